This is an optimization exercise on Yosys and OpenROAD, whose aim is small area and a short achievable clock period, not a production implementation.
At most, simulation tests tie the RTL to the original design; equivalence was not proved.
The runs stand in the order in which they began. Some may have run side by side, so a run need not build on the results above it, and the first need not be the original design.
The series may have gaps, and a smaller design here may also do less where the tests do not look.
The RTL of runs 3 to 7, 12 to 14, 19, 20, 33 and 38 was laid out without a check of its function.
No driver is modelled on the clock port, so clock power and skew are understated where the tree is cut down; a real chip needs a root buffer or a tree.

`flow/design.v`:
```
package spi_mem_pkg;
    typedef enum logic [2:0] {
        ADDR,
        CMD,
        WRITE,
        READ,
        DONE
    } state_t;
    localparam logic [7:0] CMD_READ = 8'h00;
    localparam logic [7:0] IDLE_TX  = 8'h00;
endpackage
module spi_bit_engine #(
    parameter int unsigned CPOL      = 0,
    parameter int unsigned CPHA      = 0,
    parameter int unsigned MSB_FIRST = 0
) (
    input  logic       clk,
    input  logic       rst_n,
    input  logic       cs_n,
    input  logic       sck,
    input  logic       mosi,
    input  logic       tx_load,
    input  logic [7:0] tx_byte,
    output logic       miso,
    output logic       active,
    output logic       byte_done,
    output logic       frame_end,
    output logic       frame_err,
    output logic [7:0] rx_byte
);
    localparam bit POL = (CPOL != 0);
    localparam bit PHA = (CPHA != 0);
    localparam bit MSB = (MSB_FIRST != 0);
    logic [1:0] cs_s, sck_s, mosi_s;
    logic       sck_d;
    logic [7:0] rx_sr, tx_reg, rx_next;
    logic [2:0] bitcnt;
    logic       sck_rise, sck_fall, lead, trail;
    logic       sample_ev, shift_ev, cs_fall, cs_rise, last_bit, tx_bit;
    always_comb begin
        sck_rise  = sck_s[1] & ~sck_d;
        sck_fall  = ~sck_s[1] & sck_d;
        lead      = POL ? sck_fall : sck_rise;
        trail     = POL ? sck_rise : sck_fall;
        sample_ev = active & (PHA ? trail : lead);
        shift_ev  = active & (PHA ? lead : trail);
        cs_fall   = ~active & ~cs_s[1];
        cs_rise   = active & cs_s[1];
        rx_next   = MSB ? {rx_sr[6:0], mosi_s[1]} : {mosi_s[1], rx_sr[7:1]};
        last_bit  = sample_ev && (bitcnt == 3'd7);
        tx_bit    = MSB ? tx_reg[3'd7 - bitcnt] : tx_reg[bitcnt];
    end
    always_ff @(posedge clk or negedge rst_n) begin
        if (!rst_n) begin
            cs_s      <= '1;
            sck_s     <= {2{POL}};
            sck_d     <= POL;
            mosi_s    <= '0;
            active    <= 1'b0;
            bitcnt    <= '0;
            rx_sr     <= '0;
            rx_byte   <= '0;
            tx_reg    <= '0;
            miso      <= 1'b0;
            byte_done <= 1'b0;
            frame_end <= 1'b0;
            frame_err <= 1'b0;
        end else begin
            cs_s      <= {cs_s[0], cs_n};
            sck_s     <= {sck_s[0], sck};
            mosi_s    <= {mosi_s[0], mosi};
            sck_d     <= sck_s[1];
            active    <= ~cs_s[1];
            byte_done <= last_bit;
            frame_end <= cs_rise;
            frame_err <= cs_rise && (bitcnt != 3'd0) && !last_bit;
            if (sample_ev) begin
                rx_sr  <= rx_next;
                bitcnt <= bitcnt + 3'd1;
            end
            if (last_bit)
                rx_byte <= rx_next;
            if (cs_rise)
                bitcnt <= '0;
            if (tx_load)
                tx_reg <= tx_byte;
            if (shift_ev || (cs_fall && !PHA))
                miso <= tx_bit;
        end
    end
endmodule
module spi_mem_slave #(
    parameter int unsigned CPOL       = 0,
    parameter int unsigned CPHA       = 0,
    parameter int unsigned MSB_FIRST  = 0,
    parameter int unsigned ADDR_BYTES = 2,
    parameter int unsigned MEM_AW     = 8
) (
    input  logic       CLK,
    input  logic       nRESET,
    input  logic       nCS,
    input  logic       SCK,
    input  logic       MOSI,
    output logic       MISO,
    output logic       MISO_OE,
    output logic       busy,
    output logic       rx_valid,
    output logic [7:0] rx_byte,
    output logic       frame_err
);
    spi_mem_pkg::state_t state;
    logic [MEM_AW-1:0] addr;
    logic [1:0]        abyte;
    logic              byte_done, frame_end, active, tx_load;
    logic [7:0]        tx_byte;
    logic [7:0]        mem [0:(1 << MEM_AW) - 1];
    spi_bit_engine #(
        .CPOL      (CPOL),
        .CPHA      (CPHA),
        .MSB_FIRST (MSB_FIRST)
    ) u_engine (
        .clk       (CLK),
        .rst_n     (nRESET),
        .cs_n      (nCS),
        .sck       (SCK),
        .mosi      (MOSI),
        .tx_load   (tx_load),
        .tx_byte   (tx_byte),
        .miso      (MISO),
        .active    (active),
        .byte_done (byte_done),
        .frame_end (frame_end),
        .frame_err (frame_err),
        .rx_byte   (rx_byte)
    );
    assign busy     = active;
    assign MISO_OE  = active;
    assign rx_valid = byte_done;
    always_comb begin
        tx_byte = spi_mem_pkg::IDLE_TX;
        if (state == spi_mem_pkg::READ)
            tx_byte = mem[addr];
    end
    always_ff @(posedge CLK or negedge nRESET) begin
        if (!nRESET) begin
            state   <= spi_mem_pkg::ADDR;
            addr    <= '0;
            abyte   <= '0;
            tx_load <= 1'b0;
        end else begin
            tx_load <= byte_done | frame_end;
            if (byte_done) begin
                unique case (state)
                    spi_mem_pkg::ADDR: begin
                        for (int unsigned j = 0; j < MEM_AW; j++)
                            if ((j >> 3) == {30'd0, abyte})
                                addr[j] <= rx_byte[j[2:0]];
                        abyte <= abyte + 2'd1;
                        if (abyte == 2'(ADDR_BYTES - 1)) begin
                            abyte <= '0;
                            state <= spi_mem_pkg::CMD;
                        end
                    end
                    spi_mem_pkg::CMD:         state <= (rx_byte == spi_mem_pkg::CMD_READ) ? spi_mem_pkg::READ : spi_mem_pkg::WRITE;
                    spi_mem_pkg::WRITE, spi_mem_pkg::READ: addr <= addr + 1'b1;
                    spi_mem_pkg::DONE:        ;
                endcase
            end
            if (frame_end) begin
                state <= spi_mem_pkg::ADDR;
                addr  <= '0;
                abyte <= '0;
            end
        end
    end
    always_ff @(posedge CLK) begin
        if (byte_done && state == spi_mem_pkg::WRITE)
            mem[addr] <= rx_byte;
    end
endmodule
```
`flow/run.sh`:
```
#!/bin/bash
# synth_recipe.tcl (not shown) runs the flow's synth.tcl, then flattens the netlist and writes it again
# the make line also repeats each setting of config.mk as NAME=value (left out here)
make -C /OpenROAD-flow-scripts/flow DESIGN_CONFIG=/design/flow/config.mk WORK_HOME=/design/flow/orfs CLKGATE_MAP_FILE= SYNTH_SCRIPT=/design/flow/synth_recipe.tcl finish
```
`flow/config.mk`:
```
export PLATFORM = sky130hd
export DESIGN_NAME = spi_mem_slave
export DESIGN_NICKNAME = spi_mem_slave
export VERILOG_FILES = /design/flow/design.v
export SDC_FILE = /design/flow/constraint.sdc
export NUM_CORES = 4
export LEC_CHECK = 0
export CAP_MARGIN = 20
export CORE_MARGIN = 2
export CORE_UTILIZATION = 40
export SLEW_MARGIN = 20
```
`flow/constraint.sdc`:
```
create_clock -name core_clock -period 4.0 [get_ports {CLK}]
set_input_delay 0.8000 -clock core_clock [delete_from_list [all_inputs] [get_ports {CLK}]]
set_output_delay 0.8000 -clock core_clock [all_outputs]
set_load 0.01 [all_outputs]
```
==> flow_results.xml, run 1 <==
<?xml version="1.0" encoding="UTF-8"?>
<metrics>
  <group name="synth">
    <metric name="yosys_register_bits" unit="">2099</metric>
    <metric name="synth_fp_nets" unit="">3881</metric>
    <metric name="ys_seq_area_frac" unit="">0.773</metric>
    <metric name="synth_area" unit="sq um">81200</metric>
    <metric name="yosys_most_used_dff" unit="">edfxtp_1</metric>
    <metric name="synthesis.area_per_instance" unit="sq um">21.0</metric>
    <metric name="yosys.cell_types.count" unit="">64</metric>
    <metric name="synth_cells" unit="">3869</metric>
    <metric name="synthArstFlopShare" unit="">0.0243</metric>
    <metric name="synth.yosys.warnings" unit="">2</metric>
    <metric name="post_synth_edffs" unit="">2048</metric>
  </group>
  <group name="route">
    <metric name="maxUsedRoutingLayer" unit="">met5</metric>
    <metric name="detail_route.iter0.violations" unit="">5316</metric>
    <metric name="per_cell_routed_wire_length" unit="microns">29.0</metric>
    <metric name="finalWirelength" unit="microns">208000</metric>
    <metric name="route.vias.total" unit="">40658</metric>
    <metric name="met3WireLength" unit="microns">17500</metric>
    <metric name="drtAntennaViolNets" unit="">0</metric>
    <metric name="post_drt_via_cell_ratio" unit="">5.67</metric>
    <metric name="drc" unit="">0</metric>
    <metric name="drt-pass1-iter-count" unit="">6</metric>
    <metric name="detailroute.wirelength.met2" unit="microns">99500</metric>
    <metric name="route.layer.met1.wl" unit="microns">84900</metric>
  </group>
  <group name="layout">
    <metric name="final_util" unit="">0.465</metric>
    <metric name="largest_register" unit="">mem</metric>
    <metric name="largest_register_ffs" unit="">2048</metric>
    <metric name="drive_above_1_share" unit="">0.281</metric>
    <metric name="area_growth_syn_to_layout" unit="%">15.7</metric>
    <metric name="final_nets" unit="">4325</metric>
  </group>
  <group name="clock_network">
    <metric name="tritoncts" unit="">built</metric>
    <metric name="cts_made_buffers" unit="">206</metric>
    <metric name="clock_tree.root_cell" unit="">clkbuf_16</metric>
    <metric name="clk_pin_slew_worst_paths" unit="ps">60</metric>
    <metric name="clock_tree.htree_level_count" unit="">4</metric>
    <metric name="ctsHoldBuffers" unit="">0</metric>
    <metric name="cts_repair_resize_count" unit="">0</metric>
    <metric name="postCtsSetupRepairBufs" unit="">0</metric>
    <metric name="clock_latency" unit="ps">840</metric>
    <metric name="tritoncts_num_sinks" unit="">2099</metric>
    <metric name="cts_max_path_buffers" unit="">3</metric>
  </group>
  <group name="sta">
    <metric name="post-route-period-util" unit="">0.963</metric>
    <metric name="setup_failing_eps_final" unit="">0</metric>
    <metric name="setup_total_negative_slack" unit="ps">0</metric>
    <metric name="drv_slew" unit="">0</metric>
    <metric name="relSlewSlack" unit="">0.265</metric>
    <metric name="final-hold-violation-count" unit="">0</metric>
    <metric name="achievable_freq" unit="MHz">260</metric>
    <metric name="fin_skew" unit="ps">61.8</metric>
    <metric name="max_slew.worst_pin.slew" unit="ps">1100</metric>
    <metric name="finalCriticalPeriod" unit="ps">3850</metric>
    <metric name="rsz0062_at_grt" unit="">no</metric>
  </group>
  <group name="grt">
    <metric name="grt_max_degree" unit="">203</metric>
    <metric name="first_global_vias" unit="">41325</metric>
    <metric name="global_route.overflow_total" unit="">0</metric>
    <metric name="global_route_wire_length_before_repair" unit="microns">299000</metric>
    <metric name="track_usage" unit="">0.201</metric>
    <metric name="grt_antenna_before_repair" unit="">12</metric>
  </group>
  <group name="floorplanning">
    <metric name="start_util" unit="">0.402</metric>
    <metric name="io_pins" unit="">18</metric>
    <metric name="die-area" unit="sq um">207000</metric>
    <metric name="floorplan.rows" unit="">165</metric>
    <metric name="dieWidth" unit="microns">455</metric>
    <metric name="fp.dieH" unit="microns">455</metric>
    <metric name="design.core.area" unit="sq um">202000</metric>
  </group>
  <group name="setup_path">
    <metric name="setup.worst_path.class" unit="">flop to flop</metric>
    <metric name="worst_setup_path_end_kind" unit="">flop</metric>
    <metric name="arrival" unit="ps">4540</metric>
    <metric name="rr_worst_depth" unit="">7</metric>
    <metric name="critical_path.startpoint_type" unit="">flop</metric>
    <metric name="path_max_fanout" unit="">23</metric>
    <metric name="cp.required" unit="ps">4690</metric>
  </group>
  <group name="place">
    <metric name="io_buffers" unit="">17</metric>
    <metric name="dpl.hpwl" unit="microns">130000</metric>
    <metric name="globalplace.congestion" unit="">0.883</metric>
  </group>
  <group name="run">
    <metric name="max_cap_viol_count" unit="">0</metric>
  </group>
  <group name="hold_path">
    <metric name="hold_class" unit="">input pin to async pin</metric>
  </group>
  <group name="run_status">
    <metric name="outcome" unit="">no timing/DRC/antenna violations</metric>
  </group>
</metrics>
==> placed cells by master, fill, tap and decap left out, types with 12 or more instances in the layout <==
cell type / synthesis / routed
mux2i_1: 107 / 107
clkbuf_16: 0 / 209
nand3_1: 39 / 25
a41oi_1: 14 / 14
o21ai_0: 33 / 33
a22o_1: 15 / 15
o21ai_1: 12 / 12
buf_4: 41 / 432
a22oi_1: 131 / 131
edfxtp_1: 2048 / 2048
clkinv_1: 2 / 48
a31oi_1: 23 / 23
mux4_1: 21 / 21
clkinv_2: 0 / 40
nor2_1: 292 / 288
clkbuf_1: 97 / 48
nand2_1: 136 / 136
a21oi_1: 40 / 40
bufinv_16: 0 / 15
a221oi_1: 32 / 32
buf_12: 2 / 25
dfrtp_1: 49 / 37
nor2b_1: 16 / 13
mux4_2: 458 / 458
clkdlybuf4s50_1: 0 / 16
and3_1: 16 / 16
nand3_2: 0 / 14
==> logic make-up (layout without fill, tap and decap cells) <==
family / Yosys count / after routing / share of synthesized area
multiplexers: 594 / 594 / 0.148
buffers and inverters: 250 / 873 / 0.0169
other: 0 / 3 / 0
flip-flops: 2099 / 2099 / 0.773
XOR/XNOR: 2 / 2 / 0.000216
AND/OR/NAND/NOR: 561 / 561 / 0.0298
AO/OA/AOI/OAI: 356 / 356 / 0.0313
adder cells (fa/ha/maj): 7 / 7 / 0.00108
==> Yosys cell counts, types with 14 or more instances <==
library cell	instances	area, sq um
edfxtp_1	2048	61500
mux4_2	458	10300
nor2_1	292	1100
nand2_1	136	510
a22oi_1	131	983
mux2i_1	107	1070
clkbuf_1	97	364
buf_2	56	280
dfrtp_1	49	1230
buf_4	41	308
a21oi_1	40	200
nand3_1	39	195
o21ai_0	33	165
a221oi_1	32	280
a31oi_1	23	144
mux4_1	21	552
buf_6	19	214
and3_1	16	100
nor2b_1	16	100
a22o_1	15	131
a41oi_1	14	123
buf_1	14	52.6
==> metrics by stage <==
step / area, sq um / worst slack [ps] / std cells / hold WS, ps
6_report: 94000 / 149 / 7167 / 38.7
5_1_grt: 94000 / 188 / 7165 / 42.6
4_1_cts: 94000 / 238 / 7164 / 1.35
3_5_place_dp: 87300 / 244 / 6777 / 348
3_3_place_gp: 87300 / 165 / 6777 / 333
2_1_floorplan: 81300 / 911 / 3869 / 331
==> cell type report <==
class	count	area, sq um
diodes	3	7.51
clock buffers	262	5480
clock inverters	125	1160
fillers	16648	108000
inverters	12	45.0
multi-input cells	1520	17200
flip-flops and latches	2099	62800
well taps	2672	3340
repair buffers	474	3910
==> worst max-delay path, stage by stage (launching register included) <==
cell and delay, ps:
dfrtp_4 750, and2_1 810, a221oi_1 310, o21ai_0 280, o21ai_1 240, or4_1 770, o32ai_1 420, o21ai_1 110
==> path summary, 6_finish.rpt <==
check	startpoint	endpoint	slack, ps
hold reg to reg	u_engine.cs_s[0]$_DFF_PN1_	u_engine.cs_s[1]$_DFF_PN1_	360
max in group asynchronous	nRESET	addr[3]$_DFFE_PN0P_	3220
hold / removal	nRESET	u_engine.mosi_s[0]$_DFF_PN0_	40
setup reg to reg	addr[3]$_DFFE_PN0P_	u_engine.tx_reg[1]$_DFFE_PN0P_	150
setup / recovery	addr[3]$_DFFE_PN0P_	u_engine.tx_reg[1]$_DFFE_PN0P_	150
min in group core_clock	u_engine.cs_s[0]$_DFF_PN1_	u_engine.cs_s[1]$_DFF_PN1_	360
==> layer usage <==
layer | vias up | GRT usage
met5 | - | 0
met4 | 18 | 0.0586
met3 | 316 | 0.0505
met2 | 1666 | 0.318
met1 | 21650 | 0.278
li1 | 17008 | -
Power of run 1 is not shown: the default activity estimate is doubtful for this run.
==> run 2: changes to the inputs <==
--- a/flow/design.v
+++ b/flow/design.v
@@ -39,2 +39,3 @@
     logic       sample_ev, shift_ev, cs_fall, cs_rise, last_bit, tx_bit;
+    assign rx_byte = rx_sr;
     always_comb begin
@@ -52,2 +53,7 @@
     end
+    always_ff @(posedge clk) begin
+        mosi_s <= {mosi_s[0], mosi};
+        if (sample_ev)
+            rx_sr <= rx_next;
+    end
     always_ff @(posedge clk or negedge rst_n) begin
@@ -57,7 +63,4 @@
             sck_d     <= POL;
-            mosi_s    <= '0;
             active    <= 1'b0;
             bitcnt    <= '0;
-            rx_sr     <= '0;
-            rx_byte   <= '0;
             tx_reg    <= '0;
@@ -70,3 +73,2 @@
             sck_s     <= {sck_s[0], sck};
-            mosi_s    <= {mosi_s[0], mosi};
             sck_d     <= sck_s[1];
@@ -76,8 +78,4 @@
             frame_err <= cs_rise && (bitcnt != 3'd0) && !last_bit;
-            if (sample_ev) begin
-                rx_sr  <= rx_next;
+            if (sample_ev)
                 bitcnt <= bitcnt + 3'd1;
-            end
-            if (last_bit)
-                rx_byte <= rx_next;
             if (cs_rise)
@@ -110,8 +108,7 @@
 );
-    spi_mem_pkg::state_t state;
-    logic [MEM_AW-1:0] addr;
-    logic [1:0]        abyte;
+    spi_mem_pkg::state_t state, state_n;
+    logic [7:0]        addr, addr_n, tgt_n;
+    logic [1:0]        abyte, abyte_n;
     logic              byte_done, frame_end, active, tx_load;
     logic [7:0]        tx_byte;
-    logic [7:0]        mem [0:(1 << MEM_AW) - 1];
     spi_bit_engine #(
@@ -139,5 +136,29 @@
     always_comb begin
-        tx_byte = spi_mem_pkg::IDLE_TX;
-        if (state == spi_mem_pkg::READ)
-            tx_byte = mem[addr];
+        state_n = state;
+        addr_n  = addr;
+        abyte_n = abyte;
+        if (byte_done) begin
+            unique case (state)
+                spi_mem_pkg::ADDR: begin
+                    for (int unsigned j = 0; j < 8; j++)
+                        if ((j >> 3) == {30'd0, abyte})
+                            addr_n[j] = rx_byte[j[2:0]];
+                    abyte_n = abyte + 2'd1;
+                    if (abyte == 2'(ADDR_BYTES - 1)) begin
+                        abyte_n = '0;
+                        state_n = spi_mem_pkg::CMD;
+                    end
+                end
+                spi_mem_pkg::CMD:         state_n = (rx_byte == spi_mem_pkg::CMD_READ) ? spi_mem_pkg::READ : spi_mem_pkg::WRITE;
+                spi_mem_pkg::WRITE, spi_mem_pkg::READ: addr_n = addr + 1'b1;
+                spi_mem_pkg::DONE:        ;
+                default:                  ;
+            endcase
+        end
+        if (frame_end) begin
+            state_n = spi_mem_pkg::ADDR;
+            addr_n  = '0;
+            abyte_n = '0;
+        end
+        tgt_n = (state_n == spi_mem_pkg::READ) ? addr_n + 8'd1 : addr_n;
     end
@@ -150,30 +171,46 @@
         end else begin
+            state   <= state_n;
+            addr    <= addr_n;
+            abyte   <= abyte_n;
             tx_load <= byte_done | frame_end;
-            if (byte_done) begin
-                unique case (state)
-                    spi_mem_pkg::ADDR: begin
-                        for (int unsigned j = 0; j < MEM_AW; j++)
-                            if ((j >> 3) == {30'd0, abyte})
-                                addr[j] <= rx_byte[j[2:0]];
-                        abyte <= abyte + 2'd1;
-                        if (abyte == 2'(ADDR_BYTES - 1)) begin
-                            abyte <= '0;
-                            state <= spi_mem_pkg::CMD;
-                        end
-                    end
-                    spi_mem_pkg::CMD:         state <= (rx_byte == spi_mem_pkg::CMD_READ) ? spi_mem_pkg::READ : spi_mem_pkg::WRITE;
-                    spi_mem_pkg::WRITE, spi_mem_pkg::READ: addr <= addr + 1'b1;
-                    spi_mem_pkg::DONE:        ;
-                endcase
-            end
-            if (frame_end) begin
-                state <= spi_mem_pkg::ADDR;
-                addr  <= '0;
-                abyte <= '0;
-            end
-        end
-    end
+        end
+    end
+    logic [3:0]   ph;           
+    logic         wv;           
+    logic [7:0]   wd;
+    logic [3:0]   wrow;
+    logic [3:0]   wcnt;         
+    logic         wfire;
+    logic         rmatch;       
+    logic [3:0]   rrow;
+    logic [7:0]   pf;
+    logic [127:0] heads;
+    assign wfire = wv & (wcnt == 4'd0);
     always_ff @(posedge CLK) begin
-        if (byte_done && state == spi_mem_pkg::WRITE)
-            mem[addr] <= rx_byte;
+        ph <= ph + 4'd1;
+        if (byte_done && state == spi_mem_pkg::WRITE) begin
+            wv   <= 1'b1;
+            wd   <= rx_byte;
+            wrow <= addr[7:4];
+            wcnt <= addr[3:0] + ph + 4'd2;
+        end else begin
+            wcnt <= wcnt + 4'd1;
+            if (wfire)
+                wv <= 1'b0;
+        end
+        rmatch <= (tgt_n[3:0] + ph + 4'd1) == 4'd0;
+        rrow   <= tgt_n[7:4];
+        if (rmatch)
+            pf <= heads[{rrow, 3'd0} +: 8];
+    end
+    for (genvar r = 0; r < 16; r++) begin : g_row
+        logic [127:0] q;        
+        always_ff @(posedge CLK)
+            q <= {q[119:0], (wfire && wrow == 4'(r)) ? wd : q[127:120]};
+        assign heads[8*r +: 8] = q[7:0];
+    end
+    always_comb begin
+        tx_byte = spi_mem_pkg::IDLE_TX;
+        if (state == spi_mem_pkg::READ)
+            tx_byte = pf;
     end
==> run 2 against run 1 <==
Routed wire length fell by 68%. Non-clock buffer count fell by 451. Critical path depth rose by 6. Worst setup slack improved by 300 ps. Final area fell by 41%. Count of clock-buffer cells in the layout rose by 11. Die area fell by 42%. Utilization rose by 1.2 points. Fmax rose by 8.4%. Register-to-register slack improved by 300 ps. Via count fell by 57%. Sequential share of layout area rose by 11 points.
==> flow_results.xml, run 2 <==
<?xml version="1.0" encoding="UTF-8"?>
<metrics>
  <group name="clock_network">
    <metric name="cts_max_path_buffers" unit="">3</metric>
    <metric name="cts_made_buffers" unit="">187</metric>
    <metric name="clock_latency" unit="ps">770</metric>
    <metric name="tritoncts" unit="">built</metric>
    <metric name="clock_tree.htree_level_count" unit="">4</metric>
    <metric name="clk_pin_slew_worst_paths" unit="ps">60</metric>
    <metric name="ctsHoldBuffers" unit="">0</metric>
    <metric name="tritoncts_num_sinks" unit="">2127</metric>
    <metric name="postCtsSetupRepairBufs" unit="">0</metric>
    <metric name="clock_tree.root_cell" unit="">clkbuf_16</metric>
    <metric name="cts_repair_resize_count" unit="">0</metric>
  </group>
  <group name="floorplanning">
    <metric name="start_util" unit="">0.404</metric>
    <metric name="die-area" unit="sq um">120000</metric>
    <metric name="fp.dieH" unit="microns">347</metric>
    <metric name="floorplan.rows" unit="">125</metric>
    <metric name="io_pins" unit="">18</metric>
    <metric name="design.core.area" unit="sq um">117000</metric>
    <metric name="dieWidth" unit="microns">347</metric>
  </group>
  <group name="layout">
    <metric name="largest_register" unit="">g_row.q</metric>
    <metric name="final_nets" unit="">2758</metric>
    <metric name="largest_register_ffs" unit="">2048</metric>
    <metric name="drive_above_1_share" unit="">0.175</metric>
    <metric name="area_growth_syn_to_layout" unit="%">18.2</metric>
    <metric name="most_common_library_cell_in_the_layout_ignoring_fill_and_taps" unit="">dfxtp_1</metric>
    <metric name="layout_common_cells" unit="">dfxtp_1, clkbuf_16, mux2_2, mux4_2, clkbuf_8</metric>
    <metric name="final_util" unit="">0.477</metric>
  </group>
  <group name="synth">
    <metric name="synth_fp_nets" unit="">2579</metric>
    <metric name="ys_seq_area_frac" unit="">0.914</metric>
    <metric name="yosys_register_bits" unit="">2127</metric>
    <metric name="most_numerous_cell_in_the_yosys_netlist" unit="">dfxtp_1</metric>
    <metric name="synth_largest_area_cell" unit="">dfxtp_1</metric>
    <metric name="synth.top_cells.by_count" unit="">dfxtp_1, mux2_2, mux4_2, nand2_1, dfrtp_1</metric>
    <metric name="synth_area_leaders" unit="">dfxtp_1, mux2_2, mux4_2, edfxtp_1, dfrtp_1</metric>
    <metric name="synth.yosys.warnings" unit="">2</metric>
    <metric name="yosys_most_used_dff" unit="">dfxtp_1</metric>
    <metric name="yosys.cell_types.count" unit="">56</metric>
    <metric name="synth_cells" unit="">2558</metric>
    <metric name="post_synth_edffs" unit="">28</metric>
    <metric name="synth_top_area_share" unit="">0.878</metric>
    <metric name="synthArstFlopShare" unit="">0.0165</metric>
    <metric name="synthesis.area_per_instance" unit="sq um">18.4</metric>
    <metric name="synth_area" unit="sq um">47100</metric>
  </group>
  <group name="route">
    <metric name="drc" unit="">0</metric>
    <metric name="finalWirelength" unit="microns">66400</metric>
    <metric name="per_cell_routed_wire_length" unit="microns">15.0</metric>
    <metric name="drt-pass1-iter-count" unit="">6</metric>
    <metric name="route.vias.total" unit="">17680</metric>
    <metric name="detail_route.iter0.violations" unit="">1018</metric>
    <metric name="post_drt_via_cell_ratio" unit="">4.00</metric>
    <metric name="drtAntennaViolNets" unit="">0</metric>
  </group>
  <group name="setup_path">
    <metric name="critical-path-max-stage-delay" unit="ps">630</metric>
    <metric name="worst_setup_path_end_kind" unit="">flop</metric>
    <metric name="worst_path_cell_with_the_longest_stage_delay" unit="">dfrtp_1</metric>
    <metric name="critical_path.cell_chain" unit="">nand2b_1 &gt; and2_4 &gt; a21oi_1 &gt; a211oi_1 &gt; ha_1 &gt; mux2_2 &gt; ha_1 &gt; a21o_1 &gt; a21oi_1 &gt; xor2_1 &gt; xnor2_1 &gt; xnor2_1 &gt; nor2_1</metric>
    <metric name="arrival" unit="ps">4200</metric>
    <metric name="critical_path.startpoint_type" unit="">flop</metric>
    <metric name="cp.required" unit="ps">4650</metric>
    <metric name="critPathTopFamily" unit="">compound AO/OA/AOI/OAI gates</metric>
    <metric name="worst-path-buf-inv" unit="">0</metric>
    <metric name="setup.worst_path.class" unit="">flop to flop</metric>
    <metric name="path_max_fanout" unit="">15</metric>
  </group>
  <group name="sta">
    <metric name="setup_total_negative_slack" unit="ps">0</metric>
    <metric name="hold_ws" unit="ps">136</metric>
    <metric name="finalCriticalPeriod" unit="ps">3550</metric>
    <metric name="post-route-period-util" unit="">0.888</metric>
    <metric name="relSlewSlack" unit="">0.291</metric>
    <metric name="drv_slew" unit="">0</metric>
    <metric name="rsz0062_at_grt" unit="">no</metric>
    <metric name="achievable_freq" unit="MHz">281</metric>
    <metric name="fin_skew" unit="ps">28.5</metric>
    <metric name="max_slew.worst_pin.slew" unit="ps">1060</metric>
    <metric name="setup_failing_eps_final" unit="">0</metric>
    <metric name="postLayoutSetupSlackWorst" unit="ps">447</metric>
    <metric name="final-hold-violation-count" unit="">0</metric>
  </group>
  <group name="hold_path">
    <metric name="hold_class" unit="">input pin to async pin</metric>
  </group>
  <group name="place">
    <metric name="place_worst_setup_slack" unit="ps">569</metric>
    <metric name="io_buffers" unit="">17</metric>
    <metric name="dpl.hpwl" unit="microns">38000</metric>
    <metric name="globalplace.congestion" unit="">0.831</metric>
  </group>
  <group name="grt">
    <metric name="track_usage" unit="">0.113</metric>
    <metric name="grt_max_degree" unit="">36</metric>
    <metric name="grt_antenna_before_repair" unit="">2</metric>
    <metric name="global_route.overflow_total" unit="">0</metric>
    <metric name="global_route_wire_length_before_repair" unit="microns">105000</metric>
    <metric name="first_global_vias" unit="">18770</metric>
  </group>
  <group name="run">
    <metric name="max_cap_viol_count" unit="">0</metric>
  </group>
  <group name="run_status">
    <metric name="outcome" unit="">no timing/DRC/antenna violations</metric>
  </group>
</metrics>
-- run 2: per-layer routing --
| layer | track usage | vias up | part of all wire |
|---|---|---|---|
| li1 | - | 8618 | - |
| met1 | 0.156 | 8513 | 0.50 |
| met2 | 0.167 | 378 | 0.43 |
| met3 | 0.0278 | 171 | 0.043 |
| met4 | 0.0533 | 0 | 0.030 |
| met5 | 0 | - | 0 |
-- run 2: worst paths after layout --
kind | cells past startpoint | slack, ps | endpoint | startpoint
hold reg to reg | 0 | 310 | g_row[2].q[24]$_DFF_P_ | g_row[2].q[16]$_DFF_P_
setup reg to reg | 13 | 450 | rmatch$_DFF_P_ | state[1]$_DFF_PN0_
hold / removal | 1 | 140 | addr[3]$_DFF_PN0_ | nRESET
min in group core_clock | 0 | 310 | g_row[2].q[24]$_DFF_P_ | g_row[2].q[16]$_DFF_P_
setup / recovery | 13 | 450 | rmatch$_DFF_P_ | state[1]$_DFF_PN0_
max in group asynchronous | 1 | 3350 | u_engine.sck_s[0]$_DFF_PN0_ | nRESET
-- run 2: worst reg2reg max path, stage by stage (launching register included) --
cell and delay (ps):
dfrtp_1 630, nand2b_1 250, and2_4 250, a21oi_1 90, a211oi_1 450, ha_1 330, mux2_2 260, ha_1 290
a21o_1 180, a21oi_1 170, xor2_1 190, xnor2_1 160, xnor2_1 140, nor2_1 60
-- run 2: logic make-up after synthesis --
| family | Yosys count | share of synthesized area |
|---|---|---|
| AO/OA/AOI/OAI | 44 | 0.00611 |
| flip-flops | 2127 | 0.914 |
| XOR/XNOR | 21 | 0.00391 |
| buffers and inverters | 57 | 0.00534 |
| multiplexers | 178 | 0.0525 |
| AND/OR/NAND/NOR | 115 | 0.0132 |
| adder cells (fa/ha/maj) | 16 | 0.00441 |
-- run 2: area by class of cell --
class	count	area, sq um
fillers	9434	60900
flip-flops and latches	2127	43000
clock buffers	273	5530
multi-input cells	374	3770
well taps	1524	1910
clock inverters	76	1040
repair buffers	23	223
inverters	24	90.1
diodes	2	5.00
-- run 2: stage by stage --
step	cells	cell area, sq um
2_1_floorplan	2558	47100
3_3_place_gp	4072	49000
3_5_place_dp	4072	49000
4_1_cts	4421	55600
5_1_grt	4421	55600
6_report	4423	55600
Power of run 2 is not shown: the default activity estimate is doubtful for this run.
==> run 3: changes to the inputs <==
--- a/flow/design.v
+++ b/flow/design.v
@@ -109,3 +109,3 @@
     spi_mem_pkg::state_t state, state_n;
-    logic [7:0]        addr, addr_n, tgt_n;
+    logic [7:0]        tgt, tgt_n;
     logic [1:0]        abyte, abyte_n;
@@ -137,3 +137,3 @@
         state_n = state;
-        addr_n  = addr;
+        tgt_n   = tgt;
         abyte_n = abyte;
@@ -144,3 +144,3 @@
                         if ((j >> 3) == {30'd0, abyte})
-                            addr_n[j] = rx_byte[j[2:0]];
+                            tgt_n[j] = rx_byte[j[2:0]];
                     abyte_n = abyte + 2'd1;
@@ -151,4 +151,8 @@
                 end
-                spi_mem_pkg::CMD:         state_n = (rx_byte == spi_mem_pkg::CMD_READ) ? spi_mem_pkg::READ : spi_mem_pkg::WRITE;
-                spi_mem_pkg::WRITE, spi_mem_pkg::READ: addr_n = addr + 1'b1;
+                spi_mem_pkg::CMD: begin
+                    state_n = (rx_byte == spi_mem_pkg::CMD_READ) ? spi_mem_pkg::READ : spi_mem_pkg::WRITE;
+                    if (rx_byte == spi_mem_pkg::CMD_READ)
+                        tgt_n = tgt + 8'd1;
+                end
+                spi_mem_pkg::WRITE, spi_mem_pkg::READ: tgt_n = tgt + 8'd1;
                 spi_mem_pkg::DONE:        ;
@@ -159,6 +163,5 @@
             state_n = spi_mem_pkg::ADDR;
-            addr_n  = '0;
+            tgt_n   = '0;
             abyte_n = '0;
         end
-        tgt_n = (state_n == spi_mem_pkg::READ) ? addr_n + 8'd1 : addr_n;
     end
@@ -167,3 +170,3 @@
             state   <= spi_mem_pkg::ADDR;
-            addr    <= '0;
+            tgt     <= '0;
             abyte   <= '0;
@@ -172,3 +175,3 @@
             state   <= state_n;
-            addr    <= addr_n;
+            tgt     <= tgt_n;
             abyte   <= abyte_n;
@@ -177,15 +180,13 @@
     end
-    logic [3:0]   ph;           
+    logic [3:0]   hp;           
     logic         wv;           
     logic [7:0]   wd;
-    logic [3:0]   wrow;
-    logic [3:0]   wcnt;         
+    logic [15:0]  wrow;         
+    logic [3:0]   wlo1;         
     logic         wfire;
-    logic         rmatch;       
-    logic [3:0]   rrow;
     logic [7:0]   pf;
     logic [127:0] heads;
-    assign wfire = wv & (wcnt == 4'd0);
+    assign wfire = wv & (wlo1 == hp);
     always_ff @(posedge CLK) begin
-        ph <= ph + 4'd1;
+        hp <= hp - 4'd1;
         if (byte_done && state == spi_mem_pkg::WRITE) begin
@@ -193,13 +194,9 @@
             wd   <= rx_byte;
-            wrow <= addr[7:4];
-            wcnt <= addr[3:0] + ph + 4'd2;
-        end else begin
-            wcnt <= wcnt + 4'd1;
-            if (wfire)
-                wv <= 1'b0;
-        end
-        rmatch <= (tgt_n[3:0] + ph + 4'd1) == 4'd0;
-        rrow   <= tgt_n[7:4];
-        if (rmatch)
-            pf <= heads[{rrow, 3'd0} +: 8];
+            wrow <= 16'd1 << tgt[7:4];
+            wlo1 <= tgt[3:0] + 4'd1;
+        end else if (wfire) begin
+            wv   <= 1'b0;
+        end
+        if (tgt[3:0] == hp)
+            pf <= heads[{tgt[7:4], 3'd0} +: 8];
     end
@@ -208,3 +205,3 @@
         always_ff @(posedge CLK)
-            q <= {q[119:0], (wfire && wrow == 4'(r)) ? wd : q[127:120]};
+            q <= {q[119:0], (wfire && wrow[r]) ? wd : q[127:120]};
         assign heads[8*r +: 8] = q[7:0];
==> run 3 against run 2 <==
Still clean on timing, DRC and antenna. Synthesized cell count is 1.4% lower. Routed wire length is 2.2% higher. Sequential cell count rose by 6. Worst hold slack gained 3.5 ps. Register-to-register slack better by 890 ps. Via count down 0.79%. Worst setup slack improved by 520 ps. Final cell count shrank 1.2%. Die area increased by 0.10%. Utilization fell by 0.40 points. Count of clock-buffer cells in the layout down 15. Sequential share of layout area grew 1.1 points. Critical path type is now flop to output pin.
==> flow_results.xml, run 3 <==
<?xml version="1.0" encoding="UTF-8"?>
<metrics>
  <group name="sta">
    <metric name="finalCriticalPeriod" unit="ps">3030</metric>
    <metric name="setup_total_negative_slack" unit="ps">0</metric>
    <metric name="post-route-period-util" unit="">0.758</metric>
    <metric name="max_slew.worst_pin.slew" unit="ps">1030</metric>
    <metric name="relSlewSlack" unit="">0.306</metric>
    <metric name="drv_slew" unit="">0</metric>
    <metric name="rsz0062_at_grt" unit="">no</metric>
    <metric name="fin_skew" unit="ps">39.6</metric>
    <metric name="achievable_freq" unit="MHz">330</metric>
    <metric name="setup_failing_eps_final" unit="">0</metric>
    <metric name="final-hold-violation-count" unit="">0</metric>
  </group>
  <group name="layout">
    <metric name="largest_register_ffs" unit="">2048</metric>
    <metric name="drive_above_1_share" unit="">0.173</metric>
    <metric name="area.sequential" unit="sq um">43300</metric>
    <metric name="most_common_library_cell_in_the_layout_ignoring_fill_and_taps" unit="">dfxtp_1</metric>
    <metric name="filler_cell_count" unit="">9462</metric>
    <metric name="layout_common_cells" unit="">dfxtp_1, clkbuf_16, mux2_2, edfxtp_1, mux4_2</metric>
    <metric name="reg_top3" unit="">g_row.q x2048, wrow x16</metric>
    <metric name="largest_register" unit="">g_row.q</metric>
    <metric name="multi_input_comb_area" unit="sq um">3520</metric>
    <metric name="final_nets" unit="">2698</metric>
    <metric name="area_growth_syn_to_layout" unit="%">17.1</metric>
  </group>
  <group name="clock_network">
    <metric name="clk_pin_slew_worst_paths" unit="ps">70</metric>
    <metric name="cts_repair_resize_count" unit="">0</metric>
    <metric name="postCtsSetupRepairBufs" unit="">0</metric>
    <metric name="clock_latency" unit="ps">770</metric>
    <metric name="tritoncts_num_sinks" unit="">2133</metric>
    <metric name="cts_made_buffers" unit="">180</metric>
    <metric name="clock_tree.root_cell" unit="">clkbuf_16</metric>
    <metric name="cts_max_path_buffers" unit="">3</metric>
    <metric name="ctsHoldBuffers" unit="">0</metric>
    <metric name="clock_tree.htree_level_count" unit="">4</metric>
    <metric name="tritoncts" unit="">built</metric>
  </group>
  <group name="route">
    <metric name="route.vias.total" unit="">17541</metric>
    <metric name="per_cell_routed_wire_length" unit="microns">15.5</metric>
    <metric name="post_drt_via_cell_ratio" unit="">4.01</metric>
    <metric name="drc" unit="">0</metric>
    <metric name="drtAntennaViolNets" unit="">0</metric>
    <metric name="drt-pass1-iter-count" unit="">5</metric>
    <metric name="finalWirelength" unit="microns">67900</metric>
    <metric name="detail_route.iter0.violations" unit="">1299</metric>
  </group>
  <group name="run">
    <metric name="max_cap_viol_count" unit="">0</metric>
  </group>
  <group name="synth">
    <metric name="yosys_most_used_dff" unit="">dfxtp_1</metric>
    <metric name="synth.yosys.warnings" unit="">2</metric>
    <metric name="synth_top_area_share" unit="">0.873</metric>
    <metric name="ys_seq_area_frac" unit="">0.919</metric>
    <metric name="yosys_register_bits" unit="">2133</metric>
    <metric name="yosys.cell_types.count" unit="">53</metric>
    <metric name="synthesis.area_per_instance" unit="sq um">18.7</metric>
    <metric name="synth_largest_area_cell" unit="">dfxtp_1</metric>
    <metric name="synth_area_leaders" unit="">dfxtp_1, mux2_2, edfxtp_1, mux4_2, dfrtp_1</metric>
    <metric name="synth_fp_nets" unit="">2531</metric>
    <metric name="post_synth_edffs" unit="">44</metric>
    <metric name="synthArstFlopShare" unit="">0.0159</metric>
    <metric name="most_numerous_cell_in_the_yosys_netlist" unit="">dfxtp_1</metric>
    <metric name="synth_cells" unit="">2521</metric>
    <metric name="synth_area" unit="sq um">47100</metric>
    <metric name="synth.top_cells.by_count" unit="">dfxtp_1, mux2_2, edfxtp_1, mux4_2, dfrtp_1</metric>
  </group>
  <group name="setup_path">
    <metric name="critical_path.cell_chain" unit="">clkdlybuf4s50_1</metric>
    <metric name="path_max_fanout" unit="">13</metric>
    <metric name="worst_path_cell_with_the_longest_stage_delay" unit="">dfrtp_1</metric>
    <metric name="worst-path-buf-inv" unit="">1</metric>
    <metric name="critPathTopFamily" unit="">flip-flops</metric>
    <metric name="cp.required" unit="ps">3200</metric>
    <metric name="arrival" unit="ps">2230</metric>
    <metric name="worst_setup_path_end_kind" unit="">output pin</metric>
    <metric name="critical-path-max-stage-delay" unit="ps">730</metric>
    <metric name="rr_worst_depth" unit="">5</metric>
    <metric name="setup.worst_path.class" unit="">flop to output pin</metric>
    <metric name="critical_path.startpoint_type" unit="">flop</metric>
    <metric name="crit_path_depth" unit="">1</metric>
  </group>
  <group name="floorplanning">
    <metric name="start_util" unit="">0.404</metric>
    <metric name="dieWidth" unit="microns">347</metric>
    <metric name="io_pins" unit="">18</metric>
    <metric name="floorplan.rows" unit="">125</metric>
    <metric name="die-area" unit="sq um">121000</metric>
    <metric name="fp.dieH" unit="microns">347</metric>
    <metric name="design.core.area" unit="sq um">117000</metric>
  </group>
  <group name="place">
    <metric name="globalplace.congestion" unit="">0.841</metric>
    <metric name="io_buffers" unit="">17</metric>
    <metric name="dpl.hpwl" unit="microns">42500</metric>
  </group>
  <group name="grt">
    <metric name="grt_max_degree" unit="">42</metric>
    <metric name="track_usage" unit="">0.114</metric>
    <metric name="grt_antenna_before_repair" unit="">12</metric>
    <metric name="global_route_wire_length_before_repair" unit="microns">105000</metric>
    <metric name="first_global_vias" unit="">17984</metric>
    <metric name="global_route.overflow_total" unit="">0</metric>
  </group>
  <group name="run_status">
    <metric name="outcome" unit="">no timing/DRC/antenna violations</metric>
  </group>
  <group name="hold_path">
    <metric name="hold_class" unit="">input pin to async pin</metric>
  </group>
</metrics>
## run 3: cell count changes in the layout (fill, tap and decap cells not counted), moves of 8 or more
| cell | previous run | this run |
|---|---|---|
| edfxtp_1 | 28 | 44 |
| xnor2_1 | 16 | 2 |
| nand2_1 | 36 | 25 |
| ha_1 | 15 | 5 |
| mux2_2 | 132 | 122 |
| clkbuf_8 | 42 | 33 |
| nand3_4 | 0 | 9 |
| o21ai_0 | 13 | 4 |
| clkbuf_16 | 192 | 184 |
| nand3_1 | 13 | 5 |
| o22ai_1 | 2 | 10 |
## run 3: final cells by class
cell class                 instances  share of cell area
antenna                            8            0.000363
inverter                          24             0.00163
clock inverter                    73              0.0162
clock buffer                     258              0.0945
timing repair buffer              21             0.00354
sequential                      2133               0.785
tap                             1524              0.0346
multi-input combinational        328              0.0637
## run 3: path summary, 6_finish.rpt
check / endpoint / from / slack (ps)
hold / removal: u_engine.frame_err$_DFF_PN0_ / nRESET / 140
max in group asynchronous: tgt[4]$_DFFE_PN0P_ / nRESET / 3270
setup reg to reg: g_row[6].q[5]$_DFF_P_ / wlo1[0]$_DFFE_PP_ / 1340
hold reg to reg: g_row[8].q[86]$_DFF_P_ / g_row[8].q[78]$_DFF_P_ / 290
setup / recovery: rx_valid / u_engine.byte_done$_DFF_PN0_ / 970
min in group core_clock: g_row[8].q[86]$_DFF_P_ / g_row[8].q[78]$_DFF_P_ / 290
## run 3: cell families after synthesis
group | count (synthesis) | share of synthesized area
compound gates | 45 | 0.00651
xor+xnor | 14 | 0.00260
fa+ha+maj | 5 | 0.00133
buf+inv | 60 | 0.00637
flops | 2133 | 0.919
mux | 171 | 0.0514
simple gates | 93 | 0.0125
## run 3: metal layers
| layer | wire (microns) | global-route usage |
|---|---|---|
| met3 | 3970 | 0.0338 |
| met2 | 27300 | 0.159 |
| met1 | 35000 | 0.167 |
| met4 | 1650 | 0.0427 |
| met5 | 8 | 0 |
## run 3: through the flow
step                      std cells  hold WS, ps  area, sq um  setup slack (ps)  utilization
after detailed placement       4030          312        49000              1340        0.421
after CTS                      4361          106        55100               914        0.473
after floorplan                2521          310        47100              1590            -
after global placement         4030          310        49000              1400        0.421
final                          4369          140        55200               969        0.473
after global routing           4361          153        55100               876        0.473
Power of run 3 is not shown: the default activity estimate is doubtful for this run.
==> run 4: changes to the inputs <==
--- a/flow/config.mk
+++ b/flow/config.mk
@@ -10,2 +10,6 @@
 export CORE_UTILIZATION = 40
+export CTS_BUF_LIST = sky130_fd_sc_hd__clkbuf_16
+export CTS_CLUSTER_DIAMETER = 100
+export CTS_CLUSTER_SIZE = 30
+export SETUP_SLACK_MARGIN = 1.9
 export SLEW_MARGIN = 20
==> run 4 against run 3 <==
Critical path depth did not move. Synthesized cell count did not move. Still clean. Die area unchanged. Highest routed layer unchanged. Clock skew fell by 12 ps. Worst setup slack better by 890 ps. Utilization decreased by 3.3 points. Area after synthesis is the same.
==> flow_results.xml, run 4 <==
<?xml version="1.0" encoding="UTF-8"?>
<metrics>
  <group name="route">
    <metric name="drtAntennaViolNets" unit="">0</metric>
    <metric name="drt-pass1-iter-count" unit="">5</metric>
    <metric name="detail_route.iter0.violations" unit="">1124</metric>
    <metric name="route.vias.total" unit="">16790</metric>
    <metric name="post_drt_via_cell_ratio" unit="">4.05</metric>
    <metric name="per_cell_routed_wire_length" unit="microns">15.8</metric>
    <metric name="finalWirelength" unit="microns">65400</metric>
    <metric name="drc" unit="">0</metric>
  </group>
  <group name="layout">
    <metric name="area_growth_syn_to_layout" unit="%">9.00</metric>
    <metric name="area.sequential" unit="sq um">43300</metric>
    <metric name="reg_top3" unit="">g_row.q x2048, wrow x16</metric>
    <metric name="largest_register_ffs" unit="">2048</metric>
    <metric name="most_common_library_cell_in_the_layout_ignoring_fill_and_taps" unit="">dfxtp_1</metric>
    <metric name="filler_cell_count" unit="">9926</metric>
    <metric name="multi_input_comb_area" unit="sq um">3520</metric>
    <metric name="layout_common_cells" unit="">dfxtp_1, mux2_2, clkbuf_16, edfxtp_1, mux4_2</metric>
    <metric name="largest_register" unit="">g_row.q</metric>
    <metric name="final_nets" unit="">2614</metric>
    <metric name="drive_above_1_share" unit="">0.122</metric>
  </group>
  <group name="synth">
    <metric name="post_synth_edffs" unit="">44</metric>
    <metric name="synth.top_cells.by_count" unit="">dfxtp_1, mux2_2, edfxtp_1, mux4_2, dfrtp_1</metric>
    <metric name="synth_area_leaders" unit="">dfxtp_1, mux2_2, edfxtp_1, mux4_2, dfrtp_1</metric>
    <metric name="yosys_most_used_dff" unit="">dfxtp_1</metric>
    <metric name="synth_fp_nets" unit="">2531</metric>
    <metric name="synth_largest_area_cell" unit="">dfxtp_1</metric>
    <metric name="synth_area" unit="sq um">47100</metric>
    <metric name="most_numerous_cell_in_the_yosys_netlist" unit="">dfxtp_1</metric>
    <metric name="synth.yosys.warnings" unit="">2</metric>
    <metric name="synthesis.area_per_instance" unit="sq um">18.7</metric>
    <metric name="synth_cells" unit="">2521</metric>
    <metric name="yosys_register_bits" unit="">2133</metric>
    <metric name="synthArstFlopShare" unit="">0.0159</metric>
    <metric name="synth_top_area_share" unit="">0.873</metric>
    <metric name="yosys.cell_types.count" unit="">53</metric>
    <metric name="ys_seq_area_frac" unit="">0.919</metric>
  </group>
  <group name="grt">
    <metric name="first_global_vias" unit="">16520</metric>
    <metric name="track_usage" unit="">0.108</metric>
    <metric name="global_route_wire_length_before_repair" unit="microns">98800</metric>
    <metric name="grt_antenna_before_repair" unit="">17</metric>
    <metric name="grt_max_degree" unit="">42</metric>
    <metric name="global_route.overflow_total" unit="">0</metric>
  </group>
  <group name="floorplanning">
    <metric name="dieWidth" unit="microns">347</metric>
    <metric name="start_util" unit="">0.404</metric>
    <metric name="fp.dieH" unit="microns">347</metric>
    <metric name="floorplan.rows" unit="">125</metric>
    <metric name="design.core.area" unit="sq um">117000</metric>
    <metric name="io_pins" unit="">18</metric>
    <metric name="die-area" unit="sq um">121000</metric>
  </group>
  <group name="setup_path">
    <metric name="critical_path.cell_chain" unit="">buf_6</metric>
    <metric name="critical-path-max-stage-delay" unit="ps">480</metric>
    <metric name="worst_setup_path_end_kind" unit="">output pin</metric>
    <metric name="cp.required" unit="ps">3200</metric>
    <metric name="critical_path.startpoint_type" unit="">flop</metric>
    <metric name="arrival" unit="ps">1340</metric>
    <metric name="worst-path-buf-inv" unit="">1</metric>
    <metric name="critPathTopFamily" unit="">flip-flops</metric>
    <metric name="setup.worst_path.class" unit="">flop to output pin</metric>
    <metric name="worst_path_cell_with_the_longest_stage_delay" unit="">edfxtp_1</metric>
    <metric name="path_max_fanout" unit="">2</metric>
  </group>
  <group name="clock_network">
    <metric name="clock_latency" unit="ps">680</metric>
    <metric name="clock_tree.root_cell" unit="">clkbuf_16</metric>
    <metric name="tritoncts_num_sinks" unit="">2133</metric>
    <metric name="ctsHoldBuffers" unit="">0</metric>
    <metric name="cts_max_path_buffers" unit="">3</metric>
    <metric name="tritoncts" unit="">built</metric>
    <metric name="clk_pin_slew_worst_paths" unit="ps">110</metric>
    <metric name="cts_made_buffers" unit="">81</metric>
    <metric name="clock_tree.htree_level_count" unit="">3</metric>
  </group>
  <group name="sta">
    <metric name="final-hold-violation-count" unit="">0</metric>
    <metric name="drv_slew" unit="">0</metric>
    <metric name="finalCriticalPeriod" unit="ps">2140</metric>
    <metric name="max_slew.worst_pin.slew" unit="ps">1100</metric>
    <metric name="setup_total_negative_slack" unit="ps">0</metric>
    <metric name="rsz0062_at_grt" unit="">yes</metric>
    <metric name="relSlewSlack" unit="">0.266</metric>
    <metric name="achievable_freq" unit="MHz">466</metric>
    <metric name="post-route-period-util" unit="">0.536</metric>
    <metric name="fin_skew" unit="ps">27.9</metric>
    <metric name="setup_failing_eps_final" unit="">0</metric>
  </group>
  <group name="place">
    <metric name="io_buffers" unit="">17</metric>
    <metric name="globalplace.congestion" unit="">0.855</metric>
    <metric name="dpl.hpwl" unit="microns">41400</metric>
  </group>
  <group name="run">
    <metric name="max_cap_viol_count" unit="">0</metric>
  </group>
  <group name="run_status">
    <metric name="outcome" unit="">no timing/DRC/antenna violations</metric>
  </group>
  <group name="hold_path">
    <metric name="hold_class" unit="">input pin to async pin</metric>
  </group>
</metrics>
==> run 4: cell counts after synthesis <==
Identical to the previous run, type by type.
==> run 4: cell families (layout without fill, tap and decap cells) <==
family | count (synthesis) | count (layout) | synth area share
simple gates | 93 | 93 | 0.0125
compound gates | 45 | 45 | 0.00651
buf+inv | 60 | 160 | 0.00637
other cells | 0 | 3 | 0
fa+ha+maj | 5 | 5 | 0.00133
flops | 2133 | 2133 | 0.919
mux | 171 | 171 | 0.0514
xor+xnor | 14 | 14 | 0.00260
==> run 4: final cells by class <==
| cell class | count | share of cell area |
|---|---|---|
| clock inverters | 17 | 0.00202 |
| repair buffers | 36 | 0.00626 |
| well taps | 1524 | 0.0371 |
| inverters | 24 | 0.00175 |
| flip-flops and latches | 2133 | 0.844 |
| multi-input cells | 328 | 0.0686 |
| clock buffers | 83 | 0.0404 |
| diodes | 3 | 0.000146 |
==> run 4: routing by layer <==
layer | part of all wire | track usage | wire length [microns] | up-vias
met2 | 0.39 | 0.148 | 25200 | 305
li1 | - | - | - | 8215
met5 | 0.00017 | 0 | 11 | -
met1 | 0.52 | 0.162 | 34200 | 8126
met3 | 0.055 | 0.0286 | 3570 | 142
met4 | 0.037 | 0.0431 | 2440 | 2
==> run 4: timing repair <==
action                                  CTS  global route
setup buffers                            13             0
resized for setup                        73            11
hold endpoints to repair                  0             0
endpoints found under the setup margin   22            24
==> run 4: worst paths after layout <==
path | start | endpoint | slack [ps] | depth (start not counted)
setup / recovery | u_engine.rx_sr[0]$_DFFE_PP_ | rx_byte[0] | 1860 | 1
hold / removal | nRESET | u_engine.sck_s[1]$_DFF_PN0_ | 230 | 1
setup reg to reg | state[0]$_DFFE_PN0P_ | tgt[0]$_DFFE_PN0P_ | 1920 | 4
hold reg to reg | g_row[15].q[74]$_DFF_P_ | g_row[15].q[82]$_DFF_P_ | 330 | 0
max in group asynchronous | nRESET | tgt[4]$_DFFE_PN0P_ | 3080 | 1
min in group core_clock | g_row[15].q[74]$_DFF_P_ | g_row[15].q[82]$_DFF_P_ | 330 | 0
==> run 4: per-stage QoR <==
| step | instance area [sq um] | worst slack [ps] | util | std cells | hold WS (ps) |
|---|---|---|---|---|---|
| after detailed placement | 49000 | 1420 | 0.421 | 4032 | 312 |
| final | 51400 | 1860 | 0.441 | 4148 | 226 |
| after global placement | 49000 | 1450 | 0.421 | 4032 | 310 |
| after global routing | 51300 | 1790 | 0.441 | 4145 | 258 |
| after floorplan | 47100 | 1980 | - | 2521 | 310 |
| after CTS | 51300 | 1760 | 0.440 | 4145 | 219 |
Power of run 4 is not shown: the default activity estimate is doubtful for this run.
==> run 5: changes to the inputs <==
--- a/flow/design.v
+++ b/flow/design.v
@@ -183,3 +183,3 @@
     logic [7:0]   wd;
-    logic [15:0]  wrow;         
+    logic [3:0]   wrow;         
     logic [3:0]   wlo1;         
@@ -194,3 +194,3 @@
             wd   <= rx_byte;
-            wrow <= 16'd1 << tgt[7:4];
+            wrow <= tgt[7:4];
             wlo1 <= tgt[3:0] + 4'd1;
@@ -205,3 +205,3 @@
         always_ff @(posedge CLK)
-            q <= {q[119:0], (wfire && wrow[r]) ? wd : q[127:120]};
+            q <= {q[119:0], (wfire && wrow == 4'(r)) ? wd : q[127:120]};
         assign heads[8*r +: 8] = q[7:0];
--- a/flow/config.mk
+++ b/flow/config.mk
@@ -10,6 +10,6 @@
 export CORE_UTILIZATION = 40
-export CTS_BUF_LIST = sky130_fd_sc_hd__clkbuf_16
+export CTS_BUF_LIST = sky130_fd_sc_hd__clkbuf_16 sky130_fd_sc_hd__clkbuf_8
 export CTS_CLUSTER_DIAMETER = 100
-export CTS_CLUSTER_SIZE = 30
-export SETUP_SLACK_MARGIN = 1.9
+export CTS_CLUSTER_SIZE = 25
+export SETUP_SLACK_MARGIN = 2.2
 export SLEW_MARGIN = 20
==> run 5 against run 4 <==
Still clean. Fmax up 1.7%. Sequential share of layout area down 3.3 points. Synthesized cell count up 1.2%. Critical path depth rose by 5. Worst hold slack gained 4.3 ps. Final area up 3.3%. First-iteration DRC count down 18%. Non-clock buffer count rose by 65. Die area is 0.66% lower. Count of clock-buffer cells in the layout grew 14. Routed wire length rose by 4.0%. Area after synthesis down 0.67%. Critical endpoint is now g_row[2].q[1]$_DFF_P_.
==> flow_results.xml, run 5 <==
<?xml version="1.0" encoding="UTF-8"?>
<metrics>
  <group name="clock_network">
    <metric name="clock_tree.htree_level_count" unit="">3</metric>
    <metric name="clock_latency" unit="ps">700</metric>
    <metric name="clock_tree.root_cell" unit="">clkbuf_16</metric>
    <metric name="cts_made_buffers" unit="">95</metric>
    <metric name="cts_max_path_buffers" unit="">3</metric>
    <metric name="tritoncts" unit="">built</metric>
    <metric name="clk_pin_slew_worst_paths" unit="ps">100</metric>
    <metric name="tritoncts_num_sinks" unit="">2121</metric>
  </group>
  <group name="run_status">
    <metric name="outcome" unit="">no timing/DRC/antenna violations</metric>
  </group>
  <group name="grt">
    <metric name="first_global_vias" unit="">17320</metric>
    <metric name="global_route_wire_length_before_repair" unit="microns">103000</metric>
    <metric name="grt_max_degree" unit="">35</metric>
    <metric name="global_route.overflow_total" unit="">0</metric>
    <metric name="track_usage" unit="">0.112</metric>
    <metric name="grt_antenna_before_repair" unit="">6</metric>
  </group>
  <group name="synth">
    <metric name="yosys_register_bits" unit="">2121</metric>
    <metric name="synth_area_leaders" unit="">dfxtp_1, mux2_2, edfxtp_1, dfrtp_1, mux4_2</metric>
    <metric name="synth_top_area_share" unit="">0.879</metric>
    <metric name="yosys_most_used_dff" unit="">dfxtp_1</metric>
    <metric name="synth_fp_nets" unit="">2561</metric>
    <metric name="ys_seq_area_frac" unit="">0.918</metric>
    <metric name="synth_largest_area_cell" unit="">dfxtp_1</metric>
    <metric name="post_synth_edffs" unit="">32</metric>
    <metric name="synth_area" unit="sq um">46800</metric>
    <metric name="synth.yosys.warnings" unit="">2</metric>
    <metric name="synth.top_cells.by_count" unit="">dfxtp_1, mux2_2, mux2i_1, dfrtp_1, edfxtp_1</metric>
    <metric name="most_numerous_cell_in_the_yosys_netlist" unit="">dfxtp_1</metric>
    <metric name="synthArstFlopShare" unit="">0.0160</metric>
    <metric name="synthesis.area_per_instance" unit="sq um">18.3</metric>
    <metric name="yosys.cell_types.count" unit="">53</metric>
    <metric name="synth_cells" unit="">2551</metric>
  </group>
  <group name="route">
    <metric name="drc" unit="">0</metric>
    <metric name="post_drt_via_cell_ratio" unit="">4.07</metric>
    <metric name="per_cell_routed_wire_length" unit="microns">16.0</metric>
    <metric name="drt-pass1-iter-count" unit="">5</metric>
    <metric name="finalWirelength" unit="microns">68000</metric>
    <metric name="route.vias.total" unit="">17293</metric>
    <metric name="drtAntennaViolNets" unit="">0</metric>
    <metric name="detail_route.iter0.violations" unit="">918</metric>
  </group>
  <group name="floorplanning">
    <metric name="design.core.area" unit="sq um">116000</metric>
    <metric name="fp.dieH" unit="microns">346</metric>
    <metric name="floorplan.rows" unit="">125</metric>
    <metric name="io_pins" unit="">18</metric>
    <metric name="dieWidth" unit="microns">346</metric>
    <metric name="start_util" unit="">0.403</metric>
    <metric name="die-area" unit="sq um">120000</metric>
  </group>
  <group name="layout">
    <metric name="most_common_library_cell_in_the_layout_ignoring_fill_and_taps" unit="">dfxtp_1</metric>
    <metric name="largest_register" unit="">g_row.q</metric>
    <metric name="largest_register_ffs" unit="">2048</metric>
    <metric name="layout_common_cells" unit="">dfxtp_1, clkbuf_16, mux2_4, mux2_2, buf_4</metric>
    <metric name="area_growth_syn_to_layout" unit="%">13.3</metric>
    <metric name="final_nets" unit="">2718</metric>
    <metric name="drive_above_1_share" unit="">0.164</metric>
    <metric name="finish.instance_area" unit="sq um">53000</metric>
    <metric name="filler_cell_count" unit="">9740</metric>
  </group>
  <group name="setup_path">
    <metric name="worst_path_cell_with_the_longest_stage_delay" unit="">or4_4</metric>
    <metric name="setup.worst_path.class" unit="">flop to flop</metric>
    <metric name="startpoint" unit="">wlo1[0]$_DFFE_PP_</metric>
    <metric name="critical_path.cell_chain" unit="">xnor2_2 &gt; nand4_4 &gt; buf_12 &gt; clkbuf_16 &gt; or4_4 &gt; mux2_4</metric>
    <metric name="critical_path.startpoint_type" unit="">flop</metric>
    <metric name="critical-path-max-stage-delay" unit="ps">520</metric>
    <metric name="critPathTopFamily" unit="">simple AND/OR/NAND/NOR gates</metric>
    <metric name="arrival" unit="ps">2670</metric>
    <metric name="worst-path-buf-inv" unit="">2</metric>
    <metric name="path_max_fanout" unit="">8</metric>
    <metric name="cp.required" unit="ps">4570</metric>
    <metric name="timing.rr.start" unit="">wlo1[0]$_DFFE_PP_</metric>
    <metric name="worst_setup_path_end_kind" unit="">flop</metric>
  </group>
  <group name="place">
    <metric name="place_worst_setup_slack" unit="ps">1210</metric>
    <metric name="dpl.hpwl" unit="microns">40400</metric>
    <metric name="detailed_place.area" unit="sq um">48700</metric>
    <metric name="io_buffers" unit="">17</metric>
    <metric name="globalplace.congestion" unit="">0.849</metric>
  </group>
  <group name="sta">
    <metric name="setup_failing_eps_final" unit="">0</metric>
    <metric name="drv_slew" unit="">0</metric>
    <metric name="fin_skew" unit="ps">29.0</metric>
    <metric name="setup_total_negative_slack" unit="ps">0</metric>
    <metric name="max_slew.worst_pin.slew" unit="ps">1150</metric>
    <metric name="postLayoutSetupSlackWorst" unit="ps">1890</metric>
    <metric name="achievable_freq" unit="MHz">475</metric>
    <metric name="finalCriticalPeriod" unit="ps">2110</metric>
    <metric name="post-route-period-util" unit="">0.527</metric>
    <metric name="rsz0062_at_grt" unit="">yes</metric>
    <metric name="relSlewSlack" unit="">0.236</metric>
    <metric name="final-hold-violation-count" unit="">0</metric>
  </group>
  <group name="run">
    <metric name="max_cap_viol_count" unit="">0</metric>
  </group>
  <group name="hold_path">
    <metric name="hold_class" unit="">input pin to async pin</metric>
  </group>
</metrics>
## run 5: metrics by stage
step           std cells  hold WS, ps   util
2_1_floorplan       2551          310      -
3_3_place_gp        4051          310  0.420
3_5_place_dp        4052          312  0.420
4_1_cts             4237          188  0.452
5_1_grt             4252          255  0.457
6_report            4254          231  0.457
## run 5: cell type report
type / instances / area (sq um) / area share
Sequential cell: 2121 / 43000 / 0.810
Multi-Input combinational cell: 369 / 4390 / 0.0827
Clock buffer: 97 / 2420 / 0.0456
Tap cell: 1524 / 1910 / 0.0360
Timing Repair Buffer: 101 / 1100 / 0.0208
Clock inverter: 20 / 164 / 0.00309
Inverter: 20 / 75.1 / 0.00142
Antenna cell: 2 / 5.00 / 0.0000944
## run 5: cells by family (layout without fill, tap and decap cells)
| family | Yosys count | count (layout) | synth area share |
|---|---|---|---|
| buf+inv | 62 | 238 | 0.00556 |
| xor+xnor | 14 | 14 | 0.00262 |
| mux | 180 | 180 | 0.0487 |
| fa+ha+maj | 5 | 5 | 0.00134 |
| other cells | 0 | 2 | 0 |
| compound gates | 75 | 76 | 0.0110 |
| simple gates | 94 | 94 | 0.0130 |
| flops | 2121 | 2121 | 0.918 |
## run 5: path summary, 6_finish.rpt
path	endpoint	cells after the start	slack, ps
worst max-delay path	g_row[2].q[1]$_DFF_P_	6	1890
worst min-delay path	u_engine.miso$_DFFE_PN0P_	1	230
worst max register to register	g_row[2].q[1]$_DFF_P_	6	1890
worst min register to register	g_row[8].q[102]$_DFF_P_	0	320
max in group asynchronous	tgt[4]$_DFFE_PN0P_	1	3120
min in group core_clock	g_row[8].q[102]$_DFF_P_	0	320
## run 5: routing by layer
layer / wire length [microns] / vias to the layer above / track usage
met1: 34700 / 8395 / 0.167
met4: 2040 / 0 / 0.0360
met5: 0 / - / 0
met2: 28200 / 304 / 0.163
li1: - / 8466 / -
met3: 3160 / 128 / 0.0245
## run 5: timing repair
item / 4_1_cts / 5_1_grt
gates cloned: 5 / 0
hold buffers: 0 / 0
setup buffers: 63 / 14
pin swaps: 29 / 25
resized for setup: 152 / 90
setup endpoints to repair: 166 / 169
Power of run 5 is not shown: the default activity estimate is doubtful for this run.
==> run 6: changes to the inputs <==
--- a/flow/design.v
+++ b/flow/design.v
@@ -28,3 +28,5 @@
     output logic       frame_err,
-    output logic [7:0] rx_byte
+    output logic [7:0] rx_byte,
+    output logic [7:0] rx_data,
+    output logic       rx_zero
 );
@@ -39,3 +41,3 @@
     logic       sample_ev, shift_ev, cs_fall, cs_rise, last_bit, tx_bit;
-    assign rx_byte = rx_sr;
+    assign rx_data = rx_sr;
     always_comb begin
@@ -54,3 +56,5 @@
     always_ff @(posedge clk) begin
-        mosi_s <= {mosi_s[0], mosi};
+        mosi_s  <= {mosi_s[0], mosi};
+        rx_byte <= rx_next;
+        rx_zero <= (rx_next == 8'd0);
         if (sample_ev)
@@ -108,7 +112,6 @@
 );
-    spi_mem_pkg::state_t state, state_n;
-    logic [7:0]        tgt, tgt_n;
-    logic [1:0]        abyte, abyte_n;
-    logic              byte_done, frame_end, active, tx_load;
-    logic [7:0]        tx_byte;
+    logic       s_addr, s_cmd, s_wr, s_rd, a2;
+    logic [7:0] tgt, tgt_n;
+    logic       byte_done, frame_end, active, tx_load, rx_zero;
+    logic [7:0] tx_byte, rx_data;
     spi_bit_engine #(
@@ -130,3 +133,5 @@
         .frame_err (frame_err),
-        .rx_byte   (rx_byte)
+        .rx_byte   (rx_byte),
+        .rx_data   (rx_data),
+        .rx_zero   (rx_zero)
     );
@@ -136,44 +141,43 @@
     always_comb begin
-        state_n = state;
-        tgt_n   = tgt;
-        abyte_n = abyte;
-        if (byte_done) begin
-            unique case (state)
-                spi_mem_pkg::ADDR: begin
-                    for (int unsigned j = 0; j < 8; j++)
-                        if ((j >> 3) == {30'd0, abyte})
-                            tgt_n[j] = rx_byte[j[2:0]];
-                    abyte_n = abyte + 2'd1;
-                    if (abyte == 2'(ADDR_BYTES - 1)) begin
-                        abyte_n = '0;
-                        state_n = spi_mem_pkg::CMD;
+        tgt_n = tgt;
+        if (byte_done && s_addr && !a2)
+            tgt_n = rx_data;
+        if (byte_done && ((s_cmd && rx_zero) || s_rd || s_wr))
+            tgt_n = tgt + 8'd1;
+        if (frame_end)
+            tgt_n = '0;
+    end
+    always_ff @(posedge CLK or negedge nRESET) begin
+        if (!nRESET) begin
+            s_addr  <= 1'b1;
+            s_cmd   <= 1'b0;
+            s_wr    <= 1'b0;
+            s_rd    <= 1'b0;
+            a2      <= 1'b0;
+            tgt     <= '0;
+            tx_load <= 1'b0;
+        end else begin
+            tgt     <= tgt_n;
+            tx_load <= byte_done | frame_end;
+            if (byte_done) begin
+                if (s_addr) begin
+                    a2 <= !a2;
+                    if (a2) begin
+                        s_addr <= 1'b0;
+                        s_cmd  <= 1'b1;
                     end
                 end
-                spi_mem_pkg::CMD: begin
-                    state_n = (rx_byte == spi_mem_pkg::CMD_READ) ? spi_mem_pkg::READ : spi_mem_pkg::WRITE;
-                    if (rx_byte == spi_mem_pkg::CMD_READ)
-                        tgt_n = tgt + 8'd1;
+                if (s_cmd) begin
+                    s_cmd <= 1'b0;
+                    s_rd  <= rx_zero;
+                    s_wr  <= !rx_zero;
                 end
-                spi_mem_pkg::WRITE, spi_mem_pkg::READ: tgt_n = tgt + 8'd1;
-                spi_mem_pkg::DONE:        ;
-                default:                  ;
-            endcase
-        end
-        if (frame_end) begin
-            state_n = spi_mem_pkg::ADDR;
-            tgt_n   = '0;
-            abyte_n = '0;
-        end
-    end
-    always_ff @(posedge CLK or negedge nRESET) begin
-        if (!nRESET) begin
-            state   <= spi_mem_pkg::ADDR;
-            tgt     <= '0;
-            abyte   <= '0;
-            tx_load <= 1'b0;
-        end else begin
-            state   <= state_n;
-            tgt     <= tgt_n;
-            abyte   <= abyte_n;
-            tx_load <= byte_done | frame_end;
+            end
+            if (frame_end) begin
+                s_addr <= 1'b1;
+                s_cmd  <= 1'b0;
+                s_wr   <= 1'b0;
+                s_rd   <= 1'b0;
+                a2     <= 1'b0;
+            end
         end
@@ -184,14 +188,20 @@
     logic [3:0]   wrow;         
-    logic [3:0]   wlo1;         
-    logic         wfire;
+    logic [3:0]   wlo, wlo_n;   
+    logic         wm;           
+    logic         wfire, wissue;
+    logic         rm;           
+    logic [3:0]   rrow;         
     logic [7:0]   pf;
     logic [127:0] heads;
-    assign wfire = wv & (wlo1 == hp);
+    assign wissue = byte_done & s_wr;
+    assign wfire  = wv & wm;
+    assign wlo_n  = wissue ? tgt[3:0] : wlo;
     always_ff @(posedge CLK) begin
-        hp <= hp - 4'd1;
-        if (byte_done && state == spi_mem_pkg::WRITE) begin
+        hp   <= hp - 4'd1;
+        wlo  <= wlo_n;
+        wm   <= (wlo_n + 4'd2) == hp;
+        if (wissue) begin
             wv   <= 1'b1;
-            wd   <= rx_byte;
+            wd   <= rx_data;
             wrow <= tgt[7:4];
-            wlo1 <= tgt[3:0] + 4'd1;
         end else if (wfire) begin
@@ -199,4 +209,6 @@
         end
-        if (tgt[3:0] == hp)
-            pf <= heads[{tgt[7:4], 3'd0} +: 8];
+        rm   <= (tgt_n[3:0] + 4'd1) == hp;
+        rrow <= tgt_n[7:4];
+        if (rm)
+            pf <= heads[{rrow, 3'd0} +: 8];
     end
@@ -210,3 +222,3 @@
         tx_byte = spi_mem_pkg::IDLE_TX;
-        if (state == spi_mem_pkg::READ)
+        if (s_rd)
             tx_byte = pf;
--- a/flow/config.mk
+++ b/flow/config.mk
@@ -10,5 +10,5 @@
 export CORE_UTILIZATION = 40
-export CTS_BUF_LIST = sky130_fd_sc_hd__clkbuf_16 sky130_fd_sc_hd__clkbuf_8
+export CTS_BUF_LIST = sky130_fd_sc_hd__clkbuf_16
 export CTS_CLUSTER_DIAMETER = 100
-export CTS_CLUSTER_SIZE = 25
+export CTS_CLUSTER_SIZE = 30
 export SETUP_SLACK_MARGIN = 2.2
==> run 6 against run 5 <==
Via count shrank 0.21%. Sequential cell count up 16. Die area up 0.11%. First-iteration DRC count increased by 19%. Worst hold slack better by 4.6 ps. Sequential share of layout area grew 1.7 points. Utilization decreased by 0.67 points. Count of clock-buffer cells in the layout shrank 11. Largest cell class unchanged. Fmax is 3.6% lower. Final area is 1.3% lower. Critical path type unchanged. Still clean on timing, DRC and antenna. Routed wire length grew 3.4%.
==> flow_results.xml, run 6 <==
<?xml version="1.0" encoding="UTF-8"?>
<metrics>
  <group name="route">
    <metric name="drc" unit="">0</metric>
    <metric name="finalWirelength" unit="microns">70300</metric>
    <metric name="drtAntennaViolNets" unit="">0</metric>
    <metric name="detail_route.iter0.violations" unit="">1090</metric>
    <metric name="post_drt_via_cell_ratio" unit="">4.11</metric>
    <metric name="per_cell_routed_wire_length" unit="microns">16.7</metric>
    <metric name="drt-pass1-iter-count" unit="">7</metric>
    <metric name="route.vias.total" unit="">17256</metric>
  </group>
  <group name="synth">
    <metric name="synth.top_cells.by_count" unit="">dfxtp_1, mux2_2, mux4_2, dfrtp_1, edfxtp_1</metric>
    <metric name="synth_largest_area_cell" unit="">dfxtp_1</metric>
    <metric name="synth_cells" unit="">2512</metric>
    <metric name="synth.yosys.warnings" unit="">2</metric>
    <metric name="yosys_register_bits" unit="">2137</metric>
    <metric name="synth_top_area_share" unit="">0.886</metric>
    <metric name="synth_area" unit="sq um">46800</metric>
    <metric name="yosys.cell_types.count" unit="">50</metric>
    <metric name="synthesis.area_per_instance" unit="sq um">18.7</metric>
    <metric name="most_numerous_cell_in_the_yosys_netlist" unit="">dfxtp_1</metric>
    <metric name="synthArstFlopShare" unit="">0.0164</metric>
    <metric name="synth_fp_nets" unit="">2524</metric>
    <metric name="ys_seq_area_frac" unit="">0.923</metric>
    <metric name="post_synth_edffs" unit="">28</metric>
    <metric name="synth_area_leaders" unit="">dfxtp_1, mux2_2, mux4_2, edfxtp_1, dfrtp_1</metric>
    <metric name="yosys_most_used_dff" unit="">dfxtp_1</metric>
  </group>
  <group name="grt">
    <metric name="track_usage" unit="">0.116</metric>
    <metric name="global_route_wire_length_before_repair" unit="microns">104000</metric>
    <metric name="grt_antenna_before_repair" unit="">19</metric>
    <metric name="first_global_vias" unit="">16949</metric>
    <metric name="grt_max_degree" unit="">36</metric>
    <metric name="global_route.overflow_total" unit="">0</metric>
  </group>
  <group name="setup_path">
    <metric name="arrival" unit="ps">2740</metric>
    <metric name="path_max_fanout" unit="">6</metric>
    <metric name="cp.required" unit="ps">4560</metric>
    <metric name="rr_worst_depth" unit="">8</metric>
    <metric name="critical_path.startpoint_type" unit="">flop</metric>
    <metric name="worst_path_cell_with_the_longest_stage_delay" unit="">dfrtp_2</metric>
    <metric name="critical_path.cell_chain" unit="">buf_8 &gt; buf_6 &gt; nand2_8 &gt; mux2_4 &gt; ha_4 &gt; xnor2_2 &gt; xnor2_1 &gt; nor4_2</metric>
    <metric name="worst_setup_path_end_kind" unit="">flop</metric>
    <metric name="setup.worst_path.class" unit="">flop to flop</metric>
    <metric name="critical-path-max-stage-delay" unit="ps">460</metric>
  </group>
  <group name="layout">
    <metric name="largest_register_ffs" unit="">2048</metric>
    <metric name="drive_above_1_share" unit="">0.153</metric>
    <metric name="most_common_library_cell_in_the_layout_ignoring_fill_and_taps" unit="">dfxtp_1</metric>
    <metric name="largest_register" unit="">g_row.q</metric>
    <metric name="area_growth_syn_to_layout" unit="%">11.7</metric>
    <metric name="final_nets" unit="">2661</metric>
    <metric name="layout_common_cells" unit="">dfxtp_1, mux2_2, clkbuf_16, mux4_2, buf_4</metric>
  </group>
  <group name="sta">
    <metric name="setup_total_negative_slack" unit="ps">0</metric>
    <metric name="achievable_freq" unit="MHz">457</metric>
    <metric name="fin_skew" unit="ps">49.2</metric>
    <metric name="rsz0062_at_grt" unit="">yes</metric>
    <metric name="finalCriticalPeriod" unit="ps">2190</metric>
    <metric name="max_slew.worst_pin.slew" unit="ps">1120</metric>
    <metric name="relSlewSlack" unit="">0.251</metric>
    <metric name="post-route-period-util" unit="">0.546</metric>
    <metric name="setup_failing_eps_final" unit="">0</metric>
    <metric name="drv_slew" unit="">0</metric>
    <metric name="final-hold-violation-count" unit="">0</metric>
  </group>
  <group name="floorplanning">
    <metric name="floorplan.rows" unit="">125</metric>
    <metric name="start_util" unit="">0.403</metric>
    <metric name="io_pins" unit="">18</metric>
    <metric name="fp.dieH" unit="microns">346</metric>
    <metric name="dieWidth" unit="microns">346</metric>
    <metric name="design.core.area" unit="sq um">116000</metric>
    <metric name="die-area" unit="sq um">120000</metric>
  </group>
  <group name="place">
    <metric name="io_buffers" unit="">17</metric>
    <metric name="dpl.hpwl" unit="microns">43800</metric>
    <metric name="globalplace.congestion" unit="">0.824</metric>
  </group>
  <group name="clock_network">
    <metric name="cts_made_buffers" unit="">83</metric>
    <metric name="tritoncts_num_sinks" unit="">2137</metric>
    <metric name="cts_max_path_buffers" unit="">3</metric>
    <metric name="ctsHoldBuffers" unit="">0</metric>
    <metric name="clk_pin_slew_worst_paths" unit="ps">120</metric>
    <metric name="tritoncts" unit="">built</metric>
    <metric name="clock_latency" unit="ps">700</metric>
    <metric name="clock_tree.root_cell" unit="">clkbuf_16</metric>
    <metric name="clock_tree.htree_level_count" unit="">3</metric>
  </group>
  <group name="run_status">
    <metric name="outcome" unit="">no timing/DRC/antenna violations</metric>
  </group>
  <group name="hold_path">
    <metric name="hold_class" unit="">input pin to async pin</metric>
  </group>
  <group name="run">
    <metric name="max_cap_viol_count" unit="">0</metric>
  </group>
</metrics>
[run 6: what timing repair did]
action                     CTS  global route
gates cloned                 2             0
pin swaps                   15            20
setup endpoints to repair  153           153
gates resized for setup    110            57
setup buffers               27            33
[run 6: final cells by class]
| type | count | area [sq um] |
|---|---|---|
| inverters | 20 | 80.1 |
| fillers | 9780 | 63900 |
| repair buffers | 80 | 911 |
| clock inverters | 21 | 195 |
| well taps | 1524 | 1910 |
| flip-flops and latches | 2137 | 43300 |
| multi-input cells | 327 | 3790 |
| diodes | 4 | 10.0 |
| clock buffers | 86 | 2150 |
[run 6: kinds of logic (layout without fill, tap and decap cells)]
group,count (synthesis),count (layout),share of synthesized area
flip-flops,2137,2137,0.923
buffers and inverters,48,207,0.00403
multiplexers,175,175,0.0522
AND/OR/NAND/NOR,93,93,0.0105
AO/OA/AOI/OAI,38,38,0.00566
adder cells (fa/ha/maj),7,7,0.00187
other,0,4,0
XOR/XNOR,14,14,0.00278
[run 6: final timing paths]
kind	startpoint	end	slack (ps)
min reg2reg	g_row[15].q[59]$_DFF_P_	g_row[15].q[67]$_DFF_P_	310
min	nRESET	u_engine.sck_s[0]$_DFF_PN0_	240
max reg2reg	u_engine.byte_done$_DFF_PN0_	wm$_DFF_P_	1810
min in group core_clock	g_row[15].q[59]$_DFF_P_	g_row[15].q[67]$_DFF_P_	310
max	u_engine.byte_done$_DFF_PN0_	wm$_DFF_P_	1810
max in group asynchronous	nRESET	tgt[0]$_DFF_PN0_	3100
[run 6: critical path, delay by kind of cell (launching register included)]
kind	cells	cell delay (ps)
xor+xnor	2	280
fa+ha+maj	1	170
buf+inv	2	270
flops	1	460
mux	1	330
simple gates	2	520
[run 6: metal layers]
layer,share of wire,global-route usage,vias up,wire length (microns)
li1,-,-,8277,-
met1,0.49,0.166,8416,34400
met2,0.42,0.170,410,29700
met3,0.049,0.0225,153,3420
met4,0.040,0.0491,0,2850
met5,0,0,-,0
[run 6: through the flow]
stage | area [sq um] | cells | hold slack, ps | util | worst slack [ps]
floorplan | 47000 | 2512 | 310 | - | 2100
CTS | 51700 | 4162 | 202 | 0.445 | 1850
detailed placement | 48900 | 4026 | 312 | 0.421 | 1510
finish | 52300 | 4199 | 235 | 0.450 | 1810
global placement | 48800 | 4025 | 310 | 0.420 | 1600
global route | 52300 | 4195 | 268 | 0.450 | 1750
Power of run 6 is not shown: the default activity estimate is doubtful for this run.
==> run 7: changes to the inputs <==
--- a/flow/config.mk
+++ b/flow/config.mk
@@ -13,3 +13,3 @@
 export CTS_CLUSTER_SIZE = 30
-export SETUP_SLACK_MARGIN = 2.2
+export SETUP_SLACK_MARGIN = 1.9
 export SLEW_MARGIN = 20
==> run 7 against run 6 <==
Final cell count down 1.1%. Sequential share of layout area up 1.5 points. Clock skew down 25 ps. Area after synthesis unchanged. Worst setup slack worse by 62 ps. Critical path depth up 1. Critical path type unchanged. Still clean on timing, DRC and antenna. Routed wire length down 4.2%. Worst hold slack worse by 46 ps. Register-to-register slack worse by 60 ps.
==> flow_results.xml, run 7 <==
<?xml version="1.0" encoding="UTF-8"?>
<metrics>
  <group name="place">
    <metric name="io_buffers" unit="">17</metric>
    <metric name="globalplace.congestion" unit="">0.849</metric>
    <metric name="dpl.hpwl" unit="microns">42800</metric>
  </group>
  <group name="sta">
    <metric name="final-hold-violation-count" unit="">0</metric>
    <metric name="setup_total_negative_slack" unit="ps">0</metric>
    <metric name="max_slew.worst_pin.slew" unit="ps">1030</metric>
    <metric name="fin_skew" unit="ps">24.5</metric>
    <metric name="setup_failing_eps_final" unit="">0</metric>
    <metric name="finalCriticalPeriod" unit="ps">2250</metric>
    <metric name="rsz0062_at_grt" unit="">yes</metric>
    <metric name="post-route-period-util" unit="">0.562</metric>
    <metric name="achievable_freq" unit="MHz">445</metric>
    <metric name="drv_slew" unit="">0</metric>
    <metric name="relSlewSlack" unit="">0.315</metric>
  </group>
  <group name="route">
    <metric name="drtAntennaViolNets" unit="">0</metric>
    <metric name="per_cell_routed_wire_length" unit="microns">16.2</metric>
    <metric name="post_drt_via_cell_ratio" unit="">4.05</metric>
    <metric name="detail_route.iter0.violations" unit="">1298</metric>
    <metric name="finalWirelength" unit="microns">67400</metric>
    <metric name="route.vias.total" unit="">16838</metric>
    <metric name="drc" unit="">0</metric>
    <metric name="drt-pass1-iter-count" unit="">5</metric>
  </group>
  <group name="grt">
    <metric name="global_route_wire_length_before_repair" unit="microns">102000</metric>
    <metric name="grt_max_degree" unit="">36</metric>
    <metric name="grt_antenna_before_repair" unit="">12</metric>
    <metric name="track_usage" unit="">0.113</metric>
    <metric name="global_route.overflow_total" unit="">0</metric>
    <metric name="first_global_vias" unit="">16993</metric>
  </group>
  <group name="clock_network">
    <metric name="tritoncts" unit="">built</metric>
    <metric name="clock_tree.root_cell" unit="">clkbuf_16</metric>
    <metric name="clock_latency" unit="ps">680</metric>
    <metric name="clock_tree.htree_level_count" unit="">3</metric>
    <metric name="ctsHoldBuffers" unit="">0</metric>
    <metric name="cts_made_buffers" unit="">81</metric>
    <metric name="cts_max_path_buffers" unit="">3</metric>
    <metric name="clk_pin_slew_worst_paths" unit="ps">120</metric>
    <metric name="tritoncts_num_sinks" unit="">2137</metric>
  </group>
  <group name="layout">
    <metric name="layout_common_cells" unit="">dfxtp_1, mux2_2, clkbuf_16, mux4_2, inv_1</metric>
    <metric name="largest_register" unit="">g_row.q</metric>
    <metric name="drive_above_1_share" unit="">0.126</metric>
    <metric name="most_common_library_cell_in_the_layout_ignoring_fill_and_taps" unit="">dfxtp_1</metric>
    <metric name="largest_register_ffs" unit="">2048</metric>
    <metric name="final_nets" unit="">2617</metric>
    <metric name="area_growth_syn_to_layout" unit="%">9.60</metric>
  </group>
  <group name="synth">
    <metric name="synth_largest_area_cell" unit="">dfxtp_1</metric>
    <metric name="yosys.cell_types.count" unit="">50</metric>
    <metric name="post_synth_edffs" unit="">28</metric>
    <metric name="synthesis.area_per_instance" unit="sq um">18.7</metric>
    <metric name="synth_cells" unit="">2512</metric>
    <metric name="yosys_most_used_dff" unit="">dfxtp_1</metric>
    <metric name="synth_fp_nets" unit="">2524</metric>
    <metric name="ys_seq_area_frac" unit="">0.923</metric>
    <metric name="synth.yosys.warnings" unit="">2</metric>
    <metric name="synth_top_area_share" unit="">0.886</metric>
    <metric name="synth_area_leaders" unit="">dfxtp_1, mux2_2, mux4_2, edfxtp_1, dfrtp_1</metric>
    <metric name="yosys_register_bits" unit="">2137</metric>
    <metric name="most_numerous_cell_in_the_yosys_netlist" unit="">dfxtp_1</metric>
    <metric name="synth_area" unit="sq um">46800</metric>
    <metric name="synth.top_cells.by_count" unit="">dfxtp_1, mux2_2, mux4_2, dfrtp_1, edfxtp_1</metric>
    <metric name="synthArstFlopShare" unit="">0.0164</metric>
  </group>
  <group name="setup_path">
    <metric name="r2r_setup_slack" unit="ps">1750</metric>
    <metric name="setup.worst_path.class" unit="">flop to flop</metric>
    <metric name="cp.required" unit="ps">4580</metric>
    <metric name="path_max_fanout" unit="">4</metric>
    <metric name="arrival" unit="ps">2830</metric>
    <metric name="critical_path.startpoint_type" unit="">flop</metric>
    <metric name="worst_setup_path_end_kind" unit="">flop</metric>
  </group>
  <group name="floorplanning">
    <metric name="dieWidth" unit="microns">346</metric>
    <metric name="start_util" unit="">0.403</metric>
    <metric name="fp.dieH" unit="microns">346</metric>
    <metric name="io_pins" unit="">18</metric>
    <metric name="design.core.area" unit="sq um">116000</metric>
    <metric name="floorplan.rows" unit="">125</metric>
    <metric name="die-area" unit="sq um">120000</metric>
  </group>
  <group name="run">
    <metric name="max_cap_viol_count" unit="">0</metric>
  </group>
  <group name="run_status">
    <metric name="outcome" unit="">no timing/DRC/antenna violations</metric>
  </group>
  <group name="hold_path">
    <metric name="hold_class" unit="">input pin to async pin</metric>
  </group>
</metrics>
==> run 7: changes by cell type in the layout (fill, tap and decap cells not counted), moves of 8 or more <==
| cell | change |
|---|---|
| mux2_2 | +11 |
| buf_6 | -12 |
| buf_4 | -21 |
| buf_12 | -14 |
| mux2_4 | -16 |
| dfxtp_1 | +8 |
==> run 7: critical path, stage by stage (launching register included) <==
cell,delay [ps]
dfstp_2,550
buf_4,130
nand3b_1,160
buf_4,200
o22ai_2,200
a211oi_2,140
ha_2,210
xnor2_2,140
xnor2_1,170
nor4_2,280
==> run 7: path summary, 6_finish.rpt <==
| check | cells after the start | to | start |
|---|---|---|---|
| max reg2reg | 9 | rm$_DFF_P_ | s_addr$_DFFE_PN1P_ |
| min | 1 | tgt[1]$_DFF_PN0_ | nRESET |
| min in group core_clock | 0 | g_row[12].q[47]$_DFF_P_ | g_row[12].q[39]$_DFF_P_ |
| max | 9 | rm$_DFF_P_ | s_addr$_DFFE_PN1P_ |
| max in group asynchronous | 1 | u_engine.active$_DFF_PN0_ | nRESET |
| min reg2reg | 0 | g_row[12].q[47]$_DFF_P_ | g_row[12].q[39]$_DFF_P_ |
==> run 7: cells by family after synthesis <==
| group | share of synthesized area |
|---|---|
| AO/OA/AOI/OAI | 0.00566 |
| buffers and inverters | 0.00403 |
| AND/OR/NAND/NOR | 0.0105 |
| adder cells (fa/ha/maj) | 0.00187 |
| XOR/XNOR | 0.00278 |
| multiplexers | 0.0522 |
| flip-flops | 0.923 |
==> run 7: final cells by class <==
class                      instances  area (sq um)
fill                            9887         64900
sequential                      2137         43300
multi-input combinational        327          3550
clock buffer                      82          2050
tap                             1524          1910
timing repair buffer              38           349
clock inverter                    21           144
inverter                          20          75.1
antenna                            4          10.0
==> run 7: timing repair <==
item / in CTS / in global routing
hold endpoints to repair: 0 / 0
endpoints found under the setup margin: 93 / 53
pin swaps: 7 / 3
gates resized for setup: 70 / 21
setup buffers: 14 / 2
gates cloned: 0 / 0
==> run 7: stage by stage <==
step	util	instances	area, sq um	worst slack [ps]	hold slack [ps]
final	0.442	4153	51300	1750	189
after global routing	0.442	4150	51300	1700	234
after CTS	0.441	4146	51300	1700	170
after detailed placement	0.420	4029	48900	1370	312
after global placement	0.420	4027	48800	1520	310
after floorplan	-	2512	46800	1950	310
==> run 7: per-layer routing <==
layer	up-vias	wire (microns)	track usage
met5	-	0	0
met4	0	2060	0.0418
met3	126	3350	0.0230
met2	346	28200	0.167
met1	8173	33800	0.162
li1	8193	-	-
Power of run 7 is not shown: the default activity estimate is doubtful for this run.
==> run 8: changes to the inputs <==
--- a/flow/design.v
+++ b/flow/design.v
@@ -26,2 +26,3 @@
     output logic       byte_done,
+    output logic       byte_done_i,
     output logic       frame_end,
@@ -41,2 +42,4 @@
     logic       sample_ev, shift_ev, cs_fall, cs_rise, last_bit, tx_bit;
+    logic       cs_d, nbyte_done;
+    assign byte_done_i = ~nbyte_done;
     assign rx_data = rx_sr;
@@ -47,6 +50,6 @@
         trail     = POL ? sck_rise : sck_fall;
-        sample_ev = active & (PHA ? trail : lead);
-        shift_ev  = active & (PHA ? lead : trail);
-        cs_fall   = ~active & ~cs_s[1];
-        cs_rise   = active & cs_s[1];
+        sample_ev = ~cs_d & (PHA ? trail : lead);
+        shift_ev  = ~cs_d & (PHA ? lead : trail);
+        cs_fall   = cs_d & ~cs_s[1];
+        cs_rise   = ~cs_d & cs_s[1];
         rx_next   = MSB ? {rx_sr[6:0], mosi_s[1]} : {mosi_s[1], rx_sr[7:1]};
@@ -68,2 +71,4 @@
             active    <= 1'b0;
+            cs_d      <= 1'b1;
+            nbyte_done <= 1'b1;
             bitcnt    <= '0;
@@ -79,3 +84,5 @@
             active    <= ~cs_s[1];
+            cs_d      <= cs_s[1];
             byte_done <= last_bit;
+            nbyte_done <= ~last_bit;
             frame_end <= cs_rise;
@@ -114,3 +121,3 @@
     logic [7:0] tgt, tgt_n;
-    logic       byte_done, frame_end, active, tx_load, rx_zero;
+    logic       byte_done, byte_done_o, frame_end, active, tx_load, rx_zero;
     logic [7:0] tx_byte, rx_data;
@@ -130,3 +137,4 @@
         .active    (active),
-        .byte_done (byte_done),
+        .byte_done (byte_done_o),
+        .byte_done_i (byte_done),
         .frame_end (frame_end),
@@ -139,11 +147,11 @@
     assign MISO_OE  = active;
-    assign rx_valid = byte_done;
+    assign rx_valid = byte_done_o;
+    logic       sel_ld, sel_inc, sel_hold;
+    logic [7:0] tgt_inc;
+    assign tgt_inc = tgt + 8'd1;
     always_comb begin
-        tgt_n = tgt;
-        if (byte_done && s_addr && !a2)
-            tgt_n = rx_data;
-        if (byte_done && ((s_cmd && rx_zero) || s_rd || s_wr))
-            tgt_n = tgt + 8'd1;
-        if (frame_end)
-            tgt_n = '0;
+        sel_ld  = byte_done && s_addr && !a2 && !frame_end;
+        sel_inc = byte_done && ((s_cmd && rx_zero) || s_rd || s_wr) && !frame_end;
+        sel_hold = !sel_ld && !sel_inc && !frame_end;
+        tgt_n = ({8{sel_ld}} & rx_data) | ({8{sel_inc}} & tgt_inc) | ({8{sel_hold}} & tgt);
     end
@@ -189,4 +197,4 @@
     logic [3:0]   wlo, wlo_n;   
-    logic         wm;           
-    logic         wfire, wissue;
+    logic         wfire;        
+    logic         wissue;
     logic         rm;           
@@ -196,3 +204,2 @@
     assign wissue = byte_done & s_wr;
-    assign wfire  = wv & wm;
     assign wlo_n  = wissue ? tgt[3:0] : wlo;
@@ -201,3 +208,3 @@
         wlo  <= wlo_n;
-        wm   <= (wlo_n + 4'd2) == hp;
+        wfire <= (wissue || (wv && !wfire)) && ((wlo_n + 4'd2) == hp);
         if (wissue) begin
@@ -209,3 +216,6 @@
         end
-        rm   <= (tgt_n[3:0] + 4'd1) == hp;
+        rm   <= frame_end ? (hp == 4'd1)
+              : sel_ld    ? ((rx_data[3:0] + 4'd1) == hp)
+              : sel_inc   ? ((tgt[3:0] + 4'd2) == hp)
+              :             ((tgt[3:0] + 4'd1) == hp);
         rrow <= tgt_n[7:4];
--- a/flow/config.mk
+++ b/flow/config.mk
@@ -9,3 +9,3 @@
 export CORE_MARGIN = 2
-export CORE_UTILIZATION = 40
+export CORE_UTILIZATION = 65
 export CTS_BUF_LIST = sky130_fd_sc_hd__clkbuf_16
@@ -13,3 +13,4 @@
 export CTS_CLUSTER_SIZE = 30
-export SETUP_SLACK_MARGIN = 1.9
+export PLACE_DENSITY = 0.8
+export SETUP_SLACK_MARGIN = 2.0
 export SLEW_MARGIN = 20
==> run 8 against run 7 <==
Now fails the layout checks on antenna violations. Final cell count decreased by 13%. Non-clock buffer count grew 7. Critical path type is now flop to output pin. Worst hold slack gained 64 ps.
==> flow_results.xml, run 8 <==
<?xml version="1.0" encoding="UTF-8"?>
<metrics>
  <group name="setup_path">
    <metric name="worst-path-buf-inv" unit="">1</metric>
    <metric name="critPathTopFamily" unit="">flip-flops</metric>
    <metric name="setup.worst_path.class" unit="">flop to output pin</metric>
    <metric name="path_max_fanout" unit="">2</metric>
    <metric name="critical_path.startpoint_type" unit="">flop</metric>
    <metric name="worst_setup_path_end_kind" unit="">output pin</metric>
    <metric name="critical-path-max-stage-delay" unit="ps">410</metric>
    <metric name="arrival" unit="ps">1230</metric>
    <metric name="cp.required" unit="ps">3200</metric>
    <metric name="worst_path_cell_with_the_longest_stage_delay" unit="">dfrtp_1</metric>
    <metric name="critical_path.cell_chain" unit="">buf_2</metric>
  </group>
  <group name="floorplanning">
    <metric name="fp.dieH" unit="microns">273</metric>
    <metric name="die-area" unit="sq um">74700</metric>
    <metric name="io_pins" unit="">18</metric>
    <metric name="design.core.area" unit="sq um">71600</metric>
    <metric name="start_util" unit="">0.658</metric>
    <metric name="floorplan.rows" unit="">98</metric>
    <metric name="dieWidth" unit="microns">273</metric>
  </group>
  <group name="place">
    <metric name="dpl.hpwl" unit="microns">44900</metric>
    <metric name="globalplace.congestion" unit="">0.854</metric>
    <metric name="io_buffers" unit="">17</metric>
  </group>
  <group name="layout">
    <metric name="final_nets" unit="">2663</metric>
    <metric name="area_growth_syn_to_layout" unit="%">8.00</metric>
    <metric name="layout_common_cells" unit="">dfxtp_1, mux2_2, clkbuf_16, mux4_2, inv_1</metric>
    <metric name="largest_register" unit="">g_row.q</metric>
    <metric name="most_common_library_cell_in_the_layout_ignoring_fill_and_taps" unit="">dfxtp_1</metric>
    <metric name="drive_above_1_share" unit="">0.123</metric>
    <metric name="largest_register_ffs" unit="">2048</metric>
  </group>
  <group name="sta">
    <metric name="relSlewSlack" unit="">0.267</metric>
    <metric name="achievable_freq" unit="MHz">493</metric>
    <metric name="max_slew.worst_pin.slew" unit="ps">1100</metric>
    <metric name="final-hold-violation-count" unit="">0</metric>
    <metric name="drv_slew" unit="">0</metric>
    <metric name="fin_skew" unit="ps">29.4</metric>
    <metric name="post-route-period-util" unit="">0.507</metric>
    <metric name="finalCriticalPeriod" unit="ps">2030</metric>
    <metric name="setup_failing_eps_final" unit="">0</metric>
    <metric name="setup_total_negative_slack" unit="ps">0</metric>
    <metric name="rsz0062_at_grt" unit="">yes</metric>
  </group>
  <group name="synth">
    <metric name="yosys.cell_types.count" unit="">62</metric>
    <metric name="yosys_most_used_dff" unit="">dfxtp_1</metric>
    <metric name="synthesis.area_per_instance" unit="sq um">18.5</metric>
    <metric name="synth.top_cells.by_count" unit="">dfxtp_1, mux2_2, mux4_2, dfrtp_1, edfxtp_1</metric>
    <metric name="ys_seq_area_frac" unit="">0.918</metric>
    <metric name="synth_area" unit="sq um">47100</metric>
    <metric name="most_numerous_cell_in_the_yosys_netlist" unit="">dfxtp_1</metric>
    <metric name="synth.yosys.warnings" unit="">2</metric>
    <metric name="synth_cells" unit="">2552</metric>
    <metric name="synth_fp_nets" unit="">2567</metric>
    <metric name="synth_area_leaders" unit="">dfxtp_1, mux2_2, mux4_2, edfxtp_1, dfrtp_1</metric>
    <metric name="post_synth_edffs" unit="">28</metric>
    <metric name="synth_top_area_share" unit="">0.881</metric>
    <metric name="yosys_register_bits" unit="">2139</metric>
    <metric name="synthArstFlopShare" unit="">0.0173</metric>
    <metric name="synth_largest_area_cell" unit="">dfxtp_1</metric>
  </group>
  <group name="grt">
    <metric name="global_route_wire_length_before_repair" unit="microns">109000</metric>
    <metric name="first_global_vias" unit="">17953</metric>
    <metric name="grt_antenna_before_repair" unit="">20</metric>
    <metric name="global_route.overflow_total" unit="">0</metric>
    <metric name="grt_max_degree" unit="">38</metric>
    <metric name="track_usage" unit="">0.201</metric>
  </group>
  <group name="clock_network">
    <metric name="clock_tree.htree_level_count" unit="">3</metric>
    <metric name="cts_max_path_buffers" unit="">3</metric>
    <metric name="tritoncts_num_sinks" unit="">2139</metric>
    <metric name="tritoncts" unit="">built</metric>
    <metric name="clock_tree.root_cell" unit="">clkbuf_16</metric>
    <metric name="ctsHoldBuffers" unit="">0</metric>
    <metric name="clock_latency" unit="ps">670</metric>
    <metric name="cts_made_buffers" unit="">81</metric>
    <metric name="clk_pin_slew_worst_paths" unit="ps">110</metric>
  </group>
  <group name="route">
    <metric name="drt-pass1-iter-count" unit="">5</metric>
    <metric name="drc" unit="">0</metric>
    <metric name="post_drt_via_cell_ratio" unit="">4.78</metric>
    <metric name="detail_route.iter0.violations" unit="">1184</metric>
    <metric name="drtAntennaViolNets" unit="">1</metric>
    <metric name="per_cell_routed_wire_length" unit="microns">20.3</metric>
    <metric name="route.vias.total" unit="">17323</metric>
    <metric name="finalWirelength" unit="microns">73500</metric>
  </group>
  <group name="run_status">
    <metric name="check.faults" unit="">antenna violations</metric>
    <metric name="outcome" unit="">finished with violations</metric>
  </group>
  <group name="run">
    <metric name="max_cap_viol_count" unit="">0</metric>
  </group>
  <group name="hold_path">
    <metric name="hold_class" unit="">input pin to async pin</metric>
  </group>
</metrics>
-- run 8: final timing paths --
kind | start | endpoint | slack [ps] | depth (start not counted)
max reg2reg | wrow[2]$_DFFE_PP_ | g_row[13].q[1]$_DFF_P_ | 1980 | 3
min reg2reg | g_row[8].q[23]$_DFF_P_ | g_row[8].q[31]$_DFF_P_ | 300 | 0
max in group asynchronous | nRESET | u_engine.frame_end$_DFF_PN0_ | 3090 | 1
min | nRESET | u_engine.sck_s[0]$_DFF_PN0_ | 250 | 1
max | u_engine.miso$_DFFE_PN0P_ | MISO | 1970 | 1
min in group core_clock | g_row[8].q[23]$_DFF_P_ | g_row[8].q[31]$_DFF_P_ | 300 | 0
-- run 8: cell families after synthesis --
kind of cell,count (synthesis),synth area share
AO/OA/AOI/OAI,56,0.00794
XOR/XNOR,11,0.00204
adder cells (fa/ha/maj),10,0.00265
buffers and inverters,59,0.00544
flip-flops,2139,0.918
multiplexers,176,0.0520
AND/OR/NAND/NOR,101,0.0115
-- run 8: cell type report --
class,instances,area [sq um]
fillers,4113,20700
diodes,9,22.5
well taps,950,1190
clock inverters,16,141
multi-input cells,354,3730
inverters,27,106
clock buffers,83,2080
flip-flops and latches,2139,43300
repair buffers,45,333
-- run 8: repair_timing --
item                                    in CTS  in global routing
gates resized for setup                     76                 11
endpoints found under the setup margin      81                 43
cloned                                       0                  0
pin swaps                                    3                 11
setup buffers                               14                 12
-- run 8: worst register-to-register path, delay by kind of cell (launching register included) --
kind             cells  cell delay, ps
DFF                  1             600
muxes                1             420
and+or+nand+nor      2             870
-- run 8: stage by stage --
stage | instance area, sq um | hold WS [ps] | worst slack [ps] | std cells | util
2_1_floorplan | 47200 | 310 | 2000 | 2552 | -
3_3_place_gp | 48400 | 310 | 1550 | 3489 | 0.676
3_5_place_dp | 48400 | 312 | 1500 | 3489 | 0.676
4_1_cts | 50700 | 242 | 1930 | 3602 | 0.709
5_1_grt | 50900 | 286 | 1890 | 3614 | 0.711
6_report | 50900 | 253 | 1970 | 3623 | 0.711
-- run 8: per-layer routing --
layer | track usage | wire [microns]
met1 | 0.271 | 32800
met2 | 0.323 | 34300
met3 | 0.0372 | 3410
met4 | 0.0846 | 3010
met5 | 0 | 23
Power of run 8 is not shown: the default activity estimate is doubtful for this run.
==> run 9: changes to the inputs <==
--- a/flow/config.mk
+++ b/flow/config.mk
@@ -9,3 +9,3 @@
 export CORE_MARGIN = 2
-export CORE_UTILIZATION = 65
+export CORE_UTILIZATION = 40
 export CTS_BUF_LIST = sky130_fd_sc_hd__clkbuf_16
@@ -13,3 +13,2 @@
 export CTS_CLUSTER_SIZE = 30
-export PLACE_DENSITY = 0.8
 export SETUP_SLACK_MARGIN = 2.0
==> run 9 against run 8 <==
The run now finishes clean. Non-clock buffer count down 5. Area after synthesis unchanged. Worst setup slack worse by 31 ps. Worst hold slack about the same.
==> flow_results.xml, run 9 <==
<?xml version="1.0" encoding="UTF-8"?>
<metrics>
  <group name="run_status">
    <metric name="outcome" unit="">no timing/DRC/antenna violations</metric>
  </group>
  <group name="clock_network">
    <metric name="tritoncts" unit="">built</metric>
    <metric name="clock_latency" unit="ps">670</metric>
    <metric name="tritoncts_num_sinks" unit="">2139</metric>
    <metric name="ctsHoldBuffers" unit="">0</metric>
    <metric name="cts_max_path_buffers" unit="">3</metric>
    <metric name="cts_made_buffers" unit="">82</metric>
    <metric name="clk_pin_slew_worst_paths" unit="ps">120</metric>
    <metric name="clock_tree.htree_level_count" unit="">3</metric>
    <metric name="clock_tree.root_cell" unit="">clkbuf_16</metric>
  </group>
  <group name="floorplanning">
    <metric name="design.core.area" unit="sq um">117000</metric>
    <metric name="dieWidth" unit="microns">347</metric>
    <metric name="die-area" unit="sq um">121000</metric>
    <metric name="floorplan.rows" unit="">125</metric>
    <metric name="fp.dieH" unit="microns">347</metric>
    <metric name="io_pins" unit="">18</metric>
    <metric name="start_util" unit="">0.405</metric>
  </group>
  <group name="hold_path">
    <metric name="hold_class" unit="">input pin to async pin</metric>
  </group>
  <group name="sta">
    <metric name="finalCriticalPeriod" unit="ps">2060</metric>
    <metric name="drv_slew" unit="">0</metric>
    <metric name="achievable_freq" unit="MHz">486</metric>
    <metric name="final-hold-violation-count" unit="">0</metric>
    <metric name="postLayoutSetupSlackWorst" unit="ps">1940</metric>
    <metric name="setup_failing_eps_final" unit="">0</metric>
    <metric name="relSlewSlack" unit="">0.218</metric>
    <metric name="setup_total_negative_slack" unit="ps">0</metric>
    <metric name="max_slew.worst_pin.slew" unit="ps">1170</metric>
    <metric name="fin_skew" unit="ps">29.6</metric>
    <metric name="post-route-period-util" unit="">0.514</metric>
    <metric name="rsz0062_at_grt" unit="">yes</metric>
  </group>
  <group name="synth">
    <metric name="synth_area" unit="sq um">47100</metric>
    <metric name="synth.yosys.warnings" unit="">2</metric>
    <metric name="synth_area_leaders" unit="">dfxtp_1, mux2_2, mux4_2, edfxtp_1, dfrtp_1</metric>
    <metric name="synth_top_area_share" unit="">0.881</metric>
    <metric name="post_synth_edffs" unit="">28</metric>
    <metric name="ys_seq_area_frac" unit="">0.918</metric>
    <metric name="most_numerous_cell_in_the_yosys_netlist" unit="">dfxtp_1</metric>
    <metric name="yosys_register_bits" unit="">2139</metric>
    <metric name="synth_fp_nets" unit="">2567</metric>
    <metric name="synthArstFlopShare" unit="">0.0173</metric>
    <metric name="synth_largest_area_cell" unit="">dfxtp_1</metric>
    <metric name="yosys.cell_types.count" unit="">62</metric>
    <metric name="synth.top_cells.by_count" unit="">dfxtp_1, mux2_2, mux4_2, dfrtp_1, edfxtp_1</metric>
    <metric name="yosys_most_used_dff" unit="">dfxtp_1</metric>
    <metric name="synthesis.area_per_instance" unit="sq um">18.5</metric>
    <metric name="synth_cells" unit="">2552</metric>
  </group>
  <group name="setup_path">
    <metric name="timing.rr.start" unit="">s_cmd$_DFFE_PN0P_</metric>
    <metric name="rr_worst_depth" unit="">9</metric>
    <metric name="arrival" unit="ps">2660</metric>
    <metric name="cp.required" unit="ps">4600</metric>
    <metric name="timing.critical_path.to" unit="">rm$_DFF_P_</metric>
    <metric name="critical_path.startpoint_type" unit="">flop</metric>
    <metric name="worst_setup_path_end_kind" unit="">flop</metric>
    <metric name="r2r_setup_slack" unit="ps">1940</metric>
    <metric name="startpoint" unit="">s_cmd$_DFFE_PN0P_</metric>
    <metric name="path_max_fanout" unit="">7</metric>
    <metric name="setup.worst_path.class" unit="">flop to flop</metric>
    <metric name="crit-reg2reg-capture" unit="">rm$_DFF_P_</metric>
  </group>
  <group name="place">
    <metric name="io_buffers" unit="">17</metric>
    <metric name="place_worst_setup_slack" unit="ps">1520</metric>
    <metric name="globalplace.congestion" unit="">0.897</metric>
    <metric name="dpl.hpwl" unit="microns">43900</metric>
  </group>
  <group name="grt">
    <metric name="first_global_vias" unit="">17024</metric>
    <metric name="grt_antenna_before_repair" unit="">12</metric>
    <metric name="grt_max_degree" unit="">38</metric>
    <metric name="track_usage" unit="">0.115</metric>
    <metric name="global_route_wire_length_before_repair" unit="microns">104000</metric>
    <metric name="global_route.overflow_total" unit="">0</metric>
  </group>
  <group name="route">
    <metric name="per_cell_routed_wire_length" unit="microns">16.4</metric>
    <metric name="drt-pass1-iter-count" unit="">6</metric>
    <metric name="detail_route.iter0.violations" unit="">1160</metric>
    <metric name="finalWirelength" unit="microns">68900</metric>
    <metric name="route.vias.total" unit="">17224</metric>
    <metric name="drc" unit="">0</metric>
    <metric name="drtAntennaViolNets" unit="">0</metric>
    <metric name="post_drt_via_cell_ratio" unit="">4.11</metric>
  </group>
  <group name="layout">
    <metric name="drive_above_1_share" unit="">0.122</metric>
    <metric name="area_growth_syn_to_layout" unit="%">9.42</metric>
    <metric name="layout_common_cells" unit="">dfxtp_1, mux2_2, clkbuf_16, mux4_2, inv_1</metric>
    <metric name="final_nets" unit="">2659</metric>
    <metric name="largest_register" unit="">g_row.q</metric>
    <metric name="largest_register_ffs" unit="">2048</metric>
    <metric name="most_common_library_cell_in_the_layout_ignoring_fill_and_taps" unit="">dfxtp_1</metric>
    <metric name="filler_cell_count" unit="">9854</metric>
  </group>
  <group name="run">
    <metric name="max_cap_viol_count" unit="">0</metric>
  </group>
</metrics>
-- run 9: cell counts after synthesis --
Identical to the previous run, type by type.
-- run 9: area by class of cell --
cell class              instances  area (sq um)  area share
flip-flops and latches       2139         43300       0.840
multi-input cells             354          3680      0.0714
clock buffers                  83          2080      0.0403
well taps                    1524          1910      0.0370
repair buffers                 40           310     0.00602
clock inverters                23           175     0.00340
inverters                      27           101     0.00196
diodes                          5          12.5    0.000243
-- run 9: worst min-delay path by stage --
stage | cells after the start | to | from | slack, ps
after floorplan | 0 | g_row[0].q[100]$_DFF_P_ | g_row[0].q[92]$_DFF_P_ | 310
after global placement | 0 | g_row[15].q[69]$_DFF_P_ | g_row[15].q[61]$_DFF_P_ | 310
after detailed placement | 0 | g_row[4].q[95]$_DFF_P_ | g_row[4].q[87]$_DFF_P_ | 310
after CTS | 1 | u_engine.sck_s[0]$_DFF_PN0_ | nRESET | 230
after global routing | 1 | u_engine.sck_s[0]$_DFF_PN0_ | nRESET | 280
final | 1 | u_engine.sck_s[0]$_DFF_PN0_ | nRESET | 250
-- run 9: kinds of logic (layout without fill, tap and decap cells) --
group,Yosys count,count (layout),share of synthesized area
buffers and inverters,59,173,0.00544
xor gates and xnor gates,11,11,0.00204
adders and majority gates,10,10,0.00265
DFF,2139,2139,0.918
other,0,5,0
and+or+nand+nor,101,101,0.0115
AOI/OAI and AO/OA,56,56,0.00794
muxes,176,176,0.0520
-- run 9: timing repair --
action,CTS,global route
setup endpoints to repair,57,61
pin swaps,4,2
setup buffers,16,4
gates resized for setup,73,7
-- run 9: stage by stage --
step                      area [sq um]  cells  hold WS, ps  utilization
final                            51600   4195          253        0.443
after global routing             51600   4190          282        0.443
after CTS                        51500   4186          229        0.442
after detailed placement         49100   4064          312        0.421
after global placement           49100   4064          310        0.421
after floorplan                  47200   2552          310            -
-- run 9: layer usage --
metal	vias to the layer above	part of all wire	wire length, microns	global-route usage
li1	8325	-	-	-
met1	8365	0.51	35100	0.170
met2	406	0.41	28600	0.167
met3	128	0.049	3360	0.0212
met4	0	0.027	1880	0.0403
met5	-	0	0	0
-- run 9: worst max-delay path, stage by stage, from the launching register on --
cell	delay (ps)
dfrtp_2	420
a211o_1	320
nand2_4	100
inv_2	80
ha_4	280
inv_1	50
mux2i_1	210
xnor2_1	170
a21oi_2	90
nor4bb_2	270
Power of run 9 is not shown: the default activity estimate is doubtful for this run.
==> run 10: changes to the inputs <==
--- a/flow/design.v
+++ b/flow/design.v
@@ -194,3 +194,3 @@
     logic         wv;           
-    logic [7:0]   wd;
+    logic [7:0]   bf;           
     logic [3:0]   wrow;         
@@ -201,3 +201,2 @@
     logic [3:0]   rrow;         
-    logic [7:0]   pf;
     logic [127:0] heads;
@@ -211,3 +210,3 @@
             wv   <= 1'b1;
-            wd   <= rx_data;
+            bf   <= rx_data;
             wrow <= tgt[7:4];
@@ -221,4 +220,4 @@
         rrow <= tgt_n[7:4];
-        if (rm)
-            pf <= heads[{rrow, 3'd0} +: 8];
+        if (rm && !wissue && (!wv || wfire))
+            bf <= heads[{rrow, 3'd0} +: 8];
     end
@@ -227,3 +226,3 @@
         always_ff @(posedge CLK)
-            q <= {q[119:0], (wfire && wrow == 4'(r)) ? wd : q[127:120]};
+            q <= {q[119:0], (wfire && wrow == 4'(r)) ? bf : q[127:120]};
         assign heads[8*r +: 8] = q[7:0];
@@ -233,3 +232,3 @@
         if (s_rd)
-            tx_byte = pf;
+            tx_byte = bf;
     end
--- a/flow/config.mk
+++ b/flow/config.mk
@@ -7,5 +7,6 @@
 export LEC_CHECK = 0
+export ABC_CLOCK_PERIOD_IN_PS = 1800
 export CAP_MARGIN = 20
 export CORE_MARGIN = 2
-export CORE_UTILIZATION = 40
+export CORE_UTILIZATION = 55
 export CTS_BUF_LIST = sky130_fd_sc_hd__clkbuf_16
@@ -13,3 +14,4 @@
 export CTS_CLUSTER_SIZE = 30
-export SETUP_SLACK_MARGIN = 2.0
+export PLACE_DENSITY = 0.7
+export SETUP_SLACK_MARGIN = 2.1
 export SLEW_MARGIN = 20
==> run 10 against run 9 <==
Largest cell class unchanged. Clock skew fell by 1.6 ps. First-iteration DRC count shrank 4.4%. Worst setup slack got worse by 110 ps. Final area fell by 0.45%. Highest routed layer unchanged.
==> flow_results.xml, run 10 <==
<?xml version="1.0" encoding="UTF-8"?>
<metrics>
  <group name="synth">
    <metric name="synth-xor-area-share" unit="">0.00187</metric>
    <metric name="synth_largest_area_cell" unit="">dfxtp_1</metric>
    <metric name="synth_area" unit="sq um">46900</metric>
    <metric name="synthesis.area_per_instance" unit="sq um">18.4</metric>
    <metric name="synth_area_leaders" unit="">dfxtp_1, mux2_2, mux4_2, dfrtp_1, edfxtp_1</metric>
    <metric name="post_synth_edffs" unit="">20</metric>
    <metric name="synth.yosys.warnings" unit="">2</metric>
    <metric name="synth.top_cells.by_count" unit="">dfxtp_1, mux2_2, mux4_2, nand2_1, dfrtp_1</metric>
    <metric name="synthArstFlopShare" unit="">0.0174</metric>
    <metric name="yosys_most_used_dff" unit="">dfxtp_1</metric>
    <metric name="largest_family_of_logic_cells_by_synthesized_area" unit="">multiplexers</metric>
    <metric name="synth_cells" unit="">2547</metric>
    <metric name="post_synth_and_or_nand_nor_area_fraction" unit="">0.0118</metric>
    <metric name="synth.mux.area_fraction" unit="">0.0539</metric>
    <metric name="ys_seq_area_frac" unit="">0.917</metric>
    <metric name="synthAdderAreaFrac" unit="">0.00267</metric>
    <metric name="synth_top_area_share" unit="">0.885</metric>
    <metric name="synth_fp_nets" unit="">2562</metric>
    <metric name="fraction_of_the_mapped_netlist_area_in_compound_gates" unit="">0.00733</metric>
    <metric name="yosys.cell_types.count" unit="">57</metric>
    <metric name="yosys_register_bits" unit="">2131</metric>
    <metric name="most_numerous_cell_in_the_yosys_netlist" unit="">dfxtp_1</metric>
  </group>
  <group name="place">
    <metric name="io_buffers" unit="">17</metric>
    <metric name="globalplace.congestion" unit="">0.789</metric>
    <metric name="dpl.hpwl" unit="microns">42000</metric>
    <metric name="place_worst_setup_slack" unit="ps">1230</metric>
  </group>
  <group name="clock_network">
    <metric name="clock_tree.root_cell" unit="">clkbuf_16</metric>
    <metric name="tritoncts_num_sinks" unit="">2131</metric>
    <metric name="cts_max_path_buffers" unit="">3</metric>
    <metric name="clock_latency" unit="ps">660</metric>
    <metric name="clk_pin_slew_worst_paths" unit="ps">110</metric>
    <metric name="tritoncts" unit="">built</metric>
    <metric name="clock_tree.htree_level_count" unit="">3</metric>
    <metric name="cts_made_buffers" unit="">81</metric>
  </group>
  <group name="run_status">
    <metric name="outcome" unit="">no timing/DRC/antenna violations</metric>
  </group>
  <group name="run">
    <metric name="max_cap_viol_count" unit="">0</metric>
  </group>
  <group name="setup_path">
    <metric name="path_max_fanout" unit="">4</metric>
    <metric name="cp.required" unit="ps">4410</metric>
    <metric name="worst_path_cell_with_the_longest_stage_delay" unit="">mux4_2</metric>
    <metric name="setup.worst_path.class" unit="">flop to flop</metric>
    <metric name="critical-path-max-stage-delay" unit="ps">560</metric>
    <metric name="critPathTopFamily" unit="">multiplexers</metric>
    <metric name="startpoint" unit="">rrow[0]$_DFF_P_</metric>
    <metric name="critical_path.cell_chain" unit="">buf_12 &gt; buf_6 &gt; mux4_2 &gt; mux4_2 &gt; mux2_4</metric>
    <metric name="worst_setup_path_end_kind" unit="">flop</metric>
    <metric name="critical_path.startpoint_type" unit="">flop</metric>
    <metric name="crit_path_frequent_cell" unit="">mux4_2</metric>
    <metric name="timing.rr.start" unit="">rrow[0]$_DFF_P_</metric>
    <metric name="arrival" unit="ps">2580</metric>
    <metric name="worst-path-buf-inv" unit="">2</metric>
  </group>
  <group name="layout">
    <metric name="drive_above_1_share" unit="">0.143</metric>
    <metric name="area.sequential" unit="sq um">43100</metric>
    <metric name="most_common_library_cell_in_the_layout_ignoring_fill_and_taps" unit="">dfxtp_1</metric>
    <metric name="area_growth_syn_to_layout" unit="%">9.43</metric>
    <metric name="largest_register_ffs" unit="">2048</metric>
    <metric name="layout_common_cells" unit="">dfxtp_1, mux2_2, clkbuf_16, mux4_2, inv_1</metric>
    <metric name="filler_cell_count" unit="">6013</metric>
    <metric name="multi_input_comb_area" unit="sq um">3890</metric>
    <metric name="largest_register" unit="">g_row.q</metric>
    <metric name="final_nets" unit="">2683</metric>
  </group>
  <group name="route">
    <metric name="drc" unit="">0</metric>
    <metric name="per_cell_routed_wire_length" unit="microns">17.5</metric>
    <metric name="post_drt_via_cell_ratio" unit="">4.46</metric>
    <metric name="finalWirelength" unit="microns">67200</metric>
    <metric name="route.vias.total" unit="">17088</metric>
    <metric name="detail_route.iter0.violations" unit="">1109</metric>
    <metric name="drtAntennaViolNets" unit="">0</metric>
    <metric name="drt-pass1-iter-count" unit="">5</metric>
  </group>
  <group name="sta">
    <metric name="setup_failing_eps_final" unit="">0</metric>
    <metric name="achievable_freq" unit="MHz">461</metric>
    <metric name="max_slew.worst_pin.slew" unit="ps">1100</metric>
    <metric name="setup_total_negative_slack" unit="ps">0</metric>
    <metric name="drv_slew" unit="">0</metric>
    <metric name="rsz0062_at_grt" unit="">yes</metric>
    <metric name="relSlewSlack" unit="">0.266</metric>
    <metric name="finalCriticalPeriod" unit="ps">2170</metric>
    <metric name="final-hold-violation-count" unit="">0</metric>
    <metric name="postLayoutSetupSlackWorst" unit="ps">1830</metric>
    <metric name="post-route-period-util" unit="">0.543</metric>
    <metric name="fin_skew" unit="ps">28.0</metric>
  </group>
  <group name="grt">
    <metric name="grt_antenna_before_repair" unit="">16</metric>
    <metric name="grt_max_degree" unit="">38</metric>
    <metric name="first_global_vias" unit="">16868</metric>
    <metric name="global_route_wire_length_before_repair" unit="microns">101000</metric>
    <metric name="global_route.overflow_total" unit="">0</metric>
    <metric name="track_usage" unit="">0.155</metric>
  </group>
  <group name="floorplanning">
    <metric name="design.core.area" unit="sq um">84900</metric>
    <metric name="dieWidth" unit="microns">296</metric>
    <metric name="die-area" unit="sq um">87700</metric>
    <metric name="fp.dieH" unit="microns">296</metric>
    <metric name="start_util" unit="">0.553</metric>
    <metric name="io_pins" unit="">18</metric>
    <metric name="floorplan.rows" unit="">107</metric>
  </group>
  <group name="hold_path">
    <metric name="hold_class" unit="">input pin to async pin</metric>
  </group>
</metrics>
==> run 10: worst paths after layout <==
path	slack, ps	cells past startpoint	endpoint
setup / recovery	1830	5	bf[2]$_DFFE_PP_
hold / removal	240	1	a2$_DFFE_PN0P_
setup reg to reg	1830	5	bf[2]$_DFFE_PP_
hold reg to reg	320	0	g_row[15].q[117]$_DFF_P_
max in group asynchronous	3170	1	s_wr$_DFFE_PN0P_
min in group core_clock	320	0	g_row[15].q[117]$_DFF_P_
==> run 10: layer usage <==
metal / global-route usage / up-vias / share of wire
li1: - / 8361 / -
met1: 0.229 / 8325 / 0.50
met2: 0.231 / 294 / 0.43
met3: 0.0255 / 108 / 0.039
met4: 0.0540 / 0 / 0.027
met5: 0 / - / 0
==> run 10: layout make-up <==
cell class	instances	area share
Timing Repair Buffer	67	0.0128
Multi-Input combinational cell	360	0.0758
Clock buffer	83	0.0404
Antenna cell	2	0.0000975
Sequential cell	2131	0.839
Inverter	27	0.00205
Clock inverter	17	0.00231
Tap cell	1144	0.0279
==> run 10: stage by stage <==
step           utilization  hold WS (ps)  area (sq um)  std cells
3_3_place_gp         0.571           310         48500       3686
4_1_cts              0.601           223         51100       3812
5_1_grt              0.605           270         51300       3829
6_report             0.605           241         51300       3831
2_1_floorplan            -           310         47000       2547
3_5_place_dp         0.572           312         48500       3689
==> run 10: worst register-to-register path, cell delays in order, from the launching register on <==
cell,delay (ps)
dfxtp_4,390
buf_12,130
buf_6,110
mux4_2,560
mux4_2,470
mux2_4,270
==> run 10: cell families (layout without fill, tap and decap cells) <==
group / Yosys count / count (layout)
simple gates: 107 / 107
fa+ha+maj: 10 / 10
other cells: 0 / 2
mux: 183 / 183
xor+xnor: 10 / 10
buf+inv: 56 / 194
flops: 2131 / 2131
compound gates: 50 / 50
==> run 10: what timing repair did <==
action                                  in CTS  in global routing
setup buffers                               22                 17
resized for setup                           95                 33
endpoints found under the setup margin     116                131
cloned                                       1                  0
hold buffers                                 0                  0
pin swaps                                    7                  6
Power of run 10 is not shown: the default activity estimate is doubtful for this run.
==> run 11: changes to the inputs <==
--- a/flow/design.v
+++ b/flow/design.v
@@ -194,3 +194,3 @@
     logic         wv;           
-    logic [7:0]   bf;           
+    logic [7:0]   wd;
     logic [3:0]   wrow;         
@@ -201,2 +201,3 @@
     logic [3:0]   rrow;         
+    logic [7:0]   pf;
     logic [127:0] heads;
@@ -210,3 +211,3 @@
             wv   <= 1'b1;
-            bf   <= rx_data;
+            wd   <= rx_data;
             wrow <= tgt[7:4];
@@ -220,4 +221,4 @@
         rrow <= tgt_n[7:4];
-        if (rm && !wissue && (!wv || wfire))
-            bf <= heads[{rrow, 3'd0} +: 8];
+        if (rm)
+            pf <= heads[{rrow, 3'd0} +: 8];
     end
@@ -226,3 +227,3 @@
         always_ff @(posedge CLK)
-            q <= {q[119:0], (wfire && wrow == 4'(r)) ? bf : q[127:120]};
+            q <= {q[119:0], (wfire && wrow == 4'(r)) ? wd : q[127:120]};
         assign heads[8*r +: 8] = q[7:0];
@@ -232,3 +233,3 @@
         if (s_rd)
-            tx_byte = bf;
+            tx_byte = pf;
     end
==> run 11 against run 10 <==
Still clean. Final area hardly changed. Routed wire length is 5.2% higher. Worst setup slack better by 140 ps. Critical endpoint is now rx_valid. Highest routed layer unchanged.
==> flow_results.xml, run 11 <==
<?xml version="1.0" encoding="UTF-8"?>
<metrics>
  <group name="run_status">
    <metric name="outcome" unit="">no timing/DRC/antenna violations</metric>
  </group>
  <group name="route">
    <metric name="met3WireLength" unit="microns">2990</metric>
    <metric name="drtAntennaViolNets" unit="">0</metric>
    <metric name="detail_route.iter0.violations" unit="">1141</metric>
    <metric name="per_cell_routed_wire_length" unit="microns">18.5</metric>
    <metric name="maxUsedRoutingLayer" unit="">met4</metric>
    <metric name="post_drt_via_cell_ratio" unit="">4.46</metric>
    <metric name="drc" unit="">0</metric>
    <metric name="finalWirelength" unit="microns">70700</metric>
    <metric name="drt-pass1-iter-count" unit="">7</metric>
    <metric name="route.vias.total" unit="">17064</metric>
    <metric name="detailroute.wirelength.met2" unit="microns">31200</metric>
    <metric name="route.layer.met1.wl" unit="microns">34900</metric>
  </group>
  <group name="sta">
    <metric name="post-route-period-util" unit="">0.509</metric>
    <metric name="setup_failing_eps_final" unit="">0</metric>
    <metric name="rsz0062_at_grt" unit="">yes</metric>
    <metric name="relSlewSlack" unit="">0.218</metric>
    <metric name="finalCriticalPeriod" unit="ps">2030</metric>
    <metric name="max_slew.worst_pin.slew" unit="ps">1170</metric>
    <metric name="setup_total_negative_slack" unit="ps">0</metric>
    <metric name="fin_skew" unit="ps">26.1</metric>
    <metric name="final-hold-violation-count" unit="">0</metric>
    <metric name="drv_slew" unit="">0</metric>
    <metric name="achievable_freq" unit="MHz">491</metric>
  </group>
  <group name="setup_path">
    <metric name="cp.required" unit="ps">3200</metric>
    <metric name="critical_path.cell_chain" unit="">buf_2</metric>
    <metric name="arrival" unit="ps">1230</metric>
    <metric name="worst_path_cell_with_the_longest_stage_delay" unit="">dfrtp_1</metric>
    <metric name="critical_path.startpoint_type" unit="">flop</metric>
    <metric name="worst-path-buf-inv" unit="">1</metric>
    <metric name="path_max_fanout" unit="">1</metric>
    <metric name="critPathTopFamily" unit="">flip-flops</metric>
    <metric name="critical-path-max-stage-delay" unit="ps">430</metric>
    <metric name="setup.worst_path.class" unit="">flop to output pin</metric>
    <metric name="worst_setup_path_end_kind" unit="">output pin</metric>
  </group>
  <group name="grt">
    <metric name="grt_max_degree" unit="">38</metric>
    <metric name="global_route_wire_length_before_repair" unit="microns">105000</metric>
    <metric name="track_usage" unit="">0.160</metric>
    <metric name="first_global_vias" unit="">17101</metric>
    <metric name="global_route.overflow_total" unit="">0</metric>
    <metric name="grt_antenna_before_repair" unit="">21</metric>
  </group>
  <group name="clock_network">
    <metric name="tritoncts" unit="">built</metric>
    <metric name="clock_tree.htree_level_count" unit="">3</metric>
    <metric name="clock_latency" unit="ps">670</metric>
    <metric name="cts_made_buffers" unit="">81</metric>
    <metric name="clk_pin_slew_worst_paths" unit="ps">110</metric>
    <metric name="cts_max_path_buffers" unit="">3</metric>
    <metric name="tritoncts_num_sinks" unit="">2139</metric>
    <metric name="ctsHoldBuffers" unit="">0</metric>
    <metric name="clock_tree.root_cell" unit="">clkbuf_16</metric>
  </group>
  <group name="synth">
    <metric name="post_synth_edffs" unit="">28</metric>
    <metric name="yosys_most_used_dff" unit="">dfxtp_1</metric>
    <metric name="synth_fp_nets" unit="">2567</metric>
    <metric name="synth_area_leaders" unit="">dfxtp_1, mux2_2, mux4_2, edfxtp_1, dfrtp_1</metric>
    <metric name="most_numerous_cell_in_the_yosys_netlist" unit="">dfxtp_1</metric>
    <metric name="synth.top_cells.by_count" unit="">dfxtp_1, mux2_2, mux4_2, dfrtp_1, edfxtp_1</metric>
    <metric name="synthesis.area_per_instance" unit="sq um">18.5</metric>
    <metric name="synth.mux.area_fraction" unit="">0.0520</metric>
    <metric name="synth_cells" unit="">2552</metric>
    <metric name="synthAdderAreaFrac" unit="">0.00265</metric>
    <metric name="fraction_of_the_mapped_netlist_area_in_compound_gates" unit="">0.00794</metric>
    <metric name="synth_largest_area_cell" unit="">dfxtp_1</metric>
    <metric name="synth.yosys.warnings" unit="">2</metric>
    <metric name="synth-xor-area-share" unit="">0.00204</metric>
    <metric name="synth_top_area_share" unit="">0.881</metric>
    <metric name="ys_seq_area_frac" unit="">0.918</metric>
    <metric name="synthArstFlopShare" unit="">0.0173</metric>
    <metric name="synth_area" unit="sq um">47100</metric>
    <metric name="yosys_register_bits" unit="">2139</metric>
    <metric name="largest_family_of_logic_cells_by_synthesized_area" unit="">multiplexers</metric>
    <metric name="post_synth_and_or_nand_nor_area_fraction" unit="">0.0115</metric>
    <metric name="yosys.cell_types.count" unit="">62</metric>
  </group>
  <group name="layout">
    <metric name="final_nets" unit="">2671</metric>
    <metric name="drive_above_1_share" unit="">0.130</metric>
    <metric name="largest_register" unit="">g_row.q</metric>
    <metric name="area_growth_syn_to_layout" unit="%">8.98</metric>
    <metric name="largest_register_ffs" unit="">2048</metric>
    <metric name="most_common_library_cell_in_the_layout_ignoring_fill_and_taps" unit="">dfxtp_1</metric>
    <metric name="finish.instance_area" unit="sq um">51400</metric>
    <metric name="layout_common_cells" unit="">dfxtp_1, mux2_2, clkbuf_16, mux4_2, inv_1</metric>
    <metric name="final_util" unit="">0.604</metric>
  </group>
  <group name="place">
    <metric name="dpl.hpwl" unit="microns">45000</metric>
    <metric name="globalplace.congestion" unit="">0.821</metric>
    <metric name="io_buffers" unit="">17</metric>
    <metric name="detailed_place.area" unit="sq um">48700</metric>
  </group>
  <group name="hold_path">
    <metric name="hold_class" unit="">input pin to async pin</metric>
  </group>
  <group name="run">
    <metric name="max_cap_viol_count" unit="">0</metric>
  </group>
  <group name="floorplanning">
    <metric name="dieWidth" unit="microns">297</metric>
    <metric name="io_pins" unit="">18</metric>
    <metric name="die-area" unit="sq um">88100</metric>
    <metric name="start_util" unit="">0.555</metric>
    <metric name="floorplan.rows" unit="">107</metric>
    <metric name="fp.dieH" unit="microns">297</metric>
    <metric name="design.core.area" unit="sq um">85000</metric>
  </group>
</metrics>
-- run 11: cell types whose count changed in the layout (fill, tap and decap cells not counted), moves of 4 or more --
cell and change:
dfxtp_2 +5, o21ai_1 +4, buf_4 -5, mux2_1 +24, nand2_2 -5, dfxtp_1 -6
mux2_2 -30, edfxtp_1 +8
-- run 11: area by class of cell --
class,count,area [sq um]
timing repair buffer,53,494
sequential,2139,43300
multi-input combinational,354,3780
inverter,27,106
tap,1144,1430
antenna,2,5.00
clock inverter,21,189
clock buffer,82,2050
fill,6058,33600
-- run 11: kinds of logic (layout without fill, tap and decap cells) --
group,after synthesis,in the layout
flops,2139,2139
mux,176,176
simple gates,101,101
buf+inv,59,183
compound gates,56,56
xor+xnor,11,11
fa+ha+maj,10,10
other cells,0,2
-- run 11: final timing paths --
check	startpoint	endpoint	slack, ps	cells after the start
hold reg to reg	g_row[10].q[35]$_DFF_P_	g_row[10].q[43]$_DFF_P_	320	0
setup / recovery	u_engine.byte_done$_DFF_PN0_	rx_valid	1970	1
min in group core_clock	g_row[10].q[35]$_DFF_P_	g_row[10].q[43]$_DFF_P_	320	0
max in group asynchronous	nRESET	u_engine.frame_end$_DFF_PN0_	2980	1
hold / removal	nRESET	u_engine.sck_s[1]$_DFF_PN0_	280	1
setup reg to reg	u_engine.frame_end$_DFF_PN0_	rm$_DFF_P_	2040	6
-- run 11: per-stage QoR --
stage                     setup slack [ps]  cells  hold WS (ps)
after floorplan                       2080   2552           310
after global placement                1620   3686           310
after detailed placement              1510   3688           312
after CTS                             1880   3810           263
after global routing                  1900   3820           290
final                                 1970   3822           283
-- run 11: what timing repair did --
action,in CTS,in global routing
gates resized for setup,80,24
pin swaps,12,4
gates cloned,0,0
endpoints found under the setup margin,75,101
endpoints found under the hold margin,0,0
setup buffers,19,10
-- run 11: layer usage --
layer,vias to the layer above,track usage
met4,0,0.0473
li1,8331,-
met3,86,0.0259
met1,8340,0.235
met2,307,0.248
met5,-,0
Power of run 11 is not shown: the default activity estimate is doubtful for this run.
==> run 12: changes to the inputs <==
--- a/flow/design.v
+++ b/flow/design.v
@@ -120,3 +120,3 @@
     logic       s_addr, s_cmd, s_wr, s_rd, a2;
-    logic [7:0] tgt, tgt_n;
+    logic [7:0] tgt, tgt_n;     
     logic       byte_done, byte_done_o, frame_end, active, tx_load, rx_zero;
@@ -152,5 +152,5 @@
     always_comb begin
-        sel_ld  = byte_done && s_addr && !a2 && !frame_end;
-        sel_inc = byte_done && ((s_cmd && rx_zero) || s_rd || s_wr) && !frame_end;
-        sel_hold = !sel_ld && !sel_inc && !frame_end;
+        sel_ld  = byte_done && s_addr && !a2;
+        sel_inc = byte_done && ((s_cmd && rx_zero) || s_rd || s_wr);
+        sel_hold = !sel_ld && !sel_inc;
         tgt_n = ({8{sel_ld}} & rx_data) | ({8{sel_inc}} & tgt_inc) | ({8{sel_hold}} & tgt);
@@ -164,6 +164,4 @@
             a2      <= 1'b0;
-            tgt     <= '0;
             tx_load <= 1'b0;
         end else begin
-            tgt     <= tgt_n;
             tx_load <= byte_done | frame_end;
@@ -200,3 +198,2 @@
     logic         rm;           
-    logic [3:0]   rrow;         
     logic [7:0]   pf;
@@ -216,9 +213,8 @@
         end
-        rm   <= frame_end ? (hp == 4'd1)
-              : sel_ld    ? ((rx_data[3:0] + 4'd1) == hp)
+        tgt  <= tgt_n;
+        rm   <= sel_ld    ? ((rx_data[3:0] + 4'd1) == hp)
               : sel_inc   ? ((tgt[3:0] + 4'd2) == hp)
               :             ((tgt[3:0] + 4'd1) == hp);
-        rrow <= tgt_n[7:4];
         if (rm)
-            pf <= heads[{rrow, 3'd0} +: 8];
+            pf <= heads[{tgt[7:4], 3'd0} +: 8];
     end
==> run 12 against run 11 <==
Critical path depth is 2 higher. Non-clock buffer count is 2 lower. Global-route usage is 1.2 points lower. Still clean on timing, DRC and antenna. Sequential cell count is 4 lower. Highest routed layer unchanged. Area after synthesis is 0.58% lower.
==> flow_results.xml, run 12 <==
<?xml version="1.0" encoding="UTF-8"?>
<metrics>
  <group name="setup_path">
    <metric name="critPathTopFamily" unit="">simple AND/OR/NAND/NOR gates</metric>
    <metric name="critical_path.cell_chain" unit="">nor2_1 &gt; nand3_1 &gt; mux2_2</metric>
    <metric name="rr_worst_depth" unit="">3</metric>
    <metric name="setup.worst_path.class" unit="">flop to flop</metric>
    <metric name="crit-reg2reg-capture" unit="">g_row[8].q[7]$_DFF_P_</metric>
    <metric name="timing.rr.start" unit="">wrow[2]$_DFFE_PP_</metric>
    <metric name="arrival" unit="ps">2680</metric>
    <metric name="cp.required" unit="ps">4540</metric>
    <metric name="crit_path_depth" unit="">3</metric>
    <metric name="critical-path-max-stage-delay" unit="ps">630</metric>
    <metric name="r2r_setup_slack" unit="ps">1860</metric>
    <metric name="path_max_fanout" unit="">8</metric>
    <metric name="worst_path_cell_with_the_longest_stage_delay" unit="">nand3_1</metric>
    <metric name="worst_setup_path_end_kind" unit="">flop</metric>
    <metric name="worst-path-buf-inv" unit="">0</metric>
    <metric name="critical_path.startpoint_type" unit="">flop</metric>
  </group>
  <group name="floorplanning">
    <metric name="start_util" unit="">0.553</metric>
    <metric name="io_pins" unit="">18</metric>
    <metric name="die-area" unit="sq um">87600</metric>
    <metric name="dieWidth" unit="microns">296</metric>
    <metric name="floorplan.rows" unit="">107</metric>
    <metric name="fp.dieH" unit="microns">296</metric>
    <metric name="design.core.area" unit="sq um">84700</metric>
  </group>
  <group name="route">
    <metric name="drtAntennaViolNets" unit="">0</metric>
    <metric name="detail_route.iter0.violations" unit="">1246</metric>
    <metric name="per_cell_routed_wire_length" unit="microns">17.2</metric>
    <metric name="route.vias.total" unit="">16823</metric>
    <metric name="drt-pass1-iter-count" unit="">7</metric>
    <metric name="post_drt_via_cell_ratio" unit="">4.44</metric>
    <metric name="drc" unit="">0</metric>
    <metric name="finalWirelength" unit="microns">65100</metric>
  </group>
  <group name="sta">
    <metric name="relSlewSlack" unit="">0.337</metric>
    <metric name="fin_skew" unit="ps">34.0</metric>
    <metric name="final-hold-violation-count" unit="">0</metric>
    <metric name="max_slew.worst_pin.slew" unit="ps">995</metric>
    <metric name="rsz0062_at_grt" unit="">yes</metric>
    <metric name="setup_failing_eps_final" unit="">0</metric>
    <metric name="finalCriticalPeriod" unit="ps">2140</metric>
    <metric name="post-route-period-util" unit="">0.535</metric>
    <metric name="achievable_freq" unit="MHz">467</metric>
    <metric name="setup_total_negative_slack" unit="ps">0</metric>
    <metric name="drv_slew" unit="">0</metric>
  </group>
  <group name="hold_path">
    <metric name="hold-path-endpoint" unit="">g_row[5].q[66]$_DFF_P_</metric>
    <metric name="hold_path.startpoint" unit="">g_row[5].q[58]$_DFF_P_</metric>
    <metric name="hold_class" unit="">flop to flop</metric>
    <metric name="min_delay_path_depth" unit="">0</metric>
  </group>
  <group name="run_status">
    <metric name="outcome" unit="">no timing/DRC/antenna violations</metric>
  </group>
  <group name="synth">
    <metric name="synth_area_leaders" unit="">dfxtp_1, mux2_2, mux4_2, edfxtp_1, dfrtp_1</metric>
    <metric name="synth.mux.area_fraction" unit="">0.0523</metric>
    <metric name="fraction_of_the_mapped_netlist_area_in_compound_gates" unit="">0.00635</metric>
    <metric name="synth_area" unit="sq um">46900</metric>
    <metric name="yosys_most_used_dff" unit="">dfxtp_1</metric>
    <metric name="synthesis.area_per_instance" unit="sq um">18.5</metric>
    <metric name="synth-xor-area-share" unit="">0.00243</metric>
    <metric name="yosys.cell_types.count" unit="">52</metric>
    <metric name="post_synth_and_or_nand_nor_area_fraction" unit="">0.0104</metric>
    <metric name="synth_cells" unit="">2529</metric>
    <metric name="ys_seq_area_frac" unit="">0.921</metric>
    <metric name="synth_largest_area_cell" unit="">dfxtp_1</metric>
    <metric name="post_synth_edffs" unit="">28</metric>
    <metric name="synth_top_area_share" unit="">0.888</metric>
    <metric name="synthArstFlopShare" unit="">0.0136</metric>
    <metric name="synth.yosys.warnings" unit="">2</metric>
    <metric name="synth.top_cells.by_count" unit="">dfxtp_1, mux2_2, mux4_2, edfxtp_1, mux2_1</metric>
    <metric name="synthAdderAreaFrac" unit="">0.00240</metric>
    <metric name="synth_fp_nets" unit="">2543</metric>
    <metric name="largest_family_of_logic_cells_by_synthesized_area" unit="">multiplexers</metric>
    <metric name="most_numerous_cell_in_the_yosys_netlist" unit="">dfxtp_1</metric>
    <metric name="yosys_register_bits" unit="">2135</metric>
  </group>
  <group name="clock_network">
    <metric name="cts_made_buffers" unit="">81</metric>
    <metric name="tritoncts_num_sinks" unit="">2135</metric>
    <metric name="tritoncts" unit="">built</metric>
    <metric name="cts_max_path_buffers" unit="">3</metric>
    <metric name="clock_tree.htree_level_count" unit="">3</metric>
    <metric name="clock_tree.root_cell" unit="">clkbuf_16</metric>
    <metric name="clock_latency" unit="ps">660</metric>
    <metric name="clk_pin_slew_worst_paths" unit="ps">110</metric>
  </group>
  <group name="place">
    <metric name="detailed_place.area" unit="sq um">48400</metric>
    <metric name="io_buffers" unit="">17</metric>
    <metric name="globalplace.congestion" unit="">0.826</metric>
    <metric name="dpl.hpwl" unit="microns">39900</metric>
  </group>
  <group name="layout">
    <metric name="final_nets" unit="">2643</metric>
    <metric name="area_growth_syn_to_layout" unit="%">8.96</metric>
    <metric name="largest_register_ffs" unit="">2048</metric>
    <metric name="largest_register" unit="">g_row.q</metric>
    <metric name="most_common_library_cell_in_the_layout_ignoring_fill_and_taps" unit="">dfxtp_1</metric>
    <metric name="layout_common_cells" unit="">dfxtp_1, mux2_2, clkbuf_16, mux4_2, inv_1</metric>
    <metric name="drive_above_1_share" unit="">0.121</metric>
    <metric name="finish.instance_area" unit="sq um">51100</metric>
  </group>
  <group name="grt">
    <metric name="grt_antenna_before_repair" unit="">22</metric>
    <metric name="first_global_vias" unit="">16638</metric>
    <metric name="global_route.overflow_total" unit="">0</metric>
    <metric name="grt_max_degree" unit="">38</metric>
    <metric name="global_route_wire_length_before_repair" unit="microns">97200</metric>
    <metric name="track_usage" unit="">0.149</metric>
  </group>
  <group name="run">
    <metric name="max_cap_viol_count" unit="">0</metric>
  </group>
</metrics>
-- run 12: cell count changes after synthesis, moves of 3 or more --
cell	before	now
xnor2_1	7	10
nor3b_1	1	5
mux2_1	24	27
nand2_1	26	22
a221o_1	1	4
o21ai_1	6	2
dfxtp_1	2074	2078
inv_1	25	20
buf_4	5	1
o311ai_0	0	3
dfrtp_1	32	24
clkbuf_1	14	22
-- run 12: worst max-delay path by stage --
stage | from | endpoint | slack, ps
after floorplan | s_addr$_DFFE_PN1P_ | rm$_DFF_P_ | 2070
after global placement | tgt[4]$_DFF_P_ | pf[4]$_DFFE_PP_ | 1470
after detailed placement | tgt[4]$_DFF_P_ | pf[4]$_DFFE_PP_ | 1350
after CTS | wrow[2]$_DFFE_PP_ | g_row[8].q[2]$_DFF_P_ | 1830
after global routing | u_engine.nbyte_done$_DFF_PN1_ | rm$_DFF_P_ | 1820
final | wrow[2]$_DFFE_PP_ | g_row[8].q[7]$_DFF_P_ | 1860
-- run 12: per-stage QoR --
step | util | hold WS [ps] | cells | worst slack [ps]
finish | 0.603 | 310 | 3789 | 1860
detailed placement | 0.571 | 312 | 3660 | 1350
floorplan | - | 310 | 2529 | 2070
global route | 0.603 | 309 | 3786 | 1820
CTS | 0.599 | 312 | 3771 | 1830
global placement | 0.571 | 309 | 3660 | 1470
-- run 12: logic make-up (layout without fill, tap and decap cells) --
family	Yosys count	count (layout)
buffers and inverters	56	169
DFF	2135	2135
other	0	3
AOI/OAI and AO/OA	45	45
xor gates and xnor gates	13	13
adders and majority gates	9	9
and+or+nand+nor	95	95
muxes	176	176
-- run 12: worst reg2reg max path, delay by kind of cell (launching register included) --
family           cells  cell delay [ps]
muxes                1              530
and+or+nand+nor      2              920
DFF                  1              570
-- run 12: per-layer routing --
| metal | routed length [microns] | part of all wire | up-vias | track usage |
|---|---|---|---|---|
| met5 | 0 | 0 | - | 0 |
| met4 | 1900 | 0.029 | 0 | 0.0555 |
| met3 | 2980 | 0.046 | 132 | 0.0238 |
| met2 | 27200 | 0.42 | 385 | 0.219 |
| met1 | 33000 | 0.51 | 8072 | 0.223 |
| li1 | - | - | 8234 | - |
-- run 12: what timing repair did --
action / 4_1_cts / 5_1_grt
pin swaps: 3 / 6
hold buffers: 0 / 0
resized for setup: 93 / 17
cloned: 1 / 2
setup buffers: 14 / 13
setup endpoints to repair: 123 / 126
-- run 12: cell type report --
class	instances	area [sq um]
diodes	3	7.51
fillers	5854	33700
repair buffers	51	524
inverters	22	82.6
clock buffers	84	2100
well taps	1144	1430
multi-input cells	338	3630
flip-flops and latches	2135	43200
clock inverters	12	88.8
Power of run 12 is not shown: the default activity estimate is doubtful for this run.
==> run 13: changes to the inputs <==
--- a/flow/design.v
+++ b/flow/design.v
@@ -196,2 +196,4 @@
     logic         wfire;        
+    logic [15:0]  wsel;         
+    logic         wfire_n;
     logic         wissue;
@@ -202,2 +204,3 @@
     assign wlo_n  = wissue ? tgt[3:0] : wlo;
+    assign wfire_n = (wissue || (wv && !wfire)) && ((wlo_n + 4'd2) == hp);
     always_ff @(posedge CLK) begin
@@ -205,3 +208,5 @@
         wlo  <= wlo_n;
-        wfire <= (wissue || (wv && !wfire)) && ((wlo_n + 4'd2) == hp);
+        wfire <= wfire_n;
+        for (int r = 0; r < 16; r++)
+            wsel[r] <= wfire_n && ((wissue ? tgt[7:4] : wrow) == 4'(r));
         if (wissue) begin
@@ -223,3 +228,3 @@
         always_ff @(posedge CLK)
-            q <= {q[119:0], (wfire && wrow == 4'(r)) ? wd : q[127:120]};
+            q <= {q[119:0], wsel[r] ? wd : q[127:120]};
         assign heads[8*r +: 8] = q[7:0];
--- a/flow/config.mk
+++ b/flow/config.mk
@@ -15,3 +15,3 @@
 export PLACE_DENSITY = 0.7
-export SETUP_SLACK_MARGIN = 2.1
+export SETUP_SLACK_MARGIN = 2.3
 export SLEW_MARGIN = 20
==> run 13 against run 12 <==
Synthesized cell count grew 0.95%. Global-route usage shrank 0.28 points. Area after synthesis grew 0.92%. Count of clock-buffer cells in the layout shrank 1. Utilization grew 0.31 points. Die area grew 0.90%. Final area grew 0.99%. Worst setup slack gained 1.2 ps.
==> flow_results.xml, run 13 <==
<?xml version="1.0" encoding="UTF-8"?>
<metrics>
  <group name="synth">
    <metric name="synthesis.area_per_instance" unit="sq um">18.5</metric>
    <metric name="synth_cells" unit="">2553</metric>
    <metric name="ys_seq_area_frac" unit="">0.919</metric>
    <metric name="synth_fp_nets" unit="">2567</metric>
    <metric name="synth.top_cells.by_count" unit="">dfxtp_1, mux2_2, mux4_2, clkbuf_1</metric>
    <metric name="most_numerous_cell_in_the_yosys_netlist" unit="">dfxtp_1</metric>
    <metric name="synth_area" unit="sq um">47300</metric>
    <metric name="synth_top_area_share" unit="">0.888</metric>
    <metric name="yosys.cell_types.count" unit="">53</metric>
    <metric name="synth_area_leaders" unit="">dfxtp_1, mux2_2, mux4_2, edfxtp_1, dfrtp_1</metric>
    <metric name="synth_largest_area_cell" unit="">dfxtp_1</metric>
    <metric name="yosys_register_bits" unit="">2151</metric>
    <metric name="yosys_most_used_dff" unit="">dfxtp_1</metric>
    <metric name="synth.yosys.warnings" unit="">2</metric>
    <metric name="post_synth_edffs" unit="">24</metric>
    <metric name="synthArstFlopShare" unit="">0.0135</metric>
  </group>
  <group name="layout">
    <metric name="reg_top3" unit="">g_row.q x2048, wsel x16</metric>
    <metric name="largest_register_ffs" unit="">2048</metric>
    <metric name="drive_above_1_share" unit="">0.140</metric>
    <metric name="area_growth_syn_to_layout" unit="%">9.04</metric>
    <metric name="largest_register" unit="">g_row.q</metric>
    <metric name="most_common_library_cell_in_the_layout_ignoring_fill_and_taps" unit="">dfxtp_1</metric>
    <metric name="final_nets" unit="">2659</metric>
    <metric name="final_util" unit="">0.606</metric>
    <metric name="filler_cell_count" unit="">5965</metric>
    <metric name="layout_common_cells" unit="">dfxtp_1, mux2_2, clkbuf_16, mux4_2, inv_1</metric>
  </group>
  <group name="setup_path">
    <metric name="arrival" unit="ps">2690</metric>
    <metric name="crit-reg2reg-capture" unit="">wsel[6]$_DFF_P_</metric>
    <metric name="critPathTopFamily" unit="">simple AND/OR/NAND/NOR gates</metric>
    <metric name="critical_path.startpoint_type" unit="">flop</metric>
    <metric name="critical_path.cell_chain" unit="">nor2b_4 &gt; mux2_4 &gt; ha_4 &gt; xnor2_1 &gt; and2_4 &gt; nand4b_4 &gt; buf_12 &gt; nor4_1</metric>
    <metric name="rr_worst_depth" unit="">8</metric>
    <metric name="worst_path_cell_with_the_longest_stage_delay" unit="">dfrtp_1</metric>
    <metric name="setup.worst_path.class" unit="">flop to flop</metric>
    <metric name="timing.critical_path.to" unit="">wsel[6]$_DFF_P_</metric>
    <metric name="r2r_setup_slack" unit="ps">1860</metric>
    <metric name="critical-path-max-stage-delay" unit="ps">390</metric>
    <metric name="crit_path_depth" unit="">8</metric>
    <metric name="worst_setup_path_end_kind" unit="">flop</metric>
    <metric name="startpoint" unit="">s_wr$_DFFE_PN0P_</metric>
    <metric name="worst-path-buf-inv" unit="">1</metric>
    <metric name="timing.rr.start" unit="">s_wr$_DFFE_PN0P_</metric>
    <metric name="path_max_fanout" unit="">17</metric>
    <metric name="cp.required" unit="ps">4550</metric>
  </group>
  <group name="grt">
    <metric name="grt_antenna_before_repair" unit="">8</metric>
    <metric name="grt_use_met3" unit="">0.0239</metric>
    <metric name="global_route_wire_length_before_repair" unit="microns">99300</metric>
    <metric name="grt_max_degree" unit="">32</metric>
    <metric name="first_global_vias" unit="">17181</metric>
    <metric name="global_route.usage.met2" unit="">0.221</metric>
    <metric name="grt_busiest_layer" unit="">met2</metric>
    <metric name="track_usage" unit="">0.146</metric>
    <metric name="global_route.overflow_total" unit="">0</metric>
    <metric name="grtUsageMet1" unit="">0.220</metric>
  </group>
  <group name="sta">
    <metric name="max_slew.worst_pin.slew" unit="ps">846</metric>
    <metric name="setup_total_negative_slack" unit="ps">0</metric>
    <metric name="fin_skew" unit="ps">34.0</metric>
    <metric name="final-hold-violation-count" unit="">0</metric>
    <metric name="relSlewSlack" unit="">0.436</metric>
    <metric name="finalCriticalPeriod" unit="ps">2140</metric>
    <metric name="hold_ws" unit="ps">129</metric>
    <metric name="postLayoutSetupSlackWorst" unit="ps">1860</metric>
    <metric name="setup_failing_eps_final" unit="">0</metric>
    <metric name="achievable_freq" unit="MHz">467</metric>
    <metric name="drv_slew" unit="">0</metric>
    <metric name="rsz0062_at_grt" unit="">yes</metric>
    <metric name="post-route-period-util" unit="">0.535</metric>
  </group>
  <group name="place">
    <metric name="globalplace.congestion" unit="">0.820</metric>
    <metric name="dpl.hpwl" unit="microns">38300</metric>
    <metric name="place_worst_setup_slack" unit="ps">902</metric>
    <metric name="io_buffers" unit="">17</metric>
  </group>
  <group name="clock_network">
    <metric name="tritoncts" unit="">built</metric>
    <metric name="clk_pin_slew_worst_paths" unit="ps">120</metric>
    <metric name="tritoncts_num_sinks" unit="">2151</metric>
    <metric name="clock_tree.root_cell" unit="">clkbuf_16</metric>
    <metric name="clock_latency" unit="ps">670</metric>
    <metric name="ctsHoldBuffers" unit="">0</metric>
    <metric name="cts_max_path_buffers" unit="">3</metric>
    <metric name="cts_made_buffers" unit="">81</metric>
    <metric name="clock_tree.htree_level_count" unit="">3</metric>
  </group>
  <group name="floorplanning">
    <metric name="start_util" unit="">0.555</metric>
    <metric name="dieWidth" unit="microns">297</metric>
    <metric name="fp.dieH" unit="microns">297</metric>
    <metric name="floorplan.rows" unit="">107</metric>
    <metric name="io_pins" unit="">18</metric>
    <metric name="die-area" unit="sq um">88400</metric>
    <metric name="design.core.area" unit="sq um">85100</metric>
  </group>
  <group name="run">
    <metric name="max_cap_viol_count" unit="">0</metric>
  </group>
  <group name="run_status">
    <metric name="outcome" unit="">no timing/DRC/antenna violations</metric>
  </group>
  <group name="route">
    <metric name="drt-pass1-iter-count" unit="">5</metric>
    <metric name="drtAntennaViolNets" unit="">0</metric>
    <metric name="route.vias.total" unit="">16971</metric>
    <metric name="per_cell_routed_wire_length" unit="microns">17.1</metric>
    <metric name="detail_route.iter0.violations" unit="">1117</metric>
    <metric name="finalWirelength" unit="microns">65100</metric>
    <metric name="drc" unit="">0</metric>
    <metric name="post_drt_via_cell_ratio" unit="">4.45</metric>
  </group>
  <group name="hold_path">
    <metric name="hold_class" unit="">input pin to async pin</metric>
  </group>
</metrics>
run 13: area by class of cell:
| type | instances | area (sq um) | share of cell area |
|---|---|---|---|
| well taps | 1144 | 1430 | 0.0278 |
| multi-input cells | 333 | 3830 | 0.0743 |
| clock inverters | 20 | 96.3 | 0.00187 |
| clock buffers | 83 | 2080 | 0.0403 |
| repair buffers | 52 | 559 | 0.0108 |
| inverters | 26 | 98.8 | 0.00192 |
| flip-flops and latches | 2151 | 43500 | 0.843 |
| diodes | 1 | 2.50 | 0.0000485 |
run 13: through the flow:
step	instances	cell area (sq um)
floorplan	2553	47400
global placement	3675	48800
detailed placement	3675	48800
CTS	3803	51400
global route	3809	51600
finish	3810	51600
run 13: worst min-delay path by stage:
stage,from,endpoint,slack (ps)
after floorplan,g_row[0].q[92]$_DFF_P_,g_row[0].q[100]$_DFF_P_,310
after global placement,g_row[11].q[75]$_DFF_P_,g_row[11].q[83]$_DFF_P_,310
after global routing,nRESET,u_engine.sck_d$_DFF_PN0_,140
after detailed placement,g_row[0].q[109]$_DFF_P_,g_row[0].q[117]$_DFF_P_,310
after CTS,g_row[8].q[115]$_DFF_P_,g_row[8].q[123]$_DFF_P_,310
final,nRESET,u_engine.miso$_DFFE_PN0P_,130
run 13: cell families (layout without fill, tap and decap cells):
group           Yosys count  after routing  synth area share
compound gates           45             45           0.00635
other cells               0              1                 0
flops                  2151           2151             0.919
mux                     180            180            0.0530
buf+inv                  69            181           0.00600
simple gates             86             86            0.0103
fa+ha+maj                 9              9           0.00238
xor+xnor                 13             13           0.00320
run 13: what timing repair did:
action,in CTS,in global routing
pin swaps,5,4
setup buffers,25,4
gates cloned,0,2
setup endpoints to repair,62,45
gates resized for setup,106,27
run 13: per-layer routing:
metal  up-vias  part of all wire  wire length, microns
li1       8301                 -                     -
met1      8284              0.51                 33200
met2       267              0.43                 28100
met3       119             0.036                  2330
met4         0             0.022                  1460
met5         -                 0                     0
Power of run 13 is not shown: the default activity estimate is doubtful for this run.
==> run 14: changes to the inputs <==
--- a/flow/config.mk
+++ b/flow/config.mk
@@ -15,3 +15,3 @@
 export PLACE_DENSITY = 0.7
-export SETUP_SLACK_MARGIN = 2.3
+export SETUP_SLACK_MARGIN = 2.1
 export SLEW_MARGIN = 20
==> run 14 against run 13 <==
Via count about the same. Global-route usage up 0.59 points. Non-clock buffer count up 10. Final area up 0.39%. Sequential cell count unchanged. First-iteration DRC count down 24%. Worst hold slack better by 170 ps. Register-to-register slack worse by 40 ps. Die area unchanged. Utilization up 0.23 points. Area after synthesis unchanged. Critical path type unchanged.
==> flow_results.xml, run 14 <==
<?xml version="1.0" encoding="UTF-8"?>
<metrics>
  <group name="setup_path">
    <metric name="worst-path-buf-inv" unit="">1</metric>
    <metric name="cp.required" unit="ps">4590</metric>
    <metric name="arrival" unit="ps">2770</metric>
    <metric name="critPathTopFamily" unit="">flip-flops</metric>
    <metric name="critical_path.cell_chain" unit="">nor2b_4 &gt; mux2_4 &gt; ha_4 &gt; xnor2_4 &gt; xnor2_2 &gt; nand4b_4 &gt; buf_6 &gt; nor4_4</metric>
    <metric name="critical_path.startpoint_type" unit="">flop</metric>
    <metric name="path_max_fanout" unit="">7</metric>
    <metric name="timing.rr.start" unit="">u_engine.nbyte_done$_DFF_PN1_</metric>
    <metric name="startpoint" unit="">u_engine.nbyte_done$_DFF_PN1_</metric>
    <metric name="worst_setup_path_end_kind" unit="">flop</metric>
    <metric name="worst_path_cell_with_the_longest_stage_delay" unit="">dfstp_2</metric>
    <metric name="critical-path-max-stage-delay" unit="ps">590</metric>
    <metric name="setup.worst_path.class" unit="">flop to flop</metric>
  </group>
  <group name="place">
    <metric name="dpl.hpwl" unit="microns">40800</metric>
    <metric name="globalplace.congestion" unit="">0.834</metric>
    <metric name="detailed_place.area" unit="sq um">48800</metric>
    <metric name="io_buffers" unit="">17</metric>
  </group>
  <group name="floorplanning">
    <metric name="io_pins" unit="">18</metric>
    <metric name="start_util" unit="">0.555</metric>
    <metric name="fp.dieH" unit="microns">297</metric>
    <metric name="die-area" unit="sq um">88400</metric>
    <metric name="design.core.area" unit="sq um">85100</metric>
    <metric name="dieWidth" unit="microns">297</metric>
    <metric name="floorplan.rows" unit="">107</metric>
  </group>
  <group name="route">
    <metric name="route.vias.total" unit="">16958</metric>
    <metric name="finalWirelength" unit="microns">67800</metric>
    <metric name="drtAntennaViolNets" unit="">0</metric>
    <metric name="drc" unit="">0</metric>
    <metric name="post_drt_via_cell_ratio" unit="">4.44</metric>
    <metric name="per_cell_routed_wire_length" unit="microns">17.7</metric>
    <metric name="drt-pass1-iter-count" unit="">5</metric>
    <metric name="detail_route.iter0.violations" unit="">850</metric>
  </group>
  <group name="synth">
    <metric name="post_synth_edffs" unit="">24</metric>
    <metric name="synth_largest_area_cell" unit="">dfxtp_1</metric>
    <metric name="synth.yosys.warnings" unit="">2</metric>
    <metric name="synthesis.area_per_instance" unit="sq um">18.5</metric>
    <metric name="ys_seq_area_frac" unit="">0.919</metric>
    <metric name="synth_area" unit="sq um">47300</metric>
    <metric name="yosys_most_used_dff" unit="">dfxtp_1</metric>
    <metric name="yosys.cell_types.count" unit="">53</metric>
    <metric name="synth_cells" unit="">2553</metric>
    <metric name="synthArstFlopShare" unit="">0.0135</metric>
    <metric name="most_numerous_cell_in_the_yosys_netlist" unit="">dfxtp_1</metric>
    <metric name="synth_top_area_share" unit="">0.888</metric>
    <metric name="synth.top_cells.by_count" unit="">dfxtp_1, mux2_2, mux4_2, clkbuf_1</metric>
    <metric name="synth_fp_nets" unit="">2567</metric>
    <metric name="yosys_register_bits" unit="">2151</metric>
    <metric name="synth_area_leaders" unit="">dfxtp_1, mux2_2, mux4_2, edfxtp_1, dfrtp_1</metric>
  </group>
  <group name="layout">
    <metric name="largest_register" unit="">g_row.q</metric>
    <metric name="most_common_library_cell_in_the_layout_ignoring_fill_and_taps" unit="">dfxtp_1</metric>
    <metric name="drive_above_1_share" unit="">0.143</metric>
    <metric name="layout_common_cells" unit="">dfxtp_1, mux2_2, clkbuf_16, mux4_2, inv_1</metric>
    <metric name="filler_cell_count" unit="">6108</metric>
    <metric name="reg_top3" unit="">g_row.q x2048, wsel x16</metric>
    <metric name="area_growth_syn_to_layout" unit="%">9.46</metric>
    <metric name="final_nets" unit="">2671</metric>
    <metric name="finish.instance_area" unit="sq um">51800</metric>
    <metric name="largest_register_ffs" unit="">2048</metric>
  </group>
  <group name="sta">
    <metric name="achievable_freq" unit="MHz">459</metric>
    <metric name="max_slew.worst_pin.slew" unit="ps">1080</metric>
    <metric name="hold_ws" unit="ps">301</metric>
    <metric name="rsz0062_at_grt" unit="">yes</metric>
    <metric name="final-hold-violation-count" unit="">0</metric>
    <metric name="setup_failing_eps_final" unit="">0</metric>
    <metric name="setup_total_negative_slack" unit="ps">0</metric>
    <metric name="post-route-period-util" unit="">0.545</metric>
    <metric name="relSlewSlack" unit="">0.278</metric>
    <metric name="drv_slew" unit="">0</metric>
    <metric name="finalCriticalPeriod" unit="ps">2180</metric>
    <metric name="fin_skew" unit="ps">41.9</metric>
  </group>
  <group name="clock_network">
    <metric name="tritoncts_num_sinks" unit="">2151</metric>
    <metric name="cts_max_path_buffers" unit="">3</metric>
    <metric name="clock_tree.htree_level_count" unit="">3</metric>
    <metric name="cts_made_buffers" unit="">81</metric>
    <metric name="clk_pin_slew_worst_paths" unit="ps">110</metric>
    <metric name="ctsHoldBuffers" unit="">0</metric>
    <metric name="clock_tree.root_cell" unit="">clkbuf_16</metric>
    <metric name="clock_latency" unit="ps">690</metric>
    <metric name="tritoncts" unit="">built</metric>
  </group>
  <group name="grt">
    <metric name="grt_antenna_before_repair" unit="">5</metric>
    <metric name="grt_use_met3" unit="">0.0278</metric>
    <metric name="global_route.usage.met2" unit="">0.227</metric>
    <metric name="global_route_wire_length_before_repair" unit="microns">101000</metric>
    <metric name="track_usage" unit="">0.152</metric>
    <metric name="grt_busiest_layer" unit="">met2</metric>
    <metric name="first_global_vias" unit="">17082</metric>
    <metric name="global_route.overflow_total" unit="">0</metric>
    <metric name="grt_max_degree" unit="">32</metric>
    <metric name="grtUsageMet1" unit="">0.220</metric>
  </group>
  <group name="run_status">
    <metric name="outcome" unit="">no timing/DRC/antenna violations</metric>
  </group>
  <group name="run">
    <metric name="max_cap_viol_count" unit="">0</metric>
  </group>
  <group name="hold_path">
    <metric name="hold_path.startpoint" unit="">g_row[7].q[31]$_DFF_P_</metric>
    <metric name="hold_class" unit="">flop to flop</metric>
  </group>
</metrics>
==> run 14: stage by stage <==
step | utilization | worst slack, ps | instances
6_report | 0.608 | 1820 | 3821
5_1_grt | 0.608 | 1740 | 3819
4_1_cts | 0.604 | 1860 | 3799
3_5_place_dp | 0.573 | 1330 | 3675
3_3_place_gp | 0.573 | 1520 | 3675
2_1_floorplan | - | 1850 | 2553
==> run 14: final timing paths <==
kind / endpoint / slack, ps / depth (start not counted)
setup / recovery: wsel[14]$_DFF_P_ / 1820 / 8
hold / removal: g_row[7].q[39]$_DFF_P_ / 300 / 0
setup reg to reg: wsel[14]$_DFF_P_ / 1820 / 8
hold reg to reg: g_row[7].q[39]$_DFF_P_ / 300 / 0
max in group asynchronous: u_engine.cs_s[0]$_DFF_PN1_ / 3180 / 2
min in group asynchronous: u_engine.byte_done$_DFF_PN0_ / 490 / 2
==> run 14: layout make-up <==
type / instances / area, sq um / area share
clock inverters: 18 / 146 / 0.00283
clock buffers: 83 / 2080 / 0.0401
diodes: 2 / 5.00 / 0.0000967
multi-input cells: 335 / 3920 / 0.0757
inverters: 26 / 98.8 / 0.00191
flip-flops and latches: 2151 / 43500 / 0.840
well taps: 1144 / 1430 / 0.0276
repair buffers: 62 / 621 / 0.0120
==> run 14: layer usage <==
layer	vias to the layer above	routed length, microns
met5	-	0
met4	0	2420
met2	283	29000
li1	8341	-
met3	109	2790
met1	8225	33600
==> run 14: timing repair <==
item,4_1_cts,5_1_grt
setup endpoints to repair,46,44
gates cloned,2,2
setup buffers,21,18
resized for setup,105,36
pin swaps,13,11
==> run 14: kinds of logic after synthesis <==
| family | share of synthesized area |
|---|---|
| AOI/OAI and AO/OA | 0.00635 |
| muxes | 0.0530 |
| adders and majority gates | 0.00238 |
| buffers and inverters | 0.00600 |
| DFF | 0.919 |
| xor gates and xnor gates | 0.00320 |
| and+or+nand+nor | 0.0103 |
Power of run 14 is not shown: the default activity estimate is doubtful for this run.
==> run 15: changes to the inputs <==
--- a/flow/design.v
+++ b/flow/design.v
@@ -26,3 +26,2 @@
     output logic       byte_done,
-    output logic       byte_done_i,
     output logic       frame_end,
@@ -31,3 +30,4 @@
     output logic [7:0] rx_data,
-    output logic       rx_zero
+    output logic       last_bit,
+    output logic       rx_next_zero
 );
@@ -41,5 +41,4 @@
     logic       sck_rise, sck_fall, lead, trail;
-    logic       sample_ev, shift_ev, cs_fall, cs_rise, last_bit, tx_bit;
-    logic       cs_d, nbyte_done;
-    assign byte_done_i = ~nbyte_done;
+    logic       sample_ev, shift_ev, cs_fall, cs_rise, tx_bit;
+    logic       cs_d;
     assign rx_data = rx_sr;
@@ -56,2 +55,3 @@
         last_bit  = sample_ev && (bitcnt == 3'd7);
+        rx_next_zero = (rx_next == 8'd0);
         tx_bit    = MSB ? tx_reg[3'd7 - bitcnt] : tx_reg[bitcnt];
@@ -61,3 +61,2 @@
         rx_byte <= rx_next;
-        rx_zero <= (rx_next == 8'd0);
         if (sample_ev)
@@ -72,3 +71,2 @@
             cs_d      <= 1'b1;
-            nbyte_done <= 1'b1;
             bitcnt    <= '0;
@@ -86,3 +84,2 @@
             byte_done <= last_bit;
-            nbyte_done <= ~last_bit;
             frame_end <= cs_rise;
@@ -120,4 +117,5 @@
     logic       s_addr, s_cmd, s_wr, s_rd, a2;
+    logic       e_addr, e_cmd, e_dat, e_inc;
     logic [7:0] tgt, tgt_n;     
-    logic       byte_done, byte_done_o, frame_end, active, tx_load, rx_zero;
+    logic       byte_done, frame_end, active, tx_load, last_bit, rx_next_zero, rx_zero;
     logic [7:0] tx_byte, rx_data;
@@ -128,18 +126,18 @@
     ) u_engine (
-        .clk       (CLK),
-        .rst_n     (nRESET),
-        .cs_n      (nCS),
-        .sck       (SCK),
-        .mosi      (MOSI),
-        .tx_load   (tx_load),
-        .tx_byte   (tx_byte),
-        .miso      (MISO),
-        .active    (active),
-        .byte_done (byte_done_o),
-        .byte_done_i (byte_done),
-        .frame_end (frame_end),
-        .frame_err (frame_err),
-        .rx_byte   (rx_byte),
-        .rx_data   (rx_data),
-        .rx_zero   (rx_zero)
+        .clk          (CLK),
+        .rst_n        (nRESET),
+        .cs_n         (nCS),
+        .sck          (SCK),
+        .mosi         (MOSI),
+        .tx_load      (tx_load),
+        .tx_byte      (tx_byte),
+        .miso         (MISO),
+        .active       (active),
+        .byte_done    (byte_done),
+        .frame_end    (frame_end),
+        .frame_err    (frame_err),
+        .rx_byte      (rx_byte),
+        .rx_data      (rx_data),
+        .last_bit     (last_bit),
+        .rx_next_zero (rx_next_zero)
     );
@@ -147,11 +145,26 @@
     assign MISO_OE  = active;
-    assign rx_valid = byte_done_o;
-    logic       sel_ld, sel_inc, sel_hold;
-    logic [7:0] tgt_inc;
-    assign tgt_inc = tgt + 8'd1;
+    assign rx_valid = byte_done;
+    always_ff @(posedge CLK or negedge nRESET) begin
+        if (!nRESET) begin
+            e_addr <= 1'b0;
+            e_cmd  <= 1'b0;
+            e_dat  <= 1'b0;
+            e_inc  <= 1'b0;
+        end else begin
+            e_addr <= last_bit && (frame_end || s_addr);
+            e_cmd  <= last_bit && !frame_end && s_cmd;
+            e_dat  <= last_bit && !frame_end && (s_rd || s_wr);
+            e_inc  <= last_bit && !frame_end && ((s_cmd && rx_next_zero) || s_rd || s_wr);
+        end
+    end
+    always_ff @(posedge CLK)
+        rx_zero <= rx_next_zero;
+    logic sel_ld;
+    assign sel_ld = e_addr && !a2;
     always_comb begin
-        sel_ld  = byte_done && s_addr && !a2;
-        sel_inc = byte_done && ((s_cmd && rx_zero) || s_rd || s_wr);
-        sel_hold = !sel_ld && !sel_inc;
-        tgt_n = ({8{sel_ld}} & rx_data) | ({8{sel_inc}} & tgt_inc) | ({8{sel_hold}} & tgt);
+        tgt_n = tgt;
+        if (sel_ld)
+            tgt_n = rx_data;
+        if (e_inc)
+            tgt_n = tgt + 8'd1;
     end
@@ -167,15 +180,13 @@
             tx_load <= byte_done | frame_end;
-            if (byte_done) begin
-                if (s_addr) begin
-                    a2 <= !a2;
-                    if (a2) begin
-                        s_addr <= 1'b0;
-                        s_cmd  <= 1'b1;
-                    end
+            if (e_addr) begin
+                a2 <= !a2;
+                if (a2) begin
+                    s_addr <= 1'b0;
+                    s_cmd  <= 1'b1;
                 end
-                if (s_cmd) begin
-                    s_cmd <= 1'b0;
-                    s_rd  <= rx_zero;
-                    s_wr  <= !rx_zero;
-                end
+            end
+            if (e_cmd) begin
+                s_cmd <= 1'b0;
+                s_rd  <= rx_zero;
+                s_wr  <= !rx_zero;
             end
@@ -194,7 +205,7 @@
     logic [3:0]   wrow;         
-    logic [3:0]   wlo, wlo_n;   
+    logic [3:0]   wlo;          
+    logic         wissue;
     logic         wfire;        
     logic [15:0]  wsel;         
-    logic         wfire_n;
-    logic         wissue;
+    logic         fire_new, fire_old, wfire_n;
     logic         rm;           
@@ -202,11 +213,11 @@
     logic [127:0] heads;
-    assign wissue = byte_done & s_wr;
-    assign wlo_n  = wissue ? tgt[3:0] : wlo;
-    assign wfire_n = (wissue || (wv && !wfire)) && ((wlo_n + 4'd2) == hp);
+    assign wissue   = e_dat && s_wr;
+    assign fire_new = (tgt[3:0] + 4'd2) == hp;
+    assign fire_old = wv && !wfire && ((wlo + 4'd2) == hp);
+    assign wfire_n  = wissue ? fire_new : fire_old;
     always_ff @(posedge CLK) begin
-        hp   <= hp - 4'd1;
-        wlo  <= wlo_n;
+        hp    <= hp - 4'd1;
         wfire <= wfire_n;
         for (int r = 0; r < 16; r++)
-            wsel[r] <= wfire_n && ((wissue ? tgt[7:4] : wrow) == 4'(r));
+            wsel[r] <= wissue ? (fire_new && tgt[7:4] == 4'(r)) : (fire_old && wrow == 4'(r));
         if (wissue) begin
@@ -215,2 +226,3 @@
             wrow <= tgt[7:4];
+            wlo  <= tgt[3:0];
         end else if (wfire) begin
@@ -219,5 +231,5 @@
         tgt  <= tgt_n;
-        rm   <= sel_ld    ? ((rx_data[3:0] + 4'd1) == hp)
-              : sel_inc   ? ((tgt[3:0] + 4'd2) == hp)
-              :             ((tgt[3:0] + 4'd1) == hp);
+        rm   <= sel_ld ? ((rx_data[3:0] + 4'd1) == hp)
+              : e_inc  ? ((tgt[3:0] + 4'd2) == hp)
+              :          ((tgt[3:0] + 4'd1) == hp);
         if (rm)
--- a/flow/config.mk
+++ b/flow/config.mk
@@ -7,6 +7,6 @@
 export LEC_CHECK = 0
-export ABC_CLOCK_PERIOD_IN_PS = 1800
+export ABC_CLOCK_PERIOD_IN_PS = 1500
 export CAP_MARGIN = 20
 export CORE_MARGIN = 2
-export CORE_UTILIZATION = 55
+export CORE_UTILIZATION = 60
 export CTS_BUF_LIST = sky130_fd_sc_hd__clkbuf_16
@@ -14,3 +14,3 @@
 export CTS_CLUSTER_SIZE = 30
-export PLACE_DENSITY = 0.7
+export PLACE_DENSITY = 0.75
 export SETUP_SLACK_MARGIN = 2.1
==> run 15 against run 14 <==
Register-to-register slack improved by 290 ps. First-iteration DRC count rose by 1.3%. Sequential share of layout area rose by 0.89 points. Final cell count fell by 2.7%. Utilization rose by 4.7 points. Synthesized cell count rose by 0.55%. Worst hold slack improved by 9.9 ps. Via count barely moved. Clock skew fell by 7.9 ps.
==> flow_results.xml, run 15 <==
<?xml version="1.0" encoding="UTF-8"?>
<metrics>
  <group name="run_status">
    <metric name="outcome" unit="">no timing/DRC/antenna violations</metric>
  </group>
  <group name="clock_network">
    <metric name="ctsHoldBuffers" unit="">0</metric>
    <metric name="clk_pin_slew_worst_paths" unit="ps">110</metric>
    <metric name="clock_tree.root_cell" unit="">clkbuf_16</metric>
    <metric name="cts_max_path_buffers" unit="">3</metric>
    <metric name="clock_latency" unit="ps">680</metric>
    <metric name="tritoncts_num_sinks" unit="">2154</metric>
    <metric name="clock_tree.htree_level_count" unit="">3</metric>
    <metric name="cts_made_buffers" unit="">81</metric>
    <metric name="tritoncts" unit="">built</metric>
  </group>
  <group name="synth">
    <metric name="synth.top_cells.by_count" unit="">dfxtp_1, mux2_2, edfxtp_1, mux4_2, clkbuf_1</metric>
    <metric name="synth.yosys.warnings" unit="">2</metric>
    <metric name="post_synth_edffs" unit="">40</metric>
    <metric name="synth_area_leaders" unit="">dfxtp_1, mux2_2, edfxtp_1, mux4_2, dfrtp_1</metric>
    <metric name="synth_fp_nets" unit="">2580</metric>
    <metric name="synth_cells" unit="">2567</metric>
    <metric name="yosys_most_used_dff" unit="">dfxtp_1</metric>
    <metric name="synthArstFlopShare" unit="">0.0149</metric>
    <metric name="yosys.cell_types.count" unit="">43</metric>
    <metric name="synth_largest_area_cell" unit="">dfxtp_1</metric>
    <metric name="most_numerous_cell_in_the_yosys_netlist" unit="">dfxtp_1</metric>
    <metric name="ys_seq_area_frac" unit="">0.921</metric>
    <metric name="synth_top_area_share" unit="">0.878</metric>
    <metric name="synth_area" unit="sq um">47500</metric>
    <metric name="synthesis.area_per_instance" unit="sq um">18.5</metric>
    <metric name="yosys_register_bits" unit="">2154</metric>
  </group>
  <group name="place">
    <metric name="globalplace.congestion" unit="">0.813</metric>
    <metric name="placedCellCount" unit="">3592</metric>
    <metric name="dpl.hpwl" unit="microns">39400</metric>
    <metric name="io_buffers" unit="">17</metric>
  </group>
  <group name="layout">
    <metric name="final_nets" unit="">2658</metric>
    <metric name="reg_top3" unit="">g_row.q x2048, wsel x16</metric>
    <metric name="fin_cells" unit="">3716</metric>
    <metric name="largest_register" unit="">g_row.q</metric>
    <metric name="drive_above_1_share" unit="">0.125</metric>
    <metric name="most_common_library_cell_in_the_layout_ignoring_fill_and_taps" unit="">dfxtp_1</metric>
    <metric name="area_growth_syn_to_layout" unit="%">8.50</metric>
    <metric name="largest_register_ffs" unit="">2048</metric>
    <metric name="filler_cell_count" unit="">5076</metric>
    <metric name="layout_common_cells" unit="">dfxtp_1, mux2_2, clkbuf_16, edfxtp_1, mux4_2</metric>
  </group>
  <group name="sta">
    <metric name="fin_skew" unit="ps">34.0</metric>
    <metric name="setup_failing_eps_final" unit="">0</metric>
    <metric name="final-hold-violation-count" unit="">0</metric>
    <metric name="achievable_freq" unit="MHz">489</metric>
    <metric name="post-route-period-util" unit="">0.511</metric>
    <metric name="setup_total_negative_slack" unit="ps">0</metric>
    <metric name="max_slew.worst_pin.slew" unit="ps">951</metric>
    <metric name="drv_slew" unit="">0</metric>
    <metric name="relSlewSlack" unit="">0.366</metric>
    <metric name="rsz0062_at_grt" unit="">yes</metric>
    <metric name="finalCriticalPeriod" unit="ps">2040</metric>
    <metric name="hold_ws" unit="ps">311</metric>
  </group>
  <group name="setup_path">
    <metric name="path_max_fanout" unit="">2</metric>
    <metric name="setup.worst_path.class" unit="">flop to output pin</metric>
    <metric name="critical_path.startpoint_type" unit="">flop</metric>
    <metric name="worst-path-buf-inv" unit="">1</metric>
    <metric name="critPathTopFamily" unit="">flip-flops</metric>
    <metric name="crit-reg2reg-capture" unit="">wsel[4]$_DFF_P_</metric>
    <metric name="critical-path-max-stage-delay" unit="ps">440</metric>
    <metric name="cp.required" unit="ps">3200</metric>
    <metric name="timing.rr.start" unit="">wlo[2]$_DFFE_PP_</metric>
    <metric name="rr_worst_depth" unit="">6</metric>
    <metric name="critical_path.cell_chain" unit="">buf_6</metric>
    <metric name="worst_setup_path_end_kind" unit="">output pin</metric>
    <metric name="worst_path_cell_with_the_longest_stage_delay" unit="">dfrtp_1</metric>
    <metric name="r2r_setup_slack" unit="ps">2110</metric>
    <metric name="arrival" unit="ps">1240</metric>
  </group>
  <group name="floorplanning">
    <metric name="floorplan.rows" unit="">103</metric>
    <metric name="fp.dieH" unit="microns">285</metric>
    <metric name="die-area" unit="sq um">81400</metric>
    <metric name="start_util" unit="">0.604</metric>
    <metric name="io_pins" unit="">18</metric>
    <metric name="dieWidth" unit="microns">285</metric>
    <metric name="design.core.area" unit="sq um">78600</metric>
  </group>
  <group name="grt">
    <metric name="grt_max_degree" unit="">33</metric>
    <metric name="global_route_wire_length_before_repair" unit="microns">102000</metric>
    <metric name="grt_antenna_before_repair" unit="">9</metric>
    <metric name="track_usage" unit="">0.167</metric>
    <metric name="global_route.overflow_total" unit="">0</metric>
    <metric name="first_global_vias" unit="">17473</metric>
  </group>
  <group name="route">
    <metric name="per_cell_routed_wire_length" unit="microns">18.1</metric>
    <metric name="drtAntennaViolNets" unit="">0</metric>
    <metric name="post_drt_via_cell_ratio" unit="">4.56</metric>
    <metric name="finalWirelength" unit="microns">67400</metric>
    <metric name="drc" unit="">0</metric>
    <metric name="drt-pass1-iter-count" unit="">5</metric>
    <metric name="route.vias.total" unit="">16960</metric>
    <metric name="detail_route.iter0.violations" unit="">861</metric>
  </group>
  <group name="hold_path">
    <metric name="hold_class" unit="">flop to flop</metric>
    <metric name="hold-path-endpoint" unit="">g_row[2].q[68]$_DFF_P_</metric>
    <metric name="hold_path.startpoint" unit="">g_row[2].q[60]$_DFF_P_</metric>
    <metric name="min_delay_path_depth" unit="">0</metric>
  </group>
  <group name="run">
    <metric name="max_cap_viol_count" unit="">0</metric>
  </group>
</metrics>
[run 15: cell count changes after synthesis, sizes merged, moves of 7 or more]
cell    delta
a22oi     +15
dfxtp     -16
edfxtp    +16
inv        -8
mux4       -8
nand2b     +7
nor2      +12
nor4      -15
o21ai      -9
o32ai     +12
xor2      +10
[run 15: what timing repair did]
action | 4_1_cts | 5_1_grt
gates cloned | 1 | 3
gates resized for setup | 64 | 43
setup endpoints to repair | 39 | 42
setup buffers | 11 | 5
pin swaps | 3 | 15
[run 15: how the worst max path moves through the flow]
stage	cells after the start	to	startpoint	slack, ps
5_1_grt	1	rx_valid	u_engine.byte_done$_DFF_PN0_	1910
6_report	1	rx_valid	u_engine.byte_done$_DFF_PN0_	1960
4_1_cts	1	rx_valid	u_engine.byte_done$_DFF_PN0_	1910
2_1_floorplan	5	pf[1]$_DFFE_PP_	tgt[4]$_DFFE_PP_	2160
3_5_place_dp	4	pf[0]$_DFFE_PP_	tgt[5]$_DFFE_PP_	1750
3_3_place_gp	4	pf[6]$_DFFE_PP_	tgt[4]$_DFFE_PP_	1790
[run 15: stage by stage]
stage          cell area, sq um  setup WS, ps  utilization
2_1_floorplan             47500          2160            -
3_3_place_gp              48800          1790        0.620
3_5_place_dp              48800          1750        0.620
4_1_cts                   51100          1910        0.650
5_1_grt                   51500          1910        0.655
6_report                  51500          1960        0.655
[run 15: cell families after synthesis]
family                   count (synthesis)  synth area share
XOR/XNOR                                28           0.00548
buffers and inverters                   63           0.00585
AND/OR/NAND/NOR                         91            0.0102
adder cells (fa/ha/maj)                  8           0.00211
AO/OA/AOI/OAI                           56           0.00807
flip-flops                            2154             0.921
multiplexers                           167            0.0476
[run 15: layer usage]
layer | global-route usage | routed length [microns]
met3 | 0.0282 | 2710
met1 | 0.243 | 32900
met4 | 0.0562 | 1790
met2 | 0.256 | 30000
met5 | 0 | 13
[run 15: layout make-up]
cell class,instances,area (sq um),share of cell area
sequential,2154,43700,0.849
multi-input combinational,350,3790,0.0737
clock buffer,83,2080,0.0403
tap,1050,1310,0.0255
timing repair buffer,41,414,0.00804
clock inverter,18,126,0.00245
inverter,17,63.8,0.00124
antenna,3,7.51,0.000146
Power of run 15 is not shown: the default activity estimate is doubtful for this run.
==> run 16: changes to the inputs <==
--- a/flow/config.mk
+++ b/flow/config.mk
@@ -7,6 +7,6 @@
 export LEC_CHECK = 0
-export ABC_CLOCK_PERIOD_IN_PS = 1500
+export ABC_CLOCK_PERIOD_IN_PS = 1800
 export CAP_MARGIN = 20
 export CORE_MARGIN = 2
-export CORE_UTILIZATION = 60
+export CORE_UTILIZATION = 55
 export CTS_BUF_LIST = sky130_fd_sc_hd__clkbuf_16
@@ -14,3 +14,3 @@
 export CTS_CLUSTER_SIZE = 30
-export PLACE_DENSITY = 0.75
+export PLACE_DENSITY = 0.7
 export SETUP_SLACK_MARGIN = 2.1
==> run 16 against run 15 <==
Still clean on timing, DRC and antenna. Non-clock buffer count up 2. Count of clock-buffer cells in the layout down 2. Critical path type unchanged. Register-to-register slack worse by 40 ps. Final area down 0.33%. Final cell count up 2.5%. Fmax up 2.1%.
==> flow_results.xml, run 16 <==
<?xml version="1.0" encoding="UTF-8"?>
<metrics>
  <group name="run_status">
    <metric name="outcome" unit="">no timing/DRC/antenna violations</metric>
  </group>
  <group name="setup_path">
    <metric name="critPathTopFamily" unit="">flip-flops</metric>
    <metric name="critical-path-max-stage-delay" unit="ps">420</metric>
    <metric name="timing.critical_path.to" unit="">rx_valid</metric>
    <metric name="setup.worst_path.class" unit="">flop to output pin</metric>
    <metric name="crit-reg2reg-capture" unit="">wsel[10]$_DFF_P_</metric>
    <metric name="crit_path_depth" unit="">1</metric>
    <metric name="worst_setup_path_end_kind" unit="">output pin</metric>
    <metric name="r2r_setup_slack" unit="ps">2070</metric>
    <metric name="critical_path.cell_chain" unit="">buf_6</metric>
    <metric name="cp.required" unit="ps">3200</metric>
    <metric name="worst_path_cell_with_the_longest_stage_delay" unit="">dfrtp_1</metric>
    <metric name="startpoint" unit="">u_engine.byte_done$_DFF_PN0_</metric>
    <metric name="path_max_fanout" unit="">2</metric>
    <metric name="timing.rr.start" unit="">wlo[1]$_DFFE_PP_</metric>
    <metric name="arrival" unit="ps">1200</metric>
    <metric name="rr_worst_depth" unit="">6</metric>
    <metric name="critical_path.startpoint_type" unit="">flop</metric>
    <metric name="worst-path-buf-inv" unit="">1</metric>
  </group>
  <group name="synth">
    <metric name="synth_fp_nets" unit="">2580</metric>
    <metric name="yosys.cell_types.count" unit="">43</metric>
    <metric name="synth_area_leaders" unit="">dfxtp_1, mux2_2, edfxtp_1, mux4_2, dfrtp_1</metric>
    <metric name="yosys_most_used_dff" unit="">dfxtp_1</metric>
    <metric name="synth.top_cells.by_count" unit="">dfxtp_1, mux2_2, edfxtp_1, mux4_2, clkbuf_1</metric>
    <metric name="synth_area" unit="sq um">47500</metric>
    <metric name="synthesis.area_per_instance" unit="sq um">18.5</metric>
    <metric name="synth_largest_area_cell" unit="">dfxtp_1</metric>
    <metric name="post_synth_edffs" unit="">40</metric>
    <metric name="most_numerous_cell_in_the_yosys_netlist" unit="">dfxtp_1</metric>
    <metric name="yosys_register_bits" unit="">2154</metric>
    <metric name="synth_top_area_share" unit="">0.878</metric>
    <metric name="synth_cells" unit="">2567</metric>
    <metric name="ys_seq_area_frac" unit="">0.921</metric>
    <metric name="synthArstFlopShare" unit="">0.0149</metric>
    <metric name="synth.yosys.warnings" unit="">2</metric>
  </group>
  <group name="layout">
    <metric name="most_common_library_cell_in_the_layout_ignoring_fill_and_taps" unit="">dfxtp_1</metric>
    <metric name="layout_common_cells" unit="">dfxtp_1, mux2_2, clkbuf_16, edfxtp_1, mux4_2</metric>
    <metric name="drive_above_1_share" unit="">0.122</metric>
    <metric name="reg_top3" unit="">g_row.q x2048, wsel x16</metric>
    <metric name="final_nets" unit="">2660</metric>
    <metric name="filler_cell_count" unit="">6046</metric>
    <metric name="area_growth_syn_to_layout" unit="%">8.15</metric>
    <metric name="largest_register_ffs" unit="">2048</metric>
    <metric name="largest_register" unit="">g_row.q</metric>
  </group>
  <group name="clock_network">
    <metric name="tritoncts_num_sinks" unit="">2154</metric>
    <metric name="tritoncts" unit="">built</metric>
    <metric name="clock_tree.root_cell" unit="">clkbuf_16</metric>
    <metric name="clk_pin_slew_worst_paths" unit="ps">100</metric>
    <metric name="clock_tree.htree_level_count" unit="">3</metric>
    <metric name="cts_max_path_buffers" unit="">3</metric>
    <metric name="clock_latency" unit="ps">660</metric>
    <metric name="cts_made_buffers" unit="">81</metric>
    <metric name="ctsHoldBuffers" unit="">0</metric>
  </group>
  <group name="floorplanning">
    <metric name="floorplan.rows" unit="">107</metric>
    <metric name="fp.dieH" unit="microns">298</metric>
    <metric name="die-area" unit="sq um">88600</metric>
    <metric name="start_util" unit="">0.556</metric>
    <metric name="dieWidth" unit="microns">298</metric>
    <metric name="design.core.area" unit="sq um">85300</metric>
    <metric name="io_pins" unit="">18</metric>
  </group>
  <group name="route">
    <metric name="finalWirelength" unit="microns">65600</metric>
    <metric name="drtAntennaViolNets" unit="">0</metric>
    <metric name="detail_route.iter0.violations" unit="">951</metric>
    <metric name="per_cell_routed_wire_length" unit="microns">17.2</metric>
    <metric name="route.vias.total" unit="">16922</metric>
    <metric name="drt-pass1-iter-count" unit="">4</metric>
    <metric name="drc" unit="">0</metric>
    <metric name="post_drt_via_cell_ratio" unit="">4.44</metric>
  </group>
  <group name="sta">
    <metric name="achievable_freq" unit="MHz">500</metric>
    <metric name="finalCriticalPeriod" unit="ps">2000</metric>
    <metric name="fin_skew" unit="ps">25.3</metric>
    <metric name="post-route-period-util" unit="">0.500</metric>
    <metric name="setup_failing_eps_final" unit="">0</metric>
    <metric name="postLayoutSetupSlackWorst" unit="ps">2000</metric>
    <metric name="setup_total_negative_slack" unit="ps">0</metric>
    <metric name="drv_slew" unit="">0</metric>
    <metric name="relSlewSlack" unit="">0.398</metric>
    <metric name="final-hold-violation-count" unit="">0</metric>
    <metric name="max_slew.worst_pin.slew" unit="ps">903</metric>
    <metric name="rsz0062_at_grt" unit="">yes</metric>
  </group>
  <group name="grt">
    <metric name="first_global_vias" unit="">16944</metric>
    <metric name="track_usage" unit="">0.148</metric>
    <metric name="global_route_wire_length_before_repair" unit="microns">99700</metric>
    <metric name="grt_max_degree" unit="">33</metric>
    <metric name="grt_antenna_before_repair" unit="">9</metric>
    <metric name="global_route.overflow_total" unit="">0</metric>
  </group>
  <group name="place">
    <metric name="io_buffers" unit="">17</metric>
    <metric name="dpl.hpwl" unit="microns">40300</metric>
    <metric name="place_worst_setup_slack" unit="ps">1640</metric>
    <metric name="globalplace.congestion" unit="">0.832</metric>
  </group>
  <group name="hold_path">
    <metric name="hold_class" unit="">flop to flop</metric>
    <metric name="hold_path.startpoint" unit="">g_row[3].q[76]$_DFF_P_</metric>
  </group>
  <group name="run">
    <metric name="max_cap_viol_count" unit="">0</metric>
  </group>
</metrics>
[run 16: cell counts after synthesis]
Identical to the previous run, type by type.
[run 16: per-layer routing]
metal	global-route usage	part of all wire	wire [microns]
met1	0.221	0.51	33400
met3	0.0281	0.039	2580
met5	0	0	0
met4	0.0433	0.027	1790
met2	0.221	0.42	27800
[run 16: cell families (layout without fill, tap and decap cells)]
| logic type | after synthesis | count (layout) | synth area share |
|---|---|---|---|
| AOI/OAI and AO/OA | 56 | 56 | 0.00807 |
| xor gates and xnor gates | 28 | 28 | 0.00548 |
| adders and majority gates | 8 | 8 | 0.00211 |
| buffers and inverters | 63 | 159 | 0.00585 |
| DFF | 2154 | 2154 | 0.921 |
| muxes | 167 | 167 | 0.0476 |
| other | 0 | 1 | 0 |
| and+or+nand+nor | 91 | 91 | 0.0102 |
[run 16: worst min path at each step]
stage,cells past startpoint,endpoint
final,0,g_row[3].q[84]$_DFF_P_
after global routing,0,g_row[4].q[72]$_DFF_P_
after floorplan,0,g_row[0].q[100]$_DFF_P_
after detailed placement,0,g_row[11].q[124]$_DFF_P_
after CTS,0,g_row[3].q[84]$_DFF_P_
after global placement,0,g_row[8].q[86]$_DFF_P_
[run 16: what timing repair did]
item	4_1_cts	5_1_grt
setup buffers	13	5
pin swaps	3	3
setup endpoints to repair	40	32
resized for setup	62	22
[run 16: through the flow]
step / instances / cell area, sq um / hold WS [ps] / utilization
2_1_floorplan: 2567 / 47500 / 310 / -
3_3_place_gp: 3690 / 48900 / 309 / 0.574
3_5_place_dp: 3690 / 48900 / 312 / 0.574
4_1_cts: 3802 / 51100 / 314 / 0.600
5_1_grt: 3807 / 51300 / 325 / 0.602
6_report: 3808 / 51300 / 316 / 0.602
[run 16: cell type report]
type                    instances  area [sq um]  area share
well taps                    1144          1430      0.0279
diodes                          1          2.50   0.0000488
multi-input cells             350          3630      0.0708
flip-flops and latches       2154         43700       0.851
repair buffers                 43           379     0.00739
clock inverters                18          92.6     0.00180
clock buffers                  81          2030      0.0395
inverters                      17          63.8     0.00124
Power of run 16 is not shown: the default activity estimate is doubtful for this run.
==> run 17: changes to the inputs <==
--- a/flow/config.mk
+++ b/flow/config.mk
@@ -10,3 +10,3 @@
 export CORE_MARGIN = 2
-export CORE_UTILIZATION = 55
+export CORE_UTILIZATION = 70
 export CTS_BUF_LIST = sky130_fd_sc_hd__clkbuf_16
@@ -14,3 +14,3 @@
 export CTS_CLUSTER_SIZE = 30
-export PLACE_DENSITY = 0.7
+export PLACE_DENSITY = 0.8
 export SETUP_SLACK_MARGIN = 2.1
==> run 17 against run 16 <==
Sequential share of layout area rose by 0.36 points. Final area fell by 0.42%. Count of clock-buffer cells in the layout rose by 1. First-iteration DRC count rose by 20%. Sequential cell count did not move. Routed wire length rose by 16%. Global-route usage rose by 6.6 points. Critical path depth rose by 5. Worst setup slack got worse by 80 ps. Clock skew rose by 2.6 ps. Register-to-register slack got worse by 150 ps.
==> flow_results.xml, run 17 <==
<?xml version="1.0" encoding="UTF-8"?>
<metrics>
  <group name="synth">
    <metric name="synth_area_leaders" unit="">dfxtp_1, mux2_2, edfxtp_1, mux4_2, dfrtp_1</metric>
    <metric name="synthArstFlopShare" unit="">0.0149</metric>
    <metric name="yosys.cell_types.count" unit="">43</metric>
    <metric name="synth_cells" unit="">2567</metric>
    <metric name="yosys_most_used_dff" unit="">dfxtp_1</metric>
    <metric name="synth.yosys.warnings" unit="">2</metric>
    <metric name="ys_seq_area_frac" unit="">0.921</metric>
    <metric name="post_synth_edffs" unit="">40</metric>
    <metric name="synth.top_cells.by_count" unit="">dfxtp_1, mux2_2, edfxtp_1, mux4_2, clkbuf_1</metric>
    <metric name="synth_fp_nets" unit="">2580</metric>
    <metric name="synth_top_area_share" unit="">0.878</metric>
    <metric name="most_numerous_cell_in_the_yosys_netlist" unit="">dfxtp_1</metric>
    <metric name="synth_area" unit="sq um">47500</metric>
    <metric name="synthesis.area_per_instance" unit="sq um">18.5</metric>
    <metric name="yosys_register_bits" unit="">2154</metric>
    <metric name="synth_largest_area_cell" unit="">dfxtp_1</metric>
  </group>
  <group name="route">
    <metric name="per_cell_routed_wire_length" unit="microns">21.5</metric>
    <metric name="drtAntennaViolNets" unit="">0</metric>
    <metric name="post_drt_via_cell_ratio" unit="">4.93</metric>
    <metric name="finalWirelength" unit="microns">75900</metric>
    <metric name="route.vias.total" unit="">17430</metric>
    <metric name="drt-pass1-iter-count" unit="">5</metric>
    <metric name="detail_route.iter0.violations" unit="">1140</metric>
    <metric name="drc" unit="">0</metric>
  </group>
  <group name="setup_path">
    <metric name="setup.worst_path.class" unit="">flop to flop</metric>
    <metric name="arrival" unit="ps">2660</metric>
    <metric name="startpoint" unit="">wlo[1]$_DFFE_PP_</metric>
    <metric name="critical_path.cell_chain" unit="">ha_1 &gt; xor2_1 &gt; nor4_2 &gt; nand3_2 &gt; clkbuf_16 &gt; o32ai_2</metric>
    <metric name="path_max_fanout" unit="">7</metric>
    <metric name="critical-path-max-stage-delay" unit="ps">440</metric>
    <metric name="worst_path_cell_with_the_longest_stage_delay" unit="">edfxtp_1</metric>
    <metric name="worst_setup_path_end_kind" unit="">flop</metric>
    <metric name="worst-path-buf-inv" unit="">1</metric>
    <metric name="timing.rr.start" unit="">wlo[1]$_DFFE_PP_</metric>
    <metric name="critical_path.startpoint_type" unit="">flop</metric>
    <metric name="critPathTopFamily" unit="">simple AND/OR/NAND/NOR gates</metric>
    <metric name="cp.required" unit="ps">4580</metric>
  </group>
  <group name="grt">
    <metric name="track_usage" unit="">0.214</metric>
    <metric name="global_route_wire_length_before_repair" unit="microns">111000</metric>
    <metric name="grt_antenna_before_repair" unit="">11</metric>
    <metric name="grt_max_degree" unit="">32</metric>
    <metric name="global_route.overflow_total" unit="">0</metric>
    <metric name="first_global_vias" unit="">18298</metric>
  </group>
  <group name="run">
    <metric name="max_cap_viol_count" unit="">0</metric>
  </group>
  <group name="sta">
    <metric name="relSlewSlack" unit="">0.376</metric>
    <metric name="setup_total_negative_slack" unit="ps">0</metric>
    <metric name="setup_failing_eps_final" unit="">0</metric>
    <metric name="max_slew.worst_pin.slew" unit="ps">936</metric>
    <metric name="drv_slew" unit="">0</metric>
    <metric name="finalCriticalPeriod" unit="ps">2080</metric>
    <metric name="rsz0062_at_grt" unit="">yes</metric>
    <metric name="fin_skew" unit="ps">27.9</metric>
    <metric name="postLayoutSetupSlackWorst" unit="ps">1920</metric>
    <metric name="achievable_freq" unit="MHz">480</metric>
    <metric name="post-route-period-util" unit="">0.520</metric>
    <metric name="final-hold-violation-count" unit="">0</metric>
  </group>
  <group name="clock_network">
    <metric name="cts_max_path_buffers" unit="">3</metric>
    <metric name="clock_tree.root_cell" unit="">clkbuf_16</metric>
    <metric name="tritoncts" unit="">built</metric>
    <metric name="clock_tree.htree_level_count" unit="">3</metric>
    <metric name="clk_pin_slew_worst_paths" unit="ps">110</metric>
    <metric name="tritoncts_num_sinks" unit="">2154</metric>
    <metric name="clock_latency" unit="ps">670</metric>
    <metric name="cts_made_buffers" unit="">81</metric>
    <metric name="ctsHoldBuffers" unit="">0</metric>
  </group>
  <group name="layout">
    <metric name="layout_common_cells" unit="">dfxtp_1, mux2_2, clkbuf_16, edfxtp_1, mux4_2</metric>
    <metric name="final_nets" unit="">2654</metric>
    <metric name="area_growth_syn_to_layout" unit="%">7.69</metric>
    <metric name="most_common_library_cell_in_the_layout_ignoring_fill_and_taps" unit="">dfxtp_1</metric>
    <metric name="reg_top3" unit="">g_row.q x2048, wsel x16</metric>
    <metric name="largest_register" unit="">g_row.q</metric>
    <metric name="largest_register_ffs" unit="">2048</metric>
    <metric name="drive_above_1_share" unit="">0.123</metric>
  </group>
  <group name="run_status">
    <metric name="outcome" unit="">no timing/DRC/antenna violations</metric>
  </group>
  <group name="place">
    <metric name="dpl.hpwl" unit="microns">42600</metric>
    <metric name="globalplace.congestion" unit="">0.851</metric>
    <metric name="place_worst_setup_slack" unit="ps">1760</metric>
    <metric name="io_buffers" unit="">17</metric>
  </group>
  <group name="hold_path">
    <metric name="hold_class" unit="">input pin to async pin</metric>
  </group>
  <group name="floorplanning">
    <metric name="design.core.area" unit="sq um">67200</metric>
    <metric name="floorplan.rows" unit="">95</metric>
    <metric name="fp.dieH" unit="microns">264</metric>
    <metric name="io_pins" unit="">18</metric>
    <metric name="start_util" unit="">0.707</metric>
    <metric name="die-area" unit="sq um">69900</metric>
    <metric name="dieWidth" unit="microns">264</metric>
  </group>
</metrics>
## run 17: cell counts after synthesis
No cell type changed its count.
## run 17: layer usage
| layer | track usage | vias up | routed length (microns) |
|---|---|---|---|
| met3 | 0.0336 | 165 | 2830 |
| met1 | 0.288 | 8567 | 33800 |
| met4 | 0.0794 | 0 | 2680 |
| met5 | 0 | - | 0 |
| met2 | 0.355 | 401 | 36600 |
| li1 | - | 8297 | - |
## run 17: per-stage QoR
stage	instances	area (sq um)	util	hold WS, ps
final	3534	51100	0.761	136
after global routing	3533	51100	0.761	160
after CTS	3528	50800	0.757	317
after global placement	3416	48500	0.723	309
after floorplan	2567	47500	-	310
after detailed placement	3417	48600	0.723	312
## run 17: layout make-up
type | instances | area (sq um)
Antenna cell | 1 | 2.50
Clock buffer | 82 | 2050
Clock inverter | 20 | 129
Fill cell | 3302 | 16100
Inverter | 17 | 63.8
Multi-Input combinational cell | 350 | 3740
Sequential cell | 2154 | 43700
Tap cell | 873 | 1090
Timing Repair Buffer | 37 | 333
## run 17: kinds of logic after synthesis
family,share of synthesized area
flops,0.921
mux,0.0476
simple gates,0.0102
buf+inv,0.00585
compound gates,0.00807
xor+xnor,0.00548
fa+ha+maj,0.00211
## run 17: path summary, 6_finish.rpt
kind,to,slack (ps),cells past startpoint
min reg2reg,g_row[2].q[67]$_DFF_P_,320,0
min in group core_clock,g_row[2].q[67]$_DFF_P_,320,0
min,u_engine.sck_s[1]$_DFF_PN0_,140,1
max,wsel[11]$_DFF_P_,1920,6
max reg2reg,wsel[11]$_DFF_P_,1920,6
max in group asynchronous,e_inc$_DFF_PN0_,3370,2
## run 17: what timing repair did
item | 4_1_cts | 5_1_grt
endpoints found under the setup margin | 41 | 38
gates resized for setup | 62 | 36
setup buffers | 9 | 4
pin swaps | 3 | 15
cloned | 0 | 1
Power of run 17 is not shown: the default activity estimate is doubtful for this run.
==> run 18: changes to the inputs <==
--- a/flow/config.mk
+++ b/flow/config.mk
@@ -10,7 +10,7 @@
 export CORE_MARGIN = 2
-export CORE_UTILIZATION = 70
+export CORE_UTILIZATION = 55
 export CTS_BUF_LIST = sky130_fd_sc_hd__clkbuf_16
-export CTS_CLUSTER_DIAMETER = 100
-export CTS_CLUSTER_SIZE = 30
-export PLACE_DENSITY = 0.8
+export CTS_CLUSTER_DIAMETER = 60
+export CTS_CLUSTER_SIZE = 24
+export PLACE_DENSITY = 0.7
 export SETUP_SLACK_MARGIN = 2.1
==> run 18 against run 17 <==
Via count shrank 1.8%. Die area grew 27%. Fmax grew 2.3%. Register-to-register slack gained 60 ps. Sequential share of layout area shrank 2.1 points.
==> flow_results.xml, run 18 <==
<?xml version="1.0" encoding="UTF-8"?>
<metrics>
  <group name="run_status">
    <metric name="outcome" unit="">no timing/DRC/antenna violations</metric>
  </group>
  <group name="sta">
    <metric name="achievable_freq" unit="MHz">491</metric>
    <metric name="max_slew.worst_pin.slew" unit="ps">916</metric>
    <metric name="post-route-period-util" unit="">0.509</metric>
    <metric name="setup_failing_eps_final" unit="">0</metric>
    <metric name="drv_slew" unit="">0</metric>
    <metric name="relSlewSlack" unit="">0.389</metric>
    <metric name="final-hold-violation-count" unit="">0</metric>
    <metric name="finalCriticalPeriod" unit="ps">2030</metric>
    <metric name="rsz0062_at_grt" unit="">yes</metric>
    <metric name="setup_total_negative_slack" unit="ps">0</metric>
    <metric name="fin_skew" unit="ps">42.0</metric>
    <metric name="postLayoutSetupSlackWorst" unit="ps">1970</metric>
  </group>
  <group name="setup_path">
    <metric name="cp.required" unit="ps">3200</metric>
    <metric name="worst_setup_path_end_kind" unit="">output pin</metric>
    <metric name="timing.rr.start" unit="">wlo[1]$_DFFE_PP_</metric>
    <metric name="worst-path-buf-inv" unit="">1</metric>
    <metric name="critPathTopFamily" unit="">flip-flops</metric>
    <metric name="r2r_setup_slack" unit="ps">1980</metric>
    <metric name="critical_path.cell_chain" unit="">buf_6</metric>
    <metric name="arrival" unit="ps">1230</metric>
    <metric name="path_max_fanout" unit="">2</metric>
    <metric name="critical-path-max-stage-delay" unit="ps">410</metric>
    <metric name="crit-reg2reg-capture" unit="">wsel[10]$_DFF_P_</metric>
    <metric name="worst_path_cell_with_the_longest_stage_delay" unit="">dfrtp_1</metric>
    <metric name="rr_worst_depth" unit="">6</metric>
    <metric name="critical_path.startpoint_type" unit="">flop</metric>
    <metric name="startpoint" unit="">u_engine.byte_done$_DFF_PN0_</metric>
    <metric name="setup.worst_path.class" unit="">flop to output pin</metric>
  </group>
  <group name="synth">
    <metric name="ys_seq_area_frac" unit="">0.921</metric>
    <metric name="yosys_register_bits" unit="">2154</metric>
    <metric name="synthArstFlopShare" unit="">0.0149</metric>
    <metric name="synth_area_leaders" unit="">dfxtp_1, mux2_2, edfxtp_1, mux4_2, dfrtp_1</metric>
    <metric name="most_numerous_cell_in_the_yosys_netlist" unit="">dfxtp_1</metric>
    <metric name="post_synth_edffs" unit="">40</metric>
    <metric name="synth_area" unit="sq um">47500</metric>
    <metric name="synth_top_area_share" unit="">0.878</metric>
    <metric name="synth_largest_area_cell" unit="">dfxtp_1</metric>
    <metric name="yosys.cell_types.count" unit="">43</metric>
    <metric name="synth.top_cells.by_count" unit="">dfxtp_1, mux2_2, edfxtp_1, mux4_2, clkbuf_1</metric>
    <metric name="yosys_most_used_dff" unit="">dfxtp_1</metric>
    <metric name="synthesis.area_per_instance" unit="sq um">18.5</metric>
    <metric name="synth_fp_nets" unit="">2580</metric>
    <metric name="synth_cells" unit="">2567</metric>
    <metric name="synth.yosys.warnings" unit="">2</metric>
  </group>
  <group name="clock_network">
    <metric name="clock_latency" unit="ps">700</metric>
    <metric name="clock_tree.htree_level_count" unit="">3</metric>
    <metric name="cts_max_path_buffers" unit="">3</metric>
    <metric name="tritoncts" unit="">built</metric>
    <metric name="clock_tree.root_cell" unit="">clkbuf_16</metric>
    <metric name="clk_pin_slew_worst_paths" unit="ps">90</metric>
    <metric name="cts_made_buffers" unit="">104</metric>
    <metric name="tritoncts_num_sinks" unit="">2154</metric>
  </group>
  <group name="grt">
    <metric name="track_usage" unit="">0.152</metric>
    <metric name="grt_antenna_before_repair" unit="">7</metric>
    <metric name="global_route.overflow_total" unit="">0</metric>
    <metric name="first_global_vias" unit="">17323</metric>
    <metric name="grt_max_degree" unit="">33</metric>
    <metric name="global_route_wire_length_before_repair" unit="microns">102000</metric>
  </group>
  <group name="place">
    <metric name="place_worst_setup_slack" unit="ps">1640</metric>
    <metric name="io_buffers" unit="">17</metric>
    <metric name="dpl.hpwl" unit="microns">40300</metric>
    <metric name="placedCellCount" unit="">3690</metric>
    <metric name="globalplace.congestion" unit="">0.832</metric>
  </group>
  <group name="route">
    <metric name="route.vias.total" unit="">17119</metric>
    <metric name="drt-pass1-iter-count" unit="">5</metric>
    <metric name="per_cell_routed_wire_length" unit="microns">17.5</metric>
    <metric name="finalWirelength" unit="microns">67300</metric>
    <metric name="detail_route.iter0.violations" unit="">940</metric>
    <metric name="drc" unit="">0</metric>
    <metric name="drtAntennaViolNets" unit="">0</metric>
    <metric name="post_drt_via_cell_ratio" unit="">4.45</metric>
  </group>
  <group name="floorplanning">
    <metric name="io_pins" unit="">18</metric>
    <metric name="floorplan.rows" unit="">107</metric>
    <metric name="start_util" unit="">0.556</metric>
    <metric name="dieWidth" unit="microns">298</metric>
    <metric name="fp.dieH" unit="microns">298</metric>
    <metric name="die-area" unit="sq um">88600</metric>
    <metric name="design.core.area" unit="sq um">85300</metric>
  </group>
  <group name="layout">
    <metric name="most_common_library_cell_in_the_layout_ignoring_fill_and_taps" unit="">dfxtp_1</metric>
    <metric name="final_nets" unit="">2685</metric>
    <metric name="area_growth_syn_to_layout" unit="%">10.4</metric>
    <metric name="drive_above_1_share" unit="">0.137</metric>
    <metric name="largest_register_ffs" unit="">2048</metric>
    <metric name="multi_input_comb_area" unit="sq um">3680</metric>
    <metric name="fin_cells" unit="">3851</metric>
    <metric name="layout_common_cells" unit="">dfxtp_1, mux2_2, clkbuf_16, edfxtp_1, mux4_2</metric>
    <metric name="area.sequential" unit="sq um">43700</metric>
    <metric name="largest_register" unit="">g_row.q</metric>
    <metric name="reg_top3" unit="">g_row.q x2048, wsel x16</metric>
    <metric name="filler_cell_count" unit="">5902</metric>
  </group>
  <group name="hold_path">
    <metric name="min_delay_path_depth" unit="">0</metric>
    <metric name="hold-path-endpoint" unit="">g_row[0].q[109]$_DFF_P_</metric>
    <metric name="hold_class" unit="">flop to flop</metric>
    <metric name="hold_path.startpoint" unit="">g_row[0].q[101]$_DFF_P_</metric>
  </group>
  <group name="run">
    <metric name="max_cap_viol_count" unit="">0</metric>
  </group>
</metrics>
[run 18: cell counts after synthesis]
No cell type changed its count.
[run 18: metrics by stage]
stage / instance area (sq um) / hold slack [ps] / utilization
final: 52400 / 301 / 0.614
after global routing: 52400 / 317 / 0.614
after CTS: 52100 / 295 / 0.611
after detailed placement: 48900 / 312 / 0.574
after global placement: 48900 / 309 / 0.574
after floorplan: 47500 / 310 / -
[run 18: area by class of cell]
class                           instances  area share
Antenna cell                            4    0.000191
Clock buffer                          107      0.0511
Clock inverter                         30     0.00800
Inverter                               17     0.00122
Multi-Input combinational cell        350      0.0703
Sequential cell                      2154       0.834
Tap cell                             1144      0.0273
Timing Repair Buffer                   45     0.00786
[run 18: cells by family (layout without fill, tap and decap cells)]
family,Yosys count,count (layout),synth area share
compound gates,56,56,0.00807
xor+xnor,28,28,0.00548
fa+ha+maj,8,8,0.00211
buf+inv,63,199,0.00585
flops,2154,2154,0.921
mux,167,167,0.0476
other cells,0,4,0
simple gates,91,91,0.0102
[run 18: worst max-delay path by stage]
stage / endpoint / cells past startpoint / slack, ps
floorplan: pf[1]$_DFFE_PP_ / 5 / 2160
global placement: pf[6]$_DFFE_PP_ / 4 / 1650
detailed placement: pf[6]$_DFFE_PP_ / 4 / 1640
CTS: rx_valid / 1 / 1920
global route: wsel[3]$_DFF_P_ / 6 / 1910
finish: rx_valid / 1 / 1970
[run 18: timing repair]
| item | in CTS | in global routing |
|---|---|---|
| cloned | 0 | 1 |
| gates resized for setup | 65 | 25 |
| setup buffers | 14 | 5 |
| endpoints found under the setup margin | 41 | 32 |
| hold buffers | 0 | 0 |
| pin swaps | 3 | 9 |
[run 18: metal layers]
layer	share of wire	track usage
met1	0.50	0.223
met2	0.44	0.231
met3	0.039	0.0292
met4	0.026	0.0447
met5	0	0
Power of run 18 is not shown: the default activity estimate is doubtful for this run.
==> run 19: changes to the inputs <==
--- a/flow/design.v
+++ b/flow/design.v
@@ -179,3 +179,3 @@
         end else begin
-            tx_load <= byte_done | frame_end;
+            tx_load <= e_addr | e_cmd | e_dat | frame_end;
             if (e_addr) begin
--- a/flow/config.mk
+++ b/flow/config.mk
@@ -12,4 +12,4 @@
 export CTS_BUF_LIST = sky130_fd_sc_hd__clkbuf_16
-export CTS_CLUSTER_DIAMETER = 60
-export CTS_CLUSTER_SIZE = 24
+export CTS_CLUSTER_DIAMETER = 100
+export CTS_CLUSTER_SIZE = 30
 export PLACE_DENSITY = 0.7
==> run 19 against run 18 <==
Via count is 1.3% lower. Largest cell class unchanged. Sequential share of layout area grew 1.5 points. Sequential cell count is the same. Critical path depth unchanged. Area after synthesis about the same. Worst setup slack lost 5.6 ps. Critical endpoint unchanged. Non-clock buffer count fell by 8. Still clean on timing, DRC and antenna. Register-to-register slack gained 120 ps.
==> flow_results.xml, run 19 <==
<?xml version="1.0" encoding="UTF-8"?>
<metrics>
  <group name="sta">
    <metric name="post-route-period-util" unit="">0.510</metric>
    <metric name="max_slew.worst_pin.slew" unit="ps">925</metric>
    <metric name="relSlewSlack" unit="">0.383</metric>
    <metric name="fin_skew" unit="ps">27.3</metric>
    <metric name="drv_slew" unit="">0</metric>
    <metric name="rsz0062_at_grt" unit="">yes</metric>
    <metric name="final-hold-violation-count" unit="">0</metric>
    <metric name="setup_failing_eps_final" unit="">0</metric>
    <metric name="finalCriticalPeriod" unit="ps">2040</metric>
    <metric name="achievable_freq" unit="MHz">490</metric>
    <metric name="setup_total_negative_slack" unit="ps">0</metric>
  </group>
  <group name="synth">
    <metric name="synth-xor-area-share" unit="">0.00548</metric>
    <metric name="synthArstFlopShare" unit="">0.0149</metric>
    <metric name="synth_top_area_share" unit="">0.878</metric>
    <metric name="fraction_of_the_mapped_netlist_area_in_compound_gates" unit="">0.00828</metric>
    <metric name="synth_area_leaders" unit="">dfxtp_1, mux2_2, edfxtp_1, mux4_2, dfrtp_1</metric>
    <metric name="synth_largest_area_cell" unit="">dfxtp_1</metric>
    <metric name="post_synth_and_or_nand_nor_area_fraction" unit="">0.00994</metric>
    <metric name="synth_fp_nets" unit="">2579</metric>
    <metric name="synth_area" unit="sq um">47400</metric>
    <metric name="post_synth_edffs" unit="">40</metric>
    <metric name="yosys.cell_types.count" unit="">41</metric>
    <metric name="ys_seq_area_frac" unit="">0.921</metric>
    <metric name="synth.yosys.warnings" unit="">2</metric>
    <metric name="synth.mux.area_fraction" unit="">0.0476</metric>
    <metric name="yosys_most_used_dff" unit="">dfxtp_1</metric>
    <metric name="yosys_register_bits" unit="">2154</metric>
    <metric name="largest_family_of_logic_cells_by_synthesized_area" unit="">multiplexers</metric>
    <metric name="synthesis.area_per_instance" unit="sq um">18.5</metric>
    <metric name="most_numerous_cell_in_the_yosys_netlist" unit="">dfxtp_1</metric>
    <metric name="synthAdderAreaFrac" unit="">0.00211</metric>
    <metric name="synth.top_cells.by_count" unit="">dfxtp_1, mux2_2, edfxtp_1, mux4_2, clkbuf_1</metric>
    <metric name="synth_cells" unit="">2566</metric>
  </group>
  <group name="grt">
    <metric name="global_route.overflow_total" unit="">0</metric>
    <metric name="track_usage" unit="">0.144</metric>
    <metric name="grt_max_degree" unit="">41</metric>
    <metric name="global_route_wire_length_before_repair" unit="microns">97400</metric>
    <metric name="grt_antenna_before_repair" unit="">9</metric>
    <metric name="first_global_vias" unit="">16914</metric>
  </group>
  <group name="clock_network">
    <metric name="tritoncts" unit="">built</metric>
    <metric name="cts_made_buffers" unit="">81</metric>
    <metric name="clock_tree.htree_level_count" unit="">3</metric>
    <metric name="ctsHoldBuffers" unit="">0</metric>
    <metric name="tritoncts_num_sinks" unit="">2154</metric>
    <metric name="clock_latency" unit="ps">680</metric>
    <metric name="clock_tree.root_cell" unit="">clkbuf_16</metric>
    <metric name="clk_pin_slew_worst_paths" unit="ps">110</metric>
    <metric name="cts_max_path_buffers" unit="">3</metric>
  </group>
  <group name="layout">
    <metric name="reg_top3" unit="">g_row.q x2048, wsel x16</metric>
    <metric name="area_growth_syn_to_layout" unit="%">8.42</metric>
    <metric name="largest_register_ffs" unit="">2048</metric>
    <metric name="most_common_library_cell_in_the_layout_ignoring_fill_and_taps" unit="">dfxtp_1</metric>
    <metric name="drive_above_1_share" unit="">0.125</metric>
    <metric name="final_nets" unit="">2654</metric>
    <metric name="largest_register" unit="">g_row.q</metric>
    <metric name="layout_common_cells" unit="">dfxtp_1, mux2_2, clkbuf_16, edfxtp_1, mux4_2</metric>
  </group>
  <group name="setup_path">
    <metric name="path_max_fanout" unit="">1</metric>
    <metric name="setup.worst_path.class" unit="">flop to output pin</metric>
    <metric name="critical-path-max-stage-delay" unit="ps">420</metric>
    <metric name="critPathTopFamily" unit="">flip-flops</metric>
    <metric name="worst_path_cell_with_the_longest_stage_delay" unit="">dfrtp_1</metric>
    <metric name="cp.required" unit="ps">3200</metric>
    <metric name="worst-path-buf-inv" unit="">1</metric>
    <metric name="worst_setup_path_end_kind" unit="">output pin</metric>
    <metric name="critical_path.startpoint_type" unit="">flop</metric>
    <metric name="arrival" unit="ps">1240</metric>
    <metric name="critical_path.cell_chain" unit="">buf_2</metric>
  </group>
  <group name="route">
    <metric name="drc" unit="">0</metric>
    <metric name="route.vias.total" unit="">16894</metric>
    <metric name="finalWirelength" unit="microns">64800</metric>
    <metric name="detail_route.iter0.violations" unit="">1117</metric>
    <metric name="drt-pass1-iter-count" unit="">5</metric>
    <metric name="detailroute.wirelength.met2" unit="microns">28200</metric>
    <metric name="drtAntennaViolNets" unit="">0</metric>
    <metric name="met3WireLength" unit="microns">2540</metric>
    <metric name="per_cell_routed_wire_length" unit="microns">17.0</metric>
    <metric name="post_drt_via_cell_ratio" unit="">4.44</metric>
    <metric name="route.layer.met1.wl" unit="microns">32600</metric>
    <metric name="maxUsedRoutingLayer" unit="">met4</metric>
  </group>
  <group name="floorplanning">
    <metric name="dieWidth" unit="microns">298</metric>
    <metric name="floorplan.rows" unit="">107</metric>
    <metric name="fp.dieH" unit="microns">298</metric>
    <metric name="design.core.area" unit="sq um">85300</metric>
    <metric name="start_util" unit="">0.556</metric>
    <metric name="io_pins" unit="">18</metric>
    <metric name="die-area" unit="sq um">88600</metric>
  </group>
  <group name="place">
    <metric name="dpl.hpwl" unit="microns">39300</metric>
    <metric name="io_buffers" unit="">17</metric>
    <metric name="globalplace.congestion" unit="">0.815</metric>
  </group>
  <group name="run_status">
    <metric name="outcome" unit="">no timing/DRC/antenna violations</metric>
  </group>
  <group name="hold_path">
    <metric name="hold_class" unit="">flop to flop</metric>
  </group>
  <group name="run">
    <metric name="max_cap_viol_count" unit="">0</metric>
  </group>
</metrics>
[run 19: changes by cell type after synthesis, sizes merged, moves of 2 or more]
cell   change
xor2       +2
xnor2      -2
o22ai      -4
o32ai      +4
[run 19: final timing paths]
kind	startpoint	end	slack (ps)	cells after the start
setup / recovery	u_engine.byte_done$_DFF_PN0_	rx_valid	1960	1
hold / removal	g_row[10].q[79]$_DFF_P_	g_row[10].q[87]$_DFF_P_	320	0
setup reg to reg	tgt[1]$_DFFE_PP_	wsel[8]$_DFF_P_	2100	6
max in group asynchronous	nRESET	u_engine.cs_s[1]$_DFF_PN1_	3120	2
min in group asynchronous	nRESET	u_engine.bitcnt[0]$_DFFE_PN0P_	540	2
hold reg to reg	g_row[10].q[79]$_DFF_P_	g_row[10].q[87]$_DFF_P_	320	0
[run 19: kinds of logic after synthesis]
| kind of cell | count (synthesis) |
|---|---|
| AO/OA/AOI/OAI | 56 |
| multiplexers | 167 |
| adder cells (fa/ha/maj) | 8 |
| XOR/XNOR | 28 |
| AND/OR/NAND/NOR | 89 |
| flip-flops | 2154 |
| buffers and inverters | 64 |
[run 19: area by class of cell]
cell class                      count  area [sq um]
Clock buffer                       83          2080
Antenna cell                        1          2.50
Sequential cell                  2154         43700
Fill cell                        5988         33800
Multi-Input combinational cell    350          3730
Timing Repair Buffer               37           320
Tap cell                         1144          1430
Inverter                           17          63.8
Clock inverter                     18           124
[run 19: what timing repair did]
action,4_1_cts,5_1_grt
setup buffers,8,7
setup endpoints to repair,43,36
pin swaps,3,11
gates cloned,1,3
resized for setup,76,28
[run 19: routing by layer]
metal  GRT usage  up-vias
met5           0        -
met4      0.0449        0
met1       0.214     8211
met3      0.0270      100
li1            -     8301
met2       0.216      282
[run 19: stage by stage]
stage | hold WS (ps) | util | std cells | instance area, sq um | worst slack (ps)
floorplan | 310 | - | 2566 | 47400 | 2160
global placement | 310 | 0.573 | 3683 | 48900 | 1810
detailed placement | 312 | 0.573 | 3683 | 48900 | 1630
CTS | 321 | 0.600 | 3793 | 51200 | 1890
global route | 328 | 0.603 | 3803 | 51400 | 1920
finish | 321 | 0.603 | 3804 | 51400 | 1960
Power of run 19 is not shown: the default activity estimate is doubtful for this run.
==> run 20: changes to the inputs <==
--- a/flow/design.v
+++ b/flow/design.v
@@ -204,4 +204,2 @@
     logic [7:0]   wd;
-    logic [3:0]   wrow;         
-    logic [3:0]   wlo;          
     logic         wissue;
@@ -210,2 +208,3 @@
     logic         fire_new, fire_old, wfire_n;
+    logic [3:0]   wrow_old;
     logic         rm;           
@@ -214,4 +213,5 @@
     assign wissue   = e_dat && s_wr;
+    assign wrow_old = tgt[7:4] - {3'd0, tgt[3:0] == 4'd0};
     assign fire_new = (tgt[3:0] + 4'd2) == hp;
-    assign fire_old = wv && !wfire && ((wlo + 4'd2) == hp);
+    assign fire_old = wv && !wfire && ((tgt[3:0] + 4'd1) == hp);
     assign wfire_n  = wissue ? fire_new : fire_old;
@@ -221,3 +221,3 @@
         for (int r = 0; r < 16; r++)
-            wsel[r] <= wissue ? (fire_new && tgt[7:4] == 4'(r)) : (fire_old && wrow == 4'(r));
+            wsel[r] <= wissue ? (fire_new && tgt[7:4] == 4'(r)) : (fire_old && wrow_old == 4'(r));
         if (wissue) begin
@@ -225,4 +225,2 @@
             wd   <= rx_data;
-            wrow <= tgt[7:4];
-            wlo  <= tgt[3:0];
         end else if (wfire) begin
==> run 20 against run 19 <==
Still clean. Area after synthesis decreased by 0.31%. Count of clock-buffer cells in the layout decreased by 2. Utilization increased by 0.16 points. Routed wire length increased by 0.87%. Non-clock buffer count increased by 9. Worst hold slack improved by 0.95 ps. First-iteration DRC count decreased by 5.1%. Worst setup slack got worse by 89 ps. Clock skew increased by 10 ps. Register-to-register slack got worse by 230 ps. Via count increased by 0.64%. Critical path type is now flop to flop. Critical endpoint is now wsel[10]$_DFF_P_. Largest cell class unchanged.
==> flow_results.xml, run 20 <==
<?xml version="1.0" encoding="UTF-8"?>
<metrics>
  <group name="clock_network">
    <metric name="clock_tree.root_cell" unit="">clkbuf_16</metric>
    <metric name="ctsHoldBuffers" unit="">0</metric>
    <metric name="clk_pin_slew_worst_paths" unit="ps">120</metric>
    <metric name="clock_tree.htree_level_count" unit="">3</metric>
    <metric name="tritoncts" unit="">built</metric>
    <metric name="clock_latency" unit="ps">690</metric>
    <metric name="tritoncts_num_sinks" unit="">2146</metric>
    <metric name="cts_max_path_buffers" unit="">3</metric>
    <metric name="cts_made_buffers" unit="">81</metric>
  </group>
  <group name="route">
    <metric name="drt-pass1-iter-count" unit="">5</metric>
    <metric name="drc" unit="">0</metric>
    <metric name="per_cell_routed_wire_length" unit="microns">17.1</metric>
    <metric name="post_drt_via_cell_ratio" unit="">4.46</metric>
    <metric name="detail_route.iter0.violations" unit="">1060</metric>
    <metric name="drtAntennaViolNets" unit="">0</metric>
    <metric name="finalWirelength" unit="microns">65300</metric>
    <metric name="route.vias.total" unit="">17002</metric>
  </group>
  <group name="sta">
    <metric name="drv_slew" unit="">0</metric>
    <metric name="achievable_freq" unit="MHz">470</metric>
    <metric name="rsz0062_at_grt" unit="">yes</metric>
    <metric name="fin_skew" unit="ps">37.4</metric>
    <metric name="final-hold-violation-count" unit="">0</metric>
    <metric name="relSlewSlack" unit="">0.311</metric>
    <metric name="post-route-period-util" unit="">0.532</metric>
    <metric name="setup_total_negative_slack" unit="ps">0</metric>
    <metric name="max_slew.worst_pin.slew" unit="ps">1030</metric>
    <metric name="setup_failing_eps_final" unit="">0</metric>
    <metric name="finalCriticalPeriod" unit="ps">2130</metric>
  </group>
  <group name="synth">
    <metric name="yosys.cell_types.count" unit="">50</metric>
    <metric name="synth_area_leaders" unit="">dfxtp_1, mux2_2, edfxtp_1, dfrtp_1, mux4_2</metric>
    <metric name="synth.top_cells.by_count" unit="">dfxtp_1, mux2_2, clkbuf_1, edfxtp_1, dfrtp_1</metric>
    <metric name="yosys_register_bits" unit="">2146</metric>
    <metric name="synth_cells" unit="">2570</metric>
    <metric name="most_numerous_cell_in_the_yosys_netlist" unit="">dfxtp_1</metric>
    <metric name="ys_seq_area_frac" unit="">0.919</metric>
    <metric name="synth_area" unit="sq um">47300</metric>
    <metric name="synth_top_area_share" unit="">0.881</metric>
    <metric name="synth_fp_nets" unit="">2585</metric>
    <metric name="post_synth_edffs" unit="">32</metric>
    <metric name="synthArstFlopShare" unit="">0.0149</metric>
    <metric name="synthesis.area_per_instance" unit="sq um">18.4</metric>
    <metric name="synth.yosys.warnings" unit="">2</metric>
    <metric name="synth_largest_area_cell" unit="">dfxtp_1</metric>
    <metric name="yosys_most_used_dff" unit="">dfxtp_1</metric>
  </group>
  <group name="floorplanning">
    <metric name="die-area" unit="sq um">88400</metric>
    <metric name="design.core.area" unit="sq um">85100</metric>
    <metric name="dieWidth" unit="microns">297</metric>
    <metric name="fp.dieH" unit="microns">297</metric>
    <metric name="floorplan.rows" unit="">107</metric>
    <metric name="io_pins" unit="">18</metric>
    <metric name="start_util" unit="">0.556</metric>
  </group>
  <group name="run_status">
    <metric name="outcome" unit="">no timing/DRC/antenna violations</metric>
  </group>
  <group name="layout">
    <metric name="fin_cells" unit="">3814</metric>
    <metric name="layout_common_cells" unit="">dfxtp_1, mux2_2, clkbuf_16, mux4_2, edfxtp_1</metric>
    <metric name="reg_top3" unit="">g_row.q x2048, wsel x16</metric>
    <metric name="area_growth_syn_to_layout" unit="%">8.89</metric>
    <metric name="most_common_library_cell_in_the_layout_ignoring_fill_and_taps" unit="">dfxtp_1</metric>
    <metric name="largest_register_ffs" unit="">2048</metric>
    <metric name="final_nets" unit="">2666</metric>
    <metric name="filler_cell_count" unit="">6022</metric>
    <metric name="drive_above_1_share" unit="">0.133</metric>
    <metric name="largest_register" unit="">g_row.q</metric>
  </group>
  <group name="grt">
    <metric name="track_usage" unit="">0.148</metric>
    <metric name="global_route_wire_length_before_repair" unit="microns">100000</metric>
    <metric name="grt_max_degree" unit="">33</metric>
    <metric name="grt_antenna_before_repair" unit="">5</metric>
    <metric name="global_route.overflow_total" unit="">0</metric>
    <metric name="first_global_vias" unit="">17173</metric>
  </group>
  <group name="run">
    <metric name="max_cap_viol_count" unit="">0</metric>
  </group>
  <group name="setup_path">
    <metric name="worst-path-buf-inv" unit="">2</metric>
    <metric name="worst_setup_path_end_kind" unit="">flop</metric>
    <metric name="cp.required" unit="ps">4600</metric>
    <metric name="path_max_fanout" unit="">5</metric>
    <metric name="worst_path_cell_with_the_longest_stage_delay" unit="">edfxtp_1</metric>
    <metric name="setup.worst_path.class" unit="">flop to flop</metric>
    <metric name="arrival" unit="ps">2730</metric>
    <metric name="critical-path-max-stage-delay" unit="ps">450</metric>
    <metric name="critPathTopFamily" unit="">simple AND/OR/NAND/NOR gates</metric>
    <metric name="critical_path.cell_chain" unit="">buf_6 &gt; inv_1 &gt; ha_2 &gt; ha_4 &gt; nand2b_4 &gt; nor4_4 &gt; nand3_2 &gt; o22ai_1</metric>
    <metric name="critical_path.startpoint_type" unit="">flop</metric>
  </group>
  <group name="place">
    <metric name="globalplace.congestion" unit="">0.865</metric>
    <metric name="placedCellCount" unit="">3687</metric>
    <metric name="io_buffers" unit="">17</metric>
    <metric name="dpl.hpwl" unit="microns">38900</metric>
  </group>
  <group name="hold_path">
    <metric name="hold_class" unit="">flop to flop</metric>
  </group>
</metrics>
-- run 20: changes by cell type after synthesis, moves of 6 or more --
cell / change
o22ai_1: +12
o32ai_1: -14
a22oi_1: -16
a221o_1: +8
mux4_1: +7
nand2_1: -6
xor2_1: -8
mux4_2: -7
edfxtp_1: -8
a22o_1: +8
-- run 20: kinds of logic after synthesis --
family / Yosys count / share of synthesized area
simple gates: 91 / 0.00981
flops: 2146 / 0.919
buf+inv: 69 / 0.00622
fa+ha+maj: 10 / 0.00265
mux: 167 / 0.0483
xor+xnor: 22 / 0.00468
compound gates: 65 / 0.00981
-- run 20: metal layers --
metal / vias up / part of all wire / wire [microns] / global-route usage
met2: 272 / 0.44 / 28800 / 0.230
met1: 8261 / 0.50 / 32500 / 0.214
li1: 8343 / - / - / -
met5: - / 0 / 0 / 0
met3: 126 / 0.032 / 2080 / 0.0246
met4: 0 / 0.028 / 1860 / 0.0492
-- run 20: cell type report --
type,count,area (sq um),area share
flip-flops and latches,2146,43400,0.844
multi-input cells,355,3900,0.0758
clock buffers,81,2030,0.0394
well taps,1144,1430,0.0278
repair buffers,46,407,0.00790
clock inverters,19,203,0.00394
inverters,21,78.8,0.00153
diodes,2,5.00,0.0000972
-- run 20: worst paths after layout --
| kind | slack, ps | endpoint | from | depth (start not counted) |
|---|---|---|---|---|
| worst min-delay path | 320 | g_row[13].q[83]$_DFF_P_ | g_row[13].q[75]$_DFF_P_ | 0 |
| min in group asynchronous | 540 | u_engine.tx_reg[4]$_DFFE_PN0P_ | nRESET | 2 |
| max in group asynchronous | 3100 | u_engine.cs_s[0]$_DFF_PN1_ | nRESET | 2 |
| worst max-delay path | 1870 | wsel[10]$_DFF_P_ | tgt[4]$_DFFE_PP_ | 8 |
| worst max register to register | 1870 | wsel[10]$_DFF_P_ | tgt[4]$_DFFE_PP_ | 8 |
| worst min register to register | 320 | g_row[13].q[83]$_DFF_P_ | g_row[13].q[75]$_DFF_P_ | 0 |
-- run 20: stage by stage --
stage               area, sq um  setup slack, ps  hold slack (ps)  utilization
floorplan                 47300             2110              310            -
CTS                       51200             1920              315        0.601
global placement          48800             1650              309        0.573
global route              51500             1770              325        0.605
detailed placement        48800             1550              312        0.573
finish                    51500             1870              322        0.605
-- run 20: repair_timing --
item                                   CTS  global route
pin swaps                               11            15
setup endpoints to repair               39            38
cloned                                   2             0
endpoints found under the hold margin    0             0
setup buffers                           17             6
gates resized for setup                 95            38
Power of run 20 is not shown: the default activity estimate is doubtful for this run.
==> run 21: changes to the inputs <==
--- a/flow/design.v
+++ b/flow/design.v
@@ -179,3 +179,3 @@
         end else begin
-            tx_load <= e_addr | e_cmd | e_dat | frame_end;
+            tx_load <= byte_done | frame_end;
             if (e_addr) begin
@@ -204,2 +204,4 @@
     logic [7:0]   wd;
+    logic [3:0]   wrow;         
+    logic [3:0]   wlo;          
     logic         wissue;
@@ -208,3 +210,2 @@
     logic         fire_new, fire_old, wfire_n;
-    logic [3:0]   wrow_old;
     logic         rm;           
@@ -213,5 +214,4 @@
     assign wissue   = e_dat && s_wr;
-    assign wrow_old = tgt[7:4] - {3'd0, tgt[3:0] == 4'd0};
     assign fire_new = (tgt[3:0] + 4'd2) == hp;
-    assign fire_old = wv && !wfire && ((tgt[3:0] + 4'd1) == hp);
+    assign fire_old = wv && !wfire && ((wlo + 4'd2) == hp);
     assign wfire_n  = wissue ? fire_new : fire_old;
@@ -221,3 +221,3 @@
         for (int r = 0; r < 16; r++)
-            wsel[r] <= wissue ? (fire_new && tgt[7:4] == 4'(r)) : (fire_old && wrow_old == 4'(r));
+            wsel[r] <= wissue ? (fire_new && tgt[7:4] == 4'(r)) : (fire_old && wrow == 4'(r));
         if (wissue) begin
@@ -225,2 +225,4 @@
             wd   <= rx_data;
+            wrow <= tgt[7:4];
+            wlo  <= tgt[3:0];
         end else if (wfire) begin
--- a/flow/config.mk
+++ b/flow/config.mk
@@ -15,3 +15,3 @@
 export PLACE_DENSITY = 0.7
-export SETUP_SLACK_MARGIN = 2.1
+export SETUP_SLACK_MARGIN = 1.95
 export SLEW_MARGIN = 20
==> run 21 against run 20 <==
Critical path depth is 5 lower. Worst hold slack got worse by 8.1 ps. Highest routed layer unchanged. Sequential cell count increased by 8. Synthesized cell count fell by 0.12%. Critical path type unchanged.
==> flow_results.xml, run 21 <==
<?xml version="1.0" encoding="UTF-8"?>
<metrics>
  <group name="floorplanning">
    <metric name="floorplan.rows" unit="">107</metric>
    <metric name="fp.dieH" unit="microns">298</metric>
    <metric name="die-area" unit="sq um">88600</metric>
    <metric name="io_pins" unit="">18</metric>
    <metric name="design.core.area" unit="sq um">85300</metric>
    <metric name="start_util" unit="">0.556</metric>
    <metric name="dieWidth" unit="microns">298</metric>
  </group>
  <group name="sta">
    <metric name="fin_skew" unit="ps">28.7</metric>
    <metric name="relSlewSlack" unit="">0.289</metric>
    <metric name="achievable_freq" unit="MHz">468</metric>
    <metric name="final-hold-violation-count" unit="">0</metric>
    <metric name="drv_slew" unit="">0</metric>
    <metric name="post-route-period-util" unit="">0.535</metric>
    <metric name="setup_failing_eps_final" unit="">0</metric>
    <metric name="max_slew.worst_pin.slew" unit="ps">1060</metric>
    <metric name="finalCriticalPeriod" unit="ps">2140</metric>
    <metric name="setup_total_negative_slack" unit="ps">0</metric>
    <metric name="rsz0062_at_grt" unit="">yes</metric>
  </group>
  <group name="setup_path">
    <metric name="path_max_fanout" unit="">9</metric>
    <metric name="arrival" unit="ps">2710</metric>
    <metric name="cp.required" unit="ps">4580</metric>
    <metric name="critical_path.startpoint_type" unit="">flop</metric>
    <metric name="setup.worst_path.class" unit="">flop to flop</metric>
    <metric name="worst_setup_path_end_kind" unit="">flop</metric>
  </group>
  <group name="synth">
    <metric name="synth_area_leaders" unit="">dfxtp_1, mux2_2, edfxtp_1, mux4_2, dfrtp_1</metric>
    <metric name="yosys.cell_types.count" unit="">43</metric>
    <metric name="synth_largest_area_cell" unit="">dfxtp_1</metric>
    <metric name="synth.yosys.warnings" unit="">2</metric>
    <metric name="ys_seq_area_frac" unit="">0.921</metric>
    <metric name="yosys_most_used_dff" unit="">dfxtp_1</metric>
    <metric name="synth_cells" unit="">2567</metric>
    <metric name="post_synth_and_or_nand_nor_area_fraction" unit="">0.0102</metric>
    <metric name="synth_area" unit="sq um">47500</metric>
    <metric name="yosys_register_bits" unit="">2154</metric>
    <metric name="synth-xor-area-share" unit="">0.00548</metric>
    <metric name="synthArstFlopShare" unit="">0.0149</metric>
    <metric name="largest_family_of_logic_cells_by_synthesized_area" unit="">multiplexers</metric>
    <metric name="synth_fp_nets" unit="">2580</metric>
    <metric name="synthesis.area_per_instance" unit="sq um">18.5</metric>
    <metric name="synth.top_cells.by_count" unit="">dfxtp_1, mux2_2, edfxtp_1, mux4_2, clkbuf_1</metric>
    <metric name="synthAdderAreaFrac" unit="">0.00211</metric>
    <metric name="synth_top_area_share" unit="">0.878</metric>
    <metric name="post_synth_edffs" unit="">40</metric>
    <metric name="synth.mux.area_fraction" unit="">0.0476</metric>
    <metric name="most_numerous_cell_in_the_yosys_netlist" unit="">dfxtp_1</metric>
    <metric name="fraction_of_the_mapped_netlist_area_in_compound_gates" unit="">0.00807</metric>
  </group>
  <group name="layout">
    <metric name="final_nets" unit="">2656</metric>
    <metric name="largest_register_ffs" unit="">2048</metric>
    <metric name="area_growth_syn_to_layout" unit="%">7.81</metric>
    <metric name="reg_top3" unit="">g_row.q x2048, wsel x16</metric>
    <metric name="filler_cell_count" unit="">6073</metric>
    <metric name="drive_above_1_share" unit="">0.114</metric>
    <metric name="most_common_library_cell_in_the_layout_ignoring_fill_and_taps" unit="">dfxtp_1</metric>
    <metric name="largest_register" unit="">g_row.q</metric>
    <metric name="layout_common_cells" unit="">dfxtp_1, mux2_2, clkbuf_16, edfxtp_1, mux4_2</metric>
  </group>
  <group name="grt">
    <metric name="grt_use_met3" unit="">0.0281</metric>
    <metric name="grt_busiest_layer" unit="">met1</metric>
    <metric name="grt_max_degree" unit="">33</metric>
    <metric name="track_usage" unit="">0.148</metric>
    <metric name="global_route_wire_length_before_repair" unit="microns">99500</metric>
    <metric name="first_global_vias" unit="">16934</metric>
    <metric name="global_route.overflow_total" unit="">0</metric>
    <metric name="grtUsageMet1" unit="">0.221</metric>
    <metric name="global_route.usage.met2" unit="">0.221</metric>
    <metric name="grt_antenna_before_repair" unit="">9</metric>
  </group>
  <group name="clock_network">
    <metric name="clock_tree.htree_level_count" unit="">3</metric>
    <metric name="clk_pin_slew_worst_paths" unit="ps">110</metric>
    <metric name="tritoncts" unit="">built</metric>
    <metric name="tritoncts_num_sinks" unit="">2154</metric>
    <metric name="ctsHoldBuffers" unit="">0</metric>
    <metric name="cts_made_buffers" unit="">81</metric>
    <metric name="cts_max_path_buffers" unit="">3</metric>
    <metric name="clock_latency" unit="ps">670</metric>
    <metric name="clock_tree.root_cell" unit="">clkbuf_16</metric>
  </group>
  <group name="route">
    <metric name="drt-pass1-iter-count" unit="">5</metric>
    <metric name="per_cell_routed_wire_length" unit="microns">17.1</metric>
    <metric name="detail_route.iter0.violations" unit="">1022</metric>
    <metric name="post_drt_via_cell_ratio" unit="">4.44</metric>
    <metric name="finalWirelength" unit="microns">65200</metric>
    <metric name="route.vias.total" unit="">16907</metric>
    <metric name="drc" unit="">0</metric>
    <metric name="drtAntennaViolNets" unit="">0</metric>
  </group>
  <group name="place">
    <metric name="globalplace.congestion" unit="">0.832</metric>
    <metric name="dpl.hpwl" unit="microns">40300</metric>
    <metric name="io_buffers" unit="">17</metric>
  </group>
  <group name="hold_path">
    <metric name="hold_class" unit="">flop to flop</metric>
  </group>
  <group name="run_status">
    <metric name="outcome" unit="">no timing/DRC/antenna violations</metric>
  </group>
  <group name="run">
    <metric name="max_cap_viol_count" unit="">0</metric>
  </group>
</metrics>
run 21: cell types whose count changed after synthesis, sizes merged, moves of 4 or more:
cell    previous run  this run
a22o               8         0
o32ai              2        12
a22oi              1        17
xor2               7        13
inv               21        17
a221o              8         0
edfxtp            32        40
or2                0         4
o22ai             12         4
nand2             13        19
run 21: kinds of logic after synthesis:
| group | count (synthesis) |
|---|---|
| flip-flops | 2154 |
| multiplexers | 167 |
| AND/OR/NAND/NOR | 91 |
| buffers and inverters | 63 |
| AO/OA/AOI/OAI | 56 |
| XOR/XNOR | 28 |
| adder cells (fa/ha/maj) | 8 |
run 21: path summary, 6_finish.rpt:
kind / startpoint / endpoint / slack, ps / cells after the start
worst max-delay path: tgt[6]$_DFFE_PP_ / wsel[9]$_DFF_P_ / 1860 / 3
worst min-delay path: g_row[3].q[76]$_DFF_P_ / g_row[3].q[84]$_DFF_P_ / 310 / 0
worst max register to register: tgt[6]$_DFFE_PP_ / wsel[9]$_DFF_P_ / 1860 / 3
worst min register to register: g_row[3].q[76]$_DFF_P_ / g_row[3].q[84]$_DFF_P_ / 310 / 0
max in group asynchronous: nRESET / u_engine.cs_s[0]$_DFF_PN1_ / 3110 / 2
min in group asynchronous: nRESET / u_engine.miso$_DFFE_PN0P_ / 540 / 2
run 21: area by class of cell:
type,count,area [sq um],share of cell area
Multi-Input combinational cell,350,3520,0.0688
Sequential cell,2154,43700,0.854
Clock inverter,18,92.6,0.00181
Tap cell,1144,1430,0.0280
Clock buffer,81,2030,0.0396
Inverter,17,63.8,0.00125
Antenna cell,3,7.51,0.000147
Timing Repair Buffer,39,327,0.00638
run 21: per-layer routing:
layer | vias to the layer above | share of wire
li1 | 8296 | -
met1 | 8253 | 0.51
met2 | 240 | 0.42
met3 | 118 | 0.041
met4 | 0 | 0.028
met5 | - | 0
run 21: critical path, cell delays in order (launching register included):
cell,delay (ps)
edfxtp_1,490
nor2b_1,860
nand3_1,410
o22ai_1,290
run 21: what timing repair did:
item	CTS	global route
setup buffers	10	4
setup endpoints to repair	24	24
pin swaps	1	2
endpoints found under the hold margin	0	0
gates resized for setup	45	12
run 21: stage by stage:
stage               instance area (sq um)  instances   util  setup WS, ps  hold WS (ps)
floorplan                           47500       2567      -          2160           310
global placement                    48900       3690  0.574          1650           309
detailed placement                  48900       3690  0.574          1640           312
CTS                                 51100       3799  0.599          1940           314
global route                        51100       3803  0.600          1860           325
finish                              51200       3806  0.600          1860           314
Power of run 21 is not shown: the default activity estimate is doubtful for this run.
==> run 22: changes to the inputs <==
--- a/flow/config.mk
+++ b/flow/config.mk
@@ -15,3 +15,3 @@
 export PLACE_DENSITY = 0.7
-export SETUP_SLACK_MARGIN = 1.95
+export SETUP_SLACK_MARGIN = 2.05
 export SLEW_MARGIN = 20
==> run 22 against run 21 <==
Final area grew 0.35%. First-iteration DRC count fell by 0.49%. Global-route usage is essentially flat. Critical endpoint is now rx_valid. Still clean on timing, DRC and antenna. Die area is the same. Critical path type is now flop to output pin. Synthesized cell count stayed put. Count of clock-buffer cells in the layout stayed put. Critical path depth down 2.
==> flow_results.xml, run 22 <==
<?xml version="1.0" encoding="UTF-8"?>
<metrics>
  <group name="layout">
    <metric name="largest_register" unit="">g_row.q</metric>
    <metric name="drive_above_1_share" unit="">0.122</metric>
    <metric name="area.sequential" unit="sq um">43700</metric>
    <metric name="most_common_library_cell_in_the_layout_ignoring_fill_and_taps" unit="">dfxtp_1</metric>
    <metric name="multi_input_comb_area" unit="sq um">3640</metric>
    <metric name="largest_register_ffs" unit="">2048</metric>
    <metric name="final_nets" unit="">2661</metric>
    <metric name="layout_common_cells" unit="">dfxtp_1, mux2_2, clkbuf_16, edfxtp_1, mux4_2</metric>
    <metric name="final_util" unit="">0.602</metric>
    <metric name="fin_cells" unit="">3811</metric>
    <metric name="area_growth_syn_to_layout" unit="%">8.19</metric>
    <metric name="filler_cell_count" unit="">6040</metric>
    <metric name="reg_top3" unit="">g_row.q x2048, wsel x16</metric>
    <metric name="finish.instance_area" unit="sq um">51300</metric>
  </group>
  <group name="route">
    <metric name="detail_route.iter0.violations" unit="">1017</metric>
    <metric name="drt-pass1-iter-count" unit="">5</metric>
    <metric name="route.vias.total" unit="">16913</metric>
    <metric name="drtAntennaViolNets" unit="">0</metric>
    <metric name="post_drt_via_cell_ratio" unit="">4.44</metric>
    <metric name="drc" unit="">0</metric>
    <metric name="finalWirelength" unit="microns">65600</metric>
    <metric name="per_cell_routed_wire_length" unit="microns">17.2</metric>
  </group>
  <group name="clock_network">
    <metric name="clock_tree.root_cell" unit="">clkbuf_16</metric>
    <metric name="tritoncts" unit="">built</metric>
    <metric name="cts_max_path_buffers" unit="">3</metric>
    <metric name="ctsHoldBuffers" unit="">0</metric>
    <metric name="clk_pin_slew_worst_paths" unit="ps">110</metric>
    <metric name="cts_made_buffers" unit="">81</metric>
    <metric name="clock_latency" unit="ps">670</metric>
    <metric name="clock_tree.htree_level_count" unit="">3</metric>
    <metric name="tritoncts_num_sinks" unit="">2154</metric>
  </group>
  <group name="synth">
    <metric name="most_numerous_cell_in_the_yosys_netlist" unit="">dfxtp_1</metric>
    <metric name="synth.yosys.warnings" unit="">2</metric>
    <metric name="synthArstFlopShare" unit="">0.0149</metric>
    <metric name="yosys.cell_types.count" unit="">43</metric>
    <metric name="ys_seq_area_frac" unit="">0.921</metric>
    <metric name="synthAdderAreaFrac" unit="">0.00211</metric>
    <metric name="synth_area" unit="sq um">47500</metric>
    <metric name="synthesis.area_per_instance" unit="sq um">18.5</metric>
    <metric name="synth.top_cells.by_count" unit="">dfxtp_1, mux2_2, edfxtp_1, mux4_2, clkbuf_1</metric>
    <metric name="post_synth_and_or_nand_nor_area_fraction" unit="">0.0102</metric>
    <metric name="synth_largest_area_cell" unit="">dfxtp_1</metric>
    <metric name="synth_area_leaders" unit="">dfxtp_1, mux2_2, edfxtp_1, mux4_2, dfrtp_1</metric>
    <metric name="largest_family_of_logic_cells_by_synthesized_area" unit="">multiplexers</metric>
    <metric name="synth-xor-area-share" unit="">0.00548</metric>
    <metric name="post_synth_edffs" unit="">40</metric>
    <metric name="yosys_most_used_dff" unit="">dfxtp_1</metric>
    <metric name="synth.mux.area_fraction" unit="">0.0476</metric>
    <metric name="synth_fp_nets" unit="">2580</metric>
    <metric name="synth_cells" unit="">2567</metric>
    <metric name="fraction_of_the_mapped_netlist_area_in_compound_gates" unit="">0.00807</metric>
    <metric name="yosys_register_bits" unit="">2154</metric>
    <metric name="synth_top_area_share" unit="">0.878</metric>
  </group>
  <group name="setup_path">
    <metric name="crit_path_depth" unit="">1</metric>
    <metric name="worst_path_cell_with_the_longest_stage_delay" unit="">dfrtp_1</metric>
    <metric name="arrival" unit="ps">1210</metric>
    <metric name="cp.required" unit="ps">3200</metric>
    <metric name="crit-reg2reg-capture" unit="">wsel[10]$_DFF_P_</metric>
    <metric name="path_max_fanout" unit="">2</metric>
    <metric name="critical-path-max-stage-delay" unit="ps">420</metric>
    <metric name="timing.rr.start" unit="">tgt[2]$_DFFE_PP_</metric>
    <metric name="setup.worst_path.class" unit="">flop to output pin</metric>
    <metric name="rr_worst_depth" unit="">5</metric>
    <metric name="critical_path.cell_chain" unit="">buf_6</metric>
    <metric name="critPathTopFamily" unit="">flip-flops</metric>
    <metric name="r2r_setup_slack" unit="ps">2040</metric>
    <metric name="critical_path.startpoint_type" unit="">flop</metric>
    <metric name="worst-path-buf-inv" unit="">1</metric>
    <metric name="worst_setup_path_end_kind" unit="">output pin</metric>
    <metric name="timing.critical_path.to" unit="">rx_valid</metric>
    <metric name="startpoint" unit="">u_engine.byte_done$_DFF_PN0_</metric>
  </group>
  <group name="floorplanning">
    <metric name="io_pins" unit="">18</metric>
    <metric name="fp.dieH" unit="microns">298</metric>
    <metric name="die-area" unit="sq um">88600</metric>
    <metric name="dieWidth" unit="microns">298</metric>
    <metric name="design.core.area" unit="sq um">85300</metric>
    <metric name="floorplan.rows" unit="">107</metric>
    <metric name="start_util" unit="">0.556</metric>
  </group>
  <group name="place">
    <metric name="dpl.hpwl" unit="microns">40300</metric>
    <metric name="detailed_place.area" unit="sq um">48900</metric>
    <metric name="globalplace.congestion" unit="">0.832</metric>
    <metric name="io_buffers" unit="">17</metric>
    <metric name="placedCellCount" unit="">3690</metric>
  </group>
  <group name="sta">
    <metric name="drv_slew" unit="">0</metric>
    <metric name="finalCriticalPeriod" unit="ps">2010</metric>
    <metric name="final-hold-violation-count" unit="">0</metric>
    <metric name="fin_skew" unit="ps">25.9</metric>
    <metric name="relSlewSlack" unit="">0.401</metric>
    <metric name="max_slew.worst_pin.slew" unit="ps">899</metric>
    <metric name="post-route-period-util" unit="">0.502</metric>
    <metric name="rsz0062_at_grt" unit="">yes</metric>
    <metric name="achievable_freq" unit="MHz">498</metric>
    <metric name="setup_total_negative_slack" unit="ps">0</metric>
    <metric name="setup_failing_eps_final" unit="">0</metric>
  </group>
  <group name="grt">
    <metric name="first_global_vias" unit="">16940</metric>
    <metric name="global_route.overflow_total" unit="">0</metric>
    <metric name="global_route_wire_length_before_repair" unit="microns">99700</metric>
    <metric name="grt_max_degree" unit="">33</metric>
    <metric name="grt_antenna_before_repair" unit="">9</metric>
    <metric name="track_usage" unit="">0.148</metric>
  </group>
  <group name="run_status">
    <metric name="outcome" unit="">no timing/DRC/antenna violations</metric>
  </group>
  <group name="hold_path">
    <metric name="hold_path.startpoint" unit="">g_row[3].q[76]$_DFF_P_</metric>
    <metric name="hold_class" unit="">flop to flop</metric>
  </group>
  <group name="run">
    <metric name="max_cap_viol_count" unit="">0</metric>
  </group>
</metrics>
-- run 22: cell counts after synthesis --
No cell type changed its count.
-- run 22: final cells by class --
type,instances,area share
Multi-Input combinational cell,350,0.0709
Inverter,17,0.00124
Clock inverter,18,0.00180
Sequential cell,2154,0.851
Clock buffer,81,0.0395
Tap cell,1144,0.0279
Antenna cell,3,0.000146
Timing Repair Buffer,44,0.00746
-- run 22: metrics by stage --
stage | worst slack (ps) | hold WS [ps]
global route | 1920 | 325
CTS | 1940 | 314
global placement | 1650 | 309
detailed placement | 1640 | 312
floorplan | 2160 | 310
finish | 1990 | 316
-- run 22: layer usage --
metal / GRT usage / vias to the layer above / wire, microns
met1: 0.221 / 8240 / 33200
li1: - / 8307 / -
met3: 0.0281 / 110 / 2570
met5: 0 / - / 0
met2: 0.221 / 256 / 28000
met4: 0.0433 / 0 / 1790
-- run 22: logic make-up (layout without fill, tap and decap cells) --
logic type	Yosys count	after routing
AOI/OAI and AO/OA	56	56
xor gates and xnor gates	28	28
adders and majority gates	8	8
buffers and inverters	63	160
DFF	2154	2154
muxes	167	167
other	0	3
and+or+nand+nor	91	91
-- run 22: timing repair --
action	4_1_cts	5_1_grt
resized for setup	60	23
setup buffers	12	7
pin swaps	3	6
endpoints found under the setup margin	33	31
-- run 22: worst min path at each step --
stage,depth (start not counted),slack [ps],end
2_1_floorplan,0,310,g_row[0].q[100]$_DFF_P_
3_3_place_gp,0,310,g_row[8].q[86]$_DFF_P_
3_5_place_dp,0,310,g_row[11].q[124]$_DFF_P_
4_1_cts,0,310,g_row[3].q[84]$_DFF_P_
5_1_grt,0,330,g_row[4].q[72]$_DFF_P_
6_report,0,320,g_row[3].q[84]$_DFF_P_
Power of run 22 is not shown: the default activity estimate is doubtful for this run.
==> run 23: changes to the inputs <==
--- a/flow/config.mk
+++ b/flow/config.mk
@@ -13,5 +13,5 @@
 export CTS_CLUSTER_DIAMETER = 100
-export CTS_CLUSTER_SIZE = 30
+export CTS_CLUSTER_SIZE = 32
 export PLACE_DENSITY = 0.7
-export SETUP_SLACK_MARGIN = 2.05
+export SETUP_SLACK_MARGIN = 2.2
 export SLEW_MARGIN = 20
==> run 23 against run 22 <==
Still clean on timing, DRC and antenna. Sequential share of layout area decreased by 0.58 points. Die area unchanged. Routed wire length about the same. Area after synthesis unchanged. Utilization increased by 0.42 points. Final cell count decreased by 0.10%. Largest cell class unchanged.
==> flow_results.xml, run 23 <==
<?xml version="1.0" encoding="UTF-8"?>
<metrics>
  <group name="run_status">
    <metric name="outcome" unit="">no timing/DRC/antenna violations</metric>
  </group>
  <group name="synth">
    <metric name="yosys_register_bits" unit="">2154</metric>
    <metric name="synth_area" unit="sq um">47500</metric>
    <metric name="yosys_most_used_dff" unit="">dfxtp_1</metric>
    <metric name="synthesis.area_per_instance" unit="sq um">18.5</metric>
    <metric name="synth_top_area_share" unit="">0.878</metric>
    <metric name="yosys.cell_types.count" unit="">43</metric>
    <metric name="synth_area_leaders" unit="">dfxtp_1, mux2_2, edfxtp_1, mux4_2, dfrtp_1</metric>
    <metric name="synthArstFlopShare" unit="">0.0149</metric>
    <metric name="synth.top_cells.by_count" unit="">dfxtp_1, mux2_2, edfxtp_1, mux4_2, clkbuf_1</metric>
    <metric name="most_numerous_cell_in_the_yosys_netlist" unit="">dfxtp_1</metric>
    <metric name="synth_fp_nets" unit="">2580</metric>
    <metric name="synth.yosys.warnings" unit="">2</metric>
    <metric name="synth_cells" unit="">2567</metric>
    <metric name="post_synth_edffs" unit="">40</metric>
    <metric name="synth_largest_area_cell" unit="">dfxtp_1</metric>
    <metric name="ys_seq_area_frac" unit="">0.921</metric>
  </group>
  <group name="floorplanning">
    <metric name="start_util" unit="">0.556</metric>
    <metric name="die-area" unit="sq um">88600</metric>
    <metric name="io_pins" unit="">18</metric>
    <metric name="design.core.area" unit="sq um">85300</metric>
    <metric name="fp.dieH" unit="microns">298</metric>
    <metric name="floorplan.rows" unit="">107</metric>
    <metric name="dieWidth" unit="microns">298</metric>
  </group>
  <group name="setup_path">
    <metric name="worst_path_cell_with_the_longest_stage_delay" unit="">dfrtp_1</metric>
    <metric name="worst_setup_path_end_kind" unit="">output pin</metric>
    <metric name="critical_path.cell_chain" unit="">buf_2</metric>
    <metric name="worst-path-buf-inv" unit="">1</metric>
    <metric name="cp.required" unit="ps">3200</metric>
    <metric name="setup.worst_path.class" unit="">flop to output pin</metric>
    <metric name="r2r_setup_slack" unit="ps">2100</metric>
    <metric name="critPathTopFamily" unit="">flip-flops</metric>
    <metric name="arrival" unit="ps">1260</metric>
    <metric name="critical-path-max-stage-delay" unit="ps">430</metric>
    <metric name="critical_path.startpoint_type" unit="">flop</metric>
    <metric name="path_max_fanout" unit="">2</metric>
  </group>
  <group name="grt">
    <metric name="track_usage" unit="">0.147</metric>
    <metric name="grtUsageMet1" unit="">0.220</metric>
    <metric name="global_route.usage.met2" unit="">0.219</metric>
    <metric name="grt_use_met3" unit="">0.0242</metric>
    <metric name="global_route_wire_length_before_repair" unit="microns">99500</metric>
    <metric name="first_global_vias" unit="">16882</metric>
    <metric name="global_route.overflow_total" unit="">0</metric>
    <metric name="grt_max_degree" unit="">40</metric>
    <metric name="grt_busiest_layer" unit="">met1</metric>
    <metric name="grt_antenna_before_repair" unit="">3</metric>
  </group>
  <group name="clock_network">
    <metric name="tritoncts_num_sinks" unit="">2154</metric>
    <metric name="clock_tree.htree_level_count" unit="">3</metric>
    <metric name="clock_tree.root_cell" unit="">clkbuf_16</metric>
    <metric name="cts_made_buffers" unit="">77</metric>
    <metric name="clk_pin_slew_worst_paths" unit="ps">110</metric>
    <metric name="tritoncts" unit="">built</metric>
    <metric name="cts_max_path_buffers" unit="">3</metric>
    <metric name="ctsHoldBuffers" unit="">0</metric>
    <metric name="clock_latency" unit="ps">680</metric>
  </group>
  <group name="layout">
    <metric name="largest_register" unit="">g_row.q</metric>
    <metric name="final_nets" unit="">2656</metric>
    <metric name="area_growth_syn_to_layout" unit="%">8.94</metric>
    <metric name="most_common_library_cell_in_the_layout_ignoring_fill_and_taps" unit="">dfxtp_1</metric>
    <metric name="reg_top3" unit="">g_row.q x2048, wsel x16</metric>
    <metric name="largest_register_ffs" unit="">2048</metric>
    <metric name="drive_above_1_share" unit="">0.131</metric>
    <metric name="layout_common_cells" unit="">dfxtp_1, mux2_2, clkbuf_16, edfxtp_1, mux4_2</metric>
  </group>
  <group name="sta">
    <metric name="drv_slew" unit="">0</metric>
    <metric name="rsz0062_at_grt" unit="">yes</metric>
    <metric name="finalCriticalPeriod" unit="ps">2060</metric>
    <metric name="fin_skew" unit="ps">25.8</metric>
    <metric name="max_slew.worst_pin.slew" unit="ps">989</metric>
    <metric name="post-route-period-util" unit="">0.515</metric>
    <metric name="relSlewSlack" unit="">0.341</metric>
    <metric name="final-hold-violation-count" unit="">0</metric>
    <metric name="achievable_freq" unit="MHz">485</metric>
    <metric name="setup_failing_eps_final" unit="">0</metric>
    <metric name="setup_total_negative_slack" unit="ps">0</metric>
  </group>
  <group name="run">
    <metric name="max_cap_viol_count" unit="">0</metric>
  </group>
  <group name="route">
    <metric name="detail_route.iter0.violations" unit="">893</metric>
    <metric name="per_cell_routed_wire_length" unit="microns">17.2</metric>
    <metric name="route.vias.total" unit="">16733</metric>
    <metric name="drc" unit="">0</metric>
    <metric name="drtAntennaViolNets" unit="">0</metric>
    <metric name="drt-pass1-iter-count" unit="">4</metric>
    <metric name="post_drt_via_cell_ratio" unit="">4.40</metric>
    <metric name="finalWirelength" unit="microns">65600</metric>
  </group>
  <group name="place">
    <metric name="io_buffers" unit="">17</metric>
    <metric name="globalplace.congestion" unit="">0.748</metric>
    <metric name="dpl.hpwl" unit="microns">38900</metric>
  </group>
  <group name="hold_path">
    <metric name="hold_class" unit="">flop to flop</metric>
  </group>
</metrics>
run 23: changes by cell type in the layout (fill, tap and decap cells not counted), sizes merged:
| cell | change |
|---|---|
| diode | -2 |
| clkinv | +1 |
| and2 | +1 |
| buf | -4 |
run 23: per-stage QoR:
stage	area, sq um	std cells	utilization	hold slack (ps)	setup WS, ps
floorplan	47500	2567	-	310	2210
global placement	48900	3685	0.573	310	1800
detailed placement	48900	3685	0.573	312	1720
CTS	51500	3803	0.604	311	1900
global route	51700	3806	0.606	321	1880
finish	51700	3807	0.606	316	1940
run 23: logic make-up (layout without fill, tap and decap cells):
family,count (synthesis),count (layout),share of synthesized area
adder cells (fa/ha/maj),8,8,0.00211
XOR/XNOR,28,28,0.00548
multiplexers,167,167,0.0476
other,0,1,0
buffers and inverters,63,157,0.00585
flip-flops,2154,2154,0.921
AND/OR/NAND/NOR,91,92,0.0102
AO/OA/AOI/OAI,56,56,0.00807
run 23: metal layers:
metal	part of all wire	routed length, microns	up-vias
li1	-	-	8302
met1	0.51	33400	8107
met2	0.43	27900	212
met3	0.035	2310	112
met4	0.030	1950	0
met5	0	0	-
run 23: final timing paths:
| kind | start | endpoint | cells past startpoint |
|---|---|---|---|
| max reg2reg | tgt[4]$_DFFE_PP_ | pf[5]$_DFFE_PP_ | 6 |
| min in group asynchronous | nRESET | e_cmd$_DFF_PN0_ | 2 |
| max in group asynchronous | nRESET | u_engine.cs_s[0]$_DFF_PN1_ | 2 |
| min reg2reg | g_row[14].q[92]$_DFF_P_ | g_row[14].q[100]$_DFF_P_ | 0 |
| max | u_engine.byte_done$_DFF_PN0_ | rx_valid | 1 |
| min | g_row[14].q[92]$_DFF_P_ | g_row[14].q[100]$_DFF_P_ | 0 |
run 23: cell type report:
class / instances / area (sq um)
Tap cell: 1144 / 1430
Clock buffer: 79 / 1980
Inverter: 17 / 63.8
Fill cell: 5960 / 33600
Clock inverter: 19 / 165
Timing Repair Buffer: 42 / 484
Multi-Input combinational cell: 351 / 3880
Antenna cell: 1 / 2.50
Sequential cell: 2154 / 43700
run 23: what timing repair did:
action	4_1_cts	5_1_grt
resized for setup	113	23
pin swaps	28	13
cloned	5	2
setup buffers	15	1
endpoints found under the setup margin	47	40
run 23: worst reg2reg max path: stages (launching register included):
cell	delay, ps
edfxtp_1	400
buf_6	150
buf_6	140
buf_16	150
mux4_2	530
a22oi_2	220
nand2_1	90
Power of run 23 is not shown: the default activity estimate is doubtful for this run.
==> run 24: changes to the inputs <==
--- a/flow/config.mk
+++ b/flow/config.mk
@@ -15,3 +15,3 @@
 export PLACE_DENSITY = 0.7
-export SETUP_SLACK_MARGIN = 2.2
+export SETUP_SLACK_MARGIN = 2.1
 export SLEW_MARGIN = 20
==> run 24 against run 23 <==
Sequential share of layout area increased by 0.61 points. Area after synthesis unchanged. First-iteration DRC count rose by 5.2%. Utilization decreased by 0.44 points. Routed wire length about the same. Clock skew grew 4.6 ps. Register-to-register slack worse by 30 ps. Critical path depth unchanged. Via count grew 0.90%. Final area decreased by 0.72%. Worst setup slack gained 42 ps. Highest routed layer unchanged. Still clean on timing, DRC and antenna. Final cell count about the same.
==> flow_results.xml, run 24 <==
<?xml version="1.0" encoding="UTF-8"?>
<metrics>
  <group name="run_status">
    <metric name="outcome" unit="">no timing/DRC/antenna violations</metric>
  </group>
  <group name="sta">
    <metric name="achievable_freq" unit="MHz">495</metric>
    <metric name="relSlewSlack" unit="">0.380</metric>
    <metric name="postLayoutSetupSlackWorst" unit="ps">1980</metric>
    <metric name="rsz0062_at_grt" unit="">yes</metric>
    <metric name="finalCriticalPeriod" unit="ps">2020</metric>
    <metric name="drv_slew" unit="">0</metric>
    <metric name="hold_ws" unit="ps">313</metric>
    <metric name="setup_total_negative_slack" unit="ps">0</metric>
    <metric name="final-hold-violation-count" unit="">0</metric>
    <metric name="fin_skew" unit="ps">30.5</metric>
    <metric name="max_slew.worst_pin.slew" unit="ps">929</metric>
    <metric name="setup_failing_eps_final" unit="">0</metric>
    <metric name="post-route-period-util" unit="">0.505</metric>
  </group>
  <group name="grt">
    <metric name="global_route_wire_length_before_repair" unit="microns">99800</metric>
    <metric name="grt_antenna_before_repair" unit="">10</metric>
    <metric name="grt_max_degree" unit="">34</metric>
    <metric name="track_usage" unit="">0.149</metric>
    <metric name="first_global_vias" unit="">16916</metric>
    <metric name="global_route.overflow_total" unit="">0</metric>
  </group>
  <group name="clock_network">
    <metric name="cts_max_path_buffers" unit="">3</metric>
    <metric name="clock_tree.htree_level_count" unit="">3</metric>
    <metric name="clock_latency" unit="ps">670</metric>
    <metric name="clk_pin_slew_worst_paths" unit="ps">120</metric>
    <metric name="tritoncts" unit="">built</metric>
    <metric name="clock_tree.root_cell" unit="">clkbuf_16</metric>
    <metric name="tritoncts_num_sinks" unit="">2154</metric>
    <metric name="ctsHoldBuffers" unit="">0</metric>
    <metric name="cts_made_buffers" unit="">77</metric>
  </group>
  <group name="synth">
    <metric name="synthArstFlopShare" unit="">0.0149</metric>
    <metric name="synthesis.area_per_instance" unit="sq um">18.5</metric>
    <metric name="yosys_register_bits" unit="">2154</metric>
    <metric name="synth_largest_area_cell" unit="">dfxtp_1</metric>
    <metric name="ys_seq_area_frac" unit="">0.921</metric>
    <metric name="yosys.cell_types.count" unit="">43</metric>
    <metric name="synth.yosys.warnings" unit="">2</metric>
    <metric name="synth_top_area_share" unit="">0.878</metric>
    <metric name="synth_area_leaders" unit="">dfxtp_1, mux2_2, edfxtp_1, mux4_2, dfrtp_1</metric>
    <metric name="synth.top_cells.by_count" unit="">dfxtp_1, mux2_2, edfxtp_1, mux4_2, clkbuf_1</metric>
    <metric name="synth_fp_nets" unit="">2580</metric>
    <metric name="yosys_most_used_dff" unit="">dfxtp_1</metric>
    <metric name="most_numerous_cell_in_the_yosys_netlist" unit="">dfxtp_1</metric>
    <metric name="synth_area" unit="sq um">47500</metric>
    <metric name="synth_cells" unit="">2567</metric>
    <metric name="post_synth_edffs" unit="">40</metric>
  </group>
  <group name="hold_path">
    <metric name="hold_path.startpoint" unit="">g_row[0].q[60]$_DFF_P_</metric>
    <metric name="hold_class" unit="">flop to flop</metric>
    <metric name="hold-path-endpoint" unit="">g_row[0].q[68]$_DFF_P_</metric>
    <metric name="min_delay_path_depth" unit="">0</metric>
  </group>
  <group name="route">
    <metric name="per_cell_routed_wire_length" unit="microns">17.2</metric>
    <metric name="drt-pass1-iter-count" unit="">5</metric>
    <metric name="drc" unit="">0</metric>
    <metric name="drtAntennaViolNets" unit="">0</metric>
    <metric name="detail_route.iter0.violations" unit="">939</metric>
    <metric name="post_drt_via_cell_ratio" unit="">4.44</metric>
    <metric name="route.vias.total" unit="">16883</metric>
    <metric name="detailroute.wirelength.met2" unit="microns">28000</metric>
    <metric name="met3WireLength" unit="microns">2290</metric>
    <metric name="maxUsedRoutingLayer" unit="">met4</metric>
    <metric name="route.layer.met1.wl" unit="microns">33600</metric>
    <metric name="finalWirelength" unit="microns">65600</metric>
  </group>
  <group name="place">
    <metric name="place_worst_setup_slack" unit="ps">1640</metric>
    <metric name="io_buffers" unit="">17</metric>
    <metric name="globalplace.congestion" unit="">0.832</metric>
    <metric name="dpl.hpwl" unit="microns">40300</metric>
  </group>
  <group name="layout">
    <metric name="most_common_library_cell_in_the_layout_ignoring_fill_and_taps" unit="">dfxtp_1</metric>
    <metric name="layout_common_cells" unit="">dfxtp_1, mux2_2, clkbuf_16, edfxtp_1, mux4_2</metric>
    <metric name="area_growth_syn_to_layout" unit="%">8.16</metric>
    <metric name="final_nets" unit="">2659</metric>
    <metric name="final_util" unit="">0.602</metric>
    <metric name="drive_above_1_share" unit="">0.124</metric>
    <metric name="reg_top3" unit="">g_row.q x2048, wsel x16</metric>
    <metric name="largest_register_ffs" unit="">2048</metric>
    <metric name="largest_register" unit="">g_row.q</metric>
  </group>
  <group name="setup_path">
    <metric name="path_max_fanout" unit="">2</metric>
    <metric name="worst_setup_path_end_kind" unit="">output pin</metric>
    <metric name="critical_path.cell_chain" unit="">buf_6</metric>
    <metric name="cp.required" unit="ps">3200</metric>
    <metric name="critical-path-max-stage-delay" unit="ps">420</metric>
    <metric name="worst_path_cell_with_the_longest_stage_delay" unit="">dfrtp_1</metric>
    <metric name="r2r_setup_slack" unit="ps">2070</metric>
    <metric name="timing.rr.start" unit="">tgt[1]$_DFFE_PP_</metric>
    <metric name="arrival" unit="ps">1220</metric>
    <metric name="crit-reg2reg-capture" unit="">rm$_DFF_P_</metric>
    <metric name="worst-path-buf-inv" unit="">1</metric>
    <metric name="critPathTopFamily" unit="">flip-flops</metric>
    <metric name="critical_path.startpoint_type" unit="">flop</metric>
    <metric name="rr_worst_depth" unit="">7</metric>
    <metric name="setup.worst_path.class" unit="">flop to output pin</metric>
  </group>
  <group name="floorplanning">
    <metric name="start_util" unit="">0.556</metric>
    <metric name="floorplan.rows" unit="">107</metric>
    <metric name="io_pins" unit="">18</metric>
    <metric name="fp.dieH" unit="microns">298</metric>
    <metric name="die-area" unit="sq um">88600</metric>
    <metric name="dieWidth" unit="microns">298</metric>
    <metric name="design.core.area" unit="sq um">85300</metric>
  </group>
  <group name="run">
    <metric name="max_cap_viol_count" unit="">0</metric>
  </group>
</metrics>
## run 24: cell types whose count changed in the layout (fill, tap and decap cells not counted), moves of 2 or more
cell / delta
a22oi_1: +11
a22oi_2: -11
buf_16: -4
buf_4: +16
buf_6: -7
clkbuf_16: -4
inv_1: -3
inv_16: -2
inv_6: +2
o32ai_1: +3
o32ai_4: -4
xnor2_1: +2
xnor2_2: -2
## run 24: logic make-up (layout without fill, tap and decap cells)
logic type,Yosys count,after routing,synth area share
AOI/OAI and AO/OA,56,56,0.00807
buffers and inverters,63,157,0.00585
and+or+nand+nor,91,91,0.0102
adders and majority gates,8,8,0.00211
xor gates and xnor gates,28,28,0.00548
other,0,1,0
muxes,167,167,0.0476
DFF,2154,2154,0.921
## run 24: layout make-up
class | count | area (sq um)
multi-input cells | 350 | 3700
well taps | 1144 | 1430
diodes | 1 | 2.50
clock buffers | 77 | 1930
inverters | 17 | 63.8
repair buffers | 46 | 385
fillers | 6049 | 34000
flip-flops and latches | 2154 | 43700
clock inverters | 17 | 119
## run 24: repair_timing
item	4_1_cts	5_1_grt
setup buffers	15	6
gates resized for setup	67	24
gates cloned	0	0
endpoints found under the setup margin	40	31
pin swaps	3	7
## run 24: how the worst max path moves through the flow
stage                      endpoint                    startpoint  cells after the start  slack, ps
floorplan           pf[1]$_DFFE_PP_              tgt[4]$_DFFE_PP_                      5       2160
finish                     rx_valid  u_engine.byte_done$_DFF_PN0_                      1       1980
global placement    pf[6]$_DFFE_PP_              tgt[4]$_DFFE_PP_                      4       1650
detailed placement  pf[6]$_DFFE_PP_              tgt[4]$_DFFE_PP_                      4       1640
CTS                        rx_valid  u_engine.byte_done$_DFF_PN0_                      1       1940
global route               rx_valid  u_engine.byte_done$_DFF_PN0_                      1       1910
## run 24: through the flow
stage | cell area [sq um] | cells
6_report | 51300 | 3806
5_1_grt | 51300 | 3805
4_1_cts | 51100 | 3799
3_5_place_dp | 48900 | 3690
3_3_place_gp | 48900 | 3690
2_1_floorplan | 47500 | 2567
## run 24: routing by layer
metal	GRT usage	vias up
met5	0	-
met4	0.0428	0
met3	0.0279	105
met2	0.222	221
met1	0.222	8236
li1	-	8321
Power of run 24 is not shown: the default activity estimate is doubtful for this run.
==> run 25: changes to the inputs <==
==> flow/flow/run.sh (new file) <==
#!/bin/bash
# Layout flow: the standard flow (standard.sh, all steps), with one change
# after clock tree synthesis: retree.tcl, run by ORFS's CTS step through its
# POST_CTS_TCL hook, rebuilds the top of the clock tree so the clock reaches
# every flip-flop through two buffers instead of three (see retree.tcl).
# The make/ORFS output goes to standard.log here; ORFS's per-step tool logs
# stay under orfs/logs/.
set -euo pipefail
cd "$(dirname "$0")/.."
export POST_CTS_TCL="$PWD/flow/retree.tcl"
bash standard.sh > standard.log 2>&1
==> flow/flow/retree.tcl (new file) <==
# Runs inside ORFS's CTS step (POST_CTS_TCL), after clock_tree_synthesis and
# its timing repair. TritonCTS builds root -> 8 branch buffers -> leaf buffers
# -> flip-flops. This keeps its leaf buffers and their clusters of flip-flops,
# removes the root and branch buffers (and any dummy loads on them), and drives
# the leaves from NROOT buffers fed straight from the clock port: the leaves are
# split into NROOT groups by position (k-means) and each group's buffer is
# placed at its centre. Every flip-flop still sees the same number of buffers
# (two), so the tree stays balanced; it is only one level shorter.
set nroot 4
set block [ord::get_db_block]
set db [ord::get_db]
set clknet [$block findNet CLK]

proc is_clk_cell {inst} {
  set m [[$inst getMaster] getName]
  return [expr {[string match *clkbuf* $m] || [string match *clkinv* $m]}]
}
proc out_net {inst} {
  foreach it [$inst getITerms] { if {[$it isOutputSignal]} { return [$it getNet] } }
  return "NULL"
}

# Clock cells: the leaves drive flip-flop clock pins; the rest is the upper tree.
set leaves {}
set upper {}
foreach inst [$block getInsts] {
  if {![is_clk_cell $inst]} continue
  set n [out_net $inst]
  set leaf 0
  if {$n != "NULL"} {
    foreach s [$n getITerms] {
      if {[$s getInst] != $inst && [[$s getMTerm] getName] == "CLK"} { set leaf 1 }
    }
  }
  if {$leaf} { lappend leaves $inst } else { lappend upper $inst }
}
# Every leaf must drive only flip-flop clock pins, and be driven by an upper
# buffer; otherwise leave the tree as CTS made it.
set ok [expr {[llength $leaves] > $nroot}]
foreach l $leaves {
  foreach s [[out_net $l] getITerms] {
    if {[$s getInst] != $l && [[$s getMTerm] getName] != "CLK"} { set ok 0 }
  }
}
puts "retree: [llength $leaves] leaf buffers, [llength $upper] upper clock cells, usable $ok"

if {$ok} {
  set pts {}
  foreach l $leaves {
    set b [$l getBBox]
    lappend pts [list [expr {([$b xMin] + [$b xMax]) / 2.0}] [expr {([$b yMin] + [$b yMax]) / 2.0}]]
  }
  set n [llength $pts]
  set cx 0.0; set cy 0.0
  foreach p $pts { set cx [expr {$cx + [lindex $p 0]}]; set cy [expr {$cy + [lindex $p 1]}] }
  set cx [expr {$cx / $n}]; set cy [expr {$cy / $n}]
  set centers {}
  for {set k 0} {$k < $nroot} {incr k} {
    set a [expr {2 * 3.14159265 * ($k + 0.5) / $nroot}]
    lappend centers [list [expr {$cx + 50000 * cos($a)}] [expr {$cy + 50000 * sin($a)}]]
  }
  for {set it 0} {$it < 50} {incr it} {
    set asg {}
    foreach p $pts {
      set best 0; set bd 1e30
      for {set k 0} {$k < $nroot} {incr k} {
        set c [lindex $centers $k]
        set d [expr {pow([lindex $p 0] - [lindex $c 0], 2) + pow([lindex $p 1] - [lindex $c 1], 2)}]
        if {$d < $bd} { set bd $d; set best $k }
      }
      lappend asg $best
    }
    set nc {}
    for {set k 0} {$k < $nroot} {incr k} {
      set sx 0.0; set sy 0.0; set m 0
      foreach p $pts a $asg {
        if {$a == $k} { set sx [expr {$sx + [lindex $p 0]}]; set sy [expr {$sy + [lindex $p 1]}]; incr m }
      }
      if {$m} { lappend nc [list [expr {$sx / $m}] [expr {$sy / $m}]] } else { lappend nc [lindex $centers $k] }
    }
    set centers $nc
  }

  # Remove the upper tree (its buffers and any dummy loads) and the nets it drove.
  set dead {}
  foreach u $upper {
    set nn [out_net $u]
    if {$nn != "NULL" && $nn != $clknet} { lappend dead $nn }
  }
  foreach l $leaves {
    foreach it [$l getITerms] { if {[[$it getMTerm] getName] eq "A"} { $it disconnect } }
  }
  foreach u $upper { odb::dbInst_destroy $u }
  foreach nn [lsort -unique $dead] { odb::dbNet_destroy $nn }

  # New roots on the clock port, one per group of leaves.
  set mbuf [$db findMaster sky130_fd_sc_hd__clkbuf_16]
  set rnets {}
  for {set k 0} {$k < $nroot} {incr k} {
    set rb [odb::dbInst_create $block $mbuf "clkroot_$k"]
    set c [lindex $centers $k]
    $rb setLocation [expr {int([lindex $c 0])}] [expr {int([lindex $c 1])}]
    $rb setPlacementStatus PLACED
    set rn [odb::dbNet_create $block "clknet_root_$k"]
    $rn setSigType CLOCK
    foreach it [$rb getITerms] {
      set mt [[$it getMTerm] getName]
      if {$mt eq "A"} { $it connect $clknet } elseif {$mt eq "X"} { $it connect $rn }
    }
    lappend rnets $rn
  }
  foreach l $leaves a $asg {
    foreach it [$l getITerms] { if {[[$it getMTerm] getName] eq "A"} { $it connect [lindex $rnets $a] } }
  }
  for {set k 0} {$k < $nroot} {incr k} {
    set m 0; foreach a $asg { if {$a == $k} { incr m } }
    puts "retree: root $k drives $m leaves"
  }

  detailed_placement
  estimate_parasitics -placement
  report_clock_latency
  repair_timing_helper
  detailed_placement
  check_placement -verbose
  estimate_parasitics -placement
  report_clock_latency
  report_worst_slack -max
  report_worst_slack -min
}
==> flow/standard.sh (new file) <==
#!/bin/bash
# synth_recipe.tcl (not shown) runs the flow's synth.tcl, then flattens the netlist and writes it again
# the make line also repeats each setting of config.mk as NAME=value (left out here)
make -C /OpenROAD-flow-scripts/flow DESIGN_CONFIG=/design/flow/config.mk WORK_HOME=/design/flow/orfs CLKGATE_MAP_FILE= SYNTH_SCRIPT=/design/flow/synth_recipe.tcl "${@:-finish}"
--- a/flow/config.mk
+++ b/flow/config.mk
@@ -13,3 +13,3 @@
 export CTS_CLUSTER_DIAMETER = 100
-export CTS_CLUSTER_SIZE = 32
+export CTS_CLUSTER_SIZE = 30
 export PLACE_DENSITY = 0.7
removed: flow/run.sh
==> run 25 against run 24 <==
Still clean on timing, DRC and antenna. Final cell count about the same. Sequential cell count stayed put. Register-to-register slack barely moved. Global-route usage is 0.051 points lower. Worst setup slack gained 17 ps. Routed wire length barely moved. Via count rose by 0.23%. Area after synthesis unchanged. Worst hold slack gained 3.0 ps. Utilization about the same. Critical path depth did not move. Die area did not move. Critical path type unchanged. Largest cell class unchanged. Highest routed layer unchanged.
==> flow_results.xml, run 25 <==
<?xml version="1.0" encoding="UTF-8"?>
<metrics>
  <group name="run_status">
    <metric name="outcome" unit="">no timing/DRC/antenna violations</metric>
  </group>
  <group name="sta">
    <metric name="achievable_freq" unit="MHz">500</metric>
    <metric name="relSlewSlack" unit="">0.398</metric>
    <metric name="post-route-period-util" unit="">0.500</metric>
    <metric name="rsz0062_at_grt" unit="">yes</metric>
    <metric name="drv_slew" unit="">0</metric>
    <metric name="finalCriticalPeriod" unit="ps">2000</metric>
    <metric name="setup_total_negative_slack" unit="ps">0</metric>
    <metric name="fin_skew" unit="ps">25.3</metric>
    <metric name="final-hold-violation-count" unit="">0</metric>
    <metric name="postLayoutSetupSlackWorst" unit="ps">2000</metric>
    <metric name="max_slew.worst_pin.slew" unit="ps">903</metric>
    <metric name="setup_failing_eps_final" unit="">0</metric>
  </group>
  <group name="place">
    <metric name="place_worst_setup_slack" unit="ps">1640</metric>
    <metric name="io_buffers" unit="">17</metric>
    <metric name="dpl.hpwl" unit="microns">40300</metric>
    <metric name="globalplace.congestion" unit="">0.832</metric>
  </group>
  <group name="grt">
    <metric name="grt_max_degree" unit="">33</metric>
    <metric name="global_route_wire_length_before_repair" unit="microns">99700</metric>
    <metric name="track_usage" unit="">0.148</metric>
    <metric name="grt_antenna_before_repair" unit="">9</metric>
    <metric name="global_route.overflow_total" unit="">0</metric>
    <metric name="first_global_vias" unit="">16944</metric>
  </group>
  <group name="floorplanning">
    <metric name="fp.dieH" unit="microns">298</metric>
    <metric name="dieWidth" unit="microns">298</metric>
    <metric name="design.core.area" unit="sq um">85300</metric>
    <metric name="io_pins" unit="">18</metric>
    <metric name="floorplan.rows" unit="">107</metric>
    <metric name="die-area" unit="sq um">88600</metric>
    <metric name="start_util" unit="">0.556</metric>
  </group>
  <group name="layout">
    <metric name="filler_cell_count" unit="">6046</metric>
    <metric name="reg_top3" unit="">g_row.q x2048, wsel x16</metric>
    <metric name="largest_register_ffs" unit="">2048</metric>
    <metric name="largest_register" unit="">g_row.q</metric>
    <metric name="most_common_library_cell_in_the_layout_ignoring_fill_and_taps" unit="">dfxtp_1</metric>
    <metric name="layout_common_cells" unit="">dfxtp_1, mux2_2, clkbuf_16, edfxtp_1, mux4_2</metric>
    <metric name="area_growth_syn_to_layout" unit="%">8.15</metric>
    <metric name="drive_above_1_share" unit="">0.122</metric>
    <metric name="final_nets" unit="">2660</metric>
  </group>
  <group name="hold_path">
    <metric name="hold_class" unit="">flop to flop</metric>
    <metric name="min_delay_path_depth" unit="">0</metric>
  </group>
  <group name="setup_path">
    <metric name="critPathTopFamily" unit="">flip-flops</metric>
    <metric name="rr_worst_depth" unit="">6</metric>
    <metric name="worst_path_cell_with_the_longest_stage_delay" unit="">dfrtp_1</metric>
    <metric name="crit_path_depth" unit="">1</metric>
    <metric name="critical_path.startpoint_type" unit="">flop</metric>
    <metric name="arrival" unit="ps">1200</metric>
    <metric name="worst_setup_path_end_kind" unit="">output pin</metric>
    <metric name="critical-path-max-stage-delay" unit="ps">420</metric>
    <metric name="worst-path-buf-inv" unit="">1</metric>
    <metric name="critical_path.cell_chain" unit="">buf_6</metric>
    <metric name="setup.worst_path.class" unit="">flop to output pin</metric>
    <metric name="path_max_fanout" unit="">2</metric>
    <metric name="cp.required" unit="ps">3200</metric>
  </group>
  <group name="route">
    <metric name="finalWirelength" unit="microns">65600</metric>
    <metric name="detail_route.iter0.violations" unit="">951</metric>
    <metric name="drt-pass1-iter-count" unit="">4</metric>
    <metric name="drtAntennaViolNets" unit="">0</metric>
    <metric name="route.vias.total" unit="">16922</metric>
    <metric name="per_cell_routed_wire_length" unit="microns">17.2</metric>
    <metric name="drc" unit="">0</metric>
    <metric name="post_drt_via_cell_ratio" unit="">4.44</metric>
  </group>
  <group name="synth">
    <metric name="post_synth_edffs" unit="">40</metric>
    <metric name="synth_top_area_share" unit="">0.878</metric>
    <metric name="synth_area_leaders" unit="">dfxtp_1, mux2_2, edfxtp_1, mux4_2, dfrtp_1</metric>
    <metric name="yosys_most_used_dff" unit="">dfxtp_1</metric>
    <metric name="ys_seq_area_frac" unit="">0.921</metric>
    <metric name="synth.yosys.warnings" unit="">2</metric>
    <metric name="synth_cells" unit="">2567</metric>
    <metric name="synthesis.area_per_instance" unit="sq um">18.5</metric>
    <metric name="yosys_register_bits" unit="">2154</metric>
    <metric name="synth_area" unit="sq um">47500</metric>
    <metric name="yosys.cell_types.count" unit="">43</metric>
    <metric name="most_numerous_cell_in_the_yosys_netlist" unit="">dfxtp_1</metric>
    <metric name="synth_fp_nets" unit="">2580</metric>
    <metric name="synth.top_cells.by_count" unit="">dfxtp_1, mux2_2, edfxtp_1, mux4_2, clkbuf_1</metric>
    <metric name="synthArstFlopShare" unit="">0.0149</metric>
    <metric name="synth_largest_area_cell" unit="">dfxtp_1</metric>
  </group>
  <group name="clock_network">
    <metric name="tritoncts" unit="">built</metric>
    <metric name="clock_latency" unit="ps">660</metric>
    <metric name="clk_pin_slew_worst_paths" unit="ps">100</metric>
    <metric name="tritoncts_num_sinks" unit="">2154</metric>
  </group>
  <group name="run">
    <metric name="max_cap_viol_count" unit="">0</metric>
  </group>
</metrics>
run 25: final timing paths:
| check | start | end | slack, ps |
|---|---|---|---|
| max in group asynchronous | nRESET | u_engine.cs_s[1]$_DFF_PN1_ | 3110 |
| worst max-delay path | u_engine.byte_done$_DFF_PN0_ | rx_valid | 2000 |
| min in group asynchronous | nRESET | u_engine.miso$_DFFE_PN0P_ | 530 |
| worst max register to register | wlo[1]$_DFFE_PP_ | wsel[10]$_DFF_P_ | 2070 |
| worst min-delay path | g_row[3].q[76]$_DFF_P_ | g_row[3].q[84]$_DFF_P_ | 320 |
| worst min register to register | g_row[3].q[76]$_DFF_P_ | g_row[3].q[84]$_DFF_P_ | 320 |
run 25: cells by family after synthesis:
family | after synthesis | share of synthesized area
buffers and inverters | 63 | 0.00585
AOI/OAI and AO/OA | 56 | 0.00807
and+or+nand+nor | 91 | 0.0102
DFF | 2154 | 0.921
adders and majority gates | 8 | 0.00211
xor gates and xnor gates | 28 | 0.00548
muxes | 167 | 0.0476
run 25: layer usage:
metal / global-route usage / part of all wire / vias to the layer above
met1: 0.221 / 0.51 / 8248
met3: 0.0281 / 0.039 / 115
li1: - / - / 8301
met5: 0 / 0 / -
met2: 0.221 / 0.42 / 258
met4: 0.0433 / 0.027 / 0
run 25: area by class of cell, without the clock buffers:
| class | instances | area, sq um | share of cell area |
|---|---|---|---|
| sequential | 2154 | 43700 | 0.851 |
| tap | 1144 | 1430 | 0.0279 |
| timing repair buffer | 43 | 379 | 0.00739 |
| multi-input combinational | 350 | 3630 | 0.0708 |
| inverter | 17 | 63.8 | 0.00124 |
| antenna | 1 | 2.50 | 0.0000488 |
| clock inverter | 18 | 92.6 | 0.00180 |
run 25: metrics by stage:
step                       util  std cells  cell area, sq um  hold slack [ps]
after global routing      0.602       3807             51300              325
after floorplan               -       2567             47500              310
after global placement    0.574       3690             48900              309
after detailed placement  0.574       3690             48900              312
final                     0.602       3808             51300              316
Power of run 25 is not shown: the default activity estimate is doubtful for this run.
==> run 26: changes to the inputs <==
--- a/flow/flow/retree.tcl
+++ b/flow/flow/retree.tcl
@@ -36,4 +36,5 @@
 }
-# Every leaf must drive only flip-flop clock pins, and be driven by an upper
-# buffer; otherwise leave the tree as CTS made it.
+# Every leaf must drive only flip-flop clock pins and dummy loads (clock cells
+# whose output is unconnected, which go with the upper tree); otherwise leave
+# the tree as CTS made it.
 set ok [expr {[llength $leaves] > $nroot}]
@@ -41,3 +42,6 @@
   foreach s [[out_net $l] getITerms] {
-    if {[$s getInst] != $l && [[$s getMTerm] getName] != "CLK"} { set ok 0 }
+    set si [$s getInst]
+    if {$si == $l || [[$s getMTerm] getName] eq "CLK"} continue
+    if {[is_clk_cell $si] && [out_net $si] == "NULL"} continue
+    set ok 0
   }
==> run 26 against run 25 <==
Utilization stayed put. Global-route usage stayed put. Critical path depth stayed put. Routed wire length stayed put. Worst setup slack stayed put. Synthesized cell count stayed put. Area after synthesis stayed put. Fmax stayed put. Clock skew stayed put. Die area stayed put. Critical path type unchanged.
==> flow_results.xml, run 26 <==
<?xml version="1.0" encoding="UTF-8"?>
<metrics>
  <group name="run_status">
    <metric name="outcome" unit="">no timing/DRC/antenna violations</metric>
  </group>
  <group name="sta">
    <metric name="achievable_freq" unit="MHz">500</metric>
    <metric name="final-hold-violation-count" unit="">0</metric>
    <metric name="post-route-period-util" unit="">0.500</metric>
    <metric name="drv_slew" unit="">0</metric>
    <metric name="finalCriticalPeriod" unit="ps">2000</metric>
    <metric name="max_slew.worst_pin.slew" unit="ps">903</metric>
    <metric name="setup_total_negative_slack" unit="ps">0</metric>
    <metric name="relSlewSlack" unit="">0.398</metric>
    <metric name="setup_failing_eps_final" unit="">0</metric>
    <metric name="fin_skew" unit="ps">25.3</metric>
    <metric name="rsz0062_at_grt" unit="">yes</metric>
  </group>
  <group name="clock_network">
    <metric name="tritoncts_num_sinks" unit="">2154</metric>
    <metric name="clk_pin_slew_worst_paths" unit="ps">100</metric>
    <metric name="tritoncts" unit="">built</metric>
    <metric name="clock_latency" unit="ps">660</metric>
  </group>
  <group name="setup_path">
    <metric name="worst_path_cell_with_the_longest_stage_delay" unit="">dfrtp_1</metric>
    <metric name="cp.required" unit="ps">3200</metric>
    <metric name="critical-path-max-stage-delay" unit="ps">420</metric>
    <metric name="path_max_fanout" unit="">2</metric>
    <metric name="worst-path-buf-inv" unit="">1</metric>
    <metric name="critical_path.startpoint_type" unit="">flop</metric>
    <metric name="crit_path_depth" unit="">1</metric>
    <metric name="rr_worst_depth" unit="">6</metric>
    <metric name="setup.worst_path.class" unit="">flop to output pin</metric>
    <metric name="arrival" unit="ps">1200</metric>
    <metric name="worst_setup_path_end_kind" unit="">output pin</metric>
    <metric name="critPathTopFamily" unit="">flip-flops</metric>
    <metric name="critical_path.cell_chain" unit="">buf_6</metric>
  </group>
  <group name="route">
    <metric name="drt-pass1-iter-count" unit="">4</metric>
    <metric name="detail_route.iter0.violations" unit="">951</metric>
    <metric name="drtAntennaViolNets" unit="">0</metric>
    <metric name="finalWirelength" unit="microns">65600</metric>
    <metric name="per_cell_routed_wire_length" unit="microns">17.2</metric>
    <metric name="post_drt_via_cell_ratio" unit="">4.44</metric>
    <metric name="route.vias.total" unit="">16922</metric>
    <metric name="drc" unit="">0</metric>
  </group>
  <group name="floorplanning">
    <metric name="design.core.area" unit="sq um">85300</metric>
    <metric name="io_pins" unit="">18</metric>
    <metric name="start_util" unit="">0.556</metric>
    <metric name="die-area" unit="sq um">88600</metric>
    <metric name="fp.dieH" unit="microns">298</metric>
    <metric name="dieWidth" unit="microns">298</metric>
    <metric name="floorplan.rows" unit="">107</metric>
  </group>
  <group name="layout">
    <metric name="layout_common_cells" unit="">dfxtp_1, mux2_2, clkbuf_16, edfxtp_1, mux4_2</metric>
    <metric name="most_common_library_cell_in_the_layout_ignoring_fill_and_taps" unit="">dfxtp_1</metric>
    <metric name="final_nets" unit="">2660</metric>
    <metric name="area_growth_syn_to_layout" unit="%">8.15</metric>
    <metric name="drive_above_1_share" unit="">0.122</metric>
    <metric name="reg_top3" unit="">g_row.q x2048, wsel x16</metric>
    <metric name="largest_register" unit="">g_row.q</metric>
    <metric name="largest_register_ffs" unit="">2048</metric>
  </group>
  <group name="synth">
    <metric name="most_numerous_cell_in_the_yosys_netlist" unit="">dfxtp_1</metric>
    <metric name="synth_area_leaders" unit="">dfxtp_1, mux2_2, edfxtp_1, mux4_2, dfrtp_1</metric>
    <metric name="synth_cells" unit="">2567</metric>
    <metric name="synth.top_cells.by_count" unit="">dfxtp_1, mux2_2, edfxtp_1, mux4_2, clkbuf_1</metric>
    <metric name="synth_area" unit="sq um">47500</metric>
    <metric name="synth_fp_nets" unit="">2580</metric>
    <metric name="ys_seq_area_frac" unit="">0.921</metric>
    <metric name="synthArstFlopShare" unit="">0.0149</metric>
    <metric name="synth_largest_area_cell" unit="">dfxtp_1</metric>
    <metric name="synth.yosys.warnings" unit="">2</metric>
    <metric name="synth_top_area_share" unit="">0.878</metric>
    <metric name="post_synth_edffs" unit="">40</metric>
    <metric name="synthesis.area_per_instance" unit="sq um">18.5</metric>
    <metric name="yosys.cell_types.count" unit="">43</metric>
    <metric name="yosys_most_used_dff" unit="">dfxtp_1</metric>
    <metric name="yosys_register_bits" unit="">2154</metric>
  </group>
  <group name="place">
    <metric name="dpl.hpwl" unit="microns">40300</metric>
    <metric name="io_buffers" unit="">17</metric>
    <metric name="globalplace.congestion" unit="">0.832</metric>
  </group>
  <group name="hold_path">
    <metric name="min_delay_path_depth" unit="">0</metric>
    <metric name="hold_class" unit="">flop to flop</metric>
  </group>
  <group name="grt">
    <metric name="grt_max_degree" unit="">33</metric>
    <metric name="track_usage" unit="">0.148</metric>
    <metric name="global_route.overflow_total" unit="">0</metric>
    <metric name="grt_antenna_before_repair" unit="">9</metric>
    <metric name="global_route_wire_length_before_repair" unit="microns">99700</metric>
    <metric name="first_global_vias" unit="">16944</metric>
  </group>
  <group name="run">
    <metric name="max_cap_viol_count" unit="">0</metric>
  </group>
</metrics>
[run 26: cell counts in the layout (fill, tap and decap cells not counted)]
No cell type changed its count.
[run 26: cell families (layout without fill, tap and decap cells)]
family                   after synthesis  after routing  share of synthesized area
flip-flops                          2154           2154                      0.921
multiplexers                         167            167                     0.0476
AND/OR/NAND/NOR                       91             91                     0.0102
buffers and inverters                 63            159                    0.00585
AO/OA/AOI/OAI                         56             56                    0.00807
XOR/XNOR                              28             28                    0.00548
adder cells (fa/ha/maj)                8              8                    0.00211
other                                  0              1                          0
[run 26: metrics by stage]
stage | util | area [sq um] | setup slack (ps) | hold slack [ps] | std cells
after floorplan | - | 47500 | 2160 | 310 | 2567
after global placement | 0.574 | 48900 | 1650 | 309 | 3690
after detailed placement | 0.574 | 48900 | 1640 | 312 | 3690
after global routing | 0.602 | 51300 | 1920 | 325 | 3807
final | 0.602 | 51300 | 2000 | 316 | 3808
[run 26: layout make-up, without the clock buffers]
type                    count  area [sq um]
multi-input cells         350          3630
diodes                      1          2.50
repair buffers             43           379
clock inverters            18          92.6
well taps                1144          1430
flip-flops and latches   2154         43700
inverters                  17          63.8
fillers                  6046         34000
[run 26: path summary, 6_finish.rpt]
path | startpoint | end | slack, ps
max | u_engine.byte_done$_DFF_PN0_ | rx_valid | 2000
min | g_row[3].q[76]$_DFF_P_ | g_row[3].q[84]$_DFF_P_ | 320
max reg2reg | wlo[1]$_DFFE_PP_ | wsel[10]$_DFF_P_ | 2070
min reg2reg | g_row[3].q[76]$_DFF_P_ | g_row[3].q[84]$_DFF_P_ | 320
max in group asynchronous | nRESET | u_engine.cs_s[1]$_DFF_PN1_ | 3110
min in group asynchronous | nRESET | u_engine.miso$_DFFE_PN0P_ | 530
[run 26: per-layer routing]
metal  global-route usage  vias up  share of wire
met2                0.221      258           0.42
met4               0.0433        0          0.027
li1                     -     8301              -
met5                    0        -              0
met1                0.221     8248           0.51
met3               0.0281      115          0.039
Power of run 26 is not shown: the default activity estimate is doubtful for this run.
==> run 27: changes to the inputs <==
--- a/flow/flow/retree.tcl
+++ b/flow/flow/retree.tcl
@@ -13,6 +13,2 @@
 
-proc is_clk_cell {inst} {
-  set m [[$inst getMaster] getName]
-  return [expr {[string match *clkbuf* $m] || [string match *clkinv* $m]}]
-}
 proc out_net {inst} {
@@ -22,25 +18,36 @@
 
-# Clock cells: the leaves drive flip-flop clock pins; the rest is the upper tree.
+# Walk the clock network from the port: every cell it passes through is a
+# buffer or inverter (one input, one output). Leaves drive flip-flop clock
+# pins; dummy loads (output unconnected) and the rest form the upper tree.
 set leaves {}
 set upper {}
-foreach inst [$block getInsts] {
-  if {![is_clk_cell $inst]} continue
-  set n [out_net $inst]
-  set leaf 0
-  if {$n != "NULL"} {
-    foreach s [$n getITerms] {
-      if {[$s getInst] != $inst && [[$s getMTerm] getName] == "CLK"} { set leaf 1 }
+set dummies {}
+set todo [list $clknet]
+set seen [dict create]
+set ok 1
+while {[llength $todo]} {
+  set net [lindex $todo 0]
+  set todo [lrange $todo 1 end]
+  foreach s [$net getITerms] {
+    if {[$s isOutputSignal]} continue
+    set si [$s getInst]
+    if {[[$s getMTerm] getName] eq "CLK"} continue
+    if {[dict exists $seen [$si getName]]} continue
+    dict set seen [$si getName] 1
+    set on [out_net $si]
+    if {$on == "NULL"} { lappend dummies $si; continue }
+    set nclk 0; set nother 0
+    foreach t [$on getITerms] {
+      if {[$t getInst] == $si} continue
+      if {[[$t getMTerm] getName] eq "CLK"} { incr nclk } else { incr nother }
     }
+    if {$nclk} { lappend leaves $si } else { lappend upper $si }
+    lappend todo $on
   }
-  if {$leaf} { lappend leaves $inst } else { lappend upper $inst }
 }
-# Every leaf must drive only flip-flop clock pins and dummy loads (clock cells
-# whose output is unconnected, which go with the upper tree); otherwise leave
-# the tree as CTS made it.
 set ok [expr {[llength $leaves] > $nroot}]
 foreach l $leaves {
-  foreach s [[out_net $l] getITerms] {
-    set si [$s getInst]
-    if {$si == $l || [[$s getMTerm] getName] eq "CLK"} continue
-    if {[is_clk_cell $si] && [out_net $si] == "NULL"} continue
+  foreach t [[out_net $l] getITerms] {
+    set ti [$t getInst]
+    if {$ti == $l || [[$t getMTerm] getName] eq "CLK" || [lsearch -exact $dummies $ti] >= 0} continue
     set ok 0
@@ -48,2 +55,8 @@
 }
+# The upper tree must be plain (non-inverting) clock buffers, so the new roots
+# keep the clock's polarity.
+foreach u $upper {
+  if {![string match *clkbuf* [[$u getMaster] getName]]} { set ok 0 }
+}
+set upper [concat $upper $dummies]
 puts "retree: [llength $leaves] leaf buffers, [llength $upper] upper clock cells, usable $ok"
==> run 27 against run 26 <==
Area after synthesis unchanged. Fmax rose by 1.4%. Final cell count is 0.60% lower. Clock skew up 16 ps. Via count shrank 0.33%. First-iteration DRC count is 3.3% higher. Sequential cell count unchanged. Largest cell class unchanged. Critical path depth grew 5. Global-route usage down 0.11 points. Critical path type is now flop to flop. Register-to-register slack lost 40 ps.
==> flow_results.xml, run 27 <==
<?xml version="1.0" encoding="UTF-8"?>
<metrics>
  <group name="run_status">
    <metric name="outcome" unit="">no timing/DRC/antenna violations</metric>
  </group>
  <group name="place">
    <metric name="detailed_place.area" unit="sq um">48900</metric>
    <metric name="globalplace.congestion" unit="">0.832</metric>
    <metric name="place_worst_setup_slack" unit="ps">1640</metric>
    <metric name="placedCellCount" unit="">3690</metric>
    <metric name="dpl.hpwl" unit="microns">40300</metric>
    <metric name="io_buffers" unit="">17</metric>
  </group>
  <group name="grt">
    <metric name="global_route.overflow_total" unit="">0</metric>
    <metric name="grt_antenna_before_repair" unit="">8</metric>
    <metric name="grt_max_degree" unit="">33</metric>
    <metric name="track_usage" unit="">0.147</metric>
    <metric name="global_route_wire_length_before_repair" unit="microns">99500</metric>
    <metric name="first_global_vias" unit="">16927</metric>
  </group>
  <group name="setup_path">
    <metric name="cp.required" unit="ps">4410</metric>
    <metric name="critical-path-max-stage-delay" unit="ps">460</metric>
    <metric name="path_max_fanout" unit="">5</metric>
    <metric name="critical_path.cell_chain" unit="">ha_1 &gt; xor3_1 &gt; nor4_4 &gt; buf_4 &gt; nand3_1 &gt; o32ai_2</metric>
    <metric name="arrival" unit="ps">2390</metric>
    <metric name="setup.worst_path.class" unit="">flop to flop</metric>
    <metric name="critical_path.startpoint_type" unit="">flop</metric>
    <metric name="worst_path_cell_with_the_longest_stage_delay" unit="">edfxtp_1</metric>
    <metric name="worst_setup_path_end_kind" unit="">flop</metric>
  </group>
  <group name="synth">
    <metric name="ys_seq_area_frac" unit="">0.921</metric>
    <metric name="synth_cells" unit="">2567</metric>
    <metric name="synth_largest_area_cell" unit="">dfxtp_1</metric>
    <metric name="synth_area_leaders" unit="">dfxtp_1, mux2_2, edfxtp_1, mux4_2, dfrtp_1</metric>
    <metric name="yosys_register_bits" unit="">2154</metric>
    <metric name="yosys.cell_types.count" unit="">43</metric>
    <metric name="most_numerous_cell_in_the_yosys_netlist" unit="">dfxtp_1</metric>
    <metric name="synth.yosys.warnings" unit="">2</metric>
    <metric name="synth_top_area_share" unit="">0.878</metric>
    <metric name="synth_area" unit="sq um">47500</metric>
    <metric name="yosys_most_used_dff" unit="">dfxtp_1</metric>
    <metric name="post_synth_edffs" unit="">40</metric>
    <metric name="synthArstFlopShare" unit="">0.0149</metric>
    <metric name="synth_fp_nets" unit="">2580</metric>
    <metric name="synth.top_cells.by_count" unit="">dfxtp_1, mux2_2, edfxtp_1, mux4_2, clkbuf_1</metric>
    <metric name="synthesis.area_per_instance" unit="sq um">18.5</metric>
  </group>
  <group name="layout">
    <metric name="multi_input_comb_area" unit="sq um">3600</metric>
    <metric name="fin_cells" unit="">3785</metric>
    <metric name="reg_top3" unit="">g_row.q x2048, wsel x16</metric>
    <metric name="largest_register_ffs" unit="">2048</metric>
    <metric name="final_nets" unit="">2654</metric>
    <metric name="largest_register" unit="">g_row.q</metric>
    <metric name="area_growth_syn_to_layout" unit="%">7.61</metric>
    <metric name="filler_cell_count" unit="">6079</metric>
    <metric name="most_common_library_cell_in_the_layout_ignoring_fill_and_taps" unit="">dfxtp_1</metric>
    <metric name="drive_above_1_share" unit="">0.117</metric>
    <metric name="finish.instance_area" unit="sq um">51100</metric>
    <metric name="layout_common_cells" unit="">dfxtp_1, mux2_2, clkbuf_16, edfxtp_1, mux4_2</metric>
    <metric name="area.sequential" unit="sq um">43700</metric>
  </group>
  <group name="sta">
    <metric name="final-hold-violation-count" unit="">0</metric>
    <metric name="setup_total_negative_slack" unit="ps">0</metric>
    <metric name="setup_failing_eps_final" unit="">0</metric>
    <metric name="relSlewSlack" unit="">0.400</metric>
    <metric name="finalCriticalPeriod" unit="ps">1970</metric>
    <metric name="drv_slew" unit="">0</metric>
    <metric name="max_slew.worst_pin.slew" unit="ps">901</metric>
    <metric name="postLayoutSetupSlackWorst" unit="ps">2030</metric>
    <metric name="post-route-period-util" unit="">0.493</metric>
    <metric name="achievable_freq" unit="MHz">507</metric>
    <metric name="rsz0062_at_grt" unit="">yes</metric>
    <metric name="fin_skew" unit="ps">41.5</metric>
  </group>
  <group name="route">
    <metric name="post_drt_via_cell_ratio" unit="">4.46</metric>
    <metric name="met3WireLength" unit="microns">2520</metric>
    <metric name="per_cell_routed_wire_length" unit="microns">17.2</metric>
    <metric name="finalWirelength" unit="microns">65200</metric>
    <metric name="detailroute.wirelength.met2" unit="microns">28000</metric>
    <metric name="detail_route.iter0.violations" unit="">982</metric>
    <metric name="maxUsedRoutingLayer" unit="">met4</metric>
    <metric name="drt-pass1-iter-count" unit="">5</metric>
    <metric name="drtAntennaViolNets" unit="">0</metric>
    <metric name="drc" unit="">0</metric>
    <metric name="route.vias.total" unit="">16867</metric>
    <metric name="route.layer.met1.wl" unit="microns">33200</metric>
  </group>
  <group name="floorplanning">
    <metric name="io_pins" unit="">18</metric>
    <metric name="floorplan.rows" unit="">107</metric>
    <metric name="die-area" unit="sq um">88600</metric>
    <metric name="design.core.area" unit="sq um">85300</metric>
    <metric name="start_util" unit="">0.556</metric>
    <metric name="dieWidth" unit="microns">298</metric>
    <metric name="fp.dieH" unit="microns">298</metric>
  </group>
  <group name="run">
    <metric name="max_cap_viol_count" unit="">0</metric>
  </group>
  <group name="hold_path">
    <metric name="hold_class" unit="">flop to flop</metric>
  </group>
  <group name="clock_network">
    <metric name="clk_pin_slew_worst_paths" unit="ps">110</metric>
    <metric name="tritoncts_num_sinks" unit="">2154</metric>
    <metric name="clock_latency" unit="ps">520</metric>
  </group>
</metrics>
==> run 27: cell counts after synthesis <==
No cell type changed its count.
==> run 27: area by class of cell, without the clock buffers <==
cell class	instances	area share
inverters	17	0.00125
diodes	2	0.0000980
multi-input cells	350	0.0706
repair buffers	42	0.00716
well taps	1144	0.0280
flip-flops and latches	2154	0.856
plain buffers	4	0.00196
==> run 27: routing by layer <==
| metal | up-vias | GRT usage |
|---|---|---|
| met5 | - | 0 |
| met4 | 0 | 0.0354 |
| met3 | 88 | 0.0269 |
| met2 | 249 | 0.221 |
| met1 | 8273 | 0.221 |
| li1 | 8257 | - |
==> run 27: worst paths after layout <==
kind                                                  end                    from  slack [ps]  cells after the start
worst min-delay path               g_row[3].q[84]$_DFF_P_  g_row[3].q[76]$_DFF_P_         300                      0
min in group asynchronous       u_engine.miso$_DFFE_PN0P_                  nRESET         680                      2
worst min register to register     g_row[3].q[84]$_DFF_P_  g_row[3].q[76]$_DFF_P_         300                      0
worst max register to register           wsel[10]$_DFF_P_        tgt[2]$_DFFE_PP_        2030                      6
max in group asynchronous              s_addr$_DFFE_PN1P_                  nRESET        2970                      2
worst max-delay path                     wsel[10]$_DFF_P_        tgt[2]$_DFFE_PP_        2030                      6
==> run 27: worst max-delay path: cells and delay by family, from the launching register on <==
| family | cells | cell delay [ps] |
|---|---|---|
| xor gates and xnor gates | 1 | 240 |
| adders and majority gates | 1 | 250 |
| buffers and inverters | 1 | 180 |
| DFF | 1 | 460 |
| AOI/OAI and AO/OA | 1 | 250 |
| and+or+nand+nor | 2 | 480 |
==> run 27: cells by family (layout without fill, tap and decap cells) <==
logic type / after synthesis / in the layout / synth area share
other cells: 0 / 2 / 0
buf+inv: 63 / 135 / 0.00585
xor+xnor: 28 / 28 / 0.00548
mux: 167 / 167 / 0.0476
flops: 2154 / 2154 / 0.921
compound gates: 56 / 56 / 0.00807
simple gates: 91 / 91 / 0.0102
fa+ha+maj: 8 / 8 / 0.00211
==> run 27: stage by stage <==
step / utilization / hold WS, ps
floorplan: - / 310
global placement: 0.574 / 309
detailed placement: 0.574 / 312
global route: 0.599 / 310
finish: 0.599 / 304
Power of run 27 is not shown: the default activity estimate is doubtful for this run.
==> run 28: changes to the inputs <==
--- a/flow/design.v
+++ b/flow/design.v
@@ -210,2 +210,3 @@
     logic         fire_new, fire_old, wfire_n;
+    logic         ca, cb, ji;   
     logic         rm;           
@@ -214,4 +215,4 @@
     assign wissue   = e_dat && s_wr;
-    assign fire_new = (tgt[3:0] + 4'd2) == hp;
-    assign fire_old = wv && !wfire && ((wlo + 4'd2) == hp);
+    assign fire_new = ca;
+    assign fire_old = wv && !wfire && (ji ? ca : cb);
     assign wfire_n  = wissue ? fire_new : fire_old;
@@ -219,2 +220,5 @@
         hp    <= hp - 4'd1;
+        ca    <= (tgt[3:0] + 4'd3) == hp;
+        cb    <= (wlo + 4'd3) == hp;
+        ji    <= wissue;
         wfire <= wfire_n;
==> run 28 against run 27 <==
Final cell count about the same. Clock skew up 14 ps. Worst setup slack better by 28 ps. Area after synthesis up 0.19%. Die area up 0.19%. Sequential share of layout area up 0.099 points. Register-to-register slack better by 30 ps. First-iteration DRC count up 13%. Synthesized cell count about the same.
==> flow_results.xml, run 28 <==
<?xml version="1.0" encoding="UTF-8"?>
<metrics>
  <group name="layout">
    <metric name="layout_common_cells" unit="">dfxtp_1, mux2_2, clkbuf_16, mux4_2, edfxtp_1</metric>
    <metric name="final_nets" unit="">2655</metric>
    <metric name="largest_register_ffs" unit="">2048</metric>
    <metric name="most_common_library_cell_in_the_layout_ignoring_fill_and_taps" unit="">dfxtp_1</metric>
    <metric name="drive_above_1_share" unit="">0.111</metric>
    <metric name="final_util" unit="">0.598</metric>
    <metric name="filler_cell_count" unit="">6043</metric>
    <metric name="area_growth_syn_to_layout" unit="%">7.42</metric>
    <metric name="reg_top3" unit="">g_row.q x2048, wsel x16</metric>
    <metric name="largest_register" unit="">g_row.q</metric>
  </group>
  <group name="synth">
    <metric name="yosys_most_used_dff" unit="">dfxtp_1</metric>
    <metric name="synth_top_area_share" unit="">0.878</metric>
    <metric name="synth_fp_nets" unit="">2584</metric>
    <metric name="synth_area_leaders" unit="">dfxtp_1, mux2_2, edfxtp_1, mux4_2, dfrtp_1</metric>
    <metric name="yosys_register_bits" unit="">2157</metric>
    <metric name="yosys.cell_types.count" unit="">45</metric>
    <metric name="synth.yosys.warnings" unit="">2</metric>
    <metric name="post_synth_edffs" unit="">40</metric>
    <metric name="synth.top_cells.by_count" unit="">dfxtp_1, mux2_2, mux4_2, edfxtp_1, clkbuf_1</metric>
    <metric name="synth_cells" unit="">2569</metric>
    <metric name="synth_largest_area_cell" unit="">dfxtp_1</metric>
    <metric name="synthesis.area_per_instance" unit="sq um">18.5</metric>
    <metric name="synthArstFlopShare" unit="">0.0148</metric>
    <metric name="ys_seq_area_frac" unit="">0.920</metric>
    <metric name="most_numerous_cell_in_the_yosys_netlist" unit="">dfxtp_1</metric>
    <metric name="synth_area" unit="sq um">47500</metric>
  </group>
  <group name="setup_path">
    <metric name="setup.worst_path.class" unit="">flop to flop</metric>
    <metric name="r2r_setup_slack" unit="ps">2050</metric>
    <metric name="cp.required" unit="ps">4280</metric>
    <metric name="arrival" unit="ps">2230</metric>
    <metric name="critPathTopFamily" unit="">multiplexers</metric>
    <metric name="critical_path.cell_chain" unit="">buf_4 &gt; buf_6 &gt; buf_16 &gt; mux4_2 &gt; mux4_2</metric>
    <metric name="critical-path-max-stage-delay" unit="ps">490</metric>
    <metric name="critical_path.startpoint_type" unit="">flop</metric>
    <metric name="crit_path_frequent_cell" unit="">mux4_2</metric>
    <metric name="worst_path_cell_with_the_longest_stage_delay" unit="">mux4_2</metric>
    <metric name="path_max_fanout" unit="">8</metric>
    <metric name="worst_setup_path_end_kind" unit="">flop</metric>
    <metric name="worst-path-buf-inv" unit="">3</metric>
  </group>
  <group name="floorplanning">
    <metric name="design.core.area" unit="sq um">85400</metric>
    <metric name="floorplan.rows" unit="">107</metric>
    <metric name="fp.dieH" unit="microns">298</metric>
    <metric name="io_pins" unit="">18</metric>
    <metric name="dieWidth" unit="microns">298</metric>
    <metric name="start_util" unit="">0.557</metric>
    <metric name="die-area" unit="sq um">88800</metric>
  </group>
  <group name="sta">
    <metric name="setup_total_negative_slack" unit="ps">0</metric>
    <metric name="finalCriticalPeriod" unit="ps">1950</metric>
    <metric name="post-route-period-util" unit="">0.487</metric>
    <metric name="fin_skew" unit="ps">55.8</metric>
    <metric name="achievable_freq" unit="MHz">514</metric>
    <metric name="relSlewSlack" unit="">0.376</metric>
    <metric name="final-hold-violation-count" unit="">0</metric>
    <metric name="setup_failing_eps_final" unit="">0</metric>
    <metric name="rsz0062_at_grt" unit="">yes</metric>
    <metric name="drv_slew" unit="">0</metric>
    <metric name="max_slew.worst_pin.slew" unit="ps">936</metric>
    <metric name="postLayoutSetupSlackWorst" unit="ps">2050</metric>
  </group>
  <group name="grt">
    <metric name="grt_antenna_before_repair" unit="">7</metric>
    <metric name="grt_max_degree" unit="">33</metric>
    <metric name="first_global_vias" unit="">16907</metric>
    <metric name="global_route_wire_length_before_repair" unit="microns">98500</metric>
    <metric name="track_usage" unit="">0.145</metric>
    <metric name="global_route.overflow_total" unit="">0</metric>
  </group>
  <group name="place">
    <metric name="io_buffers" unit="">17</metric>
    <metric name="globalplace.congestion" unit="">0.859</metric>
    <metric name="place_worst_setup_slack" unit="ps">1370</metric>
    <metric name="dpl.hpwl" unit="microns">39900</metric>
  </group>
  <group name="route">
    <metric name="per_cell_routed_wire_length" unit="microns">17.2</metric>
    <metric name="detail_route.iter0.violations" unit="">1106</metric>
    <metric name="finalWirelength" unit="microns">65000</metric>
    <metric name="route.vias.total" unit="">16826</metric>
    <metric name="drt-pass1-iter-count" unit="">5</metric>
    <metric name="post_drt_via_cell_ratio" unit="">4.45</metric>
    <metric name="drc" unit="">0</metric>
    <metric name="drtAntennaViolNets" unit="">0</metric>
  </group>
  <group name="hold_path">
    <metric name="hold_class" unit="">flop to flop</metric>
  </group>
  <group name="clock_network">
    <metric name="tritoncts_num_sinks" unit="">2157</metric>
    <metric name="clk_pin_slew_worst_paths" unit="ps">110</metric>
    <metric name="clock_latency" unit="ps">530</metric>
  </group>
  <group name="run">
    <metric name="max_cap_viol_count" unit="">0</metric>
  </group>
  <group name="run_status">
    <metric name="outcome" unit="">no timing/DRC/antenna violations</metric>
  </group>
</metrics>
run 28: changes by cell type after synthesis, moves of 3 or more:
cell	previous run	this run
buf_6	3	0
o22ai_1	4	16
a22oi_1	17	2
nand3_1	17	12
mux4_2	34	42
dfxtp_1	2082	2085
o32ai_1	12	0
o21ai_0	10	14
inv_1	17	22
nand2_1	19	14
run 28: metrics by stage:
step / hold WS, ps / std cells / area (sq um)
global route: 314 / 3782 / 51100
finish: 294 / 3783 / 51100
global placement: 310 / 3690 / 49000
floorplan: 310 / 2569 / 47600
detailed placement: 312 / 3690 / 49000
run 28: path summary, 6_finish.rpt:
| kind | from | to | depth (start not counted) |
|---|---|---|---|
| min | g_row[0].q[72]$_DFF_P_ | g_row[0].q[80]$_DFF_P_ | 0 |
| min in group asynchronous | nRESET | u_engine.tx_reg[4]$_DFFE_PN0P_ | 2 |
| min reg2reg | g_row[0].q[72]$_DFF_P_ | g_row[0].q[80]$_DFF_P_ | 0 |
| max | tgt[4]$_DFFE_PP_ | pf[0]$_DFFE_PP_ | 5 |
| max in group asynchronous | nRESET | u_engine.cs_s[1]$_DFF_PN1_ | 2 |
| max reg2reg | tgt[4]$_DFFE_PP_ | pf[0]$_DFFE_PP_ | 5 |
run 28: area by class of cell, without the clock buffers:
type | instances | area [sq um] | share of cell area
repair inverters | 1 | 5.00 | 0.0000980
repair buffers | 36 | 337 | 0.00659
diodes | 1 | 2.50 | 0.0000490
plain buffers | 4 | 100 | 0.00196
flip-flops and latches | 2157 | 43700 | 0.857
inverters | 22 | 86.3 | 0.00169
well taps | 1144 | 1430 | 0.0280
multi-input cells | 346 | 3560 | 0.0697
run 28: routing by layer:
metal / GRT usage / part of all wire / vias to the layer above / routed length [microns]
li1: - / - / 8257 / -
met4: 0.0347 / 0.021 / 0 / 1360
met2: 0.216 / 0.43 / 285 / 27700
met3: 0.0237 / 0.037 / 107 / 2390
met1: 0.223 / 0.52 / 8177 / 33500
met5: 0 / 0 / - / 0
run 28: logic make-up (layout without fill, tap and decap cells):
| kind of cell | Yosys count | after routing | synth area share |
|---|---|---|---|
| AOI/OAI and AO/OA | 52 | 52 | 0.00658 |
| xor gates and xnor gates | 29 | 29 | 0.00534 |
| adders and majority gates | 10 | 10 | 0.00263 |
| buffers and inverters | 66 | 135 | 0.00545 |
| DFF | 2157 | 2157 | 0.920 |
| muxes | 174 | 174 | 0.0511 |
| other | 0 | 1 | 0 |
| and+or+nand+nor | 81 | 81 | 0.00871 |
Power of run 28 is not shown: the default activity estimate is doubtful for this run.
==> run 29: changes to the inputs <==
--- a/flow/design.v
+++ b/flow/design.v
@@ -31,3 +31,4 @@
     output logic       last_bit,
-    output logic       rx_next_zero
+    output logic       rx_next_zero,
+    output logic [7:0] rx_data_next
 );
@@ -44,2 +45,3 @@
     assign rx_data = rx_sr;
+    assign rx_data_next = rx_next;
     always_comb begin
@@ -120,3 +122,3 @@
     logic       byte_done, frame_end, active, tx_load, last_bit, rx_next_zero, rx_zero;
-    logic [7:0] tx_byte, rx_data;
+    logic [7:0] tx_byte, rx_data, rx_data_next;
     spi_bit_engine #(
@@ -141,3 +143,4 @@
         .last_bit     (last_bit),
-        .rx_next_zero (rx_next_zero)
+        .rx_next_zero (rx_next_zero),
+        .rx_data_next (rx_data_next)
     );
@@ -212,2 +215,5 @@
     logic         rm;           
+    logic         rm_n;
+    logic         rh, rl, rxc, jl, je;
+    logic [3:0]   rsel;         
     logic [7:0]   pf;
@@ -235,7 +241,21 @@
         tgt  <= tgt_n;
-        rm   <= sel_ld ? ((rx_data[3:0] + 4'd1) == hp)
-              : e_inc  ? ((tgt[3:0] + 4'd2) == hp)
-              :          ((tgt[3:0] + 4'd1) == hp);
+        rh   <= (tgt[3:0] + 4'd2) == hp;
+        rl   <= (rx_data[3:0] + 4'd2) == hp;
+        rxc  <= (rx_data_next[3:0] + 4'd2) == hp;
+        jl   <= sel_ld;
+        je   <= e_inc;
+        rm   <= rm_n;
         if (rm)
-            pf <= heads[{tgt[7:4], 3'd0} +: 8];
+            pf <= heads[{rsel, 3'd0} +: 8];
+    end
+    assign rm_n = sel_ld ? rxc      
+                : e_inc  ? ca       
+                : jl     ? rl       
+                : je     ? ca       
+                :          rh;      
+    always_ff @(posedge CLK or negedge nRESET) begin
+        if (!nRESET)
+            rsel <= '0;
+        else
+            rsel <= tgt_n[7:4];
     end
==> run 29 against run 28 <==
Routed wire length fell by 2.6%. Utilization fell by 0.40 points. Final area rose by 0.58%. Worst setup slack improved by 55 ps. Area after synthesis rose by 0.63%. Fmax rose by 2.9%. Sequential share of layout area fell by 0.17 points.
==> flow_results.xml, run 29 <==
<?xml version="1.0" encoding="UTF-8"?>
<metrics>
  <group name="route">
    <metric name="drtAntennaViolNets" unit="">0</metric>
    <metric name="per_cell_routed_wire_length" unit="microns">16.5</metric>
    <metric name="route.vias.total" unit="">17008</metric>
    <metric name="post_drt_via_cell_ratio" unit="">4.44</metric>
    <metric name="finalWirelength" unit="microns">63300</metric>
    <metric name="drt-pass1-iter-count" unit="">5</metric>
    <metric name="drc" unit="">0</metric>
    <metric name="detail_route.iter0.violations" unit="">1111</metric>
  </group>
  <group name="layout">
    <metric name="drive_above_1_share" unit="">0.110</metric>
    <metric name="most_common_library_cell_in_the_layout_ignoring_fill_and_taps" unit="">dfxtp_1</metric>
    <metric name="area_growth_syn_to_layout" unit="%">7.37</metric>
    <metric name="largest_register_ffs" unit="">2048</metric>
    <metric name="largest_register" unit="">g_row.q</metric>
    <metric name="reg_top3" unit="">g_row.q x2048, wsel x16</metric>
    <metric name="layout_common_cells" unit="">dfxtp_1, mux2_2, clkbuf_16, edfxtp_1, mux4_2</metric>
    <metric name="final_nets" unit="">2690</metric>
  </group>
  <group name="synth">
    <metric name="synth_cells" unit="">2611</metric>
    <metric name="yosys_most_used_dff" unit="">dfxtp_1</metric>
    <metric name="synth.yosys.warnings" unit="">2</metric>
    <metric name="synth_area_leaders" unit="">dfxtp_1, mux2_2, edfxtp_1, dfrtp_1, mux4_2</metric>
    <metric name="synth_fp_nets" unit="">2628</metric>
    <metric name="synth.top_cells.by_count" unit="">dfxtp_1, mux2_2, edfxtp_1, clkbuf_1, mux4_2</metric>
    <metric name="yosys_register_bits" unit="">2166</metric>
    <metric name="synth_top_area_share" unit="">0.876</metric>
    <metric name="post_synth_edffs" unit="">36</metric>
    <metric name="synthesis.area_per_instance" unit="sq um">18.3</metric>
    <metric name="synth_largest_area_cell" unit="">dfxtp_1</metric>
    <metric name="most_numerous_cell_in_the_yosys_netlist" unit="">dfxtp_1</metric>
    <metric name="synth_area" unit="sq um">47800</metric>
    <metric name="synthArstFlopShare" unit="">0.0166</metric>
    <metric name="ys_seq_area_frac" unit="">0.918</metric>
    <metric name="yosys.cell_types.count" unit="">47</metric>
  </group>
  <group name="sta">
    <metric name="drv_slew" unit="">0</metric>
    <metric name="relSlewSlack" unit="">0.376</metric>
    <metric name="fin_skew" unit="ps">54.8</metric>
    <metric name="achievable_freq" unit="MHz">529</metric>
    <metric name="setup_total_negative_slack" unit="ps">0</metric>
    <metric name="finalCriticalPeriod" unit="ps">1890</metric>
    <metric name="setup_failing_eps_final" unit="">0</metric>
    <metric name="post-route-period-util" unit="">0.473</metric>
    <metric name="max_slew.worst_pin.slew" unit="ps">935</metric>
    <metric name="final-hold-violation-count" unit="">0</metric>
    <metric name="rsz0062_at_grt" unit="">yes</metric>
  </group>
  <group name="floorplanning">
    <metric name="dieWidth" unit="microns">299</metric>
    <metric name="floorplan.rows" unit="">108</metric>
    <metric name="fp.dieH" unit="microns">299</metric>
    <metric name="io_pins" unit="">18</metric>
    <metric name="die-area" unit="sq um">89400</metric>
    <metric name="start_util" unit="">0.553</metric>
    <metric name="design.core.area" unit="sq um">86500</metric>
  </group>
  <group name="place">
    <metric name="globalplace.congestion" unit="">0.800</metric>
    <metric name="dpl.hpwl" unit="microns">38200</metric>
    <metric name="io_buffers" unit="">17</metric>
  </group>
  <group name="setup_path">
    <metric name="rr_worst_depth" unit="">5</metric>
    <metric name="worst-path-buf-inv" unit="">1</metric>
    <metric name="cp.required" unit="ps">3200</metric>
    <metric name="r2r_setup_slack" unit="ps">2150</metric>
    <metric name="crit-reg2reg-capture" unit="">pf[6]$_DFFE_PP_</metric>
    <metric name="critical_path.startpoint_type" unit="">flop</metric>
    <metric name="critical-path-max-stage-delay" unit="ps">420</metric>
    <metric name="critPathTopFamily" unit="">flip-flops</metric>
    <metric name="path_max_fanout" unit="">2</metric>
    <metric name="setup.worst_path.class" unit="">flop to output pin</metric>
    <metric name="worst_path_cell_with_the_longest_stage_delay" unit="">dfrtp_1</metric>
    <metric name="arrival" unit="ps">1090</metric>
    <metric name="timing.rr.start" unit="">rsel[0]$_DFF_PN0_</metric>
    <metric name="critical_path.cell_chain" unit="">buf_6</metric>
    <metric name="worst_setup_path_end_kind" unit="">output pin</metric>
  </group>
  <group name="run_status">
    <metric name="outcome" unit="">no timing/DRC/antenna violations</metric>
  </group>
  <group name="grt">
    <metric name="grt_antenna_before_repair" unit="">12</metric>
    <metric name="global_route.overflow_total" unit="">0</metric>
    <metric name="first_global_vias" unit="">17044</metric>
    <metric name="global_route_wire_length_before_repair" unit="microns">97100</metric>
    <metric name="grt_max_degree" unit="">37</metric>
    <metric name="track_usage" unit="">0.141</metric>
  </group>
  <group name="clock_network">
    <metric name="clock_latency" unit="ps">500</metric>
    <metric name="clk_pin_slew_worst_paths" unit="ps">110</metric>
    <metric name="tritoncts_num_sinks" unit="">2166</metric>
  </group>
  <group name="hold_path">
    <metric name="hold_class" unit="">flop to flop</metric>
    <metric name="hold-path-endpoint" unit="">g_row[6].q[63]$_DFF_P_</metric>
    <metric name="hold_path.startpoint" unit="">g_row[6].q[55]$_DFF_P_</metric>
    <metric name="min_delay_path_depth" unit="">0</metric>
  </group>
  <group name="run">
    <metric name="max_cap_viol_count" unit="">0</metric>
  </group>
</metrics>
-- run 29: layout make-up, without the clock buffers --
cell class / instances / area [sq um]
flip-flops and latches: 2166 / 43900
repair buffers: 30 / 300
diodes: 3 / 7.51
well taps: 1155 / 1450
plain buffers: 4 / 100
fillers: 6150 / 35100
multi-input cells: 374 / 3680
inverters: 24 / 93.8
-- run 29: kinds of logic after synthesis --
kind of cell / Yosys count / synth area share
buffers and inverters: 71 / 0.00625
DFF: 2166 / 0.918
adders and majority gates: 12 / 0.00314
xor gates and xnor gates: 32 / 0.00586
muxes: 168 / 0.0474
and+or+nand+nor: 95 / 0.0103
AOI/OAI and AO/OA: 67 / 0.00928
-- run 29: routing by layer --
| layer | up-vias | part of all wire | track usage | wire [microns] |
|---|---|---|---|---|
| met4 | 0 | 0.020 | 0.0337 | 1290 |
| met1 | 8281 | 0.51 | 0.212 | 32100 |
| met2 | 249 | 0.44 | 0.216 | 27700 |
| met3 | 96 | 0.035 | 0.0225 | 2240 |
| met5 | - | 0 | 0 | 0 |
| li1 | 8382 | - | - | - |
-- run 29: how the worst max path moves through the flow --
stage	startpoint	end	slack [ps]	cells past startpoint
after floorplan	rsel[0]$_DFF_PN0_	pf[1]$_DFFE_PP_	2360	5
after global placement	rsel[0]$_DFF_PN0_	pf[6]$_DFFE_PP_	1650	4
after detailed placement	rsel[0]$_DFF_PN0_	pf[6]$_DFFE_PP_	1590	4
after global routing	u_engine.byte_done$_DFF_PN0_	rx_valid	2070	1
final	u_engine.byte_done$_DFF_PN0_	rx_valid	2110	1
-- run 29: per-stage QoR --
stage | instances | area (sq um) | worst slack [ps] | util | hold slack (ps)
after floorplan | 2611 | 47800 | 2360 | - | 310
after global placement | 3739 | 49300 | 1650 | 0.570 | 310
after detailed placement | 3739 | 49300 | 1590 | 0.570 | 312
after global routing | 3826 | 51400 | 2070 | 0.594 | 265
final | 3829 | 51400 | 2110 | 0.594 | 263
Power of run 29 is not shown: the default activity estimate is doubtful for this run.
==> run 30: changes to the inputs <==
--- a/flow/config.mk
+++ b/flow/config.mk
@@ -15,3 +15,3 @@
 export PLACE_DENSITY = 0.7
-export SETUP_SLACK_MARGIN = 2.1
+export SETUP_SLACK_MARGIN = 2.25
 export SLEW_MARGIN = 20
==> run 30 against run 29 <==
Sequential share of layout area decreased by 0.16 points. First-iteration DRC count decreased by 7.1%. Die area unchanged. Via count decreased by 0.15%. Final cell count about the same. Worst hold slack improved by 0.83 ps. Final area increased by 0.19%. Critical endpoint is now pf[6]$_DFFE_PP_. Clock skew increased by 3.0 ps. Sequential cell count unchanged.
==> flow_results.xml, run 30 <==
<?xml version="1.0" encoding="UTF-8"?>
<metrics>
  <group name="route">
    <metric name="post_drt_via_cell_ratio" unit="">4.43</metric>
    <metric name="finalWirelength" unit="microns">63100</metric>
    <metric name="met3WireLength" unit="microns">2370</metric>
    <metric name="per_cell_routed_wire_length" unit="microns">16.5</metric>
    <metric name="detail_route.iter0.violations" unit="">1032</metric>
    <metric name="drtAntennaViolNets" unit="">0</metric>
    <metric name="route.layer.met1.wl" unit="microns">32000</metric>
    <metric name="route.vias.total" unit="">16983</metric>
    <metric name="drt-pass1-iter-count" unit="">6</metric>
    <metric name="maxUsedRoutingLayer" unit="">met4</metric>
    <metric name="drc" unit="">0</metric>
    <metric name="detailroute.wirelength.met2" unit="microns">27500</metric>
  </group>
  <group name="sta">
    <metric name="achievable_freq" unit="MHz">527</metric>
    <metric name="finalCriticalPeriod" unit="ps">1900</metric>
    <metric name="relSlewSlack" unit="">0.336</metric>
    <metric name="max_slew.worst_pin.slew" unit="ps">994</metric>
    <metric name="drv_slew" unit="">0</metric>
    <metric name="setup_total_negative_slack" unit="ps">0</metric>
    <metric name="rsz0062_at_grt" unit="">yes</metric>
    <metric name="final-hold-violation-count" unit="">0</metric>
    <metric name="fin_skew" unit="ps">57.7</metric>
    <metric name="setup_failing_eps_final" unit="">0</metric>
    <metric name="post-route-period-util" unit="">0.474</metric>
  </group>
  <group name="synth">
    <metric name="yosys.cell_types.count" unit="">47</metric>
    <metric name="synth.yosys.warnings" unit="">2</metric>
    <metric name="synth_area" unit="sq um">47800</metric>
    <metric name="synth_area_leaders" unit="">dfxtp_1, mux2_2, edfxtp_1, dfrtp_1, mux4_2</metric>
    <metric name="most_numerous_cell_in_the_yosys_netlist" unit="">dfxtp_1</metric>
    <metric name="synthesis.area_per_instance" unit="sq um">18.3</metric>
    <metric name="post_synth_edffs" unit="">36</metric>
    <metric name="yosys_most_used_dff" unit="">dfxtp_1</metric>
    <metric name="synthArstFlopShare" unit="">0.0166</metric>
    <metric name="ys_seq_area_frac" unit="">0.918</metric>
    <metric name="synth_cells" unit="">2611</metric>
    <metric name="synth_top_area_share" unit="">0.876</metric>
    <metric name="synth_fp_nets" unit="">2628</metric>
    <metric name="synth.top_cells.by_count" unit="">dfxtp_1, mux2_2, edfxtp_1, clkbuf_1, mux4_2</metric>
    <metric name="yosys_register_bits" unit="">2166</metric>
    <metric name="synth_largest_area_cell" unit="">dfxtp_1</metric>
  </group>
  <group name="setup_path">
    <metric name="rr_worst_depth" unit="">6</metric>
    <metric name="critical-path-max-stage-delay" unit="ps">510</metric>
    <metric name="worst_setup_path_end_kind" unit="">flop</metric>
    <metric name="path_max_fanout" unit="">3</metric>
    <metric name="crit_path_depth" unit="">6</metric>
    <metric name="worst_path_cell_with_the_longest_stage_delay" unit="">dfrtp_4</metric>
    <metric name="setup.worst_path.class" unit="">flop to flop</metric>
    <metric name="arrival" unit="ps">2160</metric>
    <metric name="critical_path.startpoint_type" unit="">flop</metric>
    <metric name="worst-path-buf-inv" unit="">3</metric>
    <metric name="critPathTopFamily" unit="">flip-flops</metric>
    <metric name="critical_path.cell_chain" unit="">buf_12 &gt; buf_12 &gt; buf_6 &gt; mux4_2 &gt; a22oi_2 &gt; nand2_1</metric>
    <metric name="crit_path_frequent_cell" unit="">buf_12</metric>
    <metric name="cp.required" unit="ps">4260</metric>
  </group>
  <group name="hold_path">
    <metric name="min_delay_path_depth" unit="">0</metric>
    <metric name="hold_class" unit="">flop to flop</metric>
  </group>
  <group name="layout">
    <metric name="layout_common_cells" unit="">dfxtp_1, mux2_2, clkbuf_16, edfxtp_1, mux4_2</metric>
    <metric name="reg_top3" unit="">g_row.q x2048, wsel x16</metric>
    <metric name="drive_above_1_share" unit="">0.115</metric>
    <metric name="most_common_library_cell_in_the_layout_ignoring_fill_and_taps" unit="">dfxtp_1</metric>
    <metric name="filler_cell_count" unit="">6129</metric>
    <metric name="final_nets" unit="">2692</metric>
    <metric name="area.sequential" unit="sq um">43900</metric>
    <metric name="area_growth_syn_to_layout" unit="%">7.58</metric>
    <metric name="largest_register" unit="">g_row.q</metric>
    <metric name="largest_register_ffs" unit="">2048</metric>
    <metric name="multi_input_comb_area" unit="sq um">3740</metric>
  </group>
  <group name="run_status">
    <metric name="outcome" unit="">no timing/DRC/antenna violations</metric>
  </group>
  <group name="grt">
    <metric name="first_global_vias" unit="">17153</metric>
    <metric name="grt_max_degree" unit="">37</metric>
    <metric name="track_usage" unit="">0.142</metric>
    <metric name="grt_antenna_before_repair" unit="">12</metric>
    <metric name="global_route_wire_length_before_repair" unit="microns">97800</metric>
    <metric name="global_route.overflow_total" unit="">0</metric>
  </group>
  <group name="clock_network">
    <metric name="clock_latency" unit="ps">510</metric>
    <metric name="clk_pin_slew_worst_paths" unit="ps">110</metric>
    <metric name="tritoncts_num_sinks" unit="">2166</metric>
  </group>
  <group name="place">
    <metric name="globalplace.congestion" unit="">0.800</metric>
    <metric name="dpl.hpwl" unit="microns">38200</metric>
    <metric name="io_buffers" unit="">17</metric>
  </group>
  <group name="floorplanning">
    <metric name="design.core.area" unit="sq um">86500</metric>
    <metric name="start_util" unit="">0.553</metric>
    <metric name="dieWidth" unit="microns">299</metric>
    <metric name="io_pins" unit="">18</metric>
    <metric name="fp.dieH" unit="microns">299</metric>
    <metric name="floorplan.rows" unit="">108</metric>
    <metric name="die-area" unit="sq um">89400</metric>
  </group>
  <group name="run">
    <metric name="max_cap_viol_count" unit="">0</metric>
  </group>
</metrics>
## run 30: path summary, 6_finish.rpt
check / slack [ps] / startpoint / endpoint
hold / removal: 260 / g_row[6].q[55]$_DFF_P_ / g_row[6].q[63]$_DFF_P_
setup / recovery: 2100 / rsel[0]$_DFF_PN0_ / pf[6]$_DFFE_PP_
min in group asynchronous: 380 / nRESET / u_engine.active$_DFF_PN0_
max in group asynchronous: 2990 / nRESET / rsel[0]$_DFF_PN0_
setup reg to reg: 2100 / rsel[0]$_DFF_PN0_ / pf[6]$_DFFE_PP_
hold reg to reg: 260 / g_row[6].q[55]$_DFF_P_ / g_row[6].q[63]$_DFF_P_
## run 30: cells by family after synthesis
logic type                 count (synthesis)  share of synthesized area
buffers and inverters                     71                    0.00625
muxes                                    168                     0.0474
xor gates and xnor gates                  32                    0.00586
DFF                                     2166                      0.918
AOI/OAI and AO/OA                         67                    0.00928
and+or+nand+nor                           95                     0.0103
adders and majority gates                 12                    0.00314
## run 30: final cells by class, without the clock buffers
| class | count | area share |
|---|---|---|
| well taps | 1155 | 0.0281 |
| flip-flops and latches | 2166 | 0.853 |
| repair buffers | 32 | 0.00664 |
| inverters | 24 | 0.00177 |
| multi-input cells | 374 | 0.0727 |
| diodes | 2 | 0.0000972 |
| plain buffers | 4 | 0.00194 |
## run 30: through the flow
step | cells | hold WS [ps] | setup WS, ps | utilization | area, sq um
global placement | 3739 | 310 | 1650 | 0.570 | 49300
floorplan | 2611 | 310 | 2360 | - | 47800
finish | 3830 | 264 | 2100 | 0.595 | 51500
global route | 3828 | 265 | 2070 | 0.595 | 51500
detailed placement | 3739 | 312 | 1590 | 0.570 | 49300
## run 30: routing by layer
layer,vias up,GRT usage
met5,-,0
met4,0,0.0320
met3,97,0.0241
met2,250,0.219
met1,8252,0.211
li1,8384,-
Power of run 30 is not shown: the default activity estimate is doubtful for this run.
==> run 31: changes to the inputs <==
--- a/flow/config.mk
+++ b/flow/config.mk
@@ -10,3 +10,3 @@
 export CORE_MARGIN = 2
-export CORE_UTILIZATION = 55
+export CORE_UTILIZATION = 65
 export CTS_BUF_LIST = sky130_fd_sc_hd__clkbuf_16
@@ -14,4 +14,4 @@
 export CTS_CLUSTER_SIZE = 30
-export PLACE_DENSITY = 0.7
-export SETUP_SLACK_MARGIN = 2.25
+export PLACE_DENSITY = 0.78
+export SETUP_SLACK_MARGIN = 2.1
 export SLEW_MARGIN = 20
==> run 31 against run 30 <==
Die area shrank 15%. Critical endpoint is now rx_valid. Sequential cell count did not move. Final cell count shrank 5.1%. Worst hold slack better by 24 ps. Clock skew is 14 ps lower. Final area is 0.82% lower. Sequential share of layout area is 0.70 points higher. Worst setup slack worse by 16 ps. Largest cell class unchanged. First-iteration DRC count grew 21%. Critical path type is now flop to output pin. Fmax fell by 0.85%. Still clean. Register-to-register slack improved by 30 ps.
==> flow_results.xml, run 31 <==
<?xml version="1.0" encoding="UTF-8"?>
<metrics>
  <group name="run_status">
    <metric name="outcome" unit="">no timing/DRC/antenna violations</metric>
  </group>
  <group name="floorplanning">
    <metric name="dieWidth" unit="microns">275</metric>
    <metric name="start_util" unit="">0.656</metric>
    <metric name="floorplan.rows" unit="">99</metric>
    <metric name="fp.dieH" unit="microns">275</metric>
    <metric name="io_pins" unit="">18</metric>
    <metric name="die-area" unit="sq um">75800</metric>
    <metric name="design.core.area" unit="sq um">73000</metric>
  </group>
  <group name="setup_path">
    <metric name="critical-path-max-stage-delay" unit="ps">450</metric>
    <metric name="critPathTopFamily" unit="">flip-flops</metric>
    <metric name="worst-path-buf-inv" unit="">1</metric>
    <metric name="path_max_fanout" unit="">2</metric>
    <metric name="worst_path_cell_with_the_longest_stage_delay" unit="">dfrtp_1</metric>
    <metric name="arrival" unit="ps">1110</metric>
    <metric name="critical_path.cell_chain" unit="">buf_2</metric>
    <metric name="worst_setup_path_end_kind" unit="">output pin</metric>
    <metric name="timing.critical_path.to" unit="">rx_valid</metric>
    <metric name="crit-reg2reg-capture" unit="">pf[3]$_DFFE_PP_</metric>
    <metric name="timing.rr.start" unit="">rsel[0]$_DFF_PN0_</metric>
    <metric name="r2r_setup_slack" unit="ps">2130</metric>
    <metric name="setup.worst_path.class" unit="">flop to output pin</metric>
    <metric name="critical_path.startpoint_type" unit="">flop</metric>
    <metric name="startpoint" unit="">u_engine.byte_done$_DFF_PN0_</metric>
    <metric name="rr_worst_depth" unit="">4</metric>
    <metric name="crit_path_depth" unit="">1</metric>
    <metric name="cp.required" unit="ps">3200</metric>
  </group>
  <group name="layout">
    <metric name="largest_register_ffs" unit="">2048</metric>
    <metric name="drive_above_1_share" unit="">0.108</metric>
    <metric name="area_growth_syn_to_layout" unit="%">6.69</metric>
    <metric name="area.sequential" unit="sq um">43900</metric>
    <metric name="final_nets" unit="">2690</metric>
    <metric name="most_common_library_cell_in_the_layout_ignoring_fill_and_taps" unit="">dfxtp_1</metric>
    <metric name="filler_cell_count" unit="">4199</metric>
    <metric name="largest_register" unit="">g_row.q</metric>
    <metric name="layout_common_cells" unit="">dfxtp_1, mux2_2, clkbuf_16, edfxtp_1, mux4_2</metric>
    <metric name="reg_top3" unit="">g_row.q x2048, wsel x16</metric>
    <metric name="multi_input_comb_area" unit="sq um">3670</metric>
    <metric name="fin_cells" unit="">3633</metric>
    <metric name="final_util" unit="">0.700</metric>
  </group>
  <group name="sta">
    <metric name="setup_failing_eps_final" unit="">0</metric>
    <metric name="max_slew.worst_pin.slew" unit="ps">999</metric>
    <metric name="relSlewSlack" unit="">0.333</metric>
    <metric name="fin_skew" unit="ps">43.3</metric>
    <metric name="post-route-period-util" unit="">0.478</metric>
    <metric name="setup_total_negative_slack" unit="ps">0</metric>
    <metric name="drv_slew" unit="">0</metric>
    <metric name="achievable_freq" unit="MHz">523</metric>
    <metric name="rsz0062_at_grt" unit="">yes</metric>
    <metric name="final-hold-violation-count" unit="">0</metric>
    <metric name="finalCriticalPeriod" unit="ps">1910</metric>
  </group>
  <group name="place">
    <metric name="io_buffers" unit="">17</metric>
    <metric name="placedCellCount" unit="">3543</metric>
    <metric name="dpl.hpwl" unit="microns">41700</metric>
    <metric name="globalplace.congestion" unit="">0.820</metric>
  </group>
  <group name="synth">
    <metric name="synth.yosys.warnings" unit="">2</metric>
    <metric name="most_numerous_cell_in_the_yosys_netlist" unit="">dfxtp_1</metric>
    <metric name="synth_fp_nets" unit="">2628</metric>
    <metric name="synthAdderAreaFrac" unit="">0.00314</metric>
    <metric name="synth_area_leaders" unit="">dfxtp_1, mux2_2, edfxtp_1, dfrtp_1, mux4_2</metric>
    <metric name="synth_largest_area_cell" unit="">dfxtp_1</metric>
    <metric name="largest_family_of_logic_cells_by_synthesized_area" unit="">multiplexers</metric>
    <metric name="synthesis.area_per_instance" unit="sq um">18.3</metric>
    <metric name="post_synth_and_or_nand_nor_area_fraction" unit="">0.0103</metric>
    <metric name="post_synth_edffs" unit="">36</metric>
    <metric name="synth_top_area_share" unit="">0.876</metric>
    <metric name="yosys_register_bits" unit="">2166</metric>
    <metric name="yosys.cell_types.count" unit="">47</metric>
    <metric name="synth.top_cells.by_count" unit="">dfxtp_1, mux2_2, edfxtp_1, clkbuf_1, mux4_2</metric>
    <metric name="synth-xor-area-share" unit="">0.00586</metric>
    <metric name="ys_seq_area_frac" unit="">0.918</metric>
    <metric name="fraction_of_the_mapped_netlist_area_in_compound_gates" unit="">0.00928</metric>
    <metric name="synth.mux.area_fraction" unit="">0.0474</metric>
    <metric name="synth_area" unit="sq um">47800</metric>
    <metric name="synthArstFlopShare" unit="">0.0166</metric>
    <metric name="yosys_most_used_dff" unit="">dfxtp_1</metric>
    <metric name="synth_cells" unit="">2611</metric>
  </group>
  <group name="grt">
    <metric name="track_usage" unit="">0.189</metric>
    <metric name="global_route.overflow_total" unit="">0</metric>
    <metric name="grt_max_degree" unit="">37</metric>
    <metric name="first_global_vias" unit="">17858</metric>
    <metric name="grt_antenna_before_repair" unit="">8</metric>
    <metric name="global_route_wire_length_before_repair" unit="microns">106000</metric>
  </group>
  <group name="hold_path">
    <metric name="hold_class" unit="">flop to flop</metric>
  </group>
  <group name="route">
    <metric name="drtAntennaViolNets" unit="">0</metric>
    <metric name="finalWirelength" unit="microns">70600</metric>
    <metric name="post_drt_via_cell_ratio" unit="">4.75</metric>
    <metric name="drc" unit="">0</metric>
    <metric name="route.vias.total" unit="">17262</metric>
    <metric name="drt-pass1-iter-count" unit="">5</metric>
    <metric name="per_cell_routed_wire_length" unit="microns">19.4</metric>
    <metric name="detail_route.iter0.violations" unit="">1247</metric>
  </group>
  <group name="run">
    <metric name="max_cap_viol_count" unit="">0</metric>
  </group>
  <group name="clock_network">
    <metric name="tritoncts_num_sinks" unit="">2166</metric>
    <metric name="clk_pin_slew_worst_paths" unit="ps">110</metric>
    <metric name="clock_latency" unit="ps">500</metric>
  </group>
</metrics>
run 31: final cells by class, without the clock buffers:
class                   count  share of cell area
inverters                  24             0.00176
flip-flops and latches   2166               0.860
diodes                      3            0.000147
repair buffers             30             0.00461
well taps                 959              0.0235
multi-input cells         374              0.0719
plain buffers               4             0.00196
run 31: kinds of logic (layout without fill, tap and decap cells):
logic type,after synthesis,in the layout
AOI/OAI and AO/OA,67,67
muxes,168,168
and+or+nand+nor,95,95
buffers and inverters,71,131
xor gates and xnor gates,32,32
adders and majority gates,12,12
DFF,2166,2166
other,0,3
run 31: metrics by stage:
stage | setup WS, ps | area (sq um) | hold WS, ps
3_3_place_gp | 1780 | 49000 | 310
5_1_grt | 2060 | 51000 | 283
3_5_place_dp | 1670 | 49000 | 312
6_report | 2090 | 51000 | 288
2_1_floorplan | 2360 | 47800 | 310
run 31: per-layer routing:
layer	part of all wire	GRT usage
met3	0.043	0.0330
met1	0.48	0.273
met4	0.025	0.0494
met5	0	0
met2	0.46	0.300
run 31: worst min path at each step:
| stage | cells after the start | startpoint | to | slack (ps) |
|---|---|---|---|---|
| 6_report | 0 | g_row[6].q[15]$_DFF_P_ | g_row[6].q[23]$_DFF_P_ | 290 |
| 5_1_grt | 0 | g_row[6].q[15]$_DFF_P_ | g_row[6].q[23]$_DFF_P_ | 280 |
| 3_5_place_dp | 0 | g_row[0].q[81]$_DFF_P_ | g_row[0].q[89]$_DFF_P_ | 310 |
| 3_3_place_gp | 0 | g_row[4].q[65]$_DFF_P_ | g_row[4].q[73]$_DFF_P_ | 310 |
| 2_1_floorplan | 0 | g_row[0].q[92]$_DFF_P_ | g_row[0].q[100]$_DFF_P_ | 310 |
Power of run 31 is not shown: the default activity estimate is doubtful for this run.
==> run 32: changes to the inputs <==
--- a/flow/config.mk
+++ b/flow/config.mk
@@ -7,6 +7,6 @@
 export LEC_CHECK = 0
-export ABC_CLOCK_PERIOD_IN_PS = 1800
+export ABC_CLOCK_PERIOD_IN_PS = 1200
 export CAP_MARGIN = 20
 export CORE_MARGIN = 2
-export CORE_UTILIZATION = 65
+export CORE_UTILIZATION = 45
 export CTS_BUF_LIST = sky130_fd_sc_hd__clkbuf_16
@@ -14,3 +14,3 @@
 export CTS_CLUSTER_SIZE = 30
-export PLACE_DENSITY = 0.78
+export PLACE_DENSITY = 0.6
 export SETUP_SLACK_MARGIN = 2.1
==> run 32 against run 31 <==
Final cell count is 12% higher. Fmax up 4.3%. First-iteration DRC count is 21% lower. Sequential cell count is the same. Utilization is 21 points lower. Synthesized cell count unchanged. Critical path depth stayed put. Register-to-register slack gained 40 ps. Routed wire length shrank 10%. Critical path type unchanged.
==> flow_results.xml, run 32 <==
<?xml version="1.0" encoding="UTF-8"?>
<metrics>
  <group name="setup_path">
    <metric name="path_max_fanout" unit="">2</metric>
    <metric name="rr_worst_depth" unit="">4</metric>
    <metric name="timing.rr.start" unit="">rsel[0]$_DFF_PN0_</metric>
    <metric name="arrival" unit="ps">1030</metric>
    <metric name="critical-path-max-stage-delay" unit="ps">390</metric>
    <metric name="critPathTopFamily" unit="">flip-flops</metric>
    <metric name="critical_path.cell_chain" unit="">buf_2</metric>
    <metric name="worst-path-buf-inv" unit="">1</metric>
    <metric name="worst_path_cell_with_the_longest_stage_delay" unit="">dfrtp_1</metric>
    <metric name="worst_setup_path_end_kind" unit="">output pin</metric>
    <metric name="cp.required" unit="ps">3200</metric>
    <metric name="setup.worst_path.class" unit="">flop to output pin</metric>
    <metric name="critical_path.startpoint_type" unit="">flop</metric>
    <metric name="r2r_setup_slack" unit="ps">2170</metric>
    <metric name="crit-reg2reg-capture" unit="">pf[0]$_DFFE_PP_</metric>
  </group>
  <group name="grt">
    <metric name="track_usage" unit="">0.116</metric>
    <metric name="global_route.overflow_total" unit="">0</metric>
    <metric name="first_global_vias" unit="">16851</metric>
    <metric name="grt_max_degree" unit="">37</metric>
    <metric name="grt_antenna_before_repair" unit="">5</metric>
    <metric name="global_route_wire_length_before_repair" unit="microns">97600</metric>
  </group>
  <group name="synth">
    <metric name="synth_largest_area_cell" unit="">dfxtp_1</metric>
    <metric name="most_numerous_cell_in_the_yosys_netlist" unit="">dfxtp_1</metric>
    <metric name="synth_top_area_share" unit="">0.876</metric>
    <metric name="synth.yosys.warnings" unit="">2</metric>
    <metric name="synth_area" unit="sq um">47800</metric>
    <metric name="synthesis.area_per_instance" unit="sq um">18.3</metric>
    <metric name="post_synth_edffs" unit="">36</metric>
    <metric name="synth_area_leaders" unit="">dfxtp_1, mux2_2, edfxtp_1, dfrtp_1, mux4_2</metric>
    <metric name="synth_fp_nets" unit="">2628</metric>
    <metric name="yosys_register_bits" unit="">2166</metric>
    <metric name="synth_cells" unit="">2611</metric>
    <metric name="yosys.cell_types.count" unit="">47</metric>
    <metric name="synth.top_cells.by_count" unit="">dfxtp_1, mux2_2, edfxtp_1, clkbuf_1, mux4_2</metric>
    <metric name="ys_seq_area_frac" unit="">0.918</metric>
    <metric name="yosys_most_used_dff" unit="">dfxtp_1</metric>
    <metric name="synthArstFlopShare" unit="">0.0166</metric>
  </group>
  <group name="floorplanning">
    <metric name="start_util" unit="">0.454</metric>
    <metric name="die-area" unit="sq um">109000</metric>
    <metric name="fp.dieH" unit="microns">330</metric>
    <metric name="design.core.area" unit="sq um">105000</metric>
    <metric name="dieWidth" unit="microns">330</metric>
    <metric name="floorplan.rows" unit="">119</metric>
    <metric name="io_pins" unit="">18</metric>
  </group>
  <group name="layout">
    <metric name="antenna_cells_inserted" unit="">0</metric>
    <metric name="layout_common_cells" unit="">dfxtp_1, mux2_2, clkbuf_16, edfxtp_1, mux4_2</metric>
    <metric name="largest_register_ffs" unit="">2048</metric>
    <metric name="drive_above_1_share" unit="">0.106</metric>
    <metric name="final_nets" unit="">2687</metric>
    <metric name="reg_top3" unit="">g_row.q x2048, wsel x16</metric>
    <metric name="most_common_library_cell_in_the_layout_ignoring_fill_and_taps" unit="">dfxtp_1</metric>
    <metric name="largest_register" unit="">g_row.q</metric>
    <metric name="area_growth_syn_to_layout" unit="%">7.69</metric>
  </group>
  <group name="run">
    <metric name="max_cap_viol_count" unit="">0</metric>
  </group>
  <group name="route">
    <metric name="route.vias.total" unit="">16938</metric>
    <metric name="drc" unit="">0</metric>
    <metric name="drt-pass1-iter-count" unit="">18</metric>
    <metric name="detail_route.iter0.violations" unit="">991</metric>
    <metric name="post_drt_via_cell_ratio" unit="">4.17</metric>
    <metric name="drtAntennaViolNets" unit="">0</metric>
    <metric name="finalWirelength" unit="microns">63400</metric>
    <metric name="per_cell_routed_wire_length" unit="microns">15.6</metric>
  </group>
  <group name="sta">
    <metric name="setup_total_negative_slack" unit="ps">0</metric>
    <metric name="drv_slew" unit="">0</metric>
    <metric name="setup_failing_eps_final" unit="">0</metric>
    <metric name="max_slew.worst_pin.slew" unit="ps">909</metric>
    <metric name="post-route-period-util" unit="">0.458</metric>
    <metric name="relSlewSlack" unit="">0.393</metric>
    <metric name="fin_skew" unit="ps">43.4</metric>
    <metric name="rsz0062_at_grt" unit="">no</metric>
    <metric name="finalCriticalPeriod" unit="ps">1830</metric>
    <metric name="final-hold-violation-count" unit="">0</metric>
    <metric name="achievable_freq" unit="MHz">546</metric>
  </group>
  <group name="place">
    <metric name="io_buffers" unit="">17</metric>
    <metric name="dpl.hpwl" unit="microns">38900</metric>
    <metric name="globalplace.congestion" unit="">0.761</metric>
  </group>
  <group name="clock_network">
    <metric name="tritoncts_num_sinks" unit="">2166</metric>
    <metric name="clock_latency" unit="ps">530</metric>
    <metric name="clk_pin_slew_worst_paths" unit="ps">110</metric>
  </group>
  <group name="hold_path">
    <metric name="hold_class" unit="">flop to flop</metric>
    <metric name="min_delay_path_depth" unit="">0</metric>
    <metric name="hold-path-endpoint" unit="">g_row[2].q[94]$_DFF_P_</metric>
    <metric name="hold_path.startpoint" unit="">g_row[2].q[86]$_DFF_P_</metric>
  </group>
  <group name="run_status">
    <metric name="outcome" unit="">no timing/DRC/antenna violations</metric>
  </group>
</metrics>
## run 32: cells by family after synthesis
family | after synthesis | share of synthesized area
adder cells (fa/ha/maj) | 12 | 0.00314
multiplexers | 168 | 0.0474
buffers and inverters | 71 | 0.00625
AND/OR/NAND/NOR | 95 | 0.0103
AO/OA/AOI/OAI | 67 | 0.00928
XOR/XNOR | 32 | 0.00586
flip-flops | 2166 | 0.918
## run 32: worst max path at each step
stage	from	endpoint	slack, ps	cells past startpoint
2_1_floorplan	rsel[0]$_DFF_PN0_	pf[1]$_DFFE_PP_	2360	5
3_3_place_gp	rsel[0]$_DFF_PN0_	pf[1]$_DFFE_PP_	1620	4
3_5_place_dp	rsel[0]$_DFF_PN0_	pf[0]$_DFFE_PP_	1550	4
5_1_grt	u_engine.byte_done$_DFF_PN0_	rx_valid	2100	1
6_report	u_engine.byte_done$_DFF_PN0_	rx_valid	2170	1
## run 32: final cells by class, without the clock buffers
cell class	count	area, sq um
timing repair buffer	27	198
fill	8586	53900
inverter	24	93.8
buffer	4	100
multi-input combinational	374	3650
tap	1391	1740
sequential	2166	43900
## run 32: through the flow
stage	instances	hold slack (ps)	utilization	instance area (sq um)	setup slack [ps]
global placement	3974	310	0.470	49600	1620
finish	4059	280	0.489	51500	2170
detailed placement	3974	312	0.470	49600	1550
floorplan	2611	310	-	47800	2360
global route	4059	274	0.489	51500	2100
## run 32: per-layer routing
metal  track usage  wire, microns
met3        0.0206           2190
met4        0.0286           1370
met1         0.174          33200
met2         0.175          26700
met5             0              0
Power of run 32 is not shown: the default activity estimate is doubtful for this run.
==> run 33: changes to the inputs <==
--- a/flow/design.v
+++ b/flow/design.v
@@ -218,2 +218,4 @@
     logic [3:0]   rsel;         
+    logic [7:0]   hs;           
+    logic         rmd;          
     logic [7:0]   pf;
@@ -247,4 +249,6 @@
         rm   <= rm_n;
-        if (rm)
-            pf <= heads[{rsel, 3'd0} +: 8];
+        hs   <= heads[{rsel, 3'd0} +: 8];
+        rmd  <= rm;
+        if (rmd)
+            pf <= hs;
     end
@@ -270,3 +274,3 @@
         if (s_rd)
-            tx_byte = pf;
+            tx_byte = rmd ? hs : pf;
     end
--- a/flow/config.mk
+++ b/flow/config.mk
@@ -7,3 +7,3 @@
 export LEC_CHECK = 0
-export ABC_CLOCK_PERIOD_IN_PS = 1200
+export ABC_CLOCK_PERIOD_IN_PS = 1800
 export CAP_MARGIN = 20
==> run 33 against run 32 <==
Register-to-register slack barely moved. Utilization rose by 0.17 points. Final cell count rose by 0.44%. Critical endpoint unchanged. Die area rose by 0.40%. First-iteration DRC count rose by 0.30%. Via count rose by 1.3%. Fmax fell by 6.3%.
==> flow_results.xml, run 33 <==
<?xml version="1.0" encoding="UTF-8"?>
<metrics>
  <group name="run_status">
    <metric name="outcome" unit="">no timing/DRC/antenna violations</metric>
  </group>
  <group name="setup_path">
    <metric name="arrival" unit="ps">1160</metric>
    <metric name="timing.rr.start" unit="">rsel[0]$_DFF_PN0_</metric>
    <metric name="critical_path.startpoint_type" unit="">flop</metric>
    <metric name="setup.worst_path.class" unit="">flop to output pin</metric>
    <metric name="critPathTopFamily" unit="">flip-flops</metric>
    <metric name="cp.required" unit="ps">3200</metric>
    <metric name="worst_setup_path_end_kind" unit="">output pin</metric>
    <metric name="worst_path_cell_with_the_longest_stage_delay" unit="">dfrtp_1</metric>
    <metric name="path_max_fanout" unit="">2</metric>
    <metric name="crit-reg2reg-capture" unit="">hs[0]$_DFF_P_</metric>
    <metric name="r2r_setup_slack" unit="ps">2180</metric>
    <metric name="critical_path.cell_chain" unit="">buf_2</metric>
    <metric name="critical-path-max-stage-delay" unit="ps">450</metric>
    <metric name="rr_worst_depth" unit="">4</metric>
    <metric name="worst-path-buf-inv" unit="">1</metric>
  </group>
  <group name="hold_path">
    <metric name="hold-path-endpoint" unit="">g_row[1].q[63]$_DFF_P_</metric>
    <metric name="min_delay_path_depth" unit="">0</metric>
    <metric name="hold_class" unit="">flop to flop</metric>
    <metric name="hold_path.startpoint" unit="">g_row[1].q[55]$_DFF_P_</metric>
  </group>
  <group name="layout">
    <metric name="largest_register_ffs" unit="">2048</metric>
    <metric name="largest_register" unit="">g_row.q</metric>
    <metric name="most_common_library_cell_in_the_layout_ignoring_fill_and_taps" unit="">dfxtp_1</metric>
    <metric name="reg_top3" unit="">g_row.q x2048, wsel x16</metric>
    <metric name="final_nets" unit="">2703</metric>
    <metric name="area_growth_syn_to_layout" unit="%">7.79</metric>
    <metric name="drive_above_1_share" unit="">0.109</metric>
    <metric name="layout_common_cells" unit="">dfxtp_1, mux2_2, clkbuf_16, mux4_2, dfrtp_1</metric>
  </group>
  <group name="sta">
    <metric name="final-hold-violation-count" unit="">0</metric>
    <metric name="post-route-period-util" unit="">0.489</metric>
    <metric name="drv_slew" unit="">0</metric>
    <metric name="setup_total_negative_slack" unit="ps">0</metric>
    <metric name="relSlewSlack" unit="">0.339</metric>
    <metric name="fin_skew" unit="ps">60.4</metric>
    <metric name="max_slew.worst_pin.slew" unit="ps">991</metric>
    <metric name="finalCriticalPeriod" unit="ps">1960</metric>
    <metric name="rsz0062_at_grt" unit="">yes</metric>
    <metric name="setup_failing_eps_final" unit="">0</metric>
    <metric name="achievable_freq" unit="MHz">511</metric>
  </group>
  <group name="clock_network">
    <metric name="tritoncts_num_sinks" unit="">2175</metric>
    <metric name="clock_latency" unit="ps">490</metric>
    <metric name="clk_pin_slew_worst_paths" unit="ps">110</metric>
  </group>
  <group name="place">
    <metric name="dpl.hpwl" unit="microns">41000</metric>
    <metric name="globalplace.congestion" unit="">0.772</metric>
    <metric name="io_buffers" unit="">17</metric>
  </group>
  <group name="floorplanning">
    <metric name="floorplan.rows" unit="">119</metric>
    <metric name="die-area" unit="sq um">109000</metric>
    <metric name="start_util" unit="">0.455</metric>
    <metric name="fp.dieH" unit="microns">331</metric>
    <metric name="io_pins" unit="">18</metric>
    <metric name="dieWidth" unit="microns">331</metric>
    <metric name="design.core.area" unit="sq um">106000</metric>
  </group>
  <group name="synth">
    <metric name="synth_area" unit="sq um">48000</metric>
    <metric name="post_synth_edffs" unit="">28</metric>
    <metric name="most_numerous_cell_in_the_yosys_netlist" unit="">dfxtp_1</metric>
    <metric name="yosys_register_bits" unit="">2175</metric>
    <metric name="synth_top_area_share" unit="">0.880</metric>
    <metric name="synth_fp_nets" unit="">2646</metric>
    <metric name="synth_cells" unit="">2629</metric>
    <metric name="synthArstFlopShare" unit="">0.0166</metric>
    <metric name="yosys.cell_types.count" unit="">47</metric>
    <metric name="synthesis.area_per_instance" unit="sq um">18.3</metric>
    <metric name="ys_seq_area_frac" unit="">0.916</metric>
    <metric name="yosys_most_used_dff" unit="">dfxtp_1</metric>
    <metric name="synth.top_cells.by_count" unit="">dfxtp_1, mux2_2, clkbuf_1, mux4_2, dfrtp_1</metric>
    <metric name="synth_largest_area_cell" unit="">dfxtp_1</metric>
    <metric name="synth.yosys.warnings" unit="">2</metric>
    <metric name="synth_area_leaders" unit="">dfxtp_1, mux2_2, edfxtp_1, dfrtp_1, mux4_2</metric>
  </group>
  <group name="route">
    <metric name="drc" unit="">0</metric>
    <metric name="finalWirelength" unit="microns">65800</metric>
    <metric name="route.vias.total" unit="">17150</metric>
    <metric name="drt-pass1-iter-count" unit="">5</metric>
    <metric name="per_cell_routed_wire_length" unit="microns">16.1</metric>
    <metric name="drtAntennaViolNets" unit="">0</metric>
    <metric name="post_drt_via_cell_ratio" unit="">4.21</metric>
    <metric name="detail_route.iter0.violations" unit="">994</metric>
  </group>
  <group name="grt">
    <metric name="global_route_wire_length_before_repair" unit="microns">101000</metric>
    <metric name="track_usage" unit="">0.121</metric>
    <metric name="first_global_vias" unit="">17116</metric>
    <metric name="global_route.overflow_total" unit="">0</metric>
    <metric name="grt_max_degree" unit="">37</metric>
    <metric name="grt_antenna_before_repair" unit="">6</metric>
  </group>
  <group name="run">
    <metric name="max_cap_viol_count" unit="">0</metric>
  </group>
</metrics>
## run 33: cell count changes after synthesis
cell	previous run	this run
clkbuf_1	35	36
dfxtp_1	2094	2111
mux2_2	128	136
edfxtp_1	36	28
## run 33: metal layers
metal,global-route usage,wire length [microns]
met2,0.185,28300
met4,0.0416,2080
met5,0,0
met1,0.176,33300
met3,0.0173,2100
## run 33: kinds of logic (layout without fill, tap and decap cells)
logic type	after synthesis	after routing	synth area share
flops	2175	2175	0.916
mux	176	176	0.0491
simple gates	95	95	0.0102
buf+inv	72	127	0.00630
compound gates	67	67	0.00925
xor+xnor	32	32	0.00583
fa+ha+maj	12	12	0.00313
other cells	0	2	0
## run 33: through the flow
stage,instances,area (sq um),setup slack (ps),hold slack (ps),utilization
2_1_floorplan,2629,48000,2410,310,-
3_3_place_gp,3992,49800,1810,309,0.471
3_5_place_dp,3992,49800,1740,312,0.471
5_1_grt,4075,51800,1990,257,0.490
6_report,4077,51800,2040,259,0.490
## run 33: final cells by class, without the clock buffers
class                      instances  area, sq um
sequential                      2175        44000
tap                             1391         1740
multi-input combinational        382         3730
fill                            8600        53800
antenna                            2         5.00
timing repair buffer              25          230
buffer                             4          100
inverter                          24         93.8
## run 33: worst max path at each step
stage,startpoint,to,depth (start not counted)
2_1_floorplan,u_engine.rx_sr[1]$_DFFE_PP_,e_inc$_DFF_PN0_,6
3_3_place_gp,rsel[0]$_DFF_PN0_,hs[6]$_DFF_P_,4
3_5_place_dp,rsel[0]$_DFF_PN0_,hs[5]$_DFF_P_,4
5_1_grt,u_engine.byte_done$_DFF_PN0_,rx_valid,1
6_report,u_engine.byte_done$_DFF_PN0_,rx_valid,1
Power of run 33 is not shown: the default activity estimate is doubtful for this run.
==> run 34: changes to the inputs <==
--- a/flow/design.v
+++ b/flow/design.v
@@ -218,4 +218,2 @@
     logic [3:0]   rsel;         
-    logic [7:0]   hs;           
-    logic         rmd;          
     logic [7:0]   pf;
@@ -249,6 +247,4 @@
         rm   <= rm_n;
-        hs   <= heads[{rsel, 3'd0} +: 8];
-        rmd  <= rm;
-        if (rmd)
-            pf <= hs;
+        if (rm)
+            pf <= heads[{rsel, 3'd0} +: 8];
     end
@@ -274,3 +270,3 @@
         if (s_rd)
-            tx_byte = rmd ? hs : pf;
+            tx_byte = pf;
     end
==> run 34 against run 33 <==
Critical path depth unchanged. Utilization decreased by 0.17 points. Final cell count decreased by 0.44%. Highest routed layer unchanged. Register-to-register slack is essentially flat.
==> flow_results.xml, run 34 <==
<?xml version="1.0" encoding="UTF-8"?>
<metrics>
  <group name="sta">
    <metric name="rsz0062_at_grt" unit="">no</metric>
    <metric name="setup_failing_eps_final" unit="">0</metric>
    <metric name="achievable_freq" unit="MHz">546</metric>
    <metric name="finalCriticalPeriod" unit="ps">1830</metric>
    <metric name="max_slew.worst_pin.slew" unit="ps">927</metric>
    <metric name="setup_total_negative_slack" unit="ps">0</metric>
    <metric name="drv_slew" unit="">0</metric>
    <metric name="postLayoutSetupSlackWorst" unit="ps">2170</metric>
    <metric name="final-hold-violation-count" unit="">0</metric>
    <metric name="relSlewSlack" unit="">0.382</metric>
    <metric name="post-route-period-util" unit="">0.458</metric>
    <metric name="fin_skew" unit="ps">43.9</metric>
  </group>
  <group name="setup_path">
    <metric name="worst_setup_path_end_kind" unit="">output pin</metric>
    <metric name="critical-path-max-stage-delay" unit="ps">390</metric>
    <metric name="path_max_fanout" unit="">2</metric>
    <metric name="critPathTopFamily" unit="">flip-flops</metric>
    <metric name="critical_path.startpoint_type" unit="">flop</metric>
    <metric name="setup.worst_path.class" unit="">flop to output pin</metric>
    <metric name="arrival" unit="ps">1030</metric>
    <metric name="worst-path-buf-inv" unit="">1</metric>
    <metric name="worst_path_cell_with_the_longest_stage_delay" unit="">dfrtp_1</metric>
    <metric name="critical_path.cell_chain" unit="">buf_2</metric>
    <metric name="cp.required" unit="ps">3200</metric>
  </group>
  <group name="place">
    <metric name="globalplace.congestion" unit="">0.761</metric>
    <metric name="io_buffers" unit="">17</metric>
    <metric name="place_worst_setup_slack" unit="ps">1550</metric>
    <metric name="dpl.hpwl" unit="microns">38900</metric>
  </group>
  <group name="floorplanning">
    <metric name="floorplan.rows" unit="">119</metric>
    <metric name="die-area" unit="sq um">109000</metric>
    <metric name="start_util" unit="">0.454</metric>
    <metric name="io_pins" unit="">18</metric>
    <metric name="dieWidth" unit="microns">330</metric>
    <metric name="fp.dieH" unit="microns">330</metric>
    <metric name="design.core.area" unit="sq um">105000</metric>
  </group>
  <group name="synth">
    <metric name="most_numerous_cell_in_the_yosys_netlist" unit="">dfxtp_1</metric>
    <metric name="synth_largest_area_cell" unit="">dfxtp_1</metric>
    <metric name="synth_fp_nets" unit="">2628</metric>
    <metric name="synthAdderAreaFrac" unit="">0.00314</metric>
    <metric name="synth.yosys.warnings" unit="">2</metric>
    <metric name="synth.top_cells.by_count" unit="">dfxtp_1, mux2_2, edfxtp_1, clkbuf_1, mux4_2</metric>
    <metric name="synth_area_leaders" unit="">dfxtp_1, mux2_2, edfxtp_1, dfrtp_1, mux4_2</metric>
    <metric name="yosys_register_bits" unit="">2166</metric>
    <metric name="synth_area" unit="sq um">47800</metric>
    <metric name="synth_cells" unit="">2611</metric>
    <metric name="ys_seq_area_frac" unit="">0.918</metric>
    <metric name="post_synth_and_or_nand_nor_area_fraction" unit="">0.0103</metric>
    <metric name="fraction_of_the_mapped_netlist_area_in_compound_gates" unit="">0.00928</metric>
    <metric name="synthArstFlopShare" unit="">0.0166</metric>
    <metric name="synth.mux.area_fraction" unit="">0.0474</metric>
    <metric name="yosys_most_used_dff" unit="">dfxtp_1</metric>
    <metric name="synth_top_area_share" unit="">0.876</metric>
    <metric name="synthesis.area_per_instance" unit="sq um">18.3</metric>
    <metric name="yosys.cell_types.count" unit="">47</metric>
    <metric name="largest_family_of_logic_cells_by_synthesized_area" unit="">multiplexers</metric>
    <metric name="synth-xor-area-share" unit="">0.00586</metric>
    <metric name="post_synth_edffs" unit="">36</metric>
  </group>
  <group name="grt">
    <metric name="track_usage" unit="">0.116</metric>
    <metric name="grt_max_degree" unit="">37</metric>
    <metric name="global_route.overflow_total" unit="">0</metric>
    <metric name="grt_antenna_before_repair" unit="">5</metric>
    <metric name="first_global_vias" unit="">16851</metric>
    <metric name="global_route_wire_length_before_repair" unit="microns">97600</metric>
  </group>
  <group name="clock_network">
    <metric name="clock_latency" unit="ps">530</metric>
    <metric name="tritoncts_num_sinks" unit="">2166</metric>
    <metric name="clk_pin_slew_worst_paths" unit="ps">110</metric>
  </group>
  <group name="route">
    <metric name="detail_route.iter0.violations" unit="">969</metric>
    <metric name="drtAntennaViolNets" unit="">0</metric>
    <metric name="finalWirelength" unit="microns">63300</metric>
    <metric name="drt-pass1-iter-count" unit="">18</metric>
    <metric name="drc" unit="">0</metric>
    <metric name="route.vias.total" unit="">16959</metric>
    <metric name="per_cell_routed_wire_length" unit="microns">15.6</metric>
    <metric name="post_drt_via_cell_ratio" unit="">4.18</metric>
  </group>
  <group name="layout">
    <metric name="largest_register_ffs" unit="">2048</metric>
    <metric name="area.sequential" unit="sq um">43900</metric>
    <metric name="multi_input_comb_area" unit="sq um">3650</metric>
    <metric name="drive_above_1_share" unit="">0.106</metric>
    <metric name="area_growth_syn_to_layout" unit="%">7.69</metric>
    <metric name="final_nets" unit="">2687</metric>
    <metric name="layout_common_cells" unit="">dfxtp_1, mux2_2, clkbuf_16, edfxtp_1, mux4_2</metric>
    <metric name="most_common_library_cell_in_the_layout_ignoring_fill_and_taps" unit="">dfxtp_1</metric>
    <metric name="reg_top3" unit="">g_row.q x2048, wsel x16</metric>
    <metric name="antenna_cells_inserted" unit="">0</metric>
    <metric name="largest_register" unit="">g_row.q</metric>
    <metric name="filler_cell_count" unit="">8586</metric>
  </group>
  <group name="run_status">
    <metric name="outcome" unit="">no timing/DRC/antenna violations</metric>
  </group>
  <group name="run">
    <metric name="max_cap_viol_count" unit="">0</metric>
  </group>
  <group name="hold_path">
    <metric name="hold_class" unit="">flop to flop</metric>
  </group>
</metrics>
-- run 34: changes by cell type in the layout (fill, tap and decap cells not counted), sizes merged --
| cell | before | now |
|---|---|---|
| dfxtp | 2111 | 2094 |
| edfxtp | 28 | 36 |
| mux2 | 136 | 128 |
| buf | 22 | 24 |
| diode | 2 | 0 |
| clkbuf | 78 | 77 |
-- run 34: per-stage QoR --
step / cells / area (sq um) / hold WS, ps / utilization
3_3_place_gp: 3974 / 49600 / 310 / 0.470
2_1_floorplan: 2611 / 47800 / 310 / -
5_1_grt: 4059 / 51500 / 274 / 0.489
6_report: 4059 / 51500 / 280 / 0.489
3_5_place_dp: 3974 / 49600 / 312 / 0.470
-- run 34: kinds of logic (layout without fill, tap and decap cells) --
group | after synthesis | after routing
AOI/OAI and AO/OA | 67 | 67
adders and majority gates | 12 | 12
muxes | 168 | 168
xor gates and xnor gates | 32 | 32
and+or+nand+nor | 95 | 95
buffers and inverters | 71 | 128
DFF | 2166 | 2166
-- run 34: final timing paths --
check | depth (start not counted) | endpoint | start | slack [ps]
setup / recovery | 1 | rx_valid | u_engine.byte_done$_DFF_PN0_ | 2170
hold / removal | 0 | g_row[2].q[94]$_DFF_P_ | g_row[2].q[86]$_DFF_P_ | 280
setup reg to reg | 4 | pf[0]$_DFFE_PP_ | rsel[0]$_DFF_PN0_ | 2170
hold reg to reg | 0 | g_row[2].q[94]$_DFF_P_ | g_row[2].q[86]$_DFF_P_ | 280
max in group asynchronous | 1 | rsel[0]$_DFF_PN0_ | nRESET | 2980
min in group asynchronous | 1 | u_engine.frame_err$_DFF_PN0_ | nRESET | 390
-- run 34: per-layer routing --
metal	wire, microns	vias up	GRT usage
met2	26600	211	0.175
met4	1370	0	0.0286
met1	33100	8275	0.174
li1	-	8378	-
met5	0	-	0
met3	2170	95	0.0206
-- run 34: worst reg2reg max path, cell delays in order, from the launching register on --
cell	delay [ps]
dfrtp_4	460
buf_12	200
mux4_2	560
a22oi_1	260
nand2_1	110
-- run 34: final cells by class, without the clock buffers --
| cell class | instances | share of cell area |
|---|---|---|
| sequential | 2166 | 0.852 |
| multi-input combinational | 374 | 0.0708 |
| tap | 1391 | 0.0338 |
| timing repair buffer | 27 | 0.00384 |
| buffer | 4 | 0.00194 |
| inverter | 24 | 0.00182 |
Power of run 34 is not shown: the default activity estimate is doubtful for this run.
==> run 35: changes to the inputs <==
--- a/flow/config.mk
+++ b/flow/config.mk
@@ -13,3 +13,3 @@
 export CTS_CLUSTER_DIAMETER = 100
-export CTS_CLUSTER_SIZE = 30
+export CTS_CLUSTER_SIZE = 33
 export PLACE_DENSITY = 0.6
==> run 35 against run 34 <==
Still clean on timing, DRC and antenna. Synthesized cell count unchanged. Worst setup slack worse by 3.6 ps. First-iteration DRC count up 6.3%.
==> flow_results.xml, run 35 <==
<?xml version="1.0" encoding="UTF-8"?>
<metrics>
  <group name="run_status">
    <metric name="outcome" unit="">no timing/DRC/antenna violations</metric>
  </group>
  <group name="route">
    <metric name="drtAntennaViolNets" unit="">0</metric>
    <metric name="drt-pass1-iter-count" unit="">16</metric>
    <metric name="per_cell_routed_wire_length" unit="microns">15.6</metric>
    <metric name="route.vias.total" unit="">16898</metric>
    <metric name="drc" unit="">0</metric>
    <metric name="post_drt_via_cell_ratio" unit="">4.17</metric>
    <metric name="detail_route.iter0.violations" unit="">1030</metric>
    <metric name="finalWirelength" unit="microns">63300</metric>
  </group>
  <group name="floorplanning">
    <metric name="die-area" unit="sq um">109000</metric>
    <metric name="design.core.area" unit="sq um">105000</metric>
    <metric name="fp.dieH" unit="microns">330</metric>
    <metric name="dieWidth" unit="microns">330</metric>
    <metric name="start_util" unit="">0.454</metric>
    <metric name="floorplan.rows" unit="">119</metric>
    <metric name="io_pins" unit="">18</metric>
  </group>
  <group name="grt">
    <metric name="global_route.usage.met2" unit="">0.175</metric>
    <metric name="grt_antenna_before_repair" unit="">5</metric>
    <metric name="first_global_vias" unit="">16739</metric>
    <metric name="grt_max_degree" unit="">37</metric>
    <metric name="track_usage" unit="">0.116</metric>
    <metric name="global_route_wire_length_before_repair" unit="microns">97500</metric>
    <metric name="grt_busiest_layer" unit="">met2</metric>
    <metric name="grt_use_met3" unit="">0.0214</metric>
    <metric name="grtUsageMet1" unit="">0.174</metric>
    <metric name="global_route.overflow_total" unit="">0</metric>
  </group>
  <group name="sta">
    <metric name="final-hold-violation-count" unit="">0</metric>
    <metric name="rsz0062_at_grt" unit="">no</metric>
    <metric name="hold_ws" unit="ps">273</metric>
    <metric name="setup_failing_eps_final" unit="">0</metric>
    <metric name="max_slew.worst_pin.slew" unit="ps">920</metric>
    <metric name="finalCriticalPeriod" unit="ps">1830</metric>
    <metric name="setup_total_negative_slack" unit="ps">0</metric>
    <metric name="fin_skew" unit="ps">46.7</metric>
    <metric name="drv_slew" unit="">0</metric>
    <metric name="relSlewSlack" unit="">0.387</metric>
    <metric name="achievable_freq" unit="MHz">545</metric>
    <metric name="post-route-period-util" unit="">0.458</metric>
  </group>
  <group name="layout">
    <metric name="reg_top3" unit="">g_row.q x2048, wsel x16</metric>
    <metric name="fin_cells" unit="">4057</metric>
    <metric name="filler_cell_count" unit="">8617</metric>
    <metric name="most_common_library_cell_in_the_layout_ignoring_fill_and_taps" unit="">dfxtp_1</metric>
    <metric name="largest_register_ffs" unit="">2048</metric>
    <metric name="final_util" unit="">0.487</metric>
    <metric name="largest_register" unit="">g_row.q</metric>
    <metric name="area_growth_syn_to_layout" unit="%">7.40</metric>
    <metric name="drive_above_1_share" unit="">0.104</metric>
    <metric name="layout_common_cells" unit="">dfxtp_1, mux2_2, clkbuf_16, edfxtp_1, mux4_2</metric>
    <metric name="final_nets" unit="">2681</metric>
  </group>
  <group name="synth">
    <metric name="synth_top_area_share" unit="">0.876</metric>
    <metric name="largest_family_of_logic_cells_by_synthesized_area" unit="">multiplexers</metric>
    <metric name="yosys_most_used_dff" unit="">dfxtp_1</metric>
    <metric name="synth.mux.area_fraction" unit="">0.0474</metric>
    <metric name="synth_largest_area_cell" unit="">dfxtp_1</metric>
    <metric name="yosys_register_bits" unit="">2166</metric>
    <metric name="synth_fp_nets" unit="">2628</metric>
    <metric name="synth.yosys.warnings" unit="">2</metric>
    <metric name="synthAdderAreaFrac" unit="">0.00314</metric>
    <metric name="synth.top_cells.by_count" unit="">dfxtp_1, mux2_2, edfxtp_1, clkbuf_1, mux4_2</metric>
    <metric name="most_numerous_cell_in_the_yosys_netlist" unit="">dfxtp_1</metric>
    <metric name="synth_area_leaders" unit="">dfxtp_1, mux2_2, edfxtp_1, dfrtp_1, mux4_2</metric>
    <metric name="post_synth_edffs" unit="">36</metric>
    <metric name="post_synth_and_or_nand_nor_area_fraction" unit="">0.0103</metric>
    <metric name="synthesis.area_per_instance" unit="sq um">18.3</metric>
    <metric name="synth_area" unit="sq um">47800</metric>
    <metric name="ys_seq_area_frac" unit="">0.918</metric>
    <metric name="synth-xor-area-share" unit="">0.00586</metric>
    <metric name="fraction_of_the_mapped_netlist_area_in_compound_gates" unit="">0.00928</metric>
    <metric name="synthArstFlopShare" unit="">0.0166</metric>
    <metric name="synth_cells" unit="">2611</metric>
    <metric name="yosys.cell_types.count" unit="">47</metric>
  </group>
  <group name="setup_path">
    <metric name="critical-path-max-stage-delay" unit="ps">400</metric>
    <metric name="arrival" unit="ps">1030</metric>
    <metric name="setup.worst_path.class" unit="">flop to output pin</metric>
    <metric name="worst_path_cell_with_the_longest_stage_delay" unit="">dfrtp_1</metric>
    <metric name="worst-path-buf-inv" unit="">1</metric>
    <metric name="cp.required" unit="ps">3200</metric>
    <metric name="critical_path.startpoint_type" unit="">flop</metric>
    <metric name="critPathTopFamily" unit="">flip-flops</metric>
    <metric name="worst_setup_path_end_kind" unit="">output pin</metric>
    <metric name="critical_path.cell_chain" unit="">buf_2</metric>
    <metric name="path_max_fanout" unit="">2</metric>
  </group>
  <group name="run">
    <metric name="max_cap_viol_count" unit="">0</metric>
  </group>
  <group name="clock_network">
    <metric name="clk_pin_slew_worst_paths" unit="ps">120</metric>
    <metric name="tritoncts_num_sinks" unit="">2166</metric>
    <metric name="clock_latency" unit="ps">500</metric>
  </group>
  <group name="place">
    <metric name="globalplace.congestion" unit="">0.761</metric>
    <metric name="dpl.hpwl" unit="microns">38900</metric>
    <metric name="io_buffers" unit="">17</metric>
    <metric name="placedCellCount" unit="">3974</metric>
  </group>
  <group name="hold_path">
    <metric name="hold_class" unit="">flop to flop</metric>
  </group>
</metrics>
==> run 35: cell count changes in the layout (fill, tap and decap cells not counted), sizes merged <==
| cell | before | now |
|---|---|---|
| clkbuf | 77 | 71 |
| clkinv | 0 | 1 |
| clkinvlp | 1 | 0 |
| diode | 0 | 4 |
==> run 35: cell type report, without the clock buffers <==
type / instances / area (sq um) / share of cell area
Inverter: 24 / 90.1 / 0.00175
Antenna cell: 4 / 10.0 / 0.000195
Tap cell: 1391 / 1740 / 0.0339
Buffer: 4 / 100 / 0.00195
Sequential cell: 2166 / 43900 / 0.855
Timing Repair Buffer: 27 / 198 / 0.00385
Multi-Input combinational cell: 374 / 3650 / 0.0711
==> run 35: kinds of logic after synthesis <==
kind of cell	count (synthesis)
flops	2166
mux	168
simple gates	95
buf+inv	71
compound gates	67
xor+xnor	32
fa+ha+maj	12
==> run 35: per-layer routing <==
metal	vias to the layer above	part of all wire
met4	0	0.018
li1	8359	-
met3	82	0.037
met5	-	0
met1	8249	0.52
met2	208	0.42
==> run 35: per-stage QoR <==
stage	setup slack [ps]	area [sq um]
after floorplan	2360	47800
after global placement	1620	49600
after detailed placement	1550	49600
after global routing	2110	51400
final	2170	51400
==> run 35: path summary, 6_finish.rpt <==
| path | start | end | slack (ps) | depth (start not counted) |
|---|---|---|---|---|
| worst min-delay path | g_row[6].q[20]$_DFF_P_ | g_row[6].q[28]$_DFF_P_ | 270 | 0 |
| worst max-delay path | u_engine.byte_done$_DFF_PN0_ | rx_valid | 2170 | 1 |
| max in group asynchronous | nRESET | rsel[0]$_DFF_PN0_ | 2970 | 1 |
| worst min register to register | g_row[6].q[20]$_DFF_P_ | g_row[6].q[28]$_DFF_P_ | 270 | 0 |
| min in group asynchronous | nRESET | u_engine.byte_done$_DFF_PN0_ | 390 | 1 |
| worst max register to register | rsel[0]$_DFF_PN0_ | pf[0]$_DFFE_PP_ | 2170 | 4 |
Power of run 35 is not shown: the default activity estimate is doubtful for this run.
==> run 36: changes to the inputs <==
--- a/flow/config.mk
+++ b/flow/config.mk
@@ -10,7 +10,7 @@
 export CORE_MARGIN = 2
-export CORE_UTILIZATION = 45
+export CORE_UTILIZATION = 38
 export CTS_BUF_LIST = sky130_fd_sc_hd__clkbuf_16
 export CTS_CLUSTER_DIAMETER = 100
-export CTS_CLUSTER_SIZE = 33
-export PLACE_DENSITY = 0.6
+export CTS_CLUSTER_SIZE = 30
+export PLACE_DENSITY = 0.5
 export SETUP_SLACK_MARGIN = 2.1
==> run 36 against run 35 <==
First-iteration DRC count grew 1.7%. Area after synthesis stayed put. Fmax fell by 1.1%. Synthesized cell count unchanged. Highest routed layer unchanged. Final cell count rose by 6.6%. Critical path depth is the same. Critical endpoint unchanged. Sequential share of layout area decreased by 0.85 points. Clock skew is 21 ps lower. Die area up 18%.
==> flow_results.xml, run 36 <==
<?xml version="1.0" encoding="UTF-8"?>
<metrics>
  <group name="floorplanning">
    <metric name="io_pins" unit="">18</metric>
    <metric name="design.core.area" unit="sq um">125000</metric>
    <metric name="start_util" unit="">0.382</metric>
    <metric name="dieWidth" unit="microns">359</metric>
    <metric name="die-area" unit="sq um">129000</metric>
    <metric name="floorplan.rows" unit="">130</metric>
    <metric name="fp.dieH" unit="microns">359</metric>
  </group>
  <group name="synth">
    <metric name="synthesis.area_per_instance" unit="sq um">18.3</metric>
    <metric name="yosys_register_bits" unit="">2166</metric>
    <metric name="synth_cells" unit="">2611</metric>
    <metric name="synth_area" unit="sq um">47800</metric>
    <metric name="yosys.cell_types.count" unit="">47</metric>
    <metric name="synth_area_leaders" unit="">dfxtp_1, mux2_2, edfxtp_1, dfrtp_1, mux4_2</metric>
    <metric name="synth.top_cells.by_count" unit="">dfxtp_1, mux2_2, edfxtp_1, clkbuf_1, mux4_2</metric>
    <metric name="synthArstFlopShare" unit="">0.0166</metric>
    <metric name="synth.yosys.warnings" unit="">2</metric>
    <metric name="ys_seq_area_frac" unit="">0.918</metric>
    <metric name="yosys_most_used_dff" unit="">dfxtp_1</metric>
    <metric name="synth_fp_nets" unit="">2628</metric>
    <metric name="post_synth_edffs" unit="">36</metric>
    <metric name="synth_top_area_share" unit="">0.876</metric>
    <metric name="most_numerous_cell_in_the_yosys_netlist" unit="">dfxtp_1</metric>
    <metric name="synth_largest_area_cell" unit="">dfxtp_1</metric>
  </group>
  <group name="layout">
    <metric name="area_growth_syn_to_layout" unit="%">8.50</metric>
    <metric name="final_util" unit="">0.414</metric>
    <metric name="drive_above_1_share" unit="">0.109</metric>
    <metric name="filler_cell_count" unit="">10996</metric>
    <metric name="largest_register" unit="">g_row.q</metric>
    <metric name="largest_register_ffs" unit="">2048</metric>
    <metric name="most_common_library_cell_in_the_layout_ignoring_fill_and_taps" unit="">dfxtp_1</metric>
    <metric name="area.sequential" unit="sq um">43900</metric>
    <metric name="layout_common_cells" unit="">dfxtp_1, mux2_2, clkbuf_16, edfxtp_1, mux4_2</metric>
    <metric name="reg_top3" unit="">g_row.q x2048, wsel x16</metric>
    <metric name="multi_input_comb_area" unit="sq um">3650</metric>
    <metric name="final_nets" unit="">2691</metric>
  </group>
  <group name="place">
    <metric name="globalplace.congestion" unit="">0.749</metric>
    <metric name="dpl.hpwl" unit="microns">41900</metric>
    <metric name="io_buffers" unit="">17</metric>
  </group>
  <group name="setup_path">
    <metric name="critical-path-max-stage-delay" unit="ps">410</metric>
    <metric name="worst_setup_path_end_kind" unit="">output pin</metric>
    <metric name="critical_path.cell_chain" unit="">buf_6</metric>
    <metric name="r2r_setup_slack" unit="ps">2160</metric>
    <metric name="worst-path-buf-inv" unit="">1</metric>
    <metric name="path_max_fanout" unit="">2</metric>
    <metric name="critPathTopFamily" unit="">flip-flops</metric>
    <metric name="worst_path_cell_with_the_longest_stage_delay" unit="">dfrtp_1</metric>
    <metric name="rr_worst_depth" unit="">4</metric>
    <metric name="setup.worst_path.class" unit="">flop to output pin</metric>
    <metric name="crit-reg2reg-capture" unit="">pf[6]$_DFFE_PP_</metric>
    <metric name="cp.required" unit="ps">3200</metric>
    <metric name="arrival" unit="ps">1050</metric>
    <metric name="critical_path.startpoint_type" unit="">flop</metric>
    <metric name="timing.rr.start" unit="">rsel[0]$_DFF_PN0_</metric>
  </group>
  <group name="grt">
    <metric name="global_route.overflow_total" unit="">0</metric>
    <metric name="first_global_vias" unit="">16975</metric>
    <metric name="grt_antenna_before_repair" unit="">11</metric>
    <metric name="track_usage" unit="">0.104</metric>
    <metric name="grt_max_degree" unit="">37</metric>
    <metric name="global_route_wire_length_before_repair" unit="microns">103000</metric>
  </group>
  <group name="sta">
    <metric name="setup_failing_eps_final" unit="">0</metric>
    <metric name="achievable_freq" unit="MHz">539</metric>
    <metric name="max_slew.worst_pin.slew" unit="ps">1000</metric>
    <metric name="relSlewSlack" unit="">0.333</metric>
    <metric name="fin_skew" unit="ps">25.3</metric>
    <metric name="setup_total_negative_slack" unit="ps">0</metric>
    <metric name="finalCriticalPeriod" unit="ps">1850</metric>
    <metric name="post-route-period-util" unit="">0.464</metric>
    <metric name="drv_slew" unit="">0</metric>
    <metric name="final-hold-violation-count" unit="">0</metric>
    <metric name="rsz0062_at_grt" unit="">yes</metric>
  </group>
  <group name="route">
    <metric name="route.vias.total" unit="">17076</metric>
    <metric name="per_cell_routed_wire_length" unit="microns">15.4</metric>
    <metric name="post_drt_via_cell_ratio" unit="">3.95</metric>
    <metric name="finalWirelength" unit="microns">66600</metric>
    <metric name="drt-pass1-iter-count" unit="">9</metric>
    <metric name="drtAntennaViolNets" unit="">0</metric>
    <metric name="detail_route.iter0.violations" unit="">1048</metric>
    <metric name="drc" unit="">0</metric>
  </group>
  <group name="hold_path">
    <metric name="hold_path.startpoint" unit="">g_row[2].q[47]$_DFF_P_</metric>
    <metric name="min_delay_path_depth" unit="">0</metric>
    <metric name="hold-path-endpoint" unit="">g_row[2].q[55]$_DFF_P_</metric>
    <metric name="hold_class" unit="">flop to flop</metric>
  </group>
  <group name="run">
    <metric name="max_cap_viol_count" unit="">0</metric>
  </group>
  <group name="clock_network">
    <metric name="tritoncts_num_sinks" unit="">2166</metric>
    <metric name="clk_pin_slew_worst_paths" unit="ps">100</metric>
    <metric name="clock_latency" unit="ps">530</metric>
  </group>
  <group name="run_status">
    <metric name="outcome" unit="">no timing/DRC/antenna violations</metric>
  </group>
</metrics>
==> run 36: changes by cell type in the layout (fill, tap and decap cells not counted), moves of 3 or more <==
cell | previous run | this run
buf_2 | 13 | 8
buf_4 | 8 | 13
buf_6 | 2 | 7
clkbuf_16 | 71 | 77
dfxtp_1 | 2093 | 2090
dfxtp_2 | 1 | 4
==> run 36: per-stage QoR <==
| stage | worst slack, ps | area, sq um | cells | hold WS, ps |
|---|---|---|---|---|
| after floorplan | 2360 | 47800 | 2611 | 310 |
| after detailed placement | 1750 | 49900 | 4235 | 312 |
| after global placement | 1820 | 49900 | 4235 | 310 |
| after global routing | 2080 | 51900 | 4322 | 309 |
| final | 2150 | 51900 | 4325 | 305 |
==> run 36: worst max path at each step <==
stage                                             from              end  cells after the start
after floorplan                      rsel[0]$_DFF_PN0_  pf[1]$_DFFE_PP_                      5
after global placement               rsel[0]$_DFF_PN0_  pf[6]$_DFFE_PP_                      4
after detailed placement             rsel[0]$_DFF_PN0_  pf[5]$_DFFE_PP_                      4
after global routing                 rsel[0]$_DFF_PN0_  pf[4]$_DFFE_PP_                      4
final                     u_engine.byte_done$_DFF_PN0_         rx_valid                      1
==> run 36: cell type report, without the clock buffers <==
cell class,instances,share of cell area
Sequential cell,2166,0.846
Multi-Input combinational cell,374,0.0703
Tap cell,1650,0.0398
Timing Repair Buffer,31,0.00475
Buffer,4,0.00193
Inverter,24,0.00174
Antenna cell,3,0.000145
==> run 36: per-layer routing <==
layer	up-vias	share of wire	routed length [microns]	GRT usage
li1	8385	-	-	-
met5	-	0	0	0
met2	238	0.41	27500	0.150
met1	8340	0.52	35000	0.157
met4	0	0.026	1760	0.0292
met3	113	0.037	2460	0.0194
==> run 36: cells by family (layout without fill, tap and decap cells) <==
kind of cell    Yosys count  after routing  share of synthesized area
flops                  2166           2166                      0.918
mux                     168            168                     0.0474
simple gates             95             95                     0.0103
buf+inv                  71            132                    0.00625
compound gates           67             67                    0.00928
xor+xnor                 32             32                    0.00586
fa+ha+maj                12             12                    0.00314
other cells               0              3                          0
Power of run 36 is not shown: the default activity estimate is doubtful for this run.
==> run 37: changes to the inputs <==
--- a/flow/design.v
+++ b/flow/design.v
@@ -166,2 +166,6 @@
     assign sel_ld = e_addr && !a2;
+    logic [7:0] tgt_inc;
+    always_comb
+        for (int i = 0; i < 8; i++)
+            tgt_inc[i] = tgt[i] ^ ((tgt & ((8'd1 << i) - 8'd1)) == ((8'd1 << i) - 8'd1));
     always_comb begin
@@ -171,3 +175,3 @@
         if (e_inc)
-            tgt_n = tgt + 8'd1;
+            tgt_n = tgt_inc;
     end
@@ -217,3 +221,5 @@
     logic         rh, rl, rxc, jl, je;
-    logic [3:0]   rsel;         
+    logic [15:0]  roh;          
+    logic [15:0]  roh_n;
+    logic [7:0]   hsel;
     logic [7:0]   pf;
@@ -247,4 +253,5 @@
         rm   <= rm_n;
+        roh  <= roh_n;
         if (rm)
-            pf <= heads[{rsel, 3'd0} +: 8];
+            pf <= hsel;
     end
@@ -255,7 +262,13 @@
                 :          rh;      
-    always_ff @(posedge CLK or negedge nRESET) begin
-        if (!nRESET)
-            rsel <= '0;
-        else
-            rsel <= tgt_n[7:4];
+    always_comb begin
+        roh_n = roh;
+        if (sel_ld)
+            roh_n = 16'd1 << rx_data[7:4];
+        if (e_inc && tgt[3:0] == 4'hf)
+            roh_n = {roh[14:0], roh[15]};
+    end
+    always_comb begin
+        hsel = '0;
+        for (int r = 0; r < 16; r++)
+            hsel = hsel | ({8{roh[r]}} & heads[8*r +: 8]);
     end
--- a/flow/config.mk
+++ b/flow/config.mk
@@ -10,3 +10,3 @@
 export CORE_MARGIN = 2
-export CORE_UTILIZATION = 38
+export CORE_UTILIZATION = 45
 export CTS_BUF_LIST = sky130_fd_sc_hd__clkbuf_16
@@ -14,3 +14,3 @@
 export CTS_CLUSTER_SIZE = 30
-export PLACE_DENSITY = 0.5
+export PLACE_DENSITY = 0.6
 export SETUP_SLACK_MARGIN = 2.1
==> run 37 against run 36 <==
Area after synthesis grew 0.78%. Routed wire length grew 3.5%. Clock skew grew 34 ps. Largest cell class unchanged.
==> flow_results.xml, run 37 <==
<?xml version="1.0" encoding="UTF-8"?>
<metrics>
  <group name="route">
    <metric name="post_drt_via_cell_ratio" unit="">4.30</metric>
    <metric name="drtAntennaViolNets" unit="">0</metric>
    <metric name="finalWirelength" unit="microns">69000</metric>
    <metric name="drt-pass1-iter-count" unit="">5</metric>
    <metric name="detail_route.iter0.violations" unit="">1160</metric>
    <metric name="route.vias.total" unit="">17739</metric>
    <metric name="per_cell_routed_wire_length" unit="microns">16.7</metric>
    <metric name="drc" unit="">0</metric>
  </group>
  <group name="run">
    <metric name="max_cap_viol_count" unit="">0</metric>
  </group>
  <group name="clock_network">
    <metric name="tritoncts_num_sinks" unit="">2178</metric>
    <metric name="clk_pin_slew_worst_paths" unit="ps">110</metric>
    <metric name="clock_latency" unit="ps">500</metric>
  </group>
  <group name="grt">
    <metric name="grt_antenna_before_repair" unit="">10</metric>
    <metric name="global_route.overflow_total" unit="">0</metric>
    <metric name="track_usage" unit="">0.124</metric>
    <metric name="global_route_wire_length_before_repair" unit="microns">104000</metric>
    <metric name="grt_max_degree" unit="">33</metric>
    <metric name="first_global_vias" unit="">17293</metric>
  </group>
  <group name="place">
    <metric name="dpl.hpwl" unit="microns">43800</metric>
    <metric name="globalplace.congestion" unit="">0.842</metric>
    <metric name="place_worst_setup_slack" unit="ps">1910</metric>
    <metric name="io_buffers" unit="">17</metric>
  </group>
  <group name="floorplanning">
    <metric name="start_util" unit="">0.452</metric>
    <metric name="design.core.area" unit="sq um">107000</metric>
    <metric name="die-area" unit="sq um">110000</metric>
    <metric name="dieWidth" unit="microns">331</metric>
    <metric name="io_pins" unit="">18</metric>
    <metric name="floorplan.rows" unit="">120</metric>
    <metric name="fp.dieH" unit="microns">331</metric>
  </group>
  <group name="synth">
    <metric name="synth_fp_nets" unit="">2693</metric>
    <metric name="synth_cells" unit="">2674</metric>
    <metric name="synthArstFlopShare" unit="">0.0147</metric>
    <metric name="synth.yosys.warnings" unit="">2</metric>
    <metric name="post_synth_edffs" unit="">56</metric>
    <metric name="synth_area_leaders" unit="">dfxtp_1, edfxtp_1, mux2_2, dfrtp_1, a22o_1</metric>
    <metric name="synth.top_cells.by_count" unit="">dfxtp_1, mux2_2, edfxtp_1, clkbuf_1, a22o_1</metric>
    <metric name="synth_largest_area_cell" unit="">dfxtp_1</metric>
    <metric name="yosys.cell_types.count" unit="">46</metric>
    <metric name="synth_area" unit="sq um">48200</metric>
    <metric name="yosys_most_used_dff" unit="">dfxtp_1</metric>
    <metric name="synth_top_area_share" unit="">0.868</metric>
    <metric name="yosys_register_bits" unit="">2178</metric>
    <metric name="ys_seq_area_frac" unit="">0.919</metric>
    <metric name="most_numerous_cell_in_the_yosys_netlist" unit="">dfxtp_1</metric>
    <metric name="synthesis.area_per_instance" unit="sq um">18.0</metric>
  </group>
  <group name="setup_path">
    <metric name="r2r_setup_slack" unit="ps">2160</metric>
    <metric name="crit_path_depth" unit="">1</metric>
    <metric name="worst_setup_path_end_kind" unit="">output pin</metric>
    <metric name="rr_worst_depth" unit="">3</metric>
    <metric name="crit-reg2reg-capture" unit="">pf[6]$_DFFE_PP_</metric>
    <metric name="worst-path-buf-inv" unit="">1</metric>
    <metric name="worst_path_cell_with_the_longest_stage_delay" unit="">dfrtp_1</metric>
    <metric name="critical-path-max-stage-delay" unit="ps">400</metric>
    <metric name="critPathTopFamily" unit="">flip-flops</metric>
    <metric name="path_max_fanout" unit="">2</metric>
    <metric name="timing.critical_path.to" unit="">rx_valid</metric>
    <metric name="startpoint" unit="">u_engine.byte_done$_DFF_PN0_</metric>
    <metric name="arrival" unit="ps">1040</metric>
    <metric name="critical_path.startpoint_type" unit="">flop</metric>
    <metric name="setup.worst_path.class" unit="">flop to output pin</metric>
    <metric name="critical_path.cell_chain" unit="">buf_2</metric>
    <metric name="cp.required" unit="ps">3200</metric>
    <metric name="timing.rr.start" unit="">roh[4]$_DFFE_PP_</metric>
  </group>
  <group name="sta">
    <metric name="postLayoutSetupSlackWorst" unit="ps">2160</metric>
    <metric name="post-route-period-util" unit="">0.460</metric>
    <metric name="drv_slew" unit="">0</metric>
    <metric name="setup_failing_eps_final" unit="">0</metric>
    <metric name="max_slew.worst_pin.slew" unit="ps">1160</metric>
    <metric name="final-hold-violation-count" unit="">0</metric>
    <metric name="fin_skew" unit="ps">59.3</metric>
    <metric name="setup_total_negative_slack" unit="ps">0</metric>
    <metric name="hold_ws" unit="ps">255</metric>
    <metric name="achievable_freq" unit="MHz">543</metric>
    <metric name="relSlewSlack" unit="">0.225</metric>
    <metric name="rsz0062_at_grt" unit="">no</metric>
    <metric name="finalCriticalPeriod" unit="ps">1840</metric>
  </group>
  <group name="layout">
    <metric name="multi_input_comb_area" unit="sq um">3590</metric>
    <metric name="drive_above_1_share" unit="">0.0927</metric>
    <metric name="most_common_library_cell_in_the_layout_ignoring_fill_and_taps" unit="">dfxtp_1</metric>
    <metric name="largest_register_ffs" unit="">2048</metric>
    <metric name="final_nets" unit="">2738</metric>
    <metric name="area.sequential" unit="sq um">44300</metric>
    <metric name="reg_top3" unit="">g_row.q x2048, roh x16, wsel x16</metric>
    <metric name="filler_cell_count" unit="">8768</metric>
    <metric name="layout_common_cells" unit="">dfxtp_1, mux2_2, clkbuf_16, edfxtp_1, a22o_1</metric>
    <metric name="largest_register" unit="">g_row.q</metric>
    <metric name="final_util" unit="">0.487</metric>
    <metric name="area_growth_syn_to_layout" unit="%">7.68</metric>
  </group>
  <group name="run_status">
    <metric name="outcome" unit="">no timing/DRC/antenna violations</metric>
  </group>
  <group name="hold_path">
    <metric name="hold_class" unit="">flop to flop</metric>
    <metric name="min_delay_path_depth" unit="">0</metric>
  </group>
</metrics>
==> run 37: worst min path at each step <==
| stage | endpoint | slack (ps) | start |
|---|---|---|---|
| floorplan | g_row[0].q[100]$_DFF_P_ | 310 | g_row[0].q[92]$_DFF_P_ |
| global placement | g_row[14].q[47]$_DFF_P_ | 310 | g_row[14].q[39]$_DFF_P_ |
| detailed placement | g_row[11].q[46]$_DFF_P_ | 310 | g_row[11].q[38]$_DFF_P_ |
| global route | g_row[0].q[69]$_DFF_P_ | 250 | g_row[0].q[61]$_DFF_P_ |
| finish | g_row[0].q[53]$_DFF_P_ | 250 | g_row[0].q[45]$_DFF_P_ |
==> run 37: cell families (layout without fill, tap and decap cells) <==
family,count (synthesis),in the layout,synth area share
other,0,5,0
XOR/XNOR,29,29,0.00527
buffers and inverters,85,128,0.00682
adder cells (fa/ha/maj),14,14,0.00363
AND/OR/NAND/NOR,102,102,0.0109
AO/OA/AOI/OAI,128,128,0.0211
multiplexers,138,138,0.0328
flip-flops,2178,2178,0.919
==> run 37: cell type report, without the clock buffers <==
| cell class | count | area share |
|---|---|---|
| tap | 1403 | 0.0338 |
| buffer | 4 | 0.00193 |
| inverter | 29 | 0.00210 |
| antenna | 5 | 0.000241 |
| multi-input combinational | 411 | 0.0691 |
| timing repair buffer | 21 | 0.00321 |
| sequential | 2178 | 0.854 |
==> run 37: routing by layer <==
| layer | share of wire | GRT usage |
|---|---|---|
| met5 | 0 | 0 |
| met4 | 0.027 | 0.0349 |
| met3 | 0.044 | 0.0215 |
| met2 | 0.42 | 0.182 |
| met1 | 0.51 | 0.188 |
==> run 37: per-stage QoR <==
stage               std cells  cell area (sq um)
floorplan                2674              48200
global placement         4040              49900
detailed placement       4040              49900
global route             4120              51900
finish                   4125              51900
Power of run 37 is not shown: the default activity estimate is doubtful for this run.
==> run 38: changes to the inputs <==
--- a/flow/design.v
+++ b/flow/design.v
@@ -166,6 +166,2 @@
     assign sel_ld = e_addr && !a2;
-    logic [7:0] tgt_inc;
-    always_comb
-        for (int i = 0; i < 8; i++)
-            tgt_inc[i] = tgt[i] ^ ((tgt & ((8'd1 << i) - 8'd1)) == ((8'd1 << i) - 8'd1));
     always_comb begin
@@ -175,3 +171,3 @@
         if (e_inc)
-            tgt_n = tgt_inc;
+            tgt_n = tgt + 8'd1;
     end
@@ -215,3 +211,2 @@
     logic         wfire;        
-    logic [15:0]  wsel;         
     logic         fire_new, fire_old, wfire_n;
@@ -221,5 +216,3 @@
     logic         rh, rl, rxc, jl, je;
-    logic [15:0]  roh;          
-    logic [15:0]  roh_n;
-    logic [7:0]   hsel;
+    logic [3:0]   rsel;         
     logic [7:0]   pf;
@@ -236,4 +229,2 @@
         wfire <= wfire_n;
-        for (int r = 0; r < 16; r++)
-            wsel[r] <= wissue ? (fire_new && tgt[7:4] == 4'(r)) : (fire_old && wrow == 4'(r));
         if (wissue) begin
@@ -253,5 +244,4 @@
         rm   <= rm_n;
-        roh  <= roh_n;
         if (rm)
-            pf <= hsel;
+            pf <= heads[{rsel, 3'd0} +: 8];
     end
@@ -262,13 +252,7 @@
                 :          rh;      
-    always_comb begin
-        roh_n = roh;
-        if (sel_ld)
-            roh_n = 16'd1 << rx_data[7:4];
-        if (e_inc && tgt[3:0] == 4'hf)
-            roh_n = {roh[14:0], roh[15]};
-    end
-    always_comb begin
-        hsel = '0;
-        for (int r = 0; r < 16; r++)
-            hsel = hsel | ({8{roh[r]}} & heads[8*r +: 8]);
+    always_ff @(posedge CLK or negedge nRESET) begin
+        if (!nRESET)
+            rsel <= '0;
+        else
+            rsel <= tgt_n[7:4];
     end
@@ -277,3 +261,3 @@
         always_ff @(posedge CLK)
-            q <= {q[119:0], wsel[r] ? wd : q[127:120]};
+            q <= {q[119:0], (wfire && wrow == 4'(r)) ? wd : q[127:120]};
         assign heads[8*r +: 8] = q[7:0];
==> run 38 against run 37 <==
Synthesized cell count shrank 3.6%. Final cell count shrank 1.6%. Still clean on timing, DRC and antenna. Clock skew grew 36 ps. Critical path type unchanged. Worst hold slack lost 4.7 ps. Critical endpoint is now MISO_OE.
==> flow_results.xml, run 38 <==
<?xml version="1.0" encoding="UTF-8"?>
<metrics>
  <group name="setup_path">
    <metric name="critical_path.startpoint_type" unit="">flop</metric>
    <metric name="critical_path.cell_chain" unit="">buf_6</metric>
    <metric name="critical-path-max-stage-delay" unit="ps">510</metric>
    <metric name="worst-path-buf-inv" unit="">1</metric>
    <metric name="setup.worst_path.class" unit="">flop to output pin</metric>
    <metric name="arrival" unit="ps">1170</metric>
    <metric name="timing.rr.start" unit="">rsel[0]$_DFF_PN0_</metric>
    <metric name="rr_worst_depth" unit="">4</metric>
    <metric name="worst_setup_path_end_kind" unit="">output pin</metric>
    <metric name="critPathTopFamily" unit="">flip-flops</metric>
    <metric name="path_max_fanout" unit="">2</metric>
    <metric name="cp.required" unit="ps">3200</metric>
    <metric name="worst_path_cell_with_the_longest_stage_delay" unit="">dfrtp_2</metric>
    <metric name="r2r_setup_slack" unit="ps">2110</metric>
    <metric name="crit-reg2reg-capture" unit="">pf[1]$_DFFE_PP_</metric>
  </group>
  <group name="grt">
    <metric name="first_global_vias" unit="">16555</metric>
    <metric name="grt_antenna_before_repair" unit="">10</metric>
    <metric name="track_usage" unit="">0.118</metric>
    <metric name="global_route_wire_length_before_repair" unit="microns">96900</metric>
    <metric name="global_route.overflow_total" unit="">0</metric>
    <metric name="grt_max_degree" unit="">37</metric>
  </group>
  <group name="sta">
    <metric name="rsz0062_at_grt" unit="">yes</metric>
    <metric name="postLayoutSetupSlackWorst" unit="ps">2030</metric>
    <metric name="max_slew.worst_pin.slew" unit="ps">1170</metric>
    <metric name="setup_failing_eps_final" unit="">0</metric>
    <metric name="post-route-period-util" unit="">0.493</metric>
    <metric name="finalCriticalPeriod" unit="ps">1970</metric>
    <metric name="relSlewSlack" unit="">0.223</metric>
    <metric name="final-hold-violation-count" unit="">0</metric>
    <metric name="achievable_freq" unit="MHz">507</metric>
    <metric name="setup_total_negative_slack" unit="ps">0</metric>
    <metric name="hold_ws" unit="ps">250</metric>
    <metric name="drv_slew" unit="">0</metric>
    <metric name="fin_skew" unit="ps">95.0</metric>
  </group>
  <group name="synth">
    <metric name="synth.yosys.warnings" unit="">2</metric>
    <metric name="synth.top_cells.by_count" unit="">dfxtp_1, mux2_2, edfxtp_1, mux4_2, dfrtp_1</metric>
    <metric name="yosys.cell_types.count" unit="">54</metric>
    <metric name="synth_largest_area_cell" unit="">dfxtp_1</metric>
    <metric name="yosys_register_bits" unit="">2150</metric>
    <metric name="synth_fp_nets" unit="">2595</metric>
    <metric name="synthArstFlopShare" unit="">0.0167</metric>
    <metric name="synth_top_area_share" unit="">0.875</metric>
    <metric name="most_numerous_cell_in_the_yosys_netlist" unit="">dfxtp_1</metric>
    <metric name="synth_area" unit="sq um">47600</metric>
    <metric name="post_synth_edffs" unit="">36</metric>
    <metric name="ys_seq_area_frac" unit="">0.916</metric>
    <metric name="yosys_most_used_dff" unit="">dfxtp_1</metric>
    <metric name="synth_area_leaders" unit="">dfxtp_1, mux2_2, edfxtp_1, dfrtp_1, mux4_2</metric>
    <metric name="synth_cells" unit="">2578</metric>
    <metric name="synthesis.area_per_instance" unit="sq um">18.5</metric>
  </group>
  <group name="route">
    <metric name="drc" unit="">0</metric>
    <metric name="drtAntennaViolNets" unit="">0</metric>
    <metric name="per_cell_routed_wire_length" unit="microns">15.7</metric>
    <metric name="route.vias.total" unit="">16973</metric>
    <metric name="drt-pass1-iter-count" unit="">5</metric>
    <metric name="post_drt_via_cell_ratio" unit="">4.18</metric>
    <metric name="detail_route.iter0.violations" unit="">857</metric>
    <metric name="finalWirelength" unit="microns">63800</metric>
  </group>
  <group name="layout">
    <metric name="final_util" unit="">0.492</metric>
    <metric name="filler_cell_count" unit="">8693</metric>
    <metric name="layout_common_cells" unit="">dfxtp_1, mux2_2, clkbuf_16, edfxtp_1, mux4_2</metric>
    <metric name="area_growth_syn_to_layout" unit="%">8.62</metric>
    <metric name="largest_register_ffs" unit="">2048</metric>
    <metric name="most_common_library_cell_in_the_layout_ignoring_fill_and_taps" unit="">dfxtp_1</metric>
    <metric name="drive_above_1_share" unit="">0.120</metric>
    <metric name="area.sequential" unit="sq um">43600</metric>
    <metric name="multi_input_comb_area" unit="sq um">3810</metric>
    <metric name="final_nets" unit="">2680</metric>
    <metric name="largest_register" unit="">g_row.q</metric>
  </group>
  <group name="floorplanning">
    <metric name="design.core.area" unit="sq um">105000</metric>
    <metric name="fp.dieH" unit="microns">329</metric>
    <metric name="floorplan.rows" unit="">119</metric>
    <metric name="dieWidth" unit="microns">329</metric>
    <metric name="start_util" unit="">0.453</metric>
    <metric name="io_pins" unit="">18</metric>
    <metric name="die-area" unit="sq um">108000</metric>
  </group>
  <group name="run_status">
    <metric name="outcome" unit="">no timing/DRC/antenna violations</metric>
  </group>
  <group name="hold_path">
    <metric name="hold_path.startpoint" unit="">g_row[9].q[31]$_DFF_P_</metric>
    <metric name="hold-path-endpoint" unit="">g_row[9].q[39]$_DFF_P_</metric>
    <metric name="min_delay_path_depth" unit="">0</metric>
    <metric name="hold_class" unit="">flop to flop</metric>
  </group>
  <group name="place">
    <metric name="place_worst_setup_slack" unit="ps">1520</metric>
    <metric name="globalplace.congestion" unit="">0.785</metric>
    <metric name="dpl.hpwl" unit="microns">40100</metric>
    <metric name="io_buffers" unit="">17</metric>
  </group>
  <group name="clock_network">
    <metric name="clk_pin_slew_worst_paths" unit="ps">100</metric>
    <metric name="clock_latency" unit="ps">540</metric>
    <metric name="tritoncts_num_sinks" unit="">2150</metric>
  </group>
  <group name="run">
    <metric name="max_cap_viol_count" unit="">0</metric>
  </group>
</metrics>
-- run 38: cell count changes in the layout (fill, tap and decap cells not counted), sizes merged, moves of 8 or more --
cell    change
a22o       -34
a221oi     -32
mux4       +31
buf        +22
edfxtp     -20
a22oi      +16
o32ai      -16
dfxtp      -12
nand2       -8
nand4       -8
-- run 38: logic make-up after synthesis --
kind of cell | count (synthesis) | share of synthesized area
XOR/XNOR | 29 | 0.00534
AO/OA/AOI/OAI | 54 | 0.00758
flip-flops | 2150 | 0.916
buffers and inverters | 66 | 0.00602
adder cells (fa/ha/maj) | 12 | 0.00316
AND/OR/NAND/NOR | 96 | 0.0117
multiplexers | 171 | 0.0500
-- run 38: layout make-up, without the clock buffers --
type                    count  area share
well taps                1391      0.0337
repair buffers             42     0.00889
inverters                  30     0.00218
flip-flops and latches   2150       0.844
multi-input cells         362      0.0738
diodes                      5    0.000242
plain buffers               4     0.00194
-- run 38: worst max path at each step --
| stage | startpoint | end | slack, ps | depth (start not counted) |
|---|---|---|---|---|
| final | u_engine.active$_DFF_PN0_ | MISO_OE | 2030 | 1 |
| after global routing | u_engine.active$_DFF_PN0_ | MISO_OE | 1990 | 1 |
| after detailed placement | rsel[0]$_DFF_PN0_ | pf[5]$_DFFE_PP_ | 1520 | 4 |
| after global placement | rsel[0]$_DFF_PN0_ | pf[4]$_DFFE_PP_ | 1590 | 3 |
| after floorplan | rsel[0]$_DFF_PN0_ | pf[6]$_DFFE_PP_ | 2280 | 5 |
-- run 38: metrics by stage --
| stage | instance area [sq um] | cells |
|---|---|---|
| 3_5_place_dp | 49300 | 3953 |
| 6_report | 51700 | 4057 |
| 3_3_place_gp | 49300 | 3952 |
| 5_1_grt | 51700 | 4052 |
| 2_1_floorplan | 47600 | 2578 |
-- run 38: worst register-to-register path, cell delays in order, from the launching register on --
cell and delay [ps]:
dfrtp_4 480, buf_12 150, mux4_2 510, a22oi_1 380
nand2_1 120
-- run 38: layer usage --
metal,part of all wire,track usage,wire [microns],vias to the layer above
met5,0,0,0,-
met4,0.029,0.0356,1830,0
met3,0.037,0.0212,2370,116
met2,0.40,0.166,25600,232
met1,0.53,0.183,33900,8267
li1,-,-,-,8358
Power of run 38 is not shown: the default activity estimate is doubtful for this run.

==> afterwards: timing with drivers on the ports <==
No port has a modelled driver above. Below, the same layouts with a new extraction and two added sets of constraints. Step 1: set_driving_cell puts a clkbuf_16 on CLK and a buf_2 on each other input, an assumption about the parent block. Step 2, shift: input delay + t, output delay - t, t = (earliest + latest rising clock arrival at the registers) / 2. This alone moves slack from input paths to output paths. a / b / c = no drivers / after step 1 / after step 2; a / b = the first two.
run | shift t [ns] | setup slack, ns | hold slack, ns | worst setup path at the end
run 1 | 0.891 | 0.149 / 0.149 / 0.149 | 0.039 / -0.017 / 0.356 | register to register
run 2 | 0.828 | 0.447 / 0.447 / 0.447 | 0.136 / 0.153 / 0.306 | register to register
run 3 | 0.817 | 0.969 / 0.902 / 1.338 | 0.140 / 0.160 / 0.289 | register to register
run 4 | 0.730 | 1.856 / 1.794 / 1.921 | 0.226 / 0.192 / 0.326 | register to register
run 5 | 0.746 | 1.893 / 1.851 / 1.893 | 0.231 / 0.196 / 0.316 | register to register
run 6 | 0.744 | 1.814 / 1.814 / 1.814 | 0.235 / 0.194 / 0.310 | register to register
run 7 | 0.733 | 1.752 / 1.752 / 1.752 | 0.189 / 0.220 / 0.312 | register to register
run 8 | 0.720 | 1.973 / 1.911 / 1.984 | 0.253 / 0.215 / 0.303 | register to register
run 9 | 0.729 | 1.942 / 1.920 / 1.942 | 0.253 / 0.213 / 0.311 | register to register
run 10 | 0.710 | 1.830 / 1.830 / 1.830 | 0.241 / 0.220 / 0.317 | register to register
run 11 | 0.718 | 1.965 / 1.903 / 2.037 | 0.283 / 0.246 / 0.317 | register to register
run 12 | 0.708 | 1.858 / 1.858 / 1.858 | 0.310 / 0.310 / 0.310 | register to register
run 13 | 0.716 | 1.860 / 1.860 / 1.860 | 0.129 / 0.092 / 0.308 | register to register
run 14 | 0.731 | 1.822 / 1.822 / 1.822 | 0.301 / 0.301 / 0.301 | register to register
run 15 | 0.722 | 1.956 / 1.893 / 2.107 | 0.311 / 0.311 / 0.311 | register to register
run 16 | 0.716 | 1.999 / 1.931 / 2.074 | 0.316 / 0.316 / 0.316 | register to register
run 17 | 0.718 | 1.918 / 1.915 / 1.918 | 0.136 / 0.103 / 0.321 | register to register
run 18 | 0.737 | 1.965 / 1.906 / 1.978 | 0.301 / 0.301 / 0.301 | register to register
run 19 | 0.734 | 1.960 / 1.894 / 2.100 | 0.321 / 0.321 / 0.321 | register to register
run 20 | 0.730 | 1.871 / 1.871 / 1.871 | 0.322 / 0.322 / 0.322 | register to register
run 21 | 0.715 | 1.862 / 1.862 / 1.862 | 0.314 / 0.314 / 0.314 | register to register
run 22 | 0.716 | 1.993 / 1.926 / 2.041 | 0.316 / 0.316 / 0.316 | register to register
run 23 | 0.725 | 1.940 / 1.876 / 2.096 | 0.316 / 0.316 / 0.316 | register to register
run 24 | 0.718 | 1.982 / 1.915 / 2.071 | 0.313 / 0.313 / 0.313 | register to register
run 25 | 0.716 | 1.999 / 1.931 / 2.074 | 0.316 / 0.316 / 0.316 | register to register
run 26 | 0.716 | 1.999 / 1.931 / 2.074 | 0.316 / 0.316 / 0.316 | register to register
run 27 | 0.639 | 2.026 / 1.998 / 2.026 | 0.304 / 0.304 / 0.304 | register to register
run 28 | 0.644 | 2.054 / 2.042 / 2.054 | 0.294 / 0.294 / 0.294 | register to register
run 29 | 0.618 | 2.108 / 1.971 / 2.151 | 0.263 / 0.263 / 0.263 | register to register
run 30 | 0.618 | 2.104 / 1.976 / 2.104 | 0.264 / 0.264 / 0.264 | register to register
run 31 | 0.619 | 2.087 / 1.957 / 2.127 | 0.288 / 0.276 / 0.288 | register to register
run 32 | 0.643 | 2.167 / 2.025 / 2.169 | 0.280 / 0.271 / 0.280 | register to register
run 33 | 0.625 | 2.044 / 1.906 / 2.183 | 0.259 / 0.257 / 0.259 | register to register
run 34 | 0.645 | 2.170 / 2.027 / 2.170 | 0.280 / 0.271 / 0.280 | register to register
run 35 | 0.631 | 2.166 / 2.024 / 2.175 | 0.273 / 0.271 / 0.273 | register to register
run 36 | 0.658 | 2.146 / 1.998 / 2.165 | 0.305 / 0.252 / 0.305 | register to register
run 37 | 0.629 | 2.159 / 2.020 / 2.164 | 0.255 / 0.255 / 0.255 | register to register
run 38 | 0.629 | 2.028 / 1.892 / 2.108 | 0.250 / 0.250 / 0.250 | register to register
